From an optimization exercise on the open Yosys and OpenROAD flow, aimed at small area, a short achievable clock period and few clock cycles per item; shortcuts taken in it are not production practice.
At most, simulation tests tie the RTL to the original design; equivalence was not proved.
The runs stand in the order in which they began. Some may have run side by side, so a run need not build on the results above it, and the first need not be the original design.
Some runs may be left out. An edit can pass the tests and still lose a function that they never use.
Function not checked in runs 5 to 13, 16 to 18, 22 to 25, 29, 32 to 34, 36 to 38, 40 and 41: the RTL went through the layout flow alone.
Power and IR drop assume default switching activity.

$ cat config.mk
export PLATFORM = sky130hd
export DESIGN_NAME = apply_front
export DESIGN_NICKNAME = apply_front
export VERILOG_FILES = /design/flow/design.v
export SDC_FILE = /design/flow/constraint.sdc
export NUM_CORES = 4
export LEC_CHECK = 0
export CAP_MARGIN = 20
export CORE_MARGIN = 2
export CORE_UTILIZATION = 40
export SLEW_MARGIN = 20
$ cat constraint.sdc
create_clock -name core_clock -period 5.5 [get_ports {clk}]
set_input_delay 1.1000 -clock core_clock [delete_from_list [all_inputs] [get_ports {clk}]]
set_output_delay 1.1000 -clock core_clock [all_outputs]
set_load 0.01 [all_outputs]
$ cat design.v
`timescale 1ns/1ps
module stage_buffer #(
	parameter int W = 38
)
(
	input logic clk,
	input logic reset,
	input logic in_valid,
	output logic in_ready,
	input logic [W-1:0] in_data,
	output logic out_valid,
	input logic out_ready,
	output logic [W-1:0] out_data
);
	logic full;
	logic [W-1:0] data;
	assign in_ready = !full || out_ready;
	always_ff @(posedge clk)
	begin
		if (reset)
			full <= 1'b0;
		else if (in_ready)
			full <= in_valid;
	end
	always_ff @(posedge clk)
	begin
		if (in_valid && in_ready)
			data <= in_data;
	end
	assign out_valid = full;
	assign out_data = data;
endmodule
`timescale 1ns/1ps
module terminal_check (
	input logic [1:0] op,
	input logic [16-1:0] f,
	input logic [16-1:0] g,
	output logic [16-1:0] f_out,  
	output logic [16-1:0] g_out,
	output logic hit,
	output logic [16-1:0] result  
);
	logic f_false;
	logic f_true;
	logic g_false;
	logic g_true;
	logic f_term;
	logic same;
	logic compl;
	logic swap;
	assign f_false = (f == {16{1'b0}});
	assign f_true = (f == {{(16-1){1'b0}}, 1'b1});
	assign g_false = (g == {16{1'b0}});
	assign g_true = (g == {{(16-1){1'b0}}, 1'b1});
	assign f_term = (f[16-1:1] == '0);
	assign same = (f == g);
	assign compl = ((f ^ g) == {{(16-1){1'b0}}, 1'b1});  
	always_comb
	begin
		{hit, result} = {1'b0, {16{1'b0}}};
		case (op)
			2'd0:
			begin
				if (f_false || g_false)
					{hit, result} = {1'b1, {16{1'b0}}};
				else if (f_true)
					{hit, result} = {1'b1, g};
				else if (g_true)
					{hit, result} = {1'b1, f};
				else if (same)
					{hit, result} = {1'b1, f};
				else if (compl)
					{hit, result} = {1'b1, {16{1'b0}}};
			end
			2'd1:
			begin
				if (f_true || g_true)
					{hit, result} = {1'b1, {{(16-1){1'b0}}, 1'b1}};
				else if (f_false)
					{hit, result} = {1'b1, g};
				else if (g_false)
					{hit, result} = {1'b1, f};
				else if (same)
					{hit, result} = {1'b1, f};
				else if (compl)
					{hit, result} = {1'b1, {{(16-1){1'b0}}, 1'b1}};
			end
			2'd2:
			begin
				if (same)
					{hit, result} = {1'b1, {16{1'b0}}};
				else if (compl)
					{hit, result} = {1'b1, {{(16-1){1'b0}}, 1'b1}};
				else if (f_false)
					{hit, result} = {1'b1, g};
				else if (g_false)
					{hit, result} = {1'b1, f};
			end
			default:  
			begin
				if (f_term)
					{hit, result} = {1'b1, f};
			end
		endcase
	end
	assign swap = !hit && (op != 2'd3) && (f > g);
	assign f_out = swap ? g : f;
	assign g_out = swap ? f : g;
endmodule
`timescale 1ns/1ps
module var_fetch_ctrl #(
	parameter int RES_W = 3 + 3 + 3 * 16 + 1,
	parameter int OUT_W = RES_W + 8 + 3
)
(
	input logic clk,
	input logic reset,
	input logic in_valid,
	output logic in_ready,
	input logic [RES_W-1:0] in_data,
	output logic mem_req_valid,
	input logic mem_req_ready,
	output logic [16-2:0] mem_req_node,
	input logic mem_resp_valid,
	input logic [8-1:0] mem_resp_var,
	output logic [8-1:0] qvar,
	input logic qbit,
	output logic out_valid,
	input logic out_ready,
	output logic [OUT_W-1:0] out_data
);
	localparam int IW = 16;
	localparam int G_LSB = IW + 1;
	localparam int F_LSB = 2 * IW + 1;
	localparam int OP_LSB = 3 * IW + 1;
	localparam logic [1:0] S_IDLE = 2'd0;
	localparam logic [1:0] S_FETCH = 2'd1;
	localparam logic [1:0] S_DONE = 2'd2;
	logic [1:0] state;
	logic [RES_W-1:0] held;
	logic [1:0] held_op;
	logic held_hit;
	logic in_hit;
	logic [8-1:0] var_f;
	logic [8-1:0] var_g;
	logic [8-1:0] top_min;
	logic [8-1:0] top;
	logic [IW-2:0] node_f;
	logic [IW-2:0] node_g;
	logic shared;
	logic need_f;
	logic need_g;
	logic [1:0] num_req;
	logic [1:0] req_cnt;  
	logic [1:0] resp_cnt;  
	logic req_fire;
	logic resp_to_f;
	logic last_resp;
	logic accept;
	logic bypass;
	logic fetch_f;
	logic fetch_g;
	logic [OUT_W-1:0] held_out;
	logic [OUT_W-1:0] bypass_out;
	assign held_op = held[OP_LSB +: 2];
	assign held_hit = held[IW];
	assign in_hit = in_data[IW];
	assign node_f = held[F_LSB + 1 +: IW - 1];
	assign node_g = held[G_LSB + 1 +: IW - 1];
	assign shared = (node_f == node_g);
	assign need_f = (node_f != '0);
	assign need_g = (held_op != 2'd3) && !shared && (node_g != '0);
	assign num_req = {1'b0, need_f} + {1'b0, need_g};
	assign mem_req_valid = (state == S_FETCH) && (req_cnt != num_req);
	assign mem_req_node = (req_cnt == 2'd0 && need_f) ? node_f : node_g;
	assign req_fire = mem_req_valid && mem_req_ready;
	assign resp_to_f = (resp_cnt == 2'd0) && need_f;
	assign last_resp = mem_resp_valid && (resp_cnt + 2'd1 == num_req);
	assign in_ready = (state == S_IDLE);
	assign accept = in_valid && in_ready;
	assign bypass = accept && in_hit;  
	always_ff @(posedge clk)
	begin
		if (reset)
		begin
			state <= S_IDLE;
			req_cnt <= 2'd0;
			resp_cnt <= 2'd0;
		end
		else
		begin
			case (state)
				S_IDLE:
				begin
					req_cnt <= 2'd0;
					resp_cnt <= 2'd0;
					if (accept && !(in_hit && out_ready))
						state <= in_hit ? S_DONE : S_FETCH;
				end
				S_FETCH:
				begin
					if (req_fire)
						req_cnt <= req_cnt + 2'd1;
					if (mem_resp_valid)
						resp_cnt <= resp_cnt + 2'd1;
					if (last_resp)
						state <= S_DONE;
				end
				S_DONE:
					if (out_ready)
						state <= S_IDLE;
				default:
					state <= S_IDLE;
			endcase
		end
	end
	always_ff @(posedge clk)
	begin
		if (accept)
		begin
			held <= in_data;
			var_f <= {8{1'b1}};
			var_g <= {8{1'b1}};
		end
		else if (state == S_FETCH && mem_resp_valid)
		begin
			if (resp_to_f)
				var_f <= mem_resp_var;
			else
				var_g <= mem_resp_var;
		end
	end
	assign top_min = (var_f < var_g) ? var_f : var_g;
	always_comb
	begin
		if (held_hit)
			{top, fetch_f, fetch_g} = {{8{1'b1}}, 2'b00};
		else if (shared)
			{top, fetch_f, fetch_g} = {var_f, 2'b11};
		else
			{top, fetch_f, fetch_g} = {top_min, var_f == top_min, var_g == top_min};
	end
	assign qvar = top;
	assign held_out = {held, top, fetch_f, fetch_g,
		!held_hit && (held_op != 2'd0) && qbit};
	assign bypass_out = {in_data, {8{1'b1}}, 3'b000};
	assign out_valid = bypass || (state == S_DONE);
	assign out_data = (state == S_IDLE) ? bypass_out : held_out;
endmodule
`timescale 1ns/1ps
module quantify_table (
	input logic clk,
	input logic reset,
	input logic cfg_write,
	input logic [8-1:0] cfg_address,
	input logic [32-1:0] cfg_wdata,
	input logic [8-1:0] qvar,
	output logic qbit
);
	localparam int SEL_W = $clog2((256 / 32));
	logic wr_en;
	logic [8-1:0] wr_addr;
	logic [32-1:0] wr_data;
	logic [32-1:0] words [0:(256 / 32)-1];
	logic [32-1:0] qword;
	always_ff @(posedge clk)
	begin
		if (reset)
			wr_en <= 1'b0;
		else
			wr_en <= cfg_write;
		wr_addr <= cfg_address;
		wr_data <= cfg_wdata;
	end
	always_ff @(posedge clk)
	begin
		if (reset)
		begin
			for (int i = 0; i < (256 / 32); i++)
				words[i] <= '0;
		end
		else if (wr_en && wr_addr < (256 / 32))  
			words[wr_addr[SEL_W-1:0]] <= wr_data;
	end
	assign qword = words[qvar[8-1:5]];
	assign qbit = qword[qvar[4:0]];
endmodule
`timescale 1ns/1ps
module apply_front (
	input logic clk,
	input logic reset,
	input logic in_valid,
	output logic in_ready,
	input logic [3-1:0] in_id,
	input logic in_negate,
	input logic [1:0] in_op,
	input logic [16-1:0] in_f,
	input logic [16-1:0] in_g,
	output logic var_req_valid,
	input logic var_req_ready,
	output logic [16-2:0] var_req_node,
	input logic var_resp_valid,
	input logic [8-1:0] var_resp_var,
	input logic cfg_write,
	input logic [8-1:0] cfg_address,
	input logic [32-1:0] cfg_wdata,
	output logic out_valid,
	input logic out_ready,
	output logic [3-1:0] out_id,
	output logic out_negate,
	output logic [1:0] out_op,
	output logic [16-1:0] out_f,
	output logic [16-1:0] out_g,
	output logic out_hit,
	output logic [16-1:0] out_result,
	output logic [8-1:0] out_top,
	output logic out_fetch_f,
	output logic out_fetch_g,
	output logic out_quantify
);
	localparam int IW = 16;
	localparam int REQ_W = 3 + 3 + 2 * IW;  
	localparam int RES_W = REQ_W + 1 + IW;  
	localparam int OUT_W = RES_W + 8 + 3;  
	logic [REQ_W-1:0] in_req;
	logic [REQ_W-1:0] buf_req;
	logic [RES_W-1:0] resolved;
	logic [OUT_W-1:0] ctrl_out;
	logic [OUT_W-1:0] out_data;
	logic [IW-1:0] ord_f;
	logic [IW-1:0] ord_g;
	logic hit;
	logic [IW-1:0] result;
	logic buf_valid;
	logic ctrl_ready;
	logic ctrl_valid;
	logic out_buf_ready;
	logic [8-1:0] qvar;
	logic qbit;
	assign in_req = {in_id, in_negate, in_op, in_f, in_g};
	stage_buffer #(.W(REQ_W)) in_buf (
		.clk(clk), .reset(reset),
		.in_valid(in_valid), .in_ready(in_ready), .in_data(in_req),
		.out_valid(buf_valid), .out_ready(ctrl_ready), .out_data(buf_req)
	);
	terminal_check terminal_check_i (
		.op(buf_req[2 * IW +: 2]), .f(buf_req[IW +: IW]), .g(buf_req[0 +: IW]),
		.f_out(ord_f), .g_out(ord_g), .hit(hit), .result(result)
	);
	assign resolved = {buf_req[REQ_W-1:2 * IW], ord_f, ord_g, hit, result};
	var_fetch_ctrl #(.RES_W(RES_W), .OUT_W(OUT_W)) var_fetch_ctrl_i (
		.clk(clk), .reset(reset),
		.in_valid(buf_valid), .in_ready(ctrl_ready), .in_data(resolved),
		.mem_req_valid(var_req_valid), .mem_req_ready(var_req_ready),
		.mem_req_node(var_req_node), .mem_resp_valid(var_resp_valid),
		.mem_resp_var(var_resp_var),
		.qvar(qvar), .qbit(qbit),
		.out_valid(ctrl_valid), .out_ready(out_buf_ready), .out_data(ctrl_out)
	);
	quantify_table quantify_table_i (
		.clk(clk), .reset(reset),
		.cfg_write(cfg_write), .cfg_address(cfg_address), .cfg_wdata(cfg_wdata),
		.qvar(qvar), .qbit(qbit)
	);
	stage_buffer #(.W(OUT_W)) out_buf (
		.clk(clk), .reset(reset),
		.in_valid(ctrl_valid), .in_ready(out_buf_ready), .in_data(ctrl_out),
		.out_valid(out_valid), .out_ready(out_ready), .out_data(out_data)
	);
	assign {out_id, out_negate, out_op, out_f, out_g, out_hit, out_result,
		out_top, out_fetch_f, out_fetch_g, out_quantify} = out_data;
endmodule
$ cat run.sh
#!/bin/bash
# synth_recipe.tcl (not shown) runs the flow's synth.tcl, then flattens the netlist and writes it again
# the make line also repeats each setting of config.mk as NAME=value (left out here)
make -C /OpenROAD-flow-scripts/flow DESIGN_CONFIG=/design/flow/config.mk WORK_HOME=/design/flow/orfs CLKGATE_MAP_FILE= SYNTH_SCRIPT=/design/flow/synth_recipe.tcl finish
==> results.py, run 1 <==
metrics = {
    "status": {
        "run_status": "no timing/DRC/antenna violations",
    },
    "global_routing": {
        "grt_first_pass_wirelength_mm": 88.3,
        "met3_usage": 0.0342,
        "grt_pass1_vias": 14300,
        "antenna_found_initial": 1,
        "grt_use_met1": 0.292,
        "gr-total-overflow": 0,
        "met2_usage": 0.331,
        "grt_max_degree": 67,
        "grt_usage": 0.208,
        "top_usage_layer": "met2",
    },
    "finish": {
        "fill_cells": 4695,
        "drive_above_1_share": 0.131,
        "syn_to_final_growth_pct": 19.5,
        "layout_common_cells": "415 x edfxtp_1, 257 x and2_1, 191 x nand2_1, 176 x clkdlybuf4s50_1, 94 x mux2_2",
        "layout_commonest_cell": "edfxtp_1",
        "final_core_util": 0.482,
        "fin_cells": 2583,
        "nets": 1962,
    },
    "detailed_routing": {
        "drt_pass1_iterations": 5,
        "vias": 14100,
        "vias_per_cell": 5.48,
        "drc": 0,
        "wl_per_cell_um": 22.7,
        "final_antenna_net_count": 0,
        "routed_wl_mm": 58.7,
        "drt-initial-drc-count": 1447,
    },
    "die": {
        "die_x_um": 237,
        "die_h_um": 237,
        "rows": 85,
        "initial_core_util": 0.403,
        "io_pins": 177,
        "core-area_mm2": 0.0537,
        "dieArea_mm2": 0.0560,
    },
    "clock_tree": {
        "clk_pin_slew_ns": 0.06,
        "h-tree-depth": 2,
        "root_buffer": "clkbuf_16",
        "cts_tree": "built",
        "hold_buffers": 0,
        "postCtsSetupBuffers": 0,
        "cts.sinks": 480,
        "clk_path_buf_depth": 3,
        "ctsResizeCount": 0,
        "clk_latency_ns": 0.61,
        "numCtsBuffers": 51,
    },
    "yosys": {
        "ys_types": 70,
        "synth-edff-count": 415,
        "synth_ff_type": "edfxtp_1",
        "yosysSeqAreaShare": 0.635,
        "synth_top_cell_by_area": "edfxtp_1",
        "synthCells": 1675,
        "synth_top_area_frac": 0.575,
        "syn_area_mm2": 0.0217,
        "synth-seq-cells": 480,
        "synth_area_leaders": "edfxtp_1 58%, and2_1 7.5%, dfxtp_1 6.0%",
        "synth-async-reset-ratio": 0,
        "synth_warnings": 5,
        "synth_area_per_cell_um2": 12.9,
    },
    "timing": {
        "setup_tns_ns": 0,
        "fin_skew_ns": 0.0190,
        "hold_ws_ns": 0.451,
        "setup_viol": 0,
        "grt_setup_unrepaired": "false",
        "tightest_slew_ns": 1.11,
        "fmax_ghz": 0.198,
        "slew_headroom": 0.258,
        "fin_crit_sh": 0.917,
        "finalHoldViolations": 0,
        "slew_violations": 0,
        "finalCriticalPeriod_ns": 5.05,
    },
    "place": {
        "portBuffers": 176,
        "dp_hpwl_mm": 37.3,
        "dp.cells": 2485,
        "gp_congestion": 0.853,
    },
    "critical_path": {
        "critical_path.startpoint_type": "flip-flop",
        "crit_chain": "xnor2_1, nand4_1, nor2_1, nand2_1, and3_1, ha_1, xnor2_1, a211oi_1, clkdlybuf4s50_1",
        "cp_slowest_stage_delay_ns": 0.65,
        "critPathKind": "reg2out",
        "critical_path_required_ns": 4.40,
        "crit_slowest_cell": "clkdlybuf4s50_1",
        "worstReg2RegEnd": "out_buf.data[0]",
        "rrSetupSlack_ns": 0.90,
        "timing.rr.start": "var_fetch_ctrl_i.held[42]",
        "crit_path_max_fanout": 5,
        "critPathArrivalTime_ns": 3.95,
        "critPathCaptureType": "output port",
        "ff2ff_path_depth": 12,
        "path_common_cell": "xnor2_1",
    },
    "power_and_ir_drop": {
        "leakagePower_nw": 9.82,
        "ir_worst_vdd_mv": 0.237,
        "p_total_mw": 8.54,
        "power_density_mw_per_mm2": 330,
    },
    "hold_path": {
        "min_to": "var_fetch_ctrl_i.held[53]",
        "hp-class": "reg2reg",
        "worstHoldStart": "in_buf.data[36]",
        "min_path_cells": 0,
    },
    "job": {
        "cap_violations": 0,
    },
}
[synth_stat cells (15+ instances only)]
| library cell | count |
|---|---|
| clkbuf_1 | 50 |
| nor4_1 | 16 |
| a31oi_1 | 16 |
| and2_1 | 258 |
| nor2_1 | 40 |
| mux2_2 | 94 |
| edfxtp_1 | 415 |
| mux2i_1 | 65 |
| o211ai_1 | 16 |
| a21oi_1 | 39 |
| buf_2 | 25 |
| xnor2_1 | 15 |
| nand2_1 | 191 |
| ha_1 | 26 |
| a221oi_1 | 24 |
| a22o_1 | 16 |
| nand3_1 | 50 |
| a211oi_1 | 18 |
| dfxtp_1 | 65 |
| nand4_1 | 17 |
| inv_1 | 47 |
| o21ai_0 | 17 |
[power breakdown]
group          switching (mW)  internal (mW)  leakage, nW
sequential              0.106           4.10         4.77
clock                    1.46           2.03        0.833
combinational           0.503          0.339         4.21
[layer usage]
layer	routed length, um	vias to the layer above
li1	-	6490
met1	26600	7091
met2	27000	475
met3	3530	93
met4	1570	0
met5	0	-
[cell families (layout without fill, tap and decap cells)]
| group | count (synthesis) | count (layout) | share of synthesized area |
|---|---|---|---|
| other | 0 | 1 | 0 |
| and+or+nand+nor | 624 | 624 | 0.152 |
| AOI/OAI and AO/OA | 216 | 216 | 0.0749 |
| adders and majority gates | 26 | 26 | 0.0150 |
| xor gates and xnor gates | 27 | 27 | 0.0109 |
| DFF | 480 | 480 | 0.635 |
| buffers and inverters | 138 | 349 | 0.0282 |
| muxes | 164 | 164 | 0.0837 |
[final cells by class]
| cell class | instances | area (um^2) | share of cell area |
|---|---|---|---|
| antenna | 1 | 2.50 | 0.0000967 |
| clock buffer | 74 | 1450 | 0.0561 |
| clock inverter | 22 | 249 | 0.00962 |
| inverter | 47 | 176 | 0.00682 |
| multi-input combinational | 1057 | 7350 | 0.284 |
| sequential | 480 | 13800 | 0.532 |
| tap | 696 | 871 | 0.0337 |
| timing repair buffer | 206 | 2010 | 0.0778 |
[worst max-delay path, delay by kind of cell (launching register included)]
family	cells	cell delay [ns]
xor+xnor	2	0.37
fa+ha+maj	1	0.33
buf+inv	1	0.65
compound gates	1	0.41
simple gates	4	1.17
flops	1	0.44
[registers in the layout, summed over array words and instances, names as in the netlist, 2 cells and up]
name                       count
quantify_table_i.words       256
out_buf.data                  66
var_fetch_ctrl_i.held         55
in_buf.data                   38
quantify_table_i.wr_data      32
quantify_table_i.wr_addr       8
var_fetch_ctrl_i.var_f         8
var_fetch_ctrl_i.var_g         8
var_fetch_ctrl_i.req_cnt       2
var_fetch_ctrl_i.resp_cnt      2
var_fetch_ctrl_i.state         2
[stage by stage]
stage	cell area [um^2]	worst slack [ns]
6_report	25900	0.454
5_1_grt	25900	0.232
4_1_cts	25900	0.443
3_5_place_dp	24200	1.04
3_3_place_gp	24200	1.05
2_1_floorplan	21700	0.930
[how the worst max path moves through the flow]
stage,startpoint,endpoint
finish,var_fetch_ctrl_i.held[42],var_req_valid
global route,var_fetch_ctrl_i.held[42],var_req_valid
CTS,var_fetch_ctrl_i.held[42],var_req_valid
detailed placement,var_fetch_ctrl_i.var_g[5],out_buf.data[0]
global placement,var_fetch_ctrl_i.held[42],out_buf.data[0]
floorplan,in_buf.data[30],out_buf.data[0]
Testbench counts, summed over its fixed seeds: cycles 26,308, items 4,000.
--- run 2: outline of the changes from run 1 ---
design.v: 372 -> 478 lines; modules unchanged: 1
  terminal_check: edited, 76 -> 82 lines, not shown
  var_fetch_ctrl: edited, 139 -> 268 lines, shown in part
  quantify_table: edited, 37 -> 25 lines
  apply_front: edited, 84 -> 67 lines, not shown
==> module var_fetch_ctrl, changes in run 2, first 27 of 381 lines <==
@@ -1,13 +1,22 @@
 module var_fetch_ctrl #(
-	parameter int RES_W = 3 + 3 + 3 * 16 + 1,
-	parameter int OUT_W = RES_W + 8 + 3
+	parameter int PW = 2  
 )
 (
 	input logic clk,
 	input logic reset,
 	input logic in_valid,
 	output logic in_ready,
-	input logic [RES_W-1:0] in_data,
+	input logic [3-1:0] in_id,
+	input logic in_negate,
+	input logic [1:0] in_op,
+	input logic [16-1:0] in_f,
+	input logic [16-1:0] in_g,
+	input logic in_hit,
+	input logic [1:0] in_rsel,
+	input logic in_swap,
+	input logic in_need_f,
+	input logic in_need_g,
+	input logic in_shared,
 	output logic mem_req_valid,
 	input logic mem_req_ready,
 	output logic [16-2:0] mem_req_node,
@@ -17,123 +26,243 @@
==> module quantify_table as of run 2 <==
module quantify_table (
	input logic clk,
	input logic reset,
	input logic cfg_write,
	input logic [8-1:0] cfg_address,
	input logic [32-1:0] cfg_wdata,
	input logic [8-1:0] qvar,
	output logic qbit
);
	localparam int SEL_W = $clog2((256 / 32));
	logic [(256 / 32)-1:0][32-1:0] words;
	logic [32-1:0] qword;
	always_ff @(posedge clk)
	begin
		for (int i = 0; i < (256 / 32); i++)
		begin
			if (reset)
				words[i] <= '0;
			else if (cfg_write && cfg_address == i)
				words[i] <= cfg_wdata;
		end
	end
	assign qword = words[qvar[8-1:5]];
	assign qbit = qword[qvar[4:0]];
endmodule
--- a/config.mk
+++ b/config.mk
@@ -5,7 +5,9 @@
 export SDC_FILE = /design/flow/constraint.sdc
 export NUM_CORES = 4
 export LEC_CHECK = 0
+export ABC_CLOCK_PERIOD_IN_PS = 2500
 export CAP_MARGIN = 20
 export CORE_MARGIN = 2
 export CORE_UTILIZATION = 40
+export SETUP_SLACK_MARGIN = 3.0
 export SLEW_MARGIN = 20
==> run 2 against run 1 <==
Effect of this change:
- still clean
- die area increased by 20%
- power increased by 45%
- routed wire length increased by 30%
- clock power increased by 21%
- worst setup slack improved by 1.0 ns
- global-route usage increased by 1.2 points
- via count increased by 37%
- utilization increased by 1.8 points
- synthesized area increased by 20%
- sequential share of layout area decreased by 9.7 points
- flip-flop and latch count increased by 93
- largest cell class unchanged
- largest power group unchanged
- highest routed layer is now met5
==> results.py, run 2 <==
metrics = {
    "detailed_routing": {
        "final_antenna_net_count": 0,
        "drt_pass1_iterations": 7,
        "drc": 0,
        "drt-initial-drc-count": 1552,
        "vias_per_cell": 5.64,
        "wl_per_cell_um": 22.3,
        "routed_wl_mm": 76.5,
        "vias": 19400,
    },
    "timing": {
        "setup_tns_ns": 0,
        "fin_crit_sh": 0.731,
        "fin_skew_ns": 0.0314,
        "tightest_slew_ns": 1.12,
        "grt_setup_unrepaired": "true",
        "setup_viol": 0,
        "slew_headroom": 0.253,
        "finalCriticalPeriod_ns": 4.02,
        "fmax_ghz": 0.249,
        "finalHoldViolations": 0,
        "slew_violations": 0,
    },
    "power_and_ir_drop": {
        "leakagePower_nw": 11.0,
        "ir_worst_vdd_mv": 0.256,
        "p_total_mw": 12.4,
        "power_density_mw_per_mm2": 387,
    },
    "die": {
        "die_h_um": 259,
        "core-area_mm2": 0.0643,
        "rows": 93,
        "io_pins": 177,
        "die_x_um": 259,
        "dieArea_mm2": 0.0670,
        "initial_core_util": 0.404,
    },
    "critical_path": {
        "critical_path_required_ns": 4.40,
        "timing.rr.start": "var_fetch_ctrl_i.e_wf[3]",
        "critPathKind": "reg2out",
        "worstReg2RegEnd": "var_fetch_ctrl_i.e_fg[2]",
        "ff2ff_path_depth": 13,
        "crit_path_max_fanout": 7,
        "critical_path.startpoint_type": "flip-flop",
        "critPathCaptureType": "output port",
        "rrSetupSlack_ns": 1.62,
        "critPathArrivalTime_ns": 2.92,
    },
    "clock_tree": {
        "clk_latency_ns": 0.63,
        "h-tree-depth": 2,
        "root_buffer": "clkbuf_16",
        "cts_tree": "built",
        "numCtsBuffers": 60,
        "clk_path_buf_depth": 3,
        "clk_pin_slew_ns": 0.06,
        "cts.sinks": 573,
    },
    "yosys": {
        "syn_area_mm2": 0.0260,
        "yosysSeqAreaShare": 0.536,
        "synth_area_leaders": "edfxtp_1 28%, dfxtp_1 25%, mux4_2 12%",
        "synthCells": 2356,
        "synthTopCellsByCount": "636 x nand2_1, 327 x dfxtp_1, 277 x a21oi_1, 246 x edfxtp_1, 140 x mux4_2",
        "synth-seq-cells": 573,
        "ys_types": 76,
        "synth_ff_type": "dfxtp_1",
        "synth.most_common_cell": "nand2_1",
        "synth-async-reset-ratio": 0,
        "synth-edff-count": 246,
        "synth_area_per_cell_um2": 11.0,
        "synth_top_area_frac": 0.284,
        "synth_top_cell_by_area": "edfxtp_1",
        "synth_warnings": 3,
    },
    "global_routing": {
        "grt_first_pass_wirelength_mm": 114,
        "gr-total-overflow": 0,
        "grt_pass1_vias": 19400,
        "antenna_found_initial": 6,
        "grt_usage": 0.220,
        "grt_max_degree": 173,
    },
    "place": {
        "gp_congestion": 0.834,
        "dp_hpwl_mm": 43.6,
        "dp.cells": 3243,
        "dpl_cell_area_mm2": 0.0285,
        "portBuffers": 176,
    },
    "finish": {
        "nets": 2656,
        "seqCellArea_mm2": 0.0140,
        "fill_cells": 5628,
        "multi_input_area_mm2": 0.0119,
        "fin_cells": 3438,
        "top_register": "quantify_table_i.words",
        "final_area_mm2": 0.0321,
        "layout_common_cells": "607 x nand2_1, 314 x dfxtp_1, 269 x a21oi_1, 246 x edfxtp_1, 140 x mux4_2",
        "top_regs": "quantify_table_i.words (256), var_fetch_ctrl_i.e_f (64), var_fetch_ctrl_i.e_g (64)",
        "largest_reg_flops": 256,
        "drive_above_1_share": 0.225,
        "layout_commonest_cell": "nand2_1",
        "syn_to_final_growth_pct": 23.7,
    },
    "job": {
        "cap_violations": 0,
    },
    "hold_path": {
        "worstHoldStart": "quantify_table_i.words[87]",
        "min_path_cells": 2,
        "min_to": "quantify_table_i.words[87]",
        "hp-class": "reg2reg",
    },
    "status": {
        "run_status": "no timing/DRC/antenna violations",
    },
}
[run 2: per-layer routing]
layer / track usage / part of all wire
met2: 0.381 / 0.50
met5: 0 / 0.00054
met4: 0.0832 / 0.035
met3: 0.0339 / 0.068
met1: 0.277 / 0.40
[run 2: logic make-up (layout without fill, tap and decap cells)]
family                   after synthesis  count (layout)  share of synthesized area
AND/OR/NAND/NOR                      819             825                      0.131
other                                  0               4                          0
buffers and inverters                228             445                     0.0417
flip-flops                           573             573                      0.536
multiplexers                         278             278                      0.177
AO/OA/AOI/OAI                        410             410                     0.0934
XOR/XNOR                              15              15                    0.00506
adder cells (fa/ha/maj)               33              33                     0.0159
[run 2: power by group]
part | switching, mW | internal [mW]
logic | 1.63 | 1.55
registers | 0.190 | 4.82
clock network | 1.73 | 2.50
[run 2: critical path: stages, from the launching register on]
cell,delay [ns]
edfxtp_1,0.39
mux4_2,0.55
xor2_4,0.22
buf_6,0.13
buf_12,0.10
buf_16,0.12
mux4_2,0.50
nand2_2,0.08
nand2_2,0.08
buf_6,0.12
[run 2: cell type report]
type	instances	share of cell area
Tap cell	855	0.0333
Clock inverter	23	0.00942
Multi-Input combinational cell	1561	0.370
Inverter	38	0.00553
Timing Repair Buffer	296	0.0920
Sequential cell	573	0.435
Antenna cell	4	0.000312
Clock buffer	88	0.0548
[run 2: what timing repair did]
item / 4_1_cts / 5_1_grt
hold buffers: 0 / 0
setup endpoints to repair: 718 / 375
cloned: 10 / 6
resized for setup: 376 / 126
setup buffers: 49 / 15
pin swaps: 47 / 36
[run 2: metrics by stage]
| step | setup slack [ns] | hold WS, ns | util |
|---|---|---|---|
| global route | 1.37 | 0.467 | 0.499 |
| floorplan | 1.77 | 0.432 | - |
| finish | 1.48 | 0.451 | 0.499 |
| global placement | 0.857 | 0.437 | 0.442 |
| detailed placement | 0.809 | 0.443 | 0.442 |
| CTS | 1.41 | 0.451 | 0.491 |
[run 2: worst max-delay path by stage]
stage | cells after the start | slack (ns) | to | start
final | 9 | 1.48 | var_req_node[6] | var_fetch_ctrl_i.e_swap[3]
after global routing | 9 | 1.37 | var_req_node[10] | var_fetch_ctrl_i.e_swap[3]
after CTS | 9 | 1.41 | var_req_node[6] | var_fetch_ctrl_i.ip[0]
after detailed placement | 15 | 0.81 | var_fetch_ctrl_i.e_ff[3] | var_fetch_ctrl_i.rp[1]
after global placement | 15 | 0.86 | var_fetch_ctrl_i.e_ff[1] | var_fetch_ctrl_i.rp[1]
after floorplan | 19 | 1.77 | var_fetch_ctrl_i.e_fg[3] | var_fetch_ctrl_i.rp[1]
Testbench counts for the RTL of run 2, summed over its fixed seeds: cycles 9,777, items 4,000.
==> run 3, diff against run 2 <==
--- a/config.mk
+++ b/config.mk
@@ -5,7 +5,6 @@
 export SDC_FILE = /design/flow/constraint.sdc
 export NUM_CORES = 4
 export LEC_CHECK = 0
-export ABC_CLOCK_PERIOD_IN_PS = 2500
 export CAP_MARGIN = 20
 export CORE_MARGIN = 2
 export CORE_UTILIZATION = 40
==> run 3 against run 2 <==
Effect of this change:
- routed wire length is the same
- critical path depth is the same
- worst setup slack did not move
- final area did not move
- clock skew did not move
- first-iteration DRC count stayed put
- largest cell class unchanged
==> results.py, run 3 <==
metrics = {
    "place": {
        "dp.cells": 3243,
        "portBuffers": 176,
        "dp_hpwl_mm": 43.6,
        "gp_congestion": 0.834,
    },
    "timing": {
        "slew_violations": 0,
        "finalHoldViolations": 0,
        "grt_setup_unrepaired": "true",
        "fin_crit_sh": 0.731,
        "slew_headroom": 0.253,
        "fin_skew_ns": 0.0314,
        "setup_tns_ns": 0,
        "tightest_slew_ns": 1.12,
        "fmax_ghz": 0.249,
        "finalCriticalPeriod_ns": 4.02,
        "setup_viol": 0,
    },
    "yosys": {
        "syn_area_mm2": 0.0260,
        "synth_ff_type": "dfxtp_1",
        "ys_types": 76,
        "synth_xor_area_frac": 0.00506,
        "synthTopCellsByCount": "636 x nand2_1, 327 x dfxtp_1, 277 x a21oi_1, 246 x edfxtp_1, 140 x mux4_2",
        "synth_top_cell_by_area": "edfxtp_1",
        "synthCells": 2356,
        "synth_compound_area_frac": 0.0934,
        "synth_comb_area_leader": "multiplexers",
        "synth_fa_ha_area_frac": 0.0159,
        "synth.most_common_cell": "nand2_1",
        "synth-simple-area-share": 0.131,
        "synth_area_per_cell_um2": 11.0,
        "synth_area_leaders": "edfxtp_1 28%, dfxtp_1 25%, mux4_2 12%",
        "synth-async-reset-ratio": 0,
        "yosysSeqAreaShare": 0.536,
        "synth-seq-cells": 573,
        "synth_mux_area_frac": 0.177,
        "synth-edff-count": 246,
        "synth_top_area_frac": 0.284,
        "synth_warnings": 3,
    },
    "global_routing": {
        "grt_pass1_vias": 19400,
        "gr-total-overflow": 0,
        "grt_first_pass_wirelength_mm": 114,
        "antenna_found_initial": 6,
        "grt_max_degree": 173,
        "grt_usage": 0.220,
    },
    "clock_tree": {
        "clk_pin_slew_ns": 0.06,
        "hold_buffers": 0,
        "root_buffer": "clkbuf_16",
        "clk_path_buf_depth": 3,
        "numCtsBuffers": 60,
        "h-tree-depth": 2,
        "clk_latency_ns": 0.63,
        "cts.sinks": 573,
        "cts_tree": "built",
    },
    "detailed_routing": {
        "drt_pass1_iterations": 7,
        "final_antenna_net_count": 0,
        "vias": 19400,
        "vias_per_cell": 5.64,
        "wl_per_cell_um": 22.3,
        "routed_wl_mm": 76.5,
        "drt-initial-drc-count": 1552,
        "drc": 0,
    },
    "finish": {
        "syn_to_final_growth_pct": 23.7,
        "seqCellArea_mm2": 0.0140,
        "multi_input_area_mm2": 0.0119,
        "drive_above_1_share": 0.225,
        "top_register": "quantify_table_i.words",
        "final_core_util": 0.499,
        "fill_cells": 5628,
        "fin_cells": 3438,
        "layout_common_cells": "607 x nand2_1, 314 x dfxtp_1, 269 x a21oi_1, 246 x edfxtp_1, 140 x mux4_2",
        "layout_commonest_cell": "nand2_1",
        "top_regs": "quantify_table_i.words (256), var_fetch_ctrl_i.e_f (64), var_fetch_ctrl_i.e_g (64)",
        "largest_reg_flops": 256,
        "nets": 2656,
    },
    "power_and_ir_drop": {
        "power_density_mw_per_mm2": 387,
        "leakagePower_nw": 11.0,
        "p_total_mw": 12.4,
        "ir_worst_vdd_mv": 0.256,
    },
    "critical_path": {
        "critical_path_required_ns": 4.40,
        "critPathBufInv": 4,
        "crit_chain": "mux4_2, xor2_4, buf_6, buf_12, buf_16, mux4_2, nand2_2, nand2_2, buf_6",
        "crit_path_max_fanout": 7,
        "critPathArrivalTime_ns": 2.92,
        "cp_slowest_stage_delay_ns": 0.55,
        "crit_slowest_cell": "mux4_2",
        "critPathKind": "reg2out",
        "critical_path.startpoint_type": "flip-flop",
        "cp_top_family": "multiplexers",
        "critPathCaptureType": "output port",
    },
    "die": {
        "core-area_mm2": 0.0643,
        "dieArea_mm2": 0.0670,
        "die_h_um": 259,
        "initial_core_util": 0.404,
        "rows": 93,
        "die_x_um": 259,
        "io_pins": 177,
    },
    "hold_path": {
        "hp-class": "reg2reg",
    },
    "status": {
        "run_status": "no timing/DRC/antenna violations",
    },
    "job": {
        "cap_violations": 0,
    },
}
[run 3: metrics by stage]
stage | hold slack, ns | worst slack, ns | area, um^2
2_1_floorplan | 0.432 | 1.77 | 26200
3_3_place_gp | 0.437 | 0.857 | 28500
3_5_place_dp | 0.443 | 0.809 | 28500
4_1_cts | 0.451 | 1.41 | 31600
5_1_grt | 0.467 | 1.37 | 32100
6_report | 0.451 | 1.48 | 32100
[run 3: worst reg2reg max path, stage by stage, from the launching register on]
cell      delay [ns]
dfxtp_4         0.36
or4_4           0.52
a221o_2         0.49
nand2_4         0.16
mux2_4          0.32
o21ai_2         0.11
ha_1            0.25
nor2b_1         0.14
o21a_1          0.17
o21ai_2         0.19
a21oi_1         0.10
or3b_4          0.49
a211oi_2        0.23
a211oi_1        0.10
[run 3: logic make-up after synthesis]
family	count (synthesis)
compound gates	410
xor+xnor	15
fa+ha+maj	33
buf+inv	228
flops	573
mux	278
simple gates	819
[run 3: layout make-up]
cell class | count | share of cell area
clock buffer | 88 | 0.0548
clock inverter | 23 | 0.00942
inverter | 38 | 0.00553
timing repair buffer | 296 | 0.0920
multi-input combinational | 1561 | 0.370
tap | 855 | 0.0333
sequential | 573 | 0.435
antenna | 4 | 0.000312
[run 3: report_power, final]
group	total (mW)	switching (mW)	internal, mW
clock network	4.23	1.73	2.50
logic	3.18	1.63	1.55
registers	5.01	0.190	4.82
total	12.4	3.55	8.87
[run 3: routing by layer]
layer,part of all wire,wire length (um),vias up,global-route usage
met1,0.40,30600,9645,0.277
met3,0.068,5220,173,0.0339
li1,-,-,8814,-
met5,0.00054,41,-,0
met4,0.035,2640,6,0.0832
met2,0.50,38000,749,0.381
[run 3: repair_timing]
action,4_1_cts,5_1_grt
pin swaps,47,36
endpoints found under the setup margin,718,375
setup buffers,49,15
gates resized for setup,376,126
cloned,10,6
[run 3: final timing paths]
kind	endpoint	cells after the start	startpoint	slack, ns
setup reg to reg	var_fetch_ctrl_i.e_fg[2]	13	var_fetch_ctrl_i.e_wf[3]	1.62
hold reg to reg	quantify_table_i.words[87]	2	quantify_table_i.words[87]	0.45
hold / removal	quantify_table_i.words[87]	2	quantify_table_i.words[87]	0.45
setup / recovery	var_req_node[6]	9	var_fetch_ctrl_i.e_swap[3]	1.48
==> run 4, diff against run 3 <==
--- a/config.mk
+++ b/config.mk
@@ -8,5 +8,4 @@
 export CAP_MARGIN = 20
 export CORE_MARGIN = 2
 export CORE_UTILIZATION = 40
-export SETUP_SLACK_MARGIN = 3.0
 export SLEW_MARGIN = 20
==> run 4 against run 3 <==
Effect of this change:
- routed wire length down 6.6%
- sequential power barely moved
- clock-buffer cell count shrank 21
- via count decreased by 3.6%
- critical endpoint is now var_req_node[0]
- clock skew shrank 0.017 ns
- power decreased by 6.8%
- combinational power down 17%
- worst setup slack got worse by 0.98 ns
- global-route usage decreased by 1.0 points
- final cell count decreased by 2.6%
- still clean on timing, DRC and antenna
- die area unchanged
==> results.py, run 4 <==
metrics = {
    "detailed_routing": {
        "final_antenna_net_count": 0,
        "vias": 18700,
        "routed_wl_mm": 71.5,
        "drc": 0,
        "drt_pass1_iterations": 7,
        "wl_per_cell_um": 21.4,
        "drt-initial-drc-count": 1649,
        "vias_per_cell": 5.58,
    },
    "critical_path": {
        "critPathLaunch": "var_fetch_ctrl_i.ip[1]",
        "worstReg2RegEnd": "var_fetch_ctrl_i.e_fg[2]",
        "rrSetupSlack_ns": 0.58,
        "critical_path_required_ns": 4.40,
        "critPathCaptureType": "output port",
        "critPathArrivalTime_ns": 3.90,
        "critPathKind": "reg2out",
        "worstSetupEndpoint": "var_req_node[0]",
        "critical_path.startpoint_type": "flip-flop",
        "timing.rr.start": "var_fetch_ctrl_i.rp[1]",
        "ff2ff_path_depth": 15,
        "crit_path_max_fanout": 15,
    },
    "die": {
        "rows": 93,
        "initial_core_util": 0.404,
        "core-area_mm2": 0.0643,
        "dieArea_mm2": 0.0670,
        "die_h_um": 259,
        "io_pins": 177,
        "die_x_um": 259,
    },
    "power_and_ir_drop": {
        "ir_worst_vdd_mv": 0.266,
        "p_sw_frac": 0.284,
        "power_frac_clock": 0.336,
        "p_sw_mw": 3.29,
        "power_density_mw_per_mm2": 383,
        "p_seq_frac": 0.435,
        "leakagePower_nw": 10.0,
        "combPwrFrac": 0.229,
        "internal_power_mw": 8.29,
    },
    "finish": {
        "multi_input_area_mm2": 0.0111,
        "fin_cells": 3349,
        "nets": 2574,
        "drive_above_1_share": 0.136,
        "syn_to_final_growth_pct": 16.5,
        "largest_reg_flops": 256,
        "seqCellArea_mm2": 0.0139,
        "final_core_util": 0.470,
        "final_area_mm2": 0.0303,
        "layout_commonest_cell": "nand2_1",
        "top_regs": "quantify_table_i.words (256), var_fetch_ctrl_i.e_f (64), var_fetch_ctrl_i.e_g (64)",
        "top_register": "quantify_table_i.words",
        "layout_common_cells": "632 x nand2_1, 321 x dfxtp_1, 277 x a21oi_1, 246 x edfxtp_1, 175 x clkdlybuf4s50_1",
        "fill_cells": 5786,
    },
    "yosys": {
        "synth_comb_area_leader": "multiplexers",
        "synth-simple-area-share": 0.131,
        "yosysSeqAreaShare": 0.536,
        "synth_warnings": 3,
        "synth_area_leaders": "edfxtp_1 28%, dfxtp_1 25%, mux4_2 12%",
        "synth_xor_area_frac": 0.00506,
        "synth.most_common_cell": "nand2_1",
        "synth-async-reset-ratio": 0,
        "syn_area_mm2": 0.0260,
        "ys_types": 76,
        "synth-seq-cells": 573,
        "synth_compound_area_frac": 0.0934,
        "synth_top_area_frac": 0.284,
        "synth-edff-count": 246,
        "synthTopCellsByCount": "636 x nand2_1, 327 x dfxtp_1, 277 x a21oi_1, 246 x edfxtp_1, 140 x mux4_2",
        "synth_top_cell_by_area": "edfxtp_1",
        "synth_ff_type": "dfxtp_1",
        "synthCells": 2356,
        "synth_area_per_cell_um2": 11.0,
        "synth_fa_ha_area_frac": 0.0159,
        "synth_mux_area_frac": 0.177,
    },
    "timing": {
        "grt_setup_unrepaired": "false",
        "fin_skew_ns": 0.0141,
        "fin_crit_sh": 0.909,
        "slew_headroom": 0.315,
        "fmax_ghz": 0.200,
        "slew_violations": 0,
        "setup_tns_ns": 0,
        "finalHoldViolations": 0,
        "setup_viol": 0,
        "tightest_slew_ns": 1.02,
        "finalCriticalPeriod_ns": 5.00,
    },
    "place": {
        "dp_hpwl_mm": 43.6,
        "portBuffers": 176,
        "dpl_cell_area_mm2": 0.0284,
        "gp_congestion": 0.856,
        "dp.cells": 3242,
    },
    "global_routing": {
        "grt_pass1_vias": 18500,
        "grt_max_degree": 132,
        "gr-total-overflow": 0,
        "grt_first_pass_wirelength_mm": 109,
        "antenna_found_initial": 2,
        "grt_usage": 0.209,
    },
    "clock_tree": {
        "hold_buffers": 0,
        "h-tree-depth": 2,
        "root_buffer": "clkbuf_16",
        "clk_latency_ns": 0.63,
        "clk_path_buf_depth": 3,
        "cts_tree": "built",
        "postCtsSetupBuffers": 0,
        "numCtsBuffers": 59,
        "clk_pin_slew_ns": 0.06,
        "ctsResizeCount": 0,
        "cts.sinks": 573,
    },
    "hold_path": {
        "hp-class": "reg2reg",
    },
    "status": {
        "run_status": "no timing/DRC/antenna violations",
    },
    "job": {
        "cap_violations": 0,
    },
}
run 4: per-stage QoR:
| stage | setup WS [ns] | power [mW] | hold WS, ns |
|---|---|---|---|
| finish | 0.501 | 11.6 | 0.450 |
| CTS | 0.440 | 11.7 | 0.450 |
| global placement | 0.695 | 7.75 | 0.437 |
| floorplan | 0.838 | 6.79 | 0.432 |
| detailed placement | 0.615 | 7.80 | 0.442 |
| global route | 0.233 | 12.1 | 0.469 |
run 4: worst min-delay path by stage:
stage	startpoint	end	slack, ns	cells past startpoint
final	quantify_table_i.words[8]	quantify_table_i.words[8]	0.45	2
after global routing	quantify_table_i.words[92]	quantify_table_i.words[92]	0.47	2
after CTS	quantify_table_i.words[8]	quantify_table_i.words[8]	0.45	2
after detailed placement	quantify_table_i.words[8]	quantify_table_i.words[8]	0.44	2
after global placement	quantify_table_i.words[153]	quantify_table_i.words[153]	0.44	2
after floorplan	quantify_table_i.words[153]	quantify_table_i.words[153]	0.43	2
run 4: power by group through the flow:
stage / clock network [mW] / registers, mW / logic [mW]
finish: 3.89 / 5.04 / 2.65
global route: 4.13 / 5.08 / 2.87
CTS: 3.97 / 5.05 / 2.68
detailed placement: 0 / 5.14 / 2.67
global placement: 0 / 5.13 / 2.62
floorplan: 0 / 5.08 / 1.71
run 4: per-layer routing:
layer	track usage	part of all wire	wire length, um
met4	0.0602	0.025	1770
met3	0.0297	0.058	4170
met2	0.373	0.51	36400
met5	0	0.00018	13
met1	0.264	0.41	29200
run 4: logic make-up after synthesis:
| kind of cell | Yosys count |
|---|---|
| and+or+nand+nor | 819 |
| DFF | 573 |
| AOI/OAI and AO/OA | 410 |
| muxes | 278 |
| buffers and inverters | 228 |
| adders and majority gates | 33 |
| xor gates and xnor gates | 15 |
run 4: layout make-up:
type,instances,area share
antenna,1,0.0000827
clock buffer,67,0.0505
clock inverter,39,0.0106
inverter,38,0.00471
multi-input combinational,1555,0.365
sequential,573,0.461
tap,855,0.0354
timing repair buffer,221,0.0724
run 4: worst max-delay path, stage by stage (launching register included):
cell	delay (ns)
dfxtp_1	0.64
mux4_2	0.49
xor2_4	0.73
buf_4	0.37
mux4_2	0.32
nand2_1	0.07
nand2_1	0.13
clkdlybuf4s50_1	0.51
==> run 5, diff against run 4 <==
--- a/design.v
+++ b/design.v
@@ -109,7 +109,7 @@
 			end
 		endcase
 	end
-	assign swap = !exist && (f > g);
+	assign swap = !hit && !exist && (f > g);
 	assign need_f = exist || (f_nz && g_nz);
 	assign need_g = !exist && !shared;
 endmodule
@@ -160,11 +160,11 @@
 	logic [N-1:0][3-1:0] e_id;
 	logic [N-1:0] e_negate;
 	logic [N-1:0][1:0] e_op;
-	logic [N-1:0][IW-1:0] e_f;
+	logic [N-1:0][IW-1:0] e_f;  
 	logic [N-1:0][IW-1:0] e_g;
 	logic [N-1:0] e_hit;
 	logic [N-1:0][1:0] e_rsel;
-	logic [N-1:0] e_swap;
+	logic [N-1:0] e_swap;  
 	logic [N-1:0] e_shared;
 	logic [N-1:0][VW-1:0] e_top;
 	logic [N-1:0] e_ff;
@@ -177,39 +177,46 @@
 	logic [PW:0] wp;  
 	logic [PW:0] ip;  
 	logic [PW:0] rp;  
+	logic [PW:0] wp_next;
+	logic [PW:0] rp_next;
 	logic alloc;
 	logic [PW-1:0] wi;
 	logic [PW-1:0] ii;
 	logic [PW-1:0] ri;
-	logic i_valid;
-	logic i_pf;
-	logic i_pg;
-	logic take_g;
-	logic fire;
+	logic g_valid;
+	logic g_pf;
+	logic g_pg;
+	logic g_avail;
+	logic g_load;
+	logic rq_free;
+	logic [IW-2:0] g_node;
 	logic i_adv;
-	logic rr_valid;
-	logic [VW-1:0] rr_var;
 	logic [PW-1:0] ti;
 	logic t_found;
 	logic t_is_f;
 	logic [VW-1:0] t_top;
 	logic le;
 	logic ge;
+	logic rr_upd;  
+	logic [VW-1:0] rr_var;
+	logic [PW-1:0] rr_ti;
 	logic r_done;
 	logic o_load;
+	logic o_q;
 	assign wi = wp[PW-1:0];
 	assign ii = ip[PW-1:0];
 	assign ri = rp[PW-1:0];
-	assign in_ready = !((wp[PW] != rp[PW]) && (wi == ri));
 	assign alloc = in_valid && in_ready;
-	assign i_valid = (ip != wp);
-	assign i_pf = e_pf[ii];
-	assign i_pg = e_pg[ii];
-	assign take_g = i_pf ? e_swap[ii] : !e_swap[ii];
-	assign mem_req_valid = i_valid && (i_pf || i_pg);
-	assign mem_req_node = take_g ? e_g[ii][IW-1:1] : e_f[ii][IW-1:1];
-	assign fire = mem_req_valid && mem_req_ready;
-	assign i_adv = i_valid && (!(i_pf || i_pg) || (fire && !(i_pf && i_pg)));
+	assign wp_next = wp + alloc;
+	assign rp_next = rp + o_load;
+	assign g_valid = (ip != wp);
+	assign g_pf = e_pf[ii];
+	assign g_pg = e_pg[ii];
+	assign g_avail = g_valid && (g_pf || g_pg);
+	assign rq_free = !mem_req_valid || mem_req_ready;
+	assign g_load = g_avail && rq_free;
+	assign g_node = (g_pf ^ e_swap[ii]) ? e_f[ii][IW-1:1] : e_g[ii][IW-1:1];
+	assign i_adv = g_valid && (!(g_pf || g_pg) || (g_load && !(g_pf && g_pg)));
 	always_comb
 	begin
 		logic [PW-1:0] k;
@@ -227,32 +234,38 @@
 	end
 	assign t_is_f = e_wf[ti];
 	assign t_top = e_top[ti];
-	assign le = (rr_var <= t_top);
-	assign ge = (t_top <= rr_var);
+	assign le = (mem_resp_var <= t_top);
+	assign ge = (t_top <= mem_resp_var);
 	assign qvar = rr_var;
-	assign r_done = (rp != wp) && (rp != ip) &&
-		!(e_pf[ri] || e_pg[ri] || e_wf[ri] || e_wg[ri]);
+	assign r_done = (rp != ip) && !(e_wf[ri] || e_wg[ri]);
 	assign o_load = r_done && (!out_valid || out_ready);
+	assign o_q = (rr_upd && rr_ti == ri) ? qbit : e_q[ri];
 	always_ff @(posedge clk)
 	begin
 		rr_var <= mem_resp_var;
+		rr_ti <= ti;
+		if (g_load)
+			mem_req_node <= g_node;
 		if (reset)
 		begin
-			rr_valid <= 1'b0;
+			rr_upd <= 1'b0;
 			wp <= '0;
 			ip <= '0;
 			rp <= '0;
+			in_ready <= 1'b1;
+			mem_req_valid <= 1'b0;
 			out_valid <= 1'b0;
 		end
 		else
 		begin
-			rr_valid <= mem_resp_valid;
-			if (alloc)
-				wp <= wp + 1'b1;
+			rr_upd <= mem_resp_valid && le;
+			wp <= wp_next;
+			rp <= rp_next;
+			in_ready <= !((wp_next[PW] != rp_next[PW]) && (wp_next[PW-1:0] == rp_next[PW-1:0]));
 			if (i_adv)
 				ip <= ip + 1'b1;
-			if (o_load)
-				rp <= rp + 1'b1;
+			if (rq_free)
+				mem_req_valid <= g_avail;
 			if (o_load)
 				out_valid <= 1'b1;
 			else if (out_ready)
@@ -297,9 +310,9 @@
 			end
 			else
 			begin
-				if (fire && ii == i)
+				if (g_load && ii == i)
 				begin
-					if (i_pf)
+					if (g_pf)
 					begin
 						e_pf[i] <= 1'b0;
 						e_wf[i] <= 1'b1;
@@ -310,7 +323,7 @@
 						e_wg[i] <= 1'b1;
 					end
 				end
-				if (rr_valid && ti == i)
+				if (mem_resp_valid && ti == i)
 				begin
 					if (t_is_f)
 						e_wf[i] <= 1'b0;
@@ -329,15 +342,11 @@
 				e_top[i] <= {8{1'b1}};
 				e_ff[i] <= !in_hit;
 				e_fg[i] <= !in_hit;
-				e_q[i] <= 1'b0;
 			end
-			else if (rr_valid && ti == i)
+			else if (mem_resp_valid && ti == i)
 			begin
 				if (le)
-				begin
-					e_top[i] <= rr_var;
-					e_q[i] <= qbit;
-				end
+					e_top[i] <= mem_resp_var;
 				if (t_is_f)
 				begin
 					e_ff[i] <= le;
@@ -353,13 +362,23 @@
 	end
 	always_ff @(posedge clk)
 	begin
+		for (int i = 0; i < N; i++)
+		begin
+			if (alloc && wi == i)
+				e_q[i] <= 1'b0;
+			else if (rr_upd && rr_ti == i)
+				e_q[i] <= qbit;
+		end
+	end
+	always_ff @(posedge clk)
+	begin
 		if (o_load)
 		begin
 			out_id <= e_id[ri];
 			out_negate <= e_negate[ri];
 			out_op <= e_op[ri];
 			out_hit <= e_hit[ri];
-			if (e_swap[ri] && !e_hit[ri])
+			if (e_swap[ri])
 			begin
 				out_f <= e_g[ri];
 				out_g <= e_f[ri];
@@ -378,7 +397,7 @@
 			out_top <= e_top[ri];
 			out_fetch_f <= e_ff[ri];
 			out_fetch_g <= e_fg[ri];
-			out_quantify <= e_q[ri] && (e_op[ri] != 2'd0);
+			out_quantify <= o_q && (e_op[ri] != 2'd0);
 		end
 	end
 endmodule
--- a/config.mk
+++ b/config.mk
@@ -8,4 +8,5 @@
 export CAP_MARGIN = 20
 export CORE_MARGIN = 2
 export CORE_UTILIZATION = 40
+export SETUP_SLACK_MARGIN = 3.0
 export SLEW_MARGIN = 20
==> run 5 against run 4 <==
Effect of this change:
- die area grew 1.4%
- critical path depth grew 12
- still clean
- highest routed layer unchanged
- combinational power grew 110%
- first-iteration DRC count grew 11%
- non-clock buffer count grew 93
- worst setup slack gained 1.6 ns
- global-route usage grew 2.9 points
- flip-flop and latch count grew 19
- final cell count grew 4.8%
- clock power grew 8.2%
- power grew 35%
==> results.py, run 5 <==
metrics = {
    "global_routing": {
        "antenna_found_initial": 6,
        "grt_first_pass_wirelength_mm": 123,
        "gr-total-overflow": 0,
        "grt_max_degree": 171,
        "grt_pass1_vias": 20200,
        "met2_usage": 0.397,
        "grt_use_met1": 0.317,
        "top_usage_layer": "met2",
        "grt_usage": 0.239,
        "met3_usage": 0.0408,
    },
    "clock_tree": {
        "numCtsBuffers": 66,
        "clk_pin_slew_ns": 0.06,
        "h-tree-depth": 3,
        "cts_tree": "built",
        "cts.sinks": 592,
        "clk_latency_ns": 0.60,
        "clk_path_buf_depth": 3,
        "root_buffer": "clkbuf_16",
    },
    "finish": {
        "nets": 2729,
        "layout_common_cells": "606 x nand2_1, 317 x dfxtp_1, 276 x a21oi_1, 261 x edfxtp_1, 136 x mux4_2",
        "layout_commonest_cell": "nand2_1",
        "seqCellArea_mm2": 0.0145,
        "syn_to_final_growth_pct": 26.7,
        "drive_above_1_share": 0.260,
        "multi_input_area_mm2": 0.0122,
        "top_regs": "quantify_table_i.words (256), var_fetch_ctrl_i.e_f (64), var_fetch_ctrl_i.e_g (64)",
        "top_register": "quantify_table_i.words",
        "largest_reg_flops": 256,
        "final_area_mm2": 0.0334,
        "fill_cells": 5638,
    },
    "yosys": {
        "syn_area_mm2": 0.0263,
        "synth-edff-count": 261,
        "yosysSeqAreaShare": 0.549,
        "synth-async-reset-ratio": 0,
        "synth_warnings": 3,
        "synth_area_per_cell_um2": 10.9,
        "synth.most_common_cell": "nand2_1",
        "synth-seq-cells": 592,
        "synth_top_area_frac": 0.298,
        "synthCells": 2411,
        "synth_area_leaders": "edfxtp_1 30%, dfxtp_1 25%, mux4_2 12%",
        "synth_top_cell_by_area": "edfxtp_1",
        "synth_ff_type": "dfxtp_1",
        "ys_types": 74,
        "synthTopCellsByCount": "616 x nand2_1, 331 x dfxtp_1, 283 x a21oi_1, 261 x edfxtp_1, 136 x mux4_2",
    },
    "status": {
        "run_status": "no timing/DRC/antenna violations",
    },
    "timing": {
        "setup_tns_ns": 0,
        "slew_headroom": 0.407,
        "setup_viol": 0,
        "slew_violations": 0,
        "fin_crit_sh": 0.624,
        "finalCriticalPeriod_ns": 3.43,
        "fmax_ghz": 0.291,
        "grt_setup_unrepaired": "true",
        "tightest_slew_ns": 0.889,
        "hold_ws_ns": 0.450,
        "finalHoldViolations": 0,
        "fin_skew_ns": 0.0284,
    },
    "die": {
        "rows": 94,
        "io_pins": 177,
        "dieArea_mm2": 0.0679,
        "initial_core_util": 0.402,
        "die_x_um": 261,
        "die_h_um": 261,
        "core-area_mm2": 0.0655,
    },
    "power_and_ir_drop": {
        "ir_worst_vdd_mv": 0.321,
        "power_density_mw_per_mm2": 468,
        "combPwrFrac": 0.358,
        "p_sw_mw": 5.12,
        "leakagePower_nw": 11.4,
        "power_frac_clock": 0.269,
        "p_seq_frac": 0.373,
        "p_sw_frac": 0.328,
        "internal_power_mw": 10.5,
    },
    "place": {
        "gp_congestion": 0.825,
        "dp_hpwl_mm": 46.5,
        "portBuffers": 176,
        "dpl_cell_area_mm2": 0.0291,
    },
    "detailed_routing": {
        "top_layer_used": "met5",
        "vias_per_cell": 5.75,
        "wl_met3_mm": 6.02,
        "drt-initial-drc-count": 1833,
        "wl_met1_mm": 33.6,
        "routed_wl_mm": 82.4,
        "vias": 20200,
        "wl_met2_mm": 40.6,
        "drc": 0,
        "drt_pass1_iterations": 6,
        "final_antenna_net_count": 0,
        "wl_per_cell_um": 23.5,
    },
    "critical_path": {
        "critPathArrivalTime_ns": 3.89,
        "critPathKind": "reg2reg",
        "rrSetupSlack_ns": 2.07,
        "crit_path_max_fanout": 8,
        "critical_path_required_ns": 5.96,
        "critical_path.startpoint_type": "flip-flop",
        "critPathCaptureType": "flip-flop",
    },
    "job": {
        "cap_violations": 0,
    },
    "hold_path": {
        "hp-class": "reg2reg",
    },
}
## run 5: timing repair
item                                    in CTS  in global routing
endpoints found under the setup margin     687                329
resized for setup                          345                225
hold endpoints to repair                     0                  0
pin swaps                                   55                 64
gates cloned                                13                  6
hold buffers                                 0                  0
setup buffers                               68                 22
## run 5: cell families (layout without fill, tap and decap cells)
family,count (synthesis),count (layout),share of synthesized area
adder cells (fa/ha/maj),33,33,0.0156
flip-flops,592,592,0.549
other,0,2,0
multiplexers,238,239,0.158
AO/OA/AOI/OAI,433,437,0.0952
AND/OR/NAND/NOR,871,873,0.140
XOR/XNOR,16,16,0.00532
buffers and inverters,228,453,0.0375
## run 5: final timing paths
kind                                     from                     endpoint  depth (start not counted)
setup / recovery     var_fetch_ctrl_i.e_wg[3]   var_fetch_ctrl_i.e_top[24]                         19
setup reg to reg     var_fetch_ctrl_i.e_wg[3]   var_fetch_ctrl_i.e_top[24]                         19
hold / removal    quantify_table_i.words[113]  quantify_table_i.words[113]                          2
hold reg to reg   quantify_table_i.words[113]  quantify_table_i.words[113]                          2
## run 5: worst max-delay path, cell delays in order (launching register included)
cell and delay (ns):
dfxtp_2 0.33, or2_4 0.29, nor3b_4 0.23, o31ai_4 0.10
buf_6 0.14, buf_6 0.13, mux2i_4 0.18, nand2_2 0.09
o21ai_2 0.05, ha_1 0.28, nor2b_1 0.14, o21a_1 0.18
o21a_1 0.21, o21bai_4 0.19, buf_12 0.13, buf_4 0.11
a21boi_4 0.08, buf_12 0.16, o21ai_2 0.13, o311ai_1 0.13
## run 5: final cells by class
type                            count  share of cell area
Sequential cell                   592               0.434
Tap cell                          864              0.0324
Inverter                           31             0.00517
Clock buffer                       83              0.0551
Clock inverter                     24             0.00558
Timing Repair inverter              1            0.000262
Timing Repair Buffer              314               0.101
Antenna cell                        2            0.000150
Multi-Input combinational cell   1598               0.366
## run 5: power by group through the flow
stage / clock network, mW / registers (mW) / logic, mW
5_1_grt: 4.45 / 5.88 / 5.94
3_3_place_gp: 0 / 5.99 / 4.24
2_1_floorplan: 0 / 5.93 / 2.79
4_1_cts: 4.27 / 5.80 / 5.05
3_5_place_dp: 0 / 6.00 / 4.30
6_report: 4.21 / 5.82 / 5.60
## run 5: stage by stage
step	cells	worst slack [ns]	utilization	total power, mW
floorplan	2411	2.08	-	8.72
global placement	3291	1.37	0.444	10.2
detailed placement	3291	1.24	0.444	10.3
CTS	3479	2.24	0.498	15.1
global route	3507	1.96	0.510	16.3
finish	3509	2.07	0.510	15.6
--- run 6: outline of the changes from run 5 ---
design.v: 497 -> 539 lines; modules unchanged: 4
  var_fetch_ctrl: edited, 287 -> 329 lines, not shown
==> run 6 against run 5 <==
Effect of this change:
- worst setup slack gained 0.44 ns
- routed wire length shrank 3.8%
- critical path type is now in2reg
- still clean
- critical path depth shrank 9
- clock skew grew 0.00097 ns
- non-clock buffer count grew 4
- final cell count is essentially flat
- fmax grew 15%
- global-route usage shrank 1.8 points
==> results.py, run 6 <==
metrics = {
    "status": {
        "run_status": "no timing/DRC/antenna violations",
    },
    "timing": {
        "setup_slack_ns": 2.51,
        "setup_tns_ns": 0,
        "fmax_ghz": 0.335,
        "tightest_slew_ns": 0.839,
        "finalCriticalPeriod_ns": 2.99,
        "grt_setup_unrepaired": "true",
        "fin_skew_ns": 0.0294,
        "fin_crit_sh": 0.543,
        "finalHoldViolations": 0,
        "slew_violations": 0,
        "slew_headroom": 0.441,
        "setup_viol": 0,
    },
    "finish": {
        "final_core_util": 0.510,
        "fin_cells": 3507,
        "layout_commonest_cell": "nand2_1",
        "top_register": "quantify_table_i.words",
        "layout_common_cells": "535 x nand2_1, 321 x edfxtp_1, 297 x a21oi_1, 289 x dfxtp_1, 139 x mux4_2",
        "largest_reg_flops": 256,
        "syn_to_final_growth_pct": 25.7,
        "drive_above_1_share": 0.259,
        "top_regs": "quantify_table_i.words (256), var_fetch_ctrl_i.e_f (64), var_fetch_ctrl_i.e_g (64)",
        "nets": 2706,
    },
    "place": {
        "dp_hpwl_mm": 45.6,
        "post-place-ws_ns": 0.854,
        "portBuffers": 176,
        "dp.cells": 3269,
        "gp_congestion": 0.856,
    },
    "critical_path": {
        "crit_path_max_fanout": 8,
        "critPathArrivalTime_ns": 3.34,
        "critPathKind": "in2reg",
        "critPathCaptureType": "flip-flop",
        "critical_path.startpoint_type": "primary input",
        "critical_path_required_ns": 5.85,
    },
    "clock_tree": {
        "h-tree-depth": 3,
        "cts_tree": "built",
        "clk_pin_slew_ns": 0.06,
        "clk_latency_ns": 0.61,
        "clk_path_buf_depth": 3,
        "cts.sinks": 623,
        "root_buffer": "clkbuf_16",
        "numCtsBuffers": 69,
        "hold_buffers": 0,
    },
    "die": {
        "dieArea_mm2": 0.0706,
        "die_h_um": 266,
        "io_pins": 177,
        "initial_core_util": 0.406,
        "die_x_um": 266,
        "core-area_mm2": 0.0675,
        "rows": 95,
    },
    "yosys": {
        "synth_warnings": 3,
        "synth-edff-count": 321,
        "synth_area_per_cell_um2": 11.6,
        "synth_ff_type": "edfxtp_1",
        "syn_area_mm2": 0.0274,
        "synthTopCellsByCount": "555 x nand2_1, 321 x edfxtp_1, 314 x a21oi_1, 302 x dfxtp_1, 140 x mux4_2",
        "synth_top_cell_by_area": "edfxtp_1",
        "synth-async-reset-ratio": 0,
        "synth_area_leaders": "edfxtp_1 35%, dfxtp_1 22%, mux4_2 12%",
        "synth_top_area_frac": 0.352,
        "yosysSeqAreaShare": 0.572,
        "synthCells": 2368,
        "synth.most_common_cell": "nand2_1",
        "synth-seq-cells": 623,
        "ys_types": 69,
    },
    "global_routing": {
        "grt_first_pass_wirelength_mm": 119,
        "antenna_found_initial": 5,
        "grt_max_degree": 111,
        "grt_pass1_vias": 19700,
        "gr-total-overflow": 0,
        "grt_usage": 0.221,
    },
    "detailed_routing": {
        "wl_per_cell_um": 22.6,
        "drt_pass1_iterations": 6,
        "final_antenna_net_count": 0,
        "vias": 19800,
        "drc": 0,
        "vias_per_cell": 5.65,
        "drt-initial-drc-count": 1506,
        "routed_wl_mm": 79.3,
    },
    "hold_path": {
        "hp-class": "reg2reg",
    },
    "power_and_ir_drop": {
        "leakagePower_nw": 11.8,
        "p_total_mw": 14.5,
        "power_density_mw_per_mm2": 421,
        "ir_worst_vdd_mv": 0.506,
    },
    "job": {
        "cap_violations": 0,
    },
}
-- run 6: logic make-up after synthesis --
group	count (synthesis)	share of synthesized area
AOI/OAI and AO/OA	429	0.0897
xor gates and xnor gates	23	0.00735
adders and majority gates	37	0.0169
buffers and inverters	227	0.0353
DFF	623	0.572
muxes	236	0.153
and+or+nand+nor	793	0.126
-- run 6: through the flow --
step | instance area, um^2 | hold WS, ns
detailed placement | 30300 | 0.442
global route | 34400 | 0.468
floorplan | 28000 | 0.432
CTS | 33900 | 0.450
global placement | 30300 | 0.438
finish | 34400 | 0.450
-- run 6: final cells by class --
cell class                      count  area (um^2)
Inverter                           41          200
Clock buffer                      101         2020
Timing Repair Buffer              318         3190
Clock inverter                     24          233
Antenna cell                        4         10.0
Tap cell                          873         1090
Multi-Input combinational cell   1522        12000
Timing Repair inverter              1         11.3
Sequential cell                   623        15700
Fill cell                        5782        33100
-- run 6: per-layer routing --
layer	vias up	global-route usage	wire [um]
met1	9892	0.278	32100
met3	165	0.0430	5030
met2	746	0.375	39200
met5	-	0	13
met4	2	0.0899	3010
li1	9002	-	-
-- run 6: repair_timing --
item	CTS	global route
gates resized for setup	502	89
setup buffers	66	35
pin swaps	46	39
setup endpoints to repair	724	444
cloned	8	0
-- run 6: final timing paths --
| check | start | end | slack, ns | cells past startpoint |
|---|---|---|---|---|
| worst min register to register | quantify_table_i.words[46] | quantify_table_i.words[46] | 0.45 | 2 |
| worst min-delay path | quantify_table_i.words[46] | quantify_table_i.words[46] | 0.45 | 2 |
| worst max register to register | var_fetch_ctrl_i.ip[0] | var_fetch_ctrl_i.mem_req_node[9] | 2.71 | 7 |
| worst max-delay path | in_g[11] | var_fetch_ctrl_i.mem_req_node[11] | 2.51 | 10 |
-- run 6: worst max-delay path: stages --
cell,delay [ns]
buf_12,0.09
inv_4,0.03
ha_4,0.26
nand4_1,0.14
buf_4,0.17
and2b_1,0.15
o31a_2,0.37
mux2i_4,0.23
or3_4,0.50
o221a_1,0.28
-- run 6: where the power goes --
| part | switching [mW] | total (mW) | internal (mW) |
|---|---|---|---|
| logic | 2.17 | 3.96 | 1.79 |
| clock network | 1.87 | 4.57 | 2.70 |
| registers | 0.277 | 5.99 | 5.71 |
--- run 7: outline of the changes from run 6 ---
design.v: 539 -> 507 lines; modules unchanged: 2
  terminal_check: edited, 82 -> 86 lines
  var_fetch_ctrl: edited, 329 -> 292 lines, not shown
  apply_front: edited, 67 -> 68 lines, not shown
==> module terminal_check, changes in run 7 <==
@@ -2,9 +2,10 @@
 	input logic [1:0] op,
 	input logic [16-1:0] f,
 	input logic [16-1:0] g,
+	output logic [16-1:0] f_out,  
+	output logic [16-1:0] g_out,
 	output logic hit,
 	output logic [1:0] rsel,  
-	output logic swap,  
 	output logic need_f,  
 	output logic need_g,
 	output logic shared  
@@ -22,6 +23,7 @@
 	logic same;
 	logic compl;
 	logic exist;
+	logic swap;
 	assign f_nz = (f[16-1:1] != '0);
 	assign g_nz = (g[16-1:1] != '0);
 	assign f_false = !f_nz && !f[0];
@@ -77,6 +79,8 @@
 		endcase
 	end
 	assign swap = !hit && !exist && (f > g);
+	assign f_out = swap ? g : f;
+	assign g_out = swap ? f : g;
 	assign need_f = exist || (f_nz && g_nz);
 	assign need_g = !exist && !shared;
 endmodule
==> run 7 against run 6 <==
Effect of this change:
- non-clock buffer count decreased by 19
- worst setup slack improved by 0.23 ns
- synthesized area increased by 0.39%
- routed wire length decreased by 2.3%
- combinational power decreased by 48%
- synthesized cell count decreased by 1.0%
- sequential power decreased by 7.3%
- highest routed layer unchanged
==> results.py, run 7 <==
metrics = {
    "timing": {
        "fin_skew_ns": 0.0231,
        "finalCriticalPeriod_ns": 2.76,
        "slew_violations": 0,
        "slew_headroom": 0.376,
        "setup_viol": 0,
        "tightest_slew_ns": 0.936,
        "grt_setup_unrepaired": "true",
        "finalHoldViolations": 0,
        "fmax_ghz": 0.363,
        "fin_crit_sh": 0.501,
        "setup_tns_ns": 0,
    },
    "yosys": {
        "synth_warnings": 3,
        "synth_area_leaders": "edfxtp_1 36%, dfxtp_1 22%, mux4_2 11%",
        "synth_top_cell_by_area": "edfxtp_1",
        "ys_types": 78,
        "synth_area_per_cell_um2": 11.7,
        "synth-async-reset-ratio": 0,
        "synth-edff-count": 333,
        "synthCells": 2344,
        "synth.most_common_cell": "nand2_1",
        "syn_area_mm2": 0.0275,
        "yosysSeqAreaShare": 0.580,
        "synth_top_area_frac": 0.364,
        "synth-seq-cells": 631,
        "synthTopCellsByCount": "600 x nand2_1, 333 x edfxtp_1, 298 x dfxtp_1, 280 x a21oi_1, 134 x mux4_2",
        "synth_ff_type": "edfxtp_1",
    },
    "detailed_routing": {
        "routed_wl_mm": 77.5,
        "vias": 19500,
        "drc": 0,
        "wl_per_cell_um": 22.3,
        "vias_per_cell": 5.61,
        "drt_pass1_iterations": 7,
        "drt-initial-drc-count": 2077,
        "final_antenna_net_count": 0,
    },
    "finish": {
        "syn_to_final_growth_pct": 24.2,
        "antenna_cells": 0,
        "largest_reg_flops": 256,
        "layout_commonest_cell": "nand2_1",
        "nets": 2674,
        "fill_cells": 5912,
        "final_area_mm2": 0.0342,
        "top_register": "quantify_table_i.words",
        "multi_input_area_mm2": 0.0115,
        "layout_common_cells": "594 x nand2_1, 333 x edfxtp_1, 288 x dfxtp_1, 277 x a21oi_1, 135 x mux4_2",
        "seqCellArea_mm2": 0.0160,
        "drive_above_1_share": 0.232,
        "top_regs": "quantify_table_i.words (256), var_fetch_ctrl_i.e_f (64), var_fetch_ctrl_i.e_g (64)",
    },
    "global_routing": {
        "gr-total-overflow": 0,
        "grt_first_pass_wirelength_mm": 117,
        "grt_max_degree": 133,
        "grt_usage": 0.216,
        "grt_pass1_vias": 19100,
        "antenna_found_initial": 4,
    },
    "critical_path": {
        "crit_path_max_fanout": 6,
        "critPathArrivalTime_ns": 3.10,
        "cp_top_family": "compound AO/OA/AOI/OAI gates",
        "critPathKind": "in2reg",
        "critical_path_required_ns": 5.85,
        "crit_chain": "buf_12, inv_12, ha_4, nor2b_1, o21a_1, o21ai_1, a211o_1, a211oi_4, buf_4, o21ai_4, buf_6, buf_12, mux2_4",
        "critical_path.startpoint_type": "primary input",
        "crit_slowest_cell": "mux2_4",
        "critPathBufInv": 5,
        "cp_slowest_stage_delay_ns": 0.32,
        "cp_num_cells": 13,
        "ff2ff_path_depth": 9,
        "critPathCaptureType": "flip-flop",
        "path_common_cell": "buf_12",
    },
    "clock_tree": {
        "root_buffer": "clkbuf_16",
        "numCtsBuffers": 70,
        "clk_pin_slew_ns": 0.06,
        "cts_tree": "built",
        "hold_buffers": 0,
        "h-tree-depth": 3,
        "cts.sinks": 631,
        "clk_path_buf_depth": 3,
        "clk_latency_ns": 0.62,
    },
    "die": {
        "initial_core_util": 0.402,
        "core-area_mm2": 0.0683,
        "io_pins": 177,
        "die_x_um": 266,
        "die_h_um": 266,
        "dieArea_mm2": 0.0709,
        "rows": 96,
    },
    "place": {
        "portBuffers": 176,
        "dp_hpwl_mm": 44.5,
        "dpl_cell_area_mm2": 0.0303,
        "gp_congestion": 0.817,
    },
    "power_and_ir_drop": {
        "ir_worst_vdd_mv": 0.214,
        "internal_power_mw": 8.98,
        "p_sw_frac": 0.264,
        "combPwrFrac": 0.168,
        "p_total_mw": 12.2,
        "leakagePower_nw": 11.8,
        "power_density_mw_per_mm2": 357,
        "p_sw_mw": 3.22,
        "power_frac_clock": 0.376,
        "p_seq_frac": 0.455,
    },
    "hold_path": {
        "min_path_cells": 2,
        "hp-class": "reg2reg",
    },
    "job": {
        "cap_violations": 0,
    },
    "status": {
        "run_status": "no timing/DRC/antenna violations",
    },
}
run 7: cell types whose count changed after synthesis, moves of 14 or more:
cell      delta
a22oi_1     +15
o22ai_1     -17
nand2_1     +45
a21oi_1     -34
nor2_1      -14
nand3_1     +16
buf_2       +29
mux2i_1     +28
clkbuf_2    -29
mux2_1      +30
mux2_2      -38
run 7: cells by family after synthesis:
| logic type | Yosys count | synth area share |
|---|---|---|
| compound gates | 369 | 0.0752 |
| simple gates | 813 | 0.126 |
| flops | 631 | 0.580 |
| buf+inv | 222 | 0.0381 |
| fa+ha+maj | 39 | 0.0177 |
| mux | 254 | 0.157 |
| xor+xnor | 16 | 0.00509 |
run 7: repair_timing:
action	CTS	global route
pin swaps	26	15
setup endpoints to repair	873	570
hold endpoints to repair	0	0
resized for setup	379	65
gates cloned	13	1
setup buffers	62	23
run 7: through the flow:
step / hold slack (ns) / cells / utilization / worst slack [ns]
2_1_floorplan: 0.432 / 2344 / - / 2.07
3_5_place_dp: 0.444 / 3253 / 0.443 / 0.751
3_3_place_gp: 0.438 / 3253 / 0.443 / 0.764
5_1_grt: 0.470 / 3480 / 0.500 / 2.70
6_report: 0.451 / 3480 / 0.500 / 2.74
4_1_cts: 0.451 / 3456 / 0.494 / 2.79
run 7: area by class of cell:
cell class | count | share of cell area
Sequential cell | 631 | 0.468
Multi-Input combinational cell | 1496 | 0.336
Timing Repair Buffer | 299 | 0.0904
Clock buffer | 92 | 0.0554
Tap cell | 882 | 0.0323
Clock inverter | 36 | 0.0108
Inverter | 42 | 0.00622
Timing Repair inverter | 2 | 0.000439
run 7: routing by layer:
layer	track usage	routed length (um)
met1	0.285	31800
met2	0.361	37800
met3	0.0351	5470
met4	0.0729	2340
met5	0	39
run 7: worst register-to-register path: stages, from the launching register on:
cell and delay [ns]:
dfxtp_4 0.43, buf_6 0.17, buf_4 0.13, mux4_2 0.53, a22o_1 0.24, a211oi_2 0.25, a41oi_1 0.09, nand4_1 0.15
buf_6 0.14, inv_1 0.08
run 7: path summary, 6_finish.rpt:
| path | startpoint | slack, ns | end |
|---|---|---|---|
| worst min register to register | quantify_table_i.words[118] | 0.45 | quantify_table_i.words[118] |
| worst min-delay path | quantify_table_i.words[118] | 0.45 | quantify_table_i.words[118] |
| worst max-delay path | in_g[1] | 2.74 | var_fetch_ctrl_i.e_f[43] |
| worst max register to register | var_fetch_ctrl_i.rr_var[5] | 3.03 | var_fetch_ctrl_i.e_q[2] |
run 7: power groups by stage:
stage	clock network (mW)	registers, mW	logic [mW]
after detailed placement	0	5.70	1.91
after global routing	4.88	5.58	2.22
after CTS	4.68	5.57	2.00
final	4.59	5.55	2.05
after global placement	0	5.68	1.89
after floorplan	0	5.62	1.26
==> run 8, diff against run 7 <==
--- a/config.mk
+++ b/config.mk
@@ -8,5 +8,5 @@
 export CAP_MARGIN = 20
 export CORE_MARGIN = 2
 export CORE_UTILIZATION = 40
-export SETUP_SLACK_MARGIN = 3.0
+export SETUP_SLACK_MARGIN = 3.3
 export SLEW_MARGIN = 20
==> run 8 against run 7 <==
Effect of this change:
- flip-flop and latch count did not move
- final cell count grew 1.5%
- routed wire length increased by 8.3%
- critical path depth shrank 4
- register-to-register slack got worse by 0.03 ns
- final area increased by 5.0%
- synthesized area stayed put
- largest power group unchanged
- clock power down 2%
- via count rose by 2.7%
- combinational power grew 14%
- utilization is 2.5 points higher
==> results.py, run 8 <==
metrics = {
    "yosys": {
        "synth_area_per_cell_um2": 11.7,
        "synthTopCellsByCount": "600 x nand2_1, 333 x edfxtp_1, 298 x dfxtp_1, 280 x a21oi_1, 134 x mux4_2",
        "synth_ff_type": "edfxtp_1",
        "synth.most_common_cell": "nand2_1",
        "yosysSeqAreaShare": 0.580,
        "synth_top_area_frac": 0.364,
        "synth_top_cell_by_area": "edfxtp_1",
        "synth_warnings": 3,
        "ys_types": 78,
        "synthCells": 2344,
        "synth-async-reset-ratio": 0,
        "synth-edff-count": 333,
        "synth_area_leaders": "edfxtp_1 36%, dfxtp_1 22%, mux4_2 11%",
        "synth-seq-cells": 631,
        "syn_area_mm2": 0.0275,
    },
    "global_routing": {
        "grt_usage": 0.221,
        "gr-total-overflow": 0,
        "met3_usage": 0.0362,
        "grt_max_degree": 158,
        "met2_usage": 0.371,
        "antenna_found_initial": 4,
        "grt_first_pass_wirelength_mm": 119,
        "top_usage_layer": "met2",
        "grt_pass1_vias": 19600,
        "grt_use_met1": 0.290,
    },
    "power_and_ir_drop": {
        "combPwrFrac": 0.190,
        "p_sw_mw": 3.30,
        "power_density_mw_per_mm2": 344,
        "ir_worst_vdd_mv": 0.202,
        "p_sw_frac": 0.267,
        "leakagePower_nw": 12.5,
        "p_seq_frac": 0.445,
        "internal_power_mw": 9.06,
        "power_frac_clock": 0.365,
    },
    "place": {
        "dp_hpwl_mm": 43.7,
        "gp_congestion": 0.792,
        "dp.cells": 3254,
        "portBuffers": 176,
    },
    "critical_path": {
        "critical_path.startpoint_type": "primary input",
        "crit_path_max_fanout": 7,
        "crit_slowest_cell": "nor3_2",
        "critPathCaptureType": "flip-flop",
        "cp_slowest_stage_delay_ns": 0.33,
        "critical_path_required_ns": 5.85,
        "critPathArrivalTime_ns": 3.09,
        "critPathKind": "in2reg",
        "crit_chain": "clkdlybuf4s15_2, nor3_2, nand4_4, a31oi_4, nor4_4, o21ai_4, buf_6, buf_8, mux2_4",
    },
    "detailed_routing": {
        "wl_met2_mm": 40.7,
        "wl_met1_mm": 33.9,
        "routed_wl_mm": 83.9,
        "drt-initial-drc-count": 1906,
        "drt_pass1_iterations": 5,
        "drc": 0,
        "wl_met3_mm": 6.04,
        "vias_per_cell": 5.68,
        "wl_per_cell_um": 23.8,
        "top_layer_used": "met5",
        "final_antenna_net_count": 0,
        "vias": 20000,
    },
    "finish": {
        "top_register": "quantify_table_i.words",
        "nets": 2729,
        "layout_common_cells": "518 x nand2_1, 333 x edfxtp_1, 285 x dfxtp_1, 208 x a21oi_1, 134 x mux4_2",
        "drive_above_1_share": 0.346,
        "antenna_cells": 0,
        "top_regs": "quantify_table_i.words (256), var_fetch_ctrl_i.e_f (64), var_fetch_ctrl_i.e_g (64)",
        "largest_reg_flops": 256,
        "layout_commonest_cell": "nand2_1",
        "syn_to_final_growth_pct": 30.5,
        "fin_cells": 3532,
    },
    "status": {
        "run_status": "no timing/DRC/antenna violations",
    },
    "timing": {
        "fmax_ghz": 0.364,
        "tightest_slew_ns": 0.988,
        "slew_headroom": 0.341,
        "grt_setup_unrepaired": "true",
        "fin_skew_ns": 0.0328,
        "finalHoldViolations": 0,
        "finalCriticalPeriod_ns": 2.75,
        "setup_tns_ns": 0,
        "fin_crit_sh": 0.500,
        "slew_violations": 0,
        "setup_viol": 0,
    },
    "clock_tree": {
        "cts_tree": "built",
        "h-tree-depth": 3,
        "cts.sinks": 631,
        "root_buffer": "clkbuf_16",
        "hold_buffers": 0,
        "clk_path_buf_depth": 3,
        "clk_pin_slew_ns": 0.05,
        "numCtsBuffers": 69,
        "clk_latency_ns": 0.62,
    },
    "die": {
        "io_pins": 177,
        "rows": 96,
        "die_h_um": 266,
        "core-area_mm2": 0.0683,
        "dieArea_mm2": 0.0709,
        "initial_core_util": 0.402,
        "die_x_um": 266,
    },
    "job": {
        "cap_violations": 0,
    },
    "hold_path": {
        "hp-class": "reg2reg",
    },
}
[run 8: cell count changes in the layout (fill, tap and decap cells not counted), moves of 6 or more]
cell             before  now
buf_2                20  101
nand2_2               3   28
buf_12               29   45
buf_6                29   45
a21oi_1             277  208
buf_8                 2   11
nand2_1             594  518
clkbuf_16            71   86
buf_16                6   14
a21oi_2               3   72
buf_4                64   70
dlygate4sd2_1        85    4
nand2_4               1   51
clkdlybuf4s50_1      43   37
[run 8: layout make-up]
class	instances	area [um^2]
flip-flops and latches	631	16000
fillers	5657	32500
clock buffers	91	1920
inverters	42	223
well taps	882	1100
multi-input cells	1497	12400
repair inverters	2	15.0
repair buffers	354	3900
clock inverters	33	267
[run 8: worst max-delay path: cells and delay by family]
family	cells	cell delay, ns
multiplexers	1	0.33
AO/OA/AOI/OAI	2	0.37
AND/OR/NAND/NOR	3	0.67
buffers and inverters	3	0.60
[run 8: worst paths after layout]
kind,cells after the start,slack [ns],endpoint,start
worst max register to register,9,3.00,var_fetch_ctrl_i.out_quantify,var_fetch_ctrl_i.rr_var[5]
worst min register to register,2,0.45,quantify_table_i.words[241],quantify_table_i.words[241]
worst max-delay path,9,2.75,var_fetch_ctrl_i.e_g[8],in_f[14]
worst min-delay path,2,0.45,quantify_table_i.words[241],quantify_table_i.words[241]
[run 8: what timing repair did]
action / 4_1_cts / 5_1_grt
gates cloned: 17 / 18
setup buffers: 80 / 39
pin swaps: 58 / 111
resized for setup: 745 / 288
endpoints found under the setup margin: 934 / 589
[run 8: cells by family after synthesis]
family / after synthesis / synth area share
multiplexers: 254 / 0.157
AND/OR/NAND/NOR: 813 / 0.126
buffers and inverters: 222 / 0.0381
adder cells (fa/ha/maj): 39 / 0.0177
XOR/XNOR: 16 / 0.00509
flip-flops: 631 / 0.580
AO/OA/AOI/OAI: 369 / 0.0752
[run 8: power groups by stage]
stage / clock [mW] / sequential, mW / combinational (mW)
3_3_place_gp: 0 / 5.71 / 1.87
6_report: 4.51 / 5.51 / 2.34
5_1_grt: 4.78 / 5.53 / 2.51
4_1_cts: 4.59 / 5.51 / 2.28
3_5_place_dp: 0 / 5.72 / 1.90
2_1_floorplan: 0 / 5.62 / 1.27
[run 8: stage by stage]
| stage | power [mW] | cell area [um^2] | util | setup slack, ns | hold slack (ns) |
|---|---|---|---|---|---|
| after global routing | 12.8 | 35900 | 0.525 | 2.73 | 0.469 |
| after floorplan | 6.90 | 28200 | - | 2.07 | 0.432 |
| after global placement | 7.57 | 30400 | 0.444 | 1.12 | 0.438 |
| after CTS | 12.4 | 34000 | 0.498 | 2.83 | 0.452 |
| final | 12.4 | 35900 | 0.525 | 2.75 | 0.453 |
| after detailed placement | 7.62 | 30400 | 0.444 | 1.01 | 0.443 |
==> run 9, diff against run 8 <==
--- a/design.v
+++ b/design.v
@@ -35,10 +35,9 @@
 	input logic [1:0] op,
 	input logic [16-1:0] f,
 	input logic [16-1:0] g,
-	output logic [16-1:0] f_out,  
-	output logic [16-1:0] g_out,
 	output logic hit,
 	output logic [1:0] rsel,  
+	output logic swap,  
 	output logic need_f,  
 	output logic need_g,
 	output logic shared  
@@ -56,7 +55,7 @@
 	logic same;
 	logic compl;
 	logic exist;
-	logic swap;
+	logic greater;
 	assign f_nz = (f[16-1:1] != '0);
 	assign g_nz = (g[16-1:1] != '0);
 	assign f_false = !f_nz && !f[0];
@@ -111,9 +110,21 @@
 			end
 		endcase
 	end
-	assign swap = !hit && !exist && (f > g);
-	assign f_out = swap ? g : f;
-	assign g_out = swap ? f : g;
+	always_comb
+	begin
+		logic [16-1:0] gt;
+		logic [16-1:0] eq;
+		gt = f & ~g;
+		eq = ~(f ^ g);
+		for (int w = 1; w < 16; w = w * 2)
+			for (int i = 0; i + w < 16; i = i + 2 * w)
+			begin
+				gt[i] = gt[i + w] || (eq[i + w] && gt[i]);
+				eq[i] = eq[i + w] && eq[i];
+			end
+		greater = gt[0];
+	end
+	assign swap = !hit && !exist && greater;
 	assign need_f = exist || (f_nz && g_nz);
 	assign need_g = !exist && !shared;
 endmodule
@@ -134,6 +145,7 @@
 	input logic [16-1:0] in_g,
 	input logic in_hit,
 	input logic [1:0] in_rsel,
+	input logic in_swap,
 	input logic in_need_f,
 	input logic in_need_g,
 	input logic in_shared,
@@ -164,10 +176,11 @@
 	logic [N-1:0][3-1:0] e_id;
 	logic [N-1:0] e_negate;
 	logic [N-1:0][1:0] e_op;
-	logic [N-1:0][IW-1:0] e_f;
+	logic [N-1:0][IW-1:0] e_f;  
 	logic [N-1:0][IW-1:0] e_g;
 	logic [N-1:0] e_hit;
 	logic [N-1:0][1:0] e_rsel;
+	logic [N-1:0] e_swap;  
 	logic [N-1:0] e_shared;
 	logic [N-1:0][VW-1:0] e_top;  
 	logic [N-1:0] e_ff;
@@ -237,7 +250,7 @@
 	assign g_pg = e_pg[ii];
 	assign g_avail = g_valid && (g_pf || g_pg);
 	assign g_load = g_avail && rq_open;
-	assign g_node = g_pf ? e_f[ii][IW-1:1] : e_g[ii][IW-1:1];
+	assign g_node = (g_pf ^ e_swap[ii]) ? e_f[ii][IW-1:1] : e_g[ii][IW-1:1];
 	assign g_kind = !g_pf ? K_G : g_pg ? K_F_MORE : e_shared[ii] ? K_F_SHARED : K_F;
 	assign i_adv = g_valid && (!(g_pf || g_pg) || (g_load && !(g_pf && g_pg)));
 	assign h_adv = alloc && !g_valid && !(in_pf || in_pg);
@@ -339,6 +352,7 @@
 				e_g[i] <= in_g;
 				e_hit[i] <= in_hit;
 				e_rsel[i] <= in_rsel;
+				e_swap[i] <= in_swap;
 				e_shared[i] <= in_shared;
 			end
 		end
@@ -395,8 +409,16 @@
 			out_negate <= e_negate[ri];
 			out_op <= e_op[ri];
 			out_hit <= e_hit[ri];
-			out_f <= e_f[ri];
-			out_g <= e_g[ri];
+			if (e_swap[ri])
+			begin
+				out_f <= e_g[ri];
+				out_g <= e_f[ri];
+			end
+			else
+			begin
+				out_f <= e_f[ri];
+				out_g <= e_g[ri];
+			end
 			case (e_rsel[ri])
 				2'd0: out_result <= {16{1'b0}};
 				2'd1: out_result <= {{(16-1){1'b0}}, 1'b1};
@@ -469,10 +491,9 @@
 	output logic out_fetch_g,
 	output logic out_quantify
 );
-	logic [16-1:0] ord_f;
-	logic [16-1:0] ord_g;
 	logic hit;
 	logic [1:0] rsel;
+	logic swap;
 	logic need_f;
 	logic need_g;
 	logic shared;
@@ -480,14 +501,14 @@
 	logic qbit;
 	terminal_check terminal_check_i (
 		.op(in_op), .f(in_f), .g(in_g),
-		.f_out(ord_f), .g_out(ord_g), .hit(hit), .rsel(rsel),
+		.hit(hit), .rsel(rsel), .swap(swap),
 		.need_f(need_f), .need_g(need_g), .shared(shared)
 	);
 	var_fetch_ctrl var_fetch_ctrl_i (
 		.clk(clk), .reset(reset),
 		.in_valid(in_valid), .in_ready(in_ready),
-		.in_id(in_id), .in_negate(in_negate), .in_op(in_op), .in_f(ord_f), .in_g(ord_g),
-		.in_hit(hit), .in_rsel(rsel),
+		.in_id(in_id), .in_negate(in_negate), .in_op(in_op), .in_f(in_f), .in_g(in_g),
+		.in_hit(hit), .in_rsel(rsel), .in_swap(swap),
 		.in_need_f(need_f), .in_need_g(need_g), .in_shared(shared),
 		.mem_req_valid(var_req_valid), .mem_req_ready(var_req_ready),
 		.mem_req_node(var_req_node), .mem_resp_valid(var_resp_valid),
--- a/config.mk
+++ b/config.mk
@@ -8,5 +8,5 @@
 export CAP_MARGIN = 20
 export CORE_MARGIN = 2
 export CORE_UTILIZATION = 40
-export SETUP_SLACK_MARGIN = 3.3
+export SETUP_SLACK_MARGIN = 3.0
 export SLEW_MARGIN = 20
==> run 9 against run 8 <==
Effect of this change:
- still clean
- routed wire length decreased by 6.5%
- flip-flop and latch count grew 4
- die area down 0.21%
- synthesized cell count shrank 2.8%
- register-to-register slack got worse by 0.33 ns
- highest routed layer is now met4
==> results.py, run 9 <==
metrics = {
    "global_routing": {
        "grt_first_pass_wirelength_mm": 117,
        "grt_pass1_vias": 19500,
        "grt_usage": 0.217,
        "antenna_found_initial": 3,
        "grt_max_degree": 142,
        "gr-total-overflow": 0,
    },
    "die": {
        "rows": 96,
        "die_h_um": 266,
        "die_x_um": 266,
        "core-area_mm2": 0.0682,
        "initial_core_util": 0.402,
        "io_pins": 177,
        "dieArea_mm2": 0.0707,
    },
    "clock_tree": {
        "clk_latency_ns": 0.63,
        "cts.sinks": 635,
        "hold_buffers": 0,
        "clk_pin_slew_ns": 0.06,
        "h-tree-depth": 3,
        "ctsResizeCount": 395,
        "root_buffer": "clkbuf_16",
        "cts_tree": "built",
        "postCtsSetupBuffers": 71,
        "clk_path_buf_depth": 3,
        "numCtsBuffers": 69,
    },
    "yosys": {
        "synth-async-reset-ratio": 0,
        "synth_warnings": 3,
        "synth_area_leaders": "edfxtp_1 37%, dfxtp_1 22%, mux4_2 11%",
        "synth_top_area_frac": 0.369,
        "synth_area_per_cell_um2": 12.0,
        "ys_types": 63,
        "synth.most_common_cell": "nand2_1",
        "yosysSeqAreaShare": 0.586,
        "synth-seq-cells": 635,
        "synth-edff-count": 337,
        "synth_top_cell_by_area": "edfxtp_1",
        "synthCells": 2279,
        "synthTopCellsByCount": "599 x nand2_1, 337 x edfxtp_1, 298 x dfxtp_1, 276 x a21oi_1, 134 x mux4_2",
        "synth_ff_type": "edfxtp_1",
        "syn_area_mm2": 0.0274,
    },
    "timing": {
        "slew_headroom": 0.313,
        "finalCriticalPeriod_ns": 2.83,
        "setup_tns_ns": 0,
        "setup_slack_ns": 2.67,
        "slew_violations": 0,
        "tightest_slew_ns": 1.03,
        "fmax_ghz": 0.354,
        "fin_crit_sh": 0.514,
        "setup_viol": 0,
        "fin_skew_ns": 0.0275,
        "finalHoldViolations": 0,
        "grt_setup_unrepaired": "true",
    },
    "finish": {
        "top_register": "quantify_table_i.words",
        "nets": 2638,
        "fin_cells": 3442,
        "largest_reg_flops": 256,
        "syn_to_final_growth_pct": 24.5,
        "top_regs": "quantify_table_i.words (256), var_fetch_ctrl_i.e_f (64), var_fetch_ctrl_i.e_g (64)",
        "layout_commonest_cell": "nand2_1",
        "drive_above_1_share": 0.251,
        "layout_common_cells": "579 x nand2_1, 337 x edfxtp_1, 290 x dfxtp_1, 260 x a21oi_1, 144 x mux4_2",
        "final_core_util": 0.501,
    },
    "power_and_ir_drop": {
        "p_sw_mw": 3.41,
        "p_seq_frac": 0.443,
        "leakagePower_nw": 11.6,
        "p_total_mw": 12.5,
        "p_sw_frac": 0.272,
        "power_frac_clock": 0.354,
        "power_density_mw_per_mm2": 367,
        "combPwrFrac": 0.203,
        "internal_power_mw": 9.13,
        "ir_worst_vdd_mv": 0.203,
    },
    "place": {
        "gp_congestion": 0.819,
        "post-place-ws_ns": 0.992,
        "dp.cells": 3191,
        "portBuffers": 176,
        "dp_hpwl_mm": 44.7,
    },
    "critical_path": {
        "critPathKind": "reg2reg",
        "ff2ff_path_depth": 10,
        "critical_path_required_ns": 5.86,
        "cp_slowest_stage_delay_ns": 0.54,
        "crit_path_max_fanout": 7,
        "critPathArrivalTime_ns": 3.18,
        "crit_slowest_cell": "mux4_2",
        "critical_path.startpoint_type": "flip-flop",
        "critPathCaptureType": "flip-flop",
        "crit_chain": "buf_12, buf_12, mux4_2, mux4_2, a22oi_2, and3_4, a311oi_4, buf_6, mux2i_2, nor3_2",
    },
    "hold_path": {
        "hp-class": "reg2reg",
        "min_path_cells": 2,
    },
    "detailed_routing": {
        "drc": 0,
        "drt_pass1_iterations": 6,
        "routed_wl_mm": 78.5,
        "vias_per_cell": 5.64,
        "vias": 19400,
        "final_antenna_net_count": 0,
        "drt-initial-drc-count": 1770,
        "wl_per_cell_um": 22.8,
    },
    "job": {
        "cap_violations": 0,
    },
    "status": {
        "run_status": "no timing/DRC/antenna violations",
    },
}
==> run 9: cell count changes after synthesis, moves of 8 or more <==
cell      before  now
buf_2         58   14
mux4_1         2   23
clkbuf_2       0   30
mux2_1        30    0
mux2i_1       66   33
clkbuf_1      98  106
mux2_2        20   42
nor2_1        65   57
==> run 9: final cells by class <==
| cell class | count | area, um^2 |
|---|---|---|
| tap | 882 | 1100 |
| inverter | 43 | 211 |
| sequential | 635 | 16100 |
| clock buffer | 93 | 1910 |
| antenna | 3 | 7.51 |
| clock inverter | 29 | 244 |
| multi-input combinational | 1435 | 11300 |
| timing repair inverter | 2 | 15.0 |
| timing repair buffer | 320 | 3260 |
| fill | 5816 | 34100 |
==> run 9: worst paths after layout <==
path,startpoint,to,slack [ns]
worst max-delay path,var_fetch_ctrl_i.rr_var[5],var_fetch_ctrl_i.out_quantify,2.67
worst min-delay path,quantify_table_i.words[21],quantify_table_i.words[21],0.45
worst max register to register,var_fetch_ctrl_i.rr_var[5],var_fetch_ctrl_i.out_quantify,2.67
worst min register to register,quantify_table_i.words[21],quantify_table_i.words[21],0.45
==> run 9: worst max-delay path: cells and delay by family (launching register included) <==
| family | cells | cell delay, ns |
|---|---|---|
| flip-flops | 1 | 0.38 |
| AO/OA/AOI/OAI | 2 | 0.28 |
| buffers and inverters | 3 | 0.43 |
| AND/OR/NAND/NOR | 2 | 0.28 |
| multiplexers | 3 | 1.20 |
==> run 9: stage by stage <==
stage	hold WS (ns)	area (um^2)
floorplan	0.427	27800
global placement	0.433	30100
detailed placement	0.439	30100
CTS	0.447	33400
global route	0.465	34200
finish	0.446	34200
==> run 9: cell families (layout without fill, tap and decap cells) <==
kind of cell | count (synthesis) | count (layout) | synth area share
simple gates | 778 | 788 | 0.117
flops | 635 | 635 | 0.586
compound gates | 352 | 352 | 0.0700
mux | 237 | 237 | 0.166
buf+inv | 219 | 487 | 0.0370
fa+ha+maj | 39 | 39 | 0.0178
xor+xnor | 19 | 19 | 0.00606
other cells | 0 | 3 | 0
==> run 9: metal layers <==
metal | vias up | track usage | wire length, um
met5 | - | 0 | 0
met4 | 0 | 0.0853 | 2640
met3 | 189 | 0.0353 | 5750
met2 | 875 | 0.371 | 38800
met1 | 9670 | 0.274 | 31300
li1 | 8690 | - | -
==> run 9: power groups by stage <==
stage / logic, mW / registers [mW] / clock network, mW
6_report: 2.55 / 5.55 / 4.44
5_1_grt: 2.74 / 5.58 / 4.73
4_1_cts: 2.41 / 5.57 / 4.53
3_5_place_dp: 2.22 / 5.74 / 0
3_3_place_gp: 2.18 / 5.73 / 0
2_1_floorplan: 1.50 / 5.67 / 0
==> run 10, diff against run 9 <==
--- a/design.v
+++ b/design.v
@@ -42,10 +42,6 @@
 	output logic need_g,
 	output logic shared  
 );
-	localparam logic [1:0] R_FALSE = 2'd0;
-	localparam logic [1:0] R_TRUE = 2'd1;
-	localparam logic [1:0] R_F = 2'd2;
-	localparam logic [1:0] R_G = 2'd3;
 	logic f_nz;
 	logic g_nz;
 	logic f_false;
@@ -56,60 +52,37 @@
 	logic compl;
 	logic exist;
 	logic greater;
-	assign f_nz = (f[16-1:1] != '0);
-	assign g_nz = (g[16-1:1] != '0);
-	assign f_false = !f_nz && !f[0];
-	assign f_true = !f_nz && f[0];
-	assign g_false = !g_nz && !g[0];
-	assign g_true = !g_nz && g[0];
+	logic f_z;
+	logic g_z;
+	logic op_and;
+	logic op_or;
+	logic op_xor;
+	assign f_z = (f[16-1:1] == '0);
+	assign g_z = (g[16-1:1] == '0);
+	assign f_nz = !f_z;
+	assign g_nz = !g_z;
+	assign f_false = f_z && !f[0];
+	assign f_true = f_z && f[0];
+	assign g_false = g_z && !g[0];
+	assign g_true = g_z && g[0];
 	assign shared = (f[16-1:1] == g[16-1:1]);
 	assign same = shared && (f[0] == g[0]);
 	assign compl = shared && (f[0] != g[0]);
+	assign op_and = (op == 2'd0);
+	assign op_or = (op == 2'd1);
+	assign op_xor = (op == 2'd2);
 	assign exist = (op == 2'd3);
-	always_comb
-	begin
-		{hit, rsel} = {1'b0, R_FALSE};
-		case (op)
-			2'd0:
-			begin
-				if (f_false || g_false)
-					{hit, rsel} = {1'b1, R_FALSE};
-				else if (f_true)
-					{hit, rsel} = {1'b1, R_G};
-				else if (g_true || same)
-					{hit, rsel} = {1'b1, R_F};
-				else if (compl)
-					{hit, rsel} = {1'b1, R_FALSE};
-			end
-			2'd1:
-			begin
-				if (f_true || g_true)
-					{hit, rsel} = {1'b1, R_TRUE};
-				else if (f_false)
-					{hit, rsel} = {1'b1, R_G};
-				else if (g_false || same)
-					{hit, rsel} = {1'b1, R_F};
-				else if (compl)
-					{hit, rsel} = {1'b1, R_TRUE};
-			end
-			2'd2:
-			begin
-				if (same)
-					{hit, rsel} = {1'b1, R_FALSE};
-				else if (compl)
-					{hit, rsel} = {1'b1, R_TRUE};
-				else if (f_false)
-					{hit, rsel} = {1'b1, R_G};
-				else if (g_false)
-					{hit, rsel} = {1'b1, R_F};
-			end
-			default:  
-			begin
-				if (!f_nz)
-					{hit, rsel} = {1'b1, R_F};
-			end
-		endcase
-	end
+	assign hit = exist ? f_z :
+		(shared || f_false || g_false || (!op_xor && (f_true || g_true)));
+	assign rsel[1] =
+		(op_and && !(f_false || g_false) && (f_true || g_true || same)) ||
+		(op_or && !(f_true || g_true) && (f_false || g_false || same)) ||
+		(op_xor && !shared && (f_false || g_false)) ||
+		(exist && f_z);
+	assign rsel[0] =
+		(op_and && f_true && !g_false) ||
+		(op_or && (f_true || g_true || f_false || compl)) ||
+		(op_xor && !same && (compl || f_false));
 	always_comb
 	begin
 		logic [16-1:0] gt;
@@ -124,7 +97,7 @@
 			end
 		greater = gt[0];
 	end
-	assign swap = !hit && !exist && greater;
+	assign swap = !exist && greater;  
 	assign need_f = exist || (f_nz && g_nz);
 	assign need_g = !exist && !shared;
 endmodule
@@ -409,7 +382,7 @@
 			out_negate <= e_negate[ri];
 			out_op <= e_op[ri];
 			out_hit <= e_hit[ri];
-			if (e_swap[ri])
+			if (e_swap[ri] && !e_hit[ri])
 			begin
 				out_f <= e_g[ri];
 				out_g <= e_f[ri];
--- a/config.mk
+++ b/config.mk
@@ -8,5 +8,6 @@
 export CAP_MARGIN = 20
 export CORE_MARGIN = 2
 export CORE_UTILIZATION = 40
+export CTS_BUF_LIST = sky130_fd_sc_hd__clkbuf_8
 export SETUP_SLACK_MARGIN = 3.0
 export SLEW_MARGIN = 20
==> run 10 against run 9 <==
Effect of this change:
- synthesized cell count grew 2.8%
- first-iteration DRC count shrank 10%
- non-clock buffer count shrank 38
- global-route usage grew 0.54 points
- via count grew 1.5%
- still clean
==> results.py, run 10 <==
metrics = {
    "status": {
        "run_status": "no timing/DRC/antenna violations",
    },
    "detailed_routing": {
        "drc": 0,
        "drt_pass1_iterations": 5,
        "final_antenna_net_count": 0,
        "vias": 19700,
        "vias_per_cell": 5.59,
        "wl_per_cell_um": 22.7,
        "drt-initial-drc-count": 1586,
        "routed_wl_mm": 79.9,
    },
    "yosys": {
        "syn_area_mm2": 0.0275,
        "yosysSeqAreaShare": 0.584,
        "synth_top_cell_by_area": "edfxtp_1",
        "synth_area_leaders": "edfxtp_1 37%, dfxtp_1 22%, mux4_2 12%",
        "synth-edff-count": 337,
        "synth_area_per_cell_um2": 11.8,
        "synthTopCellsByCount": "604 x nand2_1, 337 x edfxtp_1, 298 x dfxtp_1, 277 x a21oi_1, 152 x mux4_2",
        "ys_types": 63,
        "synth_ff_type": "edfxtp_1",
        "synth-seq-cells": 635,
        "synth.most_common_cell": "nand2_1",
        "synthCells": 2343,
        "synth-async-reset-ratio": 0,
        "synth_warnings": 3,
        "synth_top_area_frac": 0.367,
    },
    "power_and_ir_drop": {
        "combPwrFrac": 0.205,
        "p_total_mw": 12.1,
        "leakagePower_nw": 11.5,
        "p_sw_frac": 0.281,
        "p_seq_frac": 0.458,
        "power_density_mw_per_mm2": 360,
        "internal_power_mw": 8.74,
        "power_frac_clock": 0.336,
        "ir_worst_vdd_mv": 0.183,
        "p_sw_mw": 3.41,
    },
    "critical_path": {
        "critical_path.startpoint_type": "flip-flop",
        "crit_slowest_cell": "mux4_2",
        "critical_path_required_ns": 5.92,
        "critPathCaptureType": "flip-flop",
        "critPathArrivalTime_ns": 3.12,
        "crit_chain": "mux4_2, mux2i_4, inv_1, or3_4, a211oi_4, buf_12, mux2_4",
        "critPathKind": "reg2reg",
        "critPathLaunch": "var_fetch_ctrl_i.tr[0]",
        "crit_path_max_fanout": 10,
        "timing.rr.start": "var_fetch_ctrl_i.tr[0]",
        "cp_slowest_stage_delay_ns": 0.56,
    },
    "global_routing": {
        "antenna_found_initial": 5,
        "grt_pass1_vias": 19900,
        "grt_first_pass_wirelength_mm": 120,
        "grt_max_degree": 124,
        "grt_usage": 0.222,
        "top_usage_layer": "met2",
        "met2_usage": 0.377,
        "gr-total-overflow": 0,
        "grt_use_met1": 0.283,
        "met3_usage": 0.0421,
    },
    "finish": {
        "largest_reg_flops": 256,
        "layout_commonest_cell": "nand2_1",
        "nets": 2689,
        "drive_above_1_share": 0.252,
        "top_register": "quantify_table_i.words",
        "layout_common_cells": "596 x nand2_1, 337 x edfxtp_1, 286 x dfxtp_1, 272 x a21oi_1, 152 x mux4_2",
        "syn_to_final_growth_pct": 22.3,
        "fill_cells": 5916,
        "top_regs": "quantify_table_i.words (256), var_fetch_ctrl_i.e_f (64), var_fetch_ctrl_i.e_g (64)",
    },
    "place": {
        "dp_hpwl_mm": 45.5,
        "gp_congestion": 0.796,
        "portBuffers": 176,
    },
    "die": {
        "die_x_um": 266,
        "die_h_um": 266,
        "rows": 96,
        "dieArea_mm2": 0.0710,
        "io_pins": 177,
        "core-area_mm2": 0.0683,
        "initial_core_util": 0.403,
    },
    "timing": {
        "finalCriticalPeriod_ns": 2.70,
        "grt_setup_unrepaired": "true",
        "setup_tns_ns": 0,
        "fmax_ghz": 0.370,
        "tightest_slew_ns": 0.985,
        "slew_headroom": 0.341,
        "setup_viol": 0,
        "fin_skew_ns": 0.0537,
        "fin_crit_sh": 0.491,
        "finalHoldViolations": 0,
        "slew_violations": 0,
    },
    "clock_tree": {
        "clk_pin_slew_ns": 0.06,
        "h-tree-depth": 3,
        "numCtsBuffers": 108,
        "clk_latency_ns": 0.72,
        "clk_path_buf_depth": 3,
        "cts_tree": "built",
        "root_buffer": "clkbuf_8",
        "cts.sinks": 635,
        "hold_buffers": 0,
    },
    "hold_path": {
        "worstHoldStart": "quantify_table_i.words[245]",
        "hp-class": "reg2reg",
    },
    "job": {
        "cap_violations": 0,
    },
}
[run 10: worst paths after layout]
| kind | end | slack [ns] | cells after the start |
|---|---|---|---|
| setup / recovery | var_fetch_ctrl_i.e_top[3] | 2.80 | 7 |
| hold / removal | quantify_table_i.words[245] | 0.45 | 2 |
| setup reg to reg | var_fetch_ctrl_i.e_top[3] | 2.80 | 7 |
| hold reg to reg | quantify_table_i.words[245] | 0.45 | 2 |
[run 10: cell families (layout without fill, tap and decap cells)]
kind of cell,count (synthesis),in the layout,share of synthesized area
and+or+nand+nor,811,819,0.124
DFF,635,635,0.584
AOI/OAI and AO/OA,360,360,0.0721
muxes,247,247,0.161
buffers and inverters,231,523,0.0350
adders and majority gates,40,40,0.0181
xor gates and xnor gates,19,19,0.00604
other,0,4,0
[run 10: layer usage]
| layer | up-vias | routed length, um |
|---|---|---|
| met5 | - | 15 |
| met4 | 2 | 2160 |
| met3 | 153 | 5660 |
| met2 | 810 | 39900 |
| met1 | 9887 | 32300 |
| li1 | 8867 | - |
[run 10: final cells by class]
type	count	area, um^2	share of cell area
timing repair inverter	2	10.0	0.000297
multi-input combinational	1485	11300	0.336
clock inverter	75	423	0.0126
tap	882	1100	0.0328
sequential	635	16100	0.478
timing repair buffer	282	2830	0.0841
clock buffer	121	1670	0.0494
inverter	43	224	0.00665
antenna	4	10.0	0.000297
[run 10: what timing repair did]
item,4_1_cts,5_1_grt
setup buffers,51,21
resized for setup,467,114
pin swaps,32,26
setup endpoints to repair,706,252
gates cloned,10,3
[run 10: metrics by stage]
stage / setup slack [ns] / cell area, um^2 / hold WS (ns) / std cells / utilization
finish: 2.80 / 33700 / 0.454 / 3529 / 0.493
global placement: 1.37 / 30300 / 0.439 / 3244 / 0.444
detailed placement: 1.30 / 30300 / 0.445 / 3244 / 0.444
global route: 2.72 / 33700 / 0.475 / 3529 / 0.493
CTS: 2.79 / 33200 / 0.453 / 3501 / 0.486
floorplan: 2.04 / 28300 / 0.432 / 2343 / -
[run 10: worst max-delay path: cells and delay by family, from the launching register on]
family,cells,cell delay [ns]
muxes,3,1.09
DFF,1,0.41
and+or+nand+nor,1,0.40
buffers and inverters,2,0.27
AOI/OAI and AO/OA,1,0.25
[run 10: power groups by stage]
stage	clock (mW)	sequential (mW)	combinational (mW)
floorplan	0	5.66	1.46
global placement	0	5.69	2.18
detailed placement	0	5.70	2.21
CTS	4.19	5.57	2.39
global route	4.42	5.59	2.68
finish	4.08	5.57	2.50
==> run 11, diff against run 10 <==
--- a/config.mk
+++ b/config.mk
@@ -8,6 +8,5 @@
 export CAP_MARGIN = 20
 export CORE_MARGIN = 2
 export CORE_UTILIZATION = 40
-export CTS_BUF_LIST = sky130_fd_sc_hd__clkbuf_8
 export SETUP_SLACK_MARGIN = 3.0
 export SLEW_MARGIN = 20
==> run 11 against run 10 <==
Effect of this change:
- still clean on timing, DRC and antenna
- clock power is 14% higher
- hold slack worse by 0.0011 ns
- synthesized area stayed put
- fmax is 0.36% higher
- sequential share of layout area is 1.2 points lower
- sequential power hardly changed
- combinational power hardly changed
- utilization is 1.3 points higher
- flip-flop and latch count stayed put
- largest cell class unchanged
==> results.py, run 11 <==
metrics = {
    "status": {
        "run_status": "no timing/DRC/antenna violations",
    },
    "clock_tree": {
        "root_buffer": "clkbuf_16",
        "h-tree-depth": 3,
        "numCtsBuffers": 70,
        "clk_pin_slew_ns": 0.06,
        "clk_path_buf_depth": 3,
        "clk_latency_ns": 0.62,
        "cts_tree": "built",
        "hold_buffers": 0,
        "cts.sinks": 635,
    },
    "timing": {
        "slew_headroom": 0.367,
        "hold_ws_ns": 0.453,
        "finalHoldViolations": 0,
        "finalCriticalPeriod_ns": 2.69,
        "fin_skew_ns": 0.0234,
        "tightest_slew_ns": 0.948,
        "setup_tns_ns": 0,
        "slew_violations": 0,
        "setup_viol": 0,
        "fmax_ghz": 0.371,
        "grt_setup_unrepaired": "true",
        "fin_crit_sh": 0.489,
    },
    "hold_path": {
        "hp-class": "reg2reg",
        "min_path_cells": 2,
    },
    "yosys": {
        "synth_ff_type": "edfxtp_1",
        "synth_top_cell_by_area": "edfxtp_1",
        "ys_types": 63,
        "synth-seq-cells": 635,
        "synth_area_leaders": "edfxtp_1 37%, dfxtp_1 22%, mux4_2 12%",
        "synthTopCellsByCount": "604 x nand2_1, 337 x edfxtp_1, 298 x dfxtp_1, 277 x a21oi_1, 152 x mux4_2",
        "synth.most_common_cell": "nand2_1",
        "synthCells": 2343,
        "synth-async-reset-ratio": 0,
        "synth_top_area_frac": 0.367,
        "synth_area_per_cell_um2": 11.8,
        "yosysSeqAreaShare": 0.584,
        "synth-edff-count": 337,
        "synth_warnings": 3,
        "syn_area_mm2": 0.0275,
    },
    "critical_path": {
        "crit_chain": "buf_12, buf_12, mux4_2, mux2i_1, or4_1, nand3_1, a221oi_4, or3_4, o211ai_1",
        "cp_slowest_stage_delay_ns": 0.51,
        "crit_path_max_fanout": 6,
        "crit_slowest_cell": "mux4_2",
        "ff2ff_path_depth": 9,
        "cp_num_cells": 9,
        "rrSetupSlack_ns": 2.81,
        "critical_path_required_ns": 5.85,
        "cp_top_family": "multiplexers",
        "path_common_cell": "buf_12",
        "critPathArrivalTime_ns": 3.04,
        "critPathCaptureType": "flip-flop",
        "critical_path.startpoint_type": "flip-flop",
        "critPathKind": "reg2reg",
        "critPathBufInv": 2,
    },
    "place": {
        "dp_hpwl_mm": 45.5,
        "portBuffers": 176,
        "gp_congestion": 0.796,
        "dp.cells": 3244,
    },
    "die": {
        "dieArea_mm2": 0.0710,
        "core-area_mm2": 0.0683,
        "die_h_um": 266,
        "die_x_um": 266,
        "initial_core_util": 0.403,
        "rows": 96,
        "io_pins": 177,
    },
    "finish": {
        "layout_commonest_cell": "nand2_1",
        "fill_cells": 5764,
        "nets": 2673,
        "top_register": "quantify_table_i.words",
        "syn_to_final_growth_pct": 25.6,
        "drive_above_1_share": 0.270,
        "layout_common_cells": "546 x nand2_1, 337 x edfxtp_1, 287 x dfxtp_1, 257 x a21oi_1, 152 x mux4_2",
        "top_regs": "quantify_table_i.words (256), var_fetch_ctrl_i.e_f (64), var_fetch_ctrl_i.e_g (64)",
        "largest_reg_flops": 256,
        "multi_input_area_mm2": 0.0117,
        "seqCellArea_mm2": 0.0161,
        "fin_cells": 3483,
    },
    "power_and_ir_drop": {
        "power_frac_clock": 0.365,
        "leakagePower_nw": 11.6,
        "p_sw_frac": 0.270,
        "power_density_mw_per_mm2": 368,
        "ir_worst_vdd_mv": 0.210,
        "combPwrFrac": 0.198,
        "internal_power_mw": 9.28,
        "p_seq_frac": 0.437,
        "p_sw_mw": 3.44,
    },
    "detailed_routing": {
        "drc": 0,
        "drt-initial-drc-count": 1784,
        "vias": 20000,
        "drt_pass1_iterations": 5,
        "vias_per_cell": 5.75,
        "wl_per_cell_um": 24.1,
        "final_antenna_net_count": 0,
        "routed_wl_mm": 84.1,
    },
    "job": {
        "cap_violations": 0,
    },
    "global_routing": {
        "grt_pass1_vias": 19700,
        "grt_usage": 0.225,
        "grt_first_pass_wirelength_mm": 121,
        "antenna_found_initial": 3,
        "gr-total-overflow": 0,
        "grt_max_degree": 124,
    },
}
==> run 11: worst reg2reg max path, stage by stage (launching register included) <==
cell	delay, ns
dfxtp_4	0.43
buf_12	0.14
buf_12	0.14
mux4_2	0.52
mux2i_1	0.30
or4_1	0.18
nand3_1	0.10
a221oi_4	0.31
or3_4	0.23
o211ai_1	0.09
==> run 11: final timing paths <==
kind                                                 endpoint                        start
worst max-delay path            var_fetch_ctrl_i.out_quantify   var_fetch_ctrl_i.rr_var[5]
worst min-delay path              quantify_table_i.words[247]  quantify_table_i.words[247]
worst max register to register  var_fetch_ctrl_i.out_quantify   var_fetch_ctrl_i.rr_var[5]
worst min register to register    quantify_table_i.words[247]  quantify_table_i.words[247]
==> run 11: area by class of cell <==
class                           count  share of cell area
Timing Repair Buffer              295              0.0909
Clock buffer                       97              0.0563
Sequential cell                   635               0.466
Timing Repair inverter              2            0.000289
Tap cell                          882              0.0319
Inverter                           43             0.00658
Clock inverter                     32             0.00941
Antenna cell                        3            0.000217
Multi-Input combinational cell   1494               0.338
==> run 11: what timing repair did <==
action                                  CTS  global route
pin swaps                                55            65
gates cloned                             15            15
gates resized for setup                 448           149
endpoints found under the setup margin  716           396
setup buffers                            56            21
==> run 11: power groups by stage <==
stage / Sequential, mW / Combinational (mW) / Clock [mW]
floorplan: 5.66 / 1.46 / 0
global placement: 5.69 / 2.18 / 0
detailed placement: 5.70 / 2.21 / 0
CTS: 5.56 / 2.41 / 4.72
global route: 5.58 / 2.71 / 4.92
finish: 5.56 / 2.52 / 4.64
==> run 11: per-layer routing <==
| layer | global-route usage | wire (um) |
|---|---|---|
| met5 | 0 | 0 |
| met4 | 0.0928 | 3470 |
| met3 | 0.0400 | 6400 |
| met2 | 0.379 | 40800 |
| met1 | 0.288 | 33500 |
==> run 11: per-stage QoR <==
| stage | util | area (um^2) | worst slack, ns | power [mW] |
|---|---|---|---|---|
| 4_1_cts | 0.493 | 33700 | 2.85 | 12.7 |
| 3_5_place_dp | 0.444 | 30300 | 1.30 | 7.91 |
| 3_3_place_gp | 0.444 | 30300 | 1.37 | 7.87 |
| 2_1_floorplan | - | 28300 | 2.04 | 7.13 |
| 6_report | 0.506 | 34600 | 2.81 | 12.7 |
| 5_1_grt | 0.506 | 34600 | 2.77 | 13.2 |
==> run 11: cell families (layout without fill, tap and decap cells) <==
kind of cell | Yosys count | in the layout | synth area share
AOI/OAI and AO/OA | 360 | 360 | 0.0721
xor gates and xnor gates | 19 | 19 | 0.00604
adders and majority gates | 40 | 40 | 0.0181
buffers and inverters | 231 | 469 | 0.0350
DFF | 635 | 635 | 0.584
muxes | 247 | 247 | 0.161
other | 0 | 3 | 0
and+or+nand+nor | 811 | 828 | 0.124
==> run 12, diff against run 11 <==
--- a/design.v
+++ b/design.v
@@ -103,8 +103,7 @@
 endmodule
 `timescale 1ns/1ps
 module var_fetch_ctrl #(
-	parameter int PW = 2,  
-	parameter int TW = PW + 1  
+	parameter int PW = 2  
 )
 (
 	input logic clk,
@@ -161,16 +160,12 @@
 	logic [N-1:0] e_q;
 	logic [N-1:0] e_pf;  
 	logic [N-1:0] e_pg;
-	logic [N-1:0] e_done;  
+	logic [N-1:0] e_wf;  
+	logic [N-1:0] e_wg;
 	localparam logic [1:0] K_G = 2'd0;  
 	localparam logic [1:0] K_F_MORE = 2'd1;  
 	localparam logic [1:0] K_F = 2'd2;  
 	localparam logic [1:0] K_F_SHARED = 2'd3;  
-	localparam int T = 1 << TW;
-	logic [T-1:0][PW-1:0] tg_idx;
-	logic [T-1:0][1:0] tg_kind;
-	logic [TW-1:0] tw;
-	logic [TW-1:0] tr;
 	logic [PW:0] wp;  
 	logic [PW:0] ip;  
 	logic [PW:0] rp;  
@@ -187,12 +182,12 @@
 	logic g_load;
 	logic rq_open;
 	logic [IW-2:0] g_node;
-	logic [1:0] g_kind;
 	logic i_adv;
 	logic in_pf;
 	logic in_pg;
 	logic h_adv;
 	logic [PW-1:0] ti;
+	logic t_found;
 	logic [1:0] t_kind;
 	logic second;  
 	logic [VW-1:0] first_var;  
@@ -224,38 +219,45 @@
 	assign g_avail = g_valid && (g_pf || g_pg);
 	assign g_load = g_avail && rq_open;
 	assign g_node = (g_pf ^ e_swap[ii]) ? e_f[ii][IW-1:1] : e_g[ii][IW-1:1];
-	assign g_kind = !g_pf ? K_G : g_pg ? K_F_MORE : e_shared[ii] ? K_F_SHARED : K_F;
 	assign i_adv = g_valid && (!(g_pf || g_pg) || (g_load && !(g_pf && g_pg)));
 	assign h_adv = alloc && !g_valid && !(in_pf || in_pg);
-	assign ti = tg_idx[tr];
-	assign t_kind = tg_kind[tr];
+	always_comb
+	begin
+		logic [PW-1:0] k;
+		t_found = 1'b0;
+		ti = ri;
+		for (int j = 0; j < N; j++)
+		begin
+			k = ri + PW'(j);
+			if (!t_found && (e_wf[k] || e_wg[k]))
+			begin
+				t_found = 1'b1;
+				ti = k;
+			end
+		end
+	end
+	assign t_kind = !e_wf[ti] ? K_G : (e_pg[ti] || e_wg[ti]) ? K_F_MORE :
+		e_shared[ti] ? K_F_SHARED : K_F;
 	assign le = (mem_resp_var <= first_var);
 	assign ge = (first_var <= mem_resp_var);
 	assign is_none = (mem_resp_var == {8{1'b1}});
 	always_comb
 	begin
-		f_top = mem_resp_var;
-		f_ff = 1'b1;
-		f_fg = 1'b1;
-		f_upd = 1'b1;
-		case (t_kind)
-			K_G:
-				if (second)
-				begin
-					f_top = le ? mem_resp_var : first_var;
-					f_ff = ge;
-					f_fg = le;
-					f_upd = le;
-				end
-				else
-					f_ff = is_none;
-			K_F:
-				f_fg = is_none;
-			default: ;
-		endcase
+		f_top = (second && !le) ? first_var : mem_resp_var;
+		f_upd = !second || le;
+		if (second)
+		begin
+			f_ff = ge;
+			f_fg = le;
+		end
+		else
+		begin
+			f_ff = (t_kind != K_G) || is_none;
+			f_fg = (t_kind != K_F) || is_none;
+		end
 	end
 	assign qvar = rr_var;
-	assign r_done = (rp != ip) && e_done[ri];
+	assign r_done = (rp != ip) && !(e_wf[ri] || e_wg[ri]);
 	assign o_load = r_done && (!out_valid || out_ready);
 	assign o_q = (rr_upd && rr_ti == ri) ? qbit : e_q[ri];
 	always_ff @(posedge clk)
@@ -273,8 +275,6 @@
 			wp <= '0;
 			ip <= '0;
 			rp <= '0;
-			tw <= '0;
-			tr <= '0;
 			in_ready <= 1'b1;
 			mem_req_valid <= 1'b0;
 			out_valid <= 1'b0;
@@ -291,10 +291,6 @@
 				ip <= ip + 1'b1;
 			if (rq_open)
 				mem_req_valid <= g_avail;
-			if (g_load)
-				tw <= tw + 1'b1;
-			if (mem_resp_valid)
-				tr <= tr + 1'b1;
 			if (o_load)
 				out_valid <= 1'b1;
 			else if (out_ready)
@@ -303,17 +299,6 @@
 	end
 	always_ff @(posedge clk)
 	begin
-		for (int i = 0; i < T; i++)
-		begin
-			if (g_load && tw == i)
-			begin
-				tg_idx[i] <= ii;
-				tg_kind[i] <= g_kind;
-			end
-		end
-	end
-	always_ff @(posedge clk)
-	begin
 		for (int i = 0; i < N; i++)
 		begin
 			if (alloc && wi == i)
@@ -338,25 +323,38 @@
 			begin
 				e_pf[i] <= 1'b0;
 				e_pg[i] <= 1'b0;
-				e_done[i] <= 1'b0;
+				e_wf[i] <= 1'b0;
+				e_wg[i] <= 1'b0;
 			end
 			else if (alloc && wi == i)
 			begin
 				e_pf[i] <= in_pf;
 				e_pg[i] <= in_pg;
-				e_done[i] <= in_hit;
+				e_wf[i] <= 1'b0;
+				e_wg[i] <= 1'b0;
 			end
 			else
 			begin
 				if (g_load && ii == i)
 				begin
 					if (g_pf)
+					begin
 						e_pf[i] <= 1'b0;
+						e_wf[i] <= 1'b1;
+					end
 					else
+					begin
 						e_pg[i] <= 1'b0;
+						e_wg[i] <= 1'b1;
+					end
+				end
+				if (mem_resp_valid && ti == i)
+				begin
+					if (e_wf[i])
+						e_wf[i] <= 1'b0;
+					else
+						e_wg[i] <= 1'b0;
 				end
-				if (mem_resp_valid && ti == i && t_kind != K_F_MORE)
-					e_done[i] <= 1'b1;
 			end
 		end
 	end
--- a/config.mk
+++ b/config.mk
@@ -8,5 +8,6 @@
 export CAP_MARGIN = 20
 export CORE_MARGIN = 2
 export CORE_UTILIZATION = 40
+export CTS_BUF_LIST = sky130_fd_sc_hd__clkbuf_8
 export SETUP_SLACK_MARGIN = 3.0
 export SLEW_MARGIN = 20
==> run 12 against run 11 <==
Effect of this change:
- still clean
- utilization decreased by 1.9 points
- sequential share of layout area increased by 0.71 points
- fmax decreased by 3.4%
- critical endpoint unchanged
- final area decreased by 7.6%
- critical path type unchanged
- flip-flop and latch count decreased by 34
- clock skew increased by 0.027 ns
- critical path depth decreased by 1
- highest routed layer is now met5
- via count decreased by 7.4%
- die area decreased by 3.9%
- worst setup slack got worse by 0.095 ns
- synthesized area decreased by 4.0%
- register-to-register slack got worse by 0.09 ns
==> results.py, run 12 <==
metrics = {
    "status": {
        "run_status": "no timing/DRC/antenna violations",
    },
    "yosys": {
        "synth.most_common_cell": "nand2_1",
        "yosysSeqAreaShare": 0.570,
        "synthCells": 2269,
        "synth_warnings": 3,
        "synth_ff_type": "edfxtp_1",
        "synth-async-reset-ratio": 0,
        "synth_top_area_frac": 0.346,
        "synth_top_cell_by_area": "edfxtp_1",
        "synthTopCellsByCount": "604 x nand2_1, 305 x edfxtp_1, 296 x dfxtp_1, 281 x a21oi_1, 105 x mux4_2",
        "synth-seq-cells": 601,
        "synth_area_leaders": "edfxtp_1 35%, dfxtp_1 22%, mux4_2 8.9%",
        "syn_area_mm2": 0.0265,
        "synth-edff-count": 305,
        "ys_types": 70,
        "synth_area_per_cell_um2": 11.7,
    },
    "finish": {
        "layout_common_cells": "601 x nand2_1, 305 x edfxtp_1, 282 x dfxtp_1, 278 x a21oi_1, 122 x clkbuf_8",
        "final_core_util": 0.487,
        "fill_cells": 5844,
        "drive_above_1_share": 0.220,
        "syn_to_final_growth_pct": 20.8,
        "layout_commonest_cell": "nand2_1",
        "fin_cells": 3407,
        "top_register": "quantify_table_i.words",
        "nets": 2580,
        "top_regs": "quantify_table_i.words (256), var_fetch_ctrl_i.e_f (64), var_fetch_ctrl_i.e_g (64)",
        "final_area_mm2": 0.0319,
        "largest_reg_flops": 256,
    },
    "critical_path": {
        "crit_chain": "mux4_1, mux2_2, a31oi_1, o41ai_1, a311o_2, nand4_1, a211o_1, a211oi_2",
        "crit_path_max_fanout": 8,
        "critPathArrivalTime_ns": 3.22,
        "timing.rr.start": "var_fetch_ctrl_i.rr_var[7]",
        "ff2ff_path_depth": 8,
        "critPathKind": "reg2reg",
        "cp_num_cells": 8,
        "crit_slowest_cell": "mux4_1",
        "critPathBufInv": 0,
        "critPathCaptureType": "flip-flop",
        "critical_path_required_ns": 5.93,
        "cp_slowest_stage_delay_ns": 0.60,
        "critical_path.startpoint_type": "flip-flop",
        "critPathLaunch": "var_fetch_ctrl_i.rr_var[7]",
        "cp_top_family": "compound AO/OA/AOI/OAI gates",
    },
    "detailed_routing": {
        "vias_per_cell": 5.44,
        "wl_per_cell_um": 21.2,
        "drt_pass1_iterations": 5,
        "routed_wl_mm": 72.4,
        "drt-initial-drc-count": 1340,
        "vias": 18500,
        "final_antenna_net_count": 0,
        "drc": 0,
    },
    "place": {
        "dp.cells": 3171,
        "dpl_cell_area_mm2": 0.0291,
        "gp_congestion": 0.818,
        "portBuffers": 176,
        "post-place-ws_ns": 1.42,
        "dp_hpwl_mm": 41.9,
    },
    "die": {
        "rows": 94,
        "core-area_mm2": 0.0656,
        "io_pins": 177,
        "initial_core_util": 0.403,
        "dieArea_mm2": 0.0682,
        "die_x_um": 261,
        "die_h_um": 261,
    },
    "power_and_ir_drop": {
        "ir_worst_vdd_mv": 0.391,
        "power_frac_clock": 0.302,
        "internal_power_mw": 9.24,
        "p_seq_frac": 0.432,
        "p_total_mw": 13.2,
        "power_density_mw_per_mm2": 414,
        "p_sw_frac": 0.301,
        "p_sw_mw": 3.99,
        "leakagePower_nw": 11.2,
        "combPwrFrac": 0.266,
    },
    "clock_tree": {
        "clk_pin_slew_ns": 0.06,
        "numCtsBuffers": 99,
        "root_buffer": "clkbuf_8",
        "cts_tree": "built",
        "hold_buffers": 0,
        "h-tree-depth": 3,
        "clk_path_buf_depth": 3,
        "cts.sinks": 601,
        "clk_latency_ns": 0.71,
    },
    "global_routing": {
        "grt_usage": 0.207,
        "gr-total-overflow": 0,
        "grt_max_degree": 147,
        "grt_first_pass_wirelength_mm": 109,
        "antenna_found_initial": 4,
        "grt_pass1_vias": 18600,
    },
    "timing": {
        "setup_tns_ns": 0,
        "setup_slack_ns": 2.71,
        "slew_violations": 0,
        "finalHoldViolations": 0,
        "grt_setup_unrepaired": "true",
        "hold_ws_ns": 0.451,
        "setup_viol": 0,
        "fmax_ghz": 0.359,
        "slew_headroom": 0.335,
        "fin_crit_sh": 0.507,
        "tightest_slew_ns": 0.997,
        "fin_skew_ns": 0.0501,
        "finalCriticalPeriod_ns": 2.79,
    },
    "job": {
        "cap_violations": 0,
    },
    "hold_path": {
        "worstHoldStart": "quantify_table_i.words[205]",
        "hp-class": "reg2reg",
        "min_path_cells": 2,
    },
}
==> run 12: changes by cell type after synthesis, sizes merged, moves of 7 or more <==
cell | before | now
edfxtp | 337 | 305
nor2 | 67 | 85
nand3 | 24 | 12
a31oi | 4 | 12
o22ai | 8 | 0
buf | 47 | 40
ha | 39 | 32
nor2b | 26 | 19
or3 | 8 | 1
==> run 12: what timing repair did <==
action	4_1_cts	5_1_grt
endpoints found under the hold margin	0	0
endpoints found under the setup margin	616	473
setup buffers	27	14
gates resized for setup	345	156
pin swaps	15	17
gates cloned	2	4
==> run 12: worst reg2reg max path, cell delays in order (launching register included) <==
cell and delay (ns):
dfxtp_4 0.47, mux4_1 0.61, mux2_2 0.28, a31oi_1 0.21
o41ai_1 0.11, a311o_2 0.42, nand4_1 0.15, a211o_1 0.20
a211oi_2 0.08
==> run 12: path summary, 6_finish.rpt <==
check	endpoint	slack [ns]
worst max-delay path	var_fetch_ctrl_i.out_quantify	2.71
worst min-delay path	quantify_table_i.words[205]	0.45
worst max register to register	var_fetch_ctrl_i.out_quantify	2.71
worst min register to register	quantify_table_i.words[205]	0.45
==> run 12: power groups by stage <==
stage	clock network, mW	registers, mW	logic [mW]
4_1_cts	4.09	5.74	3.46
2_1_floorplan	0	5.89	2.07
6_report	3.99	5.72	3.52
3_5_place_dp	0	5.87	3.46
5_1_grt	4.27	5.77	3.81
3_3_place_gp	0	5.84	3.42
==> run 12: area by class of cell <==
class	count	area, um^2	area share
antenna	2	5.00	0.000157
clock buffer	120	1650	0.0517
clock inverter	67	393	0.0123
inverter	44	216	0.00678
multi-input combinational	1452	10900	0.341
sequential	601	15100	0.473
tap	864	1080	0.0338
timing repair buffer	255	2570	0.0804
timing repair inverter	2	15.0	0.000470
==> run 12: logic make-up after synthesis <==
kind of cell    count (synthesis)  share of synthesized area
compound gates                352                     0.0727
xor+xnor                       16                    0.00530
fa+ha+maj                      33                     0.0155
buf+inv                       219                     0.0410
flops                         601                      0.570
mux                           240                      0.169
simple gates                  808                      0.127
==> run 12: layer usage <==
layer  part of all wire  vias up  GRT usage
met5            0.00037        -          0
met3              0.058      126     0.0368
met2               0.52      580      0.373
met1               0.40     9286      0.252
met4              0.023        4     0.0653
li1                   -     8537          -
==> run 13, diff against run 12 <==
--- a/design.v
+++ b/design.v
@@ -103,7 +103,8 @@
 endmodule
 `timescale 1ns/1ps
 module var_fetch_ctrl #(
-	parameter int PW = 2  
+	parameter int PW = 2,  
+	parameter int TW = PW + 1  
 )
 (
 	input logic clk,
@@ -160,12 +161,16 @@
 	logic [N-1:0] e_q;
 	logic [N-1:0] e_pf;  
 	logic [N-1:0] e_pg;
-	logic [N-1:0] e_wf;  
-	logic [N-1:0] e_wg;
+	logic [N-1:0] e_done;  
 	localparam logic [1:0] K_G = 2'd0;  
 	localparam logic [1:0] K_F_MORE = 2'd1;  
 	localparam logic [1:0] K_F = 2'd2;  
 	localparam logic [1:0] K_F_SHARED = 2'd3;  
+	localparam int T = 1 << TW;
+	logic [T-1:0][PW-1:0] tg_idx;
+	logic [T-1:0][1:0] tg_kind;
+	logic [TW-1:0] tw;
+	logic [TW-1:0] tr;
 	logic [PW:0] wp;  
 	logic [PW:0] ip;  
 	logic [PW:0] rp;  
@@ -182,12 +187,12 @@
 	logic g_load;
 	logic rq_open;
 	logic [IW-2:0] g_node;
+	logic [1:0] g_kind;
 	logic i_adv;
 	logic in_pf;
 	logic in_pg;
 	logic h_adv;
 	logic [PW-1:0] ti;
-	logic t_found;
 	logic [1:0] t_kind;
 	logic second;  
 	logic [VW-1:0] first_var;  
@@ -219,25 +224,11 @@
 	assign g_avail = g_valid && (g_pf || g_pg);
 	assign g_load = g_avail && rq_open;
 	assign g_node = (g_pf ^ e_swap[ii]) ? e_f[ii][IW-1:1] : e_g[ii][IW-1:1];
+	assign g_kind = !g_pf ? K_G : g_pg ? K_F_MORE : e_shared[ii] ? K_F_SHARED : K_F;
 	assign i_adv = g_valid && (!(g_pf || g_pg) || (g_load && !(g_pf && g_pg)));
 	assign h_adv = alloc && !g_valid && !(in_pf || in_pg);
-	always_comb
-	begin
-		logic [PW-1:0] k;
-		t_found = 1'b0;
-		ti = ri;
-		for (int j = 0; j < N; j++)
-		begin
-			k = ri + PW'(j);
-			if (!t_found && (e_wf[k] || e_wg[k]))
-			begin
-				t_found = 1'b1;
-				ti = k;
-			end
-		end
-	end
-	assign t_kind = !e_wf[ti] ? K_G : (e_pg[ti] || e_wg[ti]) ? K_F_MORE :
-		e_shared[ti] ? K_F_SHARED : K_F;
+	assign ti = tg_idx[tr];
+	assign t_kind = tg_kind[tr];
 	assign le = (mem_resp_var <= first_var);
 	assign ge = (first_var <= mem_resp_var);
 	assign is_none = (mem_resp_var == {8{1'b1}});
@@ -257,7 +248,7 @@
 		end
 	end
 	assign qvar = rr_var;
-	assign r_done = (rp != ip) && !(e_wf[ri] || e_wg[ri]);
+	assign r_done = (rp != ip) && e_done[ri];
 	assign o_load = r_done && (!out_valid || out_ready);
 	assign o_q = (rr_upd && rr_ti == ri) ? qbit : e_q[ri];
 	always_ff @(posedge clk)
@@ -275,6 +266,8 @@
 			wp <= '0;
 			ip <= '0;
 			rp <= '0;
+			tw <= '0;
+			tr <= '0;
 			in_ready <= 1'b1;
 			mem_req_valid <= 1'b0;
 			out_valid <= 1'b0;
@@ -291,6 +284,10 @@
 				ip <= ip + 1'b1;
 			if (rq_open)
 				mem_req_valid <= g_avail;
+			if (g_load)
+				tw <= tw + 1'b1;
+			if (mem_resp_valid)
+				tr <= tr + 1'b1;
 			if (o_load)
 				out_valid <= 1'b1;
 			else if (out_ready)
@@ -299,6 +296,17 @@
 	end
 	always_ff @(posedge clk)
 	begin
+		for (int i = 0; i < T; i++)
+		begin
+			if (g_load && tw == i)
+			begin
+				tg_idx[i] <= ii;
+				tg_kind[i] <= g_kind;
+			end
+		end
+	end
+	always_ff @(posedge clk)
+	begin
 		for (int i = 0; i < N; i++)
 		begin
 			if (alloc && wi == i)
@@ -323,38 +331,25 @@
 			begin
 				e_pf[i] <= 1'b0;
 				e_pg[i] <= 1'b0;
-				e_wf[i] <= 1'b0;
-				e_wg[i] <= 1'b0;
+				e_done[i] <= 1'b0;
 			end
 			else if (alloc && wi == i)
 			begin
 				e_pf[i] <= in_pf;
 				e_pg[i] <= in_pg;
-				e_wf[i] <= 1'b0;
-				e_wg[i] <= 1'b0;
+				e_done[i] <= in_hit;
 			end
 			else
 			begin
 				if (g_load && ii == i)
 				begin
 					if (g_pf)
-					begin
 						e_pf[i] <= 1'b0;
-						e_wf[i] <= 1'b1;
-					end
 					else
-					begin
 						e_pg[i] <= 1'b0;
-						e_wg[i] <= 1'b1;
-					end
-				end
-				if (mem_resp_valid && ti == i)
-				begin
-					if (e_wf[i])
-						e_wf[i] <= 1'b0;
-					else
-						e_wg[i] <= 1'b0;
 				end
+				if (mem_resp_valid && ti == i && t_kind != K_F_MORE)
+					e_done[i] <= 1'b1;
 			end
 		end
 	end
==> run 13 against run 12 <==
Effect of this change:
- global-route usage rose by 0.78 points
- still clean on timing, DRC and antenna
- utilization rose by 1.7 points
- routed wire length rose by 8.8%
==> results.py, run 13 <==
metrics = {
    "detailed_routing": {
        "routed_wl_mm": 78.8,
        "wl_per_cell_um": 22.5,
        "final_antenna_net_count": 0,
        "drt-initial-drc-count": 1728,
        "drt_pass1_iterations": 5,
        "vias": 19500,
        "vias_per_cell": 5.56,
        "drc": 0,
    },
    "critical_path": {
        "critical_path.startpoint_type": "flip-flop",
        "critPathKind": "reg2reg",
        "cp_top_family": "multiplexers",
        "crit_chain": "buf_4, mux4_2, mux4_2, nand4b_1, o41ai_1, o31ai_1, o41ai_1, buf_4, o21a_4",
        "critPathBufInv": 2,
        "crit_slowest_cell": "dfxtp_4",
        "crit_path_max_fanout": 19,
        "critical_path_required_ns": 5.95,
        "critPathArrivalTime_ns": 3.44,
        "cp_slowest_stage_delay_ns": 0.58,
        "rrSetupSlack_ns": 2.50,
        "critPathCaptureType": "flip-flop",
    },
    "timing": {
        "fin_crit_sh": 0.545,
        "finalHoldViolations": 0,
        "finalCriticalPeriod_ns": 3.00,
        "fin_skew_ns": 0.0609,
        "fmax_ghz": 0.334,
        "slew_headroom": 0.308,
        "setup_tns_ns": 0,
        "setup_viol": 0,
        "setup_slack_ns": 2.50,
        "tightest_slew_ns": 1.04,
        "slew_violations": 0,
        "grt_setup_unrepaired": "true",
    },
    "yosys": {
        "synth.most_common_cell": "nand2_1",
        "synth_ff_type": "edfxtp_1",
        "synth_area_leaders": "edfxtp_1 37%, dfxtp_1 22%, mux4_2 12%",
        "yosysSeqAreaShare": 0.588,
        "synthTopCellsByCount": "598 x nand2_1, 337 x edfxtp_1, 298 x dfxtp_1, 280 x a21oi_1, 151 x mux4_2",
        "synthCells": 2322,
        "synth_area_per_cell_um2": 11.8,
        "synth-seq-cells": 635,
        "synth-edff-count": 337,
        "syn_area_mm2": 0.0274,
        "synth_top_area_frac": 0.370,
        "synth-async-reset-ratio": 0,
        "ys_types": 61,
        "synth_top_cell_by_area": "edfxtp_1",
        "synth_warnings": 3,
    },
    "job": {
        "cap_violations": 0,
    },
    "global_routing": {
        "antenna_found_initial": 4,
        "grt_first_pass_wirelength_mm": 116,
        "grt_pass1_vias": 19300,
        "grt_max_degree": 149,
        "gr-total-overflow": 0,
        "grt_usage": 0.215,
    },
    "clock_tree": {
        "numCtsBuffers": 108,
        "clk_pin_slew_ns": 0.06,
        "root_buffer": "clkbuf_8",
        "clk_latency_ns": 0.73,
        "cts.sinks": 635,
        "clk_path_buf_depth": 3,
        "hold_buffers": 0,
        "cts_tree": "built",
        "h-tree-depth": 3,
    },
    "finish": {
        "layout_commonest_cell": "nand2_1",
        "fill_cells": 5831,
        "top_regs": "quantify_table_i.words (256), var_fetch_ctrl_i.e_f (64), var_fetch_ctrl_i.e_g (64)",
        "final_area_mm2": 0.0340,
        "largest_reg_flops": 256,
        "top_register": "quantify_table_i.words",
        "nets": 2670,
        "syn_to_final_growth_pct": 24.1,
        "layout_common_cells": "567 x nand2_1, 337 x edfxtp_1, 285 x dfxtp_1, 259 x a21oi_1, 151 x mux4_2",
        "drive_above_1_share": 0.283,
    },
    "die": {
        "io_pins": 177,
        "rows": 95,
        "core-area_mm2": 0.0674,
        "initial_core_util": 0.406,
        "dieArea_mm2": 0.0705,
        "die_h_um": 266,
        "die_x_um": 266,
    },
    "power_and_ir_drop": {
        "p_total_mw": 12.6,
        "ir_worst_vdd_mv": 0.193,
        "leakagePower_nw": 11.6,
        "power_density_mw_per_mm2": 370,
    },
    "place": {
        "dpl_cell_area_mm2": 0.0302,
        "gp_congestion": 0.820,
        "post-place-ws_ns": 1.39,
        "portBuffers": 176,
        "dp_hpwl_mm": 44.2,
    },
    "hold_path": {
        "hp-class": "reg2reg",
    },
    "status": {
        "run_status": "no timing/DRC/antenna violations",
    },
}
[run 13: kinds of logic (layout without fill, tap and decap cells)]
logic type | Yosys count | in the layout | synth area share
AND/OR/NAND/NOR | 789 | 799 | 0.120
adder cells (fa/ha/maj) | 39 | 39 | 0.0178
other | 0 | 3 | 0
buffers and inverters | 230 | 524 | 0.0348
AO/OA/AOI/OAI | 365 | 366 | 0.0729
flip-flops | 635 | 635 | 0.588
XOR/XNOR | 19 | 19 | 0.00608
multiplexers | 245 | 245 | 0.161
[run 13: layout make-up]
cell class	count	area, um^2	share of cell area
timing repair buffer	280	2690	0.0793
clock buffer	139	1910	0.0563
tap	873	1090	0.0322
multi-input combinational	1468	11500	0.338
inverter	45	213	0.00627
antenna	3	7.51	0.000221
clock inverter	60	444	0.0131
sequential	635	16100	0.475
[run 13: power by group]
| part | switching [mW] | internal (mW) |
|---|---|---|
| clock network | 2.00 | 2.52 |
| registers | 0.152 | 5.44 |
| logic | 1.34 | 1.11 |
| total | 3.49 | 9.06 |
[run 13: timing repair]
action | CTS | global route
hold endpoints to repair | 0 | 0
setup buffers | 49 | 12
pin swaps | 28 | 36
cloned | 11 | 10
resized for setup | 489 | 200
endpoints found under the setup margin | 703 | 437
[run 13: path summary, 6_finish.rpt]
path,start,endpoint,cells after the start
min reg2reg,quantify_table_i.words[237],quantify_table_i.words[237],2
max reg2reg,var_fetch_ctrl_i.rr_var[6],var_fetch_ctrl_i.out_quantify,9
max,var_fetch_ctrl_i.rr_var[6],var_fetch_ctrl_i.out_quantify,9
min,quantify_table_i.words[237],quantify_table_i.words[237],2
[run 13: metal layers]
| layer | part of all wire | GRT usage |
|---|---|---|
| met1 | 0.41 | 0.283 |
| met2 | 0.49 | 0.359 |
| met3 | 0.071 | 0.0396 |
| met4 | 0.027 | 0.0718 |
| met5 | 0.00032 | 0 |
[run 13: metrics by stage]
stage / instances / util / hold WS (ns)
after floorplan: 2322 / - / 0.433
after global placement: 3219 / 0.447 / 0.439
after detailed placement: 3219 / 0.447 / 0.443
after CTS: 3478 / 0.493 / 0.451
after global routing: 3502 / 0.504 / 0.468
final: 3503 / 0.504 / 0.450
[run 13: worst reg2reg max path: stages (launching register included)]
cell      delay (ns)
dfxtp_4         0.58
buf_4           0.36
mux4_2          0.36
mux4_2          0.52
nand4b_1        0.11
o41ai_1         0.08
o31ai_1         0.24
o41ai_1         0.12
buf_4           0.17
o21a_4          0.21
==> run 14, diff against run 13 <==
--- a/design.v
+++ b/design.v
@@ -103,8 +103,7 @@
 endmodule
 `timescale 1ns/1ps
 module var_fetch_ctrl #(
-	parameter int PW = 2,  
-	parameter int TW = PW + 1  
+	parameter int PW = 2  
 )
 (
 	input logic clk,
@@ -128,7 +127,7 @@
 	input logic mem_resp_valid,
 	input logic [8-1:0] mem_resp_var,
 	output logic [8-1:0] qvar,
-	input logic qbit,
+	input logic qbit,  
 	output logic out_valid,
 	input logic out_ready,
 	output logic [3-1:0] out_id,
@@ -161,16 +160,12 @@
 	logic [N-1:0] e_q;
 	logic [N-1:0] e_pf;  
 	logic [N-1:0] e_pg;
-	logic [N-1:0] e_done;  
+	logic [N-1:0] e_wf;  
+	logic [N-1:0] e_wg;
 	localparam logic [1:0] K_G = 2'd0;  
 	localparam logic [1:0] K_F_MORE = 2'd1;  
 	localparam logic [1:0] K_F = 2'd2;  
 	localparam logic [1:0] K_F_SHARED = 2'd3;  
-	localparam int T = 1 << TW;
-	logic [T-1:0][PW-1:0] tg_idx;
-	logic [T-1:0][1:0] tg_kind;
-	logic [TW-1:0] tw;
-	logic [TW-1:0] tr;
 	logic [PW:0] wp;  
 	logic [PW:0] ip;  
 	logic [PW:0] rp;  
@@ -187,12 +182,12 @@
 	logic g_load;
 	logic rq_open;
 	logic [IW-2:0] g_node;
-	logic [1:0] g_kind;
 	logic i_adv;
 	logic in_pf;
 	logic in_pg;
 	logic h_adv;
 	logic [PW-1:0] ti;
+	logic t_found;
 	logic [1:0] t_kind;
 	logic second;  
 	logic [VW-1:0] first_var;  
@@ -204,7 +199,6 @@
 	logic f_fg;
 	logic f_upd;
 	logic rr_upd;  
-	logic [VW-1:0] rr_var;
 	logic [PW-1:0] rr_ti;
 	logic r_done;
 	logic o_load;
@@ -224,11 +218,25 @@
 	assign g_avail = g_valid && (g_pf || g_pg);
 	assign g_load = g_avail && rq_open;
 	assign g_node = (g_pf ^ e_swap[ii]) ? e_f[ii][IW-1:1] : e_g[ii][IW-1:1];
-	assign g_kind = !g_pf ? K_G : g_pg ? K_F_MORE : e_shared[ii] ? K_F_SHARED : K_F;
 	assign i_adv = g_valid && (!(g_pf || g_pg) || (g_load && !(g_pf && g_pg)));
 	assign h_adv = alloc && !g_valid && !(in_pf || in_pg);
-	assign ti = tg_idx[tr];
-	assign t_kind = tg_kind[tr];
+	always_comb
+	begin
+		logic [PW-1:0] k;
+		t_found = 1'b0;
+		ti = ri;
+		for (int j = 0; j < N; j++)
+		begin
+			k = ri + PW'(j);
+			if (!t_found && (e_wf[k] || e_wg[k]))
+			begin
+				t_found = 1'b1;
+				ti = k;
+			end
+		end
+	end
+	assign t_kind = !e_wf[ti] ? K_G : (e_pg[ti] || e_wg[ti]) ? K_F_MORE :
+		e_shared[ti] ? K_F_SHARED : K_F;
 	assign le = (mem_resp_var <= first_var);
 	assign ge = (first_var <= mem_resp_var);
 	assign is_none = (mem_resp_var == {8{1'b1}});
@@ -247,13 +255,12 @@
 			f_fg = (t_kind != K_F) || is_none;
 		end
 	end
-	assign qvar = rr_var;
-	assign r_done = (rp != ip) && e_done[ri];
+	assign qvar = mem_resp_var;
+	assign r_done = (rp != ip) && !(e_wf[ri] || e_wg[ri]);
 	assign o_load = r_done && (!out_valid || out_ready);
 	assign o_q = (rr_upd && rr_ti == ri) ? qbit : e_q[ri];
 	always_ff @(posedge clk)
 	begin
-		rr_var <= mem_resp_var;
 		rr_ti <= ti;
 		if (mem_resp_valid)
 			first_var <= mem_resp_var;
@@ -266,8 +273,6 @@
 			wp <= '0;
 			ip <= '0;
 			rp <= '0;
-			tw <= '0;
-			tr <= '0;
 			in_ready <= 1'b1;
 			mem_req_valid <= 1'b0;
 			out_valid <= 1'b0;
@@ -284,10 +289,6 @@
 				ip <= ip + 1'b1;
 			if (rq_open)
 				mem_req_valid <= g_avail;
-			if (g_load)
-				tw <= tw + 1'b1;
-			if (mem_resp_valid)
-				tr <= tr + 1'b1;
 			if (o_load)
 				out_valid <= 1'b1;
 			else if (out_ready)
@@ -296,17 +297,6 @@
 	end
 	always_ff @(posedge clk)
 	begin
-		for (int i = 0; i < T; i++)
-		begin
-			if (g_load && tw == i)
-			begin
-				tg_idx[i] <= ii;
-				tg_kind[i] <= g_kind;
-			end
-		end
-	end
-	always_ff @(posedge clk)
-	begin
 		for (int i = 0; i < N; i++)
 		begin
 			if (alloc && wi == i)
@@ -331,25 +321,38 @@
 			begin
 				e_pf[i] <= 1'b0;
 				e_pg[i] <= 1'b0;
-				e_done[i] <= 1'b0;
+				e_wf[i] <= 1'b0;
+				e_wg[i] <= 1'b0;
 			end
 			else if (alloc && wi == i)
 			begin
 				e_pf[i] <= in_pf;
 				e_pg[i] <= in_pg;
-				e_done[i] <= in_hit;
+				e_wf[i] <= 1'b0;
+				e_wg[i] <= 1'b0;
 			end
 			else
 			begin
 				if (g_load && ii == i)
 				begin
 					if (g_pf)
+					begin
 						e_pf[i] <= 1'b0;
+						e_wf[i] <= 1'b1;
+					end
 					else
+					begin
 						e_pg[i] <= 1'b0;
+						e_wg[i] <= 1'b1;
+					end
+				end
+				if (mem_resp_valid && ti == i)
+				begin
+					if (e_wf[i])
+						e_wf[i] <= 1'b0;
+					else
+						e_wg[i] <= 1'b0;
 				end
-				if (mem_resp_valid && ti == i && t_kind != K_F_MORE)
-					e_done[i] <= 1'b1;
 			end
 		end
 	end
@@ -406,11 +409,12 @@
 	input logic [8-1:0] cfg_address,
 	input logic [32-1:0] cfg_wdata,
 	input logic [8-1:0] qvar,
-	output logic qbit
+	output logic qbit  
 );
 	localparam int SEL_W = $clog2((256 / 32));
 	logic [(256 / 32)-1:0][32-1:0] words;
-	logic [32-1:0] qword;
+	logic [(256 / 32)-1:0] qcol;
+	logic [SEL_W-1:0] qsel;
 	always_ff @(posedge clk)
 	begin
 		for (int i = 0; i < (256 / 32); i++)
@@ -421,8 +425,13 @@
 				words[i] <= cfg_wdata;
 		end
 	end
-	assign qword = words[qvar[8-1:5]];
-	assign qbit = qword[qvar[4:0]];
+	always_ff @(posedge clk)
+	begin
+		for (int i = 0; i < (256 / 32); i++)
+			qcol[i] <= words[i][qvar[4:0]];
+		qsel <= qvar[8-1:5];
+	end
+	assign qbit = qcol[qsel];
 endmodule
 `timescale 1ns/1ps
 module apply_front (
==> run 14 against run 13 <==
Effect of this change:
- clock power shrank 9.7%
- sequential share of layout area grew 0.070 points
- first-iteration DRC count shrank 30%
- still clean
- clock-buffer cell count is 19 lower
- non-clock buffer count down 33
==> results.py, run 14 <==
metrics = {
    "critical_path": {
        "cp_top_family": "compound AO/OA/AOI/OAI gates",
        "crit_slowest_cell": "dlygate4sd2_1",
        "path_common_cell": "a21o_1",
        "crit_chain": "dlygate4sd2_1, ha_1, a21o_1, a21o_1, a21oi_1, nor2b_1, o31ai_1, a31oi_2",
        "cp_slowest_stage_delay_ns": 0.38,
        "critical_path.startpoint_type": "primary input",
        "critical_path_required_ns": 5.89,
        "crit_path_max_fanout": 10,
        "critPathArrivalTime_ns": 2.95,
        "critPathBufInv": 1,
        "critPathKind": "in2reg",
        "critPathCaptureType": "flip-flop",
    },
    "yosys": {
        "synthTopCellsByCount": "586 x nand2_1, 305 x edfxtp_1, 299 x dfxtp_1, 270 x a21oi_1, 167 x mux4_2",
        "synth_top_cell_by_area": "edfxtp_1",
        "synth-async-reset-ratio": 0,
        "synth_compound_area_frac": 0.0741,
        "synth_area_leaders": "edfxtp_1 35%, dfxtp_1 23%, mux4_2 14%",
        "ys_types": 66,
        "synth-seq-cells": 604,
        "syn_area_mm2": 0.0263,
        "synth_mux_area_frac": 0.174,
        "yosysSeqAreaShare": 0.576,
        "synth.most_common_cell": "nand2_1",
        "synthCells": 2204,
        "synth_comb_area_leader": "multiplexers",
        "synth_warnings": 3,
        "synth_fa_ha_area_frac": 0.0152,
        "synth-edff-count": 305,
        "synth_area_per_cell_um2": 11.9,
        "synth_ff_type": "edfxtp_1",
        "synth_top_area_frac": 0.349,
        "synth-simple-area-share": 0.118,
        "synth_xor_area_frac": 0.00467,
    },
    "clock_tree": {
        "clk_pin_slew_ns": 0.06,
        "cts_tree": "built",
        "numCtsBuffers": 102,
        "root_buffer": "clkbuf_8",
        "clk_path_buf_depth": 3,
        "cts.sinks": 604,
        "hold_buffers": 0,
        "clk_latency_ns": 0.72,
        "h-tree-depth": 3,
    },
    "detailed_routing": {
        "drc": 0,
        "routed_wl_mm": 69.7,
        "drt-initial-drc-count": 1204,
        "vias_per_cell": 5.43,
        "final_antenna_net_count": 0,
        "vias": 18100,
        "drt_pass1_iterations": 7,
        "wl_per_cell_um": 20.9,
    },
    "timing": {
        "slew_headroom": 0.315,
        "hold_ws_ns": 0.452,
        "fmax_ghz": 0.391,
        "grt_setup_unrepaired": "true",
        "fin_crit_sh": 0.465,
        "finalHoldViolations": 0,
        "finalCriticalPeriod_ns": 2.56,
        "fin_skew_ns": 0.0437,
        "slew_violations": 0,
        "tightest_slew_ns": 1.03,
        "setup_tns_ns": 0,
        "setup_viol": 0,
    },
    "finish": {
        "top_regs": "quantify_table_i.words (256), var_fetch_ctrl_i.e_f (64), var_fetch_ctrl_i.e_g (64)",
        "top_register": "quantify_table_i.words",
        "layout_commonest_cell": "nand2_1",
        "fin_cells": 3330,
        "syn_to_final_growth_pct": 21.3,
        "final_area_mm2": 0.0319,
        "fill_cells": 5722,
        "multi_input_area_mm2": 0.0109,
        "layout_common_cells": "576 x nand2_1, 305 x edfxtp_1, 294 x dfxtp_1, 267 x a21oi_1, 167 x mux4_2",
        "nets": 2515,
        "largest_reg_flops": 256,
        "drive_above_1_share": 0.254,
        "seqCellArea_mm2": 0.0152,
    },
    "power_and_ir_drop": {
        "combPwrFrac": 0.273,
        "power_frac_clock": 0.301,
        "ir_worst_vdd_mv": 0.396,
        "p_sw_frac": 0.303,
        "internal_power_mw": 9.44,
        "power_density_mw_per_mm2": 425,
        "p_sw_mw": 4.10,
        "p_total_mw": 13.5,
        "leakagePower_nw": 10.9,
        "p_seq_frac": 0.426,
    },
    "place": {
        "portBuffers": 176,
        "gp_congestion": 0.854,
        "dp_hpwl_mm": 42.4,
        "dp.cells": 3090,
        "dpl_cell_area_mm2": 0.0288,
    },
    "die": {
        "io_pins": 177,
        "die_x_um": 260,
        "dieArea_mm2": 0.0677,
        "die_h_um": 260,
        "core-area_mm2": 0.0647,
        "rows": 93,
        "initial_core_util": 0.406,
    },
    "global_routing": {
        "grt_max_degree": 155,
        "grt_usage": 0.201,
        "antenna_found_initial": 2,
        "gr-total-overflow": 0,
        "grt_use_met1": 0.255,
        "met2_usage": 0.347,
        "grt_first_pass_wirelength_mm": 105,
        "met3_usage": 0.0385,
        "top_usage_layer": "met2",
        "grt_pass1_vias": 18100,
    },
    "job": {
        "cap_violations": 0,
    },
    "hold_path": {
        "hp-class": "reg2reg",
    },
    "status": {
        "run_status": "no timing/DRC/antenna violations",
    },
}
run 14: through the flow:
stage	worst slack, ns	utilization
2_1_floorplan	2.05	-
3_3_place_gp	1.48	0.446
3_5_place_dp	1.45	0.446
4_1_cts	2.88	0.485
5_1_grt	2.92	0.493
6_report	2.94	0.493
run 14: power by group through the flow:
stage	clock network [mW]	logic, mW	registers [mW]
CTS	4.18	3.65	5.77
global placement	0	3.53	5.96
floorplan	0	2.14	5.96
detailed placement	0	3.56	5.97
finish	4.08	3.70	5.76
global route	4.36	4.01	5.80
run 14: cell families after synthesis:
group	Yosys count
mux	240
fa+ha+maj	32
simple gates	746
xor+xnor	14
buf+inv	217
flops	604
compound gates	351
run 14: final cells by class:
type | instances | share of cell area
well taps | 855 | 0.0336
inverters | 44 | 0.00648
repair buffers | 247 | 0.0757
clock inverters | 67 | 0.0145
diodes | 2 | 0.000157
flip-flops and latches | 604 | 0.476
clock buffers | 120 | 0.0518
multi-input cells | 1391 | 0.342
run 14: final timing paths:
kind | start | to | slack [ns] | cells after the start
worst max-delay path | in_f[0] | var_fetch_ctrl_i.e_swap[3] | 2.94 | 8
worst min-delay path | quantify_table_i.words[157] | quantify_table_i.words[157] | 0.45 | 2
worst max register to register | var_fetch_ctrl_i.e_wf[3] | var_fetch_ctrl_i.e_fg[1] | 3.12 | 5
worst min register to register | quantify_table_i.words[157] | quantify_table_i.words[157] | 0.45 | 2
run 14: metal layers:
layer | wire length (um) | vias to the layer above
met2 | 35300 | 568
met4 | 1770 | 0
met1 | 28700 | 9058
met3 | 3980 | 125
li1 | - | 8338
met5 | 0 | -
run 14: timing repair:
action	4_1_cts	5_1_grt
cloned	1	8
setup endpoints to repair	655	373
resized for setup	334	201
hold endpoints to repair	0	0
setup buffers	21	21
pin swaps	9	22
run 14: worst min-delay path: stages, from the launching register on:
cell and delay, ns:
dfxtp_1 0.30, nand2_1 0.05, a21oi_1 0.05
Testbench counts for the RTL of run 14, summed over its fixed seeds: cycles 9,753, items 4,000.
==> run 15, diff against run 14 <==
--- a/config.mk
+++ b/config.mk
@@ -9,5 +9,5 @@
 export CORE_MARGIN = 2
 export CORE_UTILIZATION = 40
 export CTS_BUF_LIST = sky130_fd_sc_hd__clkbuf_8
-export SETUP_SLACK_MARGIN = 3.0
+export SETUP_SLACK_MARGIN = 3.15
 export SLEW_MARGIN = 20
==> run 15 against run 14 <==
Effect of this change:
- still clean on timing, DRC and antenna
- utilization up 0.85 points
- synthesized area unchanged
- sequential share of layout area down 0.73 points
- non-clock buffer count up 44
- clock-buffer cell count down 4
- final area up 1.7%
- via count up 1.7%
- die area unchanged
- worst setup slack better by 0.093 ns
- critical path type unchanged
- largest power group unchanged
==> results.py, run 15 <==
metrics = {
    "yosys": {
        "synth.most_common_cell": "nand2_1",
        "syn_area_mm2": 0.0263,
        "synth_area_leaders": "edfxtp_1 35%, dfxtp_1 23%, mux4_2 14%",
        "synth_ff_type": "edfxtp_1",
        "synthCells": 2204,
        "synth-edff-count": 305,
        "yosysSeqAreaShare": 0.576,
        "synth_warnings": 3,
        "ys_types": 66,
        "synth-async-reset-ratio": 0,
        "synthTopCellsByCount": "586 x nand2_1, 305 x edfxtp_1, 299 x dfxtp_1, 270 x a21oi_1, 167 x mux4_2",
        "synth_area_per_cell_um2": 11.9,
        "synth-seq-cells": 604,
        "synth_top_cell_by_area": "edfxtp_1",
        "synth_top_area_frac": 0.349,
    },
    "detailed_routing": {
        "drt-initial-drc-count": 1448,
        "vias_per_cell": 5.46,
        "vias": 18400,
        "drc": 0,
        "drt_pass1_iterations": 7,
        "routed_wl_mm": 70.6,
        "wl_per_cell_um": 20.9,
        "final_antenna_net_count": 0,
    },
    "global_routing": {
        "grt_pass1_vias": 18300,
        "grt_first_pass_wirelength_mm": 107,
        "gr-total-overflow": 0,
        "antenna_found_initial": 1,
        "grt_usage": 0.205,
        "grt_max_degree": 132,
    },
    "die": {
        "io_pins": 177,
        "initial_core_util": 0.406,
        "die_h_um": 260,
        "die_x_um": 260,
        "core-area_mm2": 0.0647,
        "dieArea_mm2": 0.0677,
        "rows": 93,
    },
    "timing": {
        "tightest_slew_ns": 0.903,
        "slew_violations": 0,
        "fmax_ghz": 0.406,
        "slew_headroom": 0.397,
        "finalHoldViolations": 0,
        "setup_tns_ns": 0,
        "hold_ws_ns": 0.452,
        "setup_viol": 0,
        "fin_skew_ns": 0.0247,
        "grt_setup_unrepaired": "true",
        "fin_crit_sh": 0.448,
        "finalCriticalPeriod_ns": 2.46,
    },
    "clock_tree": {
        "hold_buffers": 0,
        "clk_pin_slew_ns": 0.06,
        "h-tree-depth": 3,
        "cts_tree": "built",
        "root_buffer": "clkbuf_8",
        "numCtsBuffers": 100,
        "cts.sinks": 604,
        "clk_latency_ns": 0.72,
        "clk_path_buf_depth": 3,
    },
    "place": {
        "dp.cells": 3093,
        "gp_congestion": 0.842,
        "portBuffers": 176,
        "dp_hpwl_mm": 42.8,
        "dpl_cell_area_mm2": 0.0289,
    },
    "power_and_ir_drop": {
        "leakagePower_nw": 11.2,
        "power_density_mw_per_mm2": 423,
        "ir_worst_vdd_mv": 0.501,
    },
    "finish": {
        "largest_reg_flops": 256,
        "layout_common_cells": "575 x nand2_1, 305 x edfxtp_1, 286 x dfxtp_1, 266 x a21oi_1, 167 x mux4_2",
        "layout_commonest_cell": "nand2_1",
        "top_regs": "quantify_table_i.words (256), var_fetch_ctrl_i.e_f (64), var_fetch_ctrl_i.e_g (64)",
        "nets": 2559,
        "fin_cells": 3373,
        "final_area_mm2": 0.0324,
        "drive_above_1_share": 0.302,
        "syn_to_final_growth_pct": 23.4,
        "fill_cells": 5685,
        "top_register": "quantify_table_i.words",
    },
    "critical_path": {
        "critPathKind": "in2reg",
        "crit_path_max_fanout": 6,
        "critical_path.startpoint_type": "primary input",
        "critical_path_required_ns": 6.09,
        "critPathCaptureType": "flip-flop",
        "critPathArrivalTime_ns": 3.05,
    },
    "status": {
        "run_status": "no timing/DRC/antenna violations",
    },
    "job": {
        "cap_violations": 0,
    },
    "hold_path": {
        "hp-class": "reg2reg",
    },
}
==> run 15: cell counts after synthesis <==
Identical to the previous run, type by type.
==> run 15: cell type report <==
class,instances,area (um^2),area share
sequential,604,15200,0.468
clock inverter,69,428,0.0132
inverter,44,246,0.00760
timing repair buffer,291,2720,0.0838
tap,855,1070,0.0330
multi-input combinational,1393,11200,0.345
clock buffer,116,1600,0.0493
antenna,1,2.50,0.0000772
==> run 15: kinds of logic (layout without fill, tap and decap cells) <==
logic type                 Yosys count  count (layout)  share of synthesized area
other                                0               1                          0
AOI/OAI and AO/OA                  351             353                     0.0741
xor gates and xnor gates            14              14                    0.00467
adders and majority gates           32              32                     0.0152
buffers and inverters              217             520                     0.0380
DFF                                604             604                      0.576
muxes                              240             240                      0.174
and+or+nand+nor                    746             754                      0.118
==> run 15: path summary, 6_finish.rpt <==
path                                from                           to  slack [ns]  cells after the start
max                             in_f[12]       var_fetch_ctrl_i.ip[0]        3.04                      8
min          quantify_table_i.words[100]  quantify_table_i.words[100]        0.45                      2
max reg2reg     var_fetch_ctrl_i.e_wf[2]     var_fetch_ctrl_i.e_fg[3]        3.12                      6
min reg2reg  quantify_table_i.words[100]  quantify_table_i.words[100]        0.45                      2
==> run 15: timing repair <==
action                     in CTS  in global routing
pin swaps                      29                 28
setup endpoints to repair     682                494
gates resized for setup       666                 88
gates cloned                   13                  5
setup buffers                  41                 35
==> run 15: power by group <==
part           internal, mW  switching (mW)
sequential             5.56           0.194
combinational          1.80            2.20
clock                  2.16            1.79
total                  9.52            4.18
==> run 15: through the flow <==
stage               setup WS, ns  total power, mW   util
global route                2.99             14.3  0.501
global placement            1.49             9.49  0.447
floorplan                   2.05             8.10      -
detailed placement          1.48             9.54  0.447
CTS                         3.04             13.6  0.489
finish                      3.04             13.7  0.501
==> run 15: metal layers <==
metal | vias to the layer above | wire [um] | track usage | part of all wire
li1 | 8452 | - | - | -
met1 | 9224 | 29200 | 0.265 | 0.41
met2 | 589 | 35300 | 0.347 | 0.50
met3 | 136 | 4190 | 0.0358 | 0.059
met4 | 0 | 1990 | 0.0735 | 0.028
met5 | - | 0 | 0 | 0
==> run 15: worst max-delay path, cell delays in order <==
cell and delay, ns:
buf_2 0.17, ha_4 0.29, nand3_2 0.09, or4_4 0.53
o31ai_4 0.10, a21oi_2 0.08, o41a_1 0.36, mux2_4 0.31
==> run 16, diff against run 15 <==
--- a/design.v
+++ b/design.v
@@ -103,7 +103,7 @@
 endmodule
 `timescale 1ns/1ps
 module var_fetch_ctrl #(
-	parameter int PW = 2  
+	parameter int N = 5  
 )
 (
 	input logic clk,
@@ -142,7 +142,8 @@
 	output logic out_fetch_g,
 	output logic out_quantify
 );
-	localparam int N = 1 << PW;
+	localparam int PW = $clog2(N);
+	localparam logic [PW-1:0] LAST = PW'(N - 1);
 	localparam int IW = 16;
 	localparam int VW = 8;
 	logic [N-1:0][3-1:0] e_id;
@@ -170,6 +171,9 @@
 	logic [PW:0] ip;  
 	logic [PW:0] rp;  
 	logic [PW:0] wp_next;
+	logic [PW:0] wp_inc;
+	logic [PW:0] ip_inc;
+	logic [PW:0] rp_inc;
 	logic [PW:0] rp_next;
 	logic alloc;
 	logic [PW-1:0] wi;
@@ -185,7 +189,6 @@
 	logic i_adv;
 	logic in_pf;
 	logic in_pg;
-	logic h_adv;
 	logic [PW-1:0] ti;
 	logic t_found;
 	logic [1:0] t_kind;
@@ -207,8 +210,11 @@
 	assign ii = ip[PW-1:0];
 	assign ri = rp[PW-1:0];
 	assign alloc = in_valid && in_ready;
-	assign wp_next = wp + alloc;
-	assign rp_next = rp + o_load;
+	assign wp_inc = (wi == LAST) ? {!wp[PW], {PW{1'b0}}} : wp + 1'b1;
+	assign ip_inc = (ii == LAST) ? {!ip[PW], {PW{1'b0}}} : ip + 1'b1;
+	assign rp_inc = (ri == LAST) ? {!rp[PW], {PW{1'b0}}} : rp + 1'b1;
+	assign wp_next = alloc ? wp_inc : wp;
+	assign rp_next = o_load ? rp_inc : rp;
 	assign in_pf = !in_hit && in_need_f;
 	assign in_pg = !in_hit && in_need_g;
 	assign rq_open = !mem_req_valid || mem_req_ready;
@@ -219,19 +225,20 @@
 	assign g_load = g_avail && rq_open;
 	assign g_node = (g_pf ^ e_swap[ii]) ? e_f[ii][IW-1:1] : e_g[ii][IW-1:1];
 	assign i_adv = g_valid && (!(g_pf || g_pg) || (g_load && !(g_pf && g_pg)));
-	assign h_adv = alloc && !g_valid && !(in_pf || in_pg);
 	always_comb
 	begin
-		logic [PW-1:0] k;
+		logic [PW:0] k;
 		t_found = 1'b0;
 		ti = ri;
 		for (int j = 0; j < N; j++)
 		begin
-			k = ri + PW'(j);
-			if (!t_found && (e_wf[k] || e_wg[k]))
+			k = ri + j;
+			if (k >= N)
+				k = k - N;
+			if (!t_found && (e_wf[k[PW-1:0]] || e_wg[k[PW-1:0]]))
 			begin
 				t_found = 1'b1;
-				ti = k;
+				ti = k[PW-1:0];
 			end
 		end
 	end
@@ -285,8 +292,8 @@
 			wp <= wp_next;
 			rp <= rp_next;
 			in_ready <= !((wp_next[PW] != rp_next[PW]) && (wp_next[PW-1:0] == rp_next[PW-1:0]));
-			if (i_adv || h_adv)
-				ip <= ip + 1'b1;
+			if (i_adv)
+				ip <= ip_inc;
 			if (rq_open)
 				mem_req_valid <= g_avail;
 			if (o_load)
@@ -299,7 +306,7 @@
 	begin
 		for (int i = 0; i < N; i++)
 		begin
-			if (alloc && wi == i)
+			if (in_ready && wi == i)
 			begin
 				e_id[i] <= in_id;
 				e_negate[i] <= in_negate;
==> run 16 against run 15 <==
Effect of this change:
- still clean on timing, DRC and antenna
- non-clock buffer count up 126
- final cell count up 19%
- via count up 25%
- worst setup slack worse by 1.5 ns
- largest cell class unchanged
- critical path depth up 4
- sequential power up 11%
- largest power group is now combinational cells
- clock skew up 0.040 ns
- first-iteration DRC count up 53%
- critical endpoint is now var_fetch_ctrl_i.e_fg[4]
- clock-buffer cell count up 11
- hold slack about the same
==> results.py, run 16 <==
metrics = {
    "critical_path": {
        "critPathArrivalTime_ns": 4.42,
        "cp_slowest_stage_delay_ns": 0.46,
        "crit_chain": "clkinvlp_4, ha_2, and3b_1, o31ai_1, nand4b_1, a2bb2oi_4, o41a_1, o211ai_2, o21ai_4, nor2b_4, a2111o_1, o31a_1",
        "crit_slowest_cell": "o41a_1",
        "critPathKind": "reg2reg",
        "ff2ff_path_depth": 12,
        "critical_path.startpoint_type": "flip-flop",
        "critPathCaptureType": "flip-flop",
        "crit_path_max_fanout": 7,
        "rrSetupSlack_ns": 1.54,
        "timing.rr.start": "var_fetch_ctrl_i.rp[1]",
        "worstReg2RegEnd": "var_fetch_ctrl_i.e_fg[4]",
        "critical_path_required_ns": 5.97,
    },
    "power_and_ir_drop": {
        "ir_worst_vdd_mv": 0.340,
        "leakagePower_nw": 13.7,
        "p_total_mw": 18.3,
        "power_density_mw_per_mm2": 470,
    },
    "yosys": {
        "synthTopCellsByCount": "562 x nand2_1, 359 x edfxtp_1, 355 x a21oi_1, 307 x dfxtp_1, 166 x mux4_2",
        "synth_ff_type": "edfxtp_1",
        "ys_types": 89,
        "yosysSeqAreaShare": 0.560,
        "synth-edff-count": 359,
        "synth_xor_area_frac": 0.00637,
        "synth_warnings": 3,
        "synth_area_per_cell_um2": 11.5,
        "synth_fa_ha_area_frac": 0.0185,
        "synth_top_area_frac": 0.357,
        "synth-seq-cells": 666,
        "synth-simple-area-share": 0.120,
        "synth.most_common_cell": "nand2_1",
        "synth_comb_area_leader": "multiplexers",
        "synthCells": 2620,
        "syn_area_mm2": 0.0302,
        "synth_top_cell_by_area": "edfxtp_1",
        "synth_compound_area_frac": 0.112,
        "synth_area_leaders": "edfxtp_1 36%, dfxtp_1 20%, mux4_2 12%",
        "synth_mux_area_frac": 0.148,
        "synth-async-reset-ratio": 0,
    },
    "detailed_routing": {
        "vias": 23000,
        "vias_per_cell": 5.74,
        "routed_wl_mm": 94.2,
        "final_antenna_net_count": 0,
        "drc": 0,
        "drt-initial-drc-count": 2210,
        "wl_per_cell_um": 23.5,
        "drt_pass1_iterations": 5,
    },
    "place": {
        "dpl_cell_area_mm2": 0.0332,
        "dp_hpwl_mm": 54.4,
        "post-place-ws_ns": 0.682,
        "portBuffers": 176,
        "dp.cells": 3597,
        "gp_congestion": 0.852,
    },
    "finish": {
        "layout_common_cells": "553 x nand2_1, 359 x edfxtp_1, 318 x a21oi_1, 298 x dfxtp_1, 166 x mux4_2",
        "syn_to_final_growth_pct": 28.8,
        "top_regs": "quantify_table_i.words (256), var_fetch_ctrl_i.e_f (80), var_fetch_ctrl_i.e_g (80)",
        "seqCellArea_mm2": 0.0170,
        "nets": 3081,
        "drive_above_1_share": 0.322,
        "top_register": "quantify_table_i.words",
        "largest_reg_flops": 256,
        "layout_commonest_cell": "nand2_1",
        "fin_cells": 4008,
        "final_core_util": 0.522,
        "multi_input_area_mm2": 0.0139,
        "fill_cells": 6311,
        "final_area_mm2": 0.0389,
    },
    "die": {
        "core-area_mm2": 0.0746,
        "die_x_um": 279,
        "rows": 100,
        "die_h_um": 279,
        "initial_core_util": 0.405,
        "dieArea_mm2": 0.0778,
        "io_pins": 177,
    },
    "timing": {
        "setup_viol": 0,
        "hold_ws_ns": 0.452,
        "slew_headroom": 0.336,
        "setup_slack_ns": 1.54,
        "finalHoldViolations": 0,
        "finalCriticalPeriod_ns": 3.96,
        "tightest_slew_ns": 0.996,
        "fmax_ghz": 0.253,
        "fin_crit_sh": 0.719,
        "slew_violations": 0,
        "fin_skew_ns": 0.0646,
        "setup_tns_ns": 0,
        "grt_setup_unrepaired": "true",
    },
    "global_routing": {
        "gr-total-overflow": 0,
        "grt_usage": 0.227,
        "grt_first_pass_wirelength_mm": 135,
        "antenna_found_initial": 2,
        "grt_pass1_vias": 22200,
        "grt_max_degree": 201,
    },
    "clock_tree": {
        "clk_pin_slew_ns": 0.06,
        "root_buffer": "clkbuf_8",
        "h-tree-depth": 3,
        "numCtsBuffers": 110,
        "clk_path_buf_depth": 3,
        "clk_latency_ns": 0.74,
        "cts.sinks": 666,
        "cts_tree": "built",
        "hold_buffers": 0,
    },
    "hold_path": {
        "min_path_cells": 2,
        "hp-class": "reg2reg",
        "worstHoldStart": "quantify_table_i.words[24]",
        "min_to": "quantify_table_i.words[24]",
    },
    "status": {
        "run_status": "no timing/DRC/antenna violations",
    },
    "job": {
        "cap_violations": 0,
    },
}
[run 16: cell types whose count changed in the layout (fill, tap and decap cells not counted), moves of 19 or more]
cell      before  now
a21oi_1      266  318
a21oi_2        4   37
a22oi_2        0   30
buf_4         83  135
buf_6         22   53
edfxtp_1     305  359
inv_1         54   73
mux2_2        45   11
mux2i_1       21   52
nand2_1      575  553
nor2_1        35   67
[run 16: final cells by class]
type,count,area share
tap,969,0.0311
multi-input combinational,1694,0.357
timing repair inverter,1,0.000193
sequential,666,0.435
inverter,54,0.00736
timing repair buffer,417,0.112
antenna,2,0.000129
clock buffer,127,0.0449
clock inverter,78,0.0120
[run 16: worst max path at each step]
stage | start | endpoint | slack [ns] | cells past startpoint
after floorplan | var_fetch_ctrl_i.rp[2] | var_fetch_ctrl_i.e_fg[0] | 1.53 | 18
after CTS | var_fetch_ctrl_i.rp[1] | var_fetch_ctrl_i.e_fg[3] | 1.68 | 12
after detailed placement | var_fetch_ctrl_i.rp[0] | var_fetch_ctrl_i.e_fg[3] | 0.68 | 12
final | var_fetch_ctrl_i.rp[1] | var_fetch_ctrl_i.e_fg[4] | 1.54 | 12
after global routing | var_fetch_ctrl_i.rp[1] | var_fetch_ctrl_i.e_wg[2] | 1.40 | 15
after global placement | var_fetch_ctrl_i.rp[0] | var_fetch_ctrl_i.e_fg[4] | 0.80 | 12
[run 16: power breakdown]
group	leakage [nW]	internal (mW)	switching, mW
registers	5.80	6.16	0.229
logic	6.59	3.60	3.99
clock network	1.31	2.31	2.03
[run 16: critical path, delay by kind of cell (launching register included)]
family	cells	cell delay [ns]
AOI/OAI and AO/OA	7	2.14
and+or+nand+nor	3	0.67
DFF	1	0.40
adders and majority gates	1	0.28
buffers and inverters	1	0.19
[run 16: what timing repair did]
item                       in CTS  in global routing
pin swaps                      62                 56
setup endpoints to repair     668                643
gates cloned                   16                 15
resized for setup             697                244
setup buffers                  90                 83
[run 16: kinds of logic (layout without fill, tap and decap cells)]
family,count (synthesis),after routing
simple gates,828,828
flops,666,666
compound gates,563,563
buf+inv,260,677
mux,237,237
fa+ha+maj,44,44
xor+xnor,22,22
other cells,0,2
[run 16: per-layer routing]
metal / global-route usage / part of all wire
met2: 0.372 / 0.48
met5: 0 / 0
met1: 0.312 / 0.42
met3: 0.0346 / 0.075
met4: 0.0715 / 0.024
--- run 17: outline of the changes from run 16 ---
design.v: 510 -> 583 lines; modules unchanged: 4
  var_fetch_ctrl: edited, 306 -> 379 lines, not shown
==> run 17 against run 16 <==
Effect of this change:
- highest routed layer unchanged
- still clean on timing, DRC and antenna
- register-to-register slack improved by 1.5 ns
- via count shrank 1.6%
- clock-buffer cell count rose by 5
- critical path type is now reg2out
- sequential share of layout area is 2.1 points higher
- critical path depth decreased by 11
==> results.py, run 17 <==
metrics = {
    "critical_path": {
        "critical_path.startpoint_type": "flip-flop",
        "critPathBufInv": 1,
        "cp_top_family": "flip-flops",
        "ff2ff_path_depth": 7,
        "crit_path_max_fanout": 1,
        "critPathArrivalTime_ns": 1.38,
        "critPathCaptureType": "output port",
        "crit_slowest_cell": "edfxtp_1",
        "worstReg2RegEnd": "var_fetch_ctrl_i.e_fg[3]",
        "critical_path_required_ns": 4.40,
        "timing.rr.start": "var_fetch_ctrl_i.e_wg[0]",
        "critPathKind": "reg2out",
        "rrSetupSlack_ns": 3.03,
        "crit_chain": "buf_2",
        "cp_slowest_stage_delay_ns": 0.46,
    },
    "yosys": {
        "ys_types": 86,
        "synthCells": 2588,
        "synth_area_per_cell_um2": 11.2,
        "synth-seq-cells": 668,
        "synth-async-reset-ratio": 0,
        "syn_area_mm2": 0.0291,
        "synth_area_leaders": "edfxtp_1 37%, dfxtp_1 21%, nand2_1 8.1%",
        "synthTopCellsByCount": "624 x nand2_1, 359 x edfxtp_1, 309 x dfxtp_1, 305 x a21oi_1, 120 x clkbuf_1",
        "synth_top_area_frac": 0.371,
        "synth.most_common_cell": "nand2_1",
        "synth_warnings": 3,
        "yosysSeqAreaShare": 0.583,
        "synth_ff_type": "edfxtp_1",
        "synth_top_cell_by_area": "edfxtp_1",
        "synth-edff-count": 359,
    },
    "power_and_ir_drop": {
        "p_sw_mw": 5.99,
        "ir_worst_vdd_mv": 0.502,
        "power_density_mw_per_mm2": 477,
        "p_seq_frac": 0.355,
        "internal_power_mw": 11.8,
        "p_sw_frac": 0.337,
        "power_frac_clock": 0.248,
        "combPwrFrac": 0.396,
        "leakagePower_nw": 13.0,
    },
    "timing": {
        "fin_skew_ns": 0.0409,
        "finalHoldViolations": 0,
        "slew_headroom": 0.346,
        "slew_violations": 0,
        "fmax_ghz": 0.404,
        "tightest_slew_ns": 0.979,
        "finalCriticalPeriod_ns": 2.48,
        "hold_ws_ns": 0.452,
        "setup_tns_ns": 0,
        "setup_viol": 0,
        "grt_setup_unrepaired": "true",
        "fin_crit_sh": 0.450,
    },
    "status": {
        "run_status": "no timing/DRC/antenna violations",
    },
    "die": {
        "die_h_um": 274,
        "initial_core_util": 0.405,
        "core-area_mm2": 0.0717,
        "die_x_um": 274,
        "io_pins": 177,
        "dieArea_mm2": 0.0749,
        "rows": 98,
    },
    "detailed_routing": {
        "vias": 22600,
        "drt-initial-drc-count": 2648,
        "drc": 0,
        "wl_per_cell_um": 23.9,
        "drt_pass1_iterations": 8,
        "routed_wl_mm": 93.6,
        "final_antenna_net_count": 0,
        "vias_per_cell": 5.77,
    },
    "finish": {
        "multi_input_area_mm2": 0.0126,
        "syn_to_final_growth_pct": 28.0,
        "largest_reg_flops": 256,
        "top_regs": "quantify_table_i.words (256), var_fetch_ctrl_i.e_f (80), var_fetch_ctrl_i.e_g (80)",
        "drive_above_1_share": 0.289,
        "fill_cells": 6113,
        "layout_common_cells": "602 x nand2_1, 359 x edfxtp_1, 299 x dfxtp_1, 298 x a21oi_1, 133 x clkbuf_8",
        "nets": 3012,
        "top_register": "quantify_table_i.words",
        "layout_commonest_cell": "nand2_1",
        "seqCellArea_mm2": 0.0170,
    },
    "global_routing": {
        "grt_first_pass_wirelength_mm": 135,
        "grt_pass1_vias": 22300,
        "antenna_found_initial": 2,
        "grt_usage": 0.237,
        "grt_max_degree": 119,
        "gr-total-overflow": 0,
    },
    "clock_tree": {
        "cts_tree": "built",
        "cts.sinks": 668,
        "clk_pin_slew_ns": 0.06,
        "numCtsBuffers": 110,
        "hold_buffers": 0,
        "clk_latency_ns": 0.74,
        "h-tree-depth": 3,
        "clk_path_buf_depth": 3,
        "root_buffer": "clkbuf_8",
    },
    "hold_path": {
        "worstHoldStart": "quantify_table_i.words[27]",
        "min_to": "quantify_table_i.words[27]",
        "min_path_cells": 2,
        "hp-class": "reg2reg",
    },
    "place": {
        "portBuffers": 176,
        "gp_congestion": 0.867,
        "dp_hpwl_mm": 52.6,
    },
    "job": {
        "cap_violations": 0,
    },
}
run 17: logic make-up (layout without fill, tap and decap cells):
| family | count (synthesis) | count (layout) | share of synthesized area |
|---|---|---|---|
| AO/OA/AOI/OAI | 599 | 600 | 0.136 |
| XOR/XNOR | 14 | 14 | 0.00469 |
| adder cells (fa/ha/maj) | 40 | 40 | 0.0171 |
| buffers and inverters | 250 | 623 | 0.0391 |
| flip-flops | 668 | 668 | 0.583 |
| multiplexers | 166 | 166 | 0.0943 |
| other | 0 | 2 | 0 |
| AND/OR/NAND/NOR | 851 | 860 | 0.125 |
run 17: per-layer routing:
| layer | track usage | share of wire | wire (um) |
|---|---|---|---|
| met2 | 0.393 | 0.50 | 46500 |
| met3 | 0.0397 | 0.073 | 6830 |
| met4 | 0.0892 | 0.032 | 2990 |
| met5 | 0 | 0 | 0 |
| met1 | 0.313 | 0.40 | 37400 |
run 17: cell type report:
cell class / instances / area share
flip-flops and latches: 668 / 0.457
multi-input cells: 1680 / 0.339
repair buffers: 377 / 0.106
clock buffers: 132 / 0.0488
well taps: 950 / 0.0319
clock inverters: 71 / 0.0116
inverters: 43 / 0.00592
diodes: 2 / 0.000134
run 17: worst max path at each step:
stage / start / to / slack (ns) / depth (start not counted)
2_1_floorplan: out_ready / var_fetch_ctrl_i.in_ready / 0.99 / 5
3_3_place_gp: var_resp_var[3] / var_fetch_ctrl_i.e_top[22] / 1.64 / 7
3_5_place_dp: var_resp_var[3] / var_fetch_ctrl_i.e_top[30] / 1.65 / 7
4_1_cts: cfg_address[5] / quantify_table_i.words[5] / 2.97 / 6
5_1_grt: var_fetch_ctrl_i.rp[1] / var_fetch_ctrl_i.e_fg[3] / 2.93 / 9
6_report: var_fetch_ctrl_i.mem_req_node[2] / var_req_node[2] / 3.02 / 1
run 17: timing repair:
action	4_1_cts	5_1_grt
endpoints found under the hold margin	0	0
resized for setup	656	235
endpoints found under the setup margin	645	559
pin swaps	33	64
gates cloned	21	11
setup buffers	74	58
run 17: stage by stage:
step	total power [mW]	worst slack [ns]	cells	utilization	area (um^2)
3_3_place_gp	10.9	1.64	3552	0.443	31800
2_1_floorplan	9.03	0.990	2588	-	29600
5_1_grt	18.4	2.93	3923	0.519	37200
3_5_place_dp	11.0	1.65	3554	0.443	31800
4_1_cts	16.9	2.97	3852	0.499	35800
6_report	17.8	3.02	3923	0.519	37200
run 17: power groups by stage:
stage | Combinational (mW) | Sequential, mW | Clock [mW]
floorplan | 2.47 | 6.56 | 0
global placement | 4.53 | 6.41 | 0
detailed placement | 4.59 | 6.42 | 0
CTS | 6.13 | 6.30 | 4.48
global route | 7.38 | 6.35 | 4.71
finish | 7.04 | 6.31 | 4.41
==> run 18, diff against run 17 <==
--- a/design.v
+++ b/design.v
@@ -103,7 +103,7 @@
 endmodule
 `timescale 1ns/1ps
 module var_fetch_ctrl #(
-	parameter int N = 5  
+	parameter int N = 4  
 )
 (
 	input logic clk,
==> run 18 against run 17 <==
Effect of this change:
- clock skew up 0.0046 ns
- still clean on timing, DRC and antenna
- global-route usage fell by 1.2 points
- via count shrank 13%
- clock-buffer cell count fell by 10
- synthesized area decreased by 11%
- critical path depth is the same
- register-to-register slack improved by 0.10 ns
==> results.py, run 18 <==
metrics = {
    "clock_tree": {
        "numCtsBuffers": 101,
        "hold_buffers": 0,
        "root_buffer": "clkbuf_8",
        "clk_pin_slew_ns": 0.06,
        "clk_latency_ns": 0.71,
        "h-tree-depth": 3,
        "cts_tree": "built",
        "cts.sinks": 606,
        "clk_path_buf_depth": 3,
    },
    "place": {
        "gp_congestion": 0.826,
        "post-place-ws_ns": 1.57,
        "dp_hpwl_mm": 45.2,
        "portBuffers": 176,
    },
    "yosys": {
        "synth-async-reset-ratio": 0,
        "yosysSeqAreaShare": 0.588,
        "synth-edff-count": 305,
        "synthCells": 2346,
        "synth_ff_type": "edfxtp_1",
        "synth_area_leaders": "edfxtp_1 35%, dfxtp_1 23%, nand2_1 5.8%",
        "synth.most_common_cell": "nand2_1",
        "synth-seq-cells": 606,
        "synth_area_per_cell_um2": 11.0,
        "synth_top_cell_by_area": "edfxtp_1",
        "syn_area_mm2": 0.0258,
        "synth_warnings": 3,
        "synth_top_area_frac": 0.355,
        "synthTopCellsByCount": "399 x nand2_1, 305 x edfxtp_1, 301 x dfxtp_1, 235 x a21oi_1, 178 x nor2_1",
        "ys_types": 64,
    },
    "die": {
        "rows": 93,
        "die_h_um": 258,
        "core-area_mm2": 0.0641,
        "dieArea_mm2": 0.0666,
        "initial_core_util": 0.403,
        "die_x_um": 258,
        "io_pins": 177,
    },
    "critical_path": {
        "crit_slowest_cell": "edfxtp_1",
        "critical_path.startpoint_type": "flip-flop",
        "crit_path_max_fanout": 1,
        "critPathBufInv": 1,
        "crit_chain": "buf_2",
        "cp_top_family": "flip-flops",
        "cp_slowest_stage_delay_ns": 0.46,
        "critical_path_required_ns": 4.40,
        "critPathCaptureType": "output port",
        "critPathArrivalTime_ns": 1.34,
        "critPathKind": "reg2out",
    },
    "detailed_routing": {
        "final_antenna_net_count": 0,
        "vias_per_cell": 5.61,
        "drt-initial-drc-count": 1843,
        "drt_pass1_iterations": 8,
        "routed_wl_mm": 78.1,
        "vias": 19600,
        "wl_per_cell_um": 22.3,
        "drc": 0,
    },
    "global_routing": {
        "antenna_found_initial": 1,
        "grt_max_degree": 153,
        "grt_usage": 0.225,
        "gr-total-overflow": 0,
        "grt_pass1_vias": 19000,
        "grt_first_pass_wirelength_mm": 116,
    },
    "power_and_ir_drop": {
        "power_density_mw_per_mm2": 454,
        "leakagePower_nw": 11.4,
        "ir_worst_vdd_mv": 0.286,
    },
    "finish": {
        "top_regs": "quantify_table_i.words (256), var_fetch_ctrl_i.e_f (64), var_fetch_ctrl_i.e_g (64)",
        "largest_reg_flops": 256,
        "top_register": "quantify_table_i.words",
        "fill_cells": 5614,
        "layout_commonest_cell": "nand2_1",
        "drive_above_1_share": 0.232,
        "layout_common_cells": "394 x nand2_1, 305 x edfxtp_1, 296 x dfxtp_1, 230 x a21oi_1, 169 x nor2_1",
        "syn_to_final_growth_pct": 25.5,
        "nets": 2686,
    },
    "status": {
        "run_status": "no timing/DRC/antenna violations",
    },
    "timing": {
        "setup_tns_ns": 0,
        "hold_ws_ns": 0.453,
        "grt_setup_unrepaired": "true",
        "fin_skew_ns": 0.0455,
        "slew_violations": 0,
        "setup_slack_ns": 3.06,
        "tightest_slew_ns": 1.05,
        "fin_crit_sh": 0.444,
        "finalCriticalPeriod_ns": 2.44,
        "finalHoldViolations": 0,
        "slew_headroom": 0.297,
        "fmax_ghz": 0.410,
        "setup_viol": 0,
    },
    "hold_path": {
        "hp-class": "reg2reg",
    },
    "job": {
        "cap_violations": 0,
    },
}
-- run 18: cell type report --
type                            count  area, um^2  share of cell area
Inverter                           41         214             0.00660
Antenna cell                        1        2.50           0.0000772
Sequential cell                   606       15200               0.469
Timing Repair Buffer              301        2910              0.0896
Clock buffer                      122        1680              0.0518
Tap cell                          855        1070              0.0330
Clock inverter                     65         549              0.0169
Multi-Input combinational cell   1506       10800               0.333
-- run 18: path summary, 6_finish.rpt --
| path | from | end | slack [ns] | cells past startpoint |
|---|---|---|---|---|
| setup reg to reg | var_fetch_ctrl_i.ip[0] | var_fetch_ctrl_i.in_ready | 3.13 | 8 |
| hold reg to reg | quantify_table_i.words[144] | quantify_table_i.words[144] | 0.45 | 2 |
| hold / removal | quantify_table_i.words[144] | quantify_table_i.words[144] | 0.45 | 2 |
| setup / recovery | var_fetch_ctrl_i.mem_req_node[4] | var_req_node[4] | 3.06 | 1 |
-- run 18: power breakdown --
group          internal (mW)  switching, mW  leakage (nW)
clock                   2.49           1.85          1.23
sequential              5.57          0.198          5.31
combinational           1.74           2.87          4.88
-- run 18: per-layer routing --
metal	vias up	track usage	part of all wire
li1	9016	-	-
met1	9703	0.298	0.43
met2	767	0.377	0.48
met3	128	0.0333	0.061
met4	0	0.0809	0.027
met5	-	0	0
-- run 18: per-stage QoR --
stage / utilization / total power, mW / instance area, um^2 / instances
2_1_floorplan: - / 8.08 / 26500 / 2346
5_1_grt: 0.506 / 15.3 / 32400 / 3497
3_3_place_gp: 0.446 / 9.71 / 28600 / 3215
3_5_place_dp: 0.447 / 9.77 / 28600 / 3216
4_1_cts: 0.496 / 14.4 / 31800 / 3467
6_report: 0.506 / 14.7 / 32400 / 3497
-- run 18: repair_timing --
item	CTS	global route
setup buffers	54	23
pin swaps	27	24
cloned	10	6
endpoints found under the setup margin	627	527
gates resized for setup	600	154
-- run 18: cell families after synthesis --
kind of cell	after synthesis	synth area share
AND/OR/NAND/NOR	675	0.108
AO/OA/AOI/OAI	578	0.146
adder cells (fa/ha/maj)	37	0.0178
multiplexers	200	0.0983
XOR/XNOR	14	0.00475
buffers and inverters	236	0.0372
flip-flops	606	0.588
--- run 19: outline of the changes from run 18 ---
design.v: 583 -> 501 lines; modules unchanged: 4
  var_fetch_ctrl: edited, 379 -> 297 lines, not shown
==> run 19 against run 18 <==
Effect of this change:
- global-route usage fell by 1.8 points
- critical path type unchanged
- final area fell by 1.7%
- first-iteration DRC count fell by 14%
- utilization fell by 1.3 points
- synthesized area rose by 1.6%
- hold slack got worse by 0.0018 ns
- clock power fell by about 10%
- non-clock buffer count fell by 27
- critical path depth did not move
- routed wire length fell by 8.8%
- still clean
- sequential power rose by 1%
- combinational power fell by about 20%
- highest routed layer unchanged
==> results.py, run 19 <==
metrics = {
    "critical_path": {
        "worstReg2RegEnd": "var_fetch_ctrl_i.out_g[9]",
        "crit_slowest_cell": "edfxtp_1",
        "critPathKind": "reg2out",
        "critical_path_required_ns": 4.40,
        "critical_path.startpoint_type": "flip-flop",
        "rrSetupSlack_ns": 3.21,
        "cp_slowest_stage_delay_ns": 0.43,
        "crit_path_max_fanout": 1,
        "critPathCaptureType": "output port",
        "critPathLaunch": "var_fetch_ctrl_i.mem_req_node[12]",
        "crit_chain": "buf_2",
        "cp_top_family": "flip-flops",
        "critPathArrivalTime_ns": 1.29,
        "critPathBufInv": 1,
        "timing.rr.start": "var_fetch_ctrl_i.rp[0]",
        "ff2ff_path_depth": 5,
    },
    "hold_path": {
        "min_to": "quantify_table_i.words[90]",
        "min_path_cells": 2,
        "worstHoldStart": "quantify_table_i.words[90]",
        "hp-class": "reg2reg",
    },
    "job": {
        "cap_violations": 0,
    },
    "yosys": {
        "synth-edff-count": 305,
        "synth_ff_type": "edfxtp_1",
        "synthCells": 2099,
        "synth_top_area_frac": 0.349,
        "synth_warnings": 3,
        "syn_area_mm2": 0.0262,
        "synth_area_leaders": "edfxtp_1 35%, dfxtp_1 23%, mux4_2 12%",
        "synth_area_per_cell_um2": 12.5,
        "synth.most_common_cell": "edfxtp_1",
        "ys_types": 63,
        "synthTopCellsByCount": "305 x edfxtp_1, 302 x nand2_1, 299 x dfxtp_1, 175 x nor2_1, 163 x mux2i_1",
        "synth-async-reset-ratio": 0,
        "synth-seq-cells": 604,
        "yosysSeqAreaShare": 0.577,
        "synth_top_cell_by_area": "edfxtp_1",
    },
    "power_and_ir_drop": {
        "p_seq_frac": 0.435,
        "leakagePower_nw": 11.1,
        "p_sw_frac": 0.315,
        "internal_power_mw": 9.20,
        "ir_worst_vdd_mv": 0.369,
        "combPwrFrac": 0.274,
        "power_density_mw_per_mm2": 421,
        "power_frac_clock": 0.291,
        "p_total_mw": 13.4,
        "p_sw_mw": 4.23,
    },
    "status": {
        "run_status": "no timing/DRC/antenna violations",
    },
    "detailed_routing": {
        "drt_pass1_iterations": 6,
        "wl_per_cell_um": 21.8,
        "routed_wl_mm": 71.2,
        "drt-initial-drc-count": 1576,
        "vias_per_cell": 5.46,
        "drc": 0,
        "vias": 17800,
        "final_antenna_net_count": 0,
    },
    "finish": {
        "layout_commonest_cell": "edfxtp_1",
        "top_register": "quantify_table_i.words",
        "fill_cells": 5712,
        "nets": 2442,
        "syn_to_final_growth_pct": 21.4,
        "top_regs": "quantify_table_i.words (256), var_fetch_ctrl_i.e_f (64), var_fetch_ctrl_i.e_g (64)",
        "seqCellArea_mm2": 0.0152,
        "largest_reg_flops": 256,
        "multi_input_area_mm2": 0.0109,
        "layout_common_cells": "305 x edfxtp_1, 300 x nand2_1, 285 x dfxtp_1, 168 x nor2_1, 162 x mux2i_1",
        "drive_above_1_share": 0.283,
    },
    "place": {
        "dp_hpwl_mm": 42.4,
        "gp_congestion": 0.826,
        "portBuffers": 176,
    },
    "clock_tree": {
        "root_buffer": "clkbuf_8",
        "clk_pin_slew_ns": 0.06,
        "clk_path_buf_depth": 3,
        "clk_latency_ns": 0.72,
        "cts_tree": "built",
        "h-tree-depth": 3,
        "numCtsBuffers": 102,
        "cts.sinks": 604,
        "hold_buffers": 0,
    },
    "timing": {
        "fin_crit_sh": 0.434,
        "finalHoldViolations": 0,
        "slew_violations": 0,
        "setup_tns_ns": 0,
        "finalCriticalPeriod_ns": 2.39,
        "setup_viol": 0,
        "fmax_ghz": 0.419,
        "grt_setup_unrepaired": "true",
        "tightest_slew_ns": 0.883,
        "slew_headroom": 0.411,
        "fin_skew_ns": 0.0416,
    },
    "global_routing": {
        "antenna_found_initial": 2,
        "grt_usage": 0.207,
        "gr-total-overflow": 0,
        "grt_max_degree": 113,
        "grt_pass1_vias": 17900,
        "grt_first_pass_wirelength_mm": 107,
    },
    "die": {
        "die_h_um": 260,
        "core-area_mm2": 0.0647,
        "rows": 93,
        "io_pins": 177,
        "dieArea_mm2": 0.0677,
        "die_x_um": 260,
        "initial_core_util": 0.406,
    },
}
## run 19: changes by cell type after synthesis, moves of 24 or more
cell / change
a211oi_1: -24
a21oi_1: -78
a22oi_1: -117
clkbuf_1: -28
mux2_2: +58
mux4_2: +95
nand2_1: -97
## run 19: worst max path at each step
| stage | end | slack, ns | depth (start not counted) |
|---|---|---|---|
| floorplan | var_fetch_ctrl_i.in_ready | 2.05 | 7 |
| global placement | quantify_table_i.words[96] | 1.54 | 7 |
| detailed placement | quantify_table_i.words[97] | 1.44 | 7 |
| CTS | out_result[4] | 3.05 | 1 |
| global route | var_req_node[0] | 3.06 | 1 |
| finish | var_req_node[12] | 3.11 | 1 |
## run 19: metrics by stage
| step | hold slack [ns] | area (um^2) | std cells | utilization | setup slack [ns] |
|---|---|---|---|---|---|
| floorplan | 0.433 | 26900 | 2099 | - | 2.05 |
| global placement | 0.439 | 29100 | 2998 | 0.450 | 1.54 |
| detailed placement | 0.446 | 29100 | 2998 | 0.450 | 1.44 |
| CTS | 0.454 | 31600 | 3239 | 0.488 | 3.05 |
| global route | 0.466 | 31900 | 3262 | 0.493 | 3.06 |
| finish | 0.452 | 31900 | 3263 | 0.493 | 3.11 |
## run 19: power groups by stage
stage	clock (mW)	combinational, mW	sequential, mW
after floorplan	0	2.13	6.04
after global placement	0	3.61	6.02
after detailed placement	0	3.66	6.04
after CTS	4.00	3.62	5.87
after global routing	4.21	3.97	5.89
final	3.90	3.68	5.84
## run 19: routing by layer
metal / part of all wire / vias up / global-route usage
li1: - / 8147 / -
met3: 0.063 / 110 / 0.0378
met5: 0 / - / 0
met1: 0.43 / 8937 / 0.277
met4: 0.023 / 0 / 0.0641
met2: 0.49 / 607 / 0.343
## run 19: cell families after synthesis
| kind of cell | share of synthesized area |
|---|---|
| flops | 0.577 |
| mux | 0.209 |
| compound gates | 0.0588 |
| buf+inv | 0.0320 |
| xor+xnor | 0.00634 |
| simple gates | 0.101 |
| fa+ha+maj | 0.0153 |
## run 19: cell type report
class / instances / area share
Antenna cell: 2 / 0.000157
Sequential cell: 604 / 0.477
Tap cell: 855 / 0.0336
Multi-Input combinational cell: 1299 / 0.343
Clock buffer: 120 / 0.0518
Inverter: 36 / 0.00601
Clock inverter: 73 / 0.0116
Timing Repair Buffer: 274 / 0.0775
## run 19: timing repair
item / CTS / global route
endpoints found under the setup margin: 611 / 403
resized for setup: 516 / 92
setup buffers: 41 / 17
cloned: 7 / 5
pin swaps: 17 / 15
Testbench counts for the RTL of run 19, summed over its fixed seeds: cycles 9,718, items 4,000.
==> run 20, diff against run 19 <==
--- a/config.mk
+++ b/config.mk
@@ -8,6 +8,6 @@
 export CAP_MARGIN = 20
 export CORE_MARGIN = 2
 export CORE_UTILIZATION = 40
-export CTS_BUF_LIST = sky130_fd_sc_hd__clkbuf_8
+export CTS_BUF_LIST = sky130_fd_sc_hd__clkbuf_4
 export SETUP_SLACK_MARGIN = 3.15
 export SLEW_MARGIN = 20
==> run 20 against run 19 <==
Effect of this change:
- critical path depth stayed put
- combinational power is essentially flat
- first-iteration DRC count shrank 0.63%
- clock power increased by 2%
- sequential power barely moved
- hold slack improved by 0.0029 ns
- critical path type unchanged
- critical endpoint is now out_result[4]
- highest routed layer unchanged
==> results.py, run 20 <==
metrics = {
    "finish": {
        "largest_reg_flops": 256,
        "top_register": "quantify_table_i.words",
        "top_regs": "quantify_table_i.words (256), var_fetch_ctrl_i.e_f (64), var_fetch_ctrl_i.e_g (64)",
        "syn_to_final_growth_pct": 20.1,
        "nets": 2480,
        "layout_commonest_cell": "edfxtp_1",
        "layout_common_cells": "305 x edfxtp_1, 300 x nand2_1, 285 x dfxtp_1, 234 x clkbuf_4, 168 x nor2_1",
        "drive_above_1_share": 0.293,
        "final_area_mm2": 0.0315,
        "fill_cells": 5815,
    },
    "critical_path": {
        "worstSetupEndpoint": "out_result[4]",
        "cp_slowest_stage_delay_ns": 0.40,
        "crit_path_max_fanout": 1,
        "critPathCaptureType": "output port",
        "critical_path_required_ns": 4.40,
        "critical_path.startpoint_type": "flip-flop",
        "critPathKind": "reg2out",
        "crit_slowest_cell": "edfxtp_1",
        "rrSetupSlack_ns": 3.23,
        "critPathArrivalTime_ns": 1.56,
        "cp_num_cells": 1,
        "worstReg2RegEnd": "var_fetch_ctrl_i.in_ready",
        "critPathBufInv": 1,
        "crit_chain": "buf_2",
        "timing.rr.start": "var_fetch_ctrl_i.rp[0]",
        "ff2ff_path_depth": 7,
        "cp_top_family": "flip-flops",
        "critPathLaunch": "var_fetch_ctrl_i.out_result[4]",
    },
    "yosys": {
        "syn_area_mm2": 0.0262,
        "ys_types": 63,
        "synthTopCellsByCount": "305 x edfxtp_1, 302 x nand2_1, 299 x dfxtp_1, 175 x nor2_1, 163 x mux2i_1",
        "synth-edff-count": 305,
        "synth-seq-cells": 604,
        "synth_warnings": 3,
        "synth_area_per_cell_um2": 12.5,
        "synth_area_leaders": "edfxtp_1 35%, dfxtp_1 23%, mux4_2 12%",
        "synthCells": 2099,
        "synth_top_cell_by_area": "edfxtp_1",
        "synth.most_common_cell": "edfxtp_1",
        "yosysSeqAreaShare": 0.577,
        "synth_top_area_frac": 0.349,
        "synth_ff_type": "edfxtp_1",
        "synth-async-reset-ratio": 0,
    },
    "detailed_routing": {
        "vias_per_cell": 5.41,
        "drt_pass1_iterations": 5,
        "routed_wl_mm": 70.0,
        "drc": 0,
        "drt-initial-drc-count": 1566,
        "vias": 18100,
        "final_antenna_net_count": 0,
        "top_layer_used": "met4",
        "wl_met3_mm": 4.41,
        "wl_per_cell_um": 21.0,
        "wl_met1_mm": 30.1,
        "wl_met2_mm": 34.1,
    },
    "power_and_ir_drop": {
        "leakagePower_nw": 11.0,
        "internal_power_mw": 9.25,
        "ir_worst_vdd_mv": 0.375,
        "p_sw_frac": 0.315,
        "p_seq_frac": 0.433,
        "p_sw_mw": 4.24,
        "power_frac_clock": 0.294,
        "combPwrFrac": 0.273,
        "power_density_mw_per_mm2": 428,
        "p_total_mw": 13.5,
    },
    "place": {
        "gp_congestion": 0.826,
        "dpl_cell_area_mm2": 0.0291,
        "dp_hpwl_mm": 42.4,
        "portBuffers": 176,
    },
    "die": {
        "dieArea_mm2": 0.0677,
        "rows": 93,
        "core-area_mm2": 0.0647,
        "die_x_um": 260,
        "die_h_um": 260,
        "io_pins": 177,
        "initial_core_util": 0.406,
    },
    "timing": {
        "slew_headroom": 0.417,
        "fin_skew_ns": 0.0763,
        "hold_ws_ns": 0.455,
        "tightest_slew_ns": 0.874,
        "setup_viol": 0,
        "fmax_ghz": 0.376,
        "fin_crit_sh": 0.484,
        "slew_violations": 0,
        "setup_tns_ns": 0,
        "grt_setup_unrepaired": "true",
        "finalCriticalPeriod_ns": 2.66,
        "finalHoldViolations": 0,
    },
    "clock_tree": {
        "h-tree-depth": 4,
        "numCtsBuffers": 162,
        "cts_tree": "built",
        "clk_pin_slew_ns": 0.06,
        "clk_latency_ns": 1.00,
        "cts.sinks": 604,
        "clk_path_buf_depth": 3,
        "root_buffer": "clkbuf_4",
    },
    "global_routing": {
        "grt_pass1_vias": 18400,
        "grt_max_degree": 113,
        "antenna_found_initial": 4,
        "gr-total-overflow": 0,
        "grt_first_pass_wirelength_mm": 107,
        "grt_usage": 0.209,
    },
    "status": {
        "run_status": "no timing/DRC/antenna violations",
    },
    "hold_path": {
        "hp-class": "reg2reg",
    },
    "job": {
        "cap_violations": 0,
    },
}
[run 20: logic make-up (layout without fill, tap and decap cells)]
family / count (synthesis) / after routing / share of synthesized area
and+or+nand+nor: 614 / 617 / 0.101
other: 0 / 4 / 0
xor gates and xnor gates: 19 / 19 / 0.00634
adders and majority gates: 32 / 32 / 0.0153
buffers and inverters: 200 / 574 / 0.0320
muxes: 368 / 368 / 0.209
DFF: 604 / 604 / 0.577
AOI/OAI and AO/OA: 262 / 262 / 0.0588
[run 20: tightest hold or removal path: cells and delay by family, from the launching register on]
family	cells	cell delay, ns
DFF	1	0.30
and+or+nand+nor	1	0.05
AOI/OAI and AO/OA	1	0.05
[run 20: power by group through the flow]
stage                     clock (mW)  combinational, mW  sequential, mW
after global placement             0               3.61            6.02
after floorplan                    0               2.13            6.04
after detailed placement           0               3.66            6.04
final                           3.97               3.69            5.84
after global routing            4.36               3.97            5.89
after CTS                       4.11               3.66            5.85
[run 20: what timing repair did]
action,CTS,global route
pin swaps,10,1
endpoints found under the setup margin,610,376
resized for setup,419,35
hold buffers,0,0
setup buffers,34,9
endpoints found under the hold margin,0,0
cloned,4,1
[run 20: worst min-delay path by stage]
| stage | start | endpoint | cells past startpoint |
|---|---|---|---|
| after global placement | quantify_table_i.words[83] | quantify_table_i.words[83] | 2 |
| after global routing | in_f[4] | var_fetch_ctrl_i.e_f[52] | 1 |
| final | quantify_table_i.words[90] | quantify_table_i.words[90] | 2 |
| after detailed placement | quantify_table_i.words[90] | quantify_table_i.words[90] | 2 |
| after floorplan | quantify_table_i.words[66] | quantify_table_i.words[66] | 2 |
| after CTS | var_resp_var[0] | var_fetch_ctrl_i.first_var[0] | 1 |
[run 20: metal layers]
| layer | vias to the layer above | GRT usage |
|---|---|---|
| li1 | 8325 | - |
| met2 | 633 | 0.342 |
| met3 | 112 | 0.0442 |
| met5 | - | 0 |
| met4 | 0 | 0.0690 |
| met1 | 8985 | 0.277 |
[run 20: metrics by stage]
| step | std cells | utilization | setup WS, ns |
|---|---|---|---|
| 4_1_cts | 3321 | 0.484 | 2.70 |
| 3_3_place_gp | 2998 | 0.450 | 1.54 |
| 3_5_place_dp | 2998 | 0.450 | 1.44 |
| 2_1_floorplan | 2099 | - | 2.05 |
| 5_1_grt | 3335 | 0.487 | 2.68 |
| 6_report | 3335 | 0.487 | 2.84 |
[run 20: cell type report]
class                   count  area (um^2)  area share
flip-flops and latches    604        15200       0.482
multi-input cells        1298        10800       0.343
repair buffers            252         2160      0.0686
clock buffers             234         1760      0.0557
well taps                 855         1070      0.0339
clock inverters            51          317      0.0100
inverters                  36          188     0.00596
diodes                      4         10.0    0.000318
repair inverters            1         7.51    0.000238
==> run 21, diff against run 20 <==
--- a/config.mk
+++ b/config.mk
@@ -7,7 +7,7 @@
 export LEC_CHECK = 0
 export CAP_MARGIN = 20
 export CORE_MARGIN = 2
-export CORE_UTILIZATION = 40
-export CTS_BUF_LIST = sky130_fd_sc_hd__clkbuf_4
+export CORE_UTILIZATION = 60
+export CTS_BUF_LIST = sky130_fd_sc_hd__clkbuf_8
 export SETUP_SLACK_MARGIN = 3.15
 export SLEW_MARGIN = 20
==> run 21 against run 20 <==
Effect of this change:
- flip-flop and latch count did not move
- synthesized area unchanged
- hold slack got worse by 0.0018 ns
- largest cell class unchanged
==> results.py, run 21 <==
metrics = {
    "detailed_routing": {
        "final_antenna_net_count": 0,
        "wl_met2_mm": 34.3,
        "routed_wl_mm": 69.0,
        "vias": 17900,
        "top_layer_used": "met4",
        "drt-initial-drc-count": 1468,
        "drc": 0,
        "wl_met1_mm": 27.2,
        "wl_per_cell_um": 23.1,
        "wl_met3_mm": 4.57,
        "drt_pass1_iterations": 5,
        "vias_per_cell": 6.01,
    },
    "global_routing": {
        "antenna_found_initial": 3,
        "grt_first_pass_wirelength_mm": 104,
        "grt_pass1_vias": 17900,
        "grt_max_degree": 166,
        "grt_usage": 0.307,
        "gr-total-overflow": 0,
    },
    "clock_tree": {
        "numCtsBuffers": 94,
        "root_buffer": "clkbuf_8",
        "clk_path_buf_depth": 3,
        "clk_pin_slew_ns": 0.06,
        "clk_latency_ns": 0.69,
        "cts_tree": "built",
        "cts.sinks": 604,
        "h-tree-depth": 3,
    },
    "critical_path": {
        "timing.rr.start": "var_fetch_ctrl_i.rp[0]",
        "critical_path_required_ns": 4.40,
        "critical_path.startpoint_type": "flip-flop",
        "worstReg2RegEnd": "var_fetch_ctrl_i.out_g[6]",
        "ff2ff_path_depth": 6,
        "critPathCaptureType": "output port",
        "crit_slowest_cell": "edfxtp_1",
        "critPathKind": "reg2out",
        "critPathBufInv": 1,
        "crit_path_max_fanout": 1,
        "cp_top_family": "flip-flops",
        "rrSetupSlack_ns": 3.16,
        "crit_chain": "buf_2",
        "cp_slowest_stage_delay_ns": 0.45,
        "critPathArrivalTime_ns": 1.31,
    },
    "finish": {
        "largest_reg_flops": 256,
        "layout_common_cells": "305 x edfxtp_1, 300 x nand2_1, 284 x dfxtp_1, 167 x nor2_1, 161 x mux2i_1",
        "seqCellArea_mm2": 0.0152,
        "multi_input_area_mm2": 0.0110,
        "top_register": "quantify_table_i.words",
        "top_regs": "quantify_table_i.words (256), var_fetch_ctrl_i.e_f (64), var_fetch_ctrl_i.e_g (64)",
        "nets": 2449,
        "drive_above_1_share": 0.285,
        "fin_cells": 2981,
        "final_core_util": 0.731,
        "syn_to_final_growth_pct": 20.0,
        "fill_cells": 2922,
        "layout_commonest_cell": "edfxtp_1",
    },
    "yosys": {
        "synth_warnings": 3,
        "synthCells": 2099,
        "synth_area_per_cell_um2": 12.5,
        "synth_ff_type": "edfxtp_1",
        "syn_area_mm2": 0.0262,
        "ys_types": 63,
        "synth_area_leaders": "edfxtp_1 35%, dfxtp_1 23%, mux4_2 12%",
        "synth-async-reset-ratio": 0,
        "synth-edff-count": 305,
        "synth_top_cell_by_area": "edfxtp_1",
        "synthTopCellsByCount": "305 x edfxtp_1, 302 x nand2_1, 299 x dfxtp_1, 175 x nor2_1, 163 x mux2i_1",
        "synth_top_area_frac": 0.349,
        "synth-seq-cells": 604,
        "synth.most_common_cell": "edfxtp_1",
        "yosysSeqAreaShare": 0.577,
    },
    "place": {
        "dp_hpwl_mm": 40.5,
        "post-place-ws_ns": 1.33,
        "dp.cells": 2729,
        "gp_congestion": 0.817,
        "portBuffers": 176,
    },
    "die": {
        "rows": 76,
        "die_x_um": 213,
        "initial_core_util": 0.609,
        "core-area_mm2": 0.0431,
        "dieArea_mm2": 0.0454,
        "io_pins": 177,
        "die_h_um": 213,
    },
    "timing": {
        "setup_slack_ns": 3.09,
        "fin_skew_ns": 0.0280,
        "finalCriticalPeriod_ns": 2.41,
        "fin_crit_sh": 0.438,
        "fmax_ghz": 0.415,
        "setup_viol": 0,
        "slew_violations": 0,
        "grt_setup_unrepaired": "true",
        "slew_headroom": 0.379,
        "tightest_slew_ns": 0.932,
        "finalHoldViolations": 0,
        "setup_tns_ns": 0,
    },
    "hold_path": {
        "min_to": "quantify_table_i.words[77]",
        "min_path_cells": 2,
        "hp-class": "reg2reg",
        "worstHoldStart": "quantify_table_i.words[77]",
    },
    "power_and_ir_drop": {
        "power_density_mw_per_mm2": 412,
        "ir_worst_vdd_mv": 0.284,
        "leakagePower_nw": 11.1,
    },
    "job": {
        "cap_violations": 0,
    },
    "status": {
        "run_status": "no timing/DRC/antenna violations",
    },
}
## run 21: metal layers
layer	track usage	vias to the layer above
met5	0	-
met4	0.139	0
met3	0.0506	162
met2	0.523	716
met1	0.387	8904
li1	-	8147
## run 21: worst max-delay path by stage
stage	from	endpoint	slack [ns]	depth (start not counted)
6_report	var_fetch_ctrl_i.mem_req_node[2]	var_req_node[2]	3.09	1
5_1_grt	var_fetch_ctrl_i.mem_req_node[2]	var_req_node[2]	3.04	1
4_1_cts	var_fetch_ctrl_i.mem_req_node[2]	var_req_node[2]	3.06	1
3_5_place_dp	cfg_address[3]	quantify_table_i.words[55]	1.33	8
3_3_place_gp	cfg_address[3]	quantify_table_i.words[58]	1.49	8
2_1_floorplan	out_ready	var_fetch_ctrl_i.in_ready	2.05	7
## run 21: report_power, final
part	total (mW)	leakage, nW	internal (mW)	switching [mW]
clock	3.47	1.04	1.80	1.67
combinational	3.65	4.73	1.54	2.11
sequential	5.86	5.30	5.63	0.230
total	13.0	11.1	8.97	4.01
## run 21: through the flow
stage	power [mW]	area [um^2]	hold WS, ns
after CTS	13.0	31200	0.453
after detailed placement	9.62	28800	0.445
after global routing	13.6	31500	0.470
final	13.0	31500	0.453
after floorplan	8.16	26900	0.433
after global placement	9.54	28800	0.439
## run 21: repair_timing
action                                  CTS  global route
gates resized for setup                 560            95
pin swaps                                19            21
endpoints found under the hold margin     0             0
endpoints found under the setup margin  616           412
cloned                                   11             3
setup buffers                            59            11
hold buffers                              0             0
## run 21: area by class of cell
cell class | instances | area share
diodes | 4 | 0.000318
clock buffers | 103 | 0.0450
clock inverters | 61 | 0.00965
inverters | 36 | 0.00616
multi-input cells | 1299 | 0.350
flip-flops and latches | 604 | 0.482
well taps | 585 | 0.0232
repair buffers | 289 | 0.0829
## run 21: logic make-up after synthesis
kind of cell,count (synthesis),share of synthesized area
compound gates,262,0.0588
xor+xnor,19,0.00634
fa+ha+maj,32,0.0153
buf+inv,200,0.0320
flops,604,0.577
mux,368,0.209
simple gates,614,0.101
==> run 22, diff against run 21 <==
--- a/design.v
+++ b/design.v
@@ -202,6 +202,8 @@
 	logic r_done;
 	logic o_load;
 	logic o_q;
+	logic [PW:0] ip_next;
+	logic head_done_next;
 	assign wi = wp[PW-1:0];
 	assign ii = ip[PW-1:0];
 	assign ri = rp[PW-1:0];
@@ -257,6 +259,9 @@
 	assign r_done = (rp != ip) && !(e_wf[ri] || e_wg[ri]);
 	assign o_load = r_done && (!out_valid || out_ready);
 	assign o_q = (rr_upd && rr_ti == ri) ? qbit : e_q[ri];
+	assign ip_next = i_adv ? ip + 1'b1 : ip;
+	assign head_done_next = !o_load && !(out_valid && !out_ready) && (rp != ip_next) &&
+		mem_resp_valid && ti == ri && t_kind != K_F_MORE;
 	always_ff @(posedge clk)
 	begin
 		rr_ti <= ti;
@@ -282,9 +287,9 @@
 				second <= (t_kind == K_F_MORE);
 			wp <= wp_next;
 			rp <= rp_next;
-			in_ready <= !((wp_next[PW] != rp_next[PW]) && (wp_next[PW-1:0] == rp_next[PW-1:0]));
-			if (i_adv)
-				ip <= ip + 1'b1;
+			in_ready <= !((wp_next[PW] != rp_next[PW]) && (wp_next[PW-1:0] == rp_next[PW-1:0])) ||
+				head_done_next;
+			ip <= ip_next;
 			if (rq_open)
 				mem_req_valid <= g_avail;
 			if (o_load)
--- a/config.mk
+++ b/config.mk
@@ -7,7 +7,7 @@
 export LEC_CHECK = 0
 export CAP_MARGIN = 20
 export CORE_MARGIN = 2
-export CORE_UTILIZATION = 60
+export CORE_UTILIZATION = 40
 export CTS_BUF_LIST = sky130_fd_sc_hd__clkbuf_8
 export SETUP_SLACK_MARGIN = 3.15
 export SLEW_MARGIN = 20
==> run 22 against run 21 <==
Effect of this change:
- routed wire length rose by 1.2%
- synthesized area down 0.56%
- final cell count rose by 12%
- highest routed layer is now met5
- clock power rose by 12%
- synthesized cell count increased by 4.4%
- still clean
- sequential share of layout area fell by 0.69 points
==> results.py, run 22 <==
metrics = {
    "critical_path": {
        "critical_path.startpoint_type": "flip-flop",
        "crit_path_max_fanout": 4,
        "crit_slowest_cell": "dfxtp_4",
        "critPathKind": "reg2reg",
        "critical_path_required_ns": 5.92,
        "critPathArrivalTime_ns": 2.93,
        "path_common_cell": "or3_4",
        "cp_slowest_stage_delay_ns": 0.35,
        "crit_chain": "or2_4, or3_4, a31oi_4, inv_4, or3_4, a32oi_4, nand2_1, o31a_1",
        "critPathCaptureType": "flip-flop",
    },
    "yosys": {
        "ys_types": 63,
        "yosysSeqAreaShare": 0.580,
        "synth_warnings": 3,
        "synth_area_leaders": "edfxtp_1 35%, dfxtp_1 23%, mux4_2 14%",
        "synth.most_common_cell": "nand2_1",
        "synth_ff_type": "edfxtp_1",
        "synth_area_per_cell_um2": 11.9,
        "synthTopCellsByCount": "589 x nand2_1, 305 x edfxtp_1, 299 x dfxtp_1, 277 x a21oi_1, 167 x mux4_2",
        "synth_top_cell_by_area": "edfxtp_1",
        "synth_top_area_frac": 0.351,
        "syn_area_mm2": 0.0261,
        "synthCells": 2191,
        "synth-seq-cells": 604,
        "synth-async-reset-ratio": 0,
        "synth-edff-count": 305,
    },
    "detailed_routing": {
        "drt-initial-drc-count": 1432,
        "final_antenna_net_count": 0,
        "wl_per_cell_um": 20.9,
        "vias_per_cell": 5.39,
        "drc": 0,
        "vias": 18000,
        "routed_wl_mm": 69.8,
        "drt_pass1_iterations": 5,
    },
    "die": {
        "die_h_um": 259,
        "die_x_um": 259,
        "io_pins": 177,
        "core-area_mm2": 0.0645,
        "initial_core_util": 0.405,
        "rows": 93,
        "dieArea_mm2": 0.0673,
    },
    "hold_path": {
        "hp-class": "reg2reg",
    },
    "finish": {
        "final_area_mm2": 0.0320,
        "largest_reg_flops": 256,
        "layout_commonest_cell": "nand2_1",
        "syn_to_final_growth_pct": 22.5,
        "fill_cells": 5661,
        "nets": 2533,
        "top_regs": "quantify_table_i.words (256), var_fetch_ctrl_i.e_f (64), var_fetch_ctrl_i.e_g (64)",
        "top_register": "quantify_table_i.words",
        "drive_above_1_share": 0.289,
        "layout_common_cells": "577 x nand2_1, 305 x edfxtp_1, 284 x dfxtp_1, 274 x a21oi_1, 167 x mux4_2",
    },
    "power_and_ir_drop": {
        "power_frac_clock": 0.283,
        "leakagePower_nw": 11.1,
        "p_seq_frac": 0.423,
        "ir_worst_vdd_mv": 0.482,
        "internal_power_mw": 9.50,
        "p_sw_mw": 4.29,
        "power_density_mw_per_mm2": 432,
        "p_total_mw": 13.8,
        "p_sw_frac": 0.311,
        "combPwrFrac": 0.293,
    },
    "timing": {
        "setup_viol": 0,
        "tightest_slew_ns": 1.15,
        "finalCriticalPeriod_ns": 2.51,
        "slew_headroom": 0.232,
        "fin_crit_sh": 0.457,
        "setup_tns_ns": 0,
        "grt_setup_unrepaired": "true",
        "finalHoldViolations": 0,
        "fin_skew_ns": 0.0482,
        "fmax_ghz": 0.398,
        "slew_violations": 0,
    },
    "clock_tree": {
        "numCtsBuffers": 100,
        "clk_pin_slew_ns": 0.06,
        "cts_tree": "built",
        "cts.sinks": 604,
        "clk_latency_ns": 0.72,
        "clk_path_buf_depth": 3,
        "h-tree-depth": 3,
        "root_buffer": "clkbuf_8",
    },
    "place": {
        "portBuffers": 176,
        "dpl_cell_area_mm2": 0.0288,
        "dp_hpwl_mm": 42.0,
        "gp_congestion": 0.804,
    },
    "global_routing": {
        "gr-total-overflow": 0,
        "grt_first_pass_wirelength_mm": 104,
        "grt_pass1_vias": 17700,
        "grt_max_degree": 257,
        "grt_usage": 0.201,
        "antenna_found_initial": 2,
    },
    "status": {
        "run_status": "no timing/DRC/antenna violations",
    },
    "job": {
        "cap_violations": 0,
    },
}
run 22: cell families after synthesis:
| kind of cell | count (synthesis) | share of synthesized area |
|---|---|---|
| and+or+nand+nor | 736 | 0.115 |
| buffers and inverters | 208 | 0.0322 |
| muxes | 243 | 0.176 |
| xor gates and xnor gates | 17 | 0.00571 |
| DFF | 604 | 0.580 |
| adders and majority gates | 32 | 0.0153 |
| AOI/OAI and AO/OA | 351 | 0.0752 |
run 22: cell type report:
class	instances	area (um^2)	share of cell area
flip-flops and latches	604	15200	0.475
multi-input cells	1382	10900	0.343
repair buffers	280	2560	0.0803
clock buffers	115	1580	0.0495
well taps	855	1070	0.0335
clock inverters	68	407	0.0127
inverters	40	188	0.00587
diodes	2	5.00	0.000157
run 22: power groups by stage:
stage          Sequential (mW)  Clock [mW]  Combinational (mW)
2_1_floorplan             6.03           0                2.25
3_3_place_gp              6.01           0                3.68
3_5_place_dp              6.03           0                3.72
4_1_cts                   5.85        4.01                3.78
5_1_grt                   5.89        4.21                4.36
6_report                  5.84        3.90                4.05
run 22: final timing paths:
kind                          startpoint                           to  slack (ns)  cells past startpoint
min reg2reg  quantify_table_i.words[152]  quantify_table_i.words[152]        0.45                      2
max             var_fetch_ctrl_i.e_wf[2]     var_fetch_ctrl_i.e_fg[2]        2.99                      8
min          quantify_table_i.words[152]  quantify_table_i.words[152]        0.45                      2
max reg2reg     var_fetch_ctrl_i.e_wf[2]     var_fetch_ctrl_i.e_fg[2]        2.99                      8
run 22: layer usage:
| metal | track usage | vias up | routed length, um |
|---|---|---|---|
| met3 | 0.0313 | 123 | 3980 |
| met2 | 0.345 | 538 | 35300 |
| met5 | 0 | - | 13 |
| met4 | 0.0584 | 2 | 1640 |
| met1 | 0.262 | 9033 | 28900 |
| li1 | - | 8341 | - |
run 22: repair_timing:
item                       in CTS  in global routing
setup buffers                  39                 22
gates cloned                    7                  7
setup endpoints to repair     544                511
pin swaps                      22                 32
hold buffers                    0                  0
gates resized for setup       554                127
run 22: worst max-delay path: cells and delay by family (launching register included):
kind	cells	cell delay, ns
AO/OA/AOI/OAI	3	0.80
buffers and inverters	1	0.05
flip-flops	1	0.35
AND/OR/NAND/NOR	4	1.01
run 22: metrics by stage:
stage | setup slack, ns | hold WS (ns) | cells | utilization
global placement | 1.64 | 0.438 | 3084 | 0.447
floorplan | 1.99 | 0.433 | 2191 | -
CTS | 2.98 | 0.453 | 3315 | 0.485
detailed placement | 1.69 | 0.445 | 3086 | 0.447
global route | 2.94 | 0.471 | 3346 | 0.496
finish | 2.99 | 0.450 | 3346 | 0.496
==> run 23, diff against run 22 <==
--- a/design.v
+++ b/design.v
@@ -185,6 +185,12 @@
 	logic i_adv;
 	logic in_pf;
 	logic in_pg;
+	logic w_valid;  
+	logic [IW-2:0] w_node;  
+	logic w_pf;
+	logic w_pg;
+	logic b_load;
+	logic b_adv;
 	logic [PW-1:0] ti;
 	logic t_found;
 	logic [1:0] t_kind;
@@ -220,6 +226,8 @@
 	assign g_load = g_avail && rq_open;
 	assign g_node = (g_pf ^ e_swap[ii]) ? e_f[ii][IW-1:1] : e_g[ii][IW-1:1];
 	assign i_adv = g_valid && (!(g_pf || g_pg) || (g_load && !(g_pf && g_pg)));
+	assign b_load = w_valid && alloc && !g_valid && rq_open && (w_pf || w_pg);
+	assign b_adv = w_valid && alloc && !g_valid && rq_open && !(w_pf && w_pg);
 	always_comb
 	begin
 		logic [PW-1:0] k;
@@ -259,7 +267,7 @@
 	assign r_done = (rp != ip) && !(e_wf[ri] || e_wg[ri]);
 	assign o_load = r_done && (!out_valid || out_ready);
 	assign o_q = (rr_upd && rr_ti == ri) ? qbit : e_q[ri];
-	assign ip_next = i_adv ? ip + 1'b1 : ip;
+	assign ip_next = (i_adv || b_adv) ? ip + 1'b1 : ip;
 	assign head_done_next = !o_load && !(out_valid && !out_ready) && (rp != ip_next) &&
 		mem_resp_valid && ti == ri && t_kind != K_F_MORE;
 	always_ff @(posedge clk)
@@ -269,9 +277,15 @@
 			first_var <= mem_resp_var;
 		if (g_load)
 			mem_req_node <= g_node;
+		else if (b_load)
+			mem_req_node <= w_node;
+		w_node <= (in_pf ^ in_swap) ? in_f[IW-1:1] : in_g[IW-1:1];
+		w_pf <= in_pf;
+		w_pg <= in_pg;
 		if (reset)
 		begin
 			rr_upd <= 1'b0;
+			w_valid <= 1'b0;
 			second <= 1'b0;
 			wp <= '0;
 			ip <= '0;
@@ -283,6 +297,7 @@
 		else
 		begin
 			rr_upd <= mem_resp_valid && f_upd;
+			w_valid <= in_valid && !in_ready;
 			if (mem_resp_valid)
 				second <= (t_kind == K_F_MORE);
 			wp <= wp_next;
@@ -291,7 +306,7 @@
 				head_done_next;
 			ip <= ip_next;
 			if (rq_open)
-				mem_req_valid <= g_avail;
+				mem_req_valid <= g_avail || b_load;
 			if (o_load)
 				out_valid <= 1'b1;
 			else if (out_ready)
@@ -329,10 +344,10 @@
 			end
 			else if (alloc && wi == i)
 			begin
-				e_pf[i] <= in_pf;
-				e_pg[i] <= in_pg;
-				e_wf[i] <= 1'b0;
-				e_wg[i] <= 1'b0;
+				e_pf[i] <= in_pf && !b_load;
+				e_pg[i] <= in_pg && !(b_load && !in_pf);
+				e_wf[i] <= b_load && in_pf;
+				e_wg[i] <= b_load && !in_pf;
 			end
 			else
 			begin
==> run 23 against run 22 <==
Effect of this change:
- sequential power up 0.7%
- combinational power about the same
- still clean
- critical endpoint is now var_fetch_ctrl_i.e_top[8]
- worst setup slack worse by 0.042 ns
- register-to-register slack about the same
- non-clock buffer count up 21
- fmax down 1.6%
==> results.py, run 23 <==
metrics = {
    "global_routing": {
        "gr-total-overflow": 0,
        "grt_pass1_vias": 19300,
        "grt_usage": 0.204,
        "grt_max_degree": 165,
        "antenna_found_initial": 1,
        "grt_first_pass_wirelength_mm": 111,
    },
    "detailed_routing": {
        "wl_per_cell_um": 21.2,
        "drt-initial-drc-count": 1450,
        "drc": 0,
        "final_antenna_net_count": 0,
        "routed_wl_mm": 73.7,
        "vias_per_cell": 5.52,
        "drt_pass1_iterations": 7,
        "vias": 19200,
    },
    "clock_tree": {
        "numCtsBuffers": 105,
        "h-tree-depth": 3,
        "clk_pin_slew_ns": 0.06,
        "cts_tree": "built",
        "hold_buffers": 0,
        "clk_path_buf_depth": 3,
        "root_buffer": "clkbuf_8",
        "clk_latency_ns": 0.73,
        "cts.sinks": 622,
    },
    "critical_path": {
        "crit_path_max_fanout": 5,
        "timing.rr.start": "var_fetch_ctrl_i.first_var[1]",
        "worstReg2RegEnd": "var_fetch_ctrl_i.e_top[8]",
        "critPathCaptureType": "flip-flop",
        "critPathKind": "in2reg",
        "critPathArrivalTime_ns": 2.98,
        "ff2ff_path_depth": 11,
        "critical_path.startpoint_type": "primary input",
        "rrSetupSlack_ns": 2.98,
        "critical_path_required_ns": 5.93,
    },
    "hold_path": {
        "min_to": "quantify_table_i.words[127]",
        "worstHoldStart": "quantify_table_i.words[127]",
        "min_path_cells": 2,
        "hp-class": "reg2reg",
    },
    "timing": {
        "fin_skew_ns": 0.0506,
        "grt_setup_unrepaired": "true",
        "setup_tns_ns": 0,
        "slew_headroom": 0.397,
        "finalCriticalPeriod_ns": 2.55,
        "fin_crit_sh": 0.464,
        "finalHoldViolations": 0,
        "fmax_ghz": 0.392,
        "tightest_slew_ns": 0.904,
        "slew_violations": 0,
        "setup_slack_ns": 2.95,
        "hold_ws_ns": 0.452,
        "setup_viol": 0,
    },
    "finish": {
        "fin_cells": 3474,
        "final_core_util": 0.502,
        "drive_above_1_share": 0.307,
        "layout_commonest_cell": "nand2_1",
        "top_register": "quantify_table_i.words",
        "top_regs": "quantify_table_i.words (256), var_fetch_ctrl_i.e_f (64), var_fetch_ctrl_i.e_g (64)",
        "layout_common_cells": "552 x nand2_1, 305 x edfxtp_1, 303 x dfxtp_1, 270 x a21oi_1, 167 x mux4_2",
        "final_area_mm2": 0.0338,
        "largest_reg_flops": 256,
        "nets": 2642,
        "syn_to_final_growth_pct": 24.1,
    },
    "die": {
        "die_x_um": 265,
        "io_pins": 177,
        "dieArea_mm2": 0.0701,
        "rows": 95,
        "die_h_um": 265,
        "core-area_mm2": 0.0673,
        "initial_core_util": 0.404,
    },
    "yosys": {
        "synthCells": 2282,
        "synth-async-reset-ratio": 0,
        "synth_ff_type": "dfxtp_1",
        "ys_types": 68,
        "yosysSeqAreaShare": 0.570,
        "synth_area_leaders": "edfxtp_1 34%, dfxtp_1 23%, mux4_2 14%",
        "syn_area_mm2": 0.0272,
        "synth_top_cell_by_area": "edfxtp_1",
        "synth_area_per_cell_um2": 11.9,
        "synthTopCellsByCount": "558 x nand2_1, 317 x dfxtp_1, 305 x edfxtp_1, 277 x a21oi_1, 167 x mux4_2",
        "synth-edff-count": 305,
        "synth_top_area_frac": 0.337,
        "synth-seq-cells": 622,
        "synth.most_common_cell": "nand2_1",
        "synth_warnings": 3,
    },
    "place": {
        "post-place-ws_ns": 1.11,
        "dp_hpwl_mm": 43.1,
        "dpl_cell_area_mm2": 0.0300,
        "portBuffers": 176,
        "gp_congestion": 0.810,
        "dp.cells": 3173,
    },
    "status": {
        "run_status": "no timing/DRC/antenna violations",
    },
    "job": {
        "cap_violations": 0,
    },
    "power_and_ir_drop": {
        "p_total_mw": 14.1,
        "leakagePower_nw": 11.8,
        "ir_worst_vdd_mv": 0.400,
        "power_density_mw_per_mm2": 418,
    },
}
run 23: cell types whose count changed after synthesis, moves of 6 or more:
cell	delta
nand3b_1	+6
mux2_1	+15
o31ai_1	+6
buf_6	+7
mux2i_1	+12
buf_1	-8
dfxtp_1	+18
nand2_1	-31
clkbuf_2	-29
o21ai_1	+18
a32o_1	-8
buf_4	+32
buf_2	+18
nor2_1	+12
run 23: metal layers:
layer / track usage / share of wire
met3: 0.0305 / 0.054
met2: 0.355 / 0.51
met1: 0.259 / 0.41
met4: 0.0722 / 0.027
met5: 0 / 0
run 23: area by class of cell:
cell class	instances	area (um^2)
Clock inverter	69	474
Timing Repair Buffer	301	3000
Clock buffer	120	1650
Inverter	39	226
Sequential cell	622	15500
Antenna cell	2	5.00
Tap cell	873	1090
Multi-Input combinational cell	1446	11800
Fill cell	5793	33500
Timing Repair inverter	2	15.0
run 23: kinds of logic (layout without fill, tap and decap cells):
group / after synthesis / after routing / synth area share
fa+ha+maj: 33 / 33 / 0.0151
simple gates: 737 / 744 / 0.113
buf+inv: 222 / 531 / 0.0385
other cells: 0 / 2 / 0
compound gates: 380 / 381 / 0.0778
xor+xnor: 19 / 19 / 0.00681
mux: 269 / 269 / 0.179
flops: 622 / 622 / 0.570
run 23: power by group:
group / internal, mW / switching, mW / leakage, nW
Clock: 2.27 / 1.89 / 1.22
Sequential: 5.65 / 0.227 / 5.43
Combinational: 1.90 / 2.17 / 5.13
run 23: critical path, cell delays in order:
cell	delay [ns]
buf_6	0.11
ha_4	0.21
nor2b_4	0.12
o21a_1	0.16
o21a_1	0.16
o211ai_1	0.31
a211oi_2	0.15
nor2_4	0.12
buf_6	0.11
buf_12	0.11
mux2_4	0.32
run 23: what timing repair did:
item | in CTS | in global routing
endpoints found under the setup margin | 644 | 545
setup buffers | 56 | 30
pin swaps | 32 | 34
gates cloned | 15 | 9
gates resized for setup | 648 | 119
run 23: worst max-delay path by stage:
| stage | from | endpoint | slack, ns | cells after the start |
|---|---|---|---|---|
| final | var_resp_var[1] | var_fetch_ctrl_i.e_top[8] | 2.95 | 11 |
| after detailed placement | in_g[0] | var_fetch_ctrl_i.w_node[13] | 1.11 | 10 |
| after global routing | var_fetch_ctrl_i.first_var[1] | var_fetch_ctrl_i.e_top[8] | 2.92 | 11 |
| after global placement | in_g[4] | var_fetch_ctrl_i.w_node[10] | 1.17 | 10 |
| after CTS | var_fetch_ctrl_i.mem_req_node[11] | var_req_node[11] | 2.95 | 1 |
| after floorplan | var_fetch_ctrl_i.rp[0] | var_fetch_ctrl_i.in_ready | 2.23 | 13 |
==> run 24, diff against run 23 <==
--- a/design.v
+++ b/design.v
@@ -155,17 +155,14 @@
 	logic [N-1:0] e_swap;  
 	logic [N-1:0] e_shared;
 	logic [N-1:0][VW-1:0] e_top;  
-	logic [N-1:0] e_ff;
-	logic [N-1:0] e_fg;
+	logic [N-1:0] e_nf;  
+	logic [N-1:0] e_x;  
+	logic [N-1:0] e_y;  
 	logic [N-1:0] e_q;
 	logic [N-1:0] e_pf;  
 	logic [N-1:0] e_pg;
 	logic [N-1:0] e_wf;  
 	logic [N-1:0] e_wg;
-	localparam logic [1:0] K_G = 2'd0;  
-	localparam logic [1:0] K_F_MORE = 2'd1;  
-	localparam logic [1:0] K_F = 2'd2;  
-	localparam logic [1:0] K_F_SHARED = 2'd3;  
 	logic [PW:0] wp;  
 	logic [PW:0] ip;  
 	logic [PW:0] rp;  
@@ -185,23 +182,21 @@
 	logic i_adv;
 	logic in_pf;
 	logic in_pg;
-	logic w_valid;  
-	logic [IW-2:0] w_node;  
-	logic w_pf;
-	logic w_pg;
-	logic b_load;
-	logic b_adv;
 	logic [PW-1:0] ti;
 	logic t_found;
-	logic [1:0] t_kind;
+	logic t_more;  
 	logic second;  
 	logic [VW-1:0] first_var;  
 	logic le;
 	logic ge;
 	logic is_none;
 	logic [VW-1:0] f_top;
-	logic f_ff;
-	logic f_fg;
+	logic f_x;
+	logic f_y;
+	logic r_fonly;
+	logic r_two;
+	logic r_ff;
+	logic r_fg;
 	logic f_upd;
 	logic rr_upd;  
 	logic [PW-1:0] rr_ti;
@@ -226,8 +221,6 @@
 	assign g_load = g_avail && rq_open;
 	assign g_node = (g_pf ^ e_swap[ii]) ? e_f[ii][IW-1:1] : e_g[ii][IW-1:1];
 	assign i_adv = g_valid && (!(g_pf || g_pg) || (g_load && !(g_pf && g_pg)));
-	assign b_load = w_valid && alloc && !g_valid && rq_open && (w_pf || w_pg);
-	assign b_adv = w_valid && alloc && !g_valid && rq_open && !(w_pf && w_pg);
 	always_comb
 	begin
 		logic [PW-1:0] k;
@@ -243,33 +236,41 @@
 			end
 		end
 	end
-	assign t_kind = !e_wf[ti] ? K_G : (e_pg[ti] || e_wg[ti]) ? K_F_MORE :
-		e_shared[ti] ? K_F_SHARED : K_F;
-	assign le = (mem_resp_var <= first_var);
-	assign ge = (first_var <= mem_resp_var);
+	assign t_more = e_wf[ti] && (e_pg[ti] || e_wg[ti]);
+	function automatic logic greater(input logic [VW-1:0] a, input logic [VW-1:0] b);
+		logic [VW-1:0] gt;
+		logic [VW-1:0] eq;
+		gt = a & ~b;
+		eq = ~(a ^ b);
+		for (int w = 1; w < VW; w = w * 2)
+			for (int i = 0; i + w < VW; i = i + 2 * w)
+			begin
+				gt[i] = gt[i + w] || (eq[i + w] && gt[i]);
+				eq[i] = eq[i + w] && eq[i];
+			end
+		greater = gt[0];
+	endfunction
+	assign le = !greater(mem_resp_var, first_var);
+	assign ge = !greater(first_var, mem_resp_var);
 	assign is_none = (mem_resp_var == {8{1'b1}});
 	always_comb
 	begin
 		f_top = (second && !le) ? first_var : mem_resp_var;
 		f_upd = !second || le;
-		if (second)
-		begin
-			f_ff = ge;
-			f_fg = le;
-		end
-		else
-		begin
-			f_ff = (t_kind != K_G) || is_none;
-			f_fg = (t_kind != K_F) || is_none;
-		end
+		f_x = second ? ge : is_none;
+		f_y = second ? le : is_none;
 	end
 	assign qvar = mem_resp_var;
+	assign r_fonly = (e_op[ri] == 2'd3) || e_shared[ri];
+	assign r_two = !r_fonly && e_nf[ri];
+	assign r_ff = r_fonly || e_x[ri];
+	assign r_fg = r_two ? e_y[ri] : r_fonly ? (e_shared[ri] || e_y[ri]) : 1'b1;
 	assign r_done = (rp != ip) && !(e_wf[ri] || e_wg[ri]);
 	assign o_load = r_done && (!out_valid || out_ready);
 	assign o_q = (rr_upd && rr_ti == ri) ? qbit : e_q[ri];
-	assign ip_next = (i_adv || b_adv) ? ip + 1'b1 : ip;
+	assign ip_next = i_adv ? ip + 1'b1 : ip;
 	assign head_done_next = !o_load && !(out_valid && !out_ready) && (rp != ip_next) &&
-		mem_resp_valid && ti == ri && t_kind != K_F_MORE;
+		mem_resp_valid && ti == ri && !t_more;
 	always_ff @(posedge clk)
 	begin
 		rr_ti <= ti;
@@ -277,15 +278,9 @@
 			first_var <= mem_resp_var;
 		if (g_load)
 			mem_req_node <= g_node;
-		else if (b_load)
-			mem_req_node <= w_node;
-		w_node <= (in_pf ^ in_swap) ? in_f[IW-1:1] : in_g[IW-1:1];
-		w_pf <= in_pf;
-		w_pg <= in_pg;
 		if (reset)
 		begin
 			rr_upd <= 1'b0;
-			w_valid <= 1'b0;
 			second <= 1'b0;
 			wp <= '0;
 			ip <= '0;
@@ -297,16 +292,15 @@
 		else
 		begin
 			rr_upd <= mem_resp_valid && f_upd;
-			w_valid <= in_valid && !in_ready;
 			if (mem_resp_valid)
-				second <= (t_kind == K_F_MORE);
+				second <= t_more;
 			wp <= wp_next;
 			rp <= rp_next;
 			in_ready <= !((wp_next[PW] != rp_next[PW]) && (wp_next[PW-1:0] == rp_next[PW-1:0])) ||
 				head_done_next;
 			ip <= ip_next;
 			if (rq_open)
-				mem_req_valid <= g_avail || b_load;
+				mem_req_valid <= g_avail;
 			if (o_load)
 				out_valid <= 1'b1;
 			else if (out_ready)
@@ -328,6 +322,7 @@
 				e_rsel[i] <= in_rsel;
 				e_swap[i] <= in_swap;
 				e_shared[i] <= in_shared;
+				e_nf[i] <= in_need_f;
 			end
 		end
 	end
@@ -344,10 +339,10 @@
 			end
 			else if (alloc && wi == i)
 			begin
-				e_pf[i] <= in_pf && !b_load;
-				e_pg[i] <= in_pg && !(b_load && !in_pf);
-				e_wf[i] <= b_load && in_pf;
-				e_wg[i] <= b_load && !in_pf;
+				e_pf[i] <= in_pf;
+				e_pg[i] <= in_pg;
+				e_wf[i] <= 1'b0;
+				e_wg[i] <= 1'b0;
 			end
 			else
 			begin
@@ -381,8 +376,8 @@
 			if (mem_resp_valid && ti == i)
 			begin
 				e_top[i] <= f_top;
-				e_ff[i] <= f_ff;
-				e_fg[i] <= f_fg;
+				e_x[i] <= f_x;
+				e_y[i] <= f_y;
 			end
 			if (rr_upd && rr_ti == i)
 				e_q[i] <= qbit;
@@ -413,8 +408,8 @@
 				default: out_result <= e_g[ri];
 			endcase
 			out_top <= e_hit[ri] ? {8{1'b1}} : e_top[ri];
-			out_fetch_f <= !e_hit[ri] && e_ff[ri];
-			out_fetch_g <= !e_hit[ri] && e_fg[ri];
+			out_fetch_f <= !e_hit[ri] && r_ff;
+			out_fetch_g <= !e_hit[ri] && r_fg;
 			out_quantify <= !e_hit[ri] && o_q && (e_op[ri] != 2'd0);
 		end
 	end
==> run 24 against run 23 <==
Effect of this change:
- sequential power about the same
- sequential share of layout area rose by 1.1 points
- final cell count decreased by 6.0%
- fmax is 2.1% higher
- final area decreased by 3.8%
- register-to-register slack improved by 0.02 ns
- synthesized cell count shrank 8.4%
- critical path type is now reg2reg
- largest cell class unchanged
==> results.py, run 24 <==
metrics = {
    "global_routing": {
        "grt_first_pass_wirelength_mm": 104,
        "grt_max_degree": 137,
        "antenna_found_initial": 1,
        "grt_pass1_vias": 17900,
        "gr-total-overflow": 0,
        "grt_usage": 0.200,
    },
    "critical_path": {
        "worstReg2RegEnd": "var_fetch_ctrl_i.mem_req_node[13]",
        "worstSetupEndpoint": "var_fetch_ctrl_i.mem_req_node[13]",
        "critPathArrivalTime_ns": 2.97,
        "cp_slowest_stage_delay_ns": 0.53,
        "critPathCaptureType": "flip-flop",
        "rrSetupSlack_ns": 3.00,
        "ff2ff_path_depth": 9,
        "critPathKind": "reg2reg",
        "crit_path_max_fanout": 6,
        "cp_top_family": "multiplexers",
        "critical_path_required_ns": 5.97,
        "critPathBufInv": 4,
        "timing.rr.start": "var_fetch_ctrl_i.ip[0]",
        "critPathLaunch": "var_fetch_ctrl_i.ip[0]",
        "critical_path.startpoint_type": "flip-flop",
        "path_common_cell": "buf_12",
        "crit_chain": "buf_12, mux4_2, buf_6, xnor2_4, buf_12, buf_12, mux4_2, nand2_1, nand2_1",
        "crit_slowest_cell": "mux4_2",
        "cp_num_cells": 9,
    },
    "detailed_routing": {
        "drc": 0,
        "routed_wl_mm": 69.8,
        "drt-initial-drc-count": 1501,
        "vias_per_cell": 5.40,
        "vias": 17600,
        "final_antenna_net_count": 0,
        "drt_pass1_iterations": 5,
        "wl_per_cell_um": 21.4,
    },
    "place": {
        "portBuffers": 176,
        "dp_hpwl_mm": 42.8,
        "dpl_cell_area_mm2": 0.0294,
        "post-place-ws_ns": 1.39,
        "gp_congestion": 0.813,
    },
    "power_and_ir_drop": {
        "ir_worst_vdd_mv": 0.389,
        "p_total_mw": 14.1,
        "leakagePower_nw": 11.4,
        "power_density_mw_per_mm2": 435,
    },
    "yosys": {
        "synth_area_leaders": "edfxtp_1 35%, dfxtp_1 23%, mux4_2 14%",
        "synth-seq-cells": 608,
        "synthCells": 2091,
        "synth_ff_type": "edfxtp_1",
        "synthTopCellsByCount": "352 x nand2_1, 309 x edfxtp_1, 299 x dfxtp_1, 173 x nor2_1, 167 x mux4_2",
        "synth_warnings": 3,
        "synth-edff-count": 309,
        "synth_top_cell_by_area": "edfxtp_1",
        "syn_area_mm2": 0.0265,
        "ys_types": 67,
        "yosysSeqAreaShare": 0.575,
        "synth_area_per_cell_um2": 12.7,
        "synth-async-reset-ratio": 0,
        "synth.most_common_cell": "nand2_1",
        "synth_top_area_frac": 0.350,
    },
    "finish": {
        "layout_commonest_cell": "nand2_1",
        "largest_reg_flops": 256,
        "drive_above_1_share": 0.290,
        "nets": 2455,
        "layout_common_cells": "351 x nand2_1, 309 x edfxtp_1, 292 x dfxtp_1, 169 x mux4_2, 168 x nor2_1",
        "top_regs": "quantify_table_i.words (256), var_fetch_ctrl_i.e_f (64), var_fetch_ctrl_i.e_g (64)",
        "final_area_mm2": 0.0325,
        "top_register": "quantify_table_i.words",
        "syn_to_final_growth_pct": 22.3,
    },
    "die": {
        "core-area_mm2": 0.0657,
        "die_x_um": 262,
        "initial_core_util": 0.404,
        "die_h_um": 262,
        "rows": 94,
        "dieArea_mm2": 0.0684,
        "io_pins": 177,
    },
    "clock_tree": {
        "numCtsBuffers": 103,
        "root_buffer": "clkbuf_8",
        "clk_latency_ns": 0.72,
        "h-tree-depth": 3,
        "cts_tree": "built",
        "clk_pin_slew_ns": 0.06,
        "clk_path_buf_depth": 3,
        "cts.sinks": 608,
    },
    "timing": {
        "fin_skew_ns": 0.0616,
        "slew_headroom": 0.243,
        "tightest_slew_ns": 1.14,
        "setup_tns_ns": 0,
        "hold_ws_ns": 0.456,
        "fin_crit_sh": 0.454,
        "fmax_ghz": 0.400,
        "grt_setup_unrepaired": "true",
        "setup_slack_ns": 3.00,
        "setup_viol": 0,
        "finalCriticalPeriod_ns": 2.50,
        "slew_violations": 0,
        "finalHoldViolations": 0,
    },
    "job": {
        "cap_violations": 0,
    },
    "status": {
        "run_status": "no timing/DRC/antenna violations",
    },
    "hold_path": {
        "hp-class": "reg2reg",
    },
}
-- run 24: kinds of logic (layout without fill, tap and decap cells) --
| kind of cell | Yosys count | after routing | share of synthesized area |
|---|---|---|---|
| flops | 608 | 608 | 0.575 |
| compound gates | 235 | 235 | 0.0531 |
| xor+xnor | 17 | 17 | 0.00561 |
| buf+inv | 207 | 515 | 0.0322 |
| mux | 358 | 358 | 0.217 |
| fa+ha+maj | 39 | 39 | 0.0183 |
| other cells | 0 | 2 | 0 |
| simple gates | 627 | 628 | 0.0990 |
-- run 24: per-stage QoR --
stage | utilization | instances
6_report | 0.494 | 3266
5_1_grt | 0.494 | 3265
4_1_cts | 0.488 | 3245
3_5_place_dp | 0.447 | 3005
3_3_place_gp | 0.447 | 3005
2_1_floorplan | - | 2091
-- run 24: timing repair --
action / in CTS / in global routing
endpoints found under the setup margin: 623 / 420
hold endpoints to repair: 0 / 0
gates resized for setup: 568 / 90
setup buffers: 52 / 14
gates cloned: 7 / 5
pin swaps: 33 / 36
hold buffers: 0 / 0
-- run 24: final cells by class --
class	count	area, um^2
diodes	2	5.00
clock buffers	112	1540
clock inverters	69	459
fillers	5724	33300
inverters	45	229
multi-input cells	1277	11100
flip-flops and latches	608	15300
well taps	864	1080
repair buffers	288	2730
repair inverters	1	5.00
-- run 24: power by group --
group	internal (mW)	leakage (nW)	switching, mW
clock network	2.11	1.13	1.85
logic	2.05	4.91	2.26
registers	5.63	5.34	0.214
-- run 24: tightest hold or removal path, delay by kind of cell, from the launching register on --
family | cells | cell delay [ns]
AO/OA/AOI/OAI | 1 | 0.05
AND/OR/NAND/NOR | 1 | 0.05
flip-flops | 1 | 0.31
-- run 24: worst min path at each step --
stage | startpoint | to | slack [ns] | cells after the start
4_1_cts | quantify_table_i.words[178] | quantify_table_i.words[178] | 0.45 | 2
5_1_grt | quantify_table_i.words[189] | quantify_table_i.words[189] | 0.47 | 2
3_5_place_dp | quantify_table_i.words[178] | quantify_table_i.words[178] | 0.45 | 2
6_report | quantify_table_i.words[138] | quantify_table_i.words[138] | 0.46 | 2
2_1_floorplan | quantify_table_i.words[130] | quantify_table_i.words[130] | 0.43 | 2
3_3_place_gp | quantify_table_i.words[138] | quantify_table_i.words[138] | 0.44 | 2
-- run 24: routing by layer --
| metal | GRT usage | routed length, um | vias to the layer above |
|---|---|---|---|
| li1 | - | - | 8121 |
| met1 | 0.260 | 29600 | 8831 |
| met2 | 0.331 | 34000 | 568 |
| met3 | 0.0407 | 4220 | 119 |
| met4 | 0.0731 | 1980 | 0 |
| met5 | 0 | 0 | - |
==> run 25, diff against run 24 <==
--- a/design.v
+++ b/design.v
@@ -151,11 +151,8 @@
 	logic [N-1:0][IW-1:0] e_f;  
 	logic [N-1:0][IW-1:0] e_g;
 	logic [N-1:0] e_hit;
-	logic [N-1:0][1:0] e_rsel;
-	logic [N-1:0] e_swap;  
-	logic [N-1:0] e_shared;
+	logic [N-1:0][1:0] e_c;
 	logic [N-1:0][VW-1:0] e_top;  
-	logic [N-1:0] e_nf;  
 	logic [N-1:0] e_x;  
 	logic [N-1:0] e_y;  
 	logic [N-1:0] e_q;
@@ -190,7 +187,6 @@
 	logic le;
 	logic ge;
 	logic is_none;
-	logic [VW-1:0] f_top;
 	logic f_x;
 	logic f_y;
 	logic r_fonly;
@@ -219,7 +215,7 @@
 	assign g_pg = e_pg[ii];
 	assign g_avail = g_valid && (g_pf || g_pg);
 	assign g_load = g_avail && rq_open;
-	assign g_node = (g_pf ^ e_swap[ii]) ? e_f[ii][IW-1:1] : e_g[ii][IW-1:1];
+	assign g_node = (g_pf ^ e_c[ii][0]) ? e_f[ii][IW-1:1] : e_g[ii][IW-1:1];
 	assign i_adv = g_valid && (!(g_pf || g_pg) || (g_load && !(g_pf && g_pg)));
 	always_comb
 	begin
@@ -255,16 +251,15 @@
 	assign is_none = (mem_resp_var == {8{1'b1}});
 	always_comb
 	begin
-		f_top = (second && !le) ? first_var : mem_resp_var;
 		f_upd = !second || le;
 		f_x = second ? ge : is_none;
 		f_y = second ? le : is_none;
 	end
 	assign qvar = mem_resp_var;
-	assign r_fonly = (e_op[ri] == 2'd3) || e_shared[ri];
-	assign r_two = !r_fonly && e_nf[ri];
+	assign r_fonly = (e_op[ri] == 2'd3);
+	assign r_two = !r_fonly && e_c[ri][1];
 	assign r_ff = r_fonly || e_x[ri];
-	assign r_fg = r_two ? e_y[ri] : r_fonly ? (e_shared[ri] || e_y[ri]) : 1'b1;
+	assign r_fg = r_two ? e_y[ri] : r_fonly ? (e_c[ri][0] || e_y[ri]) : 1'b1;
 	assign r_done = (rp != ip) && !(e_wf[ri] || e_wg[ri]);
 	assign o_load = r_done && (!out_valid || out_ready);
 	assign o_q = (rr_upd && rr_ti == ri) ? qbit : e_q[ri];
@@ -319,10 +314,8 @@
 				e_f[i] <= in_f;
 				e_g[i] <= in_g;
 				e_hit[i] <= in_hit;
-				e_rsel[i] <= in_rsel;
-				e_swap[i] <= in_swap;
-				e_shared[i] <= in_shared;
-				e_nf[i] <= in_need_f;
+				e_c[i] <= in_hit ? in_rsel :
+					{in_need_f, (in_op == 2'd3) ? in_shared : in_swap};
 			end
 		end
 	end
@@ -373,9 +366,10 @@
 	begin
 		for (int i = 0; i < N; i++)
 		begin
+			if (mem_resp_valid && ti == i && f_upd)
+				e_top[i] <= mem_resp_var;
 			if (mem_resp_valid && ti == i)
 			begin
-				e_top[i] <= f_top;
 				e_x[i] <= f_x;
 				e_y[i] <= f_y;
 			end
@@ -391,7 +385,7 @@
 			out_negate <= e_negate[ri];
 			out_op <= e_op[ri];
 			out_hit <= e_hit[ri];
-			if (e_swap[ri] && !e_hit[ri])
+			if (e_c[ri][0] && !e_hit[ri] && !r_fonly)
 			begin
 				out_f <= e_g[ri];
 				out_g <= e_f[ri];
@@ -401,7 +395,7 @@
 				out_f <= e_f[ri];
 				out_g <= e_g[ri];
 			end
-			case (e_rsel[ri])
+			case (e_hit[ri] ? e_c[ri] : 2'd0)
 				2'd0: out_result <= {16{1'b0}};
 				2'd1: out_result <= {{(16-1){1'b0}}, 1'b1};
 				2'd2: out_result <= e_f[ri];
==> run 25 against run 24 <==
Effect of this change:
- synthesized area fell by 1.9%
- final cell count rose by 0.28%
- critical path depth fell by 2
- combinational power fell by 2%
- critical endpoint is now var_fetch_ctrl_i.in_ready
==> results.py, run 25 <==
metrics = {
    "critical_path": {
        "critical_path.startpoint_type": "flip-flop",
        "critPathKind": "reg2reg",
        "critical_path_required_ns": 6.05,
        "crit_path_max_fanout": 5,
        "critPathArrivalTime_ns": 3.03,
        "critPathCaptureType": "flip-flop",
    },
    "place": {
        "dp_hpwl_mm": 42.4,
        "dp.cells": 3019,
        "gp_congestion": 0.783,
        "portBuffers": 176,
    },
    "finish": {
        "nets": 2471,
        "layout_common_cells": "398 x nand2_1, 297 x edfxtp_1, 289 x dfxtp_1, 184 x a21oi_1, 168 x mux4_2",
        "layout_commonest_cell": "nand2_1",
        "syn_to_final_growth_pct": 22.2,
        "largest_reg_flops": 256,
        "drive_above_1_share": 0.292,
        "top_register": "quantify_table_i.words",
        "fin_cells": 3275,
        "top_regs": "quantify_table_i.words (256), var_fetch_ctrl_i.e_f (64), var_fetch_ctrl_i.e_g (64)",
    },
    "global_routing": {
        "grt_first_pass_wirelength_mm": 106,
        "grt_pass1_vias": 18100,
        "grt_usage": 0.205,
        "met3_usage": 0.0433,
        "met2_usage": 0.348,
        "gr-total-overflow": 0,
        "grt_max_degree": 131,
        "antenna_found_initial": 4,
        "grt_use_met1": 0.260,
        "top_usage_layer": "met2",
    },
    "yosys": {
        "yosysSeqAreaShare": 0.572,
        "ys_types": 58,
        "synth_top_area_frac": 0.342,
        "synthTopCellsByCount": "411 x nand2_1, 299 x dfxtp_1, 297 x edfxtp_1, 186 x a21oi_1, 168 x mux4_2",
        "synth-edff-count": 297,
        "synth_area_leaders": "edfxtp_1 34%, dfxtp_1 23%, mux4_2 15%",
        "synth-seq-cells": 596,
        "synth_area_per_cell_um2": 12.3,
        "synth_ff_type": "dfxtp_1",
        "synthCells": 2120,
        "synth.most_common_cell": "nand2_1",
        "syn_area_mm2": 0.0260,
        "synth_warnings": 3,
        "synth-async-reset-ratio": 0,
        "synth_top_cell_by_area": "edfxtp_1",
    },
    "clock_tree": {
        "root_buffer": "clkbuf_8",
        "clk_pin_slew_ns": 0.06,
        "clk_latency_ns": 0.70,
        "cts.sinks": 596,
        "clk_path_buf_depth": 3,
        "h-tree-depth": 3,
        "cts_tree": "built",
        "numCtsBuffers": 100,
    },
    "power_and_ir_drop": {
        "p_total_mw": 13.8,
        "leakagePower_nw": 11.2,
        "power_frac_clock": 0.278,
        "p_sw_frac": 0.311,
        "ir_worst_vdd_mv": 0.245,
        "combPwrFrac": 0.306,
        "power_density_mw_per_mm2": 433,
        "p_sw_mw": 4.29,
        "p_seq_frac": 0.417,
        "internal_power_mw": 9.50,
    },
    "die": {
        "rows": 93,
        "die_h_um": 259,
        "dieArea_mm2": 0.0672,
        "die_x_um": 259,
        "core-area_mm2": 0.0645,
        "initial_core_util": 0.404,
        "io_pins": 177,
    },
    "detailed_routing": {
        "routed_wl_mm": 69.7,
        "vias": 17700,
        "drt_pass1_iterations": 7,
        "drt-initial-drc-count": 1356,
        "drc": 0,
        "vias_per_cell": 5.42,
        "final_antenna_net_count": 0,
        "wl_per_cell_um": 21.3,
    },
    "timing": {
        "finalCriticalPeriod_ns": 2.48,
        "setup_viol": 0,
        "hold_ws_ns": 0.453,
        "fmax_ghz": 0.403,
        "slew_violations": 0,
        "grt_setup_unrepaired": "true",
        "finalHoldViolations": 0,
        "fin_crit_sh": 0.451,
        "setup_tns_ns": 0,
        "slew_headroom": 0.329,
        "fin_skew_ns": 0.0356,
        "tightest_slew_ns": 1.01,
    },
    "status": {
        "run_status": "no timing/DRC/antenna violations",
    },
    "job": {
        "cap_violations": 0,
    },
    "hold_path": {
        "hp-class": "reg2reg",
    },
}
## run 25: changes by cell type in the layout (fill, tap and decap cells not counted), moves of 8 or more
cell      before  now
buf_6         26   16
ha_4           9   18
buf_2         85   95
o21ai_0       11   20
nand2_1      351  398
nor2_1       168  141
a21oi_1      143  184
ha_1          28   20
edfxtp_1     309  297
buf_4         61   48
mux2i_1      146  111
clkinv_2       8   18
nand2_2        0   12
## run 25: cell families after synthesis
logic type,Yosys count,share of synthesized area
AND/OR/NAND/NOR,675,0.109
flip-flops,596,0.572
multiplexers,314,0.203
AO/OA/AOI/OAI,272,0.0595
buffers and inverters,208,0.0322
adder cells (fa/ha/maj),39,0.0187
XOR/XNOR,16,0.00567
## run 25: layout make-up
type                       count  area, um^2
fill                        5672       32600
sequential                   596       14900
multi-input combinational   1321       11100
timing repair buffer         274        2550
clock buffer                 107        1470
tap                          855        1070
clock inverter                73         470
inverter                      47         220
antenna                        2        5.00
## run 25: path summary, 6_finish.rpt
kind         depth (start not counted)                         end                  startpoint  slack, ns
max reg2reg                          7   var_fetch_ctrl_i.in_ready      var_fetch_ctrl_i.ip[0]       3.02
min reg2reg                          2  quantify_table_i.words[28]  quantify_table_i.words[28]       0.45
min                                  2  quantify_table_i.words[28]  quantify_table_i.words[28]       0.45
max                                  7   var_fetch_ctrl_i.in_ready      var_fetch_ctrl_i.ip[0]       3.02
## run 25: repair_timing
| action | in CTS | in global routing |
|---|---|---|
| cloned | 11 | 4 |
| setup buffers | 47 | 12 |
| hold buffers | 0 | 0 |
| endpoints found under the setup margin | 585 | 303 |
| pin swaps | 15 | 35 |
| resized for setup | 512 | 123 |
## run 25: routing by layer
layer	part of all wire	routed length, um
met1	0.42	29200
met2	0.49	34400
met3	0.063	4370
met4	0.023	1630
met5	0.00014	10
## run 25: power groups by stage
stage,logic [mW],registers (mW),clock network [mW]
6_report,4.21,5.75,3.83
2_1_floorplan,2.43,5.94,0
4_1_cts,4.04,5.77,3.93
3_3_place_gp,3.72,5.97,0
3_5_place_dp,3.77,5.99,0
5_1_grt,4.55,5.79,4.12
## run 25: worst max-delay path: stages, from the launching register on
cell      delay (ns)
dfxtp_4         0.38
mux4_2          0.63
buf_4           0.19
maj3_2          0.37
o21a_1          0.23
o21a_1          0.19
a211oi_2        0.22
o31ai_1         0.10
## run 25: through the flow
step                worst slack [ns]  cell area, um^2  utilization
finish                          3.02            31800        0.494
global route                    2.96            31800        0.494
CTS                             2.99            31600        0.489
detailed placement              1.53            29000        0.450
global placement                1.59            29000        0.450
floorplan                       2.27            27000            -
==> run 26, diff against run 25 <==
--- a/design.v
+++ b/design.v
@@ -187,6 +187,7 @@
 	logic le;
 	logic ge;
 	logic is_none;
+	logic [VW-1:0] f_top;
 	logic f_x;
 	logic f_y;
 	logic r_fonly;
@@ -251,6 +252,7 @@
 	assign is_none = (mem_resp_var == {8{1'b1}});
 	always_comb
 	begin
+		f_top = (second && !le) ? first_var : mem_resp_var;
 		f_upd = !second || le;
 		f_x = second ? ge : is_none;
 		f_y = second ? le : is_none;
@@ -366,10 +368,9 @@
 	begin
 		for (int i = 0; i < N; i++)
 		begin
-			if (mem_resp_valid && ti == i && f_upd)
-				e_top[i] <= mem_resp_var;
 			if (mem_resp_valid && ti == i)
 			begin
+				e_top[i] <= f_top;
 				e_x[i] <= f_x;
 				e_y[i] <= f_y;
 			end
--- a/config.mk
+++ b/config.mk
@@ -9,5 +9,5 @@
 export CORE_MARGIN = 2
 export CORE_UTILIZATION = 40
 export CTS_BUF_LIST = sky130_fd_sc_hd__clkbuf_8
-export SETUP_SLACK_MARGIN = 3.15
+export SETUP_SLACK_MARGIN = 3.3
 export SLEW_MARGIN = 20
==> run 26 against run 25 <==
Effect of this change:
- still clean on timing, DRC and antenna
- first-iteration DRC count increased by 8.9%
- fmax increased by 1.2%
- final area increased by 3.7%
- largest power group unchanged
- hold slack improved by 0.00053 ns
- synthesized cell count decreased by 1.1%
==> results.py, run 26 <==
metrics = {
    "power_and_ir_drop": {
        "p_seq_frac": 0.389,
        "p_sw_mw": 4.56,
        "power_frac_clock": 0.272,
        "power_density_mw_per_mm2": 445,
        "combPwrFrac": 0.339,
        "p_sw_frac": 0.310,
        "internal_power_mw": 10.1,
        "leakagePower_nw": 11.8,
        "ir_worst_vdd_mv": 0.254,
    },
    "yosys": {
        "synthCells": 2096,
        "synth_ff_type": "dfxtp_1",
        "synth_area_leaders": "edfxtp_1 34%, dfxtp_1 23%, mux4_2 14%",
        "synth-async-reset-ratio": 0,
        "synthTopCellsByCount": "353 x nand2_1, 299 x dfxtp_1, 297 x edfxtp_1, 183 x nor2_1, 163 x mux4_2",
        "synth_warnings": 3,
        "synth_top_cell_by_area": "edfxtp_1",
        "synth.most_common_cell": "nand2_1",
        "synth-seq-cells": 596,
        "ys_types": 75,
        "synth-edff-count": 297,
        "yosysSeqAreaShare": 0.568,
        "syn_area_mm2": 0.0262,
        "synth_top_area_frac": 0.340,
        "synth_area_per_cell_um2": 12.5,
    },
    "timing": {
        "finalHoldViolations": 0,
        "fmax_ghz": 0.408,
        "setup_slack_ns": 3.05,
        "slew_violations": 0,
        "grt_setup_unrepaired": "true",
        "slew_headroom": 0.430,
        "tightest_slew_ns": 0.856,
        "setup_tns_ns": 0,
        "fin_crit_sh": 0.445,
        "setup_viol": 0,
        "fin_skew_ns": 0.0433,
        "finalCriticalPeriod_ns": 2.45,
    },
    "clock_tree": {
        "clk_path_buf_depth": 3,
        "h-tree-depth": 3,
        "cts.sinks": 596,
        "clk_pin_slew_ns": 0.06,
        "cts_tree": "built",
        "numCtsBuffers": 101,
        "hold_buffers": 0,
        "root_buffer": "clkbuf_8",
        "clk_latency_ns": 0.72,
    },
    "critical_path": {
        "critical_path.startpoint_type": "primary input",
        "cp_slowest_stage_delay_ns": 0.33,
        "cp_top_family": "compound AO/OA/AOI/OAI gates",
        "crit_chain": "buf_6, inv_4, ha_4, and3b_1, o21a_1, o21ai_1, a21o_1, a221oi_4, buf_6, mux2_4",
        "path_common_cell": "buf_6",
        "crit_path_max_fanout": 5,
        "critPathCaptureType": "flip-flop",
        "crit_slowest_cell": "mux2_4",
        "critPathBufInv": 3,
        "critPathKind": "in2reg",
        "critical_path_required_ns": 5.91,
        "critPathArrivalTime_ns": 2.86,
    },
    "global_routing": {
        "grt_max_degree": 162,
        "grt_pass1_vias": 18200,
        "antenna_found_initial": 2,
        "gr-total-overflow": 0,
        "grt_first_pass_wirelength_mm": 110,
        "grt_usage": 0.214,
    },
    "detailed_routing": {
        "drt-initial-drc-count": 1477,
        "drt_pass1_iterations": 6,
        "routed_wl_mm": 73.8,
        "vias_per_cell": 5.41,
        "wl_per_cell_um": 22.3,
        "drc": 0,
        "final_antenna_net_count": 0,
        "vias": 17900,
    },
    "die": {
        "die_x_um": 260,
        "initial_core_util": 0.406,
        "rows": 93,
        "die_h_um": 260,
        "io_pins": 177,
        "dieArea_mm2": 0.0677,
        "core-area_mm2": 0.0647,
    },
    "finish": {
        "final_core_util": 0.510,
        "drive_above_1_share": 0.312,
        "syn_to_final_growth_pct": 25.8,
        "nets": 2501,
        "final_area_mm2": 0.0330,
        "top_register": "quantify_table_i.words",
        "largest_reg_flops": 256,
        "layout_common_cells": "340 x nand2_1, 297 x edfxtp_1, 290 x dfxtp_1, 176 x nor2_1, 166 x mux4_2",
        "layout_commonest_cell": "nand2_1",
        "top_regs": "quantify_table_i.words (256), var_fetch_ctrl_i.e_f (64), var_fetch_ctrl_i.e_g (64)",
    },
    "hold_path": {
        "hp-class": "reg2reg",
    },
    "place": {
        "dpl_cell_area_mm2": 0.0291,
        "gp_congestion": 0.805,
        "dp_hpwl_mm": 42.3,
        "portBuffers": 176,
        "post-place-ws_ns": 1.46,
    },
    "status": {
        "run_status": "no timing/DRC/antenna violations",
    },
    "job": {
        "cap_violations": 0,
    },
}
[run 26: tightest hold or removal path: stages, from the launching register on]
cell and delay, ns:
dfxtp_1 0.30, nand2_1 0.05, a21oi_1 0.05
[run 26: area by class of cell]
class / instances / area, um^2
antenna: 2 / 5.00
timing repair buffer: 326 / 3290
sequential: 596 / 14900
multi-input combinational: 1295 / 11400
inverter: 50 / 254
clock buffer: 123 / 1690
fill: 5567 / 31700
tap: 855 / 1070
clock inverter: 64 / 375
[run 26: kinds of logic (layout without fill, tap and decap cells)]
kind of cell | after synthesis | in the layout | synth area share
simple gates | 649 | 654 | 0.104
flops | 596 | 596 | 0.568
fa+ha+maj | 39 | 39 | 0.0185
xor+xnor | 17 | 17 | 0.00596
compound gates | 229 | 229 | 0.0515
buf+inv | 210 | 563 | 0.0339
mux | 356 | 356 | 0.218
other cells | 0 | 2 | 0
[run 26: final timing paths]
check | to | slack [ns] | start | depth (start not counted)
hold / removal | quantify_table_i.words[190] | 0.45 | quantify_table_i.words[190] | 2
hold reg to reg | quantify_table_i.words[190] | 0.45 | quantify_table_i.words[190] | 2
setup / recovery | var_fetch_ctrl_i.e_top[0] | 3.05 | var_resp_var[1] | 10
setup reg to reg | var_fetch_ctrl_i.mem_req_node[8] | 3.08 | var_fetch_ctrl_i.ip[0] | 8
[run 26: power groups by stage]
stage          clock network, mW  logic [mW]  registers [mW]
6_report                    4.00        4.98            5.72
5_1_grt                     4.28        5.31            5.76
4_1_cts                     4.09        4.36            5.72
3_5_place_dp                   0        3.65            5.94
3_3_place_gp                   0        3.61            5.92
2_1_floorplan                  0        2.26            5.92
[run 26: repair_timing]
action | in CTS | in global routing
setup buffers | 75 | 26
cloned | 19 | 9
gates resized for setup | 647 | 136
pin swaps | 29 | 44
setup endpoints to repair | 623 | 565
[run 26: per-stage QoR]
stage	hold WS (ns)	power [mW]	std cells
after floorplan	0.433	8.18	2096
after global placement	0.438	9.53	2992
after detailed placement	0.445	9.59	2993
after CTS	0.453	14.2	3274
after global routing	0.474	15.3	3311
final	0.454	14.7	3311
[run 26: routing by layer]
metal | part of all wire | GRT usage
met5 | 0 | 0
met4 | 0.021 | 0.0624
met3 | 0.055 | 0.0364
met2 | 0.52 | 0.377
met1 | 0.41 | 0.269
Testbench counts for the RTL of run 26, summed over its fixed seeds: cycles 9,328, items 4,000.
==> run 27, diff against run 26 <==
--- a/config.mk
+++ b/config.mk
@@ -9,5 +9,5 @@
 export CORE_MARGIN = 2
 export CORE_UTILIZATION = 40
 export CTS_BUF_LIST = sky130_fd_sc_hd__clkbuf_8
-export SETUP_SLACK_MARGIN = 3.3
+export SETUP_SLACK_MARGIN = 3.15
 export SLEW_MARGIN = 20
==> run 27 against run 26 <==
Effect of this change:
- largest cell class unchanged
- worst setup slack better by 0.011 ns
- combinational power fell by 19%
- hold slack lost 0.0033 ns
- via count shrank 2.3%
- synthesized cell count unchanged
- die area stayed put
- critical endpoint is now var_req_node[6]
- global-route usage is 0.80 points lower
- fmax is 0.43% higher
- register-to-register slack barely moved
- synthesized area unchanged
==> results.py, run 27 <==
metrics = {
    "status": {
        "run_status": "no timing/DRC/antenna violations",
    },
    "die": {
        "die_x_um": 260,
        "core-area_mm2": 0.0647,
        "io_pins": 177,
        "rows": 93,
        "die_h_um": 260,
        "initial_core_util": 0.406,
        "dieArea_mm2": 0.0677,
    },
    "detailed_routing": {
        "drt_pass1_iterations": 5,
        "vias": 17500,
        "routed_wl_mm": 69.8,
        "drt-initial-drc-count": 1280,
        "final_antenna_net_count": 0,
        "vias_per_cell": 5.37,
        "drc": 0,
        "wl_per_cell_um": 21.4,
    },
    "finish": {
        "fin_cells": 3256,
        "syn_to_final_growth_pct": 21.4,
        "top_regs": "quantify_table_i.words (256), var_fetch_ctrl_i.e_f (64), var_fetch_ctrl_i.e_g (64)",
        "final_area_mm2": 0.0319,
        "final_core_util": 0.492,
        "layout_commonest_cell": "nand2_1",
        "nets": 2442,
        "largest_reg_flops": 256,
        "fill_cells": 5699,
        "layout_common_cells": "346 x nand2_1, 297 x edfxtp_1, 289 x dfxtp_1, 176 x nor2_1, 166 x mux4_2",
        "top_register": "quantify_table_i.words",
        "drive_above_1_share": 0.271,
    },
    "yosys": {
        "ys_types": 75,
        "synth_warnings": 3,
        "synthTopCellsByCount": "353 x nand2_1, 299 x dfxtp_1, 297 x edfxtp_1, 183 x nor2_1, 163 x mux4_2",
        "synth.most_common_cell": "nand2_1",
        "synth-async-reset-ratio": 0,
        "syn_area_mm2": 0.0262,
        "synth_xor_area_frac": 0.00596,
        "synth-seq-cells": 596,
        "synth_area_leaders": "edfxtp_1 34%, dfxtp_1 23%, mux4_2 14%",
        "synth_top_area_frac": 0.340,
        "synth_top_cell_by_area": "edfxtp_1",
        "yosysSeqAreaShare": 0.568,
        "synth_fa_ha_area_frac": 0.0185,
        "synth_mux_area_frac": 0.218,
        "synthCells": 2096,
        "synth-simple-area-share": 0.104,
        "synth_ff_type": "dfxtp_1",
        "synth_comb_area_leader": "multiplexers",
        "synth_compound_area_frac": 0.0515,
        "synth-edff-count": 297,
        "synth_area_per_cell_um2": 12.5,
    },
    "place": {
        "portBuffers": 176,
        "gp_congestion": 0.826,
        "dpl_cell_area_mm2": 0.0291,
        "dp_hpwl_mm": 43.8,
        "post-place-ws_ns": 1.46,
        "dp.cells": 2998,
    },
    "clock_tree": {
        "clk_latency_ns": 0.72,
        "cts.sinks": 596,
        "clk_pin_slew_ns": 0.06,
        "numCtsBuffers": 102,
        "h-tree-depth": 3,
        "clk_path_buf_depth": 3,
        "root_buffer": "clkbuf_8",
        "cts_tree": "built",
    },
    "timing": {
        "finalCriticalPeriod_ns": 2.44,
        "hold_ws_ns": 0.450,
        "finalHoldViolations": 0,
        "setup_viol": 0,
        "setup_slack_ns": 3.06,
        "fmax_ghz": 0.410,
        "slew_headroom": 0.352,
        "tightest_slew_ns": 0.970,
        "setup_tns_ns": 0,
        "fin_skew_ns": 0.0426,
        "slew_violations": 0,
        "fin_crit_sh": 0.444,
        "grt_setup_unrepaired": "true",
    },
    "global_routing": {
        "antenna_found_initial": 3,
        "grt_first_pass_wirelength_mm": 106,
        "grt_usage": 0.206,
        "gr-total-overflow": 0,
        "grt_pass1_vias": 17600,
        "grt_max_degree": 168,
    },
    "critical_path": {
        "crit_slowest_cell": "edfxtp_1",
        "critPathBufInv": 1,
        "critPathArrivalTime_ns": 1.34,
        "critPathCaptureType": "output port",
        "cp_slowest_stage_delay_ns": 0.46,
        "critical_path_required_ns": 4.40,
        "critPathKind": "reg2out",
        "cp_top_family": "flip-flops",
        "critical_path.startpoint_type": "flip-flop",
        "crit_path_max_fanout": 1,
        "crit_chain": "buf_2",
    },
    "job": {
        "cap_violations": 0,
    },
    "hold_path": {
        "hp-class": "reg2reg",
    },
    "power_and_ir_drop": {
        "p_total_mw": 13.9,
        "ir_worst_vdd_mv": 0.256,
        "power_density_mw_per_mm2": 436,
        "leakagePower_nw": 11.2,
    },
}
-- run 27: where the power goes --
part	switching [mW]	leakage (nW)	internal, mW	total [mW]
Sequential	0.224	5.20	5.51	5.73
Clock	1.83	1.22	2.33	4.16
Combinational	2.17	4.82	1.86	4.02
Total	4.22	11.2	9.69	13.9
-- run 27: layer usage --
metal / part of all wire / global-route usage / up-vias
li1: - / - / 8084
met1: 0.42 / 0.265 / 8756
met2: 0.50 / 0.350 / 533
met3: 0.051 / 0.0354 / 122
met4: 0.028 / 0.0727 / 2
met5: 0.00019 / 0 / -
-- run 27: final timing paths --
kind                               startpoint                                to  slack (ns)  depth (start not counted)
min reg2reg       quantify_table_i.words[168]       quantify_table_i.words[168]        0.45                          2
max          var_fetch_ctrl_i.mem_req_node[6]                   var_req_node[6]        3.06                          1
max reg2reg            var_fetch_ctrl_i.ip[0]  var_fetch_ctrl_i.mem_req_node[1]        3.07                          7
min               quantify_table_i.words[168]       quantify_table_i.words[168]        0.45                          2
-- run 27: cell families (layout without fill, tap and decap cells) --
kind of cell	after synthesis	after routing
compound gates	229	229
flops	596	596
simple gates	649	650
fa+ha+maj	39	39
mux	356	356
xor+xnor	17	17
other cells	0	3
buf+inv	210	511
-- run 27: cell type report --
cell class | instances | area (um^2) | share of cell area
well taps | 855 | 1070 | 0.0336
flip-flops and latches | 596 | 14900 | 0.469
multi-input cells | 1291 | 11000 | 0.346
clock buffers | 117 | 1610 | 0.0505
clock inverters | 74 | 543 | 0.0170
inverters | 50 | 250 | 0.00786
diodes | 3 | 7.51 | 0.000236
repair buffers | 270 | 2430 | 0.0764
-- run 27: timing repair --
action	4_1_cts	5_1_grt
setup buffers	40	12
resized for setup	469	105
endpoints found under the setup margin	646	375
hold buffers	0	0
pin swaps	12	15
cloned	9	1
==> run 28, diff against run 27 <==
==> flow/run.sh (new file) <==
#!/bin/bash
# Layout flow: the standard flow, with plain buf_1 cells as the port
# buffers instead of the default choice. Everything else is unchanged.
set -euo pipefail
export BUFFER_PORTS_ARGS="-buffer_cell sky130_fd_sc_hd__buf_1"
bash standard.sh > standard_flow.log 2>&1
==> standard.sh (new file) <==
#!/bin/bash
# synth_recipe.tcl (not shown) runs the flow's synth.tcl, then flattens the netlist and writes it again
# the make line also repeats each setting of config.mk as NAME=value (left out here)
make -C /OpenROAD-flow-scripts/flow DESIGN_CONFIG=/design/flow/config.mk WORK_HOME=/design/flow/orfs CLKGATE_MAP_FILE= SYNTH_SCRIPT=/design/flow/synth_recipe.tcl "${@:-finish}"
removed: run.sh
==> run 28 against run 27 <==
Effect of this change:
- final area is 1.4% lower
- critical path depth stayed put
- final cell count down 0.15%
- register-to-register slack improved by 0.02 ns
- sequential power about the same
- utilization down 0.71 points
- critical endpoint unchanged
- critical path type unchanged
==> results.py, run 28 <==
metrics = {
    "status": {
        "run_status": "no timing/DRC/antenna violations",
    },
    "finish": {
        "drive_above_1_share": 0.256,
        "largest_reg_flops": 256,
        "layout_commonest_cell": "nand2_1",
        "nets": 2439,
        "layout_common_cells": "346 x nand2_1, 297 x edfxtp_1, 291 x dfxtp_1, 177 x nor2_1, 166 x mux4_2",
        "top_register": "quantify_table_i.words",
        "syn_to_final_growth_pct": 19.6,
        "multi_input_area_mm2": 0.0110,
        "top_regs": "quantify_table_i.words (256), var_fetch_ctrl_i.e_f (64), var_fetch_ctrl_i.e_g (64)",
        "fill_cells": 5770,
        "seqCellArea_mm2": 0.0149,
        "fin_cells": 3251,
    },
    "power_and_ir_drop": {
        "p_sw_frac": 0.310,
        "p_seq_frac": 0.412,
        "power_frac_clock": 0.288,
        "p_sw_mw": 4.32,
        "leakagePower_nw": 11.0,
        "power_density_mw_per_mm2": 443,
        "internal_power_mw": 9.60,
        "ir_worst_vdd_mv": 0.263,
        "combPwrFrac": 0.300,
    },
    "detailed_routing": {
        "wl_per_cell_um": 21.7,
        "drt-initial-drc-count": 1417,
        "top_layer_used": "met4",
        "wl_met3_mm": 3.54,
        "wl_met2_mm": 35.7,
        "vias": 17600,
        "drt_pass1_iterations": 5,
        "vias_per_cell": 5.42,
        "final_antenna_net_count": 0,
        "wl_met1_mm": 29.6,
        "routed_wl_mm": 70.6,
        "drc": 0,
    },
    "critical_path": {
        "critPathBufInv": 1,
        "rrSetupSlack_ns": 3.09,
        "critPathKind": "reg2out",
        "cp_top_family": "flip-flops",
        "timing.rr.start": "var_fetch_ctrl_i.ip[0]",
        "crit_chain": "buf_1",
        "critical_path.startpoint_type": "flip-flop",
        "critPathArrivalTime_ns": 1.34,
        "critPathLaunch": "var_fetch_ctrl_i.mem_req_node[6]",
        "critPathCaptureType": "output port",
        "critical_path_required_ns": 4.40,
        "cp_slowest_stage_delay_ns": 0.45,
        "ff2ff_path_depth": 8,
        "crit_path_max_fanout": 1,
        "crit_slowest_cell": "edfxtp_1",
        "worstReg2RegEnd": "var_fetch_ctrl_i.mem_req_node[8]",
    },
    "clock_tree": {
        "cts_tree": "built",
        "h-tree-depth": 3,
        "hold_buffers": 0,
        "numCtsBuffers": 100,
        "clk_pin_slew_ns": 0.06,
        "clk_latency_ns": 0.74,
        "root_buffer": "clkbuf_8",
        "clk_path_buf_depth": 3,
        "cts.sinks": 596,
    },
    "timing": {
        "setup_slack_ns": 3.06,
        "grt_setup_unrepaired": "true",
        "fmax_ghz": 0.410,
        "fin_skew_ns": 0.0445,
        "hold_ws_ns": 0.453,
        "finalHoldViolations": 0,
        "finalCriticalPeriod_ns": 2.44,
        "fin_crit_sh": 0.444,
        "setup_tns_ns": 0,
        "tightest_slew_ns": 1.07,
        "setup_viol": 0,
        "slew_violations": 0,
        "slew_headroom": 0.282,
    },
    "hold_path": {
        "min_to": "quantify_table_i.words[186]",
        "worstHoldStart": "quantify_table_i.words[186]",
        "hp-class": "reg2reg",
        "min_path_cells": 2,
    },
    "yosys": {
        "synth-edff-count": 297,
        "synth_ff_type": "dfxtp_1",
        "synthTopCellsByCount": "353 x nand2_1, 299 x dfxtp_1, 297 x edfxtp_1, 183 x nor2_1, 163 x mux4_2",
        "synth_top_area_frac": 0.340,
        "ys_types": 75,
        "synth_area_per_cell_um2": 12.5,
        "synth_warnings": 3,
        "synth_area_leaders": "edfxtp_1 34%, dfxtp_1 23%, mux4_2 14%",
        "yosysSeqAreaShare": 0.568,
        "syn_area_mm2": 0.0262,
        "synth-async-reset-ratio": 0,
        "synth_top_cell_by_area": "edfxtp_1",
        "synth.most_common_cell": "nand2_1",
        "synthCells": 2096,
        "synth-seq-cells": 596,
    },
    "place": {
        "gp_congestion": 0.822,
        "dp.cells": 2997,
        "dp_hpwl_mm": 44.1,
        "post-place-ws_ns": 1.56,
        "portBuffers": 176,
    },
    "global_routing": {
        "grt_pass1_vias": 17700,
        "grt_first_pass_wirelength_mm": 107,
        "grt_max_degree": 114,
        "gr-total-overflow": 0,
        "antenna_found_initial": 3,
        "grt_usage": 0.207,
    },
    "die": {
        "die_x_um": 260,
        "die_h_um": 260,
        "dieArea_mm2": 0.0677,
        "core-area_mm2": 0.0647,
        "io_pins": 177,
        "rows": 93,
        "initial_core_util": 0.406,
    },
    "job": {
        "cap_violations": 0,
    },
}
## run 28: kinds of logic (layout without fill, tap and decap cells)
family                     after synthesis  in the layout  share of synthesized area
adders and majority gates               39             39                     0.0185
AOI/OAI and AO/OA                      229            229                     0.0515
xor gates and xnor gates                17             17                    0.00596
muxes                                  356            356                      0.218
DFF                                    596            596                      0.568
other                                    0              4                          0
buffers and inverters                  210            505                     0.0339
and+or+nand+nor                        649            650                      0.104
## run 28: area by class of cell
| class | count | share of cell area |
|---|---|---|
| multi-input cells | 1291 | 0.351 |
| clock inverters | 64 | 0.0124 |
| flip-flops and latches | 596 | 0.475 |
| well taps | 855 | 0.0341 |
| diodes | 4 | 0.000319 |
| clock buffers | 122 | 0.0535 |
| inverters | 50 | 0.00841 |
| repair buffers | 269 | 0.0646 |
## run 28: how the worst max path moves through the flow
stage / cells past startpoint / end
after global routing: 1 / var_req_node[6]
after floorplan: 7 / var_fetch_ctrl_i.in_ready
final: 1 / var_req_node[6]
after CTS: 1 / var_req_node[6]
after global placement: 7 / var_fetch_ctrl_i.e_top[16]
after detailed placement: 7 / var_fetch_ctrl_i.e_top[16]
## run 28: metal layers
metal / up-vias / track usage
met3: 125 / 0.0336
li1: 8070 / -
met2: 525 / 0.360
met5: - / 0
met4: 0 / 0.0651
met1: 8902 / 0.264
## run 28: worst min-delay path, delay by kind of cell (launching register included)
| kind | cells | cell delay (ns) |
|---|---|---|
| AND/OR/NAND/NOR | 1 | 0.05 |
| flip-flops | 1 | 0.30 |
| AO/OA/AOI/OAI | 1 | 0.05 |
## run 28: repair_timing
action	in CTS	in global routing
setup buffers	41	13
pin swaps	10	13
gates resized for setup	101	113
setup endpoints to repair	539	414
gates cloned	8	2
## run 28: power by group through the flow
stage	clock (mW)	combinational, mW	sequential, mW
finish	4.01	4.17	5.74
global route	4.28	4.49	5.79
CTS	4.10	3.99	5.74
detailed placement	0	3.29	5.90
global placement	0	3.22	5.88
floorplan	0	2.26	5.92
## run 28: metrics by stage
stage / area [um^2] / util / power [mW]
after floorplan: 27000 / - / 8.18
after global placement: 28000 / 0.432 / 9.11
after global routing: 31400 / 0.485 / 14.6
after CTS: 31000 / 0.479 / 13.8
after detailed placement: 28000 / 0.433 / 9.19
final: 31400 / 0.485 / 13.9
==> run 29, diff against run 28 <==
--- a/design.v
+++ b/design.v
@@ -179,6 +179,12 @@
 	logic i_adv;
 	logic in_pf;
 	logic in_pg;
+	logic w_valid;  
+	logic [IW-2:0] w_node;  
+	logic w_pf;
+	logic w_pg;
+	logic b_load;
+	logic b_adv;
 	logic [PW-1:0] ti;
 	logic t_found;
 	logic t_more;  
@@ -218,6 +224,8 @@
 	assign g_load = g_avail && rq_open;
 	assign g_node = (g_pf ^ e_c[ii][0]) ? e_f[ii][IW-1:1] : e_g[ii][IW-1:1];
 	assign i_adv = g_valid && (!(g_pf || g_pg) || (g_load && !(g_pf && g_pg)));
+	assign b_load = w_valid && alloc && !g_valid && rq_open && (w_pf || w_pg);
+	assign b_adv = w_valid && alloc && !g_valid && rq_open && !(w_pf && w_pg);
 	always_comb
 	begin
 		logic [PW-1:0] k;
@@ -265,7 +273,7 @@
 	assign r_done = (rp != ip) && !(e_wf[ri] || e_wg[ri]);
 	assign o_load = r_done && (!out_valid || out_ready);
 	assign o_q = (rr_upd && rr_ti == ri) ? qbit : e_q[ri];
-	assign ip_next = i_adv ? ip + 1'b1 : ip;
+	assign ip_next = (i_adv || b_adv) ? ip + 1'b1 : ip;
 	assign head_done_next = !o_load && !(out_valid && !out_ready) && (rp != ip_next) &&
 		mem_resp_valid && ti == ri && !t_more;
 	always_ff @(posedge clk)
@@ -275,9 +283,15 @@
 			first_var <= mem_resp_var;
 		if (g_load)
 			mem_req_node <= g_node;
+		else if (b_load)
+			mem_req_node <= w_node;
+		w_node <= (in_pf ^ in_swap) ? in_f[IW-1:1] : in_g[IW-1:1];
+		w_pf <= in_pf;
+		w_pg <= in_pg;
 		if (reset)
 		begin
 			rr_upd <= 1'b0;
+			w_valid <= 1'b0;
 			second <= 1'b0;
 			wp <= '0;
 			ip <= '0;
@@ -289,6 +303,7 @@
 		else
 		begin
 			rr_upd <= mem_resp_valid && f_upd;
+			w_valid <= in_valid && !in_ready;
 			if (mem_resp_valid)
 				second <= t_more;
 			wp <= wp_next;
@@ -297,7 +312,7 @@
 				head_done_next;
 			ip <= ip_next;
 			if (rq_open)
-				mem_req_valid <= g_avail;
+				mem_req_valid <= g_avail || b_load;
 			if (o_load)
 				out_valid <= 1'b1;
 			else if (out_ready)
@@ -334,10 +349,10 @@
 			end
 			else if (alloc && wi == i)
 			begin
-				e_pf[i] <= in_pf;
-				e_pg[i] <= in_pg;
-				e_wf[i] <= 1'b0;
-				e_wg[i] <= 1'b0;
+				e_pf[i] <= in_pf && !b_load;
+				e_pg[i] <= in_pg && !(b_load && !in_pf);
+				e_wf[i] <= b_load && in_pf;
+				e_wg[i] <= b_load && !in_pf;
 			end
 			else
 			begin
==> run.sh (new file) <==
#!/bin/bash
# synth_recipe.tcl (not shown) runs the flow's synth.tcl, then flattens the netlist and writes it again
# the make line also repeats each setting of config.mk as NAME=value (left out here)
make -C /OpenROAD-flow-scripts/flow DESIGN_CONFIG=/design/flow/config.mk WORK_HOME=/design/flow/orfs CLKGATE_MAP_FILE= SYNTH_SCRIPT=/design/flow/synth_recipe.tcl finish
removed: flow/run.sh
removed: standard.sh
==> run 29 against run 28 <==
Effect of this change:
- final area increased by 6.2%
- via count increased by 9.0%
- sequential share of layout area decreased by 1.7 points
- register-to-register slack got worse by 0.08 ns
- non-clock buffer count increased by 26
==> results.py, run 29 <==
metrics = {
    "global_routing": {
        "grt_max_degree": 195,
        "grt_first_pass_wirelength_mm": 110,
        "grt_usage": 0.204,
        "gr-total-overflow": 0,
        "grt_use_met1": 0.266,
        "antenna_found_initial": 3,
        "met3_usage": 0.0391,
        "met2_usage": 0.344,
        "top_usage_layer": "met2",
        "grt_pass1_vias": 19200,
    },
    "place": {
        "dpl_cell_area_mm2": 0.0296,
        "portBuffers": 176,
        "gp_congestion": 0.832,
        "dp_hpwl_mm": 43.6,
        "dp.cells": 3174,
        "post-place-ws_ns": 1.06,
    },
    "power_and_ir_drop": {
        "internal_power_mw": 9.58,
        "p_total_mw": 13.8,
        "p_sw_mw": 4.24,
        "p_seq_frac": 0.420,
        "leakagePower_nw": 11.6,
        "combPwrFrac": 0.294,
        "power_frac_clock": 0.286,
        "p_sw_frac": 0.307,
        "ir_worst_vdd_mv": 0.234,
        "power_density_mw_per_mm2": 414,
    },
    "finish": {
        "syn_to_final_growth_pct": 24.4,
        "layout_common_cells": "575 x nand2_1, 309 x dfxtp_1, 297 x edfxtp_1, 270 x a21oi_1, 169 x mux4_2",
        "final_area_mm2": 0.0333,
        "seqCellArea_mm2": 0.0153,
        "nets": 2649,
        "fin_cells": 3467,
        "largest_reg_flops": 256,
        "layout_commonest_cell": "nand2_1",
        "top_regs": "quantify_table_i.words (256), var_fetch_ctrl_i.e_f (64), var_fetch_ctrl_i.e_g (64)",
        "top_register": "quantify_table_i.words",
        "fill_cells": 5732,
        "multi_input_area_mm2": 0.0117,
        "final_core_util": 0.505,
        "drive_above_1_share": 0.298,
    },
    "yosys": {
        "synth.most_common_cell": "nand2_1",
        "synth_top_cell_by_area": "edfxtp_1",
        "synthCells": 2285,
        "syn_area_mm2": 0.0268,
        "synth_ff_type": "dfxtp_1",
        "synth-edff-count": 297,
        "synth_area_per_cell_um2": 11.7,
        "yosysSeqAreaShare": 0.569,
        "synth_warnings": 3,
        "synth-async-reset-ratio": 0,
        "ys_types": 64,
        "synthTopCellsByCount": "582 x nand2_1, 317 x dfxtp_1, 297 x edfxtp_1, 278 x a21oi_1, 168 x mux4_2",
        "synth_area_leaders": "edfxtp_1 33%, dfxtp_1 24%, mux4_2 14%",
        "synth-seq-cells": 614,
        "synth_top_area_frac": 0.333,
    },
    "clock_tree": {
        "numCtsBuffers": 103,
        "clk_latency_ns": 0.72,
        "clk_pin_slew_ns": 0.05,
        "h-tree-depth": 3,
        "cts.sinks": 614,
        "cts_tree": "built",
        "root_buffer": "clkbuf_8",
        "clk_path_buf_depth": 3,
    },
    "timing": {
        "slew_headroom": 0.415,
        "hold_ws_ns": 0.450,
        "slew_violations": 0,
        "fin_skew_ns": 0.0470,
        "setup_viol": 0,
        "setup_slack_ns": 2.97,
        "fmax_ghz": 0.396,
        "grt_setup_unrepaired": "true",
        "finalCriticalPeriod_ns": 2.53,
        "tightest_slew_ns": 0.878,
        "fin_crit_sh": 0.459,
        "finalHoldViolations": 0,
        "setup_tns_ns": 0,
    },
    "detailed_routing": {
        "routed_wl_mm": 74.5,
        "final_antenna_net_count": 0,
        "drt_pass1_iterations": 5,
        "drt-initial-drc-count": 1386,
        "vias_per_cell": 5.54,
        "vias": 19200,
        "wl_per_cell_um": 21.5,
        "drc": 0,
    },
    "status": {
        "run_status": "no timing/DRC/antenna violations",
    },
    "critical_path": {
        "critPathLaunch": "var_req_ready",
        "worstReg2RegEnd": "var_fetch_ctrl_i.in_ready",
        "critPathCaptureType": "flip-flop",
        "critical_path_required_ns": 6.06,
        "timing.rr.start": "var_fetch_ctrl_i.ip[0]",
        "ff2ff_path_depth": 6,
        "rrSetupSlack_ns": 3.01,
        "critical_path.startpoint_type": "primary input",
        "critPathKind": "in2reg",
        "crit_path_max_fanout": 8,
        "critPathArrivalTime_ns": 3.08,
        "worstSetupEndpoint": "var_fetch_ctrl_i.in_ready",
    },
    "job": {
        "cap_violations": 0,
    },
    "die": {
        "die_x_um": 263,
        "die_h_um": 263,
        "core-area_mm2": 0.0661,
        "initial_core_util": 0.406,
        "io_pins": 177,
        "rows": 94,
        "dieArea_mm2": 0.0691,
    },
    "hold_path": {
        "hp-class": "reg2reg",
    },
}
[run 29: cell count changes after synthesis, moves of 9 or more]
| cell | change |
|---|---|
| mux2_1 | -30 |
| o21ai_0 | +9 |
| nor2_1 | -128 |
| mux2i_1 | -114 |
| buf_2 | +19 |
| a211oi_1 | +10 |
| nand3_1 | +10 |
| nand2_1 | +229 |
| dfxtp_1 | +18 |
| mux2_2 | +43 |
| a21oi_1 | +129 |
[run 29: cell type report]
class | count | share of cell area
Clock inverter | 65 | 0.0108
Multi-Input combinational cell | 1453 | 0.351
Tap cell | 864 | 0.0324
Sequential cell | 614 | 0.458
Inverter | 49 | 0.00694
Antenna cell | 2 | 0.000150
Clock buffer | 123 | 0.0508
Timing Repair Buffer | 295 | 0.0888
Timing Repair inverter | 2 | 0.000375
[run 29: cell families after synthesis]
group                    share of synthesized area
flip-flops                                   0.569
multiplexers                                 0.178
adder cells (fa/ha/maj)                     0.0182
AND/OR/NAND/NOR                              0.115
AO/OA/AOI/OAI                               0.0768
buffers and inverters                       0.0356
XOR/XNOR                                   0.00658
[run 29: power groups by stage]
stage,clock network (mW),logic (mW),registers (mW)
after floorplan,0,2.18,5.98
final,3.96,4.06,5.80
after detailed placement,0,3.55,6.00
after global routing,4.26,4.33,5.85
after global placement,0,3.50,5.98
after CTS,4.05,3.93,5.80
[run 29: how the worst min path moves through the flow]
stage / start / endpoint / slack, ns / depth (start not counted)
3_5_place_dp: quantify_table_i.words[129] / quantify_table_i.words[129] / 0.44 / 2
6_report: quantify_table_i.words[238] / quantify_table_i.words[238] / 0.45 / 2
2_1_floorplan: quantify_table_i.words[130] / quantify_table_i.words[130] / 0.43 / 2
3_3_place_gp: quantify_table_i.words[135] / quantify_table_i.words[135] / 0.43 / 2
4_1_cts: quantify_table_i.words[238] / quantify_table_i.words[238] / 0.45 / 2
5_1_grt: quantify_table_i.words[194] / quantify_table_i.words[194] / 0.46 / 2
[run 29: repair_timing]
item,4_1_cts,5_1_grt
setup buffers,60,16
pin swaps,34,42
gates resized for setup,702,115
hold buffers,0,0
setup endpoints to repair,575,490
cloned,10,17
[run 29: routing by layer]
layer,vias up,part of all wire
li1,8736,-
met1,9638,0.42
met2,681,0.50
met3,143,0.061
met4,2,0.024
met5,-,0.00021
[run 29: worst max-delay path, stage by stage]
cell and delay (ns):
clkdlybuf4s50_1 0.56, nand2b_4 0.24, nand4_1 0.17, mux2i_4 0.22, mux4_2 0.54, a31o_1 0.24
==> run 30, diff against run 29 <==
--- a/design.v
+++ b/design.v
@@ -179,12 +179,6 @@
 	logic i_adv;
 	logic in_pf;
 	logic in_pg;
-	logic w_valid;  
-	logic [IW-2:0] w_node;  
-	logic w_pf;
-	logic w_pg;
-	logic b_load;
-	logic b_adv;
 	logic [PW-1:0] ti;
 	logic t_found;
 	logic t_more;  
@@ -224,8 +218,6 @@
 	assign g_load = g_avail && rq_open;
 	assign g_node = (g_pf ^ e_c[ii][0]) ? e_f[ii][IW-1:1] : e_g[ii][IW-1:1];
 	assign i_adv = g_valid && (!(g_pf || g_pg) || (g_load && !(g_pf && g_pg)));
-	assign b_load = w_valid && alloc && !g_valid && rq_open && (w_pf || w_pg);
-	assign b_adv = w_valid && alloc && !g_valid && rq_open && !(w_pf && w_pg);
 	always_comb
 	begin
 		logic [PW-1:0] k;
@@ -273,7 +265,7 @@
 	assign r_done = (rp != ip) && !(e_wf[ri] || e_wg[ri]);
 	assign o_load = r_done && (!out_valid || out_ready);
 	assign o_q = (rr_upd && rr_ti == ri) ? qbit : e_q[ri];
-	assign ip_next = (i_adv || b_adv) ? ip + 1'b1 : ip;
+	assign ip_next = i_adv ? ip + 1'b1 : ip;
 	assign head_done_next = !o_load && !(out_valid && !out_ready) && (rp != ip_next) &&
 		mem_resp_valid && ti == ri && !t_more;
 	always_ff @(posedge clk)
@@ -283,15 +275,9 @@
 			first_var <= mem_resp_var;
 		if (g_load)
 			mem_req_node <= g_node;
-		else if (b_load)
-			mem_req_node <= w_node;
-		w_node <= (in_pf ^ in_swap) ? in_f[IW-1:1] : in_g[IW-1:1];
-		w_pf <= in_pf;
-		w_pg <= in_pg;
 		if (reset)
 		begin
 			rr_upd <= 1'b0;
-			w_valid <= 1'b0;
 			second <= 1'b0;
 			wp <= '0;
 			ip <= '0;
@@ -303,7 +289,6 @@
 		else
 		begin
 			rr_upd <= mem_resp_valid && f_upd;
-			w_valid <= in_valid && !in_ready;
 			if (mem_resp_valid)
 				second <= t_more;
 			wp <= wp_next;
@@ -312,7 +297,7 @@
 				head_done_next;
 			ip <= ip_next;
 			if (rq_open)
-				mem_req_valid <= g_avail || b_load;
+				mem_req_valid <= g_avail;
 			if (o_load)
 				out_valid <= 1'b1;
 			else if (out_ready)
@@ -349,10 +334,10 @@
 			end
 			else if (alloc && wi == i)
 			begin
-				e_pf[i] <= in_pf && !b_load;
-				e_pg[i] <= in_pg && !(b_load && !in_pf);
-				e_wf[i] <= b_load && in_pf;
-				e_wg[i] <= b_load && !in_pf;
+				e_pf[i] <= in_pf;
+				e_pg[i] <= in_pg;
+				e_wf[i] <= 1'b0;
+				e_wg[i] <= 1'b0;
 			end
 			else
 			begin
--- a/config.mk
+++ b/config.mk
@@ -7,7 +7,7 @@
 export LEC_CHECK = 0
 export CAP_MARGIN = 20
 export CORE_MARGIN = 2
-export CORE_UTILIZATION = 40
+export CORE_UTILIZATION = 60
 export CTS_BUF_LIST = sky130_fd_sc_hd__clkbuf_8
 export SETUP_SLACK_MARGIN = 3.15
 export SLEW_MARGIN = 20
==> run 30 against run 29 <==
Effect of this change:
- power is 1.0% lower
- sequential share of layout area grew 1.5 points
- flip-flop and latch count fell by 18
- highest routed layer is now met4
- routed wire length shrank 11%
- non-clock buffer count down 12
- fmax is 3.9% higher
- first-iteration DRC count decreased by 1.5%
- largest cell class unchanged
- combinational power rose by 3%
- sequential power shrank 1%
- register-to-register slack gained 0.06 ns
- global-route usage up 9.2 points
- clock power shrank 5%
==> results.py, run 30 <==
metrics = {
    "critical_path": {
        "cp_slowest_stage_delay_ns": 0.36,
        "critPathArrivalTime_ns": 2.85,
        "crit_slowest_cell": "a221oi_4",
        "critPathCaptureType": "flip-flop",
        "cp_top_family": "buffers and inverters",
        "critical_path.startpoint_type": "primary input",
        "critical_path_required_ns": 5.92,
        "crit_path_max_fanout": 5,
        "critPathBufInv": 3,
        "crit_chain": "clkdlybuf4s15_1, inv_1, ha_1, o21ai_1, a221oi_4, buf_6, mux2_4",
        "rrSetupSlack_ns": 3.07,
        "worstReg2RegEnd": "var_fetch_ctrl_i.mem_req_node[9]",
        "ff2ff_path_depth": 8,
        "timing.rr.start": "var_fetch_ctrl_i.ip[0]",
        "critPathKind": "in2reg",
    },
    "clock_tree": {
        "h-tree-depth": 3,
        "numCtsBuffers": 96,
        "cts_tree": "built",
        "root_buffer": "clkbuf_8",
        "hold_buffers": 0,
        "clk_pin_slew_ns": 0.06,
        "cts.sinks": 596,
        "clk_path_buf_depth": 3,
        "clk_latency_ns": 0.68,
    },
    "timing": {
        "setup_tns_ns": 0,
        "setup_viol": 0,
        "slew_violations": 0,
        "setup_slack_ns": 3.07,
        "finalCriticalPeriod_ns": 2.43,
        "grt_setup_unrepaired": "true",
        "slew_headroom": 0.257,
        "finalHoldViolations": 0,
        "fin_crit_sh": 0.442,
        "tightest_slew_ns": 1.11,
        "fmax_ghz": 0.411,
        "hold_ws_ns": 0.451,
        "fin_skew_ns": 0.0229,
    },
    "global_routing": {
        "grt_first_pass_wirelength_mm": 101,
        "grt_usage": 0.296,
        "antenna_found_initial": 1,
        "grt_pass1_vias": 17600,
        "gr-total-overflow": 0,
        "grt_max_degree": 156,
    },
    "finish": {
        "drive_above_1_share": 0.275,
        "syn_to_final_growth_pct": 20.1,
        "nets": 2448,
        "layout_common_cells": "346 x nand2_1, 297 x edfxtp_1, 291 x dfxtp_1, 175 x nor2_1, 166 x mux4_2",
        "top_register": "quantify_table_i.words",
        "final_core_util": 0.730,
        "largest_reg_flops": 256,
        "fill_cells": 3008,
        "fin_cells": 2979,
        "seqCellArea_mm2": 0.0149,
        "layout_commonest_cell": "nand2_1",
        "multi_input_area_mm2": 0.0111,
        "top_regs": "quantify_table_i.words (256), var_fetch_ctrl_i.e_f (64), var_fetch_ctrl_i.e_g (64)",
        "final_area_mm2": 0.0315,
    },
    "yosys": {
        "synth-async-reset-ratio": 0,
        "synth_area_per_cell_um2": 12.5,
        "synth_top_cell_by_area": "edfxtp_1",
        "yosysSeqAreaShare": 0.568,
        "synth_area_leaders": "edfxtp_1 34%, dfxtp_1 23%, mux4_2 14%",
        "synth.most_common_cell": "nand2_1",
        "synth-edff-count": 297,
        "synth_ff_type": "dfxtp_1",
        "synth_warnings": 3,
        "synthTopCellsByCount": "353 x nand2_1, 299 x dfxtp_1, 297 x edfxtp_1, 183 x nor2_1, 163 x mux4_2",
        "synth_top_area_frac": 0.340,
        "ys_types": 75,
        "synthCells": 2096,
        "syn_area_mm2": 0.0262,
        "synth-seq-cells": 596,
    },
    "power_and_ir_drop": {
        "pg_comb_mw": 4.17,
        "p_sw_frac": 0.305,
        "ir_worst_vdd_mv": 0.426,
        "p_total_mw": 13.7,
        "internal_power_mw": 9.50,
        "powerSeq_mw": 5.72,
        "power_leader": "sequential cells",
        "leakagePower_nw": 11.2,
        "power_frac_clock": 0.276,
        "p_seq_frac": 0.419,
        "combPwrFrac": 0.305,
        "pg_clk_mw": 3.78,
        "p_sw_mw": 4.17,
        "power_density_mw_per_mm2": 434,
    },
    "die": {
        "io_pins": 177,
        "rows": 76,
        "die_h_um": 213,
        "die_x_um": 213,
        "dieArea_mm2": 0.0454,
        "initial_core_util": 0.608,
        "core-area_mm2": 0.0432,
    },
    "job": {
        "cap_violations": 0,
    },
    "hold_path": {
        "hp-class": "reg2reg",
        "worstHoldStart": "quantify_table_i.words[182]",
        "min_to": "quantify_table_i.words[182]",
        "min_path_cells": 2,
    },
    "detailed_routing": {
        "drt_pass1_iterations": 5,
        "vias": 17600,
        "drt-initial-drc-count": 1365,
        "routed_wl_mm": 66.5,
        "final_antenna_net_count": 0,
        "drc": 0,
        "vias_per_cell": 5.90,
        "wl_per_cell_um": 22.3,
    },
    "place": {
        "dp_hpwl_mm": 40.8,
        "dpl_cell_area_mm2": 0.0287,
        "gp_congestion": 0.831,
        "post-place-ws_ns": 1.36,
        "dp.cells": 2726,
        "portBuffers": 176,
    },
    "status": {
        "run_status": "no timing/DRC/antenna violations",
    },
}
## run 30: cell types whose count changed after synthesis, moves of 7 or more
cell      previous run  this run
o21ai_0             29        20
dfxtp_1            317       299
a211oi_1            13         3
nand3_1             24        14
nand4_1             13         6
buf_2               52        33
a21oi_1            278       149
nand2_1            582       353
or3_1                9         2
nor2_1              55       183
mux2_1               0        30
mux2i_1             39       153
mux2_2              49         6
## run 30: area by class of cell
cell class | instances | area share
Antenna cell | 1 | 0.0000794
Clock buffer | 115 | 0.0502
Clock inverter | 59 | 0.0107
Inverter | 50 | 0.00814
Multi-Input combinational cell | 1290 | 0.352
Sequential cell | 596 | 0.474
Tap cell | 585 | 0.0232
Timing Repair Buffer | 283 | 0.0817
## run 30: worst max path at each step
stage                                                start                                 to  depth (start not counted)  slack [ns]
after detailed placement                    cfg_address[3]         quantify_table_i.words[89]                          8        1.36
after CTS                 var_fetch_ctrl_i.mem_req_node[5]                    var_req_node[5]                          1        3.06
after global placement                      cfg_address[3]         quantify_table_i.words[92]                          8        1.50
final                                      var_resp_var[6]         var_fetch_ctrl_i.e_top[24]                          7        3.07
after global routing                var_fetch_ctrl_i.ip[0]  var_fetch_ctrl_i.mem_req_node[12]                          8        3.02
after floorplan                                  out_ready          var_fetch_ctrl_i.in_ready                          7        2.15
## run 30: worst register-to-register path: stages, from the launching register on
cell	delay, ns
dfxtp_4	0.39
mux4_2	0.57
xnor2_4	0.20
buf_12	0.14
buf_6	0.10
buf_12	0.12
mux4_2	0.49
nand2_1	0.07
nand2_1	0.07
## run 30: kinds of logic (layout without fill, tap and decap cells)
| group | count (synthesis) | in the layout | synth area share |
|---|---|---|---|
| AO/OA/AOI/OAI | 229 | 229 | 0.0515 |
| XOR/XNOR | 17 | 17 | 0.00596 |
| adder cells (fa/ha/maj) | 39 | 39 | 0.0185 |
| buffers and inverters | 210 | 507 | 0.0339 |
| flip-flops | 596 | 596 | 0.568 |
| multiplexers | 356 | 356 | 0.218 |
| other | 0 | 1 | 0 |
| AND/OR/NAND/NOR | 649 | 649 | 0.104 |
## run 30: routing by layer
metal / share of wire / vias to the layer above / GRT usage / routed length (um)
met3: 0.055 / 139 / 0.0447 / 3660
li1: - / 8084 / - / -
met4: 0.033 / 0 / 0.111 / 2170
met2: 0.51 / 605 / 0.507 / 33800
met5: 0 / - / 0 / 0
met1: 0.40 / 8759 / 0.384 / 26800
## run 30: repair_timing
item,in CTS,in global routing
resized for setup,523,117
endpoints found under the setup margin,615,416
setup buffers,52,18
endpoints found under the hold margin,0,0
pin swaps,19,33
gates cloned,7,1
Testbench counts for the RTL of run 30, summed over its fixed seeds: cycles 9,328, items 4,000.
==> run 31, diff against run 30 <==
--- a/config.mk
+++ b/config.mk
@@ -7,7 +7,9 @@
 export LEC_CHECK = 0
 export CAP_MARGIN = 20
 export CORE_MARGIN = 2
-export CORE_UTILIZATION = 60
-export CTS_BUF_LIST = sky130_fd_sc_hd__clkbuf_8
+export CORE_UTILIZATION = 40
+export CTS_BUF_LIST = sky130_fd_sc_hd__clkbuf_16
+export CTS_CLUSTER_DIAMETER = 80
+export CTS_CLUSTER_SIZE = 24
 export SETUP_SLACK_MARGIN = 3.15
 export SLEW_MARGIN = 20
==> run 31 against run 30 <==
Effect of this change:
- sequential share of layout area is 0.52 points lower
- largest cell class unchanged
- critical endpoint is now var_fetch_ctrl_i.e_top[16]
- die area up 49%
- clock-buffer cell count decreased by 80
- synthesized cell count is the same
- still clean
- non-clock buffer count rose by 32
- routed wire length is 9.2% higher
- first-iteration DRC count is 5.8% higher
- worst setup slack worse by 0.071 ns
- critical path type unchanged
- fmax shrank 2.8%
==> results.py, run 31 <==
metrics = {
    "status": {
        "run_status": "no timing/DRC/antenna violations",
    },
    "detailed_routing": {
        "vias_per_cell": 5.50,
        "routed_wl_mm": 72.5,
        "vias": 17400,
        "drt_pass1_iterations": 5,
        "wl_per_cell_um": 22.9,
        "drc": 0,
        "drt-initial-drc-count": 1444,
        "final_antenna_net_count": 0,
    },
    "yosys": {
        "synth_ff_type": "dfxtp_1",
        "syn_area_mm2": 0.0262,
        "synth-edff-count": 297,
        "synth_top_area_frac": 0.340,
        "yosysSeqAreaShare": 0.568,
        "synthCells": 2096,
        "synth.most_common_cell": "nand2_1",
        "ys_types": 75,
        "synth-async-reset-ratio": 0,
        "synthTopCellsByCount": "353 x nand2_1, 299 x dfxtp_1, 297 x edfxtp_1, 183 x nor2_1, 163 x mux4_2",
        "synth-seq-cells": 596,
        "synth_area_per_cell_um2": 12.5,
        "synth_area_leaders": "edfxtp_1 34%, dfxtp_1 23%, mux4_2 14%",
        "synth_top_cell_by_area": "edfxtp_1",
        "synth_warnings": 3,
    },
    "finish": {
        "top_register": "quantify_table_i.words",
        "layout_commonest_cell": "nand2_1",
        "layout_common_cells": "344 x nand2_1, 297 x edfxtp_1, 290 x dfxtp_1, 176 x nor2_1, 166 x mux4_2",
        "largest_reg_flops": 256,
        "seqCellArea_mm2": 0.0149,
        "top_regs": "quantify_table_i.words (256), var_fetch_ctrl_i.e_f (64), var_fetch_ctrl_i.e_g (64)",
        "drive_above_1_share": 0.264,
        "fill_cells": 5644,
        "multi_input_area_mm2": 0.0112,
        "syn_to_final_growth_pct": 21.4,
        "final_core_util": 0.493,
        "final_area_mm2": 0.0319,
        "fin_cells": 3169,
        "nets": 2421,
    },
    "power_and_ir_drop": {
        "leakagePower_nw": 11.1,
        "power_density_mw_per_mm2": 411,
        "ir_worst_vdd_mv": 0.265,
        "p_total_mw": 13.1,
    },
    "hold_path": {
        "min_path_cells": 2,
        "worstHoldStart": "quantify_table_i.words[128]",
        "min_to": "quantify_table_i.words[128]",
        "hp-class": "reg2reg",
    },
    "timing": {
        "hold_ws_ns": 0.459,
        "fmax_ghz": 0.400,
        "tightest_slew_ns": 0.775,
        "finalCriticalPeriod_ns": 2.50,
        "setup_slack_ns": 3.00,
        "grt_setup_unrepaired": "true",
        "fin_crit_sh": 0.455,
        "slew_headroom": 0.483,
        "setup_tns_ns": 0,
        "slew_violations": 0,
        "finalHoldViolations": 0,
        "fin_skew_ns": 0.0365,
        "setup_viol": 0,
    },
    "global_routing": {
        "grt_pass1_vias": 17300,
        "grt_first_pass_wirelength_mm": 108,
        "grt_max_degree": 168,
        "antenna_found_initial": 1,
        "grt_usage": 0.212,
        "gr-total-overflow": 0,
    },
    "critical_path": {
        "critPathCaptureType": "flip-flop",
        "critPathLaunch": "var_resp_var[1]",
        "critPathKind": "in2reg",
        "rrSetupSlack_ns": 3.02,
        "critical_path.startpoint_type": "primary input",
        "ff2ff_path_depth": 8,
        "cp_slowest_stage_delay_ns": 0.32,
        "cp_top_family": "compound AO/OA/AOI/OAI gates",
        "critical_path_required_ns": 5.83,
        "crit_path_max_fanout": 4,
        "critPathArrivalTime_ns": 2.83,
        "crit_slowest_cell": "mux2_4",
        "worstReg2RegEnd": "var_fetch_ctrl_i.mem_req_node[14]",
        "timing.rr.start": "var_fetch_ctrl_i.ip[0]",
        "crit_chain": "buf_16, inv_6, ha_4, and3b_1, o21a_1, o21ai_1, a21o_1, a221oi_4, buf_6, mux2_4",
        "critPathBufInv": 3,
    },
    "clock_tree": {
        "clk_latency_ns": 0.60,
        "clk_pin_slew_ns": 0.10,
        "numCtsBuffers": 34,
        "hold_buffers": 0,
        "cts_tree": "built",
        "h-tree-depth": 2,
        "clk_path_buf_depth": 3,
        "root_buffer": "clkbuf_16",
        "cts.sinks": 596,
    },
    "die": {
        "initial_core_util": 0.406,
        "rows": 93,
        "die_h_um": 260,
        "dieArea_mm2": 0.0677,
        "io_pins": 177,
        "core-area_mm2": 0.0647,
        "die_x_um": 260,
    },
    "job": {
        "cap_violations": 0,
    },
    "place": {
        "post-place-ws_ns": 1.46,
        "portBuffers": 176,
        "dpl_cell_area_mm2": 0.0291,
        "dp_hpwl_mm": 43.8,
        "dp.cells": 2998,
        "gp_congestion": 0.826,
    },
}
==> run 31: report_power, final <==
part           internal (mW)  leakage, nW  total (mW)  switching, mW
Combinational           2.30         5.37        4.63           2.33
Sequential              5.49         5.20        5.71          0.214
Clock                   1.21        0.556        2.77           1.56
Total                   9.01         11.1        13.1           4.10
==> run 31: routing by layer <==
layer,track usage,share of wire
met2,0.369,0.50
met3,0.0231,0.047
met1,0.281,0.42
met5,0,0
met4,0.0562,0.026
==> run 31: worst max-delay path by stage <==
stage                                      end  slack, ns  cells past startpoint
global route         var_fetch_ctrl_i.e_top[0]       2.96                     10
global placement    quantify_table_i.words[76]       1.53                      8
floorplan            var_fetch_ctrl_i.in_ready       2.15                      7
CTS                  var_fetch_ctrl_i.in_ready       3.02                     11
detailed placement  quantify_table_i.words[85]       1.46                      8
finish              var_fetch_ctrl_i.e_top[16]       3.00                     10
==> run 31: repair_timing <==
action | in CTS | in global routing
setup buffers | 73 | 14
pin swaps | 22 | 30
gates cloned | 22 | 2
resized for setup | 478 | 179
endpoints found under the setup margin | 639 | 468
==> run 31: layout make-up <==
type | instances | area share
Antenna cell | 1 | 0.0000785
Sequential cell | 596 | 0.468
Clock buffer | 35 | 0.0275
Tap cell | 855 | 0.0336
Timing Repair inverter | 1 | 0.000236
Clock inverter | 24 | 0.00601
Inverter | 50 | 0.00805
Multi-Input combinational cell | 1292 | 0.352
Timing Repair Buffer | 315 | 0.104
==> run 31: worst register-to-register path, delay by kind of cell (launching register included) <==
| family | cells | cell delay (ns) |
|---|---|---|
| XOR/XNOR | 1 | 0.27 |
| buffers and inverters | 3 | 0.39 |
| flip-flops | 1 | 0.40 |
| multiplexers | 2 | 1.05 |
| AND/OR/NAND/NOR | 2 | 0.15 |
==> run 31: cells by family (layout without fill, tap and decap cells) <==
family / count (synthesis) / in the layout / synth area share
AND/OR/NAND/NOR: 649 / 651 / 0.104
flip-flops: 596 / 596 / 0.568
multiplexers: 356 / 356 / 0.218
AO/OA/AOI/OAI: 229 / 229 / 0.0515
buffers and inverters: 210 / 425 / 0.0339
adder cells (fa/ha/maj): 39 / 39 / 0.0185
XOR/XNOR: 17 / 17 / 0.00596
other: 0 / 1 / 0
==> run 32, diff against run 31 <==
--- a/design.v
+++ b/design.v
@@ -421,16 +421,16 @@
 );
 	localparam int SEL_W = $clog2((256 / 32));
 	logic [(256 / 32)-1:0][32-1:0] words;
+	logic [32-1:0] wdata;
 	logic [(256 / 32)-1:0] qcol;
 	logic [SEL_W-1:0] qsel;
+	assign wdata = reset ? '0 : cfg_wdata;
 	always_ff @(posedge clk)
 	begin
 		for (int i = 0; i < (256 / 32); i++)
 		begin
-			if (reset)
-				words[i] <= '0;
-			else if (cfg_write && cfg_address == i)
-				words[i] <= cfg_wdata;
+			if (reset || (cfg_write && cfg_address == i))
+				words[i] <= wdata;
 		end
 	end
 	always_ff @(posedge clk)
--- a/config.mk
+++ b/config.mk
@@ -8,8 +8,8 @@
 export CAP_MARGIN = 20
 export CORE_MARGIN = 2
 export CORE_UTILIZATION = 40
-export CTS_BUF_LIST = sky130_fd_sc_hd__clkbuf_16
-export CTS_CLUSTER_DIAMETER = 80
-export CTS_CLUSTER_SIZE = 24
+export CTS_BUF_LIST = sky130_fd_sc_hd__clkbuf_8
+export CTS_CLUSTER_DIAMETER = 60
+export CTS_CLUSTER_SIZE = 16
 export SETUP_SLACK_MARGIN = 3.15
 export SLEW_MARGIN = 20
==> run 32 against run 31 <==
Effect of this change:
- global-route usage is 2.2 points lower
- clock skew is 0.020 ns higher
- critical path depth is 2 lower
- hold slack better by 0.035 ns
- routed wire length is 13% lower
- synthesized cell count is 28% lower
- synthesized area is 2.9% lower
- still clean on timing, DRC and antenna
- power is 0.11% lower
- utilization is 0.50 points lower
==> results.py, run 32 <==
metrics = {
    "yosys": {
        "syn_area_mm2": 0.0255,
        "synth_area_per_cell_um2": 16.8,
        "synth.most_common_cell": "edfxtp_1",
        "ys_types": 67,
        "yosysSeqAreaShare": 0.686,
        "synth-edff-count": 553,
        "synth-async-reset-ratio": 0,
        "synth-seq-cells": 596,
        "synthTopCellsByCount": "553 x edfxtp_1, 120 x mux4_2, 82 x mux2i_1, 77 x nand2_1, 55 x nor2_1",
        "synth_ff_type": "edfxtp_1",
        "synth_warnings": 3,
        "synth_top_area_frac": 0.652,
        "synth_area_leaders": "edfxtp_1 65%, mux4_2 11%, dfxtp_1 3.4%",
        "synth_top_cell_by_area": "edfxtp_1",
        "synthCells": 1512,
    },
    "timing": {
        "fin_crit_sh": 0.485,
        "fmax_ghz": 0.375,
        "finalCriticalPeriod_ns": 2.67,
        "grt_setup_unrepaired": "true",
        "setup_viol": 0,
        "fin_skew_ns": 0.0560,
        "slew_headroom": 0.460,
        "slew_violations": 0,
        "finalHoldViolations": 0,
        "setup_tns_ns": 0,
        "tightest_slew_ns": 0.808,
    },
    "critical_path": {
        "critical_path.startpoint_type": "primary input",
        "cp_top_family": "simple AND/OR/NAND/NOR gates",
        "crit_slowest_cell": "or4b_4",
        "critPathArrivalTime_ns": 3.06,
        "rrSetupSlack_ns": 3.04,
        "crit_path_max_fanout": 8,
        "critPathKind": "in2reg",
        "cp_slowest_stage_delay_ns": 0.58,
        "path_common_cell": "buf_12",
        "critPathBufInv": 5,
        "critical_path_required_ns": 5.89,
        "crit_chain": "buf_6, or4_4, or4b_4, buf_12, o31ai_4, buf_6, buf_12, buf_12",
        "critPathCaptureType": "flip-flop",
    },
    "die": {
        "die_h_um": 256,
        "die_x_um": 256,
        "io_pins": 177,
        "initial_core_util": 0.405,
        "rows": 92,
        "dieArea_mm2": 0.0657,
        "core-area_mm2": 0.0630,
    },
    "finish": {
        "final_core_util": 0.488,
        "drive_above_1_share": 0.333,
        "largest_reg_flops": 256,
        "top_register": "quantify_table_i.words",
        "layout_commonest_cell": "edfxtp_1",
        "layout_common_cells": "553 x edfxtp_1, 121 x mux4_2, 98 x buf_2, 82 x mux2i_1, 65 x nand2_1",
        "top_regs": "quantify_table_i.words (256), var_fetch_ctrl_i.e_f (64), var_fetch_ctrl_i.e_g (64)",
        "syn_to_final_growth_pct": 20.5,
        "nets": 1904,
    },
    "place": {
        "gp_congestion": 0.817,
        "dp_hpwl_mm": 39.2,
        "portBuffers": 176,
    },
    "status": {
        "run_status": "no timing/DRC/antenna violations",
    },
    "detailed_routing": {
        "final_antenna_net_count": 0,
        "wl_per_cell_um": 23.9,
        "routed_wl_mm": 63.5,
        "drc": 0,
        "drt_pass1_iterations": 6,
        "vias": 14700,
        "drt-initial-drc-count": 1357,
        "vias_per_cell": 5.52,
    },
    "power_and_ir_drop": {
        "ir_worst_vdd_mv": 0.289,
        "power_density_mw_per_mm2": 427,
        "p_seq_frac": 0.476,
        "power_frac_clock": 0.189,
        "internal_power_mw": 8.95,
        "p_sw_mw": 4.15,
        "leakagePower_nw": 10.8,
        "p_total_mw": 13.1,
        "combPwrFrac": 0.336,
        "p_sw_frac": 0.317,
    },
    "clock_tree": {
        "cts.sinks": 596,
        "h-tree-depth": 2,
        "clk_path_buf_depth": 3,
        "cts_tree": "built",
        "clk_latency_ns": 0.69,
        "clk_pin_slew_ns": 0.10,
        "root_buffer": "clkbuf_8",
        "numCtsBuffers": 48,
    },
    "global_routing": {
        "grt_pass1_vias": 15000,
        "grt_first_pass_wirelength_mm": 94.9,
        "grt_max_degree": 53,
        "grt_usage": 0.189,
        "gr-total-overflow": 0,
        "antenna_found_initial": 2,
    },
    "job": {
        "cap_violations": 0,
    },
    "hold_path": {
        "hp-class": "reg2reg",
    },
}
## run 32: changes by cell type in the layout (fill, tap and decap cells not counted), moves of 32 or more
cell	delta
clkbuf_16	-35
nor2_1	-130
a21oi_1	-112
mux2_4	-33
mux4_2	-45
edfxtp_1	+256
buf_2	+46
clkbuf_8	+51
dfxtp_1	-264
mux2i_1	-64
nor2b_1	+32
nand2_1	-279
## run 32: path summary, 6_finish.rpt
kind | depth (start not counted) | to | from
max reg2reg | 8 | var_fetch_ctrl_i.mem_req_node[11] | var_fetch_ctrl_i.ip[0]
min reg2reg | 2 | var_fetch_ctrl_i.e_pf[0] | var_fetch_ctrl_i.e_pf[0]
min | 2 | var_fetch_ctrl_i.e_pf[0] | var_fetch_ctrl_i.e_pf[0]
max | 8 | quantify_table_i.words[243] | cfg_address[6]
## run 32: cell families after synthesis
| kind of cell | synth area share |
|---|---|
| flip-flops | 0.686 |
| AND/OR/NAND/NOR | 0.0597 |
| multiplexers | 0.154 |
| adder cells (fa/ha/maj) | 0.0191 |
| AO/OA/AOI/OAI | 0.0552 |
| XOR/XNOR | 0.00619 |
| buffers and inverters | 0.0202 |
## run 32: worst min-delay path, cell delays in order, from the launching register on
cell and delay, ns:
dfxtp_1 0.33, nand3_1 0.06, a21oi_1 0.06
## run 32: metrics by stage
stage / setup slack, ns / area [um^2] / std cells / hold slack [ns]
floorplan: 1.94 / 26100 / 1512 / 0.445
global route: 2.84 / 30700 / 2658 / 0.530
global placement: 1.61 / 28600 / 2485 / 0.473
finish: 2.83 / 30700 / 2658 / 0.494
detailed placement: 1.53 / 28600 / 2485 / 0.479
CTS: 2.85 / 30300 / 2629 / 0.495
## run 32: area by class of cell
cell class	count	area (um^2)
fill	5340	32300
sequential	596	17500
multi-input combinational	789	8160
timing repair buffer	286	2750
tap	846	1060
clock buffer	51	702
inverter	50	260
clock inverter	35	233
timing repair inverter	2	15.0
antenna	3	7.51
## run 32: metal layers
layer / vias up / wire [um] / global-route usage
met1: 7574 / 27600 / 0.256
met3: 97 / 2970 / 0.0265
met4: 2 / 1270 / 0.0469
met2: 406 / 31600 / 0.323
met5: - / 11 / 0
li1: 6580 / - / -
## run 32: power by group through the flow
stage                     registers [mW]  clock network, mW  logic (mW)
after floorplan                     6.42                  0        2.46
after global placement              6.45                  0        3.90
after detailed placement            6.47                  0        3.95
after CTS                           6.25               2.54        4.27
after global routing                6.30               2.71        4.73
final                               6.23               2.47        4.40
## run 32: timing repair
item | 4_1_cts | 5_1_grt
setup buffers | 43 | 23
gates cloned | 15 | 3
resized for setup | 568 | 120
hold buffers | 0 | 0
pin swaps | 20 | 45
setup endpoints to repair | 620 | 453
==> run 33, diff against run 32 <==
--- a/config.mk
+++ b/config.mk
@@ -10,6 +10,6 @@
 export CORE_UTILIZATION = 40
 export CTS_BUF_LIST = sky130_fd_sc_hd__clkbuf_8
 export CTS_CLUSTER_DIAMETER = 60
-export CTS_CLUSTER_SIZE = 16
+export CTS_CLUSTER_SIZE = 12
 export SETUP_SLACK_MARGIN = 3.15
 export SLEW_MARGIN = 20
==> run 33 against run 32 <==
Effect of this change:
- still clean on timing, DRC and antenna
- final area is 0.65% lower
- register-to-register slack worse by 0.04 ns
- synthesized area stayed put
- worst setup slack better by 0.087 ns
- first-iteration DRC count is 2.7% lower
- critical path type unchanged
- critical endpoint is now quantify_table_i.words[216]
==> results.py, run 33 <==
metrics = {
    "yosys": {
        "synthTopCellsByCount": "553 x edfxtp_1, 120 x mux4_2, 82 x mux2i_1, 77 x nand2_1, 55 x nor2_1",
        "synthCells": 1512,
        "synth_top_area_frac": 0.652,
        "synth-edff-count": 553,
        "syn_area_mm2": 0.0255,
        "yosysSeqAreaShare": 0.686,
        "synth_top_cell_by_area": "edfxtp_1",
        "ys_types": 67,
        "synth-seq-cells": 596,
        "synth_ff_type": "edfxtp_1",
        "synth_warnings": 3,
        "synth-async-reset-ratio": 0,
        "synth.most_common_cell": "edfxtp_1",
        "synth_area_per_cell_um2": 16.8,
        "synth_area_leaders": "edfxtp_1 65%, mux4_2 11%, dfxtp_1 3.4%",
    },
    "finish": {
        "syn_to_final_growth_pct": 19.7,
        "fill_cells": 5416,
        "layout_common_cells": "553 x edfxtp_1, 121 x mux4_2, 96 x buf_2, 82 x mux2i_1, 74 x nand2_1",
        "top_regs": "quantify_table_i.words (256), var_fetch_ctrl_i.e_f (64), var_fetch_ctrl_i.e_g (64)",
        "nets": 1899,
        "drive_above_1_share": 0.315,
        "largest_reg_flops": 256,
        "final_core_util": 0.484,
        "top_register": "quantify_table_i.words",
        "multi_input_area_mm2": 0.00810,
        "seqCellArea_mm2": 0.0175,
        "layout_commonest_cell": "edfxtp_1",
    },
    "status": {
        "run_status": "no timing/DRC/antenna violations",
    },
    "power_and_ir_drop": {
        "p_total_mw": 13.2,
        "leakagePower_nw": 10.7,
        "ir_worst_vdd_mv": 0.303,
        "power_density_mw_per_mm2": 433,
    },
    "die": {
        "die_h_um": 256,
        "io_pins": 177,
        "dieArea_mm2": 0.0657,
        "rows": 92,
        "core-area_mm2": 0.0630,
        "die_x_um": 256,
        "initial_core_util": 0.405,
    },
    "timing": {
        "setup_tns_ns": 0,
        "finalHoldViolations": 0,
        "slew_violations": 0,
        "fin_skew_ns": 0.0614,
        "fin_crit_sh": 0.469,
        "fmax_ghz": 0.388,
        "setup_viol": 0,
        "slew_headroom": 0.463,
        "finalCriticalPeriod_ns": 2.58,
        "grt_setup_unrepaired": "true",
        "tightest_slew_ns": 0.803,
    },
    "global_routing": {
        "grt_pass1_vias": 15100,
        "antenna_found_initial": 2,
        "gr-total-overflow": 0,
        "grt_max_degree": 53,
        "grt_first_pass_wirelength_mm": 95.0,
        "grt_usage": 0.189,
    },
    "clock_tree": {
        "root_buffer": "clkbuf_8",
        "cts.sinks": 596,
        "ctsResizeCount": 549,
        "h-tree-depth": 2,
        "numCtsBuffers": 59,
        "postCtsSetupBuffers": 38,
        "clk_path_buf_depth": 3,
        "clk_pin_slew_ns": 0.08,
        "hold_buffers": 0,
        "clk_latency_ns": 0.72,
        "cts_tree": "built",
    },
    "critical_path": {
        "crit_chain": "buf_6, or4_4, or4b_4, buf_6, o31ai_4, buf_6, buf_12",
        "critPathCaptureType": "flip-flop",
        "critPathKind": "in2reg",
        "critPathBufInv": 4,
        "cp_slowest_stage_delay_ns": 0.56,
        "path_common_cell": "buf_6",
        "crit_slowest_cell": "or4b_4",
        "crit_path_max_fanout": 8,
        "critical_path.startpoint_type": "primary input",
        "cp_top_family": "simple AND/OR/NAND/NOR gates",
        "critPathArrivalTime_ns": 2.97,
        "critical_path_required_ns": 5.89,
    },
    "place": {
        "portBuffers": 176,
        "dp_hpwl_mm": 39.2,
        "gp_congestion": 0.817,
    },
    "detailed_routing": {
        "vias_per_cell": 5.55,
        "routed_wl_mm": 63.7,
        "final_antenna_net_count": 0,
        "drt-initial-drc-count": 1321,
        "drc": 0,
        "wl_per_cell_um": 23.9,
        "vias": 14800,
        "drt_pass1_iterations": 5,
    },
    "hold_path": {
        "hp-class": "reg2reg",
    },
    "job": {
        "cap_violations": 0,
    },
}
run 33: cell count changes in the layout (fill, tap and decap cells not counted), sizes merged:
cell,previous run,this run
clkbuf,71,86
dlygate4sd2,1,3
buf,212,192
clkinvlp,10,8
clkdlybuf4s15,5,3
clkdlybuf4s50,43,44
inv,68,81
clkinv,8,7
dlymetal6s2s,4,2
run 33: tightest hold or removal path: cells and delay by family, from the launching register on:
| kind | cells | cell delay (ns) |
|---|---|---|
| flip-flops | 1 | 0.33 |
| AND/OR/NAND/NOR | 1 | 0.06 |
| AO/OA/AOI/OAI | 1 | 0.06 |
run 33: kinds of logic (layout without fill, tap and decap cells):
family	Yosys count	count (layout)	share of synthesized area
AOI/OAI and AO/OA	198	198	0.0552
other	0	3	0
xor gates and xnor gates	18	18	0.00619
DFF	596	596	0.686
adders and majority gates	39	39	0.0191
muxes	236	236	0.154
buffers and inverters	127	428	0.0202
and+or+nand+nor	298	298	0.0597
run 33: area by class of cell:
class | instances | share of cell area
Antenna cell | 3 | 0.000246
Clock inverter | 45 | 0.00845
Inverter | 50 | 0.00853
Sequential cell | 596 | 0.574
Multi-Input combinational cell | 789 | 0.265
Tap cell | 846 | 0.0347
Timing Repair inverter | 2 | 0.000410
Clock buffer | 61 | 0.0275
Timing Repair Buffer | 270 | 0.0811
run 33: through the flow:
step | worst slack (ns) | instances | hold slack (ns) | instance area, um^2
floorplan | 1.94 | 1512 | 0.445 | 26100
global placement | 1.61 | 2485 | 0.473 | 28600
detailed placement | 1.53 | 2485 | 0.479 | 28600
CTS | 2.93 | 2641 | 0.493 | 30300
global route | 2.92 | 2662 | 0.527 | 30500
finish | 2.92 | 2662 | 0.497 | 30500
run 33: power by group:
part | internal (mW) | switching, mW | total, mW | leakage (nW)
clock network | 1.10 | 1.57 | 2.67 | 0.686
logic | 1.97 | 2.33 | 4.30 | 4.41
registers | 5.98 | 0.248 | 6.23 | 5.62
total | 9.05 | 4.14 | 13.2 | 10.7
run 33: per-layer routing:
layer,global-route usage,wire length (um)
met5,0,11
met4,0.0517,1480
met3,0.0285,3050
met2,0.320,31600
met1,0.256,27600
run 33: path summary, 6_finish.rpt:
path	from	to	slack (ns)	cells past startpoint
max	cfg_address[6]	quantify_table_i.words[216]	2.92	7
min	var_fetch_ctrl_i.e_pf[0]	var_fetch_ctrl_i.e_pf[0]	0.50	2
max reg2reg	var_fetch_ctrl_i.ip[0]	var_fetch_ctrl_i.mem_req_node[2]	3.00	8
min reg2reg	var_fetch_ctrl_i.e_pf[0]	var_fetch_ctrl_i.e_pf[0]	0.50	2
==> run 34, diff against run 33 <==
--- a/design.v
+++ b/design.v
@@ -422,14 +422,16 @@
 	localparam int SEL_W = $clog2((256 / 32));
 	logic [(256 / 32)-1:0][32-1:0] words;
 	logic [32-1:0] wdata;
+	logic wr_any;
 	logic [(256 / 32)-1:0] qcol;
 	logic [SEL_W-1:0] qsel;
 	assign wdata = reset ? '0 : cfg_wdata;
+	assign wr_any = cfg_write && (cfg_address[8-1:SEL_W] == '0);
 	always_ff @(posedge clk)
 	begin
 		for (int i = 0; i < (256 / 32); i++)
 		begin
-			if (reset || (cfg_write && cfg_address == i))
+			if (reset || (wr_any && cfg_address[SEL_W-1:0] == i))
 				words[i] <= wdata;
 		end
 	end
==> run 34 against run 33 <==
Effect of this change:
- still clean on timing, DRC and antenna
- non-clock buffer count is 9 lower
- sequential power is essentially flat
- synthesized cell count is 5.5% lower
- combinational power about the same
- critical path type unchanged
- highest routed layer is now met4
==> results.py, run 34 <==
metrics = {
    "timing": {
        "hold_ws_ns": 0.471,
        "fin_skew_ns": 0.0489,
        "fin_crit_sh": 0.461,
        "setup_viol": 0,
        "setup_tns_ns": 0,
        "fmax_ghz": 0.394,
        "grt_setup_unrepaired": "true",
        "slew_violations": 0,
        "tightest_slew_ns": 1.09,
        "finalCriticalPeriod_ns": 2.54,
        "slew_headroom": 0.269,
        "finalHoldViolations": 0,
    },
    "global_routing": {
        "grt_max_degree": 40,
        "gr-total-overflow": 0,
        "grt_pass1_vias": 14400,
        "antenna_found_initial": 2,
        "grt_first_pass_wirelength_mm": 90.9,
        "grt_usage": 0.183,
    },
    "clock_tree": {
        "h-tree-depth": 2,
        "clk_pin_slew_ns": 0.09,
        "clk_latency_ns": 0.71,
        "cts.sinks": 596,
        "clk_path_buf_depth": 3,
        "cts_tree": "built",
        "hold_buffers": 0,
        "numCtsBuffers": 58,
        "root_buffer": "clkbuf_8",
    },
    "power_and_ir_drop": {
        "combPwrFrac": 0.329,
        "internal_power_mw": 9.02,
        "power_density_mw_per_mm2": 433,
        "power_frac_clock": 0.196,
        "p_seq_frac": 0.475,
        "p_sw_mw": 4.13,
        "ir_worst_vdd_mv": 0.307,
        "leakagePower_nw": 10.6,
        "p_sw_frac": 0.314,
    },
    "detailed_routing": {
        "routed_wl_mm": 60.9,
        "drt-initial-drc-count": 1148,
        "drc": 0,
        "drt_pass1_iterations": 5,
        "final_antenna_net_count": 0,
        "wl_per_cell_um": 23.6,
        "vias_per_cell": 5.49,
        "vias": 14200,
    },
    "finish": {
        "top_register": "quantify_table_i.words",
        "syn_to_final_growth_pct": 19.8,
        "layout_common_cells": "553 x edfxtp_1, 169 x mux4_2, 89 x buf_2, 86 x nand2_1, 74 x inv_1",
        "layout_commonest_cell": "edfxtp_1",
        "top_regs": "quantify_table_i.words (256), var_fetch_ctrl_i.e_f (64), var_fetch_ctrl_i.e_g (64)",
        "drive_above_1_share": 0.348,
        "fill_cells": 5408,
        "nets": 1818,
        "largest_reg_flops": 256,
    },
    "critical_path": {
        "rrSetupSlack_ns": 2.99,
        "crit_chain": "clkdlybuf4s50_1, nor2b_1, maj3_2, or3b_4, a21oi_2, o21ai_1, a2111o_1",
        "critical_path.startpoint_type": "primary input",
        "crit_path_max_fanout": 5,
        "worstReg2RegEnd": "var_fetch_ctrl_i.in_ready",
        "ff2ff_path_depth": 6,
        "crit_slowest_cell": "clkdlybuf4s50_1",
        "critPathArrivalTime_ns": 3.11,
        "timing.rr.start": "var_fetch_ctrl_i.ip[0]",
        "cp_slowest_stage_delay_ns": 0.53,
        "critPathCaptureType": "flip-flop",
        "critPathKind": "in2reg",
        "critical_path_required_ns": 6.07,
    },
    "place": {
        "portBuffers": 176,
        "dp_hpwl_mm": 38.2,
        "gp_congestion": 0.834,
    },
    "die": {
        "die_h_um": 256,
        "initial_core_util": 0.404,
        "dieArea_mm2": 0.0655,
        "die_x_um": 256,
        "core-area_mm2": 0.0629,
        "io_pins": 177,
        "rows": 92,
    },
    "yosys": {
        "ys_types": 67,
        "synth_top_area_frac": 0.654,
        "synthCells": 1429,
        "yosysSeqAreaShare": 0.688,
        "synth-seq-cells": 596,
        "synthTopCellsByCount": "553 x edfxtp_1, 168 x mux4_2, 98 x nand2_1, 50 x nor2_1, 47 x inv_1",
        "synth_warnings": 3,
        "synth-edff-count": 553,
        "synth_area_per_cell_um2": 17.8,
        "synth_area_leaders": "edfxtp_1 65%, mux4_2 15%, dfxtp_1 3.4%",
        "synth_top_cell_by_area": "edfxtp_1",
        "synth.most_common_cell": "edfxtp_1",
        "synth-async-reset-ratio": 0,
        "syn_area_mm2": 0.0254,
        "synth_ff_type": "edfxtp_1",
    },
    "status": {
        "run_status": "no timing/DRC/antenna violations",
    },
    "hold_path": {
        "worstHoldStart": "var_fetch_ctrl_i.e_pf[0]",
        "min_to": "var_fetch_ctrl_i.e_pf[0]",
        "hp-class": "reg2reg",
        "min_path_cells": 2,
    },
    "job": {
        "cap_violations": 0,
    },
}
-- run 34: area by class of cell --
cell class	instances	area, um^2	area share
clock inverter	52	259	0.00852
inverter	49	248	0.00815
antenna	2	5.00	0.000165
multi-input combinational	721	8180	0.269
tap	846	1060	0.0348
clock buffer	58	798	0.0263
sequential	596	17500	0.575
timing repair buffer	261	2360	0.0777
-- run 34: worst max-delay path: cells and delay by family --
kind,cells,cell delay [ns]
fa+ha+maj,1,0.35
buf+inv,1,0.53
compound gates,3,0.59
simple gates,2,0.53
-- run 34: worst max path at each step --
stage | endpoint | startpoint | slack [ns]
after floorplan | var_fetch_ctrl_i.in_ready | out_ready | 2.04
after global placement | var_fetch_ctrl_i.e_hit[0] | in_g[9] | 1.76
after detailed placement | var_fetch_ctrl_i.e_c[4] | in_g[9] | 1.68
after CTS | var_fetch_ctrl_i.mem_req_node[9] | var_fetch_ctrl_i.ip[0] | 2.99
after global routing | var_fetch_ctrl_i.in_ready | var_fetch_ctrl_i.ip[0] | 2.92
final | var_fetch_ctrl_i.in_ready | var_req_ready | 2.96
-- run 34: stage by stage --
step | std cells | area [um^2] | worst slack (ns) | total power [mW] | util
after CTS | 2554 | 29800 | 2.99 | 13.1 | 0.475
final | 2585 | 30400 | 2.96 | 13.2 | 0.484
after floorplan | 1429 | 25800 | 2.04 | 8.90 | -
after global routing | 2585 | 30400 | 2.92 | 13.8 | 0.484
after global placement | 2409 | 28500 | 1.76 | 10.4 | 0.453
after detailed placement | 2411 | 28500 | 1.68 | 10.5 | 0.453
-- run 34: power by group through the flow --
stage	combinational, mW	clock (mW)	sequential, mW
2_1_floorplan	2.47	0	6.43
3_3_place_gp	3.97	0	6.43
3_5_place_dp	4.01	0	6.46
4_1_cts	4.23	2.65	6.27
5_1_grt	4.69	2.82	6.32
6_report	4.33	2.57	6.25
-- run 34: repair_timing --
action                                  CTS  global route
endpoints found under the setup margin  642           438
pin swaps                                31            27
setup buffers                            29            23
cloned                                    4             6
resized for setup                       538           156
-- run 34: cell families after synthesis --
family,Yosys count,synth area share
and+or+nand+nor,300,0.0587
muxes,218,0.171
adders and majority gates,39,0.0192
AOI/OAI and AO/OA,141,0.0382
DFF,596,0.688
buffers and inverters,117,0.0184
xor gates and xnor gates,18,0.00621
-- run 34: metal layers --
metal  routed length [um]  vias up  part of all wire  track usage
li1                     -     6290                 -            -
met1                26100     7372              0.43        0.255
met2                30700      464              0.50        0.305
met3                 3040       71             0.050       0.0280
met4                  979        0             0.016       0.0429
met5                    0        -                 0            0
==> run 35, diff against run 34 <==
--- a/design.v
+++ b/design.v
@@ -421,18 +421,16 @@
 );
 	localparam int SEL_W = $clog2((256 / 32));
 	logic [(256 / 32)-1:0][32-1:0] words;
-	logic [32-1:0] wdata;
-	logic wr_any;
 	logic [(256 / 32)-1:0] qcol;
 	logic [SEL_W-1:0] qsel;
-	assign wdata = reset ? '0 : cfg_wdata;
-	assign wr_any = cfg_write && (cfg_address[8-1:SEL_W] == '0);
 	always_ff @(posedge clk)
 	begin
 		for (int i = 0; i < (256 / 32); i++)
 		begin
-			if (reset || (wr_any && cfg_address[SEL_W-1:0] == i))
-				words[i] <= wdata;
+			if (reset)
+				words[i] <= '0;
+			else if (cfg_write && cfg_address == i)
+				words[i] <= cfg_wdata;
 		end
 	end
 	always_ff @(posedge clk)
--- a/config.mk
+++ b/config.mk
@@ -10,6 +10,6 @@
 export CORE_UTILIZATION = 40
 export CTS_BUF_LIST = sky130_fd_sc_hd__clkbuf_8
 export CTS_CLUSTER_DIAMETER = 60
-export CTS_CLUSTER_SIZE = 12
+export CTS_CLUSTER_SIZE = 16
 export SETUP_SLACK_MARGIN = 3.15
 export SLEW_MARGIN = 20
==> run 35 against run 34 <==
Effect of this change:
- still clean
- critical path depth unchanged
- worst setup slack gained 0.061 ns
- final cell count grew 23%
- via count is 22% higher
- fmax increased by 2.5%
- clock-buffer cell count down 6
- die area grew 3.4%
- utilization decreased by 0.44 points
- register-to-register slack better by 0.03 ns
- combinational power grew 3%
- clock power down 4%
- synthesized cell count is 47% higher
- critical path type is now reg2reg
- largest cell class unchanged
- largest power group unchanged
==> results.py, run 35 <==
metrics = {
    "timing": {
        "grt_setup_unrepaired": "true",
        "fin_crit_sh": 0.450,
        "setup_tns_ns": 0,
        "tightest_slew_ns": 0.979,
        "fmax_ghz": 0.404,
        "slew_violations": 0,
        "hold_ws_ns": 0.458,
        "setup_viol": 0,
        "slew_headroom": 0.347,
        "fin_skew_ns": 0.0432,
        "finalCriticalPeriod_ns": 2.48,
        "finalHoldViolations": 0,
    },
    "detailed_routing": {
        "vias": 17300,
        "wl_per_cell_um": 22.2,
        "routed_wl_mm": 70.3,
        "drt_pass1_iterations": 6,
        "final_antenna_net_count": 0,
        "drt-initial-drc-count": 1303,
        "vias_per_cell": 5.45,
        "drc": 0,
    },
    "finish": {
        "layout_common_cells": "348 x nand2_1, 297 x edfxtp_1, 290 x dfxtp_1, 177 x nor2_1, 165 x mux4_2",
        "nets": 2410,
        "top_regs": "quantify_table_i.words (256), var_fetch_ctrl_i.e_f (64), var_fetch_ctrl_i.e_g (64)",
        "final_area_mm2": 0.0310,
        "largest_reg_flops": 256,
        "layout_commonest_cell": "nand2_1",
        "drive_above_1_share": 0.266,
        "fin_cells": 3170,
        "syn_to_final_growth_pct": 18.1,
        "final_core_util": 0.479,
        "top_register": "quantify_table_i.words",
    },
    "yosys": {
        "synth.most_common_cell": "nand2_1",
        "synth_mux_area_frac": 0.218,
        "synth_area_leaders": "edfxtp_1 34%, dfxtp_1 23%, mux4_2 14%",
        "synth_ff_type": "dfxtp_1",
        "synth_fa_ha_area_frac": 0.0185,
        "synth_top_area_frac": 0.340,
        "synth-simple-area-share": 0.104,
        "synth_warnings": 3,
        "synth_area_per_cell_um2": 12.5,
        "ys_types": 75,
        "synthTopCellsByCount": "353 x nand2_1, 299 x dfxtp_1, 297 x edfxtp_1, 183 x nor2_1, 163 x mux4_2",
        "synth-seq-cells": 596,
        "synth_comb_area_leader": "multiplexers",
        "synth-edff-count": 297,
        "synth_compound_area_frac": 0.0515,
        "synth_top_cell_by_area": "edfxtp_1",
        "synthCells": 2096,
        "yosysSeqAreaShare": 0.568,
        "synth-async-reset-ratio": 0,
        "syn_area_mm2": 0.0262,
        "synth_xor_area_frac": 0.00596,
    },
    "clock_tree": {
        "clk_pin_slew_ns": 0.10,
        "clk_path_buf_depth": 3,
        "cts_tree": "built",
        "cts.sinks": 596,
        "hold_buffers": 0,
        "root_buffer": "clkbuf_8",
        "h-tree-depth": 2,
        "clk_latency_ns": 0.67,
        "numCtsBuffers": 48,
    },
    "critical_path": {
        "critPathArrivalTime_ns": 2.90,
        "ff2ff_path_depth": 7,
        "crit_chain": "mux4_2, xnor2_4, buf_4, buf_12, mux4_1, nand2_1, nand2_1",
        "critical_path.startpoint_type": "flip-flop",
        "critPathKind": "reg2reg",
        "critical_path_required_ns": 5.93,
        "crit_slowest_cell": "mux4_2",
        "path_common_cell": "nand2_1",
        "cp_slowest_stage_delay_ns": 0.57,
        "critPathCaptureType": "flip-flop",
        "crit_path_max_fanout": 8,
    },
    "place": {
        "portBuffers": 176,
        "dpl_cell_area_mm2": 0.0291,
        "dp.cells": 2998,
        "gp_congestion": 0.826,
        "dp_hpwl_mm": 43.8,
    },
    "power_and_ir_drop": {
        "ir_worst_vdd_mv": 0.227,
        "power_density_mw_per_mm2": 408,
        "leakagePower_nw": 10.8,
    },
    "hold_path": {
        "hp-class": "reg2reg",
        "min_path_cells": 2,
    },
    "status": {
        "run_status": "no timing/DRC/antenna violations",
    },
    "die": {
        "rows": 93,
        "core-area_mm2": 0.0647,
        "io_pins": 177,
        "die_x_um": 260,
        "dieArea_mm2": 0.0677,
        "initial_core_util": 0.406,
        "die_h_um": 260,
    },
    "global_routing": {
        "antenna_found_initial": 2,
        "grt_first_pass_wirelength_mm": 105,
        "grt_max_degree": 168,
        "gr-total-overflow": 0,
        "grt_usage": 0.204,
        "grt_pass1_vias": 17200,
    },
    "job": {
        "cap_violations": 0,
    },
}
[run 35: worst max-delay path: cells and delay by family, from the launching register on]
family	cells	cell delay (ns)
buf+inv	2	0.30
xor+xnor	1	0.25
simple gates	2	0.14
mux	2	1.12
flops	1	0.42
[run 35: area by class of cell]
type / count / area (um^2)
fill: 5765 / 33700
sequential: 596 / 14900
multi-input combinational: 1291 / 11100
timing repair buffer: 291 / 2680
tap: 855 / 1070
clock buffer: 52 / 716
inverter: 50 / 253
clock inverter: 32 / 213
timing repair inverter: 1 / 7.51
antenna: 2 / 5.00
[run 35: power breakdown]
group,total [mW],internal [mW],switching [mW]
clock,2.47,0.947,1.52
sequential,5.70,5.49,0.204
combinational,4.48,2.18,2.30
total,12.6,8.62,4.03
[run 35: worst paths after layout]
path / from / endpoint / slack [ns]
worst min register to register: quantify_table_i.words[168] / quantify_table_i.words[168] / 0.46
worst max register to register: var_fetch_ctrl_i.ip[0] / var_fetch_ctrl_i.mem_req_node[13] / 3.02
worst max-delay path: var_fetch_ctrl_i.ip[0] / var_fetch_ctrl_i.mem_req_node[13] / 3.02
worst min-delay path: quantify_table_i.words[168] / quantify_table_i.words[168] / 0.46
[run 35: cell families after synthesis]
kind of cell / count (synthesis)
XOR/XNOR: 17
flip-flops: 596
buffers and inverters: 210
AO/OA/AOI/OAI: 229
adder cells (fa/ha/maj): 39
multiplexers: 356
AND/OR/NAND/NOR: 649
[run 35: metrics by stage]
stage | power (mW) | setup WS (ns)
floorplan | 8.18 | 2.15
global placement | 9.51 | 1.53
detailed placement | 9.56 | 1.46
CTS | 12.4 | 3.03
global route | 13.3 | 2.95
finish | 12.6 | 3.02
[run 35: routing by layer]
layer	vias to the layer above	track usage	share of wire
met5	-	0	0
met4	0	0.0583	0.031
met3	119	0.0284	0.050
met2	480	0.350	0.50
met1	8730	0.269	0.42
li1	7957	-	-
[run 35: what timing repair did]
item,4_1_cts,5_1_grt
setup buffers,53,18
cloned,10,4
pin swaps,16,18
endpoints found under the setup margin,647,394
resized for setup,513,123
Testbench counts for the RTL of run 35, summed over its fixed seeds: cycles 9,328, items 4,000.
==> run 36, diff against run 35 <==
--- a/design.v
+++ b/design.v
@@ -421,16 +421,18 @@
 );
 	localparam int SEL_W = $clog2((256 / 32));
 	logic [(256 / 32)-1:0][32-1:0] words;
+	logic [32-1:0] wdata;
+	logic wr_any;
 	logic [(256 / 32)-1:0] qcol;
 	logic [SEL_W-1:0] qsel;
+	assign wdata = reset ? '0 : cfg_wdata;
+	assign wr_any = cfg_write && (cfg_address[8-1:SEL_W] == '0);
 	always_ff @(posedge clk)
 	begin
 		for (int i = 0; i < (256 / 32); i++)
 		begin
-			if (reset)
-				words[i] <= '0;
-			else if (cfg_write && cfg_address == i)
-				words[i] <= cfg_wdata;
+			if (reset || (wr_any && cfg_address[SEL_W-1:0] == i))
+				words[i] <= wdata;
 		end
 	end
 	always_ff @(posedge clk)
==> run 36 against run 35 <==
Effect of this change:
- sequential share of layout area up 9.7 points
- die area fell by 3.3%
- register-to-register slack got worse by 0.07 ns
- clock power is essentially flat
- non-clock buffer count down 28
==> results.py, run 36 <==
metrics = {
    "place": {
        "portBuffers": 176,
        "dp_hpwl_mm": 38.2,
        "post-place-ws_ns": 1.68,
        "gp_congestion": 0.834,
        "dp.cells": 2411,
        "dpl_cell_area_mm2": 0.0285,
    },
    "die": {
        "rows": 92,
        "io_pins": 177,
        "initial_core_util": 0.404,
        "die_h_um": 256,
        "core-area_mm2": 0.0629,
        "dieArea_mm2": 0.0655,
        "die_x_um": 256,
    },
    "critical_path": {
        "critPathLaunch": "var_req_ready",
        "cp_num_cells": 7,
        "cp_slowest_stage_delay_ns": 0.55,
        "rrSetupSlack_ns": 2.95,
        "ff2ff_path_depth": 6,
        "critPathArrivalTime_ns": 3.10,
        "crit_chain": "clkdlybuf4s50_1, nor2b_2, maj3_2, or3b_4, a21oi_2, o21ai_1, a2111o_1",
        "critPathBufInv": 1,
        "critPathKind": "in2reg",
        "crit_slowest_cell": "clkdlybuf4s50_1",
        "timing.rr.start": "var_fetch_ctrl_i.ip[0]",
        "cp_top_family": "compound AO/OA/AOI/OAI gates",
        "critical_path_required_ns": 6.03,
        "worstSetupEndpoint": "var_fetch_ctrl_i.in_ready",
        "critPathCaptureType": "flip-flop",
        "critical_path.startpoint_type": "primary input",
        "crit_path_max_fanout": 5,
        "worstReg2RegEnd": "var_fetch_ctrl_i.in_ready",
    },
    "finish": {
        "layout_common_cells": "553 x edfxtp_1, 169 x mux4_2, 93 x buf_2, 82 x nand2_1, 61 x buf_4",
        "fin_cells": 2558,
        "nets": 1807,
        "layout_commonest_cell": "edfxtp_1",
        "top_register": "quantify_table_i.words",
        "drive_above_1_share": 0.354,
        "top_regs": "quantify_table_i.words (256), var_fetch_ctrl_i.e_f (64), var_fetch_ctrl_i.e_g (64)",
        "final_area_mm2": 0.0303,
        "syn_to_final_growth_pct": 19.2,
        "largest_reg_flops": 256,
    },
    "yosys": {
        "syn_area_mm2": 0.0254,
        "synth_top_area_frac": 0.654,
        "yosysSeqAreaShare": 0.688,
        "synth_ff_type": "edfxtp_1",
        "synth_area_per_cell_um2": 17.8,
        "synth.most_common_cell": "edfxtp_1",
        "synthTopCellsByCount": "553 x edfxtp_1, 168 x mux4_2, 98 x nand2_1, 50 x nor2_1, 47 x inv_1",
        "synth_warnings": 3,
        "synthCells": 1429,
        "synth-seq-cells": 596,
        "synth_area_leaders": "edfxtp_1 65%, mux4_2 15%, dfxtp_1 3.4%",
        "ys_types": 67,
        "synth_top_cell_by_area": "edfxtp_1",
        "synth-edff-count": 553,
        "synth-async-reset-ratio": 0,
    },
    "power_and_ir_drop": {
        "leakagePower_nw": 10.4,
        "power_density_mw_per_mm2": 431,
        "internal_power_mw": 8.99,
        "p_sw_mw": 4.05,
        "p_sw_frac": 0.310,
        "power_frac_clock": 0.190,
        "p_seq_frac": 0.479,
        "ir_worst_vdd_mv": 0.289,
        "combPwrFrac": 0.331,
    },
    "detailed_routing": {
        "vias": 14100,
        "routed_wl_mm": 59.8,
        "drt_pass1_iterations": 6,
        "wl_per_cell_um": 23.4,
        "final_antenna_net_count": 0,
        "wl_met1_mm": 26.0,
        "wl_met2_mm": 29.8,
        "drt-initial-drc-count": 1113,
        "wl_met3_mm": 2.82,
        "top_layer_used": "met4",
        "vias_per_cell": 5.50,
        "drc": 0,
    },
    "timing": {
        "slew_headroom": 0.432,
        "fmax_ghz": 0.389,
        "setup_slack_ns": 2.93,
        "tightest_slew_ns": 0.850,
        "slew_violations": 0,
        "finalHoldViolations": 0,
        "grt_setup_unrepaired": "true",
        "fin_crit_sh": 0.467,
        "finalCriticalPeriod_ns": 2.57,
        "fin_skew_ns": 0.0552,
        "setup_tns_ns": 0,
        "setup_viol": 0,
    },
    "clock_tree": {
        "cts_tree": "built",
        "h-tree-depth": 2,
        "hold_buffers": 0,
        "numCtsBuffers": 47,
        "clk_pin_slew_ns": 0.10,
        "root_buffer": "clkbuf_8",
        "cts.sinks": 596,
        "clk_latency_ns": 0.68,
        "clk_path_buf_depth": 3,
    },
    "status": {
        "run_status": "no timing/DRC/antenna violations",
    },
    "global_routing": {
        "grt_first_pass_wirelength_mm": 90.4,
        "grt_pass1_vias": 14300,
        "grt_usage": 0.182,
        "grt_max_degree": 40,
        "gr-total-overflow": 0,
        "antenna_found_initial": 3,
    },
    "hold_path": {
        "hp-class": "reg2reg",
    },
    "job": {
        "cap_violations": 0,
    },
}
[run 36: changes by cell type in the layout (fill, tap and decap cells not counted), moves of 16 or more]
cell,delta
a21oi_1,-130
clkbuf_2,-19
dfxtp_1,-254
edfxtp_1,+256
mux2_2,+28
mux2_4,-23
mux2i_1,-130
nand2_1,-266
nand3_1,+16
nor2_1,-132
nor2b_1,+31
[run 36: cells by family (layout without fill, tap and decap cells)]
kind of cell	Yosys count	in the layout	share of synthesized area
xor gates and xnor gates	18	18	0.00621
adders and majority gates	39	39	0.0192
buffers and inverters	117	395	0.0184
DFF	596	596	0.688
muxes	218	218	0.171
AOI/OAI and AO/OA	141	142	0.0382
and+or+nand+nor	300	302	0.0587
other	0	2	0
[run 36: worst min path at each step]
stage	cells past startpoint	end	slack, ns	start
2_1_floorplan	2	var_fetch_ctrl_i.e_pf[2]	0.44	var_fetch_ctrl_i.e_pf[2]
4_1_cts	2	var_fetch_ctrl_i.e_pf[0]	0.47	var_fetch_ctrl_i.e_pf[0]
6_report	2	var_fetch_ctrl_i.e_pf[0]	0.47	var_fetch_ctrl_i.e_pf[0]
3_3_place_gp	2	var_fetch_ctrl_i.e_pf[0]	0.46	var_fetch_ctrl_i.e_pf[0]
3_5_place_dp	2	var_fetch_ctrl_i.e_pf[2]	0.46	var_fetch_ctrl_i.e_pf[2]
5_1_grt	2	var_fetch_ctrl_i.e_pf[0]	0.49	var_fetch_ctrl_i.e_pf[0]
[run 36: final cells by class]
type,instances,area (um^2)
well taps,846,1060
inverters,49,248
clock inverters,34,273
flip-flops and latches,596,17500
diodes,2,5.00
clock buffers,49,674
repair buffers,263,2320
multi-input cells,719,8200
fillers,5347,32600
[run 36: routing by layer]
metal,track usage,vias to the layer above
met5,0,-
met1,0.254,7337
met2,0.302,426
li1,-,6237
met4,0.0455,0
met3,0.0281,72
[run 36: per-stage QoR]
stage                     hold WS (ns)  utilization  power [mW]
after floorplan                  0.438            -        8.90
after global placement           0.460        0.453        10.4
after detailed placement         0.460        0.453        10.5
after CTS                        0.474        0.472        13.0
after global routing             0.489        0.482        13.7
final                            0.475        0.482        13.0
[run 36: power by group through the flow]
stage	Combinational, mW	Clock, mW	Sequential [mW]
after global placement	3.97	0	6.43
after floorplan	2.47	0	6.43
final	4.32	2.48	6.25
after global routing	4.68	2.71	6.32
after detailed placement	4.01	0	6.46
after CTS	4.20	2.57	6.26
[run 36: repair_timing]
item	in CTS	in global routing
pin swaps	30	32
cloned	5	1
setup endpoints to repair	644	474
resized for setup	570	129
setup buffers	31	25
==> run 37, diff against run 36 <==
--- a/config.mk
+++ b/config.mk
@@ -10,6 +10,6 @@
 export CORE_UTILIZATION = 40
 export CTS_BUF_LIST = sky130_fd_sc_hd__clkbuf_8
 export CTS_CLUSTER_DIAMETER = 60
-export CTS_CLUSTER_SIZE = 16
-export SETUP_SLACK_MARGIN = 3.15
+export CTS_CLUSTER_SIZE = 12
+export SETUP_SLACK_MARGIN = 3.05
 export SLEW_MARGIN = 20
==> run 37 against run 36 <==
Effect of this change:
- still clean
- sequential share of layout area rose by 0.61 points
- via count rose by 0.29%
- worst setup slack got worse by 0.0099 ns
- routed wire length rose by 0.78%
- combinational power barely moved
- utilization fell by 0.51 points
- final cell count rose by 0.35%
- synthesized area did not move
- clock-buffer cell count rose by 13
- flip-flop and latch count did not move
- synthesized cell count did not move
- non-clock buffer count fell by 18
- largest cell class unchanged
==> results.py, run 37 <==
metrics = {
    "critical_path": {
        "cp_top_family": "compound AO/OA/AOI/OAI gates",
        "critPathCaptureType": "flip-flop",
        "path_common_cell": "o21ai_1",
        "critical_path_required_ns": 6.11,
        "worstSetupEndpoint": "var_fetch_ctrl_i.in_ready",
        "critPathArrivalTime_ns": 3.19,
        "critPathBufInv": 2,
        "crit_chain": "buf_12, mux4_2, buf_6, maj3_2, or4_1, o21ai_1, o21ai_1, a2111o_1",
        "cp_slowest_stage_delay_ns": 0.52,
        "critPathLaunch": "var_fetch_ctrl_i.ip[0]",
        "rrSetupSlack_ns": 2.92,
        "crit_path_max_fanout": 4,
        "timing.rr.start": "var_fetch_ctrl_i.ip[0]",
        "cp_num_cells": 8,
        "critPathKind": "reg2reg",
        "critical_path.startpoint_type": "flip-flop",
        "crit_slowest_cell": "mux4_2",
        "worstReg2RegEnd": "var_fetch_ctrl_i.in_ready",
        "ff2ff_path_depth": 8,
    },
    "job": {
        "cap_violations": 0,
    },
    "timing": {
        "setup_viol": 0,
        "finalCriticalPeriod_ns": 2.58,
        "fin_skew_ns": 0.0632,
        "fmax_ghz": 0.387,
        "fin_crit_sh": 0.469,
        "tightest_slew_ns": 1.09,
        "slew_violations": 0,
        "finalHoldViolations": 0,
        "setup_tns_ns": 0,
        "slew_headroom": 0.270,
        "grt_setup_unrepaired": "true",
    },
    "yosys": {
        "synth-edff-count": 553,
        "syn_area_mm2": 0.0254,
        "synthCells": 1429,
        "synth_ff_type": "edfxtp_1",
        "synth.most_common_cell": "edfxtp_1",
        "synth-seq-cells": 596,
        "synth_top_area_frac": 0.654,
        "synth_warnings": 3,
        "ys_types": 67,
        "yosysSeqAreaShare": 0.688,
        "synth_area_leaders": "edfxtp_1 65%, mux4_2 15%, dfxtp_1 3.4%",
        "synth_area_per_cell_um2": 17.8,
        "synth_top_cell_by_area": "edfxtp_1",
        "synthTopCellsByCount": "553 x edfxtp_1, 168 x mux4_2, 98 x nand2_1, 50 x nor2_1, 47 x inv_1",
        "synth-async-reset-ratio": 0,
    },
    "place": {
        "gp_congestion": 0.821,
        "dp_hpwl_mm": 38.3,
        "portBuffers": 176,
        "dp.cells": 2411,
    },
    "finish": {
        "layout_common_cells": "553 x edfxtp_1, 169 x mux4_2, 92 x nand2_1, 77 x inv_1, 73 x buf_2",
        "drive_above_1_share": 0.314,
        "fin_cells": 2567,
        "top_regs": "quantify_table_i.words (256), var_fetch_ctrl_i.e_f (64), var_fetch_ctrl_i.e_g (64)",
        "top_register": "quantify_table_i.words",
        "final_core_util": 0.476,
        "layout_commonest_cell": "edfxtp_1",
        "largest_reg_flops": 256,
        "nets": 1800,
        "syn_to_final_growth_pct": 18.0,
    },
    "power_and_ir_drop": {
        "power_density_mw_per_mm2": 441,
        "p_seq_frac": 0.475,
        "leakagePower_nw": 10.4,
        "power_frac_clock": 0.200,
        "p_total_mw": 13.2,
        "combPwrFrac": 0.325,
        "ir_worst_vdd_mv": 0.303,
        "internal_power_mw": 9.10,
        "p_sw_mw": 4.10,
        "p_sw_frac": 0.310,
    },
    "clock_tree": {
        "cts_tree": "built",
        "clk_path_buf_depth": 3,
        "root_buffer": "clkbuf_8",
        "clk_pin_slew_ns": 0.09,
        "clk_latency_ns": 0.72,
        "hold_buffers": 0,
        "h-tree-depth": 2,
        "cts.sinks": 596,
        "numCtsBuffers": 58,
    },
    "detailed_routing": {
        "drt_pass1_iterations": 5,
        "vias": 14100,
        "wl_met1_mm": 25.7,
        "drc": 0,
        "wl_met3_mm": 2.83,
        "final_antenna_net_count": 0,
        "wl_met2_mm": 30.6,
        "routed_wl_mm": 60.3,
        "drt-initial-drc-count": 1122,
        "top_layer_used": "met4",
        "wl_per_cell_um": 23.5,
        "vias_per_cell": 5.50,
    },
    "global_routing": {
        "grt_first_pass_wirelength_mm": 91.5,
        "grt_pass1_vias": 14700,
        "gr-total-overflow": 0,
        "antenna_found_initial": 3,
        "grt_max_degree": 56,
        "grt_usage": 0.183,
    },
    "die": {
        "core-area_mm2": 0.0629,
        "rows": 92,
        "io_pins": 177,
        "initial_core_util": 0.404,
        "dieArea_mm2": 0.0655,
        "die_x_um": 256,
        "die_h_um": 256,
    },
    "status": {
        "run_status": "no timing/DRC/antenna violations",
    },
    "hold_path": {
        "hp-class": "reg2reg",
    },
}
-- run 37: through the flow --
stage | instance area (um^2) | hold slack, ns | setup WS (ns)
floorplan | 25800 | 0.438 | 2.04
global placement | 28500 | 0.468 | 1.86
detailed placement | 28500 | 0.473 | 1.76
CTS | 29900 | 0.498 | 2.94
global route | 29900 | 0.527 | 2.84
finish | 29900 | 0.508 | 2.92
-- run 37: area by class of cell --
cell class | count | area (um^2)
fillers | 5386 | 32900
multi-input cells | 719 | 7960
clock inverters | 48 | 248
diodes | 2 | 5.00
flip-flops and latches | 596 | 17500
inverters | 49 | 236
clock buffers | 62 | 853
well taps | 846 | 1060
repair buffers | 245 | 2090
-- run 37: metal layers --
layer	vias up	global-route usage
met5	-	0
met4	0	0.0497
met3	78	0.0266
met2	400	0.312
met1	7396	0.247
li1	6239	-
-- run 37: how the worst min path moves through the flow --
stage,start,slack (ns),to,depth (start not counted)
floorplan,var_fetch_ctrl_i.e_pf[2],0.44,var_fetch_ctrl_i.e_pf[2],2
global placement,var_fetch_ctrl_i.e_pf[0],0.47,var_fetch_ctrl_i.e_pf[0],2
detailed placement,var_fetch_ctrl_i.e_pf[1],0.47,var_fetch_ctrl_i.e_pf[1],2
CTS,var_fetch_ctrl_i.e_pf[2],0.50,var_fetch_ctrl_i.e_pf[2],2
global route,var_fetch_ctrl_i.e_pf[0],0.53,var_fetch_ctrl_i.e_pf[0],2
finish,var_fetch_ctrl_i.e_pf[3],0.51,var_fetch_ctrl_i.e_pf[3],2
-- run 37: what timing repair did --
item / 4_1_cts / 5_1_grt
gates cloned: 4 / 1
setup endpoints to repair: 464 / 315
gates resized for setup: 435 / 72
pin swaps: 12 / 12
hold endpoints to repair: 0 / 0
setup buffers: 34 / 5
-- run 37: kinds of logic after synthesis --
group	share of synthesized area
DFF	0.688
and+or+nand+nor	0.0587
muxes	0.171
AOI/OAI and AO/OA	0.0382
buffers and inverters	0.0184
adders and majority gates	0.0192
xor gates and xnor gates	0.00621
-- run 37: power by group through the flow --
stage	Sequential [mW]	Clock (mW)	Combinational [mW]
finish	6.27	2.64	4.29
CTS	6.27	2.73	4.32
global placement	6.41	0	4.01
floorplan	6.43	0	2.44
detailed placement	6.44	0	4.06
global route	6.34	2.90	4.65
-- run 37: worst register-to-register path, cell delays in order (launching register included) --
cell and delay [ns]:
dfxtp_4 0.36, buf_12 0.10, mux4_2 0.52, buf_6 0.14, maj3_2 0.33, or4_1 0.48, o21ai_1 0.09, o21ai_1 0.09
a2111o_1 0.36
==> run 38, diff against run 37 <==
--- a/design.v
+++ b/design.v
@@ -266,7 +266,7 @@
 	assign o_load = r_done && (!out_valid || out_ready);
 	assign o_q = (rr_upd && rr_ti == ri) ? qbit : e_q[ri];
 	assign ip_next = i_adv ? ip + 1'b1 : ip;
-	assign head_done_next = !o_load && !(out_valid && !out_ready) && (rp != ip_next) &&
+	assign head_done_next = !o_load && !(out_valid && !out_ready) &&
 		mem_resp_valid && ti == ri && !t_more;
 	always_ff @(posedge clk)
 	begin
--- a/config.mk
+++ b/config.mk
@@ -10,6 +10,6 @@
 export CORE_UTILIZATION = 40
 export CTS_BUF_LIST = sky130_fd_sc_hd__clkbuf_8
 export CTS_CLUSTER_DIAMETER = 60
-export CTS_CLUSTER_SIZE = 12
-export SETUP_SLACK_MARGIN = 3.05
+export CTS_CLUSTER_SIZE = 16
+export SETUP_SLACK_MARGIN = 3.15
 export SLEW_MARGIN = 20
==> run 38 against run 37 <==
Effect of this change:
- utilization grew 0.78 points
- first-iteration DRC count is 3.0% higher
- critical path depth up 1
- worst setup slack gained 0.083 ns
- final cell count decreased by 2.8%
- clock skew is 0.0025 ns lower
- power is 2.3% lower
- routed wire length hardly changed
- via count decreased by 4.1%
- non-clock buffer count increased by 16
- largest cell class unchanged
- largest power group unchanged
- highest routed layer unchanged
==> results.py, run 38 <==
metrics = {
    "yosys": {
        "ys_types": 67,
        "synth_warnings": 3,
        "syn_area_mm2": 0.0250,
        "synth.most_common_cell": "edfxtp_1",
        "synthTopCellsByCount": "553 x edfxtp_1, 167 x mux4_2, 93 x nand2_1, 55 x nor2_1, 49 x inv_1",
        "synth-async-reset-ratio": 0,
        "synthCells": 1371,
        "synth_ff_type": "edfxtp_1",
        "synth_top_cell_by_area": "edfxtp_1",
        "synth_area_leaders": "edfxtp_1 66%, mux4_2 15%, dfxtp_1 3.4%",
        "synth_top_area_frac": 0.663,
        "synth-edff-count": 553,
        "synth_area_per_cell_um2": 18.3,
        "synth-seq-cells": 596,
        "yosysSeqAreaShare": 0.697,
    },
    "global_routing": {
        "grt_first_pass_wirelength_mm": 88.2,
        "antenna_found_initial": 2,
        "grt_pass1_vias": 13500,
        "gr-total-overflow": 0,
        "grt_usage": 0.185,
        "grt_max_degree": 67,
    },
    "timing": {
        "tightest_slew_ns": 0.944,
        "setup_viol": 0,
        "fin_skew_ns": 0.0607,
        "grt_setup_unrepaired": "true",
        "setup_tns_ns": 0,
        "fmax_ghz": 0.400,
        "finalCriticalPeriod_ns": 2.50,
        "fin_crit_sh": 0.454,
        "finalHoldViolations": 0,
        "hold_ws_ns": 0.481,
        "slew_headroom": 0.370,
        "slew_violations": 0,
    },
    "clock_tree": {
        "numCtsBuffers": 48,
        "clk_pin_slew_ns": 0.10,
        "root_buffer": "clkbuf_8",
        "clk_path_buf_depth": 3,
        "clk_latency_ns": 0.69,
        "postCtsSetupBuffers": 39,
        "h-tree-depth": 2,
        "hold_buffers": 0,
        "cts.sinks": 596,
        "cts_tree": "built",
        "ctsResizeCount": 548,
    },
    "finish": {
        "multi_input_area_mm2": 0.00791,
        "fin_cells": 2495,
        "final_core_util": 0.484,
        "syn_to_final_growth_pct": 19.5,
        "largest_reg_flops": 256,
        "nets": 1757,
        "seqCellArea_mm2": 0.0175,
        "layout_common_cells": "553 x edfxtp_1, 167 x mux4_2, 99 x buf_2, 86 x nand2_1",
        "drive_above_1_share": 0.372,
        "top_register": "quantify_table_i.words",
        "fill_cells": 5137,
        "top_regs": "quantify_table_i.words (256), var_fetch_ctrl_i.e_f (64), var_fetch_ctrl_i.e_g (64)",
        "layout_commonest_cell": "edfxtp_1",
    },
    "critical_path": {
        "rrSetupSlack_ns": 3.00,
        "critPathArrivalTime_ns": 2.94,
        "critPathCaptureType": "flip-flop",
        "critical_path.startpoint_type": "flip-flop",
        "ff2ff_path_depth": 9,
        "worstReg2RegEnd": "var_fetch_ctrl_i.mem_req_node[9]",
        "critPathKind": "reg2reg",
        "crit_path_max_fanout": 8,
        "critical_path_required_ns": 5.94,
        "timing.rr.start": "var_fetch_ctrl_i.ip[0]",
    },
    "die": {
        "io_pins": 177,
        "rows": 91,
        "die_h_um": 254,
        "initial_core_util": 0.405,
        "dieArea_mm2": 0.0646,
        "core-area_mm2": 0.0618,
        "die_x_um": 254,
    },
    "place": {
        "dp.cells": 2344,
        "dp_hpwl_mm": 36.7,
        "portBuffers": 176,
        "gp_congestion": 0.835,
    },
    "hold_path": {
        "min_to": "var_fetch_ctrl_i.e_pf[3]",
        "hp-class": "reg2reg",
        "worstHoldStart": "var_fetch_ctrl_i.e_pf[3]",
        "min_path_cells": 2,
    },
    "detailed_routing": {
        "vias": 13500,
        "vias_per_cell": 5.42,
        "drt-initial-drc-count": 1156,
        "final_antenna_net_count": 0,
        "drt_pass1_iterations": 4,
        "wl_per_cell_um": 24.2,
        "drc": 0,
        "routed_wl_mm": 60.3,
    },
    "job": {
        "cap_violations": 0,
    },
    "status": {
        "run_status": "no timing/DRC/antenna violations",
    },
    "power_and_ir_drop": {
        "power_density_mw_per_mm2": 431,
        "ir_worst_vdd_mv": 0.433,
        "leakagePower_nw": 10.3,
        "p_total_mw": 12.9,
    },
}
run 38: cell count changes after synthesis, sizes merged, moves of 6 or more:
| cell | before | now |
|---|---|---|
| a21o | 9 | 3 |
| buf | 22 | 28 |
| mux2i | 16 | 24 |
| nand3 | 36 | 20 |
| o21ai | 31 | 19 |
| o2111ai | 9 | 2 |
| clkbuf | 46 | 33 |
run 38: worst max-delay path: stages, from the launching register on:
cell	delay, ns
dfxtp_4	0.40
buf_12	0.11
mux4_2	0.55
xnor2_4	0.17
buf_12	0.14
buf_12	0.10
buf_12	0.13
mux4_2	0.49
nand2_1	0.08
nand2_1	0.08
run 38: worst max path at each step:
| stage | from | end | slack (ns) | cells after the start |
|---|---|---|---|---|
| after floorplan | var_fetch_ctrl_i.rp[0] | var_fetch_ctrl_i.in_ready | 2.14 | 13 |
| after global placement | var_resp_var[4] | var_fetch_ctrl_i.e_top[0] | 1.41 | 8 |
| after detailed placement | var_resp_var[4] | var_fetch_ctrl_i.e_top[24] | 1.38 | 8 |
| after CTS | var_fetch_ctrl_i.ip[0] | var_fetch_ctrl_i.mem_req_node[14] | 3.03 | 9 |
| after global routing | var_fetch_ctrl_i.ip[0] | var_fetch_ctrl_i.mem_req_node[3] | 2.92 | 9 |
| final | var_fetch_ctrl_i.ip[0] | var_fetch_ctrl_i.mem_req_node[9] | 3.00 | 9 |
run 38: final cells by class:
type                    count  area share
diodes                      2    0.000167
clock buffers              50      0.0230
clock inverters            30     0.00631
inverters                  52     0.00869
multi-input cells         667       0.264
flip-flops and latches    596       0.584
well taps                 837      0.0350
repair buffers            261      0.0783
run 38: cell families (layout without fill, tap and decap cells):
group                    after synthesis  count (layout)  share of synthesized area
AO/OA/AOI/OAI                         98             101                     0.0259
XOR/XNOR                              16              16                    0.00560
adder cells (fa/ha/maj)               39              39                     0.0194
buffers and inverters                114             393                     0.0202
flip-flops                           596             596                      0.697
multiplexers                         225             225                      0.175
other                                  0               2                          0
AND/OR/NAND/NOR                      283             286                     0.0564
run 38: metal layers:
metal / track usage / up-vias / wire length, um
met1: 0.258 / 7134 / 26400
met3: 0.0248 / 61 / 2720
met2: 0.313 / 338 / 30300
met5: 0 / - / 0
li1: - / 6001 / -
met4: 0.0378 / 0 / 882
run 38: through the flow:
stage / worst slack (ns) / cell area, um^2
after CTS: 3.03 / 29600
after floorplan: 2.14 / 25800
after detailed placement: 1.38 / 28200
after global placement: 1.41 / 28200
after global routing: 2.92 / 29900
final: 3.00 / 29900
run 38: report_power, final:
group          leakage, nW  switching (mW)  internal [mW]
logic                 4.15            2.24           2.05
registers             5.62           0.243           5.99
clock network        0.501            1.50          0.880
total                 10.3            3.99           8.91
==> run 39, diff against run 38 <==
--- a/design.v
+++ b/design.v
@@ -421,18 +421,16 @@
 );
 	localparam int SEL_W = $clog2((256 / 32));
 	logic [(256 / 32)-1:0][32-1:0] words;
-	logic [32-1:0] wdata;
-	logic wr_any;
 	logic [(256 / 32)-1:0] qcol;
 	logic [SEL_W-1:0] qsel;
-	assign wdata = reset ? '0 : cfg_wdata;
-	assign wr_any = cfg_write && (cfg_address[8-1:SEL_W] == '0);
 	always_ff @(posedge clk)
 	begin
 		for (int i = 0; i < (256 / 32); i++)
 		begin
-			if (reset || (wr_any && cfg_address[SEL_W-1:0] == i))
-				words[i] <= wdata;
+			if (reset)
+				words[i] <= '0;
+			else if (cfg_write && cfg_address == i)
+				words[i] <= cfg_wdata;
 		end
 	end
 	always_ff @(posedge clk)
==> run 39 against run 38 <==
Effect of this change:
- clock skew down 0.027 ns
- register-to-register slack improved by 0.26 ns
- power fell by 7.0%
- combinational power fell by 11%
- critical path type is now reg2out
==> results.py, run 39 <==
metrics = {
    "critical_path": {
        "critPathArrivalTime_ns": 1.29,
        "critPathBufInv": 1,
        "cp_top_family": "flip-flops",
        "critical_path_required_ns": 4.40,
        "rrSetupSlack_ns": 3.26,
        "crit_slowest_cell": "edfxtp_1",
        "critPathKind": "reg2out",
        "critical_path.startpoint_type": "flip-flop",
        "critPathCaptureType": "output port",
        "crit_path_max_fanout": 1,
        "cp_slowest_stage_delay_ns": 0.46,
        "crit_chain": "buf_2",
    },
    "timing": {
        "finalHoldViolations": 0,
        "grt_setup_unrepaired": "true",
        "setup_viol": 0,
        "fin_skew_ns": 0.0336,
        "slew_headroom": 0.329,
        "tightest_slew_ns": 1.01,
        "setup_tns_ns": 0,
        "fmax_ghz": 0.418,
        "finalCriticalPeriod_ns": 2.39,
        "slew_violations": 0,
        "fin_crit_sh": 0.435,
    },
    "yosys": {
        "yosysSeqAreaShare": 0.570,
        "ys_types": 72,
        "synth_warnings": 3,
        "synth_top_cell_by_area": "edfxtp_1",
        "synth_ff_type": "dfxtp_1",
        "synth-edff-count": 297,
        "syn_area_mm2": 0.0262,
        "synth_area_per_cell_um2": 12.4,
        "synth.most_common_cell": "nand2_1",
        "synthCells": 2115,
        "synth-async-reset-ratio": 0,
        "synth_area_leaders": "edfxtp_1 34%, dfxtp_1 23%, mux4_2 14%",
        "synth_top_area_frac": 0.341,
        "synth-seq-cells": 596,
        "synthTopCellsByCount": "417 x nand2_1, 299 x dfxtp_1, 297 x edfxtp_1, 184 x a21oi_1, 168 x mux4_2",
    },
    "status": {
        "run_status": "no timing/DRC/antenna violations",
    },
    "die": {
        "dieArea_mm2": 0.0674,
        "die_h_um": 260,
        "die_x_um": 260,
        "core-area_mm2": 0.0646,
        "rows": 93,
        "initial_core_util": 0.405,
        "io_pins": 177,
    },
    "global_routing": {
        "gr-total-overflow": 0,
        "grt_max_degree": 146,
        "grt_pass1_vias": 17100,
        "antenna_found_initial": 2,
        "grt_usage": 0.198,
        "grt_first_pass_wirelength_mm": 103,
    },
    "clock_tree": {
        "clk_pin_slew_ns": 0.10,
        "clk_path_buf_depth": 3,
        "clk_latency_ns": 0.67,
        "root_buffer": "clkbuf_8",
        "cts_tree": "built",
        "numCtsBuffers": 48,
        "h-tree-depth": 2,
        "cts.sinks": 596,
        "hold_buffers": 0,
    },
    "job": {
        "cap_violations": 0,
    },
    "finish": {
        "top_regs": "quantify_table_i.words (256), var_fetch_ctrl_i.e_f (64), var_fetch_ctrl_i.e_g (64)",
        "largest_reg_flops": 256,
        "nets": 2412,
        "layout_commonest_cell": "nand2_1",
        "top_register": "quantify_table_i.words",
        "syn_to_final_growth_pct": 18.1,
        "drive_above_1_share": 0.278,
        "layout_common_cells": "415 x nand2_1, 297 x edfxtp_1, 285 x dfxtp_1, 181 x a21oi_1, 168 x mux4_2",
    },
    "place": {
        "gp_congestion": 0.799,
        "dp_hpwl_mm": 41.9,
        "portBuffers": 176,
    },
    "detailed_routing": {
        "drt-initial-drc-count": 1463,
        "drc": 0,
        "final_antenna_net_count": 0,
        "drt_pass1_iterations": 7,
        "routed_wl_mm": 69.2,
        "vias": 17400,
        "wl_per_cell_um": 21.8,
        "vias_per_cell": 5.48,
    },
    "power_and_ir_drop": {
        "ir_worst_vdd_mv": 0.366,
        "p_total_mw": 12.0,
        "power_density_mw_per_mm2": 388,
        "leakagePower_nw": 10.5,
    },
    "hold_path": {
        "hp-class": "reg2reg",
    },
}
-- run 39: cell count changes in the layout (fill, tap and decap cells not counted), sizes merged, moves of 8 or more --
cell,change
a21oi,+158
buf,+10
inv,-8
o21ai,+13
nor2b,-32
mux2i,+89
dfxtp,+256
nor2,+90
edfxtp,-256
nand2,+323
-- run 39: area by class of cell --
class                      instances  area [um^2]
fill                            5723        33700
sequential                       596        14900
multi-input combinational       1315        11200
timing repair buffer             274         2480
tap                              855         1070
clock buffer                      53          729
inverter                          45          231
clock inverter                    27          194
timing repair inverter             1         7.51
antenna                            2         5.00
-- run 39: metrics by stage --
stage / hold slack, ns / cell area, um^2 / instances / utilization / worst slack [ns]
6_report: 0.458 / 30900 / 3168 / 0.478 / 3.11
5_1_grt: 0.478 / 30900 / 3167 / 0.478 / 3.06
4_1_cts: 0.461 / 30300 / 3135 / 0.469 / 3.05
3_5_place_dp: 0.447 / 28900 / 3015 / 0.448 / 1.58
3_3_place_gp: 0.438 / 28900 / 3014 / 0.448 / 1.64
2_1_floorplan: 0.433 / 26800 / 2115 / - / 2.08
-- run 39: repair_timing --
action | in CTS | in global routing
resized for setup | 617 | 98
setup buffers | 35 | 26
pin swaps | 22 | 22
endpoints found under the setup margin | 610 | 347
cloned | 5 | 5
endpoints found under the hold margin | 0 | 0
-- run 39: final timing paths --
check,startpoint,endpoint,cells after the start
worst min-delay path,quantify_table_i.words[27],quantify_table_i.words[27],2
worst min register to register,quantify_table_i.words[27],quantify_table_i.words[27],2
worst max register to register,var_fetch_ctrl_i.rp[1],var_fetch_ctrl_i.in_ready,10
worst max-delay path,var_fetch_ctrl_i.mem_req_node[4],var_req_node[4],1
-- run 39: cells by family (layout without fill, tap and decap cells) --
family,Yosys count,in the layout,share of synthesized area
AO/OA/AOI/OAI,281,281,0.0637
other,0,2,0
buffers and inverters,208,400,0.0342
flip-flops,596,596,0.570
adder cells (fa/ha/maj),39,39,0.0186
XOR/XNOR,16,16,0.00536
multiplexers,314,314,0.202
AND/OR/NAND/NOR,661,665,0.106
-- run 39: power by group --
part	internal, mW	switching (mW)
clock	0.962	1.53
combinational	1.69	2.11
sequential	5.49	0.197
total	8.15	3.84
-- run 39: routing by layer --
metal | global-route usage | vias to the layer above | share of wire
li1 | - | 8003 | -
met4 | 0.0611 | 0 | 0.029
met5 | 0 | - | 0
met3 | 0.0266 | 113 | 0.053
met1 | 0.260 | 8730 | 0.42
met2 | 0.340 | 518 | 0.49
Testbench counts for the RTL of run 39, summed over its fixed seeds: cycles 9,328, items 4,000.
==> run 40, diff against run 39 <==
--- a/design.v
+++ b/design.v
@@ -176,6 +176,7 @@
 	logic g_load;
 	logic rq_open;
 	logic [IW-2:0] g_node;
+	logic [N-1:0][IW-2:0] e_next;
 	logic i_adv;
 	logic in_pf;
 	logic in_pg;
@@ -216,7 +217,12 @@
 	assign g_pg = e_pg[ii];
 	assign g_avail = g_valid && (g_pf || g_pg);
 	assign g_load = g_avail && rq_open;
-	assign g_node = (g_pf ^ e_c[ii][0]) ? e_f[ii][IW-1:1] : e_g[ii][IW-1:1];
+	always_comb
+	begin
+		for (int i = 0; i < N; i++)
+			e_next[i] = (e_pf[i] ^ e_c[i][0]) ? e_f[i][IW-1:1] : e_g[i][IW-1:1];
+	end
+	assign g_node = e_next[ii];
 	assign i_adv = g_valid && (!(g_pf || g_pg) || (g_load && !(g_pf && g_pg)));
 	always_comb
 	begin
@@ -421,16 +427,18 @@
 );
 	localparam int SEL_W = $clog2((256 / 32));
 	logic [(256 / 32)-1:0][32-1:0] words;
+	logic [32-1:0] wdata;
+	logic wr_any;
 	logic [(256 / 32)-1:0] qcol;
 	logic [SEL_W-1:0] qsel;
+	assign wdata = reset ? '0 : cfg_wdata;
+	assign wr_any = cfg_write && (cfg_address[8-1:SEL_W] == '0);
 	always_ff @(posedge clk)
 	begin
 		for (int i = 0; i < (256 / 32); i++)
 		begin
-			if (reset)
-				words[i] <= '0;
-			else if (cfg_write && cfg_address == i)
-				words[i] <= cfg_wdata;
+			if (reset || (wr_any && cfg_address[SEL_W-1:0] == i))
+				words[i] <= wdata;
 		end
 	end
 	always_ff @(posedge clk)
==> run 40 against run 39 <==
Effect of this change:
- sequential power is 9.5% higher
- synthesized area is 2.8% lower
- critical path type is now reg2reg
- synthesized cell count is 33% lower
- flip-flop and latch count stayed put
- still clean on timing, DRC and antenna
- clock-buffer cell count is 4 lower
- routed wire length is 10% lower
- clock skew is 0.0075 ns higher
- highest routed layer is now met5
==> results.py, run 40 <==
metrics = {
    "status": {
        "run_status": "no timing/DRC/antenna violations",
    },
    "die": {
        "die_h_um": 256,
        "die_x_um": 256,
        "dieArea_mm2": 0.0656,
        "initial_core_util": 0.404,
        "io_pins": 177,
        "rows": 92,
        "core-area_mm2": 0.0630,
    },
    "clock_tree": {
        "numCtsBuffers": 49,
        "clk_pin_slew_ns": 0.10,
        "root_buffer": "clkbuf_8",
        "cts_tree": "built",
        "clk_path_buf_depth": 3,
        "h-tree-depth": 2,
        "clk_latency_ns": 0.69,
        "hold_buffers": 0,
        "cts.sinks": 596,
    },
    "critical_path": {
        "path_common_cell": "ha_4",
        "crit_slowest_cell": "a311o_2",
        "cp_top_family": "compound AO/OA/AOI/OAI gates",
        "critical_path_required_ns": 6.04,
        "worstReg2RegEnd": "var_fetch_ctrl_i.in_ready",
        "critPathCaptureType": "flip-flop",
        "critPathArrivalTime_ns": 3.07,
        "crit_path_max_fanout": 6,
        "timing.rr.start": "var_fetch_ctrl_i.rp[1]",
        "crit_chain": "buf_6, or3_4, a311o_2, a21oi_4, ha_4, ha_4, xnor2_4, xor2_1, nand4_1, a41o_1",
        "critical_path.startpoint_type": "flip-flop",
        "critPathBufInv": 1,
        "ff2ff_path_depth": 10,
        "cp_slowest_stage_delay_ns": 0.41,
        "rrSetupSlack_ns": 2.97,
        "critPathKind": "reg2reg",
    },
    "timing": {
        "setup_tns_ns": 0,
        "fin_skew_ns": 0.0411,
        "slew_violations": 0,
        "grt_setup_unrepaired": "true",
        "tightest_slew_ns": 1.00,
        "slew_headroom": 0.331,
        "fmax_ghz": 0.395,
        "setup_viol": 0,
        "setup_slack_ns": 2.97,
        "finalCriticalPeriod_ns": 2.53,
        "finalHoldViolations": 0,
        "fin_crit_sh": 0.460,
    },
    "global_routing": {
        "antenna_found_initial": 3,
        "grt_usage": 0.186,
        "grt_pass1_vias": 14400,
        "gr-total-overflow": 0,
        "grt_first_pass_wirelength_mm": 92.1,
        "grt_max_degree": 67,
    },
    "yosys": {
        "synthTopCellsByCount": "553 x edfxtp_1, 151 x mux4_2, 76 x mux2i_1, 60 x nand2_1, 58 x inv_1",
        "synthCells": 1407,
        "synth.most_common_cell": "edfxtp_1",
        "synth_top_area_frac": 0.653,
        "syn_area_mm2": 0.0254,
        "synth_ff_type": "edfxtp_1",
        "ys_types": 74,
        "synth_area_per_cell_um2": 18.1,
        "synth_area_leaders": "edfxtp_1 65%, mux4_2 13%, dfxtp_1 3.4%",
        "synth_warnings": 3,
        "synth_top_cell_by_area": "edfxtp_1",
        "synth-async-reset-ratio": 0,
        "yosysSeqAreaShare": 0.687,
        "synth-edff-count": 553,
        "synth-seq-cells": 596,
    },
    "detailed_routing": {
        "vias_per_cell": 5.50,
        "wl_per_cell_um": 24.6,
        "drc": 0,
        "drt_pass1_iterations": 7,
        "routed_wl_mm": 62.2,
        "vias": 13900,
        "final_antenna_net_count": 0,
        "drt-initial-drc-count": 1223,
    },
    "power_and_ir_drop": {
        "leakagePower_nw": 10.6,
        "ir_worst_vdd_mv": 0.521,
        "power_density_mw_per_mm2": 415,
    },
    "finish": {
        "top_regs": "quantify_table_i.words (256), var_fetch_ctrl_i.e_f (64), var_fetch_ctrl_i.e_g (64)",
        "fin_cells": 2526,
        "largest_reg_flops": 256,
        "drive_above_1_share": 0.327,
        "layout_common_cells": "553 x edfxtp_1, 151 x mux4_2, 87 x buf_2, 76 x mux2i_1, 60 x inv_1",
        "top_register": "quantify_table_i.words",
        "nets": 1778,
        "syn_to_final_growth_pct": 18.6,
        "layout_commonest_cell": "edfxtp_1",
    },
    "place": {
        "post-place-ws_ns": 1.48,
        "gp_congestion": 0.820,
        "dp.cells": 2387,
        "dp_hpwl_mm": 37.7,
        "portBuffers": 176,
    },
    "job": {
        "cap_violations": 0,
    },
    "hold_path": {
        "hp-class": "reg2reg",
        "min_path_cells": 2,
        "worstHoldStart": "var_fetch_ctrl_i.mem_req_valid",
        "min_to": "var_fetch_ctrl_i.mem_req_valid",
    },
}
[run 40: power by group]
group	switching, mW	internal (mW)
combinational	2.10	1.68
sequential	0.264	5.97
clock	1.53	0.971
total	3.89	8.62
[run 40: area by class of cell]
class                      count  area [um^2]
clock inverter                33          278
antenna                        2         5.00
fill                        5288        32800
clock buffer                  49          674
multi-input combinational    689         8090
tap                          846         1060
inverter                      62          272
timing repair buffer         249         2290
sequential                   596        17500
[run 40: through the flow]
stage | hold WS (ns) | total power [mW] | cell area, um^2 | util
after floorplan | 0.481 | 8.56 | 25900 | -
after global placement | 0.512 | 9.99 | 28400 | 0.452
after detailed placement | 0.523 | 10.0 | 28400 | 0.452
after CTS | 0.542 | 12.5 | 29700 | 0.471
after global routing | 0.558 | 13.1 | 30200 | 0.479
final | 0.524 | 12.5 | 30200 | 0.479
[run 40: repair_timing]
action / in CTS / in global routing
pin swaps: 17 / 16
endpoints found under the setup margin: 590 / 407
setup buffers: 26 / 17
gates resized for setup: 592 / 81
cloned: 8 / 4
[run 40: logic make-up after synthesis]
logic type,count (synthesis),synth area share
fa+ha+maj,39,0.0191
xor+xnor,21,0.00841
flops,596,0.687
mux,261,0.179
simple gates,228,0.0471
buf+inv,125,0.0238
compound gates,137,0.0361
[run 40: metal layers]
metal  global-route usage  wire length, um
met1                0.254            26500
met3               0.0270             3280
met5                    0               13
met4               0.0479             1270
met2                0.315            31100
[run 40: worst max-delay path by stage]
stage                                      start                    endpoint  slack [ns]  cells past startpoint
after floorplan           var_fetch_ctrl_i.rp[1]   var_fetch_ctrl_i.in_ready        2.01                     10
after global placement           var_resp_var[4]   var_fetch_ctrl_i.e_top[0]        1.54                      8
after detailed placement         var_resp_var[4]  var_fetch_ctrl_i.e_top[24]        1.48                      8
after CTS                 var_fetch_ctrl_i.rp[1]   var_fetch_ctrl_i.in_ready        3.00                     10
after global routing      var_fetch_ctrl_i.rp[1]   var_fetch_ctrl_i.in_ready        2.91                     10
final                     var_fetch_ctrl_i.rp[1]   var_fetch_ctrl_i.in_ready        2.97                     10
[run 40: worst min-delay path, delay by kind of cell, from the launching register on]
| family | cells | cell delay [ns] |
|---|---|---|
| flip-flops | 1 | 0.34 |
| AND/OR/NAND/NOR | 1 | 0.09 |
| AO/OA/AOI/OAI | 1 | 0.06 |
==> run 41, diff against run 40 <==
--- a/design.v
+++ b/design.v
@@ -152,6 +152,7 @@
 	logic [N-1:0][IW-1:0] e_g;
 	logic [N-1:0] e_hit;
 	logic [N-1:0][1:0] e_c;
+	logic [N-1:0] e_swap;  
 	logic [N-1:0][VW-1:0] e_top;  
 	logic [N-1:0] e_x;  
 	logic [N-1:0] e_y;  
@@ -165,6 +166,8 @@
 	logic [PW:0] rp;  
 	logic [PW:0] wp_next;
 	logic [PW:0] rp_next;
+	logic [PW:0] used;  
+	logic full_next;
 	logic alloc;
 	logic [PW-1:0] wi;
 	logic [PW-1:0] ii;
@@ -209,6 +212,8 @@
 	assign alloc = in_valid && in_ready;
 	assign wp_next = wp + alloc;
 	assign rp_next = rp + o_load;
+	assign used = wp - rp;
+	assign full_next = (used == N) ? (!o_load || alloc) : ((used == N - 1) && alloc && !o_load);
 	assign in_pf = !in_hit && in_need_f;
 	assign in_pg = !in_hit && in_need_g;
 	assign rq_open = !mem_req_valid || mem_req_ready;
@@ -220,7 +225,7 @@
 	always_comb
 	begin
 		for (int i = 0; i < N; i++)
-			e_next[i] = (e_pf[i] ^ e_c[i][0]) ? e_f[i][IW-1:1] : e_g[i][IW-1:1];
+			e_next[i] = (e_pf[i] ^ e_swap[i]) ? e_f[i][IW-1:1] : e_g[i][IW-1:1];
 	end
 	assign g_node = e_next[ii];
 	assign i_adv = g_valid && (!(g_pf || g_pg) || (g_load && !(g_pf && g_pg)));
@@ -299,7 +304,7 @@
 				second <= t_more;
 			wp <= wp_next;
 			rp <= rp_next;
-			in_ready <= !((wp_next[PW] != rp_next[PW]) && (wp_next[PW-1:0] == rp_next[PW-1:0])) ||
+			in_ready <= !full_next ||
 				head_done_next;
 			ip <= ip_next;
 			if (rq_open)
@@ -322,8 +327,8 @@
 				e_f[i] <= in_f;
 				e_g[i] <= in_g;
 				e_hit[i] <= in_hit;
-				e_c[i] <= in_hit ? in_rsel :
-					{in_need_f, (in_op == 2'd3) ? in_shared : in_swap};
+				e_c[i] <= in_hit ? in_rsel : {in_need_f, in_shared};
+				e_swap[i] <= in_swap;
 			end
 		end
 	end
@@ -392,7 +397,7 @@
 			out_negate <= e_negate[ri];
 			out_op <= e_op[ri];
 			out_hit <= e_hit[ri];
-			if (e_c[ri][0] && !e_hit[ri] && !r_fonly)
+			if (e_swap[ri] && !e_hit[ri])
 			begin
 				out_f <= e_g[ri];
 				out_g <= e_f[ri];
@@ -427,18 +432,16 @@
 );
 	localparam int SEL_W = $clog2((256 / 32));
 	logic [(256 / 32)-1:0][32-1:0] words;
-	logic [32-1:0] wdata;
-	logic wr_any;
 	logic [(256 / 32)-1:0] qcol;
 	logic [SEL_W-1:0] qsel;
-	assign wdata = reset ? '0 : cfg_wdata;
-	assign wr_any = cfg_write && (cfg_address[8-1:SEL_W] == '0);
 	always_ff @(posedge clk)
 	begin
 		for (int i = 0; i < (256 / 32); i++)
 		begin
-			if (reset || (wr_any && cfg_address[SEL_W-1:0] == i))
-				words[i] <= wdata;
+			if (reset)
+				words[i] <= '0;
+			else if (cfg_write && cfg_address == i)
+				words[i] <= cfg_wdata;
 		end
 	end
 	always_ff @(posedge clk)
==> run 41 against run 40 <==
Effect of this change:
- register-to-register slack better by 0.24 ns
- still clean on timing, DRC and antenna
- critical endpoint is now var_req_node[12]
- combinational power up 16%
- fmax up 4.2%
- clock-buffer cell count rose by 3
- utilization is 0.36 points lower
==> results.py, run 41 <==
metrics = {
    "status": {
        "run_status": "no timing/DRC/antenna violations",
    },
    "yosys": {
        "synth_comb_area_leader": "multiplexers",
        "synth-simple-area-share": 0.103,
        "synth_top_cell_by_area": "edfxtp_1",
        "synth_warnings": 3,
        "synth_area_leaders": "edfxtp_1 34%, dfxtp_1 23%, mux4_2 13%",
        "synth-seq-cells": 600,
        "synth_ff_type": "edfxtp_1",
        "synth_mux_area_frac": 0.213,
        "synth-async-reset-ratio": 0,
        "synth_compound_area_frac": 0.0547,
        "synth_fa_ha_area_frac": 0.0195,
        "synthCells": 2149,
        "yosysSeqAreaShare": 0.567,
        "synth-edff-count": 301,
        "syn_area_mm2": 0.0265,
        "synthTopCellsByCount": "371 x nand2_1, 301 x edfxtp_1, 299 x dfxtp_1, 187 x a21oi_1, 182 x mux2i_1",
        "ys_types": 69,
        "synth.most_common_cell": "nand2_1",
        "synth_xor_area_frac": 0.00623,
        "synth_area_per_cell_um2": 12.3,
        "synth_top_area_frac": 0.341,
    },
    "clock_tree": {
        "root_buffer": "clkbuf_8",
        "cts_tree": "built",
        "hold_buffers": 0,
        "clk_pin_slew_ns": 0.10,
        "cts.sinks": 600,
        "clk_path_buf_depth": 3,
        "clk_latency_ns": 0.69,
        "h-tree-depth": 2,
        "numCtsBuffers": 49,
    },
    "detailed_routing": {
        "drt-initial-drc-count": 1496,
        "vias_per_cell": 5.48,
        "final_antenna_net_count": 0,
        "drc": 0,
        "wl_per_cell_um": 21.8,
        "routed_wl_mm": 69.9,
        "drt_pass1_iterations": 5,
        "vias": 17500,
    },
    "timing": {
        "fin_crit_sh": 0.442,
        "finalHoldViolations": 0,
        "tightest_slew_ns": 0.989,
        "setup_tns_ns": 0,
        "slew_violations": 0,
        "grt_setup_unrepaired": "true",
        "fin_skew_ns": 0.0626,
        "finalCriticalPeriod_ns": 2.43,
        "setup_viol": 0,
        "slew_headroom": 0.341,
        "fmax_ghz": 0.412,
    },
    "die": {
        "die_h_um": 261,
        "initial_core_util": 0.403,
        "rows": 94,
        "io_pins": 177,
        "dieArea_mm2": 0.0684,
        "core-area_mm2": 0.0657,
        "die_x_um": 261,
    },
    "global_routing": {
        "grt_first_pass_wirelength_mm": 105,
        "gr-total-overflow": 0,
        "grt_usage": 0.201,
        "grt_max_degree": 194,
        "grt_pass1_vias": 17400,
        "antenna_found_initial": 3,
    },
    "critical_path": {
        "cp_top_family": "flip-flops",
        "cp_slowest_stage_delay_ns": 0.47,
        "critPathKind": "reg2out",
        "critPathCaptureType": "output port",
        "critPathBufInv": 1,
        "crit_chain": "buf_2",
        "critPathArrivalTime_ns": 1.33,
        "crit_slowest_cell": "edfxtp_1",
        "critical_path.startpoint_type": "flip-flop",
        "critical_path_required_ns": 4.40,
        "crit_path_max_fanout": 1,
    },
    "finish": {
        "antenna_cells": 0,
        "top_register": "quantify_table_i.words",
        "largest_reg_flops": 256,
        "syn_to_final_growth_pct": 17.8,
        "nets": 2444,
        "top_regs": "quantify_table_i.words (256), var_fetch_ctrl_i.e_f (64), var_fetch_ctrl_i.e_g (64)",
        "layout_commonest_cell": "nand2_1",
        "drive_above_1_share": 0.262,
        "final_area_mm2": 0.0312,
        "layout_common_cells": "368 x nand2_1, 301 x edfxtp_1, 291 x dfxtp_1, 181 x a21oi_1, 176 x mux2i_1",
    },
    "place": {
        "dp_hpwl_mm": 43.2,
        "gp_congestion": 0.840,
        "portBuffers": 176,
        "dpl_cell_area_mm2": 0.0294,
    },
    "job": {
        "cap_violations": 0,
    },
    "power_and_ir_drop": {
        "leakagePower_nw": 10.8,
        "power_density_mw_per_mm2": 417,
        "ir_worst_vdd_mv": 0.237,
    },
    "hold_path": {
        "hp-class": "reg2reg",
    },
}
run 41: final timing paths:
check                                          from  slack [ns]                     endpoint  cells past startpoint
setup / recovery  var_fetch_ctrl_i.mem_req_node[12]        3.07             var_req_node[12]                      1
hold / removal          quantify_table_i.words[140]        0.46  quantify_table_i.words[140]                      2
setup reg to reg           var_fetch_ctrl_i.e_wf[1]        3.21    var_fetch_ctrl_i.in_ready                      6
hold reg to reg         quantify_table_i.words[140]        0.46  quantify_table_i.words[140]                      2
run 41: report_power, final:
group	switching, mW	total (mW)	internal [mW]
sequential	0.287	6.04	5.76
combinational	2.45	4.37	1.92
clock	1.53	2.62	1.09
total	4.26	13.0	8.77
run 41: final cells by class:
class,instances,area (um^2)
repair inverters,3,17.5
flip-flops and latches,600,15000
clock inverters,27,287
well taps,864,1080
multi-input cells,1325,11300
inverters,65,328
clock buffers,52,716
repair buffers,267,2520
fillers,5760,34500
run 41: cell families after synthesis:
logic type | after synthesis
adder cells (fa/ha/maj) | 41
XOR/XNOR | 18
AO/OA/AOI/OAI | 257
multiplexers | 369
flip-flops | 600
buffers and inverters | 227
AND/OR/NAND/NOR | 637
run 41: what timing repair did:
| action | 4_1_cts | 5_1_grt |
|---|---|---|
| gates cloned | 8 | 5 |
| endpoints found under the setup margin | 602 | 333 |
| pin swaps | 20 | 19 |
| resized for setup | 607 | 71 |
| setup buffers | 41 | 14 |
run 41: metal layers:
| metal | global-route usage | share of wire | up-vias |
|---|---|---|---|
| li1 | - | - | 8060 |
| met2 | 0.348 | 0.50 | 508 |
| met5 | 0 | 0.00033 | - |
| met4 | 0.0503 | 0.020 | 4 |
| met1 | 0.266 | 0.43 | 8885 |
| met3 | 0.0306 | 0.050 | 84 |
run 41: per-stage QoR:
step	utilization	power, mW	setup slack (ns)	std cells	hold slack, ns
finish	0.475	13.0	3.07	3203	0.458
global placement	0.447	10.3	1.67	3054	0.438
global route	0.475	13.7	3.02	3203	0.479
CTS	0.468	13.1	3.02	3184	0.461
floorplan	-	8.75	2.42	2149	0.433
detailed placement	0.448	10.4	1.60	3056	0.447
==> run 42, diff against run 41 <==
--- a/design.v
+++ b/design.v
@@ -432,16 +432,18 @@
 );
 	localparam int SEL_W = $clog2((256 / 32));
 	logic [(256 / 32)-1:0][32-1:0] words;
+	logic [32-1:0] wdata;
+	logic wr_any;
 	logic [(256 / 32)-1:0] qcol;
 	logic [SEL_W-1:0] qsel;
+	assign wdata = reset ? '0 : cfg_wdata;
+	assign wr_any = cfg_write && (cfg_address[8-1:SEL_W] == '0);
 	always_ff @(posedge clk)
 	begin
 		for (int i = 0; i < (256 / 32); i++)
 		begin
-			if (reset)
-				words[i] <= '0;
-			else if (cfg_write && cfg_address == i)
-				words[i] <= cfg_wdata;
+			if (reset || (wr_any && cfg_address[SEL_W-1:0] == i))
+				words[i] <= wdata;
 		end
 	end
 	always_ff @(posedge clk)
==> run 42 against run 41 <==
Effect of this change:
- sequential power up 8.9%
- non-clock buffer count down 19
- fmax fell by 1.3%
- worst setup slack lost 0.033 ns
- routed wire length shrank 11%
- global-route usage down 1.3 points
- utilization increased by 0.43 points
- synthesized area is 4.3% lower
- clock skew is 0.020 ns lower
==> results.py, run 42 <==
metrics = {
    "hold_path": {
        "hp-class": "reg2reg",
    },
    "critical_path": {
        "crit_chain": "buf_2",
        "cp_top_family": "flip-flops",
        "critical_path.startpoint_type": "flip-flop",
        "critPathKind": "reg2out",
        "critical_path_required_ns": 4.40,
        "critPathBufInv": 1,
        "crit_path_max_fanout": 1,
        "critPathArrivalTime_ns": 1.36,
        "cp_slowest_stage_delay_ns": 0.48,
        "critPathCaptureType": "output port",
        "crit_slowest_cell": "edfxtp_1",
    },
    "timing": {
        "setup_tns_ns": 0,
        "tightest_slew_ns": 0.859,
        "fin_skew_ns": 0.0428,
        "hold_ws_ns": 0.491,
        "fmax_ghz": 0.406,
        "fin_crit_sh": 0.447,
        "finalCriticalPeriod_ns": 2.46,
        "slew_headroom": 0.426,
        "grt_setup_unrepaired": "true",
        "slew_violations": 0,
        "finalHoldViolations": 0,
        "setup_viol": 0,
    },
    "yosys": {
        "synth_top_area_frac": 0.659,
        "synthCells": 1387,
        "synth-seq-cells": 600,
        "synth-async-reset-ratio": 0,
        "synth_area_per_cell_um2": 18.3,
        "synth_warnings": 3,
        "synth_top_cell_by_area": "edfxtp_1",
        "ys_types": 68,
        "synthTopCellsByCount": "557 x edfxtp_1, 153 x mux4_2, 77 x mux2i_1, 61 x inv_1, 48 x nand2_1",
        "synth_area_leaders": "edfxtp_1 66%, mux4_2 14%, dfxtp_1 3.4%",
        "syn_area_mm2": 0.0254,
        "yosysSeqAreaShare": 0.693,
        "synth.most_common_cell": "edfxtp_1",
        "synth-edff-count": 557,
        "synth_ff_type": "edfxtp_1",
    },
    "detailed_routing": {
        "routed_wl_mm": 62.5,
        "drc": 0,
        "wl_per_cell_um": 24.8,
        "vias": 13700,
        "vias_per_cell": 5.43,
        "drt-initial-drc-count": 1221,
        "final_antenna_net_count": 0,
        "drt_pass1_iterations": 5,
    },
    "finish": {
        "top_register": "quantify_table_i.words",
        "final_area_mm2": 0.0301,
        "nets": 1769,
        "drive_above_1_share": 0.344,
        "syn_to_final_growth_pct": 18.8,
        "layout_common_cells": "557 x edfxtp_1, 153 x mux4_2, 97 x buf_2, 77 x mux2i_1, 64 x inv_1",
        "top_regs": "quantify_table_i.words (256), var_fetch_ctrl_i.e_f (64), var_fetch_ctrl_i.e_g (64)",
        "largest_reg_flops": 256,
        "layout_commonest_cell": "edfxtp_1",
    },
    "place": {
        "portBuffers": 176,
        "dp_hpwl_mm": 38.7,
        "dpl_cell_area_mm2": 0.0285,
        "gp_congestion": 0.843,
    },
    "clock_tree": {
        "hold_buffers": 0,
        "root_buffer": "clkbuf_8",
        "cts_tree": "built",
        "numCtsBuffers": 49,
        "clk_path_buf_depth": 3,
        "clk_pin_slew_ns": 0.10,
        "clk_latency_ns": 0.69,
        "cts.sinks": 600,
        "h-tree-depth": 2,
    },
    "global_routing": {
        "gr-total-overflow": 0,
        "grt_max_degree": 45,
        "grt_usage": 0.188,
        "grt_pass1_vias": 14300,
        "grt_first_pass_wirelength_mm": 92.3,
        "antenna_found_initial": 2,
    },
    "status": {
        "run_status": "no timing/DRC/antenna violations",
    },
    "die": {
        "dieArea_mm2": 0.0655,
        "io_pins": 177,
        "rows": 92,
        "die_x_um": 256,
        "die_h_um": 256,
        "core-area_mm2": 0.0629,
        "initial_core_util": 0.404,
    },
    "job": {
        "cap_violations": 0,
    },
    "power_and_ir_drop": {
        "p_sw_frac": 0.319,
        "leakagePower_nw": 10.6,
        "internal_power_mw": 9.38,
        "p_total_mw": 13.8,
        "p_sw_mw": 4.40,
        "p_seq_frac": 0.477,
        "power_density_mw_per_mm2": 457,
        "power_frac_clock": 0.194,
        "combPwrFrac": 0.329,
        "ir_worst_vdd_mv": 0.295,
    },
}
==> run 42: timing repair <==
action / CTS / global route
setup buffers: 27 / 16
gates resized for setup: 551 / 62
endpoints found under the setup margin: 601 / 452
gates cloned: 8 / 6
pin swaps: 15 / 11
==> run 42: worst paths after layout <==
kind	to	start	cells after the start	slack, ns
worst max-delay path	var_req_node[3]	var_fetch_ctrl_i.mem_req_node[3]	1	3.04
worst min-delay path	var_fetch_ctrl_i.e_pg[2]	var_fetch_ctrl_i.e_pg[2]	2	0.49
worst max register to register	var_fetch_ctrl_i.out_f[1]	var_fetch_ctrl_i.rp[0]	4	3.21
worst min register to register	var_fetch_ctrl_i.e_pg[2]	var_fetch_ctrl_i.e_pg[2]	2	0.49
==> run 42: metrics by stage <==
step,cells,worst slack [ns],utilization
global placement,2374,1.74,0.454
finish,2523,3.04,0.480
detailed placement,2374,1.72,0.454
CTS,2500,2.97,0.473
floorplan,1387,1.60,-
global route,2523,2.97,0.480
==> run 42: area by class of cell <==
class                   instances  area, um^2
flip-flops and latches        600       17600
diodes                          1        2.50
repair buffers                248        2150
inverters                      65         298
repair inverters                2        15.0
well taps                     846        1060
multi-input cells             670        7960
clock inverters                38         329
fillers                      5361       32700
clock buffers                  53         729
==> run 42: logic make-up (layout without fill, tap and decap cells) <==
| group | count (synthesis) | after routing | synth area share |
|---|---|---|---|
| buffers and inverters | 124 | 406 | 0.0212 |
| adder cells (fa/ha/maj) | 41 | 41 | 0.0204 |
| multiplexers | 263 | 263 | 0.181 |
| flip-flops | 600 | 600 | 0.693 |
| XOR/XNOR | 18 | 18 | 0.00621 |
| AO/OA/AOI/OAI | 128 | 131 | 0.0340 |
| other | 0 | 1 | 0 |
| AND/OR/NAND/NOR | 213 | 217 | 0.0445 |
==> run 42: per-layer routing <==
metal,up-vias,routed length (um),global-route usage
met1,7209,27400,0.256
li1,6051,-,-
met4,0,1150,0.0432
met2,358,31500,0.320
met3,71,2520,0.0277
met5,-,0,0
==> run 42: power by group through the flow <==
| stage | sequential [mW] | clock (mW) | combinational [mW] |
|---|---|---|---|
| 6_report | 6.58 | 2.67 | 4.53 |
| 5_1_grt | 6.66 | 2.91 | 4.90 |
| 4_1_cts | 6.60 | 2.74 | 4.43 |
| 3_5_place_dp | 6.74 | 0 | 4.42 |
| 3_3_place_gp | 6.71 | 0 | 4.35 |
| 2_1_floorplan | 6.75 | 0 | 2.62 |
Testbench counts for the RTL of run 42, summed over its fixed seeds: cycles 9,328, items 4,000.
==> run 43, diff against run 42 <==
--- a/config.mk
+++ b/config.mk
@@ -11,5 +11,5 @@
 export CTS_BUF_LIST = sky130_fd_sc_hd__clkbuf_8
 export CTS_CLUSTER_DIAMETER = 60
 export CTS_CLUSTER_SIZE = 16
-export SETUP_SLACK_MARGIN = 3.15
+export SETUP_SLACK_MARGIN = 3.25
 export SLEW_MARGIN = 20
==> run 43 against run 42 <==
Effect of this change:
- largest cell class unchanged
- critical path type unchanged
- clock skew hardly changed
- first-iteration DRC count is 15% lower
- critical endpoint unchanged
- synthesized cell count stayed put
- final area is 1.9% higher
- die area stayed put
- non-clock buffer count is 26 higher
- critical path depth stayed put
- sequential power hardly changed
- fmax is 0.14% higher
- largest power group unchanged
- still clean
- highest routed layer unchanged
- synthesized area stayed put
==> results.py, run 43 <==
metrics = {
    "global_routing": {
        "grt_pass1_vias": 14400,
        "grt_usage": 0.187,
        "gr-total-overflow": 0,
        "antenna_found_initial": 3,
        "grt_max_degree": 56,
        "grt_first_pass_wirelength_mm": 91.5,
    },
    "detailed_routing": {
        "final_antenna_net_count": 0,
        "drc": 0,
        "vias": 13900,
        "vias_per_cell": 5.46,
        "drt_pass1_iterations": 5,
        "drt-initial-drc-count": 1034,
        "wl_per_cell_um": 24.7,
        "routed_wl_mm": 62.6,
    },
    "timing": {
        "fin_skew_ns": 0.0432,
        "hold_ws_ns": 0.497,
        "grt_setup_unrepaired": "true",
        "slew_violations": 0,
        "slew_headroom": 0.165,
        "fmax_ghz": 0.407,
        "setup_slack_ns": 3.04,
        "tightest_slew_ns": 1.25,
        "finalCriticalPeriod_ns": 2.46,
        "setup_viol": 0,
        "setup_tns_ns": 0,
        "finalHoldViolations": 0,
        "fin_crit_sh": 0.447,
    },
    "place": {
        "dp_hpwl_mm": 38.1,
        "post-place-ws_ns": 1.71,
        "gp_congestion": 0.817,
        "portBuffers": 176,
        "dpl_cell_area_mm2": 0.0286,
    },
    "die": {
        "io_pins": 177,
        "die_h_um": 256,
        "core-area_mm2": 0.0629,
        "dieArea_mm2": 0.0655,
        "die_x_um": 256,
        "rows": 92,
        "initial_core_util": 0.404,
    },
    "hold_path": {
        "worstHoldStart": "var_fetch_ctrl_i.e_pg[0]",
        "min_path_cells": 2,
        "hp-class": "reg2reg",
        "min_to": "var_fetch_ctrl_i.e_pg[0]",
    },
    "power_and_ir_drop": {
        "power_density_mw_per_mm2": 452,
        "leakagePower_nw": 10.7,
        "ir_worst_vdd_mv": 0.209,
    },
    "finish": {
        "layout_commonest_cell": "edfxtp_1",
        "final_area_mm2": 0.0307,
        "nets": 1792,
        "syn_to_final_growth_pct": 21.0,
        "top_register": "quantify_table_i.words",
        "layout_common_cells": "557 x edfxtp_1, 153 x mux4_2, 87 x buf_2, 77 x mux2i_1",
        "seqCellArea_mm2": 0.0176,
        "multi_input_area_mm2": 0.00820,
        "fill_cells": 5247,
        "top_regs": "quantify_table_i.words (256), var_fetch_ctrl_i.e_f (64), var_fetch_ctrl_i.e_g (64)",
        "drive_above_1_share": 0.369,
        "largest_reg_flops": 256,
    },
    "critical_path": {
        "critPathCaptureType": "output port",
        "ff2ff_path_depth": 6,
        "cp_slowest_stage_delay_ns": 0.51,
        "critical_path_required_ns": 4.40,
        "crit_path_max_fanout": 1,
        "critical_path.startpoint_type": "flip-flop",
        "critPathBufInv": 1,
        "crit_chain": "buf_2",
        "worstReg2RegEnd": "var_fetch_ctrl_i.out_id[0]",
        "crit_slowest_cell": "edfxtp_1",
        "critPathKind": "reg2out",
        "critPathArrivalTime_ns": 1.36,
        "rrSetupSlack_ns": 3.24,
        "timing.rr.start": "var_fetch_ctrl_i.e_wg[1]",
        "cp_top_family": "flip-flops",
    },
    "clock_tree": {
        "numCtsBuffers": 46,
        "h-tree-depth": 2,
        "cts.sinks": 600,
        "root_buffer": "clkbuf_8",
        "cts_tree": "built",
        "clk_path_buf_depth": 3,
        "hold_buffers": 0,
        "clk_pin_slew_ns": 0.11,
        "clk_latency_ns": 0.66,
    },
    "yosys": {
        "synth.most_common_cell": "edfxtp_1",
        "synthTopCellsByCount": "557 x edfxtp_1, 153 x mux4_2, 77 x mux2i_1, 61 x inv_1, 48 x nand2_1",
        "synth_top_area_frac": 0.659,
        "synthCells": 1387,
        "synth_warnings": 3,
        "synth-edff-count": 557,
        "synth_ff_type": "edfxtp_1",
        "synth_area_leaders": "edfxtp_1 66%, mux4_2 14%, dfxtp_1 3.4%",
        "syn_area_mm2": 0.0254,
        "synth-seq-cells": 600,
        "synth_area_per_cell_um2": 18.3,
        "ys_types": 68,
        "yosysSeqAreaShare": 0.693,
        "synth-async-reset-ratio": 0,
        "synth_top_cell_by_area": "edfxtp_1",
    },
    "job": {
        "cap_violations": 0,
    },
    "status": {
        "run_status": "no timing/DRC/antenna violations",
    },
}
## run 43: per-layer routing
metal,track usage,share of wire
met1,0.240,0.41
met2,0.319,0.51
met3,0.0339,0.055
met4,0.0629,0.030
met5,0,0
## run 43: cell families after synthesis
kind of cell	after synthesis	synth area share
compound gates	128	0.0340
buf+inv	124	0.0212
mux	263	0.181
fa+ha+maj	41	0.0204
simple gates	213	0.0445
xor+xnor	18	0.00621
flops	600	0.693
## run 43: worst reg2reg max path, cell delays in order, from the launching register on
cell and delay (ns):
dfxtp_1 0.36, or2_2 0.29, mux4_2 0.54, a311oi_4 0.26, buf_6 0.15, buf_6 0.16
clkbuf_16 0.22
## run 43: cell type report
| cell class | instances | area share |
|---|---|---|
| flip-flops and latches | 600 | 0.574 |
| multi-input cells | 671 | 0.267 |
| repair buffers | 274 | 0.0855 |
| well taps | 846 | 0.0345 |
| clock buffers | 49 | 0.0220 |
| inverters | 65 | 0.00973 |
| clock inverters | 30 | 0.00737 |
| repair inverters | 1 | 0.000244 |
| diodes | 3 | 0.000244 |
## run 43: metrics by stage
stage          utilization  std cells  total power [mW]
6_report             0.489       2539              13.9
5_1_grt              0.489       2539              14.6
4_1_cts              0.480       2507              13.8
3_3_place_gp         0.456       2373              11.0
2_1_floorplan            -       1387              9.37
3_5_place_dp         0.456       2373              11.1
## run 43: how the worst max path moves through the flow
stage	endpoint	slack [ns]	from	depth (start not counted)
6_report	var_req_node[3]	3.04	var_fetch_ctrl_i.mem_req_node[3]	1
5_1_grt	var_req_node[3]	2.98	var_fetch_ctrl_i.mem_req_node[3]	1
4_1_cts	var_req_node[3]	3.01	var_fetch_ctrl_i.mem_req_node[3]	1
3_5_place_dp	var_fetch_ctrl_i.e_c[3]	1.71	in_g[3]	9
3_3_place_gp	var_fetch_ctrl_i.e_c[1]	1.73	in_g[3]	9
2_1_floorplan	var_fetch_ctrl_i.rp[1]	1.60	out_ready	5
## run 43: timing repair
action                     in CTS  in global routing
cloned                         12                  7
setup endpoints to repair     624                332
setup buffers                  43                 22
gates resized for setup       655                 64
pin swaps                      25                 21
## run 43: power by group
part / internal, mW / switching [mW]
clock: 0.982 / 1.44
combinational: 2.26 / 2.66
sequential: 6.23 / 0.315
total: 9.48 / 4.41
==> run 44, diff against run 43 <==
--- a/config.mk
+++ b/config.mk
@@ -7,9 +7,9 @@
 export LEC_CHECK = 0
 export CAP_MARGIN = 20
 export CORE_MARGIN = 2
-export CORE_UTILIZATION = 40
+export CORE_UTILIZATION = 60
 export CTS_BUF_LIST = sky130_fd_sc_hd__clkbuf_8
 export CTS_CLUSTER_DIAMETER = 60
 export CTS_CLUSTER_SIZE = 16
-export SETUP_SLACK_MARGIN = 3.25
+export SETUP_SLACK_MARGIN = 3.15
 export SLEW_MARGIN = 20
==> run 44 against run 43 <==
Effect of this change:
- worst setup slack better by 0.082 ns
- combinational power is 3% lower
- clock power hardly changed
- register-to-register slack worse by 0.07 ns
- synthesized cell count stayed put
- first-iteration DRC count is 16% higher
- critical path depth is 4 higher
- routed wire length is 6.9% lower
- non-clock buffer count is 17 lower
- clock skew is 0.013 ns lower
- global-route usage is 7.8 points higher
- fmax is 3.5% higher
- critical path type is now in2reg
- largest cell class unchanged
- highest routed layer is now met5
==> results.py, run 44 <==
metrics = {
    "status": {
        "run_status": "no timing/DRC/antenna violations",
    },
    "power_and_ir_drop": {
        "p_total_mw": 13.8,
        "p_sw_frac": 0.314,
        "ir_worst_vdd_mv": 0.283,
        "p_sw_mw": 4.32,
        "power_density_mw_per_mm2": 461,
        "leakagePower_nw": 10.6,
        "p_seq_frac": 0.477,
        "combPwrFrac": 0.345,
        "internal_power_mw": 9.46,
        "power_frac_clock": 0.177,
    },
    "detailed_routing": {
        "routed_wl_mm": 58.3,
        "drt_pass1_iterations": 5,
        "final_antenna_net_count": 0,
        "vias": 13700,
        "wl_per_cell_um": 26.3,
        "vias_per_cell": 6.21,
        "drt-initial-drc-count": 1196,
        "drc": 0,
    },
    "yosys": {
        "synth_area_leaders": "edfxtp_1 66%, mux4_2 14%, dfxtp_1 3.4%",
        "synth_top_area_frac": 0.659,
        "synth_warnings": 3,
        "ys_types": 68,
        "synthCells": 1387,
        "synth_top_cell_by_area": "edfxtp_1",
        "synth.most_common_cell": "edfxtp_1",
        "synth_ff_type": "edfxtp_1",
        "yosysSeqAreaShare": 0.693,
        "synth-edff-count": 557,
        "synthTopCellsByCount": "557 x edfxtp_1, 153 x mux4_2, 77 x mux2i_1, 61 x inv_1, 48 x nand2_1",
        "synth-async-reset-ratio": 0,
        "synth-seq-cells": 600,
        "synth_area_per_cell_um2": 18.3,
        "syn_area_mm2": 0.0254,
    },
    "finish": {
        "nets": 1771,
        "largest_reg_flops": 256,
        "final_area_mm2": 0.0299,
        "top_regs": "quantify_table_i.words (256), var_fetch_ctrl_i.e_f (64), var_fetch_ctrl_i.e_g (64)",
        "layout_common_cells": "557 x edfxtp_1, 153 x mux4_2, 93 x buf_2, 77 x mux2i_1, 69 x inv_1",
        "syn_to_final_growth_pct": 17.8,
        "drive_above_1_share": 0.347,
        "antenna_cells": 0,
        "top_register": "quantify_table_i.words",
        "layout_commonest_cell": "edfxtp_1",
    },
    "place": {
        "dp_hpwl_mm": 35.8,
        "portBuffers": 176,
        "dpl_cell_area_mm2": 0.0282,
        "post-place-ws_ns": 1.73,
        "gp_congestion": 0.865,
    },
    "global_routing": {
        "grt_first_pass_wirelength_mm": 85.5,
        "grt_usage": 0.264,
        "grt_pass1_vias": 14000,
        "gr-total-overflow": 0,
        "antenna_found_initial": 2,
        "grt_max_degree": 56,
    },
    "die": {
        "die_h_um": 210,
        "die_x_um": 210,
        "dieArea_mm2": 0.0440,
        "initial_core_util": 0.606,
        "io_pins": 177,
        "core-area_mm2": 0.0419,
        "rows": 75,
    },
    "timing": {
        "grt_setup_unrepaired": "true",
        "tightest_slew_ns": 1.01,
        "slew_headroom": 0.326,
        "setup_viol": 0,
        "slew_violations": 0,
        "setup_slack_ns": 3.12,
        "fmax_ghz": 0.421,
        "finalCriticalPeriod_ns": 2.38,
        "finalHoldViolations": 0,
        "setup_tns_ns": 0,
        "fin_crit_sh": 0.432,
        "fin_skew_ns": 0.0303,
    },
    "hold_path": {
        "worstHoldStart": "var_fetch_ctrl_i.e_wf[3]",
        "hp-class": "reg2reg",
    },
    "critical_path": {
        "critPathKind": "in2reg",
        "critPathArrivalTime_ns": 2.68,
        "rrSetupSlack_ns": 3.17,
        "timing.rr.start": "var_fetch_ctrl_i.e_wf[2]",
        "critical_path.startpoint_type": "primary input",
        "critPathCaptureType": "flip-flop",
        "crit_path_max_fanout": 16,
        "worstSetupEndpoint": "quantify_table_i.words[48]",
        "ff2ff_path_depth": 8,
        "worstReg2RegEnd": "var_fetch_ctrl_i.rp[1]",
        "critPathLaunch": "cfg_address[3]",
        "critical_path_required_ns": 5.80,
    },
    "clock_tree": {
        "h-tree-depth": 2,
        "hold_buffers": 0,
        "clk_pin_slew_ns": 0.09,
        "numCtsBuffers": 46,
        "root_buffer": "clkbuf_8",
        "cts_tree": "built",
        "cts.sinks": 600,
        "clk_latency_ns": 0.65,
        "clk_path_buf_depth": 3,
    },
    "job": {
        "cap_violations": 0,
    },
}
-- run 44: layout make-up --
| cell class | count | area, um^2 |
|---|---|---|
| repair inverters | 1 | 7.51 |
| repair buffers | 257 | 2380 |
| inverters | 65 | 294 |
| flip-flops and latches | 600 | 17600 |
| clock inverters | 33 | 230 |
| multi-input cells | 667 | 7980 |
| clock buffers | 51 | 702 |
| well taps | 539 | 674 |
| fillers | 2668 | 12000 |
-- run 44: cell families after synthesis --
group                      after synthesis  share of synthesized area
DFF                                    600                      0.693
buffers and inverters                  124                     0.0212
and+or+nand+nor                        213                     0.0445
adders and majority gates               41                     0.0204
xor gates and xnor gates                18                    0.00621
muxes                                  263                      0.181
AOI/OAI and AO/OA                      128                     0.0340
-- run 44: worst min-delay path by stage --
stage                                           to  cells after the start
after floorplan           var_fetch_ctrl_i.e_pg[1]                      2
after global placement    var_fetch_ctrl_i.e_pg[0]                      2
after detailed placement  var_fetch_ctrl_i.e_pg[2]                      2
after CTS                 var_fetch_ctrl_i.e_pg[0]                      2
after global routing      var_fetch_ctrl_i.e_pg[0]                      2
final                     var_fetch_ctrl_i.e_wf[3]                      2
-- run 44: per-layer routing --
| layer | global-route usage | wire length (um) | up-vias |
|---|---|---|---|
| met5 | 0 | 27 | - |
| met1 | 0.345 | 22700 | 7105 |
| met3 | 0.0465 | 3610 | 91 |
| met2 | 0.455 | 30400 | 488 |
| met4 | 0.0917 | 1530 | 4 |
| li1 | - | - | 6055 |
-- run 44: power by group through the flow --
stage	combinational, mW	clock, mW	sequential, mW
2_1_floorplan	2.62	0	6.75
3_3_place_gp	4.28	0	6.70
3_5_place_dp	4.36	0	6.74
4_1_cts	4.69	2.50	6.58
5_1_grt	5.07	2.66	6.65
6_report	4.76	2.44	6.58
-- run 44: metrics by stage --
stage,hold WS [ns],utilization,std cells
final,0.498,0.714,2213
after global routing,0.515,0.714,2213
after CTS,0.497,0.701,2186
after detailed placement,0.484,0.673,2061
after global placement,0.472,0.673,2061
after floorplan,0.445,-,1387
-- run 44: worst max-delay path: stages --
cell and delay [ns]:
clkdlybuf4s50_1 0.44, nor4_4 0.28, nor4bb_4 0.25, buf_6 0.17, a31o_2 0.43
-- run 44: timing repair --
item	in CTS	in global routing
gates resized for setup	556	95
setup buffers	31	22
cloned	10	5
endpoints found under the setup margin	551	443
pin swaps	11	18
==> run 45, diff against run 44 <==
==> flow/run.sh (new file) <==
#!/bin/bash
# Layout flow: the standard flow, with plain buf_1 cells as the port
# buffers instead of the default choice. Everything else is unchanged.
set -euo pipefail
export BUFFER_PORTS_ARGS="-buffer_cell sky130_fd_sc_hd__buf_1"
bash standard.sh > standard_flow.log 2>&1
==> standard.sh (new file) <==
#!/bin/bash
# synth_recipe.tcl (not shown) runs the flow's synth.tcl, then flattens the netlist and writes it again
# the make line also repeats each setting of config.mk as NAME=value (left out here)
make -C /OpenROAD-flow-scripts/flow DESIGN_CONFIG=/design/flow/config.mk WORK_HOME=/design/flow/orfs CLKGATE_MAP_FILE= SYNTH_SCRIPT=/design/flow/synth_recipe.tcl "${@:-finish}"
--- a/config.mk
+++ b/config.mk
@@ -7,7 +7,7 @@
 export LEC_CHECK = 0
 export CAP_MARGIN = 20
 export CORE_MARGIN = 2
-export CORE_UTILIZATION = 60
+export CORE_UTILIZATION = 40
 export CTS_BUF_LIST = sky130_fd_sc_hd__clkbuf_8
 export CTS_CLUSTER_DIAMETER = 60
 export CTS_CLUSTER_SIZE = 16
removed: run.sh
==> run 45 against run 44 <==
Effect of this change:
- utilization fell by 24 points
- routed wire length rose by 4.4%
- worst setup slack got worse by 0.076 ns
- non-clock buffer count fell by 6
- combinational power barely moved
- largest power group unchanged
- flip-flop and latch count did not move
- highest routed layer unchanged
- critical path depth fell by 4
- power rose by 0.12%
==> results.py, run 45 <==
metrics = {
    "die": {
        "core-area_mm2": 0.0629,
        "rows": 92,
        "dieArea_mm2": 0.0655,
        "initial_core_util": 0.404,
        "die_x_um": 256,
        "die_h_um": 256,
        "io_pins": 177,
    },
    "finish": {
        "syn_to_final_growth_pct": 16.4,
        "drive_above_1_share": 0.314,
        "top_register": "quantify_table_i.words",
        "largest_reg_flops": 256,
        "top_regs": "quantify_table_i.words (256), var_fetch_ctrl_i.e_f (64), var_fetch_ctrl_i.e_g (64)",
        "layout_commonest_cell": "edfxtp_1",
        "nets": 1764,
        "layout_common_cells": "557 x edfxtp_1, 153 x mux4_2, 100 x buf_1, 77 x mux2i_1, 73 x inv_1",
    },
    "timing": {
        "finalCriticalPeriod_ns": 2.45,
        "finalHoldViolations": 0,
        "slew_violations": 0,
        "grt_setup_unrepaired": "true",
        "setup_viol": 0,
        "fin_crit_sh": 0.446,
        "hold_ws_ns": 0.479,
        "slew_headroom": 0.368,
        "setup_tns_ns": 0,
        "tightest_slew_ns": 0.946,
        "fin_skew_ns": 0.0537,
        "fmax_ghz": 0.408,
    },
    "yosys": {
        "synth-async-reset-ratio": 0,
        "synth_area_leaders": "edfxtp_1 66%, mux4_2 14%, dfxtp_1 3.4%",
        "yosysSeqAreaShare": 0.693,
        "ys_types": 68,
        "synthCells": 1387,
        "synth-edff-count": 557,
        "synth.most_common_cell": "edfxtp_1",
        "synth_area_per_cell_um2": 18.3,
        "synth_top_cell_by_area": "edfxtp_1",
        "synth-seq-cells": 600,
        "syn_area_mm2": 0.0254,
        "synth_ff_type": "edfxtp_1",
        "synth_warnings": 3,
        "synth_top_area_frac": 0.659,
        "synthTopCellsByCount": "557 x edfxtp_1, 153 x mux4_2, 77 x mux2i_1, 61 x inv_1, 48 x nand2_1",
    },
    "hold_path": {
        "hp-class": "reg2reg",
    },
    "critical_path": {
        "critical_path_required_ns": 4.40,
        "crit_path_max_fanout": 1,
        "critPathArrivalTime_ns": 1.35,
        "critPathKind": "reg2out",
        "critPathBufInv": 1,
        "cp_slowest_stage_delay_ns": 0.49,
        "cp_top_family": "flip-flops",
        "crit_slowest_cell": "edfxtp_1",
        "critical_path.startpoint_type": "flip-flop",
        "crit_chain": "clkbuf_2",
        "critPathCaptureType": "output port",
    },
    "place": {
        "dp_hpwl_mm": 38.5,
        "gp_congestion": 0.852,
        "portBuffers": 176,
    },
    "job": {
        "cap_violations": 0,
    },
    "global_routing": {
        "grt_max_degree": 43,
        "grt_pass1_vias": 13800,
        "grt_usage": 0.183,
        "gr-total-overflow": 0,
        "grt_first_pass_wirelength_mm": 89.2,
        "antenna_found_initial": 4,
    },
    "clock_tree": {
        "clk_pin_slew_ns": 0.10,
        "root_buffer": "clkbuf_8",
        "numCtsBuffers": 47,
        "cts.sinks": 600,
        "h-tree-depth": 2,
        "cts_tree": "built",
        "clk_latency_ns": 0.69,
        "hold_buffers": 0,
        "clk_path_buf_depth": 3,
    },
    "detailed_routing": {
        "wl_met2_mm": 30.2,
        "vias_per_cell": 5.39,
        "top_layer_used": "met5",
        "wl_per_cell_um": 24.2,
        "drt_pass1_iterations": 5,
        "drc": 0,
        "drt-initial-drc-count": 1093,
        "vias": 13600,
        "final_antenna_net_count": 0,
        "wl_met1_mm": 25.8,
        "wl_met3_mm": 3.34,
        "routed_wl_mm": 60.8,
    },
    "power_and_ir_drop": {
        "leakagePower_nw": 10.2,
        "ir_worst_vdd_mv": 0.356,
        "power_density_mw_per_mm2": 467,
    },
    "status": {
        "run_status": "no timing/DRC/antenna violations",
    },
}
[run 45: cell types whose count changed in the layout (fill, tap and decap cells not counted), moves of 6 or more]
cell / delta
clkdlybuf4s50_1: -47
buf_1: +100
clkbuf_2: +43
buf_2: -83
buf_4: +6
xnor2_2: +6
[run 45: logic make-up (layout without fill, tap and decap cells)]
logic type / count (synthesis) / after routing / synth area share
muxes: 263 / 263 / 0.181
AOI/OAI and AO/OA: 128 / 128 / 0.0340
buffers and inverters: 124 / 404 / 0.0212
adders and majority gates: 41 / 41 / 0.0204
other: 0 / 3 / 0
and+or+nand+nor: 213 / 215 / 0.0445
xor gates and xnor gates: 18 / 18 / 0.00621
DFF: 600 / 600 / 0.693
[run 45: layout make-up]
class | instances | area, um^2
Clock inverter | 37 | 274
Fill cell | 5370 | 33300
Multi-Input combinational cell | 665 | 7890
Inverter | 65 | 290
Sequential cell | 600 | 17600
Clock buffer | 50 | 688
Timing Repair inverter | 1 | 5.00
Antenna cell | 3 | 7.51
Timing Repair Buffer | 251 | 1730
Tap cell | 846 | 1060
[run 45: through the flow]
stage               utilization  total power [mW]  cells  area [um^2]  setup WS, ns
finish                    0.470              13.8   2518        29600          3.05
detailed placement        0.437              10.7   2374        27400          1.95
floorplan                     -              9.37   1387        25900          1.60
CTS                       0.463              13.8   2495        29100          3.02
global placement          0.437              10.6   2374        27400          1.96
global route              0.470              14.4   2518        29600          3.00
[run 45: worst paths after layout]
kind	from	end	slack (ns)	depth (start not counted)
hold / removal	var_fetch_ctrl_i.e_pg[1]	var_fetch_ctrl_i.e_pg[1]	0.48	2
setup reg to reg	var_fetch_ctrl_i.e_wg[1]	var_fetch_ctrl_i.out_result[8]	3.20	7
hold reg to reg	var_fetch_ctrl_i.e_pg[1]	var_fetch_ctrl_i.e_pg[1]	0.48	2
setup / recovery	var_fetch_ctrl_i.mem_req_node[3]	var_req_node[3]	3.05	1
[run 45: per-layer routing]
metal / global-route usage / up-vias
li1: - / 6034
met1: 0.247 / 7033
met2: 0.306 / 427
met3: 0.0277 / 81
met4: 0.0552 / 2
met5: 0 / -
[run 45: repair_timing]
action,CTS,global route
hold endpoints to repair,0,0
setup buffers,31,17
gates cloned,3,3
resized for setup,89,104
pin swaps,10,15
endpoints found under the setup margin,417,214
[run 45: report_power, final]
part | leakage, nW | internal, mW | total (mW) | switching, mW
clock network | 0.566 | 1.01 | 2.51 | 1.49
logic | 3.99 | 2.14 | 4.74 | 2.60
registers | 5.66 | 6.23 | 6.55 | 0.316
==> run 46, diff against run 45 <==
==> flow/run.sh (replaced) <==
#!/bin/bash
# Layout flow: the standard flow, with plain buf_2 cells as the port
# buffers instead of the default choice. Everything else is unchanged.
set -euo pipefail
export BUFFER_PORTS_ARGS="-buffer_cell sky130_fd_sc_hd__buf_2"
bash standard.sh > standard_flow.log 2>&1
==> run 46 against run 45 <==
Effect of this change:
- global-route usage hardly changed
- largest cell class unchanged
- final area is 0.33% lower
- worst setup slack better by 0.0066 ns
- critical path type unchanged
- clock power is 2% higher
- synthesized area stayed put
- clock skew is 0.0072 ns higher
==> results.py, run 46 <==
metrics = {
    "status": {
        "run_status": "no timing/DRC/antenna violations",
    },
    "detailed_routing": {
        "drt-initial-drc-count": 1022,
        "routed_wl_mm": 59.8,
        "vias_per_cell": 5.42,
        "drt_pass1_iterations": 5,
        "vias": 13600,
        "final_antenna_net_count": 0,
        "wl_per_cell_um": 23.9,
        "drc": 0,
    },
    "critical_path": {
        "crit_chain": "buf_2",
        "ff2ff_path_depth": 8,
        "crit_path_max_fanout": 1,
        "critPathCaptureType": "output port",
        "rrSetupSlack_ns": 3.22,
        "crit_slowest_cell": "edfxtp_1",
        "timing.rr.start": "var_fetch_ctrl_i.e_wf[0]",
        "cp_top_family": "flip-flops",
        "critPathKind": "reg2out",
        "critPathArrivalTime_ns": 1.34,
        "critical_path.startpoint_type": "flip-flop",
        "worstReg2RegEnd": "var_fetch_ctrl_i.rp[1]",
        "critPathBufInv": 1,
        "cp_slowest_stage_delay_ns": 0.48,
        "critical_path_required_ns": 4.40,
    },
    "yosys": {
        "synth.most_common_cell": "edfxtp_1",
        "syn_area_mm2": 0.0254,
        "yosysSeqAreaShare": 0.693,
        "synth-simple-area-share": 0.0445,
        "synth-edff-count": 557,
        "ys_types": 68,
        "synth_warnings": 3,
        "synth-seq-cells": 600,
        "synth_area_per_cell_um2": 18.3,
        "synthCells": 1387,
        "synth_fa_ha_area_frac": 0.0204,
        "synth_area_leaders": "edfxtp_1 66%, mux4_2 14%, dfxtp_1 3.4%",
        "synthTopCellsByCount": "557 x edfxtp_1, 153 x mux4_2, 77 x mux2i_1, 61 x inv_1, 48 x nand2_1",
        "synth_top_cell_by_area": "edfxtp_1",
        "synth-async-reset-ratio": 0,
        "synth_ff_type": "edfxtp_1",
        "synth_compound_area_frac": 0.0340,
        "synth_comb_area_leader": "multiplexers",
        "synth_top_area_frac": 0.659,
        "synth_xor_area_frac": 0.00621,
        "synth_mux_area_frac": 0.181,
    },
    "power_and_ir_drop": {
        "ir_worst_vdd_mv": 0.282,
        "p_sw_frac": 0.317,
        "power_frac_clock": 0.186,
        "power_density_mw_per_mm2": 468,
        "combPwrFrac": 0.338,
        "p_seq_frac": 0.476,
        "internal_power_mw": 9.40,
        "leakagePower_nw": 10.4,
        "p_sw_mw": 4.37,
    },
    "timing": {
        "setup_viol": 0,
        "fin_skew_ns": 0.0609,
        "fin_crit_sh": 0.444,
        "setup_tns_ns": 0,
        "slew_violations": 0,
        "finalCriticalPeriod_ns": 2.44,
        "finalHoldViolations": 0,
        "setup_slack_ns": 3.06,
        "grt_setup_unrepaired": "true",
        "tightest_slew_ns": 0.993,
        "slew_headroom": 0.337,
        "fmax_ghz": 0.409,
    },
    "clock_tree": {
        "cts.sinks": 600,
        "clk_latency_ns": 0.69,
        "root_buffer": "clkbuf_8",
        "clk_pin_slew_ns": 0.10,
        "hold_buffers": 0,
        "clk_path_buf_depth": 3,
        "numCtsBuffers": 48,
        "h-tree-depth": 2,
        "cts_tree": "built",
    },
    "finish": {
        "syn_to_final_growth_pct": 16.1,
        "layout_common_cells": "557 x edfxtp_1, 159 x buf_2, 153 x mux4_2, 77 x mux2i_1, 70 x inv_1",
        "layout_commonest_cell": "edfxtp_1",
        "top_regs": "quantify_table_i.words (256), var_fetch_ctrl_i.e_f (64), var_fetch_ctrl_i.e_g (64)",
        "top_register": "quantify_table_i.words",
        "fill_cells": 5384,
        "largest_reg_flops": 256,
        "drive_above_1_share": 0.366,
        "nets": 1750,
    },
    "die": {
        "die_x_um": 256,
        "die_h_um": 256,
        "initial_core_util": 0.404,
        "rows": 92,
        "core-area_mm2": 0.0629,
        "io_pins": 177,
        "dieArea_mm2": 0.0655,
    },
    "global_routing": {
        "grt_max_degree": 43,
        "antenna_found_initial": 4,
        "grt_usage": 0.182,
        "grt_first_pass_wirelength_mm": 90.0,
        "gr-total-overflow": 0,
        "grt_pass1_vias": 14000,
    },
    "place": {
        "dp_hpwl_mm": 38.8,
        "portBuffers": 176,
        "gp_congestion": 0.823,
        "post-place-ws_ns": 1.93,
    },
    "hold_path": {
        "hp-class": "reg2reg",
        "min_to": "var_fetch_ctrl_i.e_pg[1]",
        "worstHoldStart": "var_fetch_ctrl_i.e_pg[1]",
        "min_path_cells": 2,
    },
    "job": {
        "cap_violations": 0,
    },
}
-- run 46: cell counts after synthesis --
Identical to the previous run, type by type.
-- run 46: worst max path at each step --
stage	start	end	slack, ns	cells past startpoint
5_1_grt	var_fetch_ctrl_i.out_result[15]	out_result[15]	3.00	1
3_3_place_gp	var_resp_var[0]	quantify_table_i.qcol[7]	1.95	6
4_1_cts	var_fetch_ctrl_i.out_result[15]	out_result[15]	3.01	1
6_report	var_fetch_ctrl_i.out_result[15]	out_result[15]	3.06	1
3_5_place_dp	var_resp_var[0]	quantify_table_i.qcol[7]	1.93	6
2_1_floorplan	out_ready	var_fetch_ctrl_i.rp[1]	1.60	5
-- run 46: area by class of cell --
class | instances | area (um^2) | share of cell area
timing repair buffer | 237 | 1660 | 0.0563
multi-input combinational | 665 | 7830 | 0.266
tap | 846 | 1060 | 0.0359
clock inverter | 39 | 300 | 0.0102
sequential | 600 | 17600 | 0.598
antenna | 4 | 10.0 | 0.000340
clock buffer | 51 | 702 | 0.0238
inverter | 65 | 288 | 0.00977
-- run 46: cells by family after synthesis --
family	Yosys count
DFF	600
muxes	263
and+or+nand+nor	213
AOI/OAI and AO/OA	128
buffers and inverters	124
adders and majority gates	41
xor gates and xnor gates	18
-- run 46: timing repair --
| item | in CTS | in global routing |
|---|---|---|
| endpoints found under the setup margin | 422 | 162 |
| setup buffers | 23 | 11 |
| cloned | 4 | 1 |
| pin swaps | 6 | 11 |
| gates resized for setup | 56 | 34 |
-- run 46: layer usage --
metal  routed length, um  track usage
met5                   0            0
met4                1020       0.0374
met3                2730       0.0244
met2               30100        0.315
met1               26000        0.248
-- run 46: power by group through the flow --
stage,Sequential [mW],Combinational (mW),Clock (mW)
after global routing,6.63,5.02,2.80
after CTS,6.56,4.64,2.65
after detailed placement,6.71,4.05,0
after global placement,6.69,4.01,0
after floorplan,6.75,2.62,0
final,6.55,4.66,2.56
-- run 46: worst min-delay path: cells and delay by family, from the launching register on --
family          cells  cell delay [ns]
compound gates      1             0.06
flops               1             0.34
simple gates        1             0.06
-- run 46: stage by stage --
| stage | instances | hold WS, ns | utilization | instance area, um^2 | total power, mW |
|---|---|---|---|---|---|
| floorplan | 1387 | 0.445 | - | 25900 | 9.37 |
| global placement | 2374 | 0.473 | 0.440 | 27700 | 10.7 |
| detailed placement | 2374 | 0.477 | 0.440 | 27700 | 10.8 |
| CTS | 2491 | 0.491 | 0.464 | 29200 | 13.8 |
| global route | 2506 | 0.506 | 0.469 | 29500 | 14.4 |
| finish | 2507 | 0.492 | 0.469 | 29500 | 13.8 |
==> run 47, diff against run 46 <==
--- a/config.mk
+++ b/config.mk
@@ -7,7 +7,7 @@
 export LEC_CHECK = 0
 export CAP_MARGIN = 20
 export CORE_MARGIN = 2
-export CORE_UTILIZATION = 40
+export CORE_UTILIZATION = 60
 export CTS_BUF_LIST = sky130_fd_sc_hd__clkbuf_8
 export CTS_CLUSTER_DIAMETER = 60
 export CTS_CLUSTER_SIZE = 16
==> run 47 against run 46 <==
Effect of this change:
- still clean
- sequential share of layout area grew 1.0 points
- utilization grew 22 points
- global-route usage grew 7.2 points
- critical path type is now in2reg
- critical endpoint is now var_fetch_ctrl_i.e_c[5]
- largest cell class unchanged
- largest power group unchanged
==> results.py, run 47 <==
metrics = {
    "clock_tree": {
        "hold_buffers": 0,
        "cts_tree": "built",
        "cts.sinks": 600,
        "numCtsBuffers": 46,
        "h-tree-depth": 2,
        "clk_pin_slew_ns": 0.10,
        "root_buffer": "clkbuf_8",
        "clk_latency_ns": 0.67,
        "clk_path_buf_depth": 3,
    },
    "power_and_ir_drop": {
        "p_sw_frac": 0.311,
        "power_density_mw_per_mm2": 461,
        "ir_worst_vdd_mv": 0.302,
        "p_sw_mw": 4.15,
        "power_frac_clock": 0.176,
        "p_seq_frac": 0.491,
        "internal_power_mw": 9.21,
        "combPwrFrac": 0.334,
        "leakagePower_nw": 10.3,
    },
    "global_routing": {
        "gr-total-overflow": 0,
        "antenna_found_initial": 3,
        "grt_first_pass_wirelength_mm": 82.6,
        "grt_pass1_vias": 13600,
        "grt_usage": 0.254,
        "grt_max_degree": 43,
    },
    "yosys": {
        "synth-async-reset-ratio": 0,
        "synth_top_area_frac": 0.659,
        "synth.most_common_cell": "edfxtp_1",
        "synth_area_leaders": "edfxtp_1 66%, mux4_2 14%, dfxtp_1 3.4%",
        "synth_top_cell_by_area": "edfxtp_1",
        "synth-edff-count": 557,
        "syn_area_mm2": 0.0254,
        "synth-seq-cells": 600,
        "yosysSeqAreaShare": 0.693,
        "ys_types": 68,
        "synthCells": 1387,
        "synth_warnings": 3,
        "synth_area_per_cell_um2": 18.3,
        "synthTopCellsByCount": "557 x edfxtp_1, 153 x mux4_2, 77 x mux2i_1, 61 x inv_1, 48 x nand2_1",
        "synth_ff_type": "edfxtp_1",
    },
    "place": {
        "dp.cells": 2064,
        "post-place-ws_ns": 1.93,
        "portBuffers": 176,
        "dpl_cell_area_mm2": 0.0273,
        "dp_hpwl_mm": 35.9,
        "gp_congestion": 0.831,
    },
    "critical_path": {
        "critical_path.startpoint_type": "primary input",
        "crit_path_max_fanout": 6,
        "critPathArrivalTime_ns": 2.76,
        "critPathCaptureType": "flip-flop",
        "critPathKind": "in2reg",
        "critical_path_required_ns": 5.88,
    },
    "finish": {
        "final_core_util": 0.692,
        "layout_common_cells": "557 x edfxtp_1, 153 x mux4_2, 153 x buf_2, 77 x mux2i_1, 69 x inv_1",
        "nets": 1745,
        "fin_cells": 2185,
        "top_regs": "quantify_table_i.words (256), var_fetch_ctrl_i.e_f (64), var_fetch_ctrl_i.e_g (64)",
        "drive_above_1_share": 0.360,
        "largest_reg_flops": 256,
        "layout_commonest_cell": "edfxtp_1",
        "syn_to_final_growth_pct": 14.1,
        "top_register": "quantify_table_i.words",
        "final_area_mm2": 0.0290,
    },
    "timing": {
        "fin_skew_ns": 0.0332,
        "finalCriticalPeriod_ns": 2.38,
        "setup_viol": 0,
        "tightest_slew_ns": 0.967,
        "slew_violations": 0,
        "fmax_ghz": 0.420,
        "slew_headroom": 0.355,
        "setup_tns_ns": 0,
        "finalHoldViolations": 0,
        "setup_slack_ns": 3.12,
        "grt_setup_unrepaired": "true",
        "fin_crit_sh": 0.433,
    },
    "detailed_routing": {
        "drc": 0,
        "final_antenna_net_count": 0,
        "vias": 13500,
        "wl_per_cell_um": 25.3,
        "vias_per_cell": 6.17,
        "drt_pass1_iterations": 6,
        "drt-initial-drc-count": 1082,
        "routed_wl_mm": 55.3,
    },
    "hold_path": {
        "hp-class": "reg2reg",
    },
    "die": {
        "core-area_mm2": 0.0419,
        "die_x_um": 210,
        "io_pins": 177,
        "rows": 75,
        "dieArea_mm2": 0.0440,
        "initial_core_util": 0.606,
        "die_h_um": 210,
    },
    "job": {
        "cap_violations": 0,
    },
    "status": {
        "run_status": "no timing/DRC/antenna violations",
    },
}
## run 47: cell counts after synthesis
Identical to the previous run, type by type.
## run 47: cells by family (layout without fill, tap and decap cells)
group,Yosys count,count (layout),synth area share
xor gates and xnor gates,18,18,0.00621
AOI/OAI and AO/OA,128,128,0.0340
adders and majority gates,41,41,0.0204
other,0,1,0
buffers and inverters,124,381,0.0212
and+or+nand+nor,213,214,0.0445
muxes,263,263,0.181
DFF,600,600,0.693
## run 47: stage by stage
stage / total power, mW / hold slack [ns]
floorplan: 9.37 / 0.445
global placement: 10.6 / 0.464
detailed placement: 10.6 / 0.478
CTS: 13.3 / 0.486
global route: 13.9 / 0.533
finish: 13.4 / 0.492
## run 47: final timing paths
| kind | slack [ns] | to | start | cells past startpoint |
|---|---|---|---|---|
| hold reg to reg | 0.49 | var_fetch_ctrl_i.e_pg[0] | var_fetch_ctrl_i.e_pg[0] | 2 |
| setup / recovery | 3.12 | var_fetch_ctrl_i.e_c[5] | in_f[1] | 8 |
| setup reg to reg | 3.22 | var_fetch_ctrl_i.out_result[14] | var_fetch_ctrl_i.e_wg[0] | 6 |
| hold / removal | 0.49 | var_fetch_ctrl_i.e_pg[0] | var_fetch_ctrl_i.e_pg[0] | 2 |
## run 47: critical path, stage by stage
cell	delay [ns]
buf_2	0.15
ha_4	0.29
nand3_4	0.09
or3_4	0.41
or2_4	0.29
a21o_1	0.17
a2bb2oi_2	0.15
o21ai_2	0.10
## run 47: layer usage
| layer | part of all wire | track usage |
|---|---|---|
| met5 | 0.00049 | 0 |
| met4 | 0.024 | 0.0748 |
| met3 | 0.059 | 0.0391 |
| met2 | 0.52 | 0.445 |
| met1 | 0.40 | 0.334 |
## run 47: area by class of cell
cell class	count	area, um^2
diodes	1	2.50
clock inverters	34	221
clock buffers	47	647
repair inverters	1	7.51
inverters	65	292
well taps	539	674
multi-input cells	664	7840
repair buffers	234	1670
flip-flops and latches	600	17600
fillers	2747	12900
## run 47: what timing repair did
| item | in CTS | in global routing |
|---|---|---|
| cloned | 3 | 0 |
| resized for setup | 53 | 64 |
| pin swaps | 8 | 15 |
| endpoints found under the setup margin | 412 | 320 |
| setup buffers | 23 | 13 |
## run 47: power groups by stage
stage	Sequential (mW)	Clock [mW]	Combinational, mW
floorplan	6.75	0	2.62
global placement	6.74	0	3.83
detailed placement	6.76	0	3.89
CTS	6.56	2.41	4.33
global route	6.63	2.54	4.77
finish	6.55	2.35	4.46
==> run 48, diff against run 47 <==
==> flow/run.sh (replaced) <==
#!/bin/bash
# Layout flow: the standard flow, with plain buf_2 cells as the port
# buffers instead of the default choice, and without the timing repair at
# floorplan (before placement); the repairs after placement, CTS and global
# routing still run. Everything else is unchanged.
set -euo pipefail
export BUFFER_PORTS_ARGS="-buffer_cell sky130_fd_sc_hd__buf_2"
export REMOVE_ABC_BUFFERS=1
bash standard.sh > standard_flow.log 2>&1
--- a/config.mk
+++ b/config.mk
@@ -7,7 +7,7 @@
 export LEC_CHECK = 0
 export CAP_MARGIN = 20
 export CORE_MARGIN = 2
-export CORE_UTILIZATION = 60
+export CORE_UTILIZATION = 40
 export CTS_BUF_LIST = sky130_fd_sc_hd__clkbuf_8
 export CTS_CLUSTER_DIAMETER = 60
 export CTS_CLUSTER_SIZE = 16
==> run 48 against run 47 <==
Effect of this change:
- critical path depth fell by 7
- worst setup slack got worse by 0.023 ns
- sequential share of layout area fell by 0.87 points
- combinational power rose by 3%
- clock power rose by 5%
- fmax fell by 0.94%
- die area rose by 49%
- via count rose by 1.1%
- sequential power barely moved
- final area rose by 1.5%
- flip-flop and latch count did not move
- register-to-register slack got worse by 0.09 ns
- critical path type is now reg2out
==> results.py, run 48 <==
metrics = {
    "timing": {
        "fin_crit_sh": 0.437,
        "setup_viol": 0,
        "tightest_slew_ns": 0.992,
        "grt_setup_unrepaired": "true",
        "fmax_ghz": 0.416,
        "slew_violations": 0,
        "setup_slack_ns": 3.10,
        "slew_headroom": 0.337,
        "finalHoldViolations": 0,
        "fin_skew_ns": 0.0508,
        "finalCriticalPeriod_ns": 2.40,
    },
    "yosys": {
        "synth-seq-cells": 600,
        "synth_top_area_frac": 0.659,
        "synth.most_common_cell": "edfxtp_1",
        "synthTopCellsByCount": "557 x edfxtp_1, 153 x mux4_2, 77 x mux2i_1, 61 x inv_1, 48 x nand2_1",
        "synth_area_per_cell_um2": 18.3,
        "synth_top_cell_by_area": "edfxtp_1",
        "yosysSeqAreaShare": 0.693,
        "synth-edff-count": 557,
        "synthCells": 1387,
        "synth_warnings": 3,
        "ys_types": 68,
        "syn_area_mm2": 0.0254,
        "synth_ff_type": "edfxtp_1",
        "synth_area_leaders": "edfxtp_1 66%, mux4_2 14%, dfxtp_1 3.4%",
        "synth-async-reset-ratio": 0,
    },
    "critical_path": {
        "cp_slowest_stage_delay_ns": 0.48,
        "critPathArrivalTime_ns": 1.30,
        "critPathBufInv": 1,
        "critical_path.startpoint_type": "flip-flop",
        "cp_top_family": "flip-flops",
        "crit_slowest_cell": "edfxtp_1",
        "crit_path_max_fanout": 1,
        "critPathCaptureType": "output port",
        "cp_num_cells": 1,
        "ff2ff_path_depth": 7,
        "critical_path_required_ns": 4.40,
        "critPathKind": "reg2out",
        "crit_chain": "buf_2",
    },
    "detailed_routing": {
        "vias": 13600,
        "drt-initial-drc-count": 1026,
        "drt_pass1_iterations": 5,
        "drc": 0,
        "routed_wl_mm": 59.8,
        "final_antenna_net_count": 0,
        "wl_per_cell_um": 23.9,
        "vias_per_cell": 5.44,
    },
    "die": {
        "dieArea_mm2": 0.0655,
        "io_pins": 177,
        "die_x_um": 256,
        "initial_core_util": 0.404,
        "core-area_mm2": 0.0629,
        "rows": 92,
        "die_h_um": 256,
    },
    "place": {
        "post-place-ws_ns": 1.59,
        "gp_congestion": 0.793,
        "portBuffers": 176,
        "dp_hpwl_mm": 37.0,
    },
    "finish": {
        "drive_above_1_share": 0.359,
        "multi_input_area_mm2": 0.00774,
        "top_regs": "quantify_table_i.words (256), var_fetch_ctrl_i.e_f (64), var_fetch_ctrl_i.e_g (64)",
        "fill_cells": 5419,
        "seqCellArea_mm2": 0.0176,
        "final_core_util": 0.468,
        "largest_reg_flops": 256,
        "layout_common_cells": "557 x edfxtp_1, 157 x buf_2, 153 x mux4_2, 77 x mux2i_1, 71 x inv_1",
        "syn_to_final_growth_pct": 15.8,
        "layout_commonest_cell": "edfxtp_1",
        "nets": 1756,
        "top_register": "quantify_table_i.words",
    },
    "clock_tree": {
        "root_buffer": "clkbuf_8",
        "clk_pin_slew_ns": 0.09,
        "cts.sinks": 600,
        "numCtsBuffers": 48,
        "h-tree-depth": 2,
        "clk_path_buf_depth": 3,
        "hold_buffers": 0,
        "clk_latency_ns": 0.69,
        "cts_tree": "built",
    },
    "global_routing": {
        "grt_usage": 0.179,
        "gr-total-overflow": 0,
        "grt_max_degree": 43,
        "grt_pass1_vias": 14200,
        "grt_first_pass_wirelength_mm": 88.7,
        "antenna_found_initial": 2,
    },
    "power_and_ir_drop": {
        "ir_worst_vdd_mv": 0.279,
        "p_total_mw": 13.6,
        "leakagePower_nw": 10.4,
        "power_density_mw_per_mm2": 464,
    },
    "job": {
        "cap_violations": 0,
    },
    "hold_path": {
        "min_path_cells": 2,
        "hp-class": "reg2reg",
    },
    "status": {
        "run_status": "no timing/DRC/antenna violations",
    },
}
[run 48: cell counts after synthesis]
Identical to the previous run, type by type.
[run 48: worst paths after layout]
check,from,endpoint,slack [ns]
worst max-delay path,var_fetch_ctrl_i.mem_req_node[9],var_req_node[9],3.10
worst min-delay path,var_fetch_ctrl_i.e_pg[0],var_fetch_ctrl_i.e_pg[0],0.49
worst min register to register,var_fetch_ctrl_i.e_pg[0],var_fetch_ctrl_i.e_pg[0],0.49
worst max register to register,var_fetch_ctrl_i.e_wf[3],var_fetch_ctrl_i.out_id[1],3.13
[run 48: final cells by class]
| class | instances | area share |
|---|---|---|
| Timing Repair inverter | 1 | 0.000255 |
| Clock inverter | 33 | 0.00757 |
| Multi-Input combinational cell | 664 | 0.263 |
| Clock buffer | 52 | 0.0243 |
| Timing Repair Buffer | 243 | 0.0601 |
| Antenna cell | 1 | 0.0000851 |
| Tap cell | 846 | 0.0360 |
| Sequential cell | 600 | 0.599 |
| Inverter | 65 | 0.00911 |
[run 48: cell families after synthesis]
group,share of synthesized area
flops,0.693
mux,0.181
simple gates,0.0445
compound gates,0.0340
buf+inv,0.0212
fa+ha+maj,0.0204
xor+xnor,0.00621
[run 48: stage by stage]
step                cells  area (um^2)  setup TNS [ns]  hold slack, ns
floorplan            1328        25100          -64.62           0.445
global placement     2373        27300               0           0.475
detailed placement   2373        27300               0           0.475
CTS                  2480        28800               0           0.488
global route         2505        29400               0           0.531
finish               2505        29400               0           0.492
[run 48: routing by layer]
| metal | GRT usage | vias to the layer above | share of wire |
|---|---|---|---|
| met5 | 0 | - | 0 |
| met2 | 0.311 | 405 | 0.51 |
| li1 | - | 6029 | - |
| met3 | 0.0281 | 78 | 0.052 |
| met4 | 0.0469 | 0 | 0.020 |
| met1 | 0.236 | 7109 | 0.42 |
[run 48: power by group]
part	switching, mW	leakage [nW]	internal [mW]
Sequential	0.332	5.66	6.24
Clock	1.51	0.531	0.953
Combinational	2.49	4.18	2.12
Total	4.32	10.4	9.31
[run 48: timing repair]
item / in CTS / in global routing
resized for setup: 70 / 97
gates cloned: 3 / 2
setup buffers: 19 / 22
setup endpoints to repair: 501 / 359
pin swaps: 7 / 15

-- separate check: timing with driven ports --
The flow's constraints put no driver on any port. The routed layouts listed below were extracted and timed again, unchanged, in two steps. Step 1 assumes that a clkbuf_16 drives the clock port and a buf_2 every other input. Step 2 adds t to the input delays and takes it off the output delays; t is the mean of the earliest and latest rising clock arrival at the registers after step 1. Input paths then give back, and output paths get back, about the clock's delay inside the block. Slacks: ideal ports / drivers / drivers and shift; pairs: ideal ports / drivers.
run	shift t [ns]	slack for setup (ns)	worst hold slack (ns)	worst setup path at the end
run 1	0.657	0.454 / 0.395 / 0.903	0.451 / 0.451 / 0.451	register to register
run 2	0.676	1.478 / 1.415 / 1.622	0.451 / 0.451 / 0.451	register to register
run 3	0.676	1.478 / 1.415 / 1.622	0.451 / 0.451 / 0.451	register to register
run 4	0.683	0.501 / 0.439 / 0.577	0.450 / 0.450 / 0.450	register to register
run 5	0.652	2.069 / 2.069 / 1.866	0.450 / 0.450 / 0.450	input to register
run 6	0.653	2.513 / 2.488 / 1.834	0.450 / 0.450 / 0.450	input to register
run 7	0.668	2.743 / 2.733 / 2.065	0.451 / 0.451 / 0.451	input to register
run 8	0.665	2.752 / 2.777 / 2.112	0.453 / 0.453 / 0.453	input to register
run 9	0.674	2.672 / 2.672 / 2.036	0.446 / 0.446 / 0.446	input to register
run 10	0.754	2.799 / 2.799 / 2.102	0.454 / 0.454 / 0.454	input to register
run 11	0.667	2.808 / 2.808 / 2.213	0.453 / 0.453 / 0.453	input to register
run 12	0.740	2.713 / 2.713 / 2.259	0.451 / 0.451 / 0.451	input to register
run 13	0.768	2.504 / 2.504 / 2.162	0.450 / 0.450 / 0.450	input to register
run 14	0.758	2.943 / 2.956 / 2.198	0.452 / 0.452 / 0.452	input to register
run 15	0.756	3.036 / 3.019 / 2.266	0.452 / 0.452 / 0.452	input to register
run 16	0.779	1.543 / 1.543 / 1.543	0.452 / 0.452 / 0.452	register to register
run 17	0.778	3.025 / 2.955 / 2.286	0.452 / 0.452 / 0.452	input to register
run 18	0.754	3.059 / 2.998 / 2.351	0.453 / 0.453 / 0.453	input to register
run 19	0.772	3.112 / 3.050 / 2.353	0.452 / 0.452 / 0.452	input to register
run 20	1.020	2.840 / 2.780 / 2.102	0.455 / 0.455 / 0.455	input to register
run 21	0.733	3.093 / 3.039 / 2.349	0.453 / 0.453 / 0.453	input to register
run 22	0.755	2.989 / 2.989 / 2.277	0.450 / 0.450 / 0.450	input to register
run 23	0.766	2.947 / 2.961 / 2.194	0.452 / 0.452 / 0.452	input to register
run 24	0.743	3.001 / 2.987 / 2.244	0.456 / 0.456 / 0.456	input to register
run 25	0.740	3.020 / 3.020 / 2.294	0.453 / 0.453 / 0.453	input to register
run 26	0.750	3.050 / 3.025 / 2.311	0.454 / 0.454 / 0.454	input to register
run 27	0.760	3.060 / 2.999 / 2.302	0.450 / 0.450 / 0.450	input to register
run 28	0.779	3.061 / 2.998 / 2.252	0.453 / 0.453 / 0.453	input to register
run 29	0.753	2.975 / 2.978 / 2.236	0.450 / 0.450 / 0.450	input to register
run 30	0.720	3.069 / 3.037 / 2.343	0.451 / 0.451 / 0.451	input to register
run 31	0.643	2.998 / 2.976 / 2.333	0.459 / 0.459 / 0.459	input to register
run 32	0.714	2.833 / 2.850 / 2.137	0.494 / 0.494 / 0.494	input to register
run 33	0.742	2.920 / 2.938 / 2.196	0.497 / 0.497 / 0.497	input to register
run 34	0.749	2.963 / 2.987 / 2.246	0.471 / 0.471 / 0.471	input to register
run 35	0.707	3.025 / 3.005 / 2.353	0.458 / 0.458 / 0.458	input to register
run 36	0.716	2.929 / 2.947 / 2.249	0.475 / 0.475 / 0.475	input to register
run 37	0.746	2.919 / 2.919 / 2.250	0.508 / 0.508 / 0.508	input to register
run 38	0.714	3.002 / 3.002 / 2.405	0.481 / 0.481 / 0.481	input to register
run 39	0.717	3.105 / 3.043 / 2.386	0.458 / 0.458 / 0.458	input to register
run 40	0.723	2.970 / 2.970 / 2.268	0.524 / 0.524 / 0.524	input to register
run 41	0.715	3.071 / 3.013 / 2.380	0.458 / 0.458 / 0.458	input to register
run 42	0.726	3.039 / 2.983 / 2.403	0.491 / 0.491 / 0.491	input to register
run 43	0.694	3.042 / 2.982 / 2.460	0.497 / 0.497 / 0.497	input to register
run 44	0.690	3.125 / 3.074 / 2.422	0.498 / 0.498 / 0.498	input to register
run 45	0.716	3.049 / 2.991 / 2.413	0.479 / 0.479 / 0.479	input to register
run 46	0.718	3.055 / 2.997 / 2.429	0.492 / 0.492 / 0.492	input to register
run 47	0.701	3.119 / 3.083 / 2.382	0.492 / 0.492 / 0.492	input to register
run 48	0.723	3.096 / 3.035 / 2.394	0.492 / 0.492 / 0.492	input to register
After both steps setup and hold are still met in every run listed. For run 28, which loses most, drivers alone change the setup slack by -0.063 ns; drivers and shift together by -0.809 ns.
